Context: an optimization exercise on an open-source flow, tuned for small area, a short achievable clock period and few clock cycles per item. The choices shown serve that exercise and are no tape-out recipe. At most, simulation tests tie the RTL to the original design; equivalence was not proved. The runs stand in the order in which they began. Some may have run side by side, so a run need not build on the results above it, and the first need not be the original design. The series may have gaps, and a smaller design here may also do less where the tests do not look. The RTL of runs 3 to 10, 18, 19, 23 to 27, 30 to 35, 43, 44, 46 and 49 to 52 was laid out without a check of its function. In runs 17 to 56 the design's own scripts or RTL, not TritonCTS, make the clock network. The flow treats the clock pin as an ideal source. Dropping or thinning the clock tree relies on that and would not hold on a real chip.

## flow/run.sh

```bash
#!/bin/bash
# synth_recipe.tcl (not shown) runs the flow's synth.tcl, then flattens the netlist and writes it again
# the make line also repeats each setting of config.mk as NAME=value (left out here)
make -C /OpenROAD-flow-scripts/flow DESIGN_CONFIG=/design/flow/config.mk WORK_HOME=/design/flow/orfs CLKGATE_MAP_FILE= SYNTH_SCRIPT=/design/flow/synth_recipe.tcl finish
```

## flow/config.mk

```make
export PLATFORM = sky130hd
export DESIGN_NAME = sha256_padder
export DESIGN_NICKNAME = sha256_padder
export VERILOG_FILES = /design/flow/design.v
export SDC_FILE = /design/flow/constraint.sdc
export NUM_CORES = 4
export LEC_CHECK = 0
export CAP_MARGIN = 20
export CORE_MARGIN = 2
export CORE_UTILIZATION = 40
export SLEW_MARGIN = 20
```

## flow/constraint.sdc

```tcl
create_clock -name core_clock -period 4.5 [get_ports {Clk}]
set_input_delay 0.9000 -clock core_clock [delete_from_list [all_inputs] [get_ports {Clk}]]
set_output_delay 0.9000 -clock core_clock [all_outputs]
set_load 0.01 [all_outputs]
```

## flow/design.v

```verilog
module sha256_padder #(
    parameter int LEN_W = 19
) (
    input  logic         Clk,
    input  logic         Reset,
    input  logic [7:0]   InData,
    input  logic         InValid,
    input  logic         InLast,
    output logic         InReady,
    output logic [511:0] Chunk,
    output logic         ChunkValid,
    output logic         ChunkLast,
    input  logic         ChunkReady
);
    typedef enum logic [1:0] {ACCUM, PAD, EMIT, LEN} state_e;
    state_e             state_q;
    logic [5:0]         byte_cnt_q;
    logic [LEN_W-1:0]   bit_len_q;
    logic [511:0]       buf_q;
    logic [511:0]       chunk_q;
    logic               chunk_valid_q;
    logic               chunk_last_q;
    logic               last_pending_q;
    logic               len_pending_q;
    logic [8:0]         hi;
    logic [511:0]       buf_ins;
    logic [511:0]       pad_chunk;
    logic [63:0]        len64;
    assign InReady    = (state_q == ACCUM);
    assign Chunk      = chunk_q;
    assign ChunkValid = chunk_valid_q;
    assign ChunkLast  = chunk_last_q;
    assign len64      = 64'(bit_len_q);
    assign hi         = ~{byte_cnt_q, 3'b000};
    always_comb begin
        buf_ins = buf_q;
        buf_ins[hi -: 8] = InData;
    end
    always_comb begin
        pad_chunk = '0;
        for (int i = 0; i < 64; i++)
            pad_chunk[511-8*i -: 8] = (6'(i) < byte_cnt_q) ? buf_q[511-8*i -: 8] :
                                      (6'(i) == byte_cnt_q) ? 8'h80 : 8'h00;
        if (byte_cnt_q <= 6'd55) pad_chunk[63:0] = len64;
    end
    always_ff @(posedge Clk or negedge Reset) begin
        if (!Reset) begin
            state_q        <= ACCUM;
            byte_cnt_q     <= '0;
            bit_len_q      <= '0;
            buf_q          <= '0;
            chunk_q        <= '0;
            chunk_valid_q  <= 1'b0;
            chunk_last_q   <= 1'b0;
            last_pending_q <= 1'b0;
            len_pending_q  <= 1'b0;
        end else begin
            case (state_q)
                ACCUM: if (InValid) begin
                    bit_len_q <= bit_len_q + LEN_W'(8);
                    if (byte_cnt_q == 6'd63) begin
                        chunk_q        <= buf_ins;
                        chunk_last_q   <= 1'b0;
                        chunk_valid_q  <= 1'b1;
                        byte_cnt_q     <= '0;
                        buf_q          <= '0;
                        last_pending_q <= InLast;
                        state_q        <= EMIT;
                    end else begin
                        buf_q      <= buf_ins;
                        byte_cnt_q <= byte_cnt_q + 6'd1;
                        if (InLast) state_q <= PAD;
                    end
                end
                PAD: begin
                    chunk_q        <= pad_chunk;
                    chunk_last_q   <= (byte_cnt_q <= 6'd55);
                    len_pending_q  <= (byte_cnt_q > 6'd55);
                    last_pending_q <= 1'b0;
                    chunk_valid_q  <= 1'b1;
                    state_q        <= EMIT;
                end
                EMIT: if (ChunkReady) begin
                    chunk_valid_q <= 1'b0;
                    if (chunk_last_q) begin
                        state_q    <= ACCUM;
                        bit_len_q  <= '0;
                        byte_cnt_q <= '0;
                        buf_q      <= '0;
                    end else if (last_pending_q) begin
                        state_q    <= PAD;
                        byte_cnt_q <= '0;
                    end else if (len_pending_q) begin
                        state_q <= LEN;
                    end else begin
                        state_q <= ACCUM;
                        buf_q   <= '0;
                    end
                end
                LEN: begin
                    chunk_q       <= {448'b0, len64};
                    chunk_last_q  <= 1'b1;
                    len_pending_q <= 1'b0;
                    chunk_valid_q <= 1'b1;
                    state_q       <= EMIT;
                end
                default: state_q <= ACCUM;
            endcase
        end
    end
endmodule
```

==> results.txt, run 1 <==
Top_reg_cell synth: dfrtp_1
# DRC: 0
Via/cell ratio: 6.07
Reg2Reg Launch Point: byte_cnt_q[0]$_DFFE_PN0P_
Initial antenna violation count: 1
Vias in the first global route: 31.1k
Setup bufs post-CTS: 0
RR Endpoint: buf_q[112]$_DFFE_PN0P_
Commonest non-fill, non-tap cell in the layout: dfrtp_1
Buffers added on ports: 527
Synthesized instance count: 3201
Yosys top cell area share: 63.7%
DRT antenna net count: 0
Largest net degree at the start of global routing: 100
Max Clock Freq: 0.269 GHz
GRT Util Overall: 28.1%
Via count: 31.5k
Critical Path End: buf_q[112]$_DFFE_PN0P_
Reg2Reg Setup Slack: 790 ps
Minimum clock period: 3710 ps
Status: complete, no violations
Final TNS setup: 0 ps
Sequential area share after synthesis: 63.7%
Synth Register Bits: 1052
Starting Density: 40.5%
Cell Rows: 117
Fin crit share: 82.5%
CTS tree: done
Share of cells above drive strength 1: 10.7%
Detailed Route WL: 152 mm
Iter 0 DRT Violations: 2995
Critical path arrival: 4320 ps
Syn Area/Cell: 12.9 µm²
DRT Pass-1 Iters: 6
Netlist cell types: 85
Number of I/O pins: 528
Max transition margin: 28.8%
# hold bufs at CTS: 0
Cells on worst reg2reg path: 8
RSZ-0062 raised after global routing: false
Crit start category: register
Root buffer selected by CTS: clkbuf_16
Num Clock Sinks: 1052
Max clock buf depth: 3
Core Util, Final: 51.3%
GPL Wtd Cong: 0.903
Number of synthesis warnings: 1
Cts repair resizes: 0
Critical Path Sink Type: register
Most frequent cells in the layout: 1049 x dfrtp_1, 913 x a22o_1, 518 x clkdlybuf4s50_1
Tightest Pin Transition: 1070 ps
Slew Viols, Final: 0
Post-DP HPWL: 104 mm
Die area: 106000 µm²
Async SR Flop Fraction: 100%
GRT Residual Overflow: 0
Largest cells by area after synthesis: dfrtp_1 64%, a22o_1 19%, nand2_1 1.8%, clkbuf_1 1.3%, o21ai_0 1.2%
Worst-skew pair later-pin latency: 710 ps
Avg WL per Cell: 29.3 µm
TritonCTS buffer count: 108
Clk slew on worst S/H paths: 60 ps
Final net count: 3745
Setup slack after layout: 786 ps
Die Y: 326 µm
Htree depth: 3
Critical setup path kind: register to register
Net Count, Synth: 3220
Max-cap viol count: 0
EDFF count, synth: 0
Crit-path max FO: 12
First-pass GRT wire length: 222 mm
Synth area leader: dfrtp_1
Std-Cell Core Area: 102000 µm²
DIE WIDTH: 326 µm
Worst Clk Skew: 37.5 ps
CP startpoint: byte_cnt_q[0]$_DFFE_PN0P_
Req. time, crit path: 5110 ps
Setup WS pre-CTS: 907 ps
Area Overhead vs Synth: 26.7%
Worst hold path type: input port to asynchronous set/reset pin
Hold Violations, Final: 0
Synthesized area: 41400 µm²
Finish-stage setup viols: 0
-- stage by stage --
stage / instances / hold WS, ps / instance area [µm²]
after floorplan: 3201 / 458 / 41400
after global placement: 4984 / 470 / 48600
after detailed placement: 4984 / 473 / 48600
after CTS: 5181 / 380 / 52400
after global routing: 5182 / 402 / 52400
final: 5183 / 342 / 52400
-- cells by family after synthesis --
group / Yosys count / share of synthesized area (%)
adders and majority gates: 6 / 0.182
muxes: 45 / 1.18
DFF: 1052 / 63.7
xor gates and xnor gates: 15 / 0.354
buffers and inverters: 248 / 2.59
and+or+nand+nor: 507 / 6.11
AOI/OAI and AO/OA: 1328 / 25.9
-- final cells by class --
cell class | count | area [µm²]
inverters | 15 | 56.3
repair buffers | 648 | 6460
flip-flops and latches | 1052 | 26300
clock inverters | 58 | 764
multi-input cells | 1901 | 14000
clock buffers | 139 | 3050
fillers | 8922 | 49800
diodes | 2 | 5.00
well taps | 1368 | 1710
-- layer usage --
metal  routed length [µm]  vias to the layer above  global-route usage, %  part of all wire (%)
li1                     -                    13400                      -                     -
met1                63300                    16400                   38.3                    42
met2                69900                     1391                   43.5                    46
met3                12600                      266                   6.81                   8.3
met4                 5820                        0                   10.8                   3.8
met5                    0                        -                      0                     0
-- how the worst min path moves through the flow --
stage	endpoint	depth (start not counted)	slack [ps]
floorplan	chunk_q[47]$_DFFE_PN0P_	2	460
global placement	chunk_q[0]$_DFFE_PN0P_	2	470
detailed placement	chunk_q[1]$_DFFE_PN0P_	2	470
CTS	buf_q[85]$_DFFE_PN0P_	1	380
global route	chunk_q[117]$_DFFE_PN0P_	1	400
finish	chunk_q[117]$_DFFE_PN0P_	1	340
-- cell usage after synthesis, drive strengths merged, types with 12 or more instances --
cell and instances:
a21oi 74, a22oi 45, inv 13, clkbuf 148, a22o 913, and2 24
a31oi 17, a21o 17, nor2b 16, buf 85, xor2 12, dfrtp 1052
nor2 118, mux2i 38, o21ai 165, a221o 27, nand2 194, nor3 58
nand3 27
-- worst max-delay path, stage by stage (launching register included) --
cell and delay, ps:
dfrtp_1 580, inv_1 150, ha_1 520, nand3b_1 310, a211oi_1 840, nand2_1 640, nor2_1 230, buf_4 210
a22o_1 160
-- state kept, by name (all words and copies together), names as in the netlist --
name and cells:
chunk_valid_q 1, byte_cnt_q 6, bit_len_q 16, state_q 2, chunk_last_q 1, buf_q 512, len_pending_q 1, chunk_q 512
last_pending_q 1
Testbench counts, summed over its fixed seeds: cycles 54,660, bytes 53,274.
Power of run 1 is not shown: the default activity estimate is doubtful for this run.
==> inputs of run 2 (changes only) <==
==> flow/design.v (replaced) <==
module sha256_padder #(
    parameter int LEN_W = 19
) (
    input  logic         Clk,
    input  logic         Reset,
    input  logic [7:0]   InData,
    input  logic         InValid,
    input  logic         InLast,
    output logic         InReady,
    output logic [511:0] Chunk,
    output logic         ChunkValid,
    output logic         ChunkLast,
    input  logic         ChunkReady
);
    logic [511:0] r_q;           
    logic         cv_q;          
    logic         cl_q;          
    logic         hv_q;          
    logic [7:0]   hd_q;          
    logic         hl_q;          
    logic         pend2_q;       
    logic         p2_80_q;       
    logic [15:0]  len_q;         
    logic [5:0]   p;
    logic         r_free, wr, wl, p2w, fits, loadlen;
    logic [7:0]   bd;
    logic         bl;
    logic [15:0]  len_inc;
    logic [63:0]  lenbits;       
    logic [63:0]  sel, above, nxt;    
    logic [63:0]  k, w, s;
    logic [511:0] r_d;
    assign p          = len_q[5:0];
    assign InReady    = ~hv_q;
    assign Chunk      = r_q;
    assign ChunkValid = cv_q;
    assign ChunkLast  = cl_q;
    assign r_free  = ~pend2_q & (~cv_q | ChunkReady);
    assign bd      = hv_q ? hd_q : InData;
    assign bl      = hv_q ? hl_q : InLast;
    assign wr      = (hv_q | InValid) & r_free;
    assign wl      = wr & bl;
    assign p2w     = pend2_q & cv_q & ChunkReady;
    assign fits    = (p <= 6'd54);
    assign loadlen = (wl & fits) | p2w;
    assign len_inc = len_q + 16'd1;
    assign lenbits = {45'b0, len_inc, 3'b000};
    always_comb begin
        for (int i = 0; i < 64; i++) begin
            sel[i]   = (p == 6'(i));
            above[i] = (6'(i) > p);
            nxt[i]   = (i > 0) ? (p == 6'(i - 1)) : 1'b0;
        end
    end
    assign w = {64{wr}} & sel;
    assign k = ~(w | ({64{wl}} & above) | {64{p2w}});
    assign s = ({64{wl}} & nxt) | {63'b0, p2w & p2_80_q};   
    always_comb begin
        for (int i = 0; i < 64; i++) begin
            for (int b = 0; b < 8; b++) begin
                r_d[511 - 8*i - 7 + b] =
                    (r_q[511 - 8*i - 7 + b] & k[i]) |
                    (w[i] & bd[b]) |
                    ((b == 7) ? s[i] : 1'b0) |
                    ((i >= 56) ? (loadlen & lenbits[8*(63-i) + b]) : 1'b0);
            end
        end
    end
    always_ff @(posedge Clk) begin
        r_q <= r_d;
        if (~hv_q) begin
            hd_q <= InData;
            hl_q <= InLast;
        end
    end
    always_ff @(posedge Clk or negedge Reset) begin
        if (!Reset) begin
            cv_q    <= 1'b0;
            cl_q    <= 1'b0;
            hv_q    <= 1'b0;
            pend2_q <= 1'b0;
            p2_80_q <= 1'b0;
            len_q   <= '0;
        end else begin
            if (hv_q) begin
                if (r_free) hv_q <= 1'b0;
            end else if (InValid & ~r_free) begin
                hv_q <= 1'b1;
            end
            if (cv_q & ChunkReady) cv_q <= 1'b0;
            if (p2w) begin
                cv_q    <= 1'b1;
                cl_q    <= 1'b1;
                pend2_q <= 1'b0;
                len_q   <= '0;
            end else if (wr) begin
                if (bl) begin
                    cv_q    <= 1'b1;
                    cl_q    <= fits;
                    pend2_q <= ~fits;
                    p2_80_q <= (p == 6'd63);
                    if (fits) len_q <= '0;
                end else begin
                    len_q <= len_inc;
                    if (p == 6'd63) begin
                        cv_q <= 1'b1;
                        cl_q <= 1'b0;
                    end
                end
            end
        end
    end
endmodule
==> run 2 against run 1 <==
Compared with the run above:
- worst hold slack got worse by 100 ps
- fmax rose by 11%
- via count shrank 43%
- sequential share of layout area decreased by 9.8 points
- sequential cell count fell by 510
- worst setup slack better by 360 ps
- synthesized cell count fell by 40%
- register-to-register slack improved by 360 ps
- critical path depth fell by 2
- critical path type unchanged
- largest cell class unchanged
==> results.txt, run 2 <==
Status: complete, no violations
EDFF count, synth: 0 (unchanged)
GRT Util Overall: 30.6% (+2.5 points)
Number of I/O pins: 528 (unchanged)
DIE WIDTH: 224 µm (-31%)
Setup bufs post-CTS: 0 (unchanged)
Cts repair resizes: 0 (unchanged)
Via/cell ratio: 5.85 (-3.6%)
Post-Route M1 WL: 32.4 mm (-49%)
Async SR Flop Fraction: 3.87% (-96 points)
Synthesized instance count: 1914 (-40%)
Initial antenna violation count: 3 (+2)
First-pass GRT wire length: 116 mm (-48%)
Via count: 17.9k (-43%)
Syn Area/Cell: 10.1 µm² (-22%)
Share of cells above drive strength 1: 8.41% (-2.3 points)
Num Clock Sinks: 542 (-48%)
Cell Rows: 80 (-32%)
Commonest non-fill, non-tap cell in the layout: clkdlybuf4s50_1
Yosys top cell area share: 53.9% (-9.8 points)
Slew Viols, Final: 0 (unchanged)
Most frequent cells in the layout: 526 x clkdlybuf4s50_1, 521 x dfxtp_1, 265 x nand2_1
Min Hold Slack: 238 ps (-105 ps)
Max clock buf depth: 3 (unchanged)
Die Y: 224 µm (-31%)
Area Overhead vs Synth: 39.8%
Max Clock Freq: 0.298 GHz (+11%)
Commonest cells post-synth: 521 x dfxtp_1, 265 x nand2_1, 201 x o2bb2ai_1, 165 x o21ai_0, 99 x a22o_1
Post-DP HPWL: 55.0 mm (-47%)
DRT Pass-1 Iters: 5 (-1)
Most common cell in the netlist: dfxtp_1
Max transition margin: 25.2% (-3.6 points)
RSZ-0062 raised after global routing: false
Iter 0 DRT Violations: 1567 (-48%)
Starting Density: 40.6% (+0.077 points)
Fin crit share: 74.6% (-8.0 points)
Largest net degree at the start of global routing: 63 (-37%)
Req. time, crit path: 5040 ps (-70 ps)
Crit start category: register
Synthesized area: 19400 µm² (-53%)
GPL Wtd Cong: 0.932 (+3.2%)
Crit-path max FO: 18 (+6)
Detailed Route WL: 79.6 mm (-48%)
Buffers added on ports: 527 (unchanged)
Number of synthesis warnings: 1 (unchanged)
Max layer used: met4
Std-Cell Core Area: 47700 µm² (-53%)
Post-Layout Cell Count: 3057 (-41%)
Die area: 50200 µm² (-53%)
# hold bufs at CTS: 0 (unchanged)
Met2 wire length: 36.5 mm (-48%)
Htree depth: 2 (-1)
Vias in the first global route: 17.3k (-44%)
CTS tree: done
# fillers: 4230 (-53%)
Max-cap viol count: 0 (unchanged)
Largest regs: r_q: 512 flops, len_q: 16 flops, hd_q: 8 flops
Max reg flops: 512
GRT Residual Overflow: 0 (unchanged)
Worst Clk Skew: 33.5 ps (-4.06 ps)
Root buffer selected by CTS: clkbuf_16
TritonCTS buffer count: 55 (-49%)
Cell area after placement: 25300 µm² (-48%)
Worst-skew pair later-pin latency: 620 ps (-90 ps)
Largest reg by FF count: r_q
Avg WL per Cell: 26.0 µm (-11%)
Netlist cell types: 72 (-15%)
# DRC: 0 (unchanged)
Final net count: 2414 (-36%)
DRT antenna net count: 0 (unchanged)
Critical path arrival: 3890 ps (-430 ps)
Final TNS setup: 0 ps (unchanged)
Placed Instances: 2956 (-41%)
Clk slew on worst S/H paths: 60 ps (about the same)
Hold Violations, Final: 0 (unchanged)
Wire length on met3: 7.11 mm (-44%)
Tightest Pin Transition: 1120 ps (+57.3 ps)
Finish-stage setup viols: 0 (unchanged)
Final Cell Area: 27100 µm² (-48%)
Synth Register Bits: 542 (-48%)
Top_reg_cell synth: dfxtp_1
Minimum clock period: 3360 ps (-358 ps)
Synth area leader: dfxtp_1
Largest cells by area after synthesis: dfxtp_1 54%, o2bb2ai_1 9.1%, nand2_1 5.1%, a22o_1 4.5%, o21ai_0 4.3%
Net Count, Synth: 1930 (-40%)
Worst hold path type: input port to asynchronous set/reset pin
Critical setup path kind: register to register
Sequential area share after synthesis: 56.6% (-7.1 points)
Critical Path Sink Type: register
==> run 2: per-layer routing <==
metal	vias up	track usage [%]
met3	175	9.02
met1	8823	38.7
met2	832	48.7
met4	0	13.2
met5	-	0
li1	8057	-
==> run 2: final timing paths <==
path                                       from                   end  slack, ps  cells past startpoint
max in group asynchronous                 Reset  len_q[2]$_DFFE_PN0P_       3900                      1
min reg2reg                    r_q[441]$_DFF_P_      r_q[441]$_DFF_P_        450                      2
min                                       Reset      cl_q$_DFFE_PN0P_        240                      1
max reg2reg                len_q[0]$_DFFE_PN0P_       r_q[13]$_DFF_P_       1140                      6
min in group core_clock        r_q[441]$_DFF_P_      r_q[441]$_DFF_P_        450                      2
max                        len_q[0]$_DFFE_PN0P_       r_q[13]$_DFF_P_       1140                      6
==> run 2: stage by stage <==
stage / utilization (%) / worst slack, ps
after global placement: 52.9 / 794
after global routing: 56.7 / 991
after detailed placement: 52.9 / 670
after floorplan: - / 2120
final: 56.7 / 1140
after CTS: 56.7 / 1270
==> run 2: worst max-delay path: stages, from the launching register on <==
cell and delay (ps):
dfrtp_1 810, ha_1 520, nand3_1 490, nor2_1 660, o21ai_0 190, a21oi_2 380
a221o_1 220
==> run 2: cell families after synthesis <==
family / share of synthesized area [%]
multiplexers: 0.640
buffers and inverters: 3.75
flip-flops: 56.6
XOR/XNOR: 0.588
AND/OR/NAND/NOR: 11.5
AO/OA/AOI/OAI: 26.7
adder cells (fa/ha/maj): 0.194
==> run 2: final cells by class <==
| class | instances | area (µm²) | share of cell area [%] |
|---|---|---|---|
| well taps | 615 | 769 | 2.84 |
| multi-input cells | 1209 | 7830 | 28.9 |
| repair buffers | 570 | 5620 | 20.8 |
| diodes | 3 | 7.51 | 0.0277 |
| clock inverters | 16 | 193 | 0.712 |
| flip-flops and latches | 542 | 11000 | 40.5 |
| inverters | 20 | 75.1 | 0.277 |
| clock buffers | 82 | 1620 | 5.99 |
Testbench counts for the RTL of run 2, summed over its fixed seeds: cycles 53,324, bytes 53,274.
Power of run 2 is not shown: the default activity estimate is doubtful for this run.
==> inputs of run 3 (changes only) <==
==> flow/design.v (replaced) <==
module sha256_padder #(
    parameter int LEN_W = 19
) (
    input  logic         Clk,
    input  logic         Reset,
    input  logic [7:0]   InData,
    input  logic         InValid,
    input  logic         InLast,
    output logic         InReady,
    output logic [511:0] Chunk,
    output logic         ChunkValid,
    output logic         ChunkLast,
    input  logic         ChunkReady
);
    logic [511:0] r_q;           
    logic         cv_q;          
    logic         cl_q;          
    logic         he_q;          
    logic [7:0]   hd_q;          
    logic         hl_q;          
    logic         pend2_q;       
    logic         p2_80_q;       
    logic [5:0]   p_q;           
    logic [15:0]  cnt_q;         
    logic         r_free, wr, wl, p2w, fits, loadlen;
    logic [7:0]   bd;
    logic         bl;
    logic [63:0]  lenbits;       
    logic [63:0]  sel, above, nxt;    
    logic [63:0]  k, w, s;
    logic [511:0] r_d;
    assign InReady    = he_q;
    assign Chunk      = r_q;
    assign ChunkValid = cv_q;
    assign ChunkLast  = cl_q;
    assign r_free  = ~pend2_q & (~cv_q | ChunkReady);
    assign bd      = he_q ? InData : hd_q;
    assign bl      = he_q ? InLast : hl_q;
    assign wr      = (~he_q | InValid) & r_free;
    assign wl      = wr & bl;
    assign p2w     = pend2_q & cv_q & ChunkReady;
    assign fits    = (p_q <= 6'd54);
    assign loadlen = (wl & fits) | p2w;
    assign lenbits = {45'b0, cnt_q, 3'b000};
    always_comb begin
        for (int i = 0; i < 64; i++) begin
            sel[i]   = (p_q == 6'(i));
            above[i] = (6'(i) > p_q);
            nxt[i]   = (i > 0) ? (p_q == 6'(i - 1)) : 1'b0;
        end
    end
    assign w = {64{wr}} & sel;
    assign k = ~(w | ({64{wl}} & above) | {64{p2w}});
    assign s = ({64{wl}} & nxt) | {63'b0, p2w & p2_80_q};   
    for (genvar i = 0; i < 56; i++) begin : g_lane
        for (genvar b = 0; b < 7; b++) begin : g_bit
            sha256_padder_cell u_cell (
                .q(r_q[511 - 8*i - 7 + b]), .k(k[i]), .w(w[i]), .d(bd[b]),
                .y(r_d[511 - 8*i - 7 + b])
            );
        end
        sha256_padder_cell7 u_cell7 (
            .q(r_q[511 - 8*i]), .k(k[i]), .w(w[i]), .d(bd[7]), .s(s[i]),
            .y(r_d[511 - 8*i])
        );
    end
    always_comb begin
        for (int i = 56; i < 64; i++) begin
            for (int b = 0; b < 8; b++) begin
                r_d[511 - 8*i - 7 + b] =
                    (r_q[511 - 8*i - 7 + b] & k[i]) |
                    (w[i] & bd[b]) |
                    ((b == 7) ? s[i] : 1'b0) |
                    (loadlen & lenbits[8*(63-i) + b]);
            end
        end
    end
    always_ff @(posedge Clk) begin
        r_q <= r_d;
        if (he_q) begin
            hd_q <= InData;
            hl_q <= InLast;
        end
    end
    always_ff @(posedge Clk or negedge Reset) begin
        if (!Reset) begin
            cv_q    <= 1'b0;
            cl_q    <= 1'b0;
            he_q    <= 1'b1;
            pend2_q <= 1'b0;
            p2_80_q <= 1'b0;
            p_q     <= '0;
            cnt_q   <= 16'd1;
        end else begin
            if (!he_q) begin
                if (r_free) he_q <= 1'b1;
            end else if (InValid & ~r_free) begin
                he_q <= 1'b0;
            end
            if (cv_q & ChunkReady) cv_q <= 1'b0;
            if (p2w) begin
                cv_q    <= 1'b1;
                cl_q    <= 1'b1;
                pend2_q <= 1'b0;
                cnt_q   <= 16'd1;
            end else if (wr) begin
                p_q <= p_q + 6'd1;
                if (bl) begin
                    cv_q    <= 1'b1;
                    cl_q    <= fits;
                    pend2_q <= ~fits;
                    p2_80_q <= (p_q == 6'd63);
                    p_q     <= '0;
                    if (fits) cnt_q <= 16'd1;
                end else begin
                    cnt_q <= cnt_q + 16'd1;
                    if (p_q == 6'd63) begin
                        cv_q <= 1'b1;
                        cl_q <= 1'b0;
                    end
                end
            end
        end
    end
endmodule
module sha256_padder_cell (
    input  logic q,
    input  logic k,
    input  logic w,
    input  logic d,
    output logic y
);
    assign y = (q & k) | (w & d);
endmodule
module sha256_padder_cell7 (
    input  logic q,
    input  logic k,
    input  logic w,
    input  logic d,
    input  logic s,
    output logic y
);
    assign y = (q & k) | (w & d) | s;
endmodule
--- a/flow/config.mk
+++ b/flow/config.mk
@@ -8,4 +8,7 @@
 export CAP_MARGIN = 20
 export CORE_MARGIN = 2
-export CORE_UTILIZATION = 40
+export CORE_UTILIZATION = 60
+export SETUP_SLACK_MARGIN = 2.0
 export SLEW_MARGIN = 20
+export SYNTH_HIERARCHICAL = 1
+export SYNTH_MINIMUM_KEEP_SIZE = 0
==> run 3 against run 2 <==
Compared with the run above:
- the run now fails in global routing
- synthesized area decreased by 4.0%
- synthesized cell count down 15%
==> results.txt, run 3 <==
Status: did not finish
Last stage: global routing
Tool error: [ERROR GRT-0232] Routing congestion too high. Check the congestion heatmap in the GUI.
Async SR Flop Fraction: 4.93% (+1.1 points)
Worst ep type: register input
Htree depth: 2 (unchanged)
GRT Util Overall: 80.7%
Largest cells by area after synthesis: dfxtp_1 56%, a22o_1 19%, a221o_1 4.0%, dfrtp_1 3.4%, nor2_1 2.5%
Netlist cell types: 59 (-18%)
Placed Instances: 2540 (-14%)
Synth Register Bits: 548 (+1.1%)
Number of I/O pins: 528 (unchanged)
GPL Wtd Cong: 0.960 (+3.0%)
EDFF count, synth: 0 (unchanged)
Max clock buf depth: 3 (unchanged)
DIE WIDTH: 180 µm (-20%)
Post-DP HPWL: 50.6 mm (-8.1%)
Initial antenna violation count: 15
Root buffer selected by CTS: clkbuf_16
Buffers added on ports: 527 (unchanged)
Die Y: 180 µm (-20%)
Cell Rows: 64 (-20%)
Yosys top cell area share: 56.1% (+2.3 points)
Net Count, Synth: 1644 (-15%)
Most common cell in the netlist: dfxtp_1
Top_reg_cell synth: dfxtp_1
Synth area leader: dfxtp_1
Num Clock Sinks: 548 (+1.1%)
Largest net degree at the start of global routing: 58
Starting Density: 60.9% (+20 points)
GRT Residual Overflow: 72
GR repair worst EP: r_q[207]$_DFF_P_/D
Number of synthesis warnings: 7 (+6)
Commonest cells post-synth: 521 x dfxtp_1, 394 x a22o_1, 124 x nor2_1, 76 x nand2_1, 74 x a221o_1
Synthesized instance count: 1627 (-15%)
Sequential area share after synthesis: 59.8% (+3.2 points)
Syn Area/Cell: 11.4 µm² (+13%)
TritonCTS buffer count: 51 (-7.3%)
Synthesized area: 18600 µm² (-4.0%)
[run 3: cell types whose count changed after synthesis, moves of 50 or more]
cell and change:
a221o_1 +58, nor2_1 +67, o2bb2ai_1 -172, a22o_1 +295, nand2_1 -189, o22ai_1 -50
o21ai_0 -111
[run 3: cell families after synthesis]
| family | Yosys count | synth area share, % |
|---|---|---|
| XOR/XNOR | 4 | 0.189 |
| AND/OR/NAND/NOR | 344 | 8.73 |
| buffers and inverters | 71 | 1.60 |
| adder cells (fa/ha/maj) | 4 | 0.269 |
| flip-flops | 548 | 59.8 |
| AO/OA/AOI/OAI | 644 | 28.8 |
| multiplexers | 12 | 0.673 |
[run 3: worst max-delay path by stage]
| stage | start | end | slack (ps) | depth (start not counted) |
|---|---|---|---|---|
| 2_1_floorplan | InValid | r_q[311]$_DFF_P_ | 1820 | 7 |
| 3_3_place_gp | InLast | r_q[295]$_DFF_P_ | 840 | 7 |
| 3_5_place_dp | ChunkReady | r_q[175]$_DFF_P_ | 760 | 7 |
| 4_1_cts | p_q[1]$_DFFE_PN0P_ | r_q[6]$_DFF_P_ | 1930 | 5 |
[run 3: timing repair]
item | in CTS
pin swaps | 40
hold buffers | 0
setup endpoints to repair | 539
hold endpoints to repair | 0
resized for setup | 121
cloned | 3
setup buffers | 42
[run 3: metal layers]
metal,overflow,GRT usage [%]
met1,0,79.1
met2,33,95.6
met3,3,68.8
met4,36,83.9
met5,0,27.9
[run 3: modules after synthesis (local to each module, per instance)]
| module | flops+latches | cells inside | copies in the design | area (µm²) |
|---|---|---|---|---|
| sha256_padder | 548 | 1179 | 1 | 14600 |
| sha256_padder_cell7 | 0 | 1 | 56 | 10.0 |
| sha256_padder_cell | 0 | 1 | 392 | 8.76 |
[run 3: per-stage QoR]
| stage | area (µm²) | util (%) | setup slack (ps) |
|---|---|---|---|
| after floorplan | 19100 | - | 1820 |
| after global placement | 25000 | 81.8 | 840 |
| after detailed placement | 25000 | 81.8 | 759 |
| after CTS | 27800 | 91.1 | 1930 |
==> inputs of run 4 (changes only) <==
--- a/flow/config.mk
+++ b/flow/config.mk
@@ -9,5 +9,4 @@
 export CORE_MARGIN = 2
 export CORE_UTILIZATION = 60
-export SETUP_SLACK_MARGIN = 2.0
 export SLEW_MARGIN = 20
 export SYNTH_HIERARCHICAL = 1
==> run 4 against run 3 <==
Compared with the run above:
- now clean on timing, DRC and antenna
- synthesized cell count unchanged
- synthesized area unchanged
==> results.txt, run 4 <==
Final TNS setup: 0 ps
Most common cell in the netlist: dfxtp_1
Async SR Flop Fraction: 4.93% (unchanged)
Largest cells by area after synthesis: dfxtp_1 56%, a22o_1 19%, a221o_1 4.0%, dfrtp_1 3.4%, nor2_1 2.5%
Netlist cell types: 59 (unchanged)
Buffers added on ports: 527 (unchanged)
First-pass GRT wire length: 116 mm
Clk slew on worst S/H paths: 70 ps
Num Clock Sinks: 548 (unchanged)
# fillers: 1482
DRT antenna net count: 0
Slew Viols, Final: 0
Crit-path max FO: 19
Synthesized area: 18600 µm² (unchanged)
Critical setup path kind: register to register
Synthesized instance count: 1627 (unchanged)
TritonCTS buffer count: 51 (unchanged)
Max Clock Freq: 0.256 GHz
Final Cell Area: 26600 µm²
Fin crit share: 86.9%
Max clock buf depth: 3 (unchanged)
Root buffer selected by CTS: clkbuf_16
Std-Cell Core Area: 30500 µm²
Hold_sp: r_q[60]$_DFF_P_
Via count: 18.6k
Setup slack after layout: 587 ps
Worst-skew pair later-pin latency: 570 ps
DRT Pass-1 Iters: 8
Critical Path Sink Type: register
Critical path arrival: 4370 ps
Cts repair resizes: 0 (-100%)
Die area: 32400 µm²
Top_reg_cell synth: dfxtp_1
GPL Wtd Cong: 0.971 (+1.2%)
# DRC: 0
Finish-stage setup viols: 0
Final net count: 2238
Number of synthesis warnings: 7 (unchanged)
Req. time, crit path: 4950 ps
Die Y: 180 µm (unchanged)
Iter 0 DRT Violations: 2566
Setup WS pre-CTS: 537 ps (-222 ps)
Sequential area share after synthesis: 59.8% (unchanged)
Initial antenna violation count: 2
Max transition margin: 22.0%
Htree depth: 2 (unchanged)
Reg2Reg Setup Slack: 590 ps
Cells on worst reg2reg path: 5
# hold bufs at CTS: 0 (unchanged)
Commonest cells post-synth: 521 x dfxtp_1, 394 x a22o_1, 124 x nor2_1, 76 x nand2_1, 74 x a221o_1
Hold Path End: r_q[60]$_DFF_P_
Detailed Route WL: 78.5 mm
Vias in the first global route: 18.1k
Worst Clk Skew: 15.7 ps
Largest net degree at the start of global routing: 61
Share of cells above drive strength 1: 8.72%
Reg2Reg Launch Point: p_q[1]$_DFFE_PN0P_
DIE WIDTH: 180 µm (unchanged)
Minimum clock period: 3910 ps
CTS tree: done
Post-DP HPWL: 49.7 mm (-1.7%)
Synth area leader: dfxtp_1
Syn Area/Cell: 11.4 µm² (unchanged)
Avg WL per Cell: 29.5 µm
Largest regs: r_q: 512 flops, cnt_q: 16 flops, hd_q: 8 flops
RSZ-0062 raised after global routing: false
Most frequent cells in the layout: 527 x clkdlybuf4s50_1, 521 x dfxtp_1, 394 x a22o_1
GRT Util Overall: 45.6%
Hold Violations, Final: 0
Area Overhead vs Synth: 43.1%
Synth Register Bits: 548 (unchanged)
EDFF count, synth: 0 (unchanged)
Setup bufs post-CTS: 0 (-100%)
Crit start category: register
Cell area after placement: 24700 µm² (-1.2%)
Starting Density: 60.9% (unchanged)
Largest reg by FF count: r_q
RR Endpoint: r_q[135]$_DFF_P_
WHS Path Cells: 2
Via/cell ratio: 7.00
Max reg flops: 512
Commonest non-fill, non-tap cell in the layout: clkdlybuf4s50_1
Worst hold path type: register to register
Cell Rows: 64 (unchanged)
Net Count, Synth: 1644 (unchanged)
Tightest Pin Transition: 1160 ps
GRT Residual Overflow: 0
Status: complete, no violations
Max-cap viol count: 0
Number of I/O pins: 528 (unchanged)
Yosys top cell area share: 56.1% (unchanged)
-- run 4: cell counts after synthesis --
No cell type changed its count.
-- run 4: Yosys stat by module, one instance, submodules excluded --
module,area [µm²],flops+latches
sha256_padder,14600,548
sha256_padder_cell,8.76,0
sha256_padder_cell7,10.0,0
-- run 4: layout make-up --
class | count | area, µm² | area share (%)
clock inverter | 18 | 277 | 1.04
sequential | 548 | 11100 | 41.8
multi-input combinational | 1008 | 7260 | 27.3
clock buffer | 74 | 1560 | 5.88
timing repair buffer | 596 | 5820 | 21.9
tap | 396 | 495 | 1.86
inverter | 16 | 61.3 | 0.231
antenna | 1 | 2.50 | 0.00941
-- run 4: critical path, stage by stage, from the launching register on --
cell,delay [ps]
dfrtp_1,830
ha_1,860
nand2_2,550
nor2_1,770
nor3_1,370
a221o_1,410
-- run 4: layer usage --
metal  track usage, %  routed length [µm]
met1             54.0               27000
met2             74.4               36400
met3             13.1                9770
met4             26.3                5350
met5                0                   0
-- run 4: kinds of logic (layout without fill, tap and decap cells) --
group	after synthesis	count (layout)	share of synthesized area (%)
AO/OA/AOI/OAI	644	644	28.8
XOR/XNOR	4	4	0.189
adder cells (fa/ha/maj)	4	4	0.269
buffers and inverters	71	704	1.60
flip-flops	548	548	59.8
multiplexers	12	12	0.673
other	0	1	0
AND/OR/NAND/NOR	344	344	8.73
-- run 4: per-stage QoR --
step / util [%] / hold slack (ps) / cells
finish: 87.1 / 473 / 2657
global placement: 80.8 / 435 / 2563
detailed placement: 80.8 / 443 / 2563
global route: 87.1 / 479 / 2657
floorplan: - / 438 / 1627
CTS: 86.9 / 466 / 2655
-- run 4: worst max path at each step --
stage | to | slack [ps] | startpoint
floorplan | r_q[487]$_DFF_P_ | 1480 | InValid
global placement | r_q[383]$_DFF_P_ | 660 | InValid
detailed placement | r_q[191]$_DFF_P_ | 540 | ChunkReady
CTS | r_q[135]$_DFF_P_ | 880 | p_q[1]$_DFFE_PN0P_
global route | r_q[135]$_DFF_P_ | 600 | p_q[1]$_DFFE_PN0P_
finish | r_q[135]$_DFF_P_ | 590 | p_q[1]$_DFFE_PN0P_
Power of run 4 is not shown: the default activity estimate is doubtful for this run.
==> inputs of run 5 (changes only) <==
--- a/flow/design.v
+++ b/flow/design.v
@@ -17,10 +17,11 @@
     logic         cl_q;          
     logic         he_q;          
+    logic         rdy_q;         
     logic [7:0]   hd_q;          
     logic         hl_q;          
     logic         pend2_q;       
     logic         p2_80_q;       
-    logic [5:0]   p_q;           
     logic [15:0]  cnt_q;         
+    logic [5:0]   c;             
     logic         r_free, wr, wl, p2w, fits, loadlen;
     logic [7:0]   bd;
@@ -30,5 +31,6 @@
     logic [63:0]  k, w, s;
     logic [511:0] r_d;
-    assign InReady    = he_q;
+    assign InReady    = rdy_q;
+    assign c          = cnt_q[5:0];
     assign Chunk      = r_q;
     assign ChunkValid = cv_q;
@@ -40,12 +42,12 @@
     assign wl      = wr & bl;
     assign p2w     = pend2_q & cv_q & ChunkReady;
-    assign fits    = (p_q <= 6'd54);
+    assign fits    = (c != 6'd0) & (c <= 6'd55);
     assign loadlen = (wl & fits) | p2w;
     assign lenbits = {45'b0, cnt_q, 3'b000};
     always_comb begin
         for (int i = 0; i < 64; i++) begin
-            sel[i]   = (p_q == 6'(i));
-            above[i] = (6'(i) > p_q);
-            nxt[i]   = (i > 0) ? (p_q == 6'(i - 1)) : 1'b0;
+            sel[i]   = (c == 6'(i + 1));
+            above[i] = (c != 6'd0) & (6'(i) >= c);
+            nxt[i]   = (i > 0) ? (c == 6'(i)) : 1'b0;
         end
     end
@@ -88,13 +90,17 @@
             cl_q    <= 1'b0;
             he_q    <= 1'b1;
+            rdy_q   <= 1'b1;
             pend2_q <= 1'b0;
             p2_80_q <= 1'b0;
-            p_q     <= '0;
             cnt_q   <= 16'd1;
         end else begin
             if (!he_q) begin
-                if (r_free) he_q <= 1'b1;
+                if (r_free) begin
+                    he_q  <= 1'b1;
+                    rdy_q <= 1'b1;
+                end
             end else if (InValid & ~r_free) begin
-                he_q <= 1'b0;
+                he_q  <= 1'b0;
+                rdy_q <= 1'b0;
             end
             if (cv_q & ChunkReady) cv_q <= 1'b0;
@@ -105,15 +111,13 @@
                 cnt_q   <= 16'd1;
             end else if (wr) begin
-                p_q <= p_q + 6'd1;
                 if (bl) begin
                     cv_q    <= 1'b1;
                     cl_q    <= fits;
                     pend2_q <= ~fits;
-                    p2_80_q <= (p_q == 6'd63);
-                    p_q     <= '0;
+                    p2_80_q <= (c == 6'd0);
                     if (fits) cnt_q <= 16'd1;
                 end else begin
                     cnt_q <= cnt_q + 16'd1;
-                    if (p_q == 6'd63) begin
+                    if (c == 6'd0) begin
                         cv_q <= 1'b1;
                         cl_q <= 1'b0;
==> flow/flow/run.sh (new file) <==
#!/bin/bash
# Standard ORFS layout with two changes: the port buffers use a small buffer cell, and
# clock tree synthesis adds no dummy loads. Each tool's output goes to ORFS's own logs
# (orfs/logs/...); this script's and make's output goes to flow.log here.
set -euo pipefail
export BUFFER_PORTS_ARGS="-buffer_cell sky130_fd_sc_hd__buf_1"
export CTS_ARGS="-sink_clustering_enable -repair_clock_nets -dont_use_dummy_load"
bash standard.sh > flow.log 2>&1
==> flow/standard.sh (new file) <==
#!/bin/bash
# synth_recipe.tcl (not shown) runs the flow's synth.tcl, then flattens the netlist and writes it again
# the make line also repeats each setting of config.mk as NAME=value (left out here)
make -C /OpenROAD-flow-scripts/flow DESIGN_CONFIG=/design/flow/config.mk WORK_HOME=/design/flow/orfs CLKGATE_MAP_FILE= SYNTH_SCRIPT=/design/flow/synth_recipe.tcl "${@:-finish}"
--- a/flow/config.mk
+++ b/flow/config.mk
@@ -8,5 +8,5 @@
 export CAP_MARGIN = 20
 export CORE_MARGIN = 2
-export CORE_UTILIZATION = 60
+export CORE_UTILIZATION = 50
 export SLEW_MARGIN = 20
 export SYNTH_HIERARCHICAL = 1
removed: flow/run.sh
==> run 5 against run 4 <==
Compared with the run above:
- still clean
- fmax increased by 11%
- worst setup slack gained 380 ps
- final cell count increased by 0.83%
- sequential share of layout area rose by 6.9 points
==> results.txt, run 5 <==
Initial antenna violation count: 0 (-2)
Htree depth: 2 (unchanged)
GRT Util Overall: 35.3% (-10 points)
Crit start category: register
Minimum clock period: 3530 ps (-383 ps)
Die Y: 196 µm (+8.8%)
Critical setup path kind: register to register
Largest reg by FF count: r_q
Most common cell in the netlist: dfxtp_1
Iter 0 DRT Violations: 1529 (-40%)
Largest cells by area after synthesis: dfxtp_1 57%, a22o_1 19%, a221o_1 3.9%, nor2_1 2.8%, dfrtp_1 2.6%
Die area: 38400 µm² (+18%)
Status: complete, no violations
Largest net degree at the start of global routing: 58 (-4.9%)
Yosys top cell area share: 56.6% (+0.51 points)
Commonest non-fill, non-tap cell in the layout: buf_1
Avg WL per Cell: 26.4 µm (-11%)
Setup bufs post-CTS: 0 (unchanged)
Worst-skew pair later-pin latency: 610 ps (+40 ps)
# DRC: 0 (unchanged)
DRT antenna net count: 0 (unchanged)
Reg2Reg Setup Slack: 970 ps (+380 ps)
Slew Viols, Final: 0 (unchanged)
Max reg flops: 512 (unchanged)
Buffers added on ports: 527 (unchanged)
Worst Clk Skew: 49.2 ps (+33.5 ps)
Commonest cells post-synth: 521 x dfxtp_1, 393 x a22o_1, 137 x nor2_1, 82 x nand2_1, 72 x a221o_1
Crit-path max FO: 14 (-5)
Number of I/O pins: 528 (unchanged)
Worst hold path type: input port to asynchronous set/reset pin
Root buffer selected by CTS: clkbuf_16
Synthesized instance count: 1628 (+0.061%)
Via/cell ratio: 6.28 (-10%)
Clk slew on worst S/H paths: 60 ps (about the same)
Std-Cell Core Area: 36400 µm² (+19%)
CTS tree: done
EDFF count, synth: 0 (unchanged)
GPL Wtd Cong: 0.943 (-2.8%)
Sequential area share after synthesis: 59.7% (-0.12 points)
RSZ-0062 raised after global routing: false
Via count: 16.8k (-9.6%)
Num Clock Sinks: 543 (-0.91%)
Worst-path cell chain: nor2b_1 -> nor3_4 -> nand2_1 -> nor2_1 -> a211oi_1 -> a221o_1
Synthesized area: 18400 µm² (-0.91%)
Max transition margin: 23.2% (+1.2 points)
CP top delay family: simple AND/OR/NAND/NOR gates
Synth Register Bits: 543 (-0.91%)
Tightest Pin Transition: 1150 ps (-15.3 ps)
Fin crit share: 78.4% (-8.5 points)
Area Overhead vs Synth: 22.5%
GRT Residual Overflow: 0 (unchanged)
CP max stage delay: 950 ps (+90 ps)
Max Clock Freq: 0.283 GHz (+11%)
Critical Path Sink Type: register
Net Count, Synth: 1645 (+0.061%)
Final TNS setup: 0 ps (unchanged)
Cts repair resizes: 0 (unchanged)
First-pass GRT wire length: 103 mm (-10%)
Async SR Flop Fraction: 4.05% (-0.88 points)
DRT Pass-1 Iters: 7 (-1)
Vias in the first global route: 15.6k (-14%)
Number of synthesis warnings: 7 (unchanged)
Critical path arrival: 4050 ps (-320 ps)
Syn Area/Cell: 11.3 µm² (-0.97%)
Cells on worst reg2reg path: 6 (+1)
TritonCTS buffer count: 52 (+2.0%)
Reg2Reg Launch Point: he_q$_DFF_PN1_
Most frequent cells in the layout: 527 x buf_1, 521 x dfxtp_1, 393 x a22o_1
Synth area leader: dfxtp_1
Finish-stage setup viols: 0 (unchanged)
Max-cap viol count: 0 (unchanged)
Worst Path Buf+Inv: 0 (unchanged)
Slowest CP cell: a211oi_1
# fillers: 3242 (+120%)
Detailed Route WL: 70.7 mm (-9.9%)
Starting Density: 50.5% (-10 points)
# hold bufs at CTS: 0 (unchanged)
Cell Rows: 70 (+9.4%)
RR Endpoint: r_q[351]$_DFF_P_
Max clock buf depth: 3 (unchanged)
Number of diodes: 0 (-1)
Largest regs: r_q: 512 flops, cnt_q: 16 flops, hd_q: 8 flops
Netlist cell types: 61 (+3.4%)
Final net count: 2230 (-0.36%)
Hold Violations, Final: 0 (unchanged)
DIE WIDTH: 196 µm (+8.8%)
CP startpoint: he_q$_DFF_PN1_
Req. time, crit path: 5020 ps (+70 ps)
Top_reg_cell synth: dfxtp_1
Share of cells above drive strength 1: 7.10% (-1.6 points)
Post-DP HPWL: 49.6 mm (-0.28%)
run 5: final cells by class:
class	instances	area (µm²)	area share [%]
Tap cell	468	586	2.60
Sequential cell	543	11000	48.7
Timing Repair Buffer	588	2450	10.8
Clock buffer	52	1300	5.77
Multi-Input combinational cell	1012	7190	31.8
Inverter	16	60.1	0.266
run 5: worst max-delay path by stage:
stage | to | slack (ps) | cells after the start
CTS | r_q[95]$_DFF_P_ | 980 | 7
global route | r_q[167]$_DFF_P_ | 820 | 7
floorplan | r_q[511]$_DFF_P_ | 1580 | 6
finish | r_q[351]$_DFF_P_ | 970 | 6
global placement | r_q[95]$_DFF_P_ | 800 | 8
detailed placement | r_q[95]$_DFF_P_ | 710 | 8
run 5: routing by layer:
metal  routed length (µm)  global-route usage [%]
met4                 2280                    11.3
met2                32300                    56.8
met3                 6840                    9.54
met1                29200                    46.5
met5                    0                       0
run 5: Yosys stat by module, one instance, submodules excluded:
module | cells | area, µm²
sha256_padder | 1180 | 14400
sha256_padder_cell | 1 | 8.76
sha256_padder_cell7 | 1 | 10.0
run 5: worst register-to-register path, cell delays in order, from the launching register on:
cell and delay, ps:
dfstp_2 790, nor2b_1 450, nor3_4 120, nand2_1 540, nor2_1 340, a211oi_1 950
a221o_1 290
run 5: metrics by stage:
stage               cells  util, %  cell area (µm²)  worst slack, ps  hold WS (ps)
finish               2679     61.9            22600              970           287
global route         2679     61.9            22600              824           308
CTS                  2678     61.8            22500              981           279
detailed placement   2626     58.3            21200              714           445
global placement     2626     58.3            21200              796           435
floorplan            1628        -            18400             1580           442
run 5: logic make-up (layout without fill, tap and decap cells):
group	count (synthesis)	count (layout)	share of synthesized area, %
compound gates	647	647	29.2
mux	10	10	0.544
xor+xnor	6	6	0.285
simple gates	345	345	8.46
flops	543	543	59.7
fa+ha+maj	4	4	0.272
buf+inv	73	656	1.63
Power of run 5 is not shown: the default activity estimate is doubtful for this run.
==> inputs of run 6 (changes only) <==
--- a/flow/config.mk
+++ b/flow/config.mk
@@ -9,4 +9,5 @@
 export CORE_MARGIN = 2
 export CORE_UTILIZATION = 50
+export SETUP_SLACK_MARGIN = 2.2
 export SLEW_MARGIN = 20
 export SYNTH_HIERARCHICAL = 1
==> run 6 against run 5 <==
Compared with the run above:
- critical path depth rose by 1
- fmax grew 49%
- first-iteration DRC count increased by 16%
- synthesized area did not move
- register-to-register slack better by 1200 ps
- via count up 7.5%
- final cell count rose by 6.2%
- clock-buffer cell count is 2 higher
- highest routed layer unchanged
==> results.txt, run 6 <==
TritonCTS buffer count: 54 (+3.8%)
Met2 wire length: 35.7 mm (+11%)
DRT antenna net count: 0 (unchanged)
# DRC: 0 (unchanged)
Netlist cell types: 61 (unchanged)
Htree depth: 2 (unchanged)
Iter 0 DRT Violations: 1767 (+16%)
Area Overhead vs Synth: 41.7%
# hold bufs at CTS: 0 (unchanged)
Die area: 38400 µm² (unchanged)
Commonest cells post-synth: 521 x dfxtp_1, 393 x a22o_1, 137 x nor2_1, 82 x nand2_1, 72 x a221o_1
Max reg flops: 512 (unchanged)
CP max stage delay: 660 ps (-290 ps)
Final net count: 2395 (+7.4%)
Synthesized area: 18400 µm² (unchanged)
Worst Clk Skew: 24.4 ps (-24.8 ps)
Post-DP HPWL: 48.6 mm (-2.0%)
CTS tree: done
Critical path arrival: 2860 ps (-1190 ps)
Worst-path cell chain: mux2i_4 -> buf_6 -> inv_4 -> buf_8 -> nand3_1 -> nor2_1 -> a221o_1
Via count: 18.1k (+7.5%)
Detailed Route WL: 75.4 mm (+6.7%)
Minimum clock period: 2370 ps (-1160 ps)
Slew Viols, Final: 0 (unchanged)
Std-Cell Core Area: 36400 µm² (unchanged)
Number of synthesis warnings: 7 (unchanged)
Largest reg by FF count: r_q
Net Count, Synth: 1645 (unchanged)
GRT Residual Overflow: 0 (unchanged)
Setup slack after layout: 2130 ps (+1160 ps)
Largest regs: r_q: 512 flops, cnt_q: 16 flops, hd_q: 8 flops
Crit-path max FO: 13 (-1)
Vias in the first global route: 16.8k (+7.4%)
Most frequent cells in the layout: 526 x buf_1, 521 x dfxtp_1, 393 x a22o_1
Starting Density: 50.5% (unchanged)
Top_reg_cell synth: dfxtp_1
Max Clock Freq: 0.422 GHz (+49%)
Die Y: 196 µm (unchanged)
Cell Rows: 70 (unchanged)
Global route hottest layer: met2
Finish-stage setup viols: 0 (unchanged)
Slowest CP cell: dfstp_4
Share of cells above drive strength 1: 22.2% (+15 points)
Status: complete, no violations
Root buffer selected by CTS: clkbuf_16
Largest cells by area after synthesis: dfxtp_1 57%, a22o_1 19%, a221o_1 3.9%, nor2_1 2.8%, dfrtp_1 2.6%
Max transition margin: 43.8% (+21 points)
Met2 usage: 61.8% (+5.1 points)
Max clock buf depth: 3 (unchanged)
GRT Util Overall: 37.2% (+1.8 points)
DRT Pass-1 Iters: 7 (unchanged)
First-pass GRT wire length: 109 mm (+5.1%)
Buffers added on ports: 527 (unchanged)
Clk slew on worst S/H paths: 60 ps (about the same)
Fin crit share: 52.7% (-26 points)
Worst Path Buf+Inv: 3 (+3)
M3 GR Usage: 8.85% (-0.69 points)
Synth area leader: dfxtp_1
Max-cap viol count: 0 (unchanged)
Crit start category: register
Number of diodes: 0 (unchanged)
Initial antenna violation count: 0 (unchanged)
Largest net degree at the start of global routing: 58 (unchanged)
Synthesized instance count: 1628 (unchanged)
Critical Path Sink Type: register
GPL Wtd Cong: 0.950 (+0.71%)
Req. time, crit path: 4990 ps (-30 ps)
EDFF count, synth: 0 (unchanged)
Met1 usage: 47.1% (+0.59 points)
Most common cell in the netlist: dfxtp_1
Hold Violations, Final: 0 (unchanged)
Async SR Flop Fraction: 4.05% (unchanged)
Post-Route M1 WL: 29.2 mm (-0.16%)
Yosys top cell area share: 56.6% (unchanged)
Synth Register Bits: 543 (unchanged)
RSZ-0062 raised after global routing: true
Core Util, Final: 71.6% (+9.7 points)
Avg WL per Cell: 26.5 µm (+0.53%)
Commonest non-fill, non-tap cell in the layout: buf_1
Worst hold path type: input port to asynchronous set/reset pin
Syn Area/Cell: 11.3 µm² (unchanged)
Number of I/O pins: 528 (unchanged)
# fillers: 2740 (-15%)
CP top delay family: flip-flops
Max layer used: met4
Final TNS setup: 0 ps (unchanged)
Critical setup path kind: register to register
Wire length on met3: 7.29 mm (+6.5%)
Tightest Pin Transition: 843 ps (-302 ps)
DIE WIDTH: 196 µm (unchanged)
Via/cell ratio: 6.36 (+1.2%)
Worst-skew pair later-pin latency: 600 ps (about the same)
Setup WS pre-CTS: 899 ps (+185 ps)
Num Clock Sinks: 543 (unchanged)
Sequential area share after synthesis: 59.7% (unchanged)
==> run 6: repair_timing <==
item | CTS | global route
gates cloned | 4 | 4
pin swaps | 52 | 59
gates resized for setup | 173 | 69
endpoints found under the setup margin | 538 | 387
setup buffers | 107 | 73
==> run 6: final cells by class <==
type	count	area, µm²	share of cell area (%)
Timing Repair inverter	2	15.0	0.0575
Inverter	16	111	0.427
Clock buffer	54	1350	5.18
Sequential cell	543	11000	42.1
Tap cell	468	586	2.24
Multi-Input combinational cell	1014	8860	33.9
Timing Repair Buffer	747	4180	16.0
==> run 6: final timing paths <==
check	to	startpoint	cells past startpoint	slack, ps
hold / removal	cl_q$_DFFE_PN0P_	Reset	2	310
min in group core_clock	r_q[37]$_DFF_P_	r_q[37]$_DFF_P_	1	470
hold reg to reg	r_q[37]$_DFF_P_	r_q[37]$_DFF_P_	1	470
max in group asynchronous	cnt_q[0]$_DFFE_PN1P_	Reset	2	3890
setup reg to reg	r_q[103]$_DFF_P_	he_q$_DFF_PN1_	7	2130
setup / recovery	r_q[103]$_DFF_P_	he_q$_DFF_PN1_	7	2130
==> run 6: worst reg2reg max path: cells and delay by family (launching register included) <==
| kind | cells | cell delay [ps] |
|---|---|---|
| flops | 1 | 660 |
| mux | 1 | 350 |
| simple gates | 2 | 570 |
| buf+inv | 3 | 380 |
| compound gates | 1 | 310 |
==> run 6: Yosys stat by module (local to each module, per instance) <==
module | cells inside | cell area, µm²
sha256_padder | 1180 | 14400
sha256_padder_cell | 1 | 8.76
sha256_padder_cell7 | 1 | 10.0
==> run 6: logic make-up (layout without fill, tap and decap cells) <==
logic type | after synthesis | in the layout | synth area share (%)
AOI/OAI and AO/OA | 647 | 647 | 29.2
DFF | 543 | 543 | 59.7
and+or+nand+nor | 345 | 347 | 8.46
buffers and inverters | 73 | 819 | 1.63
muxes | 10 | 10 | 0.544
xor gates and xnor gates | 6 | 6 | 0.285
adders and majority gates | 4 | 4 | 0.272
==> run 6: metrics by stage <==
stage / cells / cell area, µm² / hold WS, ps
2_1_floorplan: 1628 / 19500 / 442
3_3_place_gp: 2602 / 22000 / 442
3_5_place_dp: 2602 / 22000 / 444
4_1_cts: 2767 / 25100 / 288
5_1_grt: 2844 / 26100 / 320
6_report: 2844 / 26100 / 305
Power of run 6 is not shown: the default activity estimate is doubtful for this run.
==> inputs of run 7 (changes only) <==
==> flow/design.v (replaced) <==
module sha256_padder #(
    parameter int LEN_W = 19
) (
    input  logic         Clk,
    input  logic         Reset,
    input  logic [7:0]   InData,
    input  logic         InValid,
    input  logic         InLast,
    output logic         InReady,
    output logic [511:0] Chunk,
    output logic         ChunkValid,
    output logic         ChunkLast,
    input  logic         ChunkReady
);
    logic [511:0] r_q;           
    logic         cv_q;          
    logic         cvo_q;         
    logic         cl_q;          
    logic         iv_q;          
    logic [7:0]   id_q;
    logic         il_q;
    logic         hv_q;          
    logic [7:0]   hd_q;
    logic         hl_q;
    logic         rdy_q;         
    logic         pend2_q;       
    logic         p2_80_q;       
    logic [15:0]  cnt_q;         
    logic [5:0]   c;             
    logic         r_free, wr, p2w, fits, loadlen, in_fire, i_free;
    logic [63:0]  lenbits;       
    logic [63:0]  sel, above, nxt, a;    
    logic [63:0]  k, w, s;
    logic [511:0] r_d;
    assign InReady    = rdy_q;
    assign Chunk      = r_q;
    assign ChunkValid = cvo_q;
    assign ChunkLast  = cl_q;
    assign c          = cnt_q[5:0];
    assign r_free  = ~pend2_q & (~cv_q | ChunkReady);
    assign wr      = iv_q & r_free;
    assign p2w     = pend2_q & cv_q & ChunkReady;
    assign fits    = (c != 6'd0) & (c <= 6'd55);
    assign loadlen = (wr & il_q & fits) | p2w;
    assign lenbits = {45'b0, cnt_q, 3'b000};
    assign in_fire = InValid & rdy_q;
    assign i_free  = ~iv_q | wr;
    always_comb begin
        for (int i = 0; i < 64; i++) begin
            sel[i]   = (c == 6'(i + 1));
            above[i] = (c != 6'd0) & (6'(i) >= c);
            nxt[i]   = (i > 0) ? (c == 6'(i)) : 1'b0;
        end
    end
    assign a = sel | ({64{il_q}} & above);
    assign w = {64{wr}} & sel;
    assign k = ~(({64{wr}} & a) | {64{p2w}});
    assign s = ({64{wr & il_q}} & nxt) | {63'b0, p2w & p2_80_q};   
    for (genvar i = 0; i < 56; i++) begin : g_lane
        for (genvar b = 0; b < 7; b++) begin : g_bit
            sha256_padder_cell u_cell (
                .q(r_q[511 - 8*i - 7 + b]), .k(k[i]), .w(w[i]), .d(id_q[b]),
                .y(r_d[511 - 8*i - 7 + b])
            );
        end
        sha256_padder_cell7 u_cell7 (
            .q(r_q[511 - 8*i]), .k(k[i]), .w(w[i]), .d(id_q[7]), .s(s[i]),
            .y(r_d[511 - 8*i])
        );
    end
    always_comb begin
        for (int i = 56; i < 64; i++) begin
            for (int b = 0; b < 8; b++) begin
                r_d[511 - 8*i - 7 + b] =
                    (r_q[511 - 8*i - 7 + b] & k[i]) |
                    (w[i] & id_q[b]) |
                    ((b == 7) ? s[i] : 1'b0) |
                    (loadlen & lenbits[8*(63-i) + b]);
            end
        end
    end
    always_ff @(posedge Clk) begin
        r_q <= r_d;
        if (i_free) begin
            id_q <= hv_q ? hd_q : InData;
            il_q <= hv_q ? hl_q : InLast;
        end
        if (rdy_q) begin
            hd_q <= InData;
            hl_q <= InLast;
        end
    end
    always_ff @(posedge Clk or negedge Reset) begin
        if (!Reset) begin
            cv_q    <= 1'b0;
            cvo_q   <= 1'b0;
            cl_q    <= 1'b0;
            iv_q    <= 1'b0;
            hv_q    <= 1'b0;
            rdy_q   <= 1'b1;
            pend2_q <= 1'b0;
            p2_80_q <= 1'b0;
            cnt_q   <= 16'd1;
        end else begin
            if (i_free) begin
                iv_q <= hv_q | in_fire;
                if (hv_q) begin
                    hv_q  <= 1'b0;
                    rdy_q <= 1'b1;
                end
            end else if (in_fire) begin
                hv_q  <= 1'b1;
                rdy_q <= 1'b0;
            end
            if (cv_q & ChunkReady) begin
                cv_q  <= 1'b0;
                cvo_q <= 1'b0;
            end
            if (p2w) begin
                cv_q    <= 1'b1;
                cvo_q   <= 1'b1;
                cl_q    <= 1'b1;
                pend2_q <= 1'b0;
                cnt_q   <= 16'd1;
            end else if (wr) begin
                if (il_q) begin
                    cv_q    <= 1'b1;
                    cvo_q   <= 1'b1;
                    cl_q    <= fits;
                    pend2_q <= ~fits;
                    p2_80_q <= (c == 6'd0);
                    if (fits) cnt_q <= 16'd1;
                end else begin
                    cnt_q <= cnt_q + 16'd1;
                    if (c == 6'd0) begin
                        cv_q  <= 1'b1;
                        cvo_q <= 1'b1;
                        cl_q  <= 1'b0;
                    end
                end
            end
        end
    end
endmodule
module sha256_padder_cell (
    input  logic q,
    input  logic k,
    input  logic w,
    input  logic d,
    output logic y
);
    assign y = (q & k) | (w & d);
endmodule
module sha256_padder_cell7 (
    input  logic q,
    input  logic k,
    input  logic w,
    input  logic d,
    input  logic s,
    output logic y
);
    assign y = (q & k) | (w & d) | s;
endmodule
--- a/flow/config.mk
+++ b/flow/config.mk
@@ -9,5 +9,5 @@
 export CORE_MARGIN = 2
 export CORE_UTILIZATION = 50
-export SETUP_SLACK_MARGIN = 2.2
+export SETUP_SLACK_MARGIN = 2.4
 export SLEW_MARGIN = 20
 export SYNTH_HIERARCHICAL = 1
==> run 7 against run 6 <==
Compared with the run above:
- still clean on timing, DRC and antenna
- sequential cell count increased by 11
- fmax fell by 3.6%
- first-iteration DRC count up 6.9%
- final area up 6.2%
- clock skew up 16 ps
- routed wire length grew 5.8%
- worst hold slack improved by 6.6 ps
- critical endpoint is now r_q[295]$_DFF_P_
- highest routed layer unchanged
==> results.txt, run 7 <==
# hold bufs at CTS: 0 (unchanged)
CP max stage delay: 520 ps (-140 ps)
DRT antenna net count: 0 (unchanged)
Slew Viols, Final: 0 (unchanged)
Status: complete, no violations
# DRC: 0 (unchanged)
Setup WS pre-CTS: 930 ps (+31.1 ps)
Cell Rows: 71 (+1.4%)
Std-Cell Core Area: 37600 µm² (+3.1%)
Largest reg by FF count: r_q
Detailed Route WL: 79.8 mm (+5.8%)
Req. time, crit path: 4960 ps (-30 ps)
Num Clock Sinks: 554 (+2.0%)
Synth Register Bits: 554 (+2.0%)
Cells on worst reg2reg path: 9 (+2)
Critical path arrival: 2920 ps (+60 ps)
Syn Area/Cell: 11.6 µm² (+2.2%)
Hold Violations, Final: 0 (unchanged)
Reg2Reg Launch Point: cnt_q[1]$_DFFE_PN0P_
Setup slack after layout: 2040 ps (-88.7 ps)
Critical Path End: r_q[295]$_DFF_P_
Max-cap viol count: 0 (unchanged)
Finish-stage setup viols: 0 (unchanged)
Netlist cell types: 62 (+1.6%)
Crit start category: register
Min Hold Slack: 312 ps (+6.58 ps)
Die Y: 199 µm (+1.6%)
Crit-path max FO: 9 (-4)
CP startpoint: cnt_q[1]$_DFFE_PN0P_
Core Util, Final: 73.7% (+2.1 points)
Net Count, Synth: 1663 (+1.1%)
Synthesized instance count: 1646 (+1.1%)
Async SR Flop Fraction: 4.33% (+0.28 points)
Worst Clk Skew: 40.1 ps (+15.7 ps)
Vias in the first global route: 17.4k (+3.5%)
Reg2Reg Setup Slack: 2040 ps (-90 ps)
Number of synthesis warnings: 7 (unchanged)
Largest regs: r_q: 512 flops, cnt_q: 16 flops
Worst-path cell chain: clkinv_4 -> ha_4 -> buf_12 -> buf_12 -> nand3_4 -> nor3_4 -> a2111oi_4 -> buf_4 -> a221o_1
Cell area after placement: 22800 µm² (+3.6%)
TritonCTS buffer count: 54 (unchanged)
# fillers: 2644 (-3.5%)
Iter 0 DRT Violations: 1889 (+6.9%)
Post-DP HPWL: 49.8 mm (+2.4%)
Minimum clock period: 2460 ps (+88.7 ps)
Largest cells by area after synthesis: dfxtp_1 54%, a22o_1 19%, a221o_1 3.4%, dfrtp_1 2.9%, edfxtp_1 2.8%
Final net count: 2429 (+1.4%)
Top_reg_cell synth: dfxtp_1
Max clock buf depth: 3 (unchanged)
Clk slew on worst S/H paths: 60 ps (about the same)
Starting Density: 50.6% (+0.095 points)
Die area: 39600 µm² (+3.3%)
Max transition margin: 36.1% (-7.7 points)
Number of diodes: 0 (unchanged)
Post-Layout Cell Count: 2921 (+2.7%)
Commonest cells post-synth: 512 x dfxtp_1, 423 x a22o_1, 98 x nand2_1, 98 x nor2_1, 64 x a221o_1
Fin crit share: 54.6% (+2.0 points)
Commonest non-fill, non-tap cell in the layout: dfxtp_1
Critical setup path kind: register to register
CTS tree: done
DRT Pass-1 Iters: 5 (-2)
CP Depth: 9 (+2)
Worst Path Buf+Inv: 4 (+1)
Sequential area share after synthesis: 59.9% (+0.23 points)
Slowest CP cell: dfrtp_4
Largest net degree at the start of global routing: 51 (-12%)
Via count: 18.6k (+2.6%)
DIE WIDTH: 199 µm (+1.6%)
Share of cells above drive strength 1: 25.3% (+3.0 points)
Placed Instances: 2647 (+1.7%)
RSZ-0062 raised after global routing: true
run 7: changes by cell type after synthesis, sizes merged, moves of 9 or more:
cell     before  now
nand3        32   22
dfxtp       521  512
buf          19   38
edfxtp        0   18
mux2i        10    0
mux2          0    9
and3          2   22
nand2        83   99
nor2        139  106
o22ai        30    5
a22o        393  423
clkbuf       38   29
o2bb2ai      13    1
run 7: how the worst min path moves through the flow:
stage / from / end / slack (ps) / depth (start not counted)
detailed placement: r_q[18]$_DFF_P_ / r_q[18]$_DFF_P_ / 440 / 1
global placement: r_q[17]$_DFF_P_ / r_q[17]$_DFF_P_ / 430 / 1
CTS: Reset / cnt_q[1]$_DFFE_PN0P_ / 290 / 2
finish: Reset / cnt_q[1]$_DFFE_PN0P_ / 310 / 2
global route: Reset / cnt_q[1]$_DFFE_PN0P_ / 330 / 2
floorplan: p2_80_q$_DFFE_PN0P_ / p2_80_q$_DFFE_PN0P_ / 440 / 2
run 7: final cells by class:
cell class | count | area [µm²] | share of cell area, %
Inverter | 8 | 50.0 | 0.181
Sequential cell | 554 | 11400 | 41.2
Clock buffer | 54 | 1350 | 4.88
Timing Repair Buffer | 773 | 4870 | 17.6
Tap cell | 511 | 639 | 2.31
Multi-Input combinational cell | 1021 | 9390 | 33.9
run 7: cell families after synthesis:
kind of cell / synth area share, %
flip-flops: 59.9
buffers and inverters: 1.74
adder cells (fa/ha/maj): 0.263
AND/OR/NAND/NOR: 9.20
multiplexers: 0.533
AO/OA/AOI/OAI: 28.4
run 7: layer usage:
layer / GRT usage [%] / part of all wire, % / vias up
li1: - / - / 7939
met1: 47.6 / 38 / 9075
met2: 58.7 / 46 / 1241
met3: 9.23 / 11 / 306
met4: 17.1 / 5.2 / 0
met5: 0 / 0 / -
run 7: modules after synthesis (local to each module, per instance):
module | times used | flops+latches | cell area [µm²]
sha256_padder | 1 | 554 | 15000
sha256_padder_cell | 392 | 0 | 8.76
sha256_padder_cell7 | 56 | 0 | 10.0
run 7: what timing repair did:
| action | CTS | global route |
|---|---|---|
| pin swaps | 227 | 149 |
| setup buffers | 166 | 43 |
| hold endpoints to repair | 0 | 0 |
| gates cloned | 8 | 3 |
| gates resized for setup | 220 | 118 |
| endpoints found under the setup margin | 551 | 533 |
Power of run 7 is not shown: the default activity estimate is doubtful for this run.
==> inputs of run 8 (changes only) <==
--- a/flow/config.mk
+++ b/flow/config.mk
@@ -9,5 +9,5 @@
 export CORE_MARGIN = 2
 export CORE_UTILIZATION = 50
-export SETUP_SLACK_MARGIN = 2.4
+export SETUP_SLACK_MARGIN = 2.2
 export SLEW_MARGIN = 20
 export SYNTH_HIERARCHICAL = 1
==> run 8 against run 7 <==
Compared with the run above:
- critical endpoint is now r_q[183]$_DFF_P_
- core utilization fell by 3.9 points
- global-route usage fell by 1.6 points
- non-clock buffer count fell by 67
- still clean on timing, DRC and antenna
- synthesized cell count did not move
- sequential cell count did not move
- clock-buffer cell count fell by 1
- final cell count fell by 2.1%
- synthesized area did not move
==> results.txt, run 8 <==
Status: complete, no violations
Max transition margin: 25.9% (-10 points)
Starting Density: 50.6% (unchanged)
DRT antenna net count: 0 (unchanged)
Final net count: 2365 (-2.6%)
Slowest CP cell: dfstp_2
Critical path arrival: 2880 ps (-40 ps)
# DRC: 0 (unchanged)
CP startpoint: cnt_q[0]$_DFFE_PN1P_
RSZ-0062 raised after global routing: true
First-pass GRT wire length: 106 mm
Htree depth: 2
Netlist cell types: 62 (unchanged)
Via/cell ratio: 6.24
Iter 0 DRT Violations: 1610 (-15%)
Clk slew on worst S/H paths: 70 ps (about the same)
Fin crit share: 53.4% (-1.3 points)
Max reg flops: 512
Die area: 39600 µm² (unchanged)
Largest reg by FF count: r_q
# fillers: 2922 (+11%)
Buffers added on ports: 527
EDFF count, synth: 18
Die Y: 199 µm (unchanged)
Via count: 17.8k (-3.9%)
Minimum clock period: 2400 ps (-57.4 ps)
Vias in the first global route: 16.5k (-5.1%)
Num Clock Sinks: 554 (unchanged)
Syn Area/Cell: 11.6 µm² (unchanged)
Area Overhead vs Synth: 37.9%
GPL Wtd Cong: 0.916
Commonest cells post-synth: 512 x dfxtp_1, 423 x a22o_1, 98 x nand2_1, 98 x nor2_1, 64 x a221o_1
Cell Rows: 71 (unchanged)
Largest regs: r_q: 512 flops, cnt_q: 16 flops
TritonCTS buffer count: 53 (-1.9%)
Synth area leader: dfxtp_1
Initial antenna violation count: 1
Slew Viols, Final: 0 (unchanged)
Reg2Reg Launch Point: cnt_q[0]$_DFFE_PN1P_
Std-Cell Core Area: 37600 µm² (unchanged)
Top_reg_cell synth: dfxtp_1
Area of the multi-input gates: 9000 µm² (-4.2%)
Final TNS setup: 0 ps
Largest net degree at the start of global routing: 65 (+27%)
Max Clock Freq: 0.417 GHz
Synthesized area: 19000 µm²
Synthesized instance count: 1646 (unchanged)
Avg WL per Cell: 26.3 µm
Root buffer selected by CTS: clkbuf_16
Sequential area share after synthesis: 59.9% (unchanged)
GRT Util Overall: 35.4%
Commonest non-fill, non-tap cell in the layout: buf_1
Most frequent CP cell: nor2_4
Tightest Pin Transition: 1110 ps
GRT Residual Overflow: 0
Number of synthesis warnings: 7 (unchanged)
Reg2Reg Setup Slack: 2100 ps (+60 ps)
DIE WIDTH: 199 µm (unchanged)
CP max stage delay: 610 ps (+90 ps)
Most common cell in the netlist: dfxtp_1
Worst-skew pair later-pin latency: 600 ps
Net Count, Synth: 1663 (unchanged)
Yosys top cell area share: 53.9%
Req. time, crit path: 4980 ps (+20 ps)
Register area: 11400 µm² (about the same)
CTS tree: done
Worst-path cell chain: inv_4 -> ha_4 -> or3b_4 -> nor2_4 -> nor2_4 -> clkbuf_16 -> a211oi_4 -> buf_4 -> a221o_1
Finish-stage setup viols: 0 (unchanged)
Critical setup path kind: register to register
Share of cells above drive strength 1: 19.7% (-5.6 points)
Async SR Flop Fraction: 4.33% (unchanged)
Crit start category: register
Synth Register Bits: 554 (unchanged)
DRT Pass-1 Iters: 6 (+1)
Detailed Route WL: 75.3 mm (-5.7%)
Crit-path max FO: 8 (-1)
Largest cells by area after synthesis: dfxtp_1 54%, a22o_1 19%, a221o_1 3.4%, dfrtp_1 2.9%, edfxtp_1 2.8%
Worst hold path type: input port to asynchronous set/reset pin
Cells on worst reg2reg path: 9 (unchanged)
Max-cap viol count: 0 (unchanged)
Worst Clk Skew: 20.9 ps (-19.2 ps)
Number of I/O pins: 528
Post-DP HPWL: 48.9 mm (-1.7%)
RR Endpoint: r_q[183]$_DFF_P_
Critical Path Sink Type: register
Hold Violations, Final: 0 (unchanged)
# hold bufs at CTS: 0 (unchanged)
Max clock buf depth: 3 (unchanged)
Most frequent cells in the layout: 526 x buf_1, 512 x dfxtp_1, 423 x a22o_1
run 8: cell counts after synthesis:
Identical to the previous run, type by type.
run 8: logic make-up (layout without fill, tap and decap cells):
group | count (synthesis) | after routing | synth area share (%)
AO/OA/AOI/OAI | 647 | 650 | 28.4
adder cells (fa/ha/maj) | 4 | 4 | 0.263
buffers and inverters | 75 | 767 | 1.74
flip-flops | 554 | 554 | 59.9
multiplexers | 9 | 9 | 0.533
other | 0 | 2 | 0
AND/OR/NAND/NOR | 357 | 362 | 9.20
run 8: per-layer routing:
layer	vias up	track usage (%)	wire length (µm)
met1	8734	44.9	28800
met2	1046	57.7	35500
met5	-	0	0
li1	7824	-	-
met4	0	15.4	3360
met3	227	8.37	7570
run 8: how the worst max path moves through the flow:
stage,endpoint,slack (ps),cells after the start
finish,r_q[183]$_DFF_P_,2100,9
global route,r_q[14]$_DFF_P_,2080,10
CTS,r_q[375]$_DFF_P_,2130,6
detailed placement,r_q[143]$_DFF_P_,1020,6
global placement,r_q[191]$_DFF_P_,1110,6
floorplan,r_q[447]$_DFF_P_,2100,7
run 8: cell type report:
class	count	share of cell area (%)
well taps	511	2.44
clock buffers	53	5.05
inverters	8	0.176
diodes	2	0.0191
multi-input cells	1025	34.3
flip-flops and latches	554	43.5
repair buffers	706	14.5
run 8: worst max-delay path, delay by kind of cell (launching register included):
| family | cells | cell delay [ps] |
|---|---|---|
| AO/OA/AOI/OAI | 2 | 370 |
| adder cells (fa/ha/maj) | 1 | 180 |
| buffers and inverters | 3 | 500 |
| flip-flops | 1 | 610 |
| AND/OR/NAND/NOR | 3 | 630 |
run 8: metrics by stage:
step / std cells / setup WS, ps / area (µm²) / hold slack [ps] / utilization (%)
2_1_floorplan: 1646 / 2100 / 20100 / 442 / -
3_3_place_gp: 2640 / 1110 / 22500 / 435 / 59.9
3_5_place_dp: 2641 / 1020 / 22500 / 443 / 59.9
4_1_cts: 2803 / 2130 / 25400 / 292 / 67.5
5_1_grt: 2857 / 2080 / 26200 / 333 / 69.8
6_report: 2859 / 2100 / 26200 / 312 / 69.8
run 8: what timing repair did:
action	4_1_cts	5_1_grt
gates cloned	6	7
pin swaps	62	69
setup endpoints to repair	529	434
setup buffers	103	47
resized for setup	122	82
Power of run 8 is not shown: the default activity estimate is doubtful for this run.
==> inputs of run 9 (changes only) <==
==> flow/design.v (replaced) <==
module sha256_padder #(
    parameter int LEN_W = 19
) (
    input  logic         Clk,
    input  logic         Reset,
    input  logic [7:0]   InData,
    input  logic         InValid,
    input  logic         InLast,
    output logic         InReady,
    output logic [511:0] Chunk,
    output logic         ChunkValid,
    output logic         ChunkLast,
    input  logic         ChunkReady
);
    logic [511:0] r_q;           
    logic         cv_q;          
    logic         cvo_q;         
    logic         cl_q;          
    logic         iv_q;          
    logic [7:0]   id_q;
    logic         il_q;
    logic         hv_q;          
    logic [7:0]   hd_q;
    logic         hl_q;
    logic         rdy_q;         
    logic         rdyo_q;        
    logic         xv_q;          
    logic [7:0]   xd_q;
    logic         xl_q;
    logic         pend2_q;       
    logic         p2_80_q;       
    logic [9:0]   hi_q;
    logic [7:1]   ht_q, lt_q;
    logic [8:0]   htc, ltc;      
    logic [2:0]   ch, cl;        
    logic         c0, c1, c2;    
    logic         r_free, c_is1, to_x, wr_i, cmt_x, pad, p2w, fits, loadlen;
    logic         in_fire, i_free, i_take, new_chunk;
    logic         cnt_rst;
    logic [63:0]  lenbits;       
    logic [63:0]  sel, above, nxt;    
    logic [63:0]  k, w, s;
    logic [511:0] r_d;
    assign InReady    = rdyo_q;
    assign Chunk      = r_q;
    assign ChunkValid = cvo_q;
    assign ChunkLast  = cl_q;
    assign htc        = {1'b0, ht_q, 1'b1};
    assign ltc        = {1'b0, lt_q, 1'b1};
    assign ch         = {ht_q[4], (ht_q[2] & ~ht_q[4]) | ht_q[6],
                         (ht_q[1] & ~ht_q[2]) | (ht_q[3] & ~ht_q[4]) | (ht_q[5] & ~ht_q[6]) | ht_q[7]};
    assign cl         = {lt_q[4], (lt_q[2] & ~lt_q[4]) | lt_q[6],
                         (lt_q[1] & ~lt_q[2]) | (lt_q[3] & ~lt_q[4]) | (lt_q[5] & ~lt_q[6]) | lt_q[7]};
    assign c0         = ~ht_q[1] & ~lt_q[1];
    assign c1         = ~ht_q[1] & lt_q[1] & ~lt_q[2];
    assign c2         = ~ht_q[1] & lt_q[2] & ~lt_q[3];
    assign r_free  = ~cv_q & ~pend2_q;
    assign c_is1   = c1;
    assign cmt_x   = xv_q & xl_q & r_free;
    assign to_x    = iv_q & ~pend2_q & c_is1 & (~xv_q | cmt_x);
    assign wr_i    = iv_q & ~c_is1 & r_free;
    assign pad     = (wr_i & il_q) | cmt_x;
    assign p2w     = pend2_q & ~cv_q;
    assign fits    = ~c0 & ~ht_q[7];    
    assign loadlen = (pad & fits) | p2w;
    assign lenbits = {45'b0, hi_q, ch, cl, 3'b000};
    assign new_chunk = (wr_i & (il_q | c0)) | cmt_x | p2w;
    assign in_fire = InValid & rdy_q;
    assign i_free  = ~iv_q | to_x | wr_i;
    logic [7:0] ch1, cl1, ch_lt, cl_le;
    always_comb begin
        for (int j = 0; j < 8; j++) begin
            ch1[j]   = htc[j] & ~htc[j + 1];
            cl1[j]   = ltc[j] & ~ltc[j + 1];
            ch_lt[j] = ~htc[j];
            cl_le[j] = ~ltc[j + 1];
        end
        for (int i = 0; i < 64; i++) begin
            sel[i]   = (i % 8 == 7) ? (ch1[(i / 8 + 1) % 8] & cl1[0]) : (ch1[i / 8] & cl1[i % 8 + 1]);
            nxt[i]   = (i > 0) ? (ch1[i / 8] & cl1[i % 8]) : 1'b0;
            above[i] = ~c0 & (ch_lt[i / 8] | (ch1[i / 8] & cl_le[i % 8]));
        end
    end
    always_comb begin
        w    = {64{wr_i}} & sel;
        w[0] = (wr_i & c2) | cmt_x;
        k    = ~(w | ({64{pad}} & above) | {64{p2w}});
        s    = ({64{pad}} & nxt) | {63'b0, p2w & p2_80_q};   
    end
    for (genvar i = 0; i < 56; i++) begin : g_lane
        for (genvar b = 0; b < 7; b++) begin : g_bit
            sha256_padder_cell u_cell (
                .q(r_q[511 - 8*i - 7 + b]), .k(k[i]), .w(w[i]),
                .d((i == 0) ? xd_q[b] : id_q[b]),
                .y(r_d[511 - 8*i - 7 + b])
            );
        end
        sha256_padder_cell7 u_cell7 (
            .q(r_q[511 - 8*i]), .k(k[i]), .w(w[i]), .d((i == 0) ? xd_q[7] : id_q[7]),
            .s(s[i]), .y(r_d[511 - 8*i])
        );
    end
    always_comb begin
        for (int i = 56; i < 64; i++) begin
            for (int b = 0; b < 8; b++) begin
                r_d[511 - 8*i - 7 + b] =
                    (r_q[511 - 8*i - 7 + b] & k[i]) |
                    (w[i] & id_q[b]) |
                    ((b == 7) ? s[i] : 1'b0) |
                    (loadlen & lenbits[8*(63-i) + b]);
            end
        end
    end
    always_ff @(posedge Clk) begin
        r_q <= r_d;
        if (i_free) begin
            id_q <= hv_q ? hd_q : InData;
            il_q <= hv_q ? hl_q : InLast;
        end
        if (rdy_q) begin
            hd_q <= InData;
            hl_q <= InLast;
        end
        if (to_x) begin
            xd_q <= id_q;
            xl_q <= il_q;
        end
    end
    assign cnt_rst = (pad & fits) | p2w;
    assign i_take  = (to_x | wr_i) & ~il_q;
    always_ff @(posedge Clk or negedge Reset) begin
        if (!Reset) begin
            cv_q    <= 1'b0;
            cvo_q   <= 1'b0;
            cl_q    <= 1'b0;
            iv_q    <= 1'b0;
            hv_q    <= 1'b0;
            rdy_q   <= 1'b1;
            rdyo_q  <= 1'b1;
            xv_q    <= 1'b0;
            pend2_q <= 1'b0;
            p2_80_q <= 1'b0;
            hi_q    <= '0;
            ht_q    <= '0;
            lt_q    <= 7'd1;
        end else begin
            if (i_free) begin
                iv_q <= hv_q | in_fire;
                if (hv_q) begin
                    hv_q  <= 1'b0;
                    rdy_q <= 1'b1;
                end
            end else if (in_fire) begin
                hv_q  <= 1'b1;
                rdy_q <= 1'b0;
            end
            if (to_x) xv_q <= 1'b1;
            else if (wr_i | cmt_x) xv_q <= 1'b0;
            rdyo_q <= i_free | (rdyo_q & ~InValid);
            if (cnt_rst) begin
                hi_q <= '0;
                ht_q <= '0;
                lt_q <= i_take ? 7'd3 : 7'd1;
            end else if (i_take) begin
                lt_q <= lt_q[7] ? 7'd0 : {lt_q[6:1], 1'b1};
                if (lt_q[7]) begin
                    ht_q <= ht_q[7] ? 7'd0 : {ht_q[6:1], 1'b1};
                    if (ht_q[7]) hi_q <= hi_q + 10'd1;
                end
            end
            cvo_q <= new_chunk | (cvo_q & ~ChunkReady);
            if (new_chunk) begin
                cv_q    <= 1'b1;
                cl_q    <= p2w | (pad & fits);
            end else if (ChunkReady) begin
                cv_q  <= 1'b0;
            end
            if (p2w) pend2_q <= 1'b0;
            else if (pad & ~fits) begin
                pend2_q <= 1'b1;
                p2_80_q <= c0;
            end
        end
    end
endmodule
module sha256_padder_cell (
    input  logic q,
    input  logic k,
    input  logic w,
    input  logic d,
    output logic y
);
    assign y = (q & k) | (w & d);
endmodule
module sha256_padder_cell7 (
    input  logic q,
    input  logic k,
    input  logic w,
    input  logic d,
    input  logic s,
    output logic y
);
    assign y = (q & k) | (w & d) | s;
endmodule
--- a/flow/flow/run.sh
+++ b/flow/flow/run.sh
@@ -5,4 +5,4 @@
 set -euo pipefail
 export BUFFER_PORTS_ARGS="-buffer_cell sky130_fd_sc_hd__buf_1"
-export CTS_ARGS="-sink_clustering_enable -repair_clock_nets -dont_use_dummy_load"
+export CTS_ARGS="-sink_clustering_enable -repair_clock_nets -dont_use_dummy_load -sink_clustering_size 25 -sink_clustering_max_diameter 80"
 bash standard.sh > flow.log 2>&1
--- a/flow/config.mk
+++ b/flow/config.mk
@@ -9,5 +9,5 @@
 export CORE_MARGIN = 2
 export CORE_UTILIZATION = 50
-export SETUP_SLACK_MARGIN = 2.2
+export SETUP_SLACK_MARGIN = 2.4
 export SLEW_MARGIN = 20
 export SYNTH_HIERARCHICAL = 1
==> run 9 against run 8 <==
Compared with the run above:
- core utilization increased by 1.3 points
- first-iteration DRC count shrank 22%
- worst hold slack gained 100 ps
- worst setup slack worse by 120 ps
- sequential share of layout area grew 1.1 points
- register-to-register slack got worse by 120 ps
- sequential cell count rose by 19
- routed wire length fell by 1.5%
- highest routed layer unchanged
==> results.txt, run 9 <==
Status: complete, no violations
Commonest cells post-synth: 512 x dfxtp_1, 437 x a22o_1, 169 x nor2_1, 64 x a221o_1, 43 x nand2_1
Worst Path Buf+Inv: 4 (+1)
Finish-stage setup viols: 0 (unchanged)
Reg2Reg Launch Point: cv_q$_DFFE_PN0P_
Synthesized instance count: 1588 (-3.5%)
Vias in the first global route: 16.3k (-0.88%)
DRT antenna net count: 0 (unchanged)
Slew Viols, Final: 0 (unchanged)
Post-DP HPWL: 46.9 mm (-4.1%)
CP max stage delay: 460 ps (-150 ps)
GRT Residual Overflow: 0 (unchanged)
Critical setup path kind: register to register
Area Overhead vs Synth: 40.3%
Slowest CP cell: dfrtp_2
Most frequent CP cell: buf_12
Cells on worst reg2reg path: 10 (+1)
DRT Pass-1 Iters: 5 (-1)
CTS tree: done
Tightest Pin Transition: 1110 ps (-2.82 ps)
Iter 0 DRT Violations: 1253 (-22%)
Avg WL per Cell: 26.4 µm (+0.17%)
Via/cell ratio: 6.15 (-1.4%)
# fillers: 2779 (-4.9%)
Num Clock Sinks: 573 (+3.4%)
Number of diodes: 0 (-2)
Async SR Flop Fraction: 5.93% (+1.6 points)
Most common cell in the netlist: dfxtp_1
Initial antenna violation count: 0 (-1)
Detailed Route WL: 74.2 mm (-1.5%)
Synth Register Bits: 573 (+3.4%)
Critical path arrival: 3030 ps (+150 ps)
Largest cells by area after synthesis: dfxtp_1 54%, a22o_1 20%, edfxtp_1 4.2%, dfrtp_1 4.1%, a221o_1 3.4%
Sequential area share after synthesis: 62.4% (+2.5 points)
Max layer used: met4
# DRC: 0 (unchanged)
Setup WS pre-CTS: 1390 ps (+371 ps)
Max transition margin: 26.1% (+0.19 points)
Largest net degree at the start of global routing: 65 (unchanged)
Req. time, crit path: 5010 ps (+30 ps)
Reg2Reg Setup Slack: 1980 ps (-120 ps)
Crit start category: register
Critical Path Sink Type: register
RR Endpoint: r_q[303]$_DFF_P_
GPL Wtd Cong: 0.862 (-5.9%)
Share of cells above drive strength 1: 26.9% (+7.3 points)
Wire length on met3: 7.00 mm (-7.5%)
Met2 wire length: 35.3 mm (-0.62%)
TritonCTS buffer count: 29 (-45%)
Number of synthesis warnings: 7 (unchanged)
Largest regs: r_q: 512 flops, hi_q: 10 flops
Post-Route M1 WL: 28.4 mm (-1.4%)
Worst Clk Skew: 70.5 ps (+49.6 ps)
Netlist cell types: 59 (-4.8%)
Final TNS setup: 0 ps (unchanged)
Max reg flops: 512 (unchanged)
EDFF count, synth: 27 (+9)
Synth area leader: dfxtp_1
Htree depth: 1 (-1)
Fin crit share: 55.9% (+2.6 points)
Yosys top cell area share: 53.6% (-0.23 points)
CP Depth: 10 (+1)
Max clock buf depth: 3 (unchanged)
Commonest non-fill, non-tap cell in the layout: dfxtp_1
Starting Density: 50.7% (+0.093 points)
Syn Area/Cell: 12.0 µm² (+4.1%)
Worst-skew pair later-pin latency: 620 ps (+20 ps)
CP top delay family: simple AND/OR/NAND/NOR gates
Setup slack after layout: 1980 ps (-116 ps)
Largest reg by FF count: r_q
Max Clock Freq: 0.397 GHz (-4.6%)
Std-Cell Core Area: 37700 µm² (+0.24%)
Die area: 39800 µm² (+0.41%)
Number of I/O pins: 528 (unchanged)
Crit-path max FO: 8 (unchanged)
Final net count: 2317 (-2.0%)
Max-cap viol count: 0 (unchanged)
Worst-path cell chain: buf_4 -> nor3b_4 -> a31oi_4 -> buf_12 -> or3_4 -> buf_12 -> nor2_4 -> nor3b_4 -> buf_12 -> a221o_1
Minimum clock period: 2520 ps (+116 ps)
Cell Rows: 71 (unchanged)
Hold Violations, Final: 0 (unchanged)
Worst hold path type: input port to asynchronous set/reset pin
Clk slew on worst S/H paths: 100 ps (+30 ps)
Buffers added on ports: 527 (unchanged)
Synthesized area: 19100 µm² (+0.42%)
GRT Util Overall: 35.0% (-0.37 points)
Die Y: 199 µm (+0.21%)
Top_reg_cell synth: dfxtp_1
First-pass GRT wire length: 105 mm (-0.12%)
Most frequent cells in the layout: 510 x dfxtp_1, 437 x a22o_1, 428 x buf_1
Net Count, Synth: 1602 (-3.7%)
DIE WIDTH: 199 µm (+0.21%)
Root buffer selected by CTS: clkbuf_16
Via count: 17.3k (-3.0%)
RSZ-0062 raised after global routing: true
## run 9: cell count changes in the layout (fill, tap and decap cells not counted), moves of 27 or more
cell and delta:
buf_1 -98, clkbuf_2 +61, nand2_1 -61, nor2_4 +42
buf_6 +39, buf_2 +34, o21ai_0 -33, clkbuf_16 -29
nor3b_4 +27
## run 9: final cells by class
cell class / instances / area, µm² / share of cell area (%)
clock buffer: 29 / 726 / 2.71
inverter: 18 / 83.8 / 0.313
multi-input combinational: 948 / 9010 / 33.6
sequential: 573 / 11900 / 44.5
tap: 511 / 639 / 2.39
timing repair buffer: 733 / 4410 / 16.4
## run 9: logic make-up after synthesis
| group | synth area share, % |
|---|---|
| AOI/OAI and AO/OA | 27.7 |
| xor gates and xnor gates | 0.0917 |
| and+or+nand+nor | 7.73 |
| adders and majority gates | 0.0655 |
| buffers and inverters | 1.46 |
| muxes | 0.589 |
| DFF | 62.4 |
## run 9: layer usage
layer  track usage [%]  vias to the layer above
li1                  -                     7619
met1              43.2                     8607
met2              58.3                      882
met3              9.16                      183
met4              14.5                        0
met5                 0                        -
## run 9: worst max-delay path by stage
stage / start / to / slack [ps]
floorplan: pend2_q$_DFFE_PN0P_ / r_q[383]$_DFF_P_ / 2150
global placement: ht_q[1]$_DFFE_PN0P_ / r_q[455]$_DFF_P_ / 1450
detailed placement: ht_q[1]$_DFFE_PN0P_ / r_q[455]$_DFF_P_ / 1390
CTS: pend2_q$_DFFE_PN0P_ / r_q[247]$_DFF_P_ / 2030
global route: cv_q$_DFFE_PN0P_ / r_q[175]$_DFF_P_ / 1900
finish: cv_q$_DFFE_PN0P_ / r_q[303]$_DFF_P_ / 1980
## run 9: what timing repair did
item	in CTS	in global routing
pin swaps	152	108
resized for setup	325	165
hold buffers	0	0
setup buffers	132	49
gates cloned	5	0
endpoints found under the setup margin	589	624
## run 9: stage by stage
stage,cell area [µm²],hold WS (ps),std cells,utilization (%)
after floorplan,19900,432,1588,-
after global routing,26800,476,2812,71.2
after global placement,22400,434,2597,59.6
after detailed placement,22400,443,2597,59.6
final,26800,411,2812,71.2
after CTS,25900,408,2763,68.6
Power of run 9 is not shown: the default activity estimate is doubtful for this run.
==> inputs of run 10 (changes only) <==
--- a/flow/config.mk
+++ b/flow/config.mk
@@ -9,5 +9,5 @@
 export CORE_MARGIN = 2
 export CORE_UTILIZATION = 50
-export SETUP_SLACK_MARGIN = 2.4
+export SETUP_SLACK_MARGIN = 2.2
 export SLEW_MARGIN = 20
 export SYNTH_HIERARCHICAL = 1
==> run 10 against run 9 <==
Compared with the run above:
- still clean on timing, DRC and antenna
- worst setup slack improved by 55 ps
- clock skew fell by 32 ps
- final area fell by 3.7%
- routed wire length decreased by 2.5%
- synthesized area is the same
- first-iteration DRC count increased by 3.2%
- sequential cell count stayed put
- critical endpoint is now r_q[431]$_DFF_P_
- highest routed layer unchanged
==> results.txt, run 10 <==
Status: complete, no violations
Core Util, Final: 68.5% (-2.7 points)
Std-Cell Core Area: 37700 µm² (unchanged)
Share of cells above drive strength 1: 20.0% (-6.9 points)
DRT antenna net count: 0 (unchanged)
Vias in the first global route: 16.0k (-2.2%)
Synth Register Bits: 573 (unchanged)
Reg2Reg Launch Point: pend2_q$_DFFE_PN0P_
Buffers added on ports: 527 (unchanged)
Slew Viols, Final: 0 (unchanged)
GPL Wtd Cong: 0.898 (+4.1%)
Req. time, crit path: 4980 ps (-30 ps)
CTS tree: done
Worst hold path type: input port to asynchronous set/reset pin
Die area: 39800 µm² (unchanged)
Worst-skew pair later-pin latency: 610 ps (about the same)
Die Y: 199 µm (unchanged)
Synthesized area: 19100 µm² (unchanged)
Starting Density: 50.7% (unchanged)
Via count: 17.2k (-0.71%)
Async SR Flop Fraction: 5.93% (unchanged)
Worst Clk Skew: 38.3 ps (-32.2 ps)
Critical path arrival: 2940 ps (-90 ps)
Number of diodes: 0 (unchanged)
TritonCTS buffer count: 28 (-3.4%)
Avg WL per Cell: 26.0 µm (-1.5%)
Largest regs: r_q: 512 flops, hi_q: 10 flops
Largest reg by FF count: r_q
EDFF count, synth: 27 (unchanged)
Most common cell in the netlist: dfxtp_1
# DRC: 0 (unchanged)
Top_reg_cell synth: dfxtp_1
# fillers: 2923 (+5.2%)
CP startpoint: pend2_q$_DFFE_PN0P_
Number of synthesis warnings: 7 (unchanged)
Fin crit share: 54.7% (-1.2 points)
Initial antenna violation count: 0 (unchanged)
Detailed Route WL: 72.3 mm (-2.5%)
Syn Area/Cell: 12.0 µm² (unchanged)
Largest net degree at the start of global routing: 65 (unchanged)
Max clock buf depth: 3 (unchanged)
Critical Path Sink Type: register
Cell Rows: 71 (unchanged)
Clk slew on worst S/H paths: 90 ps (about the same)
Max-cap viol count: 0 (unchanged)
Hold Violations, Final: 0 (unchanged)
Yosys top cell area share: 53.6% (unchanged)
Number of I/O pins: 528 (unchanged)
Final Cell Area: 25800 µm² (-3.7%)
DRT Pass-1 Iters: 5 (unchanged)
Minimum clock period: 2460 ps (-54.8 ps)
Synth area leader: dfxtp_1
Critical setup path kind: register to register
Commonest non-fill, non-tap cell in the layout: buf_1
Cell area after placement: 22300 µm² (-0.84%)
Final net count: 2287 (-1.3%)
Synthesized instance count: 1588 (unchanged)
Max reg flops: 512 (unchanged)
GRT Residual Overflow: 0 (unchanged)
Via/cell ratio: 6.17 (+0.36%)
Post-DP HPWL: 47.3 mm (+0.79%)
Commonest cells post-synth: 512 x dfxtp_1, 437 x a22o_1, 169 x nor2_1, 64 x a221o_1, 43 x nand2_1
Crit start category: register
Net Count, Synth: 1602 (unchanged)
Most frequent cells in the layout: 527 x buf_1, 512 x dfxtp_1, 437 x a22o_1
Final TNS setup: 0 ps (unchanged)
Root buffer selected by CTS: clkbuf_16
Min Hold Slack: 402 ps (-9.92 ps)
GRT Util Overall: 34.1% (-0.90 points)
Crit-path max FO: 7 (-1)
DIE WIDTH: 199 µm (unchanged)
First-pass GRT wire length: 102 mm (-2.7%)
Iter 0 DRT Violations: 1293 (+3.2%)
Max Clock Freq: 0.406 GHz (+2.2%)
Max transition margin: 26.8% (+0.70 points)
RSZ-0062 raised after global routing: true
Netlist cell types: 59 (unchanged)
Cells on worst reg2reg path: 10 (unchanged)
Htree depth: 1 (unchanged)
Area Overhead vs Synth: 35.0%
Tightest Pin Transition: 1100 ps (-10.5 ps)
Largest cells by area after synthesis: dfxtp_1 54%, a22o_1 20%, edfxtp_1 4.2%, dfrtp_1 4.1%, a221o_1 3.4%
Num Clock Sinks: 573 (unchanged)
Finish-stage setup viols: 0 (unchanged)
Sequential area share after synthesis: 62.4% (unchanged)
==> run 10: cell counts after synthesis <==
Identical to the previous run, type by type.
==> run 10: routing by layer <==
metal / vias up / global-route usage (%) / share of wire, %
li1: 7587 / - / -
met1: 8545 / 43.4 / 39
met2: 856 / 56.2 / 47
met3: 180 / 7.17 / 9.0
met4: 0 / 14.9 / 4.4
met5: - / 0 / 0
==> run 10: stage by stage <==
step                      setup WS (ps)  std cells
after detailed placement           1400       2598
final                              2040       2782
after CTS                          2090       2718
after global routing               2000       2782
after floorplan                    2140       1588
after global placement             1440       2598
==> run 10: per-module statistics from Yosys (local to each module, per instance) <==
module,cells,area (µm²),copies in the design,flops+latches
sha256_padder,1140,15100,1,573
sha256_padder_cell7,1,10.0,56,0
sha256_padder_cell,1,8.76,392,0
==> run 10: path summary, 6_finish.rpt <==
path	slack, ps	endpoint
max in group asynchronous	3420	ht_q[1]$_DFFE_PN0P_
worst max register to register	2040	r_q[431]$_DFF_P_
worst min-delay path	400	hv_q$_DFFE_PN0P_
min in group core_clock	430	r_q[505]$_DFF_P_
worst max-delay path	2040	r_q[431]$_DFF_P_
worst min register to register	430	r_q[505]$_DFF_P_
==> run 10: layout make-up <==
class,instances,area [µm²],area share [%]
inverter,18,76.3,0.296
multi-input combinational,949,8620,33.4
timing repair buffer,703,3820,14.8
clock buffer,28,701,2.72
tap,511,639,2.48
sequential,573,11900,46.3
==> run 10: cell families after synthesis <==
kind of cell / count (synthesis) / share of synthesized area (%)
fa+ha+maj: 1 / 0.0655
flops: 573 / 62.4
xor+xnor: 2 / 0.0917
mux: 10 / 0.589
buf+inv: 71 / 1.46
simple gates: 317 / 7.73
compound gates: 614 / 27.7
==> run 10: timing repair <==
item | CTS | global route
pin swaps | 85 | 102
hold buffers | 0 | 0
setup buffers | 89 | 61
endpoints found under the setup margin | 549 | 535
cloned | 3 | 3
resized for setup | 202 | 106
==> run 10: critical path: stages (launching register included) <==
cell	delay, ps
dfrtp_2	480
or3b_4	500
o31ai_4	250
buf_6	180
buf_6	130
nand2_8	90
buf_12	150
nor2_4	90
nor3_4	50
buf_4	140
a221o_1	300
Power of run 10 is not shown: the default activity estimate is doubtful for this run.
==> inputs of run 11 (changes only) <==
==> flow/design.v (replaced) <==
module sha256_padder #(
    parameter int LEN_W = 19
) (
    input  logic         Clk,
    input  logic         Reset,
    input  logic [7:0]   InData,
    input  logic         InValid,
    input  logic         InLast,
    output logic         InReady,
    output logic [511:0] Chunk,
    output logic         ChunkValid,
    output logic         ChunkLast,
    input  logic         ChunkReady
);
    localparam int WR     = 0;   
    localparam int TOX    = 1;   
    localparam int CMT    = 2;   
    localparam int PAD    = 3;   
    localparam int P2W    = 4;   
    localparam int PADFIT = 5;   
    function automatic logic [5:0] ctl(input logic iv, input logic cv, input logic pend2,
                                 input logic xv, input logic xl, input logic il,
                                 input logic [7:1] ht, input logic [7:1] lt);
        logic c0, c1, fits, r_free, cmt, wr, pad;
        c0         = ~ht[1] & ~lt[1];
        c1         = ~ht[1] & lt[1] & ~lt[2];
        fits       = ~c0 & ~ht[7];                 
        r_free     = ~cv & ~pend2;
        cmt        = xv & xl & r_free;
        wr         = iv & ~c1 & r_free;
        pad        = (wr & il) | cmt;
        ctl[WR]     = wr;
        ctl[TOX]    = iv & ~pend2 & c1 & (~xv | cmt);
        ctl[CMT]    = cmt;
        ctl[PAD]    = pad;
        ctl[P2W]    = pend2 & ~cv;
        ctl[PADFIT] = pad & fits;
    endfunction
    logic [511:0] r_q;           
    logic         cv_q, cv_d;    
    logic         cvo_q;         
    logic         cl_q, cl_d;    
    logic         iv_q, iv_d;    
    logic [7:0]   id_q, id_d;
    logic         il_q, il_d;
    logic         hv_q, hv_d;    
    logic [7:0]   hd_q;
    logic         hl_q;
    logic         rdy_q;         
    logic         rdyo_q;        
    logic         xv_q, xv_d;    
    logic [7:0]   xd_q;
    logic         xl_q, xl_d;
    logic         pend2_q, pend2_d;    
    logic         p2_80_q, p2_80_d;    
    logic [9:0]   hi_q, hi_d;
    logic [7:1]   ht_q, ht_d, lt_q, lt_d;
    logic [5:0]   ctl_q;         
    logic [8:0]   htc, ltc;      
    logic [2:0]   ch, cl;        
    logic         c0, c2;        
    logic         in_fire, i_free, new_chunk, take, cnt_rst;
    logic [63:0]  lenbits;       
    logic [7:0]   ch1, cl1, ch_lt, cl_le;
    logic [63:0]  sel, above, nxt;    
    logic [63:0]  k, w, s;
    logic [511:0] r_d;
    assign InReady    = rdyo_q;
    assign Chunk      = r_q;
    assign ChunkValid = cvo_q;
    assign ChunkLast  = cl_q;
    assign htc     = {1'b0, ht_q, 1'b1};
    assign ltc     = {1'b0, lt_q, 1'b1};
    assign ch      = {ht_q[4], (ht_q[2] & ~ht_q[4]) | ht_q[6],
                      (ht_q[1] & ~ht_q[2]) | (ht_q[3] & ~ht_q[4]) | (ht_q[5] & ~ht_q[6]) | ht_q[7]};
    assign cl      = {lt_q[4], (lt_q[2] & ~lt_q[4]) | lt_q[6],
                      (lt_q[1] & ~lt_q[2]) | (lt_q[3] & ~lt_q[4]) | (lt_q[5] & ~lt_q[6]) | lt_q[7]};
    assign c0      = ~ht_q[1] & ~lt_q[1];
    assign c2      = ~ht_q[1] & lt_q[2] & ~lt_q[3];
    assign lenbits = {45'b0, hi_q, ch, cl, 3'b000};
    always_comb begin
        for (int j = 0; j < 8; j++) begin
            ch1[j]   = htc[j] & ~htc[j + 1];
            cl1[j]   = ltc[j] & ~ltc[j + 1];
            ch_lt[j] = ~htc[j];
            cl_le[j] = ~ltc[j + 1];
        end
        for (int i = 0; i < 64; i++) begin
            sel[i]   = (i % 8 == 7) ? (ch1[(i / 8 + 1) % 8] & cl1[0]) : (ch1[i / 8] & cl1[i % 8 + 1]);
            nxt[i]   = (i > 0) ? (ch1[i / 8] & cl1[i % 8]) : 1'b0;
            above[i] = ~c0 & (ch_lt[i / 8] | (ch1[i / 8] & cl_le[i % 8]));
        end
    end
    always_comb begin
        w    = {64{ctl_q[WR]}} & sel;
        w[0] = (ctl_q[WR] & c2) | ctl_q[CMT];
        k    = ~(w | ({64{ctl_q[PAD]}} & above) | {64{ctl_q[P2W]}});
        s    = ({64{ctl_q[PAD]}} & nxt) | {63'b0, ctl_q[P2W] & p2_80_q};   
    end
    for (genvar i = 0; i < 56; i++) begin : g_lane
        for (genvar b = 0; b < 7; b++) begin : g_bit
            sha256_padder_cell u_cell (
                .q(r_q[511 - 8*i - 7 + b]), .k(k[i]), .w(w[i]),
                .d((i == 0) ? xd_q[b] : id_q[b]),
                .y(r_d[511 - 8*i - 7 + b])
            );
        end
        sha256_padder_cell7 u_cell7 (
            .q(r_q[511 - 8*i]), .k(k[i]), .w(w[i]), .d((i == 0) ? xd_q[7] : id_q[7]),
            .s(s[i]), .y(r_d[511 - 8*i])
        );
    end
    always_comb begin
        for (int i = 56; i < 64; i++) begin
            for (int b = 0; b < 8; b++) begin
                r_d[511 - 8*i - 7 + b] =
                    (r_q[511 - 8*i - 7 + b] & k[i]) |
                    (w[i] & id_q[b]) |
                    ((b == 7) ? s[i] : 1'b0) |
                    ((ctl_q[PADFIT] | ctl_q[P2W]) & lenbits[8*(63-i) + b]);
            end
        end
    end
    always_comb begin
        in_fire = InValid & rdy_q;
        i_free  = ~iv_q | ctl_q[TOX] | ctl_q[WR];
        iv_d    = i_free ? (hv_q | in_fire) : iv_q;
        hv_d    = ~i_free & (hv_q | in_fire);
        id_d    = i_free ? (hv_q ? hd_q : InData) : id_q;
        il_d    = i_free ? (hv_q ? hl_q : InLast) : il_q;
        xv_d    = ctl_q[TOX] | (xv_q & ~ctl_q[WR] & ~ctl_q[CMT]);
        xl_d    = ctl_q[TOX] ? il_q : xl_q;
        new_chunk = (ctl_q[WR] & (il_q | c0)) | ctl_q[CMT] | ctl_q[P2W];
        cv_d    = new_chunk | (cv_q & ~ChunkReady);
        cl_d    = new_chunk ? (ctl_q[P2W] | ctl_q[PADFIT]) : cl_q;
        pend2_d = ~ctl_q[P2W] & (pend2_q | (ctl_q[PAD] & ~ctl_q[PADFIT]));
        p2_80_d = (ctl_q[PAD] & ~ctl_q[PADFIT]) ? c0 : p2_80_q;
        take    = (ctl_q[TOX] | ctl_q[WR]) & ~il_q;
        cnt_rst = ctl_q[PADFIT] | ctl_q[P2W];
        hi_d    = hi_q;
        ht_d    = ht_q;
        lt_d    = lt_q;
        if (cnt_rst) begin
            hi_d = '0;
            ht_d = '0;
            lt_d = take ? 7'd3 : 7'd1;
        end else if (take) begin
            lt_d = lt_q[7] ? 7'd0 : {lt_q[6:1], 1'b1};
            if (lt_q[7]) begin
                ht_d = ht_q[7] ? 7'd0 : {ht_q[6:1], 1'b1};
                if (ht_q[7]) hi_d = hi_q + 10'd1;
            end
        end
    end
    always_ff @(posedge Clk) begin
        r_q  <= r_d;
        id_q <= id_d;
        il_q <= il_d;
        if (rdy_q) begin
            hd_q <= InData;
            hl_q <= InLast;
        end
        if (ctl_q[TOX]) xd_q <= id_q;
        xl_q <= xl_d;
    end
    always_ff @(posedge Clk or negedge Reset) begin
        if (!Reset) begin
            cv_q    <= 1'b0;
            cvo_q   <= 1'b0;
            cl_q    <= 1'b0;
            iv_q    <= 1'b0;
            hv_q    <= 1'b0;
            rdy_q   <= 1'b1;
            rdyo_q  <= 1'b1;
            xv_q    <= 1'b0;
            pend2_q <= 1'b0;
            p2_80_q <= 1'b0;
            hi_q    <= '0;
            ht_q    <= '0;
            lt_q    <= 7'd1;
            ctl_q   <= '0;
        end else begin
            cv_q    <= cv_d;
            cvo_q   <= new_chunk | (cvo_q & ~ChunkReady);
            cl_q    <= cl_d;
            iv_q    <= iv_d;
            hv_q    <= hv_d;
            rdy_q   <= ~hv_d;
            rdyo_q  <= i_free | (rdyo_q & ~InValid);
            xv_q    <= xv_d;
            pend2_q <= pend2_d;
            p2_80_q <= p2_80_d;
            hi_q    <= hi_d;
            ht_q    <= ht_d;
            lt_q    <= lt_d;
            ctl_q   <= ctl(iv_d, cv_d, pend2_d, xv_d, xl_d, il_d, ht_d, lt_d);
        end
    end
endmodule
module sha256_padder_cell (
    input  logic q,
    input  logic k,
    input  logic w,
    input  logic d,
    output logic y
);
    assign y = (q & k) | (w & d);
endmodule
module sha256_padder_cell7 (
    input  logic q,
    input  logic k,
    input  logic w,
    input  logic d,
    input  logic s,
    output logic y
);
    assign y = (q & k) | (w & d) | s;
endmodule
--- a/flow/config.mk
+++ b/flow/config.mk
@@ -9,5 +9,5 @@
 export CORE_MARGIN = 2
 export CORE_UTILIZATION = 50
-export SETUP_SLACK_MARGIN = 2.2
+export SETUP_SLACK_MARGIN = 2.5
 export SLEW_MARGIN = 20
 export SYNTH_HIERARCHICAL = 1
==> run 11 against run 10 <==
Compared with the run above:
- synthesized area grew 1.6%
- critical path type unchanged
- core utilization grew 4.3 points
- worst hold slack gained 39 ps
- routed wire length grew 0.23%
- sequential share of layout area shrank 1.0 points
==> results.txt, run 11 <==
Final TNS setup: 0 ps (unchanged)
Largest regs: r_q: 512 flops, hi_q: 10 flops
Slew Viols, Final: 0 (unchanged)
TritonCTS buffer count: 30 (+7.1%)
Number of I/O pins: 528 (unchanged)
CP max stage delay: 670 ps (+170 ps)
Max Clock Freq: 0.457 GHz (+13%)
Req. time, crit path: 4980 ps (about the same)
Async SR Flop Fraction: 6.91% (+0.97 points)
# fillers: 2735 (-6.4%)
DRT antenna net count: 0 (unchanged)
Std-Cell Core Area: 38500 µm² (+2.1%)
Vias in the first global route: 15.9k (-0.43%)
Sequential area share after synthesis: 62.1% (-0.31 points)
Netlist cell types: 60 (+1.7%)
Commonest non-fill, non-tap cell in the layout: dfxtp_2
Die area: 40400 µm² (+1.6%)
Final net count: 2286 (-0.044%)
Reg2Reg Setup Slack: 2310 ps (+270 ps)
Critical path arrival: 2670 ps (-270 ps)
Core Util, Final: 72.8% (+4.3 points)
Num Clock Sinks: 579 (+1.0%)
Slowest CP cell: dfstp_2
GRT Residual Overflow: 0 (unchanged)
Via/cell ratio: 6.07 (-1.6%)
Commonest cells post-synth: 514 x dfxtp_1, 443 x a22o_1, 205 x nor2_1, 84 x a21oi_1, 59 x a221o_1
Initial antenna violation count: 0 (unchanged)
Largest reg by FF count: r_q
Critical Path End: r_q[319]$_DFF_P_
Cell Rows: 72 (+1.4%)
CP startpoint: lt_q[1]$_DFF_PN1_
Tightest Pin Transition: 1110 ps (+12.1 ps)
Status: complete, no violations
Post-Layout Cell Count: 2788 (+0.22%)
Largest net degree at the start of global routing: 65 (unchanged)
Max reg flops: 512 (unchanged)
RSZ-0062 raised after global routing: true
Root buffer selected by CTS: clkbuf_16
Synth area leader: dfxtp_1
Cells on worst reg2reg path: 8 (-2)
# DRC: 0 (unchanged)
Avg WL per Cell: 26.0 µm (about the same)
Synthesized area: 19400 µm² (+1.6%)
Minimum clock period: 2190 ps (-275 ps)
Most frequent CP cell: buf_6
Htree depth: 1 (unchanged)
Worst-skew pair later-pin latency: 620 ps (about the same)
Crit start category: register
Critical setup path kind: register to register
CTS tree: done
Die Y: 201 µm (+0.78%)
First-pass GRT wire length: 104 mm (+1.7%)
EDFF count, synth: 25 (-7.4%)
GRT Util Overall: 33.5% (-0.68 points)
Most common cell in the netlist: dfxtp_1
Buffers added on ports: 527 (unchanged)
Worst Path Buf+Inv: 2 (-2)
DIE WIDTH: 201 µm (+0.78%)
Most frequent cells in the layout: 479 x dfxtp_2, 443 x a22o_1, 356 x buf_6
Top_reg_cell synth: dfxtp_1
Cell area after placement: 21900 µm² (-1.5%)
Iter 0 DRT Violations: 1189 (-8.0%)
Number of diodes: 0 (unchanged)
Worst Clk Skew: 45.4 ps (+7.06 ps)
Max clock buf depth: 3 (unchanged)
Number of synthesis warnings: 7 (unchanged)
RR Endpoint: r_q[319]$_DFF_P_
Finish-stage setup viols: 0 (unchanged)
Area Overhead vs Synth: 44.2%
Hold Violations, Final: 0 (unchanged)
Clk slew on worst S/H paths: 100 ps (about the same)
Largest cells by area after synthesis: dfxtp_1 53%, a22o_1 20%, dfrtp_1 4.8%, nor2_1 4.0%, edfxtp_1 3.9%
Share of cells above drive strength 1: 59.2% (+39 points)
Detailed Route WL: 72.4 mm (+0.23%)
Fin crit share: 48.6% (-6.1 points)
Setup slack after layout: 2310 ps (+275 ps)
CP Depth: 8 (-2)
Reg2Reg Launch Point: lt_q[1]$_DFF_PN1_
Final Cell Area: 28000 µm² (+8.5%)
Synthesized instance count: 1659 (+4.5%)
Net Count, Synth: 1673 (+4.4%)
Via count: 16.9k (-1.4%)
Post-DP HPWL: 48.2 mm (+2.1%)
Min Hold Slack: 440 ps (+38.7 ps)
Placed Instances: 2661 (+2.4%)
CP top delay family: flip-flops
Crit-path max FO: 7 (unchanged)
Synth Register Bits: 579 (+1.0%)
Worst hold path type: input port to asynchronous set/reset pin
GPL Wtd Cong: 0.881 (-1.9%)
Syn Area/Cell: 11.7 µm² (-2.8%)
Max transition margin: 25.9% (-0.81 points)
Starting Density: 50.5% (-0.26 points)
Worst-path cell chain: buf_6 -> and2b_2 -> and2_4 -> buf_6 -> nand2_2 -> a21oi_4 -> nor2_4 -> a221o_1
Critical Path Sink Type: register
DRT Pass-1 Iters: 5 (unchanged)
Max-cap viol count: 0 (unchanged)
Setup WS pre-CTS: 1700 ps (+303 ps)
Yosys top cell area share: 53.0% (-0.64 points)
## run 11: cell type report
type	count	area, µm²	area share (%)
Tap cell	518	648	2.32
Timing Repair Buffer	641	5910	21.1
Multi-Input combinational cell	999	7930	28.3
Sequential cell	579	12700	45.3
Inverter	21	87.6	0.313
Clock buffer	30	751	2.68
## run 11: worst min-delay path by stage
| stage | from | endpoint | cells after the start |
|---|---|---|---|
| floorplan | xd_q[0]$_DFFE_PP_ | r_q[504]$_DFF_P_ | 1 |
| global placement | r_q[16]$_DFF_P_ | r_q[16]$_DFF_P_ | 1 |
| detailed placement | xd_q[4]$_DFFE_PP_ | r_q[508]$_DFF_P_ | 1 |
| CTS | InValid | rdyo_q$_DFF_PN1_ | 2 |
| global route | Reset | hi_q[1]$_DFFE_PN0P_ | 1 |
| finish | Reset | hi_q[0]$_DFFE_PN0P_ | 1 |
## run 11: modules after synthesis, one instance, submodules excluded
module	times used	flops+latches
sha256_padder_cell7	56	0
sha256_padder	1	579
sha256_padder_cell	392	0
## run 11: logic make-up (layout without fill, tap and decap cells)
kind of cell               after synthesis  count (layout)  share of synthesized area, %
AOI/OAI and AO/OA                      639             640                          27.2
DFF                                    579             579                          62.1
and+or+nand+nor                        341             341                          8.06
buffers and inverters                   82             692                          1.71
muxes                                   11              11                         0.625
xor gates and xnor gates                 6               6                         0.271
adders and majority gates                1               1                        0.0644
## run 11: metal layers
| metal | global-route usage (%) | vias up | part of all wire (%) |
|---|---|---|---|
| li1 | - | 7539 | - |
| met1 | 43.1 | 8463 | 40 |
| met2 | 56.2 | 787 | 48 |
| met3 | 7.09 | 147 | 8.7 |
| met4 | 10.9 | 0 | 3.7 |
| met5 | 0 | - | 0 |
## run 11: repair_timing
| item | in CTS | in global routing |
|---|---|---|
| gates cloned | 0 | 1 |
| setup buffers | 30 | 66 |
| hold buffers | 0 | 0 |
| setup endpoints to repair | 1040 | 863 |
| gates resized for setup | 1231 | 506 |
| pin swaps | 9 | 29 |
Testbench counts for the RTL of run 11, summed over its fixed seeds: cycles 53,377, bytes 53,274.
Power of run 11 is not shown: the default activity estimate is doubtful for this run.
==> inputs of run 12 (changes only) <==
--- a/flow/config.mk
+++ b/flow/config.mk
@@ -9,5 +9,5 @@
 export CORE_MARGIN = 2
 export CORE_UTILIZATION = 50
-export SETUP_SLACK_MARGIN = 2.5
+export SETUP_SLACK_MARGIN = 2.2
 export SLEW_MARGIN = 20
 export SYNTH_HIERARCHICAL = 1
==> run 12 against run 11 <==
Compared with the run above:
- critical endpoint is now r_q[471]$_DFF_P_
- worst setup slack lost 95 ps
- critical path type unchanged
- routed wire length shrank 4.3%
- largest cell class unchanged
- non-clock buffer count shrank 96
- clock skew shrank 0.62 ps
- synthesized area is the same
- sequential share of layout area grew 7.1 points
- via count shrank 3.6%
- synthesized cell count is the same
- final area shrank 18%
==> results.txt, run 12 <==
DRT Pass-1 Iters: 6 (+1)
First-pass GRT wire length: 102 mm (-2.3%)
Final net count: 2189 (-4.2%)
Detailed Route WL: 69.3 mm (-4.3%)
Synth area leader: dfxtp_1
Status: complete, no violations
Post-DP HPWL: 48.2 mm (unchanged)
Tightest Pin Transition: 1100 ps (-7.32 ps)
Syn Area/Cell: 11.7 µm² (unchanged)
Critical path arrival: 2840 ps (+170 ps)
Cell area after placement: 21900 µm² (unchanged)
DRT antenna net count: 0 (unchanged)
Setup bufs post-CTS: 0 (-100%)
Netlist cell types: 60 (unchanged)
Max-cap viol count: 0 (unchanged)
Area Overhead vs Synth: 18.5%
Yosys top cell area share: 53.0% (unchanged)
Htree depth: 1 (unchanged)
Number of I/O pins: 528 (unchanged)
Critical Path Sink Type: register
Async SR Flop Fraction: 6.91% (unchanged)
Largest net degree at the start of global routing: 65 (unchanged)
GRT Residual Overflow: 0 (unchanged)
Die area: 40400 µm² (unchanged)
TritonCTS buffer count: 30 (unchanged)
Cell Rows: 72 (unchanged)
DIE WIDTH: 201 µm (unchanged)
RSZ-0062 raised after global routing: true
Avg WL per Cell: 25.8 µm (-0.82%)
# hold bufs at CTS: 0 (unchanged)
Crit-path max FO: 15 (+8)
Synth Register Bits: 579 (unchanged)
Sequential area share after synthesis: 62.1% (unchanged)
Worst-skew pair later-pin latency: 620 ps (about the same)
Synthesized area: 19400 µm² (unchanged)
Minimum clock period: 2280 ps (+95.2 ps)
Commonest non-fill, non-tap cell in the layout: buf_1
Std-Cell Core Area: 38500 µm² (unchanged)
Worst Clk Skew: 44.8 ps (-0.623 ps)
Die Y: 201 µm (unchanged)
Final Cell Area: 23000 µm² (-18%)
Via/cell ratio: 6.07 (-0.16%)
Fin crit share: 50.7% (+2.1 points)
Synthesized instance count: 1659 (unchanged)
Iter 0 DRT Violations: 1193 (+0.34%)
GRT Util Overall: 32.9% (-0.59 points)
Initial antenna violation count: 0 (unchanged)
Max transition margin: 26.4% (+0.49 points)
Largest reg by FF count: r_q
CTS tree: done
EDFF count, synth: 25 (unchanged)
Req. time, crit path: 5050 ps (+70 ps)
Net Count, Synth: 1673 (unchanged)
Crit start category: register
Largest cells by area after synthesis: dfxtp_1 53%, a22o_1 20%, dfrtp_1 4.8%, nor2_1 4.0%, edfxtp_1 3.9%
Via count: 16.3k (-3.6%)
Clk slew on worst S/H paths: 100 ps (about the same)
Hold Violations, Final: 0 (unchanged)
Commonest cells post-synth: 514 x dfxtp_1, 443 x a22o_1, 205 x nor2_1, 84 x a21oi_1, 59 x a221o_1
Critical setup path kind: register to register
Max Clock Freq: 0.438 GHz (-4.2%)
GPL Wtd Cong: 0.881 (unchanged)
Most frequent cells in the layout: 524 x buf_1, 514 x dfxtp_1, 443 x a22o_1
Vias in the first global route: 15.4k (-3.3%)
# DRC: 0 (unchanged)
Number of synthesis warnings: 7 (unchanged)
Final TNS setup: 0 ps (unchanged)
Slew Viols, Final: 0 (unchanged)
Max clock buf depth: 3 (unchanged)
Worst hold path type: input port to asynchronous set/reset pin
Number of diodes: 0 (unchanged)
Num Clock Sinks: 579 (unchanged)
Starting Density: 50.5% (unchanged)
Max reg flops: 512 (unchanged)
Root buffer selected by CTS: clkbuf_16
Finish-stage setup viols: 0 (unchanged)
Buffers added on ports: 527 (unchanged)
Most common cell in the netlist: dfxtp_1
Largest regs: r_q: 512 flops, hi_q: 10 flops
Share of cells above drive strength 1: 8.19% (-51 points)
Top_reg_cell synth: dfxtp_1
## run 12: cell counts after synthesis
No cell type changed its count.
## run 12: critical path, cell delays in order (launching register included)
cell and delay (ps):
dfrtp_1 680, and2b_2 320, nand2_2 320, o21ai_0 200, a21oi_2 490, a221o_1 250
## run 12: cell type report
cell class	count	area, µm²
sequential	579	12100
timing repair buffer	545	2120
clock buffer	30	751
fill	3430	15500
inverter	21	80.1
multi-input combinational	998	7350
tap	518	648
## run 12: metrics by stage
step	hold slack (ps)	instances	worst slack (ps)	util (%)
floorplan	432	1659	2510	-
CTS	456	2691	2170	59.4
global route	487	2691	2100	59.8
global placement	435	2660	1870	57.0
finish	442	2691	2220	59.8
detailed placement	441	2661	1700	57.0
## run 12: what timing repair did
item                       CTS  global route
setup endpoints to repair  359           291
hold endpoints to repair     0             0
resized for setup           54            51
## run 12: cell families after synthesis
family                   synth area share [%]
AO/OA/AOI/OAI                            27.2
AND/OR/NAND/NOR                          8.06
adder cells (fa/ha/maj)                0.0644
flip-flops                               62.1
multiplexers                            0.625
XOR/XNOR                                0.271
buffers and inverters                    1.71
## run 12: layer usage
| layer | global-route usage (%) | vias to the layer above | part of all wire [%] |
|---|---|---|---|
| met5 | 0 | - | 0 |
| met4 | 11.0 | 0 | 3.1 |
| met3 | 7.16 | 110 | 8.5 |
| met2 | 54.6 | 732 | 47 |
| met1 | 42.6 | 8135 | 41 |
| li1 | - | 7344 | - |
## run 12: Yosys stat by module, one instance, submodules excluded
| module | cells inside | times used | flops+latches | area (µm²) |
|---|---|---|---|---|
| sha256_padder | 1211 | 1 | 579 | 15400 |
| sha256_padder_cell7 | 1 | 56 | 0 | 10.0 |
| sha256_padder_cell | 1 | 392 | 0 | 8.76 |
## run 12: final timing paths
path	startpoint	to	slack [ps]	cells after the start
setup / recovery	lt_q[7]$_DFFE_PN0P_	r_q[471]$_DFF_P_	2220	5
hold / removal	Reset	cv_q$_DFF_PN0_	440	1
setup reg to reg	lt_q[7]$_DFFE_PN0P_	r_q[471]$_DFF_P_	2220	5
hold reg to reg	xd_q[4]$_DFFE_PP_	r_q[508]$_DFF_P_	450	1
max in group asynchronous	Reset	ht_q[6]$_DFFE_PN0P_	3350	1
min in group core_clock	xd_q[4]$_DFFE_PP_	r_q[508]$_DFF_P_	450	1
Power of run 12 is not shown: the default activity estimate is doubtful for this run.
==> inputs of run 13 (changes only) <==
--- a/flow/config.mk
+++ b/flow/config.mk
@@ -9,5 +9,5 @@
 export CORE_MARGIN = 2
 export CORE_UTILIZATION = 50
-export SETUP_SLACK_MARGIN = 2.2
+export SETUP_SLACK_MARGIN = 2.32
 export SLEW_MARGIN = 20
 export SYNTH_HIERARCHICAL = 1
==> run 13 against run 12 <==
Compared with the run above:
- clock-buffer cell count unchanged
- highest routed layer unchanged
- synthesized cell count unchanged
- critical path depth unchanged
- synthesized area unchanged
- register-to-register slack improved by 110 ps
- sequential cell count unchanged
- first-iteration DRC count increased by 1.6%
==> results.txt, run 13 <==
Starting Density: 50.5% (unchanged)
Area Overhead vs Synth: 19.2%
Die area: 40400 µm² (unchanged)
Critical Path Sink Type: register
Max-cap viol count: 0 (unchanged)
Worst-skew pair later-pin latency: 620 ps (about the same)
Largest regs: r_q: 512 flops, hi_q: 10 flops
Largest reg by FF count: r_q
Number of synthesis warnings: 7 (unchanged)
GPL Wtd Cong: 0.881 (unchanged)
Slowest CP cell: dfrtp_1
Synth area leader: dfxtp_1
Largest net degree at the start of global routing: 65 (unchanged)
Std-Cell Core Area: 38500 µm² (unchanged)
Area of the multi-input gates: 7390 µm² (+0.58%)
Commonest non-fill, non-tap cell in the layout: buf_1
Share of cells above drive strength 1: 9.53% (+1.3 points)
Crit-path max FO: 10 (-5)
First-pass GRT wire length: 102 mm (about the same)
GRT Residual Overflow: 0 (unchanged)
CP max stage delay: 600 ps (-80 ps)
CP Depth: 5 (unchanged)
CP top delay family: simple AND/OR/NAND/NOR gates
Buffers added on ports: 527 (unchanged)
Die Y: 201 µm (unchanged)
Tightest Pin Transition: 1120 ps (+18.3 ps)
RSZ-0062 raised after global routing: true
Slew Viols, Final: 0 (unchanged)
Top_reg_cell synth: dfxtp_1
Async SR Flop Fraction: 6.91% (unchanged)
DIE WIDTH: 201 µm (unchanged)
GRT Util Overall: 32.9% (about the same)
Worst hold path type: input port to asynchronous set/reset pin
Reg2Reg Launch Point: lt_q[5]$_DFFE_PN0P_
Iter 0 DRT Violations: 1212 (+1.6%)
Cells on worst reg2reg path: 5 (unchanged)
Finish-stage setup viols: 0 (unchanged)
Worst Clk Skew: 45.8 ps (+0.994 ps)
Sequential area share after synthesis: 62.1% (unchanged)
Clk slew on worst S/H paths: 100 ps (about the same)
Max reg flops: 512 (unchanged)
Initial antenna violation count: 0 (unchanged)
Avg WL per Cell: 25.8 µm (about the same)
Number of I/O pins: 528 (unchanged)
Via/cell ratio: 6.05 (-0.19%)
Net Count, Synth: 1673 (unchanged)
Reg2Reg Setup Slack: 2330 ps (+110 ps)
Largest cells by area after synthesis: dfxtp_1 53%, a22o_1 20%, dfrtp_1 4.8%, nor2_1 4.0%, edfxtp_1 3.9%
Max clock buf depth: 3 (unchanged)
TritonCTS buffer count: 30 (unchanged)
Critical setup path kind: register to register
Netlist cell types: 60 (unchanged)
Synthesized area: 19400 µm² (unchanged)
Final TNS setup: 0 ps (unchanged)
Synthesized instance count: 1659 (unchanged)
Status: complete, no violations
Number of diodes: 0 (unchanged)
# DRC: 0 (unchanged)
Vias in the first global route: 15.4k (+0.31%)
Worst-path cell chain: and2b_2 -> nand2_2 -> nor2_2 -> nor3_4 -> a22o_1
Register area: 12100 µm² (about the same)
EDFF count, synth: 25 (unchanged)
Cell Rows: 72 (unchanged)
# fillers: 3426 (-0.12%)
# hold bufs at CTS: 0 (unchanged)
Worst Path Buf+Inv: 0 (unchanged)
Commonest cells post-synth: 514 x dfxtp_1, 443 x a22o_1, 205 x nor2_1, 84 x a21oi_1, 59 x a221o_1
Critical path arrival: 2680 ps (-160 ps)
DRT Pass-1 Iters: 5 (-1)
Hold Violations, Final: 0 (unchanged)
Root buffer selected by CTS: clkbuf_16
Max Clock Freq: 0.460 GHz (+5.0%)
Via count: 16.3k (+0.15%)
Req. time, crit path: 5010 ps (-40 ps)
Num Clock Sinks: 579 (unchanged)
Most frequent cells in the layout: 520 x buf_1, 514 x dfxtp_1, 443 x a22o_1
DRT antenna net count: 0 (unchanged)
Most common cell in the netlist: dfxtp_1
RR Endpoint: r_q[31]$_DFF_P_
CP startpoint: lt_q[5]$_DFFE_PN0P_
Crit start category: register
Htree depth: 1 (unchanged)
Synth Register Bits: 579 (unchanged)
Yosys top cell area share: 53.0% (unchanged)
Detailed Route WL: 69.6 mm (+0.32%)
Syn Area/Cell: 11.7 µm² (unchanged)
Max transition margin: 25.2% (-1.2 points)
CTS tree: done
Final net count: 2198 (+0.41%)
Minimum clock period: 2170 ps (-108 ps)
Post-DP HPWL: 48.2 mm (unchanged)
Fin crit share: 48.3% (-2.4 points)
-- run 13: cell counts after synthesis --
No cell type changed its count.
-- run 13: logic make-up after synthesis --
| logic type | after synthesis | synth area share [%] |
|---|---|---|
| AOI/OAI and AO/OA | 639 | 27.2 |
| DFF | 579 | 62.1 |
| and+or+nand+nor | 341 | 8.06 |
| buffers and inverters | 82 | 1.71 |
| muxes | 11 | 0.625 |
| xor gates and xnor gates | 6 | 0.271 |
| adders and majority gates | 1 | 0.0644 |
-- run 13: worst max-delay path by stage --
stage,endpoint
after floorplan,r_q[391]$_DFF_P_
after global placement,r_q[391]$_DFF_P_
after detailed placement,r_q[391]$_DFF_P_
after CTS,r_q[391]$_DFF_P_
after global routing,r_q[391]$_DFF_P_
final,r_q[31]$_DFF_P_
-- run 13: worst reg2reg max path: stages (launching register included) --
cell and delay [ps]:
dfrtp_1 600, and2b_2 280, nand2_2 310, nor2_2 500
nor3_4 140, a22o_1 260
-- run 13: layout make-up --
class | instances | area share, %
clock buffer | 30 | 3.24
inverter | 21 | 0.351
multi-input combinational | 998 | 31.9
sequential | 579 | 52.1
tap | 518 | 2.80
timing repair buffer | 554 | 9.56
-- run 13: repair_timing --
item	in CTS	in global routing
setup endpoints to repair	492	323
setup buffers	2	7
gates resized for setup	78	55
pin swaps	0	3
-- run 13: per-layer routing --
| layer | track usage (%) | wire [µm] |
|---|---|---|
| met5 | 0 | 0 |
| met4 | 11.1 | 2370 |
| met3 | 7.09 | 5890 |
| met2 | 54.8 | 32800 |
| met1 | 42.4 | 28500 |
-- run 13: metrics by stage --
step	std cells	hold slack (ps)	setup slack [ps]	util (%)	instance area (µm²)
floorplan	1659	432	2510	-	19400
global placement	2660	435	1870	57.0	21900
detailed placement	2661	441	1700	57.0	21900
CTS	2693	456	2210	59.6	22900
global route	2700	487	2200	60.2	23100
finish	2700	437	2330	60.2	23100
-- run 13: per-module statistics from Yosys, one instance, submodules excluded --
module               area (µm²)  copies in the design  cells inside  flops+latches
sha256_padder             15400                     1          1211            579
sha256_padder_cell7        10.0                    56             1              0
sha256_padder_cell         8.76                   392             1              0
Power of run 13 is not shown: the default activity estimate is doubtful for this run.
==> inputs of run 14 (changes only) <==
--- a/flow/design.v
+++ b/flow/design.v
@@ -44,9 +44,5 @@
     logic [7:0]   id_q, id_d;
     logic         il_q, il_d;
-    logic         hv_q, hv_d;    
-    logic [7:0]   hd_q;
-    logic         hl_q;
-    logic         rdy_q;         
-    logic         rdyo_q;        
+    logic         rdy_q, rdy_d;  
     logic         xv_q, xv_d;    
     logic [7:0]   xd_q;
@@ -60,5 +56,6 @@
     logic [2:0]   ch, cl;        
     logic         c0, c2;        
-    logic         in_fire, i_free, new_chunk, take, cnt_rst;
+    logic         new_chunk, take, cnt_rst;
+    logic [5:0]   ctl_d;
     logic [63:0]  lenbits;       
     logic [7:0]   ch1, cl1, ch_lt, cl_le;
@@ -66,5 +63,5 @@
     logic [63:0]  k, w, s;
     logic [511:0] r_d;
-    assign InReady    = rdyo_q;
+    assign InReady    = rdy_q;
     assign Chunk      = r_q;
     assign ChunkValid = cvo_q;
@@ -123,10 +120,7 @@
     end
     always_comb begin
-        in_fire = InValid & rdy_q;
-        i_free  = ~iv_q | ctl_q[TOX] | ctl_q[WR];
-        iv_d    = i_free ? (hv_q | in_fire) : iv_q;
-        hv_d    = ~i_free & (hv_q | in_fire);
-        id_d    = i_free ? (hv_q ? hd_q : InData) : id_q;
-        il_d    = i_free ? (hv_q ? hl_q : InLast) : il_q;
+        iv_d    = rdy_q ? InValid : iv_q;
+        id_d    = rdy_q ? InData : id_q;
+        il_d    = rdy_q ? InLast : il_q;
         xv_d    = ctl_q[TOX] | (xv_q & ~ctl_q[WR] & ~ctl_q[CMT]);
         xl_d    = ctl_q[TOX] ? il_q : xl_q;
@@ -152,4 +146,6 @@
             end
         end
+        ctl_d = ctl(iv_d, cv_d, pend2_d, xv_d, xl_d, il_d, ht_d, lt_d);
+        rdy_d = ~iv_d | ctl_d[TOX] | ctl_d[WR];
     end
     always_ff @(posedge Clk) begin
@@ -157,8 +153,4 @@
         id_q <= id_d;
         il_q <= il_d;
-        if (rdy_q) begin
-            hd_q <= InData;
-            hl_q <= InLast;
-        end
         if (ctl_q[TOX]) xd_q <= id_q;
         xl_q <= xl_d;
@@ -170,7 +162,5 @@
             cl_q    <= 1'b0;
             iv_q    <= 1'b0;
-            hv_q    <= 1'b0;
             rdy_q   <= 1'b1;
-            rdyo_q  <= 1'b1;
             xv_q    <= 1'b0;
             pend2_q <= 1'b0;
@@ -185,7 +175,5 @@
             cl_q    <= cl_d;
             iv_q    <= iv_d;
-            hv_q    <= hv_d;
-            rdy_q   <= ~hv_d;
-            rdyo_q  <= i_free | (rdyo_q & ~InValid);
+            rdy_q   <= rdy_d;
             xv_q    <= xv_d;
             pend2_q <= pend2_d;
@@ -194,5 +182,5 @@
             ht_q    <= ht_d;
             lt_q    <= lt_d;
-            ctl_q   <= ctl(iv_d, cv_d, pend2_d, xv_d, xl_d, il_d, ht_d, lt_d);
+            ctl_q   <= ctl_d;
         end
     end
==> run 14 against run 13 <==
Compared with the run above:
- routed wire length fell by 0.32%
- sequential cell count shrank 11
- clock skew shrank 11 ps
- synthesized area decreased by 1.0%
- worst hold slack got worse by 83 ps
- fmax down 2.5%
- global-route usage hardly changed
- core utilization is 0.10 points higher
- final area decreased by 1.7%
- critical path depth is 1 lower
- non-clock buffer count unchanged
- highest routed layer unchanged
==> results.txt, run 14 <==
Status: complete, no violations
Iter 0 DRT Violations: 1307 (+7.8%)
Placed Instances: 2619 (-1.6%)
# DRC: 0 (unchanged)
Final TNS setup: 0 ps (unchanged)
Post-Route M1 WL: 28.5 mm (about the same)
Async SR Flop Fraction: 6.69% (-0.22 points)
Critical Path Sink Type: register
Max-cap viol count: 0 (unchanged)
Met2 usage: 53.0% (-1.9 points)
Buffers added on ports: 527 (unchanged)
Commonest non-fill, non-tap cell in the layout: buf_1
Max Clock Freq: 0.449 GHz (-2.5%)
Starting Density: 50.9% (+0.43 points)
Core Util, Final: 60.3% (+0.10 points)
Die area: 40000 µm² (-1.0%)
CTS tree: done
Htree depth: 1 (unchanged)
Via count: 16.2k (-0.77%)
Max reg flops: 512 (unchanged)
Min Hold Slack: 353 ps (-83.4 ps)
Syn Area/Cell: 11.8 µm² (+0.56%)
Worst Clk Skew: 35.1 ps (-10.7 ps)
Max clock buf depth: 3 (unchanged)
Largest cells by area after synthesis: dfxtp_1 54%, a22o_1 20%, dfrtp_1 4.7%, a221o_1 3.1%, nor2_1 2.7%
Commonest cells post-synth: 514 x dfxtp_1, 439 x a22o_1, 136 x nor2_1, 84 x a21oi_1, 77 x nand2_1
Max layer used: met4
DRT Pass-1 Iters: 6 (+1)
Via/cell ratio: 6.10 (+0.84%)
GRT Util Overall: 32.8% (about the same)
Worst hold path type: input port to asynchronous set/reset pin
Critical setup path kind: register to register
Tightest Pin Transition: 1040 ps (-76.9 ps)
Cell Rows: 71 (-1.4%)
Synthesized area: 19200 µm² (-1.0%)
Largest regs: r_q: 512 flops, hi_q: 10 flops
Setup slack after layout: 2270 ps (-55.1 ps)
First-pass GRT wire length: 99.0 mm (-2.8%)
Sequential area share after synthesis: 61.0% (-1.0 points)
Hold Violations, Final: 0 (unchanged)
Net Count, Synth: 1647 (-1.6%)
Critical path arrival: 2760 ps (+80 ps)
Avg WL per Cell: 26.1 µm (+1.3%)
Number of synthesis warnings: 7 (unchanged)
Post-Layout Cell Count: 2657 (-1.6%)
Std-Cell Core Area: 37800 µm² (-1.9%)
GRT Residual Overflow: 0 (unchanged)
Met2 wire length: 31.9 mm (-2.7%)
Global route hottest layer: met2
Largest reg by FF count: r_q
Largest net degree at the start of global routing: 65 (unchanged)
Cell area after placement: 21600 µm² (-1.5%)
Area Overhead vs Synth: 18.4%
Synthesized instance count: 1633 (-1.6%)
Minimum clock period: 2230 ps (+55.1 ps)
Fin crit share: 49.5% (+1.2 points)
DIE WIDTH: 200 µm (-0.50%)
Crit-path max FO: 14 (+4)
Cells on worst reg2reg path: 4 (-1)
GPL Wtd Cong: 0.840 (-4.6%)
M3 GR Usage: 7.33% (+0.23 points)
Finish-stage setup viols: 0 (unchanged)
Wire length on met3: 6.43 mm (+9.1%)
Root buffer selected by CTS: clkbuf_16
Synth Register Bits: 568 (-1.9%)
Top_reg_cell synth: dfxtp_1
Vias in the first global route: 15.1k (-2.4%)
Final net count: 2162 (-1.6%)
Num Clock Sinks: 568 (-1.9%)
Netlist cell types: 62 (+3.3%)
RSZ-0062 raised after global routing: true
Detailed Route WL: 69.3 mm (-0.32%)
Reg2Reg Launch Point: lt_q[1]$_DFF_PN1_
Setup WS pre-CTS: 1550 ps (-147 ps)
TritonCTS buffer count: 30 (unchanged)
Number of diodes: 0 (unchanged)
RR Endpoint: r_q[319]$_DFF_P_
Number of I/O pins: 528 (unchanged)
Most common cell in the netlist: dfxtp_1
Most frequent cells in the layout: 522 x buf_1, 514 x dfxtp_1, 439 x a22o_1
Post-DP HPWL: 48.0 mm (-0.54%)
Share of cells above drive strength 1: 8.67% (-0.87 points)
Final Cell Area: 22800 µm² (-1.7%)
Worst-skew pair later-pin latency: 600 ps (-20 ps)
Synth area leader: dfxtp_1
Met1 usage: 43.7% (+1.3 points)
Die Y: 200 µm (-0.50%)
Slew Viols, Final: 0 (unchanged)
Initial antenna violation count: 0 (unchanged)
Yosys top cell area share: 53.6% (+0.55 points)
EDFF count, synth: 16 (-36%)
Clk slew on worst S/H paths: 100 ps (about the same)
Reg2Reg Setup Slack: 2270 ps (-60 ps)
DRT antenna net count: 0 (unchanged)
Crit start category: register
CP startpoint: lt_q[1]$_DFF_PN1_
Req. time, crit path: 5030 ps (+20 ps)
Max transition margin: 30.3% (+5.1 points)
Critical Path End: r_q[319]$_DFF_P_
[run 14: cell types whose count changed in the layout (fill, tap and decap cells not counted), sizes merged, moves of 6 or more]
cell | before | now
and3b | 0 | 6
o21a | 0 | 36
edfxtp | 25 | 16
a222oi | 8 | 0
nand2 | 54 | 77
a32oi | 0 | 7
inv | 21 | 10
nor2 | 208 | 139
[run 14: area by class of cell]
class	count	area, µm²
fillers	3342	15000
well taps	511	639
flip-flops and latches	568	11700
multi-input cells	983	7350
repair buffers	554	2220
clock buffers	30	751
inverters	11	45.0
[run 14: Yosys stat by module, one instance, submodules excluded]
module / times used / area (µm²) / cells inside / flops+latches
sha256_padder: 1 / 15200 / 1185 / 568
sha256_padder_cell7: 56 / 10.0 / 1 / 0
sha256_padder_cell: 392 / 8.76 / 1 / 0
[run 14: cell families after synthesis]
group | Yosys count | synth area share [%]
AOI/OAI and AO/OA | 672 | 28.8
DFF | 568 | 61.0
and+or+nand+nor | 300 | 7.33
buffers and inverters | 83 | 2.28
muxes | 7 | 0.397
xor gates and xnor gates | 2 | 0.0912
adders and majority gates | 1 | 0.0651
[run 14: worst max-delay path, stage by stage (launching register included)]
cell	delay [ps]
dfstp_4	740
and2b_1	230
nand2_1	360
nor2_1	610
a221o_1	230
[run 14: how the worst min path moves through the flow]
| stage | startpoint | endpoint | slack (ps) | depth (start not counted) |
|---|---|---|---|---|
| final | Reset | cvo_q$_DFF_PN0_ | 350 | 2 |
| after global routing | Reset | cvo_q$_DFF_PN0_ | 370 | 2 |
| after CTS | Reset | hi_q[0]$_DFFE_PN0P_ | 350 | 2 |
| after global placement | r_q[12]$_DFF_P_ | r_q[12]$_DFF_P_ | 430 | 2 |
| after floorplan | xd_q[0]$_DFFE_PP_ | r_q[504]$_DFF_P_ | 430 | 1 |
| after detailed placement | r_q[17]$_DFF_P_ | r_q[17]$_DFF_P_ | 430 | 2 |
[run 14: timing repair]
| item | CTS | global route |
|---|---|---|
| gates resized for setup | 59 | 58 |
| hold buffers | 0 | 0 |
| setup buffers | 1 | 6 |
| setup endpoints to repair | 504 | 420 |
| pin swaps | 0 | 2 |
| gates cloned | 0 | 1 |
Testbench counts for the RTL of run 14, summed over its fixed seeds: cycles 53,377, bytes 53,274.
Power of run 14 is not shown: the default activity estimate is doubtful for this run.
==> inputs of run 15 (changes only) <==
--- a/flow/config.mk
+++ b/flow/config.mk
@@ -9,5 +9,5 @@
 export CORE_MARGIN = 2
 export CORE_UTILIZATION = 50
-export SETUP_SLACK_MARGIN = 2.32
+export SETUP_SLACK_MARGIN = 2.42
 export SLEW_MARGIN = 20
 export SYNTH_HIERARCHICAL = 1
==> run 15 against run 14 <==
Compared with the run above:
- still clean
- clock-buffer cell count unchanged
- die area stayed put
- synthesized cell count is the same
- register-to-register slack gained 180 ps
- core utilization up 0.86 points
- critical path depth fell by 3
- non-clock buffer count grew 5
- worst hold slack worse by 2.0 ps
- fmax up 2.9%
- routed wire length about the same
- global-route usage up 0.18 points
- highest routed layer unchanged
==> results.txt, run 15 <==
Slew Viols, Final: 0 (unchanged)
Max-cap viol count: 0 (unchanged)
Num Clock Sinks: 568 (unchanged)
Starting Density: 50.9% (unchanged)
EDFF count, synth: 16 (unchanged)
# hold bufs at CTS: 0 (unchanged)
Clk slew on worst S/H paths: 100 ps (about the same)
Max Clock Freq: 0.462 GHz (+2.9%)
Netlist cell types: 62 (unchanged)
Critical setup path kind: register to output pin
Avg WL per Cell: 26.1 µm (-0.17%)
Tightest Pin Transition: 1040 ps (-7.90 ps)
RSZ-0062 raised after global routing: true
Number of diodes: 0 (unchanged)
# DRC: 0 (unchanged)
Critical Path Sink Type: output pin
Number of I/O pins: 528 (unchanged)
Most common cell in the netlist: dfxtp_1
Async SR Flop Fraction: 6.69% (unchanged)
Iter 0 DRT Violations: 1347 (+3.1%)
Cell Rows: 71 (unchanged)
Post-DP HPWL: 48.0 mm (unchanged)
Critical path arrival: 1270 ps (-1490 ps)
GPL Wtd Cong: 0.840 (unchanged)
Worst-skew pair later-pin latency: 600 ps (about the same)
Largest regs: r_q: 512 flops, hi_q: 10 flops
Htree depth: 1 (unchanged)
Finish-stage setup viols: 0 (unchanged)
Final TNS setup: 0 ps (unchanged)
GRT Util Overall: 33.0% (+0.18 points)
Sequential area share after synthesis: 61.0% (unchanged)
Via count: 16.3k (+0.64%)
Min Hold Slack: 351 ps (-1.98 ps)
Detailed Route WL: 69.4 mm (about the same)
Critical Path End: InReady
Largest reg by FF count: r_q
Hold Violations, Final: 0 (unchanged)
Synth Register Bits: 568 (unchanged)
Max clock buf depth: 3 (unchanged)
Crit start category: register
Req. time, crit path: 3600 ps (-1430 ps)
Max reg flops: 512 (unchanged)
DRT antenna net count: 0 (unchanged)
CP Depth: 1 (-3)
DIE WIDTH: 200 µm (unchanged)
CTS tree: done
Final net count: 2168 (+0.28%)
Largest net degree at the start of global routing: 65 (unchanged)
Area Overhead vs Synth: 20.1%
Synthesized area: 19200 µm² (unchanged)
Slowest CP cell: dfstp_2
First-pass GRT wire length: 99.4 mm (+0.42%)
Synthesized instance count: 1633 (unchanged)
Fin crit share: 48.1% (-1.4 points)
Yosys top cell area share: 53.6% (unchanged)
Synth area leader: dfxtp_1
Root buffer selected by CTS: clkbuf_16
DRT Pass-1 Iters: 5 (-1)
Cells on worst reg2reg path: 4 (unchanged)
Reg2Reg Launch Point: lt_q[1]$_DFF_PN1_
CP startpoint: rdy_q$_DFF_PN1_
Die area: 40000 µm² (unchanged)
Initial antenna violation count: 0 (unchanged)
Top_reg_cell synth: dfxtp_1
RR Endpoint: r_q[254]$_DFF_P_
Placed Instances: 2619 (unchanged)
Worst Clk Skew: 32.3 ps (-2.78 ps)
CP top delay family: flip-flops
Minimum clock period: 2170 ps (-63.5 ps)
Status: complete, no violations
Vias in the first global route: 15.2k (+0.68%)
Largest cells by area after synthesis: dfxtp_1 54%, a22o_1 20%, dfrtp_1 4.7%, a221o_1 3.1%, nor2_1 2.7%
Max transition margin: 30.9% (+0.53 points)
Buffers added on ports: 527 (unchanged)
Most frequent cells in the layout: 508 x dfxtp_1, 439 x a22o_1, 403 x buf_1
Number of synthesis warnings: 7 (unchanged)
Post-Layout Cell Count: 2663 (+0.23%)
Via/cell ratio: 6.13 (+0.41%)
Syn Area/Cell: 11.8 µm² (unchanged)
CP max stage delay: 570 ps (-170 ps)
Commonest non-fill, non-tap cell in the layout: dfxtp_1
GRT Residual Overflow: 0 (unchanged)
Std-Cell Core Area: 37800 µm² (unchanged)
Crit-path max FO: 2 (-12)
Worst-path cell chain: buf_6
Commonest cells post-synth: 514 x dfxtp_1, 439 x a22o_1, 136 x nor2_1, 84 x a21oi_1, 77 x nand2_1
TritonCTS buffer count: 30 (unchanged)
Reg2Reg Setup Slack: 2450 ps (+180 ps)
Worst Path Buf+Inv: 1 (+1)
Die Y: 200 µm (unchanged)
Share of cells above drive strength 1: 15.7% (+7.0 points)
Worst hold path type: input port to asynchronous set/reset pin
Net Count, Synth: 1647 (unchanged)
==> run 15: cells by family (layout without fill, tap and decap cells) <==
group           Yosys count  in the layout  synth area share, %
fa+ha+maj                 1              1               0.0651
mux                       7              7                0.397
buf+inv                  83            600                 2.28
xor+xnor                  2              2               0.0912
simple gates            300            300                 7.33
flops                   568            568                 61.0
compound gates          672            674                 28.8
==> run 15: per-module statistics from Yosys, one instance, submodules excluded <==
| module | flip-flops and latches | cells | times used | cell area, µm² |
|---|---|---|---|---|
| sha256_padder_cell | 0 | 1 | 392 | 8.76 |
| sha256_padder_cell7 | 0 | 1 | 56 | 10.0 |
| sha256_padder | 568 | 1185 | 1 | 15200 |
==> run 15: through the flow <==
stage | setup WS, ps | cell area (µm²) | util [%]
2_1_floorplan | 2550 | 19200 | -
5_1_grt | 2300 | 23100 | 61.1
4_1_cts | 2310 | 22800 | 60.3
3_3_place_gp | 1610 | 21600 | 57.2
6_report | 2330 | 23100 | 61.1
3_5_place_dp | 1550 | 21600 | 57.2
==> run 15: worst min-delay path by stage <==
stage                     cells after the start  slack, ps             endpoint
after floorplan                               1        430     r_q[504]$_DFF_P_
after global placement                        2        430      r_q[12]$_DFF_P_
after detailed placement                      2        430      r_q[17]$_DFF_P_
after CTS                                     2        350  hi_q[0]$_DFFE_PN0P_
after global routing                          2        370      cvo_q$_DFF_PN0_
final                                         2        350      cvo_q$_DFF_PN0_
==> run 15: cell type report <==
cell class              instances  area, µm²
well taps                     511        639
fillers                      3296      14700
multi-input cells             984       7460
flip-flops and latches        568      11800
inverters                      11       46.3
repair buffers                559       2420
clock buffers                  30        751
==> run 15: routing by layer <==
metal	wire length, µm	global-route usage (%)	up-vias
met1	28300	43.5	8087
met5	0	0	-
li1	-	-	7303
met3	6550	8.00	150
met4	3020	14.2	0
met2	31500	51.9	783
==> run 15: repair_timing <==
item / in CTS / in global routing
setup buffers: 4 / 8
endpoints found under the setup margin: 559 / 460
gates resized for setup: 149 / 130
cloned: 2 / 0
pin swaps: 1 / 3
Power of run 15 is not shown: the default activity estimate is doubtful for this run.
==> inputs of run 16 (changes only) <==
--- a/flow/config.mk
+++ b/flow/config.mk
@@ -8,5 +8,5 @@
 export CAP_MARGIN = 20
 export CORE_MARGIN = 2
-export CORE_UTILIZATION = 50
+export CORE_UTILIZATION = 62
 export SETUP_SLACK_MARGIN = 2.42
 export SLEW_MARGIN = 20
==> run 16 against run 15 <==
Compared with the run above:
- still clean on timing, DRC and antenna
- die area is 19% lower
- fmax is 0.74% lower
- sequential share of layout area is 0.87 points higher
- final cell count is 4.4% lower
- synthesized cell count stayed put
- routed wire length is 5.9% lower
- synthesized area stayed put
- register-to-register slack worse by 130 ps
==> results.txt, run 16 <==
Status: complete, no violations
Area Overhead vs Synth: 18.0%
Detailed Route WL: 65.3 mm (-5.9%)
Largest reg by FF count: r_q
Cell Rows: 64 (-9.9%)
Final net count: 2165 (-0.14%)
Met2 usage: 61.0% (+9.1 points)
Clk slew on worst S/H paths: 110 ps (about the same)
Worst Clk Skew: 43.3 ps (+11.0 ps)
Critical setup path kind: register to register
Most frequent cells in the layout: 513 x dfxtp_1, 485 x buf_1, 439 x a22o_1
Crit-path max FO: 20 (+18)
Die Y: 180 µm (-10%)
Worst-skew pair later-pin latency: 590 ps (about the same)
DRT antenna net count: 0 (unchanged)
Met1 usage: 50.6% (+7.0 points)
Commonest non-fill, non-tap cell in the layout: dfxtp_1
Crit start category: register
Die area: 32400 µm² (-19%)
Minimum clock period: 2180 ps (+16.2 ps)
Share of cells above drive strength 1: 11.0% (-4.6 points)
Max-cap viol count: 0 (unchanged)
Critical Path Sink Type: register
Largest regs: r_q: 512 flops, hi_q: 10 flops
Number of synthesis warnings: 7 (unchanged)
Synthesized instance count: 1633 (unchanged)
Num Clock Sinks: 568 (unchanged)
Req. time, crit path: 4970 ps (+1370 ps)
# fillers: 2308 (-30%)
Cts repair resizes: 79 (-47%)
Placed Instances: 2502 (-4.5%)
TritonCTS buffer count: 26 (-13%)
Post-DP HPWL: 44.7 mm (-6.8%)
Std-Cell Core Area: 30600 µm² (-19%)
Via count: 16.5k (+1.4%)
# hold bufs at CTS: 0 (unchanged)
Sequential area share after synthesis: 61.0% (unchanged)
M3 GR Usage: 8.31% (+0.31 points)
GRT Util Overall: 38.2% (+5.2 points)
CP max stage delay: 790 ps (+220 ps)
CP Depth: 3 (+2)
Largest net degree at the start of global routing: 65 (unchanged)
# DRC: 0 (unchanged)
Slew Viols, Final: 0 (unchanged)
Synthesized area: 19200 µm² (unchanged)
Worst hold path type: input port to asynchronous set/reset pin
Top_reg_cell synth: dfxtp_1
Hold Violations, Final: 0 (unchanged)
GRT Residual Overflow: 0 (unchanged)
RSZ-0062 raised after global routing: true
CTS tree: done
Max Clock Freq: 0.458 GHz (-0.74%)
Htree depth: 1 (unchanged)
Iter 0 DRT Violations: 1650 (+22%)
Final TNS setup: 0 ps (unchanged)
Global route hottest layer: met2
Critical path arrival: 2650 ps (+1380 ps)
CP top delay family: simple AND/OR/NAND/NOR gates
DIE WIDTH: 180 µm (-10%)
Fin crit share: 48.5% (+0.36 points)
Starting Density: 62.8% (+12 points)
Async SR Flop Fraction: 6.69% (unchanged)
GPL Wtd Cong: 0.914 (+8.7%)
Worst-path cell chain: nor3b_2 -> nor3_2 -> a221o_1
Initial antenna violation count: 0 (unchanged)
CP startpoint: ctl_q[0]$_DFF_PN0_
Slowest CP cell: nor3b_2
First-pass GRT wire length: 97.6 mm (-1.8%)
Critical Path End: r_q[4]$_DFF_P_
DRT Pass-1 Iters: 6 (+1)
Finish-stage setup viols: 0 (unchanged)
Avg WL per Cell: 25.6 µm (-1.6%)
EDFF count, synth: 16 (unchanged)
Max transition margin: 35.9% (+5.0 points)
Yosys top cell area share: 53.6% (unchanged)
Post-Layout Cell Count: 2546 (-4.4%)
Tightest Pin Transition: 962 ps (-74.8 ps)
Buffers added on ports: 527 (unchanged)
Synth Register Bits: 568 (unchanged)
Reg2Reg Setup Slack: 2320 ps (-130 ps)
Largest cells by area after synthesis: dfxtp_1 54%, a22o_1 20%, dfrtp_1 4.7%, a221o_1 3.1%, nor2_1 2.7%
Commonest cells post-synth: 514 x dfxtp_1, 439 x a22o_1, 136 x nor2_1, 84 x a21oi_1, 77 x nand2_1
RR Endpoint: r_q[4]$_DFF_P_
Root buffer selected by CTS: clkbuf_16
Synth area leader: dfxtp_1
Max clock buf depth: 3 (unchanged)
Max reg flops: 512 (unchanged)
Netlist cell types: 62 (unchanged)
Setup bufs post-CTS: 2 (-2)
Vias in the first global route: 15.3k (+1.2%)
Number of I/O pins: 528 (unchanged)
Cells on worst reg2reg path: 3 (-1)
Core Util, Final: 74.1% (+13 points)
Syn Area/Cell: 11.8 µm² (unchanged)
Most common cell in the netlist: dfxtp_1
Via/cell ratio: 6.50 (+6.0%)
Worst Path Buf+Inv: 0 (-1)
Net Count, Synth: 1647 (unchanged)
Reg2Reg Launch Point: ctl_q[0]$_DFF_PN0_
==> run 16: worst register-to-register path: cells and delay by family (launching register included) <==
family	cells	cell delay (ps)
compound gates	1	360
simple gates	2	1070
flops	1	640
==> run 16: how the worst min path moves through the flow <==
| stage | from | endpoint | slack [ps] | cells past startpoint |
|---|---|---|---|---|
| 2_1_floorplan | xd_q[0]$_DFFE_PP_ | r_q[504]$_DFF_P_ | 430 | 1 |
| 3_3_place_gp | r_q[14]$_DFF_P_ | r_q[14]$_DFF_P_ | 430 | 2 |
| 3_5_place_dp | r_q[5]$_DFF_P_ | r_q[5]$_DFF_P_ | 430 | 2 |
| 4_1_cts | r_q[5]$_DFF_P_ | r_q[5]$_DFF_P_ | 450 | 2 |
| 5_1_grt | r_q[17]$_DFF_P_ | r_q[17]$_DFF_P_ | 470 | 2 |
| 6_report | Reset | ctl_q[2]$_DFF_PN0_ | 450 | 1 |
==> run 16: Yosys stat by module, one instance, submodules excluded <==
module	copies in the design	cells	area (µm²)
sha256_padder	1	1185	15200
sha256_padder_cell	392	1	8.76
sha256_padder_cell7	56	1	10.0
==> run 16: final cells by class <==
class                      instances  area (µm²)  share of cell area, %
timing repair buffer             560        2310                   10.2
tap                              396         495                   2.19
sequential                       568       11800                   51.8
antenna                            1        2.50                 0.0110
clock buffer                      26         651                   2.87
multi-input combinational        984        7410                   32.7
inverter                          11        48.8                  0.215
==> run 16: stage by stage <==
step                      hold slack (ps)  setup slack (ps)  cell area (µm²)
after floorplan                       432              2550            19200
after global placement                425              1720            21400
after detailed placement              434              1580            21400
after CTS                             449              2280            22300
after global routing                  467              2250            22700
final                                 453              2320            22700
==> run 16: kinds of logic (layout without fill, tap and decap cells) <==
family / after synthesis / in the layout / share of synthesized area [%]
and+or+nand+nor: 300 / 300 / 7.33
other: 0 / 1 / 0
xor gates and xnor gates: 2 / 2 / 0.0912
AOI/OAI and AO/OA: 672 / 674 / 28.8
buffers and inverters: 83 / 597 / 2.28
adders and majority gates: 1 / 1 / 0.0651
DFF: 568 / 568 / 61.0
muxes: 7 / 7 / 0.397
==> run 16: routing by layer <==
metal / up-vias / share of wire (%)
li1: 7298 / -
met1: 8057 / 39
met2: 1026 / 46
met3: 167 / 10
met4: 0 / 4.6
met5: - / 0
Power of run 16 is not shown: the default activity estimate is doubtful for this run.
==> inputs of run 17 (changes only) <==
--- a/flow/design.v
+++ b/flow/design.v
@@ -162,5 +162,5 @@
             cl_q    <= 1'b0;
             iv_q    <= 1'b0;
-            rdy_q   <= 1'b1;
+            rdy_q   <= 1'b0;     
             xv_q    <= 1'b0;
             pend2_q <= 1'b0;
==> flow/flow/run.sh (replaced) <==
#!/bin/bash
# Standard ORFS layout with these changes: the port buffers use a small buffer cell, and the
# clock tree is a two-level tree built by flow/cts_pre.tcl (ORFS's PRE_CTS_TCL hook) in place
# of TritonCTS. Each ORFS step's full log is in orfs/logs/...; make's output is in flow.log.
set -euo pipefail
export BUFFER_PORTS_ARGS="-buffer_cell sky130_fd_sc_hd__buf_1"
export PRE_CTS_TCL="$PWD/flow/cts_pre.tcl"
bash standard.sh > flow.log 2>&1
==> flow/flow/cts_pre.tcl (new file) <==
# Two-level clock tree, built in place of TritonCTS: the flip-flops are clustered by location
# (k-means), each cluster gets a leaf buffer at its centre; the leaf buffers are grouped the
# same way, and each group gets a root buffer at its centre, driven by the clock port.
proc my_two_level_cts {} {
  set block [ord::get_db_block]
  set db [ord::get_db]
  set leaf_master [$db findMaster $::my_cts_leaf]
  set root_master [$db findMaster sky130_fd_sc_hd__clkbuf_16]
  set clk_port [$block findBTerm $::my_cts_port]
  set clk_net [$clk_port getNet]
  set sinks {}
  set xs {}
  set ys {}
  foreach it [$clk_net getITerms] {
    set inst [$it getInst]
    set box [$inst getBBox]
    lappend sinks $it
    lappend xs [expr {([$box xMin] + [$box xMax]) / 2.0}]
    lappend ys [expr {([$box yMin] + [$box yMax]) / 2.0}]
  }
  set n [llength $sinks]
  set k [expr {int(ceil(double($n) / $::my_cts_size))}]
  # initial centres: sinks sorted by x then split into k groups, each group's mean
  set order [lsort -real -indices $xs]
  set cx {}
  set cy {}
  for {set c 0} {$c < $k} {incr c} {
    set lo [expr {$c * $n / $k}]
    set hi [expr {($c + 1) * $n / $k}]
    set sx 0.0; set sy 0.0
    for {set i $lo} {$i < $hi} {incr i} {
      set j [lindex $order $i]
      set sx [expr {$sx + [lindex $xs $j]}]
      set sy [expr {$sy + [lindex $ys $j]}]
    }
    lappend cx [expr {$sx / ($hi - $lo)}]
    lappend cy [expr {$sy / ($hi - $lo)}]
  }
  # k-means with a soft size limit: a sink goes to the nearest centre with room
  set cap [expr {int(ceil($n * 1.25 / $k))}]
  for {set iter 0} {$iter < 30} {incr iter} {
    set cnt [lrepeat $k 0]
    set assign {}
    for {set i 0} {$i < $n} {incr i} {
      set x [lindex $xs $i]; set y [lindex $ys $i]
      set ds {}
      for {set c 0} {$c < $k} {incr c} {
        lappend ds [expr {abs($x - [lindex $cx $c]) + abs($y - [lindex $cy $c])}]
      }
      set best -1
      foreach c [lsort -real -indices $ds] {
        if {[lindex $cnt $c] < $cap} { set best $c; break }
      }
      lset cnt $best [expr {[lindex $cnt $best] + 1}]
      lappend assign $best
    }
    set sx [lrepeat $k 0.0]; set sy [lrepeat $k 0.0]
    for {set i 0} {$i < $n} {incr i} {
      set c [lindex $assign $i]
      lset sx $c [expr {[lindex $sx $c] + [lindex $xs $i]}]
      lset sy $c [expr {[lindex $sy $c] + [lindex $ys $i]}]
    }
    for {set c 0} {$c < $k} {incr c} {
      if {[lindex $cnt $c] > 0} {
        lset cx $c [expr {[lindex $sx $c] / [lindex $cnt $c]}]
        lset cy $c [expr {[lindex $sy $c] / [lindex $cnt $c]}]
      }
    }
  }
  puts "my_cts: $n sinks in $k clusters of [lsort -integer $cnt]"
  # leaves grouped into r groups by k-means on their centres; one root buffer per group
  set r $::my_cts_roots
  set rorder [lsort -real -indices $cx]
  set rx {}; set ry {}
  for {set g 0} {$g < $r} {incr g} {
    set j [lindex $rorder [expr {int(($g + 0.5) * $k / $r)}]]
    lappend rx [lindex $cx $j]; lappend ry [lindex $cy $j]
  }
  for {set iter 0} {$iter < 30} {incr iter} {
    set rassign {}
    set gx [lrepeat $r 0.0]; set gy [lrepeat $r 0.0]; set gn [lrepeat $r 0]
    for {set c 0} {$c < $k} {incr c} {
      set ds {}
      for {set g 0} {$g < $r} {incr g} {
        lappend ds [expr {abs([lindex $cx $c] - [lindex $rx $g]) + abs([lindex $cy $c] - [lindex $ry $g])}]
      }
      set g [lindex [lsort -real -indices $ds] 0]
      lappend rassign $g
      lset gx $g [expr {[lindex $gx $g] + [lindex $cx $c]}]
      lset gy $g [expr {[lindex $gy $g] + [lindex $cy $c]}]
      lset gn $g [expr {[lindex $gn $g] + 1}]
    }
    for {set g 0} {$g < $r} {incr g} {
      if {[lindex $gn $g] > 0} {
        lset rx $g [expr {[lindex $gx $g] / [lindex $gn $g]}]
        lset ry $g [expr {[lindex $gy $g] / [lindex $gn $g]}]
      }
    }
  }
  puts "my_cts: leaves per root [lsort -integer $gn]"
  set root_nets {}
  set roots {}
  for {set g 0} {$g < $r} {incr g} {
    set root [odb::dbInst_create $block $root_master clkbuf_root_${g}_Clk]
    $root setLocation [expr {int([lindex $rx $g])}] [expr {int([lindex $ry $g])}]
    $root setPlacementStatus PLACED
    set root_net [odb::dbNet_create $block clknet_root_${g}_Clk]
    $root_net setSigType CLOCK
    [$root findITerm X] connect $root_net
    lappend root_nets $root_net
    lappend roots $root
  }
  set leaves {}
  for {set c 0} {$c < $k} {incr c} {
    set leaf [odb::dbInst_create $block $leaf_master clkbuf_leaf_${c}_Clk]
    $leaf setLocation [expr {int([lindex $cx $c])}] [expr {int([lindex $cy $c])}]
    $leaf setPlacementStatus PLACED
    set net [odb::dbNet_create $block clknet_leaf_${c}_Clk]
    $net setSigType CLOCK
    [$leaf findITerm X] connect $net
    [$leaf findITerm A] connect [lindex $root_nets [lindex $rassign $c]]
    lappend leaves $net
  }
  for {set i 0} {$i < $n} {incr i} {
    set it [lindex $sinks $i]
    $it disconnect
    $it connect [lindex $leaves [lindex $assign $i]]
  }
  foreach root $roots { [$root findITerm A] connect $clk_net }
  $clk_net setSigType CLOCK
}

# ORFS's cts.tcl sources this before its clock_tree_synthesis call: build the tree here and
# make that call do nothing. The rest of cts.tcl (legalisation, timing repair) then runs as usual.
set ::my_cts_leaf  sky130_fd_sc_hd__clkbuf_16
set ::my_cts_port  Clk
set ::my_cts_size  25
set ::my_cts_roots 4
my_two_level_cts
set_propagated_clock [all_clocks]
rename clock_tree_synthesis {}
proc clock_tree_synthesis {args} {
  puts "clock_tree_synthesis skipped: the clock tree was built by cts_pre.tcl"
}
--- a/flow/config.mk
+++ b/flow/config.mk
@@ -8,6 +8,6 @@
 export CAP_MARGIN = 20
 export CORE_MARGIN = 2
-export CORE_UTILIZATION = 62
-export SETUP_SLACK_MARGIN = 2.42
+export CORE_UTILIZATION = 50
+export SETUP_SLACK_MARGIN = 2.55
 export SLEW_MARGIN = 20
 export SYNTH_HIERARCHICAL = 1
==> run 17 against run 16 <==
Compared with the run above:
- still clean on timing, DRC and antenna
- sequential cell count unchanged
- core utilization is 13 points lower
- register-to-register slack gained 140 ps
- sequential share of layout area decreased by 0.87 points
- first-iteration DRC count shrank 14%
- clock skew grew 35 ps
- fmax grew 7.0%
- routed wire length grew 6.7%
- worst hold slack worse by 5.3 ps
- final area is 1.8% higher
- worst setup slack improved by 140 ps
==> results.txt, run 17 <==
Critical path arrival: 2270 ps (-380 ps)
Std-Cell Core Area: 37800 µm² (+23%)
Synthesized area: 19200 µm² (about the same)
Hold Path End: r_q[16]$_DFF_P_
# fillers: 3290 (+43%)
Clk slew on worst S/H paths: 100 ps (about the same)
GRT Residual Overflow: 0 (unchanged)
First-pass GRT wire length: 99.8 mm (+2.3%)
Most common cell in the netlist: dfxtp_1
Max layer used: met4
# hold bufs at CTS: 0 (unchanged)
Crit-path max FO: 23 (+15%)
DRT antenna net count: 0 (unchanged)
Cells on worst reg2reg path: 5 (+2)
Worst hold path type: register to register
Critical Path Sink Type: register
Synthesized instance count: 1633 (unchanged)
Number of synthesis warnings: 7 (unchanged)
# DRC: 0 (unchanged)
Buffers added on ports: 527 (unchanged)
Post-DP HPWL: 48.2 mm (+7.8%)
Top_reg_cell synth: dfxtp_1
Register area: 11800 µm² (about the same)
Post-Route M1 WL: 28.8 mm (+14%)
Die area: 40000 µm² (+23%)
Via/cell ratio: 6.09 (-6.3%)
Worst Clk Skew: 78.0 ps (+34.6 ps)
Final TNS setup: 0 ps (unchanged)
Max Clock Freq: 0.491 GHz (+7.0%)
Worst-skew pair later-pin latency: 400 ps (-190 ps)
Cell Rows: 71 (+11%)
Iter 0 DRT Violations: 1419 (-14%)
Met2 usage: 54.4% (-6.6 points)
Max-cap viol count: 0 (unchanged)
Hold_sp: r_q[16]$_DFF_P_
Largest reg by FF count: r_q
Largest net degree at the start of global routing: 65 (unchanged)
Vias in the first global route: 15.0k (-2.4%)
Max transition margin: 33.3% (-2.5 points)
Detailed Route WL: 69.7 mm (+6.7%)
Wire length on met3: 5.75 mm (-14%)
Largest cells by area after synthesis: dfxtp_1 54%, a22o_1 20%, dfrtp_1 4.8%, a221o_1 3.1%, nor2_1 2.7%
Number of I/O pins: 528 (unchanged)
Met2 wire length: 32.7 mm (+8.5%)
Synth area leader: dfxtp_1
Post-Layout Cell Count: 2669 (+4.8%)
Critical setup path kind: register to register
Number of diodes: 0 (-1)
GPL Wtd Cong: 0.868 (-5.0%)
Yosys top cell area share: 53.6% (about the same)
Reg2Reg Launch Point: lt_q[7]$_DFFE_PN0P_
Hold Violations, Final: 0 (unchanged)
Crit start category: register
Area of the multi-input gates: 7610 µm² (+2.7%)
RR Endpoint: r_q[407]$_DFF_P_
Syn Area/Cell: 11.8 µm² (about the same)
Most frequent cells in the layout: 522 x buf_1, 512 x dfxtp_1, 439 x a22o_1
Avg WL per Cell: 26.1 µm (+1.8%)
Die Y: 200 µm (+11%)
Global route hottest layer: met2
Synth Register Bits: 568 (unchanged)
GRT Util Overall: 32.9% (-5.3 points)
Final net count: 2174 (+0.42%)
DRT Pass-1 Iters: 5 (-1)
Netlist cell types: 62 (unchanged)
Placed Instances: 2619 (+4.7%)
Max reg flops: 512 (unchanged)
Area Overhead vs Synth: 20.1%
DIE WIDTH: 200 µm (+11%)
Sequential area share after synthesis: 61.0% (about the same)
WHS Path Cells: 2
Cts repair resizes: 128 (+62%)
Via count: 16.3k (-1.8%)
Share of cells above drive strength 1: 11.4% (+0.42 points)
Finish-stage setup viols: 0 (unchanged)
Req. time, crit path: 4730 ps (-240 ps)
RSZ-0062 raised after global routing: true
Initial antenna violation count: 0 (unchanged)
Status: complete, no violations
Tightest Pin Transition: 1000 ps (+37.7 ps)
Setup bufs post-CTS: 11 (+9)
Reg2Reg Setup Slack: 2460 ps (+140 ps)
Met1 usage: 44.4% (-6.1 points)
Largest regs: r_q: 512 flops, hi_q: 10 flops
Starting Density: 50.9% (-12 points)
M3 GR Usage: 5.23% (-3.1 points)
Commonest non-fill, non-tap cell in the layout: buf_1
Fin crit share: 45.3% (-3.2 points)
Async SR Flop Fraction: 6.69% (unchanged)
Net Count, Synth: 1647 (unchanged)
Commonest cells post-synth: 514 x dfxtp_1, 439 x a22o_1, 136 x nor2_1, 84 x a21oi_1, 77 x nand2_1
Slew Viols, Final: 0 (unchanged)
Minimum clock period: 2040 ps (-144 ps)
EDFF count, synth: 16 (unchanged)
run 17: cell types whose count changed in the layout (fill, tap and decap cells not counted), sizes merged:
cell / change
buf: +36
clkbuf: -27
clkinv: +1
clkinvlp: -1
dfrtp: +1
dfstp: -1
diode: -1
run 17: critical path: stages (launching register included):
cell	delay (ps)
dfrtp_4	600
nor2b_1	290
nand2_2	310
o21ai_0	200
a21oi_2	170
a221o_1	350
run 17: stage by stage:
| step | hold WS (ps) | instance area (µm²) | utilization, % | setup slack, ps |
|---|---|---|---|---|
| global route | 465 | 23100 | 61.1 | 2430 |
| global placement | 427 | 21600 | 57.2 | 1660 |
| floorplan | 432 | 19200 | - | 2560 |
| CTS | 449 | 22800 | 60.3 | 2380 |
| finish | 448 | 23100 | 61.1 | 2460 |
| detailed placement | 430 | 21600 | 57.2 | 1540 |
run 17: how the worst max path moves through the flow:
stage / start / to / slack (ps) / cells past startpoint
after floorplan: lt_q[1]$_DFF_PN1_ / r_q[391]$_DFF_P_ / 2560 / 5
after global placement: ht_q[1]$_DFF_PN0_ / r_q[255]$_DFF_P_ / 1660 / 5
after detailed placement: ht_q[1]$_DFF_PN0_ / r_q[391]$_DFF_P_ / 1540 / 5
after CTS: ht_q[1]$_DFF_PN0_ / r_q[391]$_DFF_P_ / 2380 / 5
after global routing: lt_q[7]$_DFFE_PN0P_ / r_q[407]$_DFF_P_ / 2430 / 5
final: lt_q[7]$_DFFE_PN0P_ / r_q[407]$_DFF_P_ / 2460 / 5
run 17: final cells by class:
cell class | instances | share of cell area [%]
repair buffers | 568 | 10.2
flip-flops and latches | 568 | 51.0
multi-input cells | 984 | 33.0
plain buffers | 27 | 2.93
inverters | 11 | 0.201
well taps | 511 | 2.77
run 17: modules after synthesis (local to each module, per instance):
module	cells inside	cell area (µm²)
sha256_padder	1185	15200
sha256_padder_cell	1	8.76
sha256_padder_cell7	1	10.0
run 17: kinds of logic (layout without fill, tap and decap cells):
family,after synthesis,in the layout,synth area share (%)
multiplexers,7,7,0.397
AND/OR/NAND/NOR,300,300,7.33
flip-flops,568,568,61.0
XOR/XNOR,2,2,0.0912
buffers and inverters,83,606,2.28
AO/OA/AOI/OAI,672,674,28.8
adder cells (fa/ha/maj),1,1,0.0651
Testbench counts for the RTL of run 17, summed over its fixed seeds: cycles 53,377, bytes 53,274.
Power of run 17 is not shown: the default activity estimate is doubtful for this run.
==> inputs of run 18 (changes only) <==
--- a/flow/design.v
+++ b/flow/design.v
@@ -90,8 +90,14 @@
     end
     always_comb begin
-        w    = {64{ctl_q[WR]}} & sel;
         w[0] = (ctl_q[WR] & c2) | ctl_q[CMT];
-        k    = ~(w | ({64{ctl_q[PAD]}} & above) | {64{ctl_q[P2W]}});
-        s    = ({64{ctl_q[PAD]}} & nxt) | {63'b0, ctl_q[P2W] & p2_80_q};   
+        k[0] = ~(w[0] | ctl_q[P2W]);
+        s[0] = ctl_q[P2W] & p2_80_q;
+    end
+    for (genvar i = 1; i < 64; i++) begin : g_ctl
+        sha256_padder_lanectl u_ctl (
+            .wr(ctl_q[WR]), .pad(ctl_q[PAD]), .p2w(ctl_q[P2W]),
+            .sel(sel[i]), .above(above[i]), .nxt(nxt[i]),
+            .w(w[i]), .k(k[i]), .s(s[i])
+        );
     end
     for (genvar i = 0; i < 56; i++) begin : g_lane
@@ -205,2 +211,17 @@
     assign y = (q & k) | (w & d) | s;
 endmodule
+module sha256_padder_lanectl (
+    input  logic wr,       
+    input  logic pad,      
+    input  logic p2w,      
+    input  logic sel,
+    input  logic above,
+    input  logic nxt,      
+    output logic w,
+    output logic k,
+    output logic s
+);
+    assign w = wr & sel;
+    assign k = ~((wr & sel) | (pad & above) | p2w);
+    assign s = pad & nxt;
+endmodule
--- a/flow/flow/cts_pre.tcl
+++ b/flow/flow/cts_pre.tcl
@@ -135,5 +135,5 @@
 set ::my_cts_leaf  sky130_fd_sc_hd__clkbuf_16
 set ::my_cts_port  Clk
-set ::my_cts_size  25
+set ::my_cts_size  20
 set ::my_cts_roots 4
 my_two_level_cts
==> run 18 against run 17 <==
Compared with the run above:
- core utilization rose by 3.7 points
- fmax fell by 0.40%
- global-route usage fell by 0.52 points
- critical endpoint is now ctl_q[5]$_DFF_PN0_
- clock skew fell by 42 ps
- register-to-register slack barely moved
- routed wire length rose by 1.4%
- largest cell class unchanged
==> results.txt, run 18 <==
Commonest non-fill, non-tap cell in the layout: buf_1
Share of cells above drive strength 1: 16.1% (+4.7 points)
Via/cell ratio: 6.15 (+1.0%)
Max Clock Freq: 0.489 GHz (-0.40%)
Synthesized instance count: 1630 (-0.18%)
GRT Residual Overflow: 0 (unchanged)
Post-DP HPWL: 46.9 mm (-2.8%)
Top_reg_cell synth: dfxtp_1
Vias in the first global route: 16.0k (+7.1%)
EDFF count, synth: 16 (unchanged)
Initial antenna violation count: 1 (+1)
# fillers: 3194 (-2.9%)
Setup slack after layout: 2450 ps (-8.26 ps)
Post-Route M1 WL: 29.3 mm (+1.5%)
CP max stage delay: 580 ps (-20 ps)
Worst hold path type: register to register
Fin crit share: 45.5% (+0.18 points)
Tightest Pin Transition: 1140 ps (+137 ps)
Hold Violations, Final: 0 (unchanged)
Starting Density: 51.0% (+0.11 points)
Crit-path max FO: 33 (+43%)
DIE WIDTH: 203 µm (+1.6%)
Number of synthesis warnings: 7 (unchanged)
Die area: 41300 µm² (+3.2%)
Detailed Route WL: 70.7 mm (+1.4%)
Cell Rows: 72 (+1.4%)
Commonest cells post-synth: 514 x dfxtp_1, 434 x a22o_1, 103 x nor2_1, 65 x and2_1
Met2 wire length: 33.4 mm (+1.9%)
Max-cap viol count: 0 (unchanged)
Max reg flops: 512 (unchanged)
Most frequent cells in the layout: 525 x buf_1, 514 x dfxtp_1, 434 x a22o_1
# DRC: 0 (unchanged)
Critical Path Sink Type: register
Final TNS setup: 0 ps (unchanged)
Iter 0 DRT Violations: 1417 (-0.14%)
Largest regs: r_q: 512 flops, hi_q: 10 flops
Setup WS pre-CTS: 1450 ps (-83.9 ps)
Syn Area/Cell: 12.2 µm² (+3.5%)
Status: complete, no violations
Net Count, Synth: 1644 (-0.18%)
Avg WL per Cell: 25.9 µm (-0.82%)
Async SR Flop Fraction: 6.69% (unchanged)
Wire length on met3: 5.84 mm (+1.5%)
Sequential area share after synthesis: 59.1% (-2.0 points)
DRT Pass-1 Iters: 9 (+4)
Minimum clock period: 2050 ps (+8.26 ps)
Area of the multi-input gates: 8900 µm² (+17%)
Worst Clk Skew: 35.6 ps (-42.3 ps)
Req. time, crit path: 4780 ps (+50 ps)
Largest net degree at the start of global routing: 65 (unchanged)
Critical setup path kind: register to register
Largest reg by FF count: r_q
Number of I/O pins: 528 (unchanged)
DRT antenna net count: 0 (unchanged)
Core Util, Final: 64.8% (+3.7 points)
Slowest CP cell: dfrtp_4
GPL Wtd Cong: 0.817 (-5.9%)
Synthesized area: 19800 µm² (+3.3%)
Max transition margin: 24.2% (-9.1 points)
Final net count: 2227 (+2.4%)
Via count: 16.8k (+3.3%)
Register area: 11800 µm² (about the same)
Yosys top cell area share: 51.8% (-1.7 points)
Clk slew on worst S/H paths: 90 ps (about the same)
Std-Cell Core Area: 38900 µm² (+3.1%)
GRT Util Overall: 32.4% (-0.52 points)
Crit start category: register
Worst-path cell chain: buf_16 -> a2111o_1 -> and4b_1 -> a41o_1 -> a21boi_1
First-pass GRT wire length: 104 mm (+4.3%)
RSZ-0062 raised after global routing: true
Worst-skew pair later-pin latency: 380 ps (-20 ps)
Critical path arrival: 2320 ps (+50 ps)
Max layer used: met4
# hold bufs at CTS: 0 (unchanged)
Most common cell in the netlist: dfxtp_1
Synth Register Bits: 568 (unchanged)
Slew Viols, Final: 0 (unchanged)
Buffers added on ports: 527 (unchanged)
Largest cells by area after synthesis: dfxtp_1 52%, a22o_1 19%, a221oi_2 4.8%, dfrtp_1 4.7%, a221o_1 3.1%
Die Y: 203 µm (+1.6%)
Synth area leader: dfxtp_1
Area Overhead vs Synth: 27.1%
Netlist cell types: 50 (-19%)
Finish-stage setup viols: 0 (unchanged)
run 18: cell count changes in the layout (fill, tap and decap cells not counted), sizes merged, moves of 34 or more:
cell,before,now
and2,11,128
a221oi,3,65
nand2,77,24
buf,564,606
nor2,139,103
a21oi,84,50
run 18: critical path, delay by kind of cell, from the launching register on:
kind                   cells  cell delay, ps
buffers and inverters      1             250
flip-flops                 1             580
AND/OR/NAND/NOR            1             300
AO/OA/AOI/OAI              3             780
run 18: stage by stage:
stage,hold slack [ps],instances,cell area (µm²)
after detailed placement,442,2635,22400
after global placement,436,2635,22400
after CTS,446,2706,24600
final,448,2730,25200
after global routing,469,2729,25200
after floorplan,432,1630,19900
run 18: cells by family after synthesis:
family	after synthesis	synth area share, %
AOI/OAI and AO/OA	658	30.2
xor gates and xnor gates	9	0.397
adders and majority gates	1	0.0630
buffers and inverters	88	1.68
DFF	568	59.1
muxes	6	0.334
and+or+nand+nor	300	8.27
run 18: repair_timing:
action	in CTS	in global routing
pin swaps	22	13
gates cloned	1	0
setup buffers	37	23
setup endpoints to repair	532	421
resized for setup	135	73
run 18: path summary, 6_finish.rpt:
kind | endpoint | cells after the start | start | slack, ps
setup / recovery | ctl_q[5]$_DFF_PN0_ | 5 | ctl_q[0]$_DFF_PN0_ | 2450
hold / removal | r_q[510]$_DFF_P_ | 1 | xd_q[6]$_DFFE_PP_ | 450
max in group asynchronous | ht_q[6]$_DFFE_PN0P_ | 1 | Reset | 3170
setup reg to reg | ctl_q[5]$_DFF_PN0_ | 5 | ctl_q[0]$_DFF_PN0_ | 2450
min in group asynchronous | hi_q[4]$_DFFE_PN0P_ | 1 | Reset | 650
hold reg to reg | r_q[510]$_DFF_P_ | 1 | xd_q[6]$_DFFE_PP_ | 450
run 18: cell type report:
type / instances / area share (%)
diodes: 1 / 0.00992
inverters: 28 / 0.466
multi-input cells: 974 / 35.3
repair buffers: 608 / 11.7
plain buffers: 33 / 3.27
flip-flops and latches: 568 / 46.7
well taps: 518 / 2.57
run 18: per-layer routing:
metal | track usage, % | vias up
met5 | 0 | -
met4 | 9.49 | 0
met3 | 6.46 | 113
met2 | 53.3 | 709
met1 | 43.2 | 8453
li1 | - | 7517
Power of run 18 is not shown: the default activity estimate is doubtful for this run.
==> inputs of run 19 (changes only) <==
--- a/flow/config.mk
+++ b/flow/config.mk
@@ -10,5 +10,5 @@
 export CORE_UTILIZATION = 50
 export SETUP_SLACK_MARGIN = 2.55
-export SLEW_MARGIN = 20
+export SLEW_MARGIN = 60
 export SYNTH_HIERARCHICAL = 1
 export SYNTH_MINIMUM_KEEP_SIZE = 0
==> run 19 against run 18 <==
Compared with the run above:
- core utilization shrank 0.88 points
- routed wire length down 0.88%
- register-to-register slack better by 30 ps
- first-iteration DRC count shrank 0.28%
- final cell count up 1.9%
- global-route usage is 0.34 points lower
- fmax up 1.4%
- synthesized area unchanged
- final area decreased by 1.4%
- critical endpoint unchanged
- highest routed layer unchanged
==> results.txt, run 19 <==
Max transition margin: 62.9% (+39 points)
Via/cell ratio: 6.08 (-1.2%)
Largest regs: r_q: 512 flops, hi_q: 10 flops
EDFF count, synth: 16 (unchanged)
Status: complete, no violations
Share of cells above drive strength 1: 16.1% (+0.021 points)
Worst hold path type: input port to asynchronous set/reset pin
Commonest non-fill, non-tap cell in the layout: buf_1
RR Endpoint: ctl_q[5]$_DFF_PN0_
Buffers added on ports: 527 (unchanged)
Worst Path Buf+Inv: 1 (unchanged)
Hold Violations, Final: 0 (unchanged)
Critical Path End: ctl_q[5]$_DFF_PN0_
Critical path arrival: 2230 ps (-90 ps)
GPL Wtd Cong: 0.817 (unchanged)
CP startpoint: lt_q[1]$_DFF_PN1_
Most common cell in the netlist: dfxtp_1
Commonest cells post-synth: 514 x dfxtp_1, 434 x a22o_1, 103 x nor2_1, 65 x and2_1
GRT Residual Overflow: 0 (unchanged)
Setup WS pre-CTS: 1480 ps (+25.4 ps)
Number of I/O pins: 528 (unchanged)
Iter 0 DRT Violations: 1413 (-0.28%)
DRT antenna net count: 0 (unchanged)
Critical Path Sink Type: register
First-pass GRT wire length: 104 mm (-0.22%)
Minimum clock period: 2020 ps (-28.6 ps)
Largest cells by area after synthesis: dfxtp_1 52%, a22o_1 19%, a221oi_2 4.8%, dfrtp_1 4.7%, a221o_1 3.1%
CP top delay family: compound AO/OA/AOI/OAI gates
Yosys top cell area share: 51.8% (unchanged)
Largest reg by FF count: r_q
Sequential area share after synthesis: 59.1% (unchanged)
Std-Cell Core Area: 38900 µm² (unchanged)
Slowest CP cell: or4_1
Critical setup path kind: register to register
Fin crit share: 44.8% (-0.64 points)
Worst-path cell chain: buf_4 -> or4_1 -> o21a_2 -> a41o_1 -> a21boi_1
RSZ-0062 raised after global routing: true
# fillers: 3300 (+3.3%)
Synth area leader: dfxtp_1
DIE WIDTH: 203 µm (unchanged)
Synthesized instance count: 1630 (unchanged)
# DRC: 0 (unchanged)
Number of synthesis warnings: 7 (unchanged)
Cell area after placement: 23100 µm² (+3.0%)
Slew Viols, Final: 0 (unchanged)
Finish-stage setup viols: 0 (unchanged)
Cells on worst reg2reg path: 5 (unchanged)
Reg2Reg Setup Slack: 2480 ps (+30 ps)
Die Y: 203 µm (unchanged)
Detailed Route WL: 70.0 mm (-0.88%)
Worst-skew pair later-pin latency: 380 ps (about the same)
Post-Layout Cell Count: 2782 (+1.9%)
Starting Density: 51.0% (unchanged)
Die area: 41300 µm² (unchanged)
Final net count: 2280 (+2.4%)
Netlist cell types: 50 (unchanged)
Async SR Flop Fraction: 6.69% (unchanged)
CP Depth: 5 (unchanged)
Req. time, crit path: 4720 ps (-60 ps)
Crit-path max FO: 11 (-67%)
Tightest Pin Transition: 557 ps (-580 ps)
Net Count, Synth: 1644 (unchanged)
Placed Instances: 2680 (+1.7%)
Crit start category: register
Max Clock Freq: 0.496 GHz (+1.4%)
Avg WL per Cell: 25.2 µm (-2.7%)
Initial antenna violation count: 0 (-1)
Vias in the first global route: 16.2k (+0.95%)
Clk slew on worst S/H paths: 100 ps (about the same)
DRT Pass-1 Iters: 5 (-4)
Max reg flops: 512 (unchanged)
Worst Clk Skew: 38.1 ps (+2.50 ps)
Syn Area/Cell: 12.2 µm² (unchanged)
Final TNS setup: 0 ps (unchanged)
GRT Util Overall: 32.0% (-0.34 points)
Reg2Reg Launch Point: lt_q[1]$_DFF_PN1_
Number of diodes: 0 (-1)
Setup slack after layout: 2480 ps (+28.6 ps)
Post-DP HPWL: 47.9 mm (+2.2%)
Most frequent cells in the layout: 528 x buf_1, 514 x dfxtp_1, 434 x a22o_1
Synthesized area: 19800 µm² (unchanged)
CP max stage delay: 520 ps (-60 ps)
Largest net degree at the start of global routing: 67 (+3.1%)
Cell Rows: 72 (unchanged)
Area Overhead vs Synth: 25.3%
Via count: 16.9k (+0.65%)
Top_reg_cell synth: dfxtp_1
Max-cap viol count: 0 (unchanged)
Final Cell Area: 24900 µm² (-1.4%)
Synth Register Bits: 568 (unchanged)
==> run 19: cell types whose count changed in the layout (fill, tap and decap cells not counted), moves of 5 or more <==
cell             previous run  this run
buf_2                       1        19
a21oi_2                    24         8
buf_6                       4         9
a221oi_2                    1        37
nor2_2                     27         8
nor2_1                     73        94
clkdlybuf4s15_2             0        13
a221oi_4                   63        27
a21oi_1                    22        42
buf_4                      51        68
buf_12                     21         9
clkdlybuf4s18_2             0         5
==> run 19: what timing repair did <==
action                     in CTS  in global routing
setup endpoints to repair     519                292
resized for setup              54                 41
hold buffers                    0                  0
setup buffers                  39                 26
gates cloned                    0                  0
pin swaps                      11                 16
==> run 19: per-layer routing <==
metal | vias up | routed length [µm] | track usage [%]
li1 | 7634 | - | -
met1 | 8406 | 29900 | 43.2
met2 | 744 | 32400 | 52.9
met3 | 117 | 5320 | 5.37
met4 | 0 | 2400 | 9.54
met5 | - | 0 | 0
==> run 19: cells by family after synthesis <==
logic type                 after synthesis  share of synthesized area [%]
and+or+nand+nor                        300                           8.27
buffers and inverters                   88                           1.68
adders and majority gates                1                         0.0630
xor gates and xnor gates                 9                          0.397
DFF                                    568                           59.1
AOI/OAI and AO/OA                      658                           30.2
muxes                                    6                          0.334
==> run 19: per-module statistics from Yosys, one instance, submodules excluded <==
module | flops+latches | area [µm²] | times used
sha256_padder_cell | 0 | 8.76 | 392
sha256_padder_cell7 | 0 | 10.0 | 56
sha256_padder_lanectl | 0 | 28.8 | 63
sha256_padder | 568 | 14000 | 1
==> run 19: metrics by stage <==
stage          hold slack (ps)  util, %
2_1_floorplan              432        -
3_3_place_gp               436     57.7
3_5_place_dp               446     59.4
4_1_cts                    467     62.9
5_1_grt                    438     63.9
6_report                   425     63.9
==> run 19: layout make-up <==
| cell class | instances | area (µm²) | area share, % |
|---|---|---|---|
| buffer | 33 | 826 | 3.32 |
| inverter | 28 | 118 | 0.473 |
| timing repair buffer | 661 | 3200 | 12.9 |
| multi-input combinational | 974 | 8310 | 33.4 |
| sequential | 568 | 11800 | 47.3 |
| tap | 518 | 648 | 2.61 |
Power of run 19 is not shown: the default activity estimate is doubtful for this run.
==> inputs of run 20 (changes only) <==
--- a/flow/design.v
+++ b/flow/design.v
@@ -90,14 +90,8 @@
     end
     always_comb begin
+        w    = {64{ctl_q[WR]}} & sel;
         w[0] = (ctl_q[WR] & c2) | ctl_q[CMT];
-        k[0] = ~(w[0] | ctl_q[P2W]);
-        s[0] = ctl_q[P2W] & p2_80_q;
-    end
-    for (genvar i = 1; i < 64; i++) begin : g_ctl
-        sha256_padder_lanectl u_ctl (
-            .wr(ctl_q[WR]), .pad(ctl_q[PAD]), .p2w(ctl_q[P2W]),
-            .sel(sel[i]), .above(above[i]), .nxt(nxt[i]),
-            .w(w[i]), .k(k[i]), .s(s[i])
-        );
+        k    = ~(w | ({64{ctl_q[PAD]}} & above) | {64{ctl_q[P2W]}});
+        s    = ({64{ctl_q[PAD]}} & nxt) | {63'b0, ctl_q[P2W] & p2_80_q};   
     end
     for (genvar i = 0; i < 56; i++) begin : g_lane
@@ -211,17 +205,2 @@
     assign y = (q & k) | (w & d) | s;
 endmodule
-module sha256_padder_lanectl (
-    input  logic wr,       
-    input  logic pad,      
-    input  logic p2w,      
-    input  logic sel,
-    input  logic above,
-    input  logic nxt,      
-    output logic w,
-    output logic k,
-    output logic s
-);
-    assign w = wr & sel;
-    assign k = ~((wr & sel) | (pad & above) | p2w);
-    assign s = pad & nxt;
-endmodule
--- a/flow/config.mk
+++ b/flow/config.mk
@@ -10,5 +10,5 @@
 export CORE_UTILIZATION = 50
 export SETUP_SLACK_MARGIN = 2.55
-export SLEW_MARGIN = 60
+export SLEW_MARGIN = 20
 export SYNTH_HIERARCHICAL = 1
 export SYNTH_MINIMUM_KEEP_SIZE = 0
==> run 20 against run 19 <==
Compared with the run above:
- clock skew grew 26 ps
- synthesized cell count is 0.18% higher
- critical path depth rose by 1
- sequential cell count is the same
- first-iteration DRC count is 0.28% lower
- worst setup slack improved by 5.4 ps
- critical endpoint is now r_q[31]$_DFF_P_
==> results.txt, run 20 <==
Status: complete, no violations
Cell Rows: 71 (-1.4%)
Starting Density: 50.9% (-0.11 points)
Max layer used: met4
Area Overhead vs Synth: 22.4%
# DRC: 0 (unchanged)
Met2 wire length: 33.1 mm (+2.2%)
Die area: 40000 µm² (-3.1%)
Share of cells above drive strength 1: 12.8% (-3.4 points)
Buffers added on ports: 527 (unchanged)
Worst-skew pair later-pin latency: 390 ps (about the same)
Crit start category: register
Post-DP HPWL: 48.2 mm (+0.67%)
Synthesized instance count: 1633 (+0.18%)
M3 GR Usage: 6.00% (+0.63 points)
Post-Layout Cell Count: 2696 (-3.1%)
Req. time, crit path: 4790 ps (+70 ps)
Slowest CP cell: dfstp_4
DRT antenna net count: 0 (unchanged)
Critical path arrival: 2300 ps (+70 ps)
Wire length on met3: 5.96 mm (+12%)
Final Cell Area: 23500 µm² (-5.5%)
Netlist cell types: 62 (+24%)
Main combinational cell family by area after synthesis: compound AO/OA/AOI/OAI gates
Max-cap viol count: 0 (unchanged)
Fin crit share: 44.7% (-0.12 points)
DIE WIDTH: 200 µm (-1.6%)
Xor/xnor share of the synthesized area: 0.0912% (-0.31 points)
Tightest Pin Transition: 1000 ps (+443 ps)
Slew Viols, Final: 0 (unchanged)
Met2 usage: 54.6% (+1.7 points)
Final net count: 2201 (-3.5%)
Post-Route M1 WL: 28.9 mm (-3.6%)
Largest reg by FF count: r_q
Synthesized-area fraction occupied by adder cells: 0.0651% (+0.0021 points)
Net Count, Synth: 1647 (+0.18%)
Worst-path cell chain: clkbuf_2 -> buf_4 -> o21ai_4 -> a21oi_1 -> nor3_4 -> a22o_1
Simple-Gate Fraction of Synth Area: 7.33% (-0.94 points)
Number of diodes: 0 (unchanged)
Worst Clk Skew: 63.8 ps (+25.6 ps)
# hold bufs at CTS: 0 (unchanged)
Vias in the first global route: 15.1k (-7.1%)
Via count: 16.5k (-2.4%)
Synth Register Bits: 568 (unchanged)
Number of synthesis warnings: 7 (unchanged)
Avg WL per Cell: 26.1 µm (+3.5%)
GRT Util Overall: 33.0% (+0.95 points)
Most common cell in the netlist: dfxtp_1
Iter 0 DRT Violations: 1409 (-0.28%)
Clk slew on worst S/H paths: 80 ps (-20 ps)
Met1 usage: 44.4% (+1.2 points)
RSZ-0062 raised after global routing: true
Synthesized area: 19200 µm² (-3.2%)
EDFF count, synth: 16 (unchanged)
Commonest non-fill, non-tap cell in the layout: buf_1
DRT Pass-1 Iters: 5 (unchanged)
Largest cells by area after synthesis: dfxtp_1 54%, a22o_1 20%, dfrtp_1 4.8%, a221o_1 3.1%, nor2_1 2.7%
# fillers: 3255 (-1.4%)
Placed Instances: 2619 (-2.3%)
Number of I/O pins: 528 (unchanged)
Crit-path max FO: 10 (-1)
Synth area leader: dfxtp_1
Sequential area share after synthesis: 61.0% (+2.0 points)
Commonest cells post-synth: 514 x dfxtp_1, 439 x a22o_1, 136 x nor2_1, 84 x a21oi_1, 77 x nand2_1
Max transition margin: 33.3% (-30 points)
Multiplexer share of the synthesized area: 0.397% (+0.063 points)
Detailed Route WL: 70.3 mm (+0.35%)
Initial antenna violation count: 0 (unchanged)
First-pass GRT wire length: 99.9 mm (-3.8%)
Syn Area/Cell: 11.8 µm² (-3.4%)
Worst hold path type: register to register
Final TNS setup: 0 ps (unchanged)
Global route hottest layer: met2
Hold Violations, Final: 0 (unchanged)
Min Hold Slack: 444 ps (+18.4 ps)
Cell area after placement: 21600 µm² (-6.6%)
Largest regs: r_q: 512 flops, hi_q: 10 flops
Most frequent cells in the layout: 525 x buf_1, 512 x dfxtp_1, 439 x a22o_1
CP max stage delay: 490 ps (-30 ps)
Max reg flops: 512 (unchanged)
Compound-gate portion of the synthesized area: 28.8% (-1.4 points)
Via/cell ratio: 6.12 (+0.67%)
Die Y: 200 µm (-1.6%)
Max Clock Freq: 0.497 GHz (+0.27%)
Critical setup path kind: register to register
Top_reg_cell synth: dfxtp_1
Async SR Flop Fraction: 6.69% (unchanged)
GRT Residual Overflow: 0 (unchanged)
Yosys top cell area share: 53.6% (+1.7 points)
Largest net degree at the start of global routing: 65 (-3.0%)
Minimum clock period: 2010 ps (-5.39 ps)
Finish-stage setup viols: 0 (unchanged)
Critical Path Sink Type: register
GPL Wtd Cong: 0.868 (+6.2%)
Std-Cell Core Area: 37800 µm² (-3.0%)
==> run 20: cell types whose count changed in the layout (fill, tap and decap cells not counted), moves of 19 or more <==
cell / before / now
a221oi_2: 37 / 1
a21oi_1: 42 / 66
nor2_2: 8 / 29
a221oi_4: 27 / 2
and2_1: 65 / 4
o21a_2: 1 / 30
and2_2: 60 / 1
buf_4: 68 / 49
nand2_1: 14 / 68
==> run 20: critical path: cells and delay by family (launching register included) <==
| family | cells | cell delay (ps) |
|---|---|---|
| AOI/OAI and AO/OA | 3 | 780 |
| DFF | 1 | 490 |
| and+or+nand+nor | 1 | 370 |
| buffers and inverters | 2 | 330 |
==> run 20: metrics by stage <==
stage / worst slack [ps] / utilization (%)
6_report: 2490 / 62.3
4_1_cts: 2450 / 60.8
2_1_floorplan: 2560 / -
5_1_grt: 2490 / 62.3
3_5_place_dp: 1540 / 57.2
3_3_place_gp: 1660 / 57.2
==> run 20: worst paths after layout <==
| kind | from | end | slack, ps | cells past startpoint |
|---|---|---|---|---|
| min reg2reg | r_q[13]$_DFF_P_ | r_q[13]$_DFF_P_ | 440 | 2 |
| max | lt_q[1]$_DFF_PN1_ | r_q[31]$_DFF_P_ | 2490 | 6 |
| min | r_q[13]$_DFF_P_ | r_q[13]$_DFF_P_ | 440 | 2 |
| max in group asynchronous | Reset | ctl_q[3]$_DFF_PN0_ | 3140 | 1 |
| max reg2reg | lt_q[1]$_DFF_PN1_ | r_q[31]$_DFF_P_ | 2490 | 6 |
| min in group asynchronous | Reset | lt_q[2]$_DFF_PN0_ | 680 | 1 |
==> run 20: repair_timing <==
| item | in CTS | in global routing |
|---|---|---|
| cloned | 2 | 0 |
| setup buffers | 8 | 34 |
| pin swaps | 5 | 16 |
| endpoints found under the hold margin | 0 | 0 |
| endpoints found under the setup margin | 539 | 358 |
| gates resized for setup | 149 | 68 |
==> run 20: area by class of cell <==
class | count | area (µm²) | area share [%]
well taps | 511 | 639 | 2.72
multi-input cells | 984 | 7690 | 32.7
repair buffers | 589 | 2550 | 10.9
flip-flops and latches | 568 | 11800 | 50.0
plain buffers | 33 | 826 | 3.51
inverters | 11 | 47.5 | 0.202
Testbench counts for the RTL of run 20, summed over its fixed seeds: cycles 53,377, bytes 53,274.
Power of run 20 is not shown: the default activity estimate is doubtful for this run.
==> inputs of run 21 (changes only) <==
--- a/flow/config.mk
+++ b/flow/config.mk
@@ -9,5 +9,5 @@
 export CORE_MARGIN = 2
 export CORE_UTILIZATION = 50
-export SETUP_SLACK_MARGIN = 2.55
+export SETUP_SLACK_MARGIN = 2.45
 export SLEW_MARGIN = 20
 export SYNTH_HIERARCHICAL = 1
==> run 21 against run 20 <==
Compared with the run above:
- highest routed layer unchanged
- core utilization decreased by 1.3 points
- worst hold slack better by 2.3 ps
- die area stayed put
- still clean on timing, DRC and antenna
- global-route usage grew 0.12 points
- synthesized cell count stayed put
==> results.txt, run 21 <==
Status: complete, no violations
# DRC: 0 (unchanged)
Most frequent cells in the layout: 526 x buf_1, 514 x dfxtp_1, 439 x a22o_1
Area Overhead vs Synth: 19.9%
Die area: 40000 µm² (unchanged)
Commonest non-fill, non-tap cell in the layout: buf_1
Synth Register Bits: 568 (unchanged)
Starting Density: 50.9% (unchanged)
DRT Pass-1 Iters: 5 (unchanged)
Crit start category: register
Syn Area/Cell: 11.8 µm² (unchanged)
GPL Wtd Cong: 0.862 (-0.73%)
Die Y: 200 µm (unchanged)
Largest reg by FF count: r_q
Initial antenna violation count: 0 (unchanged)
Crit-path max FO: 10 (unchanged)
Worst-path cell chain: nor2b_2 -> nand2_2 -> o21ai_0 -> a21oi_4 -> a221o_1
Synth area leader: dfxtp_1
Netlist cell types: 62 (unchanged)
Critical setup path kind: register to register
Net Count, Synth: 1647 (unchanged)
Cells on worst reg2reg path: 5 (-1)
First-pass GRT wire length: 100 mm (+0.36%)
Detailed Route WL: 70.3 mm (about the same)
Largest net degree at the start of global routing: 65 (unchanged)
Worst hold path type: register to register
Std-Cell Core Area: 37800 µm² (unchanged)
Clk slew on worst S/H paths: 90 ps (about the same)
Worst-skew pair later-pin latency: 380 ps (about the same)
Cell area after placement: 21600 µm² (about the same)
Final TNS setup: 0 ps (unchanged)
RR Endpoint: r_q[471]$_DFF_P_
Most common cell in the netlist: dfxtp_1
Reg2Reg Launch Point: lt_q[6]$_DFFE_PN0P_
Tightest Pin Transition: 1040 ps (+44.6 ps)
Max Clock Freq: 0.490 GHz (-1.3%)
Synthesized instance count: 1633 (unchanged)
Commonest cells post-synth: 514 x dfxtp_1, 439 x a22o_1, 136 x nor2_1, 84 x a21oi_1, 77 x nand2_1
Met2 wire length: 32.2 mm (-2.7%)
GRT Residual Overflow: 0 (unchanged)
Slowest CP cell: dfrtp_2
Reg2Reg Setup Slack: 2460 ps (-30 ps)
WHS Path Cells: 1 (-1)
Req. time, crit path: 4750 ps (-40 ps)
Post-Route M1 WL: 29.6 mm (+2.5%)
Buffers added on ports: 527 (unchanged)
CP startpoint: lt_q[6]$_DFFE_PN0P_
Avg WL per Cell: 26.3 µm (+0.94%)
Wire length on met3: 6.28 mm (+5.4%)
# hold bufs at CTS: 0 (unchanged)
Max reg flops: 512 (unchanged)
Sequential area share after synthesis: 61.0% (unchanged)
DRT antenna net count: 0 (unchanged)
Critical Path Sink Type: register
Cell Rows: 71 (unchanged)
RSZ-0062 raised after global routing: true
Critical path arrival: 2290 ps (about the same)
Max layer used: met4
Largest regs: r_q: 512 flops, hi_q: 10 flops
Synthesized area: 19200 µm² (unchanged)
Vias in the first global route: 15.1k (+0.17%)
Final net count: 2177 (-1.1%)
Number of diodes: 0 (unchanged)
Minimum clock period: 2040 ps (+27.5 ps)
GRT Util Overall: 33.1% (+0.12 points)
Iter 0 DRT Violations: 1514 (+7.5%)
Largest cells by area after synthesis: dfxtp_1 54%, a22o_1 20%, dfrtp_1 4.8%, a221o_1 3.1%, nor2_1 2.7%
Max-cap viol count: 0 (unchanged)
Async SR Flop Fraction: 6.69% (unchanged)
Final Cell Area: 23000 µm² (-2.0%)
Share of cells above drive strength 1: 10.0% (-2.7 points)
Fin crit share: 45.3% (+0.61 points)
Max transition margin: 30.4% (-3.0 points)
Post-DP HPWL: 48.0 mm (-0.53%)
Top_reg_cell synth: dfxtp_1
Number of synthesis warnings: 7 (unchanged)
Yosys top cell area share: 53.6% (unchanged)
Critical Path End: r_q[471]$_DFF_P_
Hold Violations, Final: 0 (unchanged)
DIE WIDTH: 200 µm (unchanged)
Via count: 16.2k (-1.5%)
Number of I/O pins: 528 (unchanged)
CP max stage delay: 510 ps (+20 ps)
Finish-stage setup viols: 0 (unchanged)
Worst Clk Skew: 47.7 ps (-16.1 ps)
Via/cell ratio: 6.08 (-0.57%)
EDFF count, synth: 16 (unchanged)
Slew Viols, Final: 0 (unchanged)
Min Hold Slack: 446 ps (+2.26 ps)
[run 21: cell counts after synthesis]
Identical to the previous run, type by type.
[run 21: cell type report]
cell class | instances | area [µm²]
inverter | 11 | 46.3
timing repair buffer | 565 | 2300
sequential | 568 | 11800
fill | 3255 | 14700
multi-input combinational | 984 | 7470
buffer | 33 | 826
tap | 511 | 639
[run 21: what timing repair did]
| action | 4_1_cts | 5_1_grt |
|---|---|---|
| pin swaps | 2 | 2 |
| cloned | 2 | 0 |
| setup buffers | 5 | 13 |
| setup endpoints to repair | 536 | 315 |
| resized for setup | 108 | 40 |
[run 21: how the worst min path moves through the flow]
stage / start / endpoint / slack, ps
after floorplan: xd_q[0]$_DFFE_PP_ / r_q[504]$_DFF_P_ / 430
after global placement: r_q[5]$_DFF_P_ / r_q[5]$_DFF_P_ / 430
after detailed placement: r_q[9]$_DFF_P_ / r_q[9]$_DFF_P_ / 430
after CTS: r_q[5]$_DFF_P_ / r_q[5]$_DFF_P_ / 450
after global routing: r_q[5]$_DFF_P_ / r_q[5]$_DFF_P_ / 460
final: xd_q[6]$_DFFE_PP_ / r_q[510]$_DFF_P_ / 450
[run 21: critical path: cells and delay by family (launching register included)]
family	cells	cell delay, ps
AO/OA/AOI/OAI	3	800
flip-flops	1	510
AND/OR/NAND/NOR	2	620
[run 21: per-stage QoR]
step           instances  worst slack [ps]  util, %
5_1_grt             2672              2430     61.0
3_3_place_gp        2619              1670     57.2
2_1_floorplan       1633              2550        -
4_1_cts             2659              2420     60.4
6_report            2672              2460     61.0
3_5_place_dp        2619              1570     57.2
[run 21: kinds of logic after synthesis]
| logic type | count (synthesis) | share of synthesized area, % |
|---|---|---|
| compound gates | 672 | 28.8 |
| xor+xnor | 2 | 0.0912 |
| fa+ha+maj | 1 | 0.0651 |
| buf+inv | 83 | 2.28 |
| flops | 568 | 61.0 |
| mux | 7 | 0.397 |
| simple gates | 300 | 7.33 |
[run 21: layer usage]
metal  global-route usage (%)  vias to the layer above
met4                     9.08                        0
met5                        0                        -
met3                     6.94                      114
met2                     53.3                      726
li1                         -                     7308
met1                     45.3                     8100
Power of run 21 is not shown: the default activity estimate is doubtful for this run.
==> inputs of run 22 (changes only) <==
--- a/flow/config.mk
+++ b/flow/config.mk
@@ -8,5 +8,5 @@
 export CAP_MARGIN = 20
 export CORE_MARGIN = 2
-export CORE_UTILIZATION = 50
+export CORE_UTILIZATION = 60
 export SETUP_SLACK_MARGIN = 2.45
 export SLEW_MARGIN = 20
==> run 22 against run 21 <==
Compared with the run above:
- global-route usage rose by 4.3 points
- via count is 2.3% higher
- sequential share of layout area barely moved
- synthesized area unchanged
- core utilization is 12 points higher
- synthesized cell count did not move
- register-to-register slack worse by 60 ps
- die area is 16% lower
- final cell count fell by 3.9%
- worst setup slack got worse by 61 ps
- critical path depth is the same
- final area about the same
==> results.txt, run 22 <==
Status: complete, no violations
Main combinational cell family by area after synthesis: compound AO/OA/AOI/OAI gates
Final net count: 2181 (+0.18%)
Reg2Reg Setup Slack: 2400 ps (-60 ps)
Top_reg_cell synth: dfxtp_1
Setup bufs post-CTS: 8 (+3)
Max Clock Freq: 0.476 GHz (-2.9%)
Worst-path cell chain: clkbuf_4 -> buf_4 -> nor3b_4 -> nor3_2 -> a221o_1
Net Count, Synth: 1647 (unchanged)
GPL Wtd Cong: 0.910 (+5.6%)
Detailed Route WL: 66.5 mm (-5.5%)
CP startpoint: lt_q[1]$_DFF_PN1_
Syn Area/Cell: 11.8 µm² (unchanged)
Sequential area share after synthesis: 61.0% (unchanged)
Crit start category: register
# hold bufs at CTS: 0 (unchanged)
Simple-Gate Fraction of Synth Area: 7.33% (unchanged)
Async SR Flop Fraction: 6.69% (unchanged)
Synthesized area: 19200 µm² (unchanged)
Tightest Pin Transition: 1020 ps (-27.9 ps)
Max transition margin: 32.2% (+1.9 points)
Compound-gate portion of the synthesized area: 28.8% (unchanged)
Synthesized instance count: 1633 (unchanged)
Slew Viols, Final: 0 (unchanged)
Worst hold path type: register to register
Largest regs: r_q: 512 flops, hi_q: 10 flops
Most common cell in the netlist: dfxtp_1
# DRC: 0 (unchanged)
Cell Rows: 65 (-8.5%)
Commonest cells post-synth: 514 x dfxtp_1, 439 x a22o_1, 136 x nor2_1, 84 x a21oi_1, 77 x nand2_1
Buffers added on ports: 527 (unchanged)
Number of I/O pins: 528 (unchanged)
DIE WIDTH: 183 µm (-8.5%)
Via/cell ratio: 6.47 (+6.4%)
Clk slew on worst S/H paths: 90 ps (about the same)
Final TNS setup: 0 ps (unchanged)
Avg WL per Cell: 25.9 µm (-1.6%)
Largest reg by FF count: r_q
EDFF count, synth: 16 (unchanged)
RR Endpoint: r_q[6]$_DFF_P_
Critical setup path kind: register to register
Number of diodes: 0 (unchanged)
Starting Density: 60.9% (+10 points)
Largest net degree at the start of global routing: 65 (unchanged)
GRT Util Overall: 37.3% (+4.3 points)
GRT Residual Overflow: 0 (unchanged)
Std-Cell Core Area: 31600 µm² (-16%)
Minimum clock period: 2100 ps (+60.6 ps)
Vias in the first global route: 15.4k (+1.9%)
Critical Path Sink Type: register
Crit-path max FO: 10 (unchanged)
Iter 0 DRT Violations: 1605 (+6.0%)
Die Y: 183 µm (-8.5%)
Post-Layout Cell Count: 2567 (-3.9%)
Post-DP HPWL: 45.2 mm (-5.7%)
Largest cells by area after synthesis: dfxtp_1 54%, a22o_1 20%, dfrtp_1 4.8%, a221o_1 3.1%, nor2_1 2.7%
RSZ-0062 raised after global routing: true
Multiplexer share of the synthesized area: 0.397% (unchanged)
DRT Pass-1 Iters: 6 (+1)
Finish-stage setup viols: 0 (unchanged)
Fin crit share: 46.7% (+1.3 points)
Commonest non-fill, non-tap cell in the layout: buf_1
CP max stage delay: 520 ps (about the same)
Cts repair resizes: 121 (+12%)
First-pass GRT wire length: 97.3 mm (-3.0%)
Worst Clk Skew: 52.4 ps (+4.68 ps)
Cells on worst reg2reg path: 5 (unchanged)
Critical path arrival: 2330 ps (+40 ps)
Die area: 33500 µm² (-16%)
Synth Register Bits: 568 (unchanged)
Slowest CP cell: dfstp_4
Most frequent cells in the layout: 526 x buf_1, 514 x dfxtp_1, 439 x a22o_1
DRT antenna net count: 0 (unchanged)
Reg2Reg Launch Point: lt_q[1]$_DFF_PN1_
Worst-skew pair later-pin latency: 370 ps (about the same)
Area Overhead vs Synth: 20.0% (about the same)
Via count: 16.6k (+2.3%)
# fillers: 2364 (-27%)
Synthesized-area fraction occupied by adder cells: 0.0651% (unchanged)
Synth area leader: dfxtp_1
Placed Instances: 2508 (-4.2%)
Share of cells above drive strength 1: 10.9% (+0.91 points)
Max reg flops: 512 (unchanged)
Xor/xnor share of the synthesized area: 0.0912% (unchanged)
Yosys top cell area share: 53.6% (unchanged)
Max-cap viol count: 0 (unchanged)
Netlist cell types: 62 (unchanged)
Initial antenna violation count: 0 (unchanged)
Critical Path End: r_q[6]$_DFF_P_
Number of synthesis warnings: 7 (unchanged)
Req. time, crit path: 4730 ps (-20 ps)
Hold Violations, Final: 0 (unchanged)
==> run 22: cell count changes in the layout (fill, tap and decap cells not counted), moves of 2 or more <==
cell,change
buf_12,+5
nor2b_2,-2
nand2b_2,+2
o21a_1,-12
nand2_4,+2
nor2_1,-4
nor2_2,+4
o21a_2,+12
==> run 22: final cells by class <==
type	count	area, µm²	share of cell area, %
tap	402	503	2.18
inverter	11	46.3	0.201
multi-input combinational	983	7520	32.6
sequential	568	11800	51.0
buffer	33	826	3.58
timing repair buffer	570	2400	10.4
==> run 22: metrics by stage <==
stage | hold WS, ps | util [%] | setup WS (ps) | area, µm²
after global placement | 425 | 67.9 | 1670 | 21400
after CTS | 447 | 71.9 | 2320 | 22700
after global routing | 470 | 73.0 | 2360 | 23100
after floorplan | 432 | - | 2550 | 19200
final | 448 | 73.0 | 2400 | 23100
after detailed placement | 430 | 67.9 | 1570 | 21400
==> run 22: metal layers <==
layer / wire length (µm) / up-vias / GRT usage [%]
met1: 26100 / 8135 / 49.2
met3: 6640 / 184 / 9.00
li1: - / 7326 / -
met4: 3110 / 0 / 14.0
met2: 30600 / 969 / 60.0
met5: 0 / - / 0
==> run 22: cells by family (layout without fill, tap and decap cells) <==
logic type,count (synthesis),count (layout)
compound gates,672,673
xor+xnor,2,2
fa+ha+maj,1,1
buf+inv,83,614
flops,568,568
mux,7,7
simple gates,300,300
==> run 22: how the worst min path moves through the flow <==
stage	startpoint	end	cells after the start
floorplan	xd_q[0]$_DFFE_PP_	r_q[504]$_DFF_P_	1
finish	r_q[13]$_DFF_P_	r_q[13]$_DFF_P_	2
global placement	r_q[8]$_DFF_P_	r_q[8]$_DFF_P_	2
detailed placement	r_q[13]$_DFF_P_	r_q[13]$_DFF_P_	2
CTS	r_q[13]$_DFF_P_	r_q[13]$_DFF_P_	2
global route	r_q[14]$_DFF_P_	r_q[14]$_DFF_P_	2
==> run 22: Yosys stat by module, one instance, submodules excluded <==
| module | times used | cells inside |
|---|---|---|
| sha256_padder_cell7 | 56 | 1 |
| sha256_padder | 1 | 1185 |
| sha256_padder_cell | 392 | 1 |
==> run 22: critical path: cells and delay by family (launching register included) <==
kind	cells	cell delay [ps]
AO/OA/AOI/OAI	1	350
buffers and inverters	2	360
AND/OR/NAND/NOR	2	730
flip-flops	1	520
Power of run 22 is not shown: the default activity estimate is doubtful for this run.
==> inputs of run 23 (changes only) <==
--- a/flow/design.v
+++ b/flow/design.v
@@ -155,4 +155,6 @@
         if (ctl_q[TOX]) xd_q <= id_q;
         xl_q <= xl_d;
+        cl_q    <= cl_d;
+        p2_80_q <= p2_80_d;
     end
     always_ff @(posedge Clk or negedge Reset) begin
@@ -160,10 +162,8 @@
             cv_q    <= 1'b0;
             cvo_q   <= 1'b0;
-            cl_q    <= 1'b0;
             iv_q    <= 1'b0;
             rdy_q   <= 1'b0;     
             xv_q    <= 1'b0;
             pend2_q <= 1'b0;
-            p2_80_q <= 1'b0;
             hi_q    <= '0;
             ht_q    <= '0;
@@ -173,10 +173,8 @@
             cv_q    <= cv_d;
             cvo_q   <= new_chunk | (cvo_q & ~ChunkReady);
-            cl_q    <= cl_d;
             iv_q    <= iv_d;
             rdy_q   <= rdy_d;
             xv_q    <= xv_d;
             pend2_q <= pend2_d;
-            p2_80_q <= p2_80_d;
             hi_q    <= hi_d;
             ht_q    <= ht_d;
--- a/flow/flow/cts_pre.tcl
+++ b/flow/flow/cts_pre.tcl
@@ -77,4 +77,5 @@
     lappend rx [lindex $cx $j]; lappend ry [lindex $cy $j]
   }
+  set rcap [expr {int(ceil(double($k) / $r))}]
   for {set iter 0} {$iter < 30} {incr iter} {
     set rassign {}
@@ -85,5 +86,8 @@
         lappend ds [expr {abs([lindex $cx $c] - [lindex $rx $g]) + abs([lindex $cy $c] - [lindex $ry $g])}]
       }
-      set g [lindex [lsort -real -indices $ds] 0]
+      set g -1
+      foreach gg [lsort -real -indices $ds] {
+        if {[lindex $gn $gg] < $rcap} { set g $gg; break }
+      }
       lappend rassign $g
       lset gx $g [expr {[lindex $gx $g] + [lindex $cx $c]}]
@@ -133,7 +137,7 @@
 # ORFS's cts.tcl sources this before its clock_tree_synthesis call: build the tree here and
 # make that call do nothing. The rest of cts.tcl (legalisation, timing repair) then runs as usual.
-set ::my_cts_leaf  sky130_fd_sc_hd__clkbuf_16
+set ::my_cts_leaf  sky130_fd_sc_hd__clkbuf_8
 set ::my_cts_port  Clk
-set ::my_cts_size  20
+set ::my_cts_size  14
 set ::my_cts_roots 4
 my_two_level_cts
--- a/flow/config.mk
+++ b/flow/config.mk
@@ -8,5 +8,5 @@
 export CAP_MARGIN = 20
 export CORE_MARGIN = 2
-export CORE_UTILIZATION = 60
+export CORE_UTILIZATION = 50
 export SETUP_SLACK_MARGIN = 2.45
 export SLEW_MARGIN = 20
==> run 23 against run 22 <==
Compared with the run above:
- largest cell class unchanged
- worst hold slack better by 5.0 ps
- synthesized cell count is 0.31% lower
- global-route usage is 4.3 points lower
- still clean on timing, DRC and antenna
- sequential share of layout area is 0.54 points higher
==> results.txt, run 23 <==
Final net count: 2192 (+0.50%)
CP max stage delay: 700 ps (+180 ps)
Finish-stage setup viols: 0 (unchanged)
DIE WIDTH: 199 µm (+8.6%)
Crit start category: register
Most frequent CP cell: buf_4
Max-cap viol count: 0 (unchanged)
Share of cells above drive strength 1: 11.1% (+0.13 points)
Std-Cell Core Area: 37500 µm² (+19%)
DRT antenna net count: 0 (unchanged)
Top_reg_cell synth: dfxtp_1
EDFF count, synth: 18 (+2)
Crit-path max FO: 9 (-1)
Largest reg by FF count: r_q
Req. time, crit path: 4750 ps (+20 ps)
Worst hold path type: register to register
Cell Rows: 71 (+9.2%)
Buffers added on ports: 527 (unchanged)
Avg WL per Cell: 25.5 µm (-1.7%)
GRT Util Overall: 33.0% (-4.3 points)
Critical Path End: r_q[183]$_DFF_P_
Worst-path cell chain: buf_4 -> o21ai_2 -> buf_4 -> o21bai_4 -> nor2_2 -> a221o_1
Initial antenna violation count: 0 (unchanged)
Die area: 39500 µm² (+18%)
Tightest Pin Transition: 1140 ps (+125 ps)
Most frequent cells in the layout: 526 x buf_1, 514 x dfxtp_1, 434 x a22o_1
Max transition margin: 23.9% (-8.3 points)
Largest net degree at the start of global routing: 61 (-6.2%)
Worst Path Buf+Inv: 2 (unchanged)
Worst Clk Skew: 63.0 ps (+10.6 ps)
Synth area leader: dfxtp_1
GRT Residual Overflow: 0 (unchanged)
Async SR Flop Fraction: 6.34% (-0.35 points)
CP top delay family: compound AO/OA/AOI/OAI gates
# DRC: 0 (unchanged)
Vias in the first global route: 15.2k (-0.87%)
Worst-skew pair later-pin latency: 390 ps (+20 ps)
Minimum clock period: 2080 ps (-23.8 ps)
Critical setup path kind: register to register
Largest cells by area after synthesis: dfxtp_1 54%, a22o_1 20%, dfrtp_1 4.6%, nor2_1 3.9%, a221o_1 3.1%
Sequential area share after synthesis: 61.9% (+0.92 points)
Post-Layout Cell Count: 2687 (+4.7%)
Slowest CP cell: dfstp_4
Critical Path Sink Type: register
Slew Viols, Final: 0 (unchanged)
Cells on worst reg2reg path: 6 (+1)
Synth Register Bits: 568 (unchanged)
DRT Pass-1 Iters: 5 (-1)
Final TNS setup: 0 ps (unchanged)
Iter 0 DRT Violations: 1340 (-17%)
Hold Violations, Final: 0 (unchanged)
RSZ-0062 raised after global routing: true
CP Depth: 6 (+1)
Synthesized area: 18900 µm² (-1.4%)
Area Overhead vs Synth: 20.5%
Max Clock Freq: 0.481 GHz (+1.1%)
Via/cell ratio: 6.02 (-7.0%)
Max layer used: met4
Post-DP HPWL: 47.5 mm (+5.1%)
Post-Route M1 WL: 28.0 mm (+7.3%)
Min Hold Slack: 453 ps (+5.01 ps)
Fin crit share: 46.2% (-0.53 points)
Placed Instances: 2624 (+4.6%)
Clk slew on worst S/H paths: 100 ps (about the same)
Largest regs: r_q: 512 flops, hi_q: 10 flops
Synthesized instance count: 1628 (-0.31%)
Detailed Route WL: 68.4 mm (+2.9%)
Critical path arrival: 2330 ps (about the same)
Number of synthesis warnings: 7 (unchanged)
Commonest cells post-synth: 514 x dfxtp_1, 434 x a22o_1, 199 x nor2_1, 76 x a21oi_1, 59 x a221o_1
Met2 wire length: 31.1 mm (+1.8%)
Netlist cell types: 61 (-1.6%)
Reg2Reg Setup Slack: 2420 ps (+20 ps)
Most common cell in the netlist: dfxtp_1
Number of diodes: 0 (unchanged)
Syn Area/Cell: 11.6 µm² (-1.1%)
Die Y: 199 µm (+8.6%)
Via count: 16.2k (-2.7%)
GPL Wtd Cong: 0.896 (-1.5%)
Wire length on met3: 6.53 mm (-1.7%)
Status: complete, no violations
Net Count, Synth: 1642 (-0.30%)
Yosys top cell area share: 54.3% (+0.76 points)
Starting Density: 50.5% (-10 points)
CP startpoint: lt_q[1]$_DFF_PN1_
First-pass GRT wire length: 100 mm (+2.8%)
Commonest non-fill, non-tap cell in the layout: buf_1
Reg2Reg Launch Point: lt_q[1]$_DFF_PN1_
RR Endpoint: r_q[183]$_DFF_P_
Max reg flops: 512 (unchanged)
Number of I/O pins: 528 (unchanged)
[run 23: per-layer routing]
metal / vias to the layer above / GRT usage (%)
li1: 7302 / -
met1: 7920 / 44.2
met2: 783 / 52.6
met3: 160 / 7.75
met4: 0 / 11.3
met5: - / 0
[run 23: how the worst min path moves through the flow]
stage | cells after the start | start | to
after floorplan | 1 | xd_q[0]$_DFFE_PP_ | r_q[504]$_DFF_P_
after global placement | 2 | r_q[16]$_DFF_P_ | r_q[16]$_DFF_P_
after detailed placement | 2 | r_q[18]$_DFF_P_ | r_q[18]$_DFF_P_
after CTS | 2 | r_q[18]$_DFF_P_ | r_q[18]$_DFF_P_
after global routing | 2 | r_q[18]$_DFF_P_ | r_q[18]$_DFF_P_
final | 2 | r_q[18]$_DFF_P_ | r_q[18]$_DFF_P_
[run 23: worst reg2reg max path, cell delays in order (launching register included)]
cell and delay (ps):
dfstp_4 700, buf_4 140, o21ai_2 110, buf_4 200, o21bai_4 310, nor2_2 170
a221o_1 340
[run 23: per-stage QoR]
stage	cell area (µm²)	setup slack (ps)	utilization (%)
floorplan	18900	2470	-
global placement	21500	1580	57.2
detailed placement	21500	1510	57.2
CTS	22600	2350	60.3
global route	22800	2360	60.9
finish	22800	2420	60.9
[run 23: area by class of cell]
cell class / instances / area, µm²
inverters: 18 / 67.6
multi-input cells: 984 / 7450
well taps: 511 / 639
fillers: 3273 / 14700
repair buffers: 561 / 2240
plain buffers: 45 / 664
flip-flops and latches: 568 / 11800
[run 23: kinds of logic (layout without fill, tap and decap cells)]
family	after synthesis	in the layout	synth area share, %
AOI/OAI and AO/OA	633	635	27.7
DFF	568	568	61.9
and+or+nand+nor	336	336	8.03
buffers and inverters	78	624	1.71
xor gates and xnor gates	8	8	0.370
muxes	4	4	0.225
adders and majority gates	1	1	0.0660
[run 23: timing repair]
item                       CTS  global route
pin swaps                    3             4
gates resized for setup    139            43
setup buffers               10             6
setup endpoints to repair  492           321
hold buffers                 0             0
cloned                       1             1
[run 23: modules after synthesis, one instance, submodules excluded]
module	flops+latches	cells	cell area (µm²)	copies in the design
sha256_padder	568	1180	14900	1
sha256_padder_cell7	0	1	10.0	56
sha256_padder_cell	0	1	8.76	392
Power of run 23 is not shown: the default activity estimate is doubtful for this run.
==> inputs of run 24 (changes only) <==
--- a/flow/design.v
+++ b/flow/design.v
@@ -20,10 +20,7 @@
     localparam int PADFIT = 5;   
     function automatic logic [5:0] ctl(input logic iv, input logic cv, input logic pend2,
-                                 input logic xv, input logic xl, input logic il,
-                                 input logic [7:1] ht, input logic [7:1] lt);
-        logic c0, c1, fits, r_free, cmt, wr, pad;
-        c0         = ~ht[1] & ~lt[1];
-        c1         = ~ht[1] & lt[1] & ~lt[2];
-        fits       = ~c0 & ~ht[7];                 
+                                       input logic xv, input logic xl, input logic il,
+                                       input logic c1, input logic fits);
+        logic r_free, cmt, wr, pad;
         r_free     = ~cv & ~pend2;
         cmt        = xv & xl & r_free;
@@ -52,4 +49,5 @@
     logic [9:0]   hi_q, hi_d;
     logic [7:1]   ht_q, ht_d, lt_q, lt_d;
+    logic [7:0]   ch1_q, ch1_d, cl1_q, cl1_d;  
     logic [5:0]   ctl_q;         
     logic [8:0]   htc, ltc;      
@@ -59,5 +57,5 @@
     logic [5:0]   ctl_d;
     logic [63:0]  lenbits;       
-    logic [7:0]   ch1, cl1, ch_lt, cl_le;
+    logic [7:0]   ch_lt, cl_le;
     logic [63:0]  sel, above, nxt;    
     logic [63:0]  k, w, s;
@@ -73,18 +71,17 @@
     assign cl      = {lt_q[4], (lt_q[2] & ~lt_q[4]) | lt_q[6],
                       (lt_q[1] & ~lt_q[2]) | (lt_q[3] & ~lt_q[4]) | (lt_q[5] & ~lt_q[6]) | lt_q[7]};
-    assign c0      = ~ht_q[1] & ~lt_q[1];
-    assign c2      = ~ht_q[1] & lt_q[2] & ~lt_q[3];
+    assign c0      = ch1_q[0] & cl1_q[0];
+    assign c2      = ch1_q[0] & cl1_q[2];
     assign lenbits = {45'b0, hi_q, ch, cl, 3'b000};
     always_comb begin
         for (int j = 0; j < 8; j++) begin
-            ch1[j]   = htc[j] & ~htc[j + 1];
-            cl1[j]   = ltc[j] & ~ltc[j + 1];
             ch_lt[j] = ~htc[j];
             cl_le[j] = ~ltc[j + 1];
         end
         for (int i = 0; i < 64; i++) begin
-            sel[i]   = (i % 8 == 7) ? (ch1[(i / 8 + 1) % 8] & cl1[0]) : (ch1[i / 8] & cl1[i % 8 + 1]);
-            nxt[i]   = (i > 0) ? (ch1[i / 8] & cl1[i % 8]) : 1'b0;
-            above[i] = ~c0 & (ch_lt[i / 8] | (ch1[i / 8] & cl_le[i % 8]));
+            sel[i]   = (i % 8 == 7) ? (ch1_q[(i / 8 + 1) % 8] & cl1_q[0])
+                                    : (ch1_q[i / 8] & cl1_q[i % 8 + 1]);
+            nxt[i]   = (i > 0) ? (ch1_q[i / 8] & cl1_q[i % 8]) : 1'b0;
+            above[i] = ~c0 & (ch_lt[i / 8] | (ch1_q[i / 8] & cl_le[i % 8]));
         end
     end
@@ -135,16 +132,23 @@
         ht_d    = ht_q;
         lt_d    = lt_q;
+        ch1_d   = ch1_q;
+        cl1_d   = cl1_q;
         if (cnt_rst) begin
             hi_d = '0;
             ht_d = '0;
             lt_d = take ? 7'd3 : 7'd1;
+            ch1_d = 8'd1;
+            cl1_d = take ? 8'd4 : 8'd2;
         end else if (take) begin
-            lt_d = lt_q[7] ? 7'd0 : {lt_q[6:1], 1'b1};
+            lt_d  = lt_q[7] ? 7'd0 : {lt_q[6:1], 1'b1};
+            cl1_d = {cl1_q[6:0], cl1_q[7]};
             if (lt_q[7]) begin
-                ht_d = ht_q[7] ? 7'd0 : {ht_q[6:1], 1'b1};
+                ht_d  = ht_q[7] ? 7'd0 : {ht_q[6:1], 1'b1};
+                ch1_d = {ch1_q[6:0], ch1_q[7]};
                 if (ht_q[7]) hi_d = hi_q + 10'd1;
             end
         end
-        ctl_d = ctl(iv_d, cv_d, pend2_d, xv_d, xl_d, il_d, ht_d, lt_d);
+        ctl_d = ctl(iv_d, cv_d, pend2_d, xv_d, xl_d, il_d, ch1_d[0] & cl1_d[1],
+                    ~(ch1_d[0] & cl1_d[0]) & ~ht_d[7]);
         rdy_d = ~iv_d | ctl_d[TOX] | ctl_d[WR];
     end
@@ -169,4 +173,6 @@
             ht_q    <= '0;
             lt_q    <= 7'd1;
+            ch1_q   <= 8'd1;
+            cl1_q   <= 8'd2;
             ctl_q   <= '0;
         end else begin
@@ -180,4 +186,6 @@
             ht_q    <= ht_d;
             lt_q    <= lt_d;
+            ch1_q   <= ch1_d;
+            cl1_q   <= cl1_d;
             ctl_q   <= ctl_d;
         end
==> run 24 against run 23 <==
Compared with the run above:
- sequential share of layout area shrank 1.5 points
- still clean on timing, DRC and antenna
- core utilization grew 1.7 points
- register-to-register slack gained 40 ps
- first-iteration DRC count shrank 2.2%
- routed wire length grew 4.5%
- global-route usage shrank 0.11 points
==> results.txt, run 24 <==
Number of diodes: 0 (unchanged)
Final net count: 2215 (+1.0%)
Final TNS setup: 0 ps (unchanged)
Max reg flops: 512 (unchanged)
Via/cell ratio: 6.22 (+3.4%)
Status: complete, no violations
Req. time, crit path: 4760 ps (about the same)
Post-DP HPWL: 45.6 mm (-4.1%)
Critical Path Sink Type: register
Slowest CP cell: dfstp_2
Std-Cell Core Area: 38800 µm² (+3.6%)
RSZ-0062 raised after global routing: false
Buffers added on ports: 527 (unchanged)
Max-cap viol count: 0 (unchanged)
# fillers: 3341 (+2.1%)
Most common cell in the netlist: dfxtp_1
Largest regs: r_q: 512 flops, hi_q: 10 flops
Clk slew on worst S/H paths: 80 ps (-20 ps)
Synthesized area: 19700 µm² (+4.1%)
GRT Util Overall: 32.9% (-0.11 points)
Commonest non-fill, non-tap cell in the layout: buf_1
Vias in the first global route: 16.0k (+5.3%)
Worst hold path type: input port to asynchronous set/reset pin
Die area: 41000 µm² (+4.0%)
Tightest Pin Transition: 1120 ps (-17.6 ps)
Detailed Route WL: 71.5 mm (+4.5%)
DIE WIDTH: 203 µm (+2.0%)
Max Clock Freq: 0.490 GHz (+1.8%)
Sequential area share after synthesis: 61.5% (-0.39 points)
Slew Viols, Final: 0 (unchanged)
Netlist cell types: 59 (-3.3%)
DRT antenna net count: 0 (unchanged)
Synth Register Bits: 584 (+2.8%)
Top_reg_cell synth: dfxtp_1
Die Y: 203 µm (+2.0%)
Crit start category: register
Max transition margin: 25.1% (+1.2 points)
Iter 0 DRT Violations: 1311 (-2.2%)
Async SR Flop Fraction: 8.90% (+2.6 points)
Share of cells above drive strength 1: 10.5% (-0.62 points)
Net Count, Synth: 1652 (+0.61%)
Yosys top cell area share: 52.2% (-2.1 points)
Fin crit share: 45.3% (-0.81 points)
Synthesized instance count: 1638 (+0.61%)
First-pass GRT wire length: 105 mm (+5.2%)
Critical path arrival: 2300 ps (-30 ps)
Minimum clock period: 2040 ps (-36.5 ps)
Worst Path Buf+Inv: 1 (-1)
Synth area leader: dfxtp_1
Worst Clk Skew: 65.3 ps (+2.29 ps)
CP top delay family: flip-flops
Largest cells by area after synthesis: dfxtp_1 52%, a22o_1 20%, dfrtp_1 6.2%, and3_1 4.0%, a221o_1 3.4%
Largest reg by FF count: r_q
Largest net degree at the start of global routing: 66 (+8.2%)
Most frequent cells in the layout: 526 x buf_1, 514 x dfxtp_1, 444 x a22o_1
Core Util, Final: 62.6% (+1.7 points)
Initial antenna violation count: 0 (unchanged)
Commonest cells post-synth: 514 x dfxtp_1, 444 x a22o_1, 127 x and3_1, 84 x nand2_1
GPL Wtd Cong: 0.842 (-6.0%)
GRT Residual Overflow: 0 (unchanged)
Syn Area/Cell: 12.0 µm² (+3.5%)
EDFF count, synth: 18 (unchanged)
Hold Violations, Final: 0 (unchanged)
# DRC: 0 (unchanged)
Number of I/O pins: 528 (unchanged)
Worst-path cell chain: and3_1 -> nor3_4 -> buf_12 -> a221o_1
Starting Density: 50.8% (+0.25 points)
CP max stage delay: 890 ps (+190 ps)
Via count: 16.9k (+4.5%)
Avg WL per Cell: 26.3 µm (+3.3%)
Finish-stage setup viols: 0 (unchanged)
Cell Rows: 72 (+1.4%)
Number of synthesis warnings: 7 (unchanged)
Critical setup path kind: register to register
Worst-skew pair later-pin latency: 390 ps (about the same)
Crit-path max FO: 18 (+9)
DRT Pass-1 Iters: 5 (unchanged)
Area Overhead vs Synth: 23.2%
## run 24: cell count changes in the layout (fill, tap and decap cells not counted), sizes merged, moves of 8 or more
cell and delta:
a21oi -30, and3 +114, dfrtp +14, a21o +13, nor2 -171, o21ai -19, nand3 -8, nand3b +8
buf +36, nand2 +34, a211oi +43, a22o +10
## run 24: cell families after synthesis
logic type      count (synthesis)  share of synthesized area, %
fa+ha+maj                       1                        0.0634
mux                             4                         0.222
flops                         584                          61.5
xor+xnor                        8                         0.355
simple gates                  304                          8.36
compound gates                638                          27.5
buf+inv                        99                          1.98
## run 24: metrics by stage
step / hold WS (ps) / setup WS, ps / area, µm² / instances
final: 342 / 2460 / 24300 / 2717
after global routing: 341 / 2430 / 24300 / 2717
after CTS: 333 / 2290 / 23600 / 2683
after detailed placement: 441 / 1820 / 22200 / 2624
after global placement: 437 / 1870 / 22200 / 2624
after floorplan: 432 / 2570 / 19700 / 1638
## run 24: metal layers
metal,share of wire (%),track usage (%)
met4,4.5,12.1
met5,0,0
met2,46,52.7
met3,8.4,6.07
met1,41,44.7
## run 24: timing repair
item,CTS,global route
setup buffers,13,33
pin swaps,2,16
cloned,0,1
gates resized for setup,112,57
hold buffers,0,0
setup endpoints to repair,548,467
## run 24: final timing paths
check	start	to	slack, ps	cells past startpoint
worst max-delay path	cl1_q[1]$_DFF_PN1_	r_q[63]$_DFF_P_	2460	4
worst min-delay path	Reset	hi_q[9]$_DFFE_PN0P_	340	1
worst max register to register	cl1_q[1]$_DFF_PN1_	r_q[63]$_DFF_P_	2460	4
worst min register to register	xd_q[6]$_DFFE_PP_	r_q[510]$_DFF_P_	430	1
max in group asynchronous	Reset	ctl_q[4]$_DFF_PN0_	3290	2
min in group core_clock	xd_q[6]$_DFFE_PP_	r_q[510]$_DFF_P_	430	1
## run 24: worst reg2reg max path, cell delays in order (launching register included)
cell and delay (ps):
dfstp_2 890, and3_1 510, nor3_4 90, buf_12 150
a221o_1 280
## run 24: layout make-up
| class | count | area, µm² | area share (%) |
|---|---|---|---|
| sequential | 584 | 12200 | 50.1 |
| tap | 518 | 648 | 2.67 |
| timing repair buffer | 598 | 2740 | 11.3 |
| multi-input combinational | 955 | 8000 | 32.9 |
| buffer | 46 | 678 | 2.79 |
| inverter | 16 | 62.6 | 0.258 |
Power of run 24 is not shown: the default activity estimate is doubtful for this run.
==> inputs of run 25 (changes only) <==
--- a/flow/flow/cts_pre.tcl
+++ b/flow/flow/cts_pre.tcl
@@ -137,7 +137,7 @@
 # ORFS's cts.tcl sources this before its clock_tree_synthesis call: build the tree here and
 # make that call do nothing. The rest of cts.tcl (legalisation, timing repair) then runs as usual.
-set ::my_cts_leaf  sky130_fd_sc_hd__clkbuf_8
+set ::my_cts_leaf  sky130_fd_sc_hd__clkbuf_16
 set ::my_cts_port  Clk
-set ::my_cts_size  14
+set ::my_cts_size  20
 set ::my_cts_roots 4
 my_two_level_cts
==> run 25 against run 24 <==
Compared with the run above:
- synthesized cell count unchanged
- critical path depth up 3
- still clean
- first-iteration DRC count up 6.3%
- worst hold slack worse by 6.1 ps
- clock skew down 35 ps
- routed wire length up 0.33%
- final area up 0.47%
- final cell count down 0.29%
- critical endpoint is now r_q[143]$_DFF_P_
==> results.txt, run 25 <==
Status: complete, no violations
Minimum clock period: 2070 ps (+30.6 ps)
Netlist cell types: 59 (unchanged)
Req. time, crit path: 4750 ps (about the same)
Cells on worst reg2reg path: 7 (+3)
Final net count: 2207 (-0.36%)
Via count: 16.9k (-0.18%)
Starting Density: 50.8% (unchanged)
RR Endpoint: r_q[143]$_DFF_P_
Post-Layout Cell Count: 2709 (-0.29%)
Most frequent cells in the layout: 526 x buf_1, 514 x dfxtp_1, 444 x a22o_1
Net Count, Synth: 1652 (unchanged)
Largest regs: r_q: 512 flops, hi_q: 10 flops
Synthesized instance count: 1638 (unchanged)
Vias in the first global route: 15.8k (-1.2%)
Critical path arrival: 2320 ps (+20 ps)
Detailed Route WL: 71.7 mm (+0.33%)
Commonest cells post-synth: 514 x dfxtp_1, 444 x a22o_1, 127 x and3_1, 84 x nand2_1
Std-Cell Core Area: 38800 µm² (unchanged)
Max transition margin: 25.3% (+0.29 points)
First-pass GRT wire length: 105 mm (about the same)
Tightest Pin Transition: 1120 ps (-4.28 ps)
Synth area leader: dfxtp_1
DRT Pass-1 Iters: 6 (+1)
Crit-path max FO: 8 (-10)
Synth Register Bits: 584 (unchanged)
Min Hold Slack: 336 ps (-6.09 ps)
Reg2Reg Setup Slack: 2430 ps (-30 ps)
Area Overhead vs Synth: 23.8%
Avg WL per Cell: 26.5 µm (+0.63%)
GPL Wtd Cong: 0.842 (unchanged)
Share of cells above drive strength 1: 10.0% (-0.42 points)
Yosys top cell area share: 52.2% (unchanged)
Final TNS setup: 0 ps (unchanged)
Cell area after placement: 22200 µm² (unchanged)
Async SR Flop Fraction: 8.90% (unchanged)
Fin crit share: 46.0% (+0.68 points)
Top_reg_cell synth: dfxtp_1
Sequential area share after synthesis: 61.5% (unchanged)
Commonest non-fill, non-tap cell in the layout: buf_1
Via/cell ratio: 6.23 (+0.12%)
Die area: 41000 µm² (unchanged)
Largest cells by area after synthesis: dfxtp_1 52%, a22o_1 20%, dfrtp_1 6.2%, and3_1 4.0%, a221o_1 3.4%
Cell Rows: 72 (unchanged)
Max reg flops: 512 (unchanged)
Critical setup path kind: register to register
Largest net degree at the start of global routing: 66 (unchanged)
RSZ-0062 raised after global routing: true
Post-DP HPWL: 45.6 mm (unchanged)
Finish-stage setup viols: 0 (unchanged)
Clk slew on worst S/H paths: 80 ps (about the same)
Synthesized area: 19700 µm² (unchanged)
# hold bufs at CTS: 0 (unchanged)
Worst Clk Skew: 30.2 ps (-35.1 ps)
Syn Area/Cell: 12.0 µm² (unchanged)
Slew Viols, Final: 0 (unchanged)
Number of diodes: 0 (unchanged)
Most common cell in the netlist: dfxtp_1
Crit start category: register
Worst-skew pair later-pin latency: 380 ps (about the same)
Number of synthesis warnings: 7 (unchanged)
DRT antenna net count: 0 (unchanged)
Hold Violations, Final: 0 (unchanged)
GRT Util Overall: 33.0% (+0.060 points)
Worst hold path type: input port to asynchronous set/reset pin
DIE WIDTH: 203 µm (unchanged)
Iter 0 DRT Violations: 1394 (+6.3%)
GRT Residual Overflow: 0 (unchanged)
Max Clock Freq: 0.483 GHz (-1.5%)
Final Cell Area: 24400 µm² (+0.47%)
Buffers added on ports: 527 (unchanged)
Die Y: 203 µm (unchanged)
Reg2Reg Launch Point: ch1_q[0]$_DFF_PN1_
Initial antenna violation count: 1 (+1)
Number of I/O pins: 528 (unchanged)
EDFF count, synth: 18 (unchanged)
Critical Path Sink Type: register
# DRC: 0 (unchanged)
Max-cap viol count: 0 (unchanged)
Placed Instances: 2624 (unchanged)
Largest reg by FF count: r_q
[run 25: per-stage QoR]
| step | setup slack, ps | util, % |
|---|---|---|
| finish | 2430 | 62.9 |
| global route | 2390 | 62.9 |
| floorplan | 2570 | - |
| detailed placement | 1820 | 57.2 |
| CTS | 2280 | 61.7 |
| global placement | 1870 | 57.2 |
[run 25: what timing repair did]
action	4_1_cts	5_1_grt
endpoints found under the setup margin	548	441
cloned	0	1
setup buffers	18	32
pin swaps	4	10
resized for setup	131	26
[run 25: layer usage]
metal,track usage [%],part of all wire (%),vias to the layer above
met5,0,0.025,-
met4,10.9,4.1,2
met3,5.63,8.2,152
met2,53.4,46,798
met1,45.1,42,8479
li1,-,-,7435
[run 25: how the worst max path moves through the flow]
stage / start / endpoint / slack, ps / cells after the start
CTS: ch1_q[0]$_DFF_PN1_ / r_q[335]$_DFF_P_ / 2280 / 4
global route: ctl_q[0]$_DFF_PN0_ / r_q[183]$_DFF_P_ / 2390 / 5
detailed placement: ctl_q[0]$_DFF_PN0_ / r_q[79]$_DFF_P_ / 1820 / 4
floorplan: ctl_q[3]$_DFF_PN0_ / r_q[511]$_DFF_P_ / 2570 / 6
finish: ch1_q[0]$_DFF_PN1_ / r_q[143]$_DFF_P_ / 2430 / 7
global placement: ch1_q[0]$_DFF_PN1_ / r_q[407]$_DFF_P_ / 1870 / 4
[run 25: Yosys stat by module (local to each module, per instance)]
module / cells / area (µm²)
sha256_padder: 1190 / 15700
sha256_padder_cell7: 1 / 10.0
sha256_padder_cell: 1 / 8.76
[run 25: worst max-delay path, stage by stage (launching register included)]
cell	delay, ps
dfstp_4	490
a21bo_4	280
buf_4	170
a21oi_4	280
buf_4	190
a211oi_4	50
buf_4	170
a221o_1	320
[run 25: kinds of logic after synthesis]
kind of cell	Yosys count	share of synthesized area, %
AOI/OAI and AO/OA	638	27.5
xor gates and xnor gates	8	0.355
adders and majority gates	1	0.0634
buffers and inverters	99	1.98
DFF	584	61.5
muxes	4	0.222
and+or+nand+nor	304	8.36
[run 25: cell type report]
type	count	area, µm²
Fill cell	3322	14400
Sequential cell	584	12200
Multi-Input combinational cell	955	7970
Timing Repair Buffer	602	2710
Buffer	34	851
Tap cell	518	648
Inverter	16	62.6
Power of run 25 is not shown: the default activity estimate is doubtful for this run.
==> inputs of run 26 (changes only) <==
--- a/flow/design.v
+++ b/flow/design.v
@@ -47,15 +47,13 @@
     logic         pend2_q, pend2_d;    
     logic         p2_80_q, p2_80_d;    
-    logic [9:0]   hi_q, hi_d;
-    logic [7:1]   ht_q, ht_d, lt_q, lt_d;
-    logic [7:0]   ch1_q, ch1_d, cl1_q, cl1_d;  
+    logic [15:0]  cnt_q, cnt_d;
+    logic [7:1]   qht_q, qht_d, qlt_q, qlt_d;
     logic [5:0]   ctl_q;         
-    logic [8:0]   htc, ltc;      
-    logic [2:0]   ch, cl;        
+    logic [8:0]   qhc, qlc;      
+    logic [7:0]   qh1, ql1;      
     logic         c0, c2;        
     logic         new_chunk, take, cnt_rst;
     logic [5:0]   ctl_d;
     logic [63:0]  lenbits;       
-    logic [7:0]   ch_lt, cl_le;
     logic [63:0]  sel, above, nxt;    
     logic [63:0]  k, w, s;
@@ -65,23 +63,19 @@
     assign ChunkValid = cvo_q;
     assign ChunkLast  = cl_q;
-    assign htc     = {1'b0, ht_q, 1'b1};
-    assign ltc     = {1'b0, lt_q, 1'b1};
-    assign ch      = {ht_q[4], (ht_q[2] & ~ht_q[4]) | ht_q[6],
-                      (ht_q[1] & ~ht_q[2]) | (ht_q[3] & ~ht_q[4]) | (ht_q[5] & ~ht_q[6]) | ht_q[7]};
-    assign cl      = {lt_q[4], (lt_q[2] & ~lt_q[4]) | lt_q[6],
-                      (lt_q[1] & ~lt_q[2]) | (lt_q[3] & ~lt_q[4]) | (lt_q[5] & ~lt_q[6]) | lt_q[7]};
-    assign c0      = ch1_q[0] & cl1_q[0];
-    assign c2      = ch1_q[0] & cl1_q[2];
-    assign lenbits = {45'b0, hi_q, ch, cl, 3'b000};
+    assign qhc     = {1'b0, qht_q, 1'b1};
+    assign qlc     = {1'b0, qlt_q, 1'b1};
+    assign c0      = qht_q[7] & qlt_q[7];
+    assign c2      = ~qht_q[1] & qlt_q[1] & ~qlt_q[2];
+    assign lenbits = {45'b0, cnt_q, 3'b000};
     always_comb begin
         for (int j = 0; j < 8; j++) begin
-            ch_lt[j] = ~htc[j];
-            cl_le[j] = ~ltc[j + 1];
+            qh1[j] = qhc[j] & ~qhc[j + 1];
+            ql1[j] = qlc[j] & ~qlc[j + 1];
         end
         for (int i = 0; i < 64; i++) begin
-            sel[i]   = (i % 8 == 7) ? (ch1_q[(i / 8 + 1) % 8] & cl1_q[0])
-                                    : (ch1_q[i / 8] & cl1_q[i % 8 + 1]);
-            nxt[i]   = (i > 0) ? (ch1_q[i / 8] & cl1_q[i % 8]) : 1'b0;
-            above[i] = ~c0 & (ch_lt[i / 8] | (ch1_q[i / 8] & cl_le[i % 8]));
+            sel[i]   = qh1[i / 8] & ql1[i % 8];
+            nxt[i]   = (i == 0) ? 1'b0 :
+                       (i % 8 == 0) ? (qh1[i / 8 - 1] & ql1[7]) : (qh1[i / 8] & ql1[i % 8 - 1]);
+            above[i] = ~qhc[i / 8] | (qh1[i / 8] & ~qlc[i % 8]);
         end
     end
@@ -129,26 +123,18 @@
         take    = (ctl_q[TOX] | ctl_q[WR]) & ~il_q;
         cnt_rst = ctl_q[PADFIT] | ctl_q[P2W];
-        hi_d    = hi_q;
-        ht_d    = ht_q;
-        lt_d    = lt_q;
-        ch1_d   = ch1_q;
-        cl1_d   = cl1_q;
+        cnt_d   = cnt_q;
+        qht_d   = qht_q;
+        qlt_d   = qlt_q;
         if (cnt_rst) begin
-            hi_d = '0;
-            ht_d = '0;
-            lt_d = take ? 7'd3 : 7'd1;
-            ch1_d = 8'd1;
-            cl1_d = take ? 8'd4 : 8'd2;
+            cnt_d = take ? 16'd2 : 16'd1;
+            qht_d = '0;
+            qlt_d = take ? 7'd1 : 7'd0;
         end else if (take) begin
-            lt_d  = lt_q[7] ? 7'd0 : {lt_q[6:1], 1'b1};
-            cl1_d = {cl1_q[6:0], cl1_q[7]};
-            if (lt_q[7]) begin
-                ht_d  = ht_q[7] ? 7'd0 : {ht_q[6:1], 1'b1};
-                ch1_d = {ch1_q[6:0], ch1_q[7]};
-                if (ht_q[7]) hi_d = hi_q + 10'd1;
-            end
+            cnt_d = cnt_q + 16'd1;
+            qlt_d = qlt_q[7] ? 7'd0 : {qlt_q[6:1], 1'b1};
+            if (qlt_q[7]) qht_d = qht_q[7] ? 7'd0 : {qht_q[6:1], 1'b1};
         end
-        ctl_d = ctl(iv_d, cv_d, pend2_d, xv_d, xl_d, il_d, ch1_d[0] & cl1_d[1],
-                    ~(ch1_d[0] & cl1_d[0]) & ~ht_d[7]);
+        ctl_d = ctl(iv_d, cv_d, pend2_d, xv_d, xl_d, il_d, ~qht_d[1] & ~qlt_d[1],
+                    ~qht_d[7] & ~(qht_d[6] & qlt_d[7]));
         rdy_d = ~iv_d | ctl_d[TOX] | ctl_d[WR];
     end
@@ -170,9 +156,7 @@
             xv_q    <= 1'b0;
             pend2_q <= 1'b0;
-            hi_q    <= '0;
-            ht_q    <= '0;
-            lt_q    <= 7'd1;
-            ch1_q   <= 8'd1;
-            cl1_q   <= 8'd2;
+            cnt_q   <= 16'd1;
+            qht_q   <= '0;
+            qlt_q   <= '0;
             ctl_q   <= '0;
         end else begin
@@ -183,9 +167,7 @@
             xv_q    <= xv_d;
             pend2_q <= pend2_d;
-            hi_q    <= hi_d;
-            ht_q    <= ht_d;
-            lt_q    <= lt_d;
-            ch1_q   <= ch1_d;
-            cl1_q   <= cl1_d;
+            cnt_q   <= cnt_d;
+            qht_q   <= qht_d;
+            qlt_q   <= qlt_d;
             ctl_q   <= ctl_d;
         end
==> run 26 against run 25 <==
Compared with the run above:
- still clean on timing, DRC and antenna
- synthesized area fell by 3.9%
- critical path depth down 2
- clock skew grew 13 ps
- critical endpoint is now r_q[463]$_DFF_P_
- largest cell class unchanged
==> results.txt, run 26 <==
Status: complete, no violations
Number of synthesis warnings: 7 (unchanged)
Top_reg_cell synth: dfxtp_1
GRT Util Overall: 32.0% (-1.0 points)
Die area: 39400 µm² (-3.9%)
GPL Wtd Cong: 0.826 (-1.9%)
# hold bufs at CTS: 0 (unchanged)
Finish-stage setup viols: 0 (unchanged)
Avg WL per Cell: 25.2 µm (-4.9%)
Starting Density: 50.5% (-0.26 points)
Initial antenna violation count: 0 (-1)
Worst Path Buf+Inv: 1 (-2)
Max-cap viol count: 0 (unchanged)
Largest regs: r_q: 512 flops, cnt_q: 16 flops
Area Overhead vs Synth: 23.8% (about the same)
CP max stage delay: 540 ps (+50 ps)
Most common cell in the netlist: dfxtp_1
Minimum clock period: 2070 ps (+1.78 ps)
Yosys top cell area share: 54.3% (+2.1 points)
Max reg flops: 512 (unchanged)
Crit-path max FO: 14 (+6)
Die Y: 199 µm (-2.0%)
Largest cells by area after synthesis: dfxtp_1 54%, a22o_1 20%, dfrtp_1 5.4%, nor2_1 3.7%, a221o_1 3.3%
Slew Viols, Final: 0 (unchanged)
Critical Path Sink Type: register
Worst hold path type: register to register
Number of diodes: 0 (unchanged)
Cell Rows: 71 (-1.4%)
Reg2Reg Setup Slack: 2430 ps (about the same)
Number of I/O pins: 528 (unchanged)
Slowest CP cell: dfrtp_2
EDFF count, synth: 18 (unchanged)
Most frequent cells in the layout: 526 x buf_1, 514 x dfxtp_1, 434 x a22o_1
RSZ-0062 raised after global routing: true
Detailed Route WL: 67.0 mm (-6.5%)
Worst-skew pair later-pin latency: 370 ps (about the same)
Final net count: 2168 (-1.8%)
Crit start category: register
Via/cell ratio: 5.99 (-3.8%)
Synth area leader: dfxtp_1
Netlist cell types: 51 (-14%)
CP top delay family: simple AND/OR/NAND/NOR gates
# fillers: 3235 (-2.6%)
Worst-path cell chain: nand2b_2 -> buf_6 -> nor2_2 -> nor3_4 -> a221o_1
DIE WIDTH: 199 µm (-2.0%)
Share of cells above drive strength 1: 12.5% (+2.5 points)
Syn Area/Cell: 12.0 µm² (-0.42%)
Worst Clk Skew: 43.1 ps (+13.0 ps)
Largest net degree at the start of global routing: 65 (-1.5%)
Hold Violations, Final: 0 (unchanged)
Critical setup path kind: register to register
Max Clock Freq: 0.482 GHz (about the same)
Clk slew on worst S/H paths: 90 ps (about the same)
Max transition margin: 25.1% (-0.27 points)
DRT Pass-1 Iters: 5 (-1)
DRT antenna net count: 0 (unchanged)
Std-Cell Core Area: 37500 µm² (-3.4%)
Sequential area share after synthesis: 62.7% (+1.2 points)
Async SR Flop Fraction: 7.32% (-1.6 points)
First-pass GRT wire length: 97.0 mm (-7.8%)
Critical path arrival: 2310 ps (about the same)
Iter 0 DRT Violations: 1234 (-11%)
Commonest non-fill, non-tap cell in the layout: buf_1
Net Count, Synth: 1594 (-3.5%)
# DRC: 0 (unchanged)
Tightest Pin Transition: 1120 ps (+4.10 ps)
Synthesized area: 18900 µm² (-3.9%)
Fin crit share: 46.1% (about the same)
Largest reg by FF count: r_q
Final TNS setup: 0 ps (unchanged)
Req. time, crit path: 4740 ps (about the same)
Synth Register Bits: 574 (-1.7%)
GRT Residual Overflow: 0 (unchanged)
Synthesized instance count: 1580 (-3.5%)
Commonest cells post-synth: 514 x dfxtp_1, 434 x a22o_1, 185 x nor2_1, 62 x a221o_1, 46 x o21ai_0
Via count: 15.9k (-5.5%)
Vias in the first global route: 14.7k (-7.3%)
Buffers added on ports: 527 (unchanged)
Post-DP HPWL: 45.5 mm (-0.12%)
## run 26: changes by cell type in the layout (fill, tap and decap cells not counted), sizes merged, moves of 10 or more
cell,change
a211oi,-39
a21o,-14
a21oi,-28
a222oi,+14
a22o,-10
and3,-122
buf,-13
nand2,-58
nand2b,+25
nor2,+162
nor2b,+19
nor3,-11
o21ai,+40
## run 26: cell type report
class	instances	area, µm²	area share [%]
Buffer	33	826	3.52
Inverter	24	93.8	0.400
Multi-Input combinational cell	933	7480	31.9
Sequential cell	574	11900	50.8
Tap cell	511	639	2.73
Timing Repair Buffer	588	2510	10.7
## run 26: kinds of logic after synthesis
family,Yosys count,share of synthesized area (%)
AOI/OAI and AO/OA,597,26.8
DFF,574,62.7
and+or+nand+nor,319,8.04
buffers and inverters,73,1.55
xor gates and xnor gates,13,0.601
muxes,3,0.178
adders and majority gates,1,0.0661
## run 26: path summary, 6_finish.rpt
check | from | end | depth (start not counted)
min | xd_q[3]$_DFFE_PP_ | r_q[507]$_DFF_P_ | 1
min in group asynchronous | Reset | cnt_q[8]$_DFFE_PN0P_ | 2
min reg2reg | xd_q[3]$_DFFE_PP_ | r_q[507]$_DFF_P_ | 1
max in group asynchronous | Reset | ctl_q[0]$_DFF_PN0_ | 2
max reg2reg | qlt_q[7]$_DFF_PN0_ | r_q[463]$_DFF_P_ | 5
max | qlt_q[7]$_DFF_PN0_ | r_q[463]$_DFF_P_ | 5
## run 26: timing repair
action | in CTS | in global routing
resized for setup | 178 | 55
setup buffers | 6 | 31
endpoints found under the hold margin | 0 | 0
setup endpoints to repair | 502 | 365
gates cloned | 0 | 0
pin swaps | 7 | 24
## run 26: per-layer routing
| layer | global-route usage (%) | up-vias | wire [µm] |
|---|---|---|---|
| met5 | 0 | - | 0 |
| met4 | 10.0 | 0 | 2430 |
| met3 | 6.19 | 116 | 5110 |
| met2 | 53.5 | 653 | 31900 |
| met1 | 41.8 | 7984 | 27600 |
| li1 | - | 7191 | - |
## run 26: metrics by stage
stage	utilization (%)	cell area (µm²)	setup WS (ps)	hold WS (ps)	std cells
floorplan	-	18900	2500	432	1580
global placement	57.5	21500	1800	439	2593
detailed placement	57.5	21500	1770	438	2593
CTS	61.3	23000	2370	446	2632
global route	62.5	23400	2330	464	2663
finish	62.5	23400	2430	453	2663
Power of run 26 is not shown: the default activity estimate is doubtful for this run.
==> inputs of run 27 (changes only) <==
--- a/flow/flow/cts_pre.tcl
+++ b/flow/flow/cts_pre.tcl
@@ -77,5 +77,4 @@
     lappend rx [lindex $cx $j]; lappend ry [lindex $cy $j]
   }
-  set rcap [expr {int(ceil(double($k) / $r))}]
   for {set iter 0} {$iter < 30} {incr iter} {
     set rassign {}
@@ -86,8 +85,5 @@
         lappend ds [expr {abs([lindex $cx $c] - [lindex $rx $g]) + abs([lindex $cy $c] - [lindex $ry $g])}]
       }
-      set g -1
-      foreach gg [lsort -real -indices $ds] {
-        if {[lindex $gn $gg] < $rcap} { set g $gg; break }
-      }
+      set g [lindex [lsort -real -indices $ds] 0]
       lappend rassign $g
       lset gx $g [expr {[lindex $gx $g] + [lindex $cx $c]}]
==> run 27 against run 26 <==
Compared with the run above:
- global-route usage grew 0.050 points
- fmax is 1.3% lower
- clock skew fell by 0.94 ps
- worst hold slack worse by 1.0 ps
- synthesized cell count did not move
- final area increased by 0.19%
- core utilization rose by 0.12 points
- synthesized area stayed put
- largest cell class unchanged
- highest routed layer unchanged
==> results.txt, run 27 <==
Status: complete, no violations
DRT Pass-1 Iters: 5 (unchanged)
Most common cell in the netlist: dfxtp_1
Largest cells by area after synthesis: dfxtp_1 54%, a22o_1 20%, dfrtp_1 5.4%, nor2_1 3.7%, a221o_1 3.3%
Post-DP HPWL: 45.5 mm (unchanged)
Multiplexer share of the synthesized area: 0.178% (unchanged)
Yosys top cell area share: 54.3% (unchanged)
Synthesized instance count: 1580 (unchanged)
Finish-stage setup viols: 0 (unchanged)
Tightest Pin Transition: 1140 ps (+14.6 ps)
Hold Violations, Final: 0 (unchanged)
DRT antenna net count: 0 (unchanged)
Die area: 39400 µm² (unchanged)
# fillers: 3245 (+0.31%)
Clk slew on worst S/H paths: 80 ps (about the same)
Net Count, Synth: 1594 (unchanged)
Cells on worst reg2reg path: 5 (unchanged)
Share of cells above drive strength 1: 12.5% (about the same)
Largest reg by FF count: r_q
Avg WL per Cell: 25.3 µm (+0.32%)
Critical setup path kind: register to register
WHS Path Cells: 1 (unchanged)
Cell Rows: 71 (unchanged)
Synth area leader: dfxtp_1
Crit-path max FO: 11 (-3)
Largest regs: r_q: 512 flops, cnt_q: 16 flops
Slew Viols, Final: 0 (unchanged)
Sequential area share after synthesis: 62.7% (unchanged)
Via/cell ratio: 6.00 (+0.24%)
Std-Cell Core Area: 37500 µm² (unchanged)
Largest net degree at the start of global routing: 65 (unchanged)
Detailed Route WL: 67.3 mm (+0.36%)
Synthesized area: 18900 µm² (unchanged)
Worst-skew pair later-pin latency: 370 ps (about the same)
Initial antenna violation count: 0 (unchanged)
Worst Clk Skew: 42.2 ps (-0.935 ps)
# DRC: 0 (unchanged)
Xor/xnor share of the synthesized area: 0.601% (unchanged)
GRT Util Overall: 32.0% (+0.050 points)
First-pass GRT wire length: 97.2 mm (+0.11%)
Number of I/O pins: 528 (unchanged)
Area Overhead vs Synth: 24.0%
Max layer used: met4
Fin crit share: 46.7% (+0.60 points)
Critical Path Sink Type: register
Req. time, crit path: 4760 ps (+20 ps)
Top_reg_cell synth: dfxtp_1
Buffers added on ports: 527 (unchanged)
Final net count: 2169 (+0.046%)
Syn Area/Cell: 12.0 µm² (unchanged)
Iter 0 DRT Violations: 1142 (-7.5%)
Synthesized-area fraction occupied by adder cells: 0.0661% (unchanged)
Via count: 16.0k (+0.28%)
Starting Density: 50.5% (unchanged)
Critical path arrival: 2360 ps (+50 ps)
Simple-Gate Fraction of Synth Area: 8.04% (unchanged)
GRT Residual Overflow: 0 (unchanged)
Netlist cell types: 51 (unchanged)
Register area: 11900 µm² (about the same)
Commonest cells post-synth: 514 x dfxtp_1, 434 x a22o_1, 185 x nor2_1, 62 x a221o_1, 46 x o21ai_0
Number of diodes: 0 (unchanged)
Minimum clock period: 2100 ps (+27.2 ps)
Main combinational cell family by area after synthesis: compound AO/OA/AOI/OAI gates
EDFF count, synth: 18 (unchanged)
GPL Wtd Cong: 0.826 (unchanged)
Max Clock Freq: 0.476 GHz (-1.3%)
DIE WIDTH: 199 µm (unchanged)
Max-cap viol count: 0 (unchanged)
Vias in the first global route: 14.7k (+0.068%)
Max reg flops: 512 (unchanged)
Die Y: 199 µm (unchanged)
Worst hold path type: register to register
Compound-gate portion of the synthesized area: 26.8% (unchanged)
Met2 wire length: 31.9 mm (about the same)
Crit start category: register
Final TNS setup: 0 ps (unchanged)
Async SR Flop Fraction: 7.32% (unchanged)
Synth Register Bits: 574 (unchanged)
Commonest non-fill, non-tap cell in the layout: buf_1
Most frequent cells in the layout: 526 x buf_1, 514 x dfxtp_1, 434 x a22o_1
RSZ-0062 raised after global routing: true
Max transition margin: 24.1% (-0.97 points)
Area of the multi-input gates: 7500 µm² (+0.38%)
Wire length on met3: 5.37 mm (+5.1%)
Post-Route M1 WL: 27.4 mm (-0.81%)
Number of synthesis warnings: 7 (unchanged)
-- run 27: cell counts after synthesis --
No cell type changed its count.
-- run 27: layout make-up --
type | instances | share of cell area (%)
inverter | 24 | 0.400
tap | 511 | 2.72
multi-input combinational | 933 | 32.0
timing repair buffer | 589 | 10.7
sequential | 574 | 50.7
buffer | 33 | 3.52
-- run 27: final timing paths --
path	from	to	slack (ps)
max in group asynchronous	Reset	ctl_q[0]$_DFF_PN0_	3410
hold / removal	xd_q[4]$_DFFE_PP_	r_q[508]$_DFF_P_	450
setup reg to reg	qht_q[5]$_DFFE_PN0P_	r_q[151]$_DFF_P_	2400
setup / recovery	qht_q[5]$_DFFE_PN0P_	r_q[151]$_DFF_P_	2400
hold reg to reg	xd_q[4]$_DFFE_PP_	r_q[508]$_DFF_P_	450
min in group asynchronous	Reset	cnt_q[8]$_DFFE_PN0P_	620
-- run 27: metrics by stage --
step                      util (%)  hold slack [ps]  cells  instance area (µm²)  setup WS, ps
after floorplan                  -              432   1580                18900          2500
after global placement        57.5              439   2593                21500          1800
after detailed placement      57.5              438   2593                21500          1770
after CTS                     61.2              446   2631                23000          2380
after global routing          62.6              464   2664                23500          2280
final                         62.6              451   2664                23500          2400
-- run 27: metal layers --
layer | up-vias | global-route usage, %
li1 | 7198 | -
met1 | 7948 | 41.8
met2 | 703 | 53.8
met3 | 140 | 6.10
met4 | 0 | 9.87
met5 | - | 0
-- run 27: cells by family after synthesis --
logic type	count (synthesis)
AOI/OAI and AO/OA	597
DFF	574
and+or+nand+nor	319
buffers and inverters	73
xor gates and xnor gates	13
muxes	3
adders and majority gates	1
-- run 27: per-module statistics from Yosys, one instance, submodules excluded --
module | times used | cell area, µm²
sha256_padder_cell | 392 | 8.76
sha256_padder_cell7 | 56 | 10.0
sha256_padder | 1 | 14900
-- run 27: timing repair --
action | in CTS | in global routing
hold buffers | 0 | 0
gates resized for setup | 170 | 68
pin swaps | 6 | 25
setup buffers | 5 | 33
setup endpoints to repair | 503 | 383
hold endpoints to repair | 0 | 0
-- run 27: worst max-delay path, stage by stage (launching register included) --
cell	delay (ps)
dfrtp_1	560
nor2b_1	340
nand2_2	300
nor2_4	310
nor2_2	140
a221o_1	330
Power of run 27 is not shown: the default activity estimate is doubtful for this run.
==> inputs of run 28 (changes only) <==
==> flow/design.v: back to that of run 17 <==
--- a/flow/config.mk
+++ b/flow/config.mk
@@ -9,4 +9,5 @@
 export CORE_MARGIN = 2
 export CORE_UTILIZATION = 50
+export PLACE_DENSITY = 0.75
 export SETUP_SLACK_MARGIN = 2.45
 export SLEW_MARGIN = 20
==> run 28 against run 27 <==
Compared with the run above:
- worst hold slack worse by 4.1 ps
- final cell count is 0.56% higher
- clock skew grew 49 ps
- sequential cell count fell by 6
- routed wire length rose by 4.2%
- still clean
- first-iteration DRC count up 42%
- highest routed layer unchanged
==> results.txt, run 28 <==
Die Y: 200 µm (+0.70%)
First-pass GRT wire length: 99.8 mm (+2.7%)
Finish-stage setup viols: 0 (unchanged)
Hold Violations, Final: 0 (unchanged)
M3 GR Usage: 7.27% (+1.2 points)
# hold bufs at CTS: 0 (unchanged)
Final TNS setup: 0 ps (unchanged)
Die area: 40000 µm² (+1.4%)
Max transition margin: 25.5% (+1.4 points)
Netlist cell types: 62 (+22%)
Met1 usage: 42.4% (+0.61 points)
Synth Register Bits: 568 (-1.0%)
Cts repair resizes: 122 (-28%)
EDFF count, synth: 16 (-2)
Crit-path max FO: 16 (+5)
Final net count: 2184 (+0.69%)
Most frequent cells in the layout: 526 x buf_1, 514 x dfxtp_1, 439 x a22o_1
# DRC: 0 (unchanged)
Critical Path Sink Type: register
Yosys top cell area share: 53.6% (-0.77 points)
Req. time, crit path: 4790 ps (+30 ps)
Commonest non-fill, non-tap cell in the layout: buf_1
GRT Residual Overflow: 0 (unchanged)
Max-cap viol count: 0 (unchanged)
Global route hottest layer: met2
Via count: 16.7k (+4.6%)
Worst Clk Skew: 91.4 ps (+49.2 ps)
Worst-path cell chain: nand2b_2 -> nor2_1 -> a221o_1
Most common cell in the netlist: dfxtp_1
CP Depth: 3 (-2)
Commonest cells post-synth: 514 x dfxtp_1, 439 x a22o_1, 136 x nor2_1, 84 x a21oi_1, 77 x nand2_1
Worst hold path type: input port to asynchronous set/reset pin
RSZ-0062 raised after global routing: true
DRT antenna net count: 0 (unchanged)
CP top delay family: simple AND/OR/NAND/NOR gates
Tightest Pin Transition: 1120 ps (-20.9 ps)
Cells on worst reg2reg path: 3 (-2)
Fin crit share: 47.8% (+1.1 points)
Top_reg_cell synth: dfxtp_1
Largest cells by area after synthesis: dfxtp_1 54%, a22o_1 20%, dfrtp_1 4.8%, a221o_1 3.1%, nor2_1 2.7%
Avg WL per Cell: 26.2 µm (+3.6%)
Net Count, Synth: 1647 (+3.3%)
Vias in the first global route: 15.5k (+5.5%)
Clk slew on worst S/H paths: 70 ps (about the same)
DRT Pass-1 Iters: 6 (+1)
Async SR Flop Fraction: 6.69% (-0.63 points)
GPL Wtd Cong: 0.872 (+5.5%)
Crit start category: register
Slew Viols, Final: 0 (unchanged)
Minimum clock period: 2150 ps (+51.2 ps)
Sequential area share after synthesis: 61.0% (-1.7 points)
GRT Util Overall: 32.8% (+0.82 points)
Post-DP HPWL: 46.2 mm (+1.5%)
Std-Cell Core Area: 37800 µm² (+0.71%)
Via/cell ratio: 6.25 (+4.1%)
Largest regs: r_q: 512 flops, hi_q: 10 flops
Critical setup path kind: register to register
Cell Rows: 71 (unchanged)
Slowest CP cell: nor2_1
Buffers added on ports: 527 (unchanged)
Met2 usage: 53.0% (-0.80 points)
Synthesized instance count: 1633 (+3.4%)
Setup bufs post-CTS: 11 (+6)
Iter 0 DRT Violations: 1623 (+42%)
Worst Path Buf+Inv: 0 (unchanged)
CP max stage delay: 810 ps (+250 ps)
Largest reg by FF count: r_q
Number of synthesis warnings: 7 (unchanged)
Synth area leader: dfxtp_1
Status: complete, no violations
Share of cells above drive strength 1: 11.5% (-1.1 points)
Area Overhead vs Synth: 20.6%
Starting Density: 50.9% (+0.37 points)
Max Clock Freq: 0.465 GHz (-2.4%)
DIE WIDTH: 200 µm (+0.70%)
Number of diodes: 0 (unchanged)
Worst-skew pair later-pin latency: 410 ps (+40 ps)
Number of I/O pins: 528 (unchanged)
Max reg flops: 512 (unchanged)
Synthesized area: 19200 µm² (+1.4%)
Detailed Route WL: 70.1 mm (+4.2%)
Syn Area/Cell: 11.8 µm² (-1.8%)
Initial antenna violation count: 0 (unchanged)
Critical path arrival: 2450 ps (+90 ps)
Largest net degree at the start of global routing: 65 (unchanged)
-- run 28: Yosys stat by module, one instance, submodules excluded --
module               flip-flops and latches  copies in the design  area (µm²)  cells inside
sha256_padder                           568                     1       15200          1185
sha256_padder_cell7                       0                    56        10.0             1
sha256_padder_cell                        0                   392        8.76             1
-- run 28: path summary, 6_finish.rpt --
check	from	end	slack, ps
setup / recovery	ht_q[2]$_DFFE_PN0P_	r_q[335]$_DFF_P_	2350
hold / removal	Reset	hi_q[2]$_DFFE_PN0P_	450
setup reg to reg	ht_q[2]$_DFFE_PN0P_	r_q[335]$_DFF_P_	2350
hold reg to reg	r_q[18]$_DFF_P_	r_q[18]$_DFF_P_	450
max in group asynchronous	Reset	lt_q[1]$_DFF_PN1_	3530
min in group core_clock	r_q[18]$_DFF_P_	r_q[18]$_DFF_P_	450
-- run 28: final cells by class --
class | count | area, µm²
Buffer | 33 | 826
Fill cell | 3176 | 14600
Inverter | 11 | 47.5
Multi-Input combinational cell | 984 | 7560
Sequential cell | 568 | 11800
Tap cell | 511 | 639
Timing Repair Buffer | 572 | 2350
-- run 28: stage by stage --
stage / cells / setup slack, ps / hold WS (ps) / util, % / area (µm²)
after detailed placement: 2619 / 1470 / 427 / 57.2 / 21600
after CTS: 2665 / 2350 / 444 / 60.7 / 22900
after floorplan: 1633 / 2550 / 432 / - / 19200
after global routing: 2679 / 2270 / 463 / 61.4 / 23200
final: 2679 / 2350 / 447 / 61.4 / 23200
after global placement: 2619 / 1500 / 428 / 57.2 / 21600
-- run 28: per-layer routing --
layer,up-vias,part of all wire [%]
met2,943,46
li1,7333,-
met5,-,0
met3,198,9.6
met1,8258,40
met4,0,4.6
-- run 28: kinds of logic (layout without fill, tap and decap cells) --
| logic type | count (synthesis) | in the layout | share of synthesized area (%) |
|---|---|---|---|
| xor+xnor | 2 | 2 | 0.0912 |
| simple gates | 300 | 300 | 7.33 |
| compound gates | 672 | 674 | 28.8 |
| mux | 7 | 7 | 0.397 |
| buf+inv | 83 | 616 | 2.28 |
| flops | 568 | 568 | 61.0 |
| fa+ha+maj | 1 | 1 | 0.0651 |
-- run 28: worst register-to-register path, cell delays in order (launching register included) --
cell and delay, ps:
dfrtp_2 590, nand2b_2 400, nor2_1 820, a221o_1 260
Testbench counts for the RTL of run 28, summed over its fixed seeds: cycles 53,377, bytes 53,274.
Power of run 28 is not shown: the default activity estimate is doubtful for this run.
==> inputs of run 29 (changes only) <==
--- a/flow/config.mk
+++ b/flow/config.mk
@@ -9,5 +9,5 @@
 export CORE_MARGIN = 2
 export CORE_UTILIZATION = 50
-export PLACE_DENSITY = 0.75
+export PLACE_DENSITY = 0.45
 export SETUP_SLACK_MARGIN = 2.45
 export SLEW_MARGIN = 20
==> run 29 against run 28 <==
Compared with the run above:
- highest routed layer unchanged
- sequential share of layout area rose by 0.085 points
- critical path type unchanged
- sequential cell count unchanged
- first-iteration DRC count shrank 12%
- global-route usage shrank 0.13 points
- register-to-register slack better by 60 ps
- core utilization fell by 0.10 points
- final cell count down 0.22%
- still clean
- worst hold slack worse by 6.0 ps
==> results.txt, run 29 <==
Status: complete, no violations
Finish-stage setup viols: 0 (unchanged)
Hold Violations, Final: 0 (unchanged)
Most frequent cells in the layout: 526 x buf_1, 514 x dfxtp_1, 439 x a22o_1
Die area: 40000 µm² (unchanged)
Initial antenna violation count: 0 (unchanged)
Synthesized area: 19200 µm² (unchanged)
Minimum clock period: 2090 ps (-62.1 ps)
Largest regs: r_q: 512 flops, hi_q: 10 flops
Async SR Flop Fraction: 6.69% (unchanged)
Worst Clk Skew: 57.0 ps (-34.4 ps)
Die Y: 200 µm (unchanged)
Commonest non-fill, non-tap cell in the layout: buf_1
Detailed Route WL: 69.7 mm (-0.51%)
RSZ-0062 raised after global routing: true
Area of the multi-input gates: 7540 µm² (-0.22%)
Avg WL per Cell: 26.1 µm (-0.29%)
Worst hold path type: register to register
# hold bufs at CTS: 0 (unchanged)
Synth Register Bits: 568 (unchanged)
Syn Area/Cell: 11.8 µm² (unchanged)
Area Overhead vs Synth: 20.4%
Clk slew on worst S/H paths: 90 ps (+20 ps)
Final TNS setup: 0 ps (unchanged)
Register area: 11800 µm² (unchanged)
Vias in the first global route: 15.0k (-3.2%)
Tightest Pin Transition: 1060 ps (-53.1 ps)
EDFF count, synth: 16 (unchanged)
Cell Rows: 71 (unchanged)
Critical path arrival: 2350 ps (-100 ps)
DIE WIDTH: 200 µm (unchanged)
Max Clock Freq: 0.479 GHz (+3.0%)
Slew Viols, Final: 0 (unchanged)
# fillers: 3305 (+4.1%)
Setup bufs post-CTS: 6 (-5)
Max-cap viol count: 0 (unchanged)
Crit start category: register
Starting Density: 50.9% (unchanged)
Reg2Reg Launch Point: lt_q[3]$_DFFE_PN0P_
Top_reg_cell synth: dfxtp_1
Largest reg by FF count: r_q
Yosys top cell area share: 53.6% (unchanged)
Cts repair resizes: 97 (-20%)
Fin crit share: 46.4% (-1.4 points)
Number of synthesis warnings: 7 (unchanged)
DRT Pass-1 Iters: 5 (-1)
Crit-path max FO: 10 (-6)
Synthesized instance count: 1633 (unchanged)
Reg2Reg Setup Slack: 2410 ps (+60 ps)
Final net count: 2178 (-0.27%)
Critical Path End: r_q[495]$_DFF_P_
Number of I/O pins: 528 (unchanged)
Netlist cell types: 62 (unchanged)
Largest cells by area after synthesis: dfxtp_1 54%, a22o_1 20%, dfrtp_1 4.8%, a221o_1 3.1%, nor2_1 2.7%
Largest net degree at the start of global routing: 65 (unchanged)
Commonest cells post-synth: 514 x dfxtp_1, 439 x a22o_1, 136 x nor2_1, 84 x a21oi_1, 77 x nand2_1
Iter 0 DRT Violations: 1421 (-12%)
DRT antenna net count: 0 (unchanged)
Synth area leader: dfxtp_1
Most common cell in the netlist: dfxtp_1
# DRC: 0 (unchanged)
Max transition margin: 29.0% (+3.5 points)
Req. time, crit path: 4770 ps (-20 ps)
Critical Path Sink Type: register
Worst-skew pair later-pin latency: 390 ps (-20 ps)
RR Endpoint: r_q[495]$_DFF_P_
Sequential area share after synthesis: 61.0% (unchanged)
CP startpoint: lt_q[3]$_DFFE_PN0P_
Critical setup path kind: register to register
First-pass GRT wire length: 99.5 mm (-0.30%)
GRT Util Overall: 32.7% (-0.13 points)
Buffers added on ports: 527 (unchanged)
GPL Wtd Cong: 0.860 (-1.3%)
Via/cell ratio: 6.15 (-1.6%)
Max reg flops: 512 (unchanged)
GRT Residual Overflow: 0 (unchanged)
Number of diodes: 0 (unchanged)
Share of cells above drive strength 1: 10.6% (-0.89 points)
Via count: 16.4k (-1.8%)
Std-Cell Core Area: 37800 µm² (unchanged)
Cells on worst reg2reg path: 6 (+3)
Post-DP HPWL: 48.1 mm (+4.1%)
Net Count, Synth: 1647 (unchanged)
## run 29: through the flow
stage	setup WS, ps	util, %	hold WS, ps	area [µm²]	instances
6_report	2410	61.3	441	23100	2673
5_1_grt	2360	61.3	458	23100	2673
4_1_cts	2350	60.4	443	22800	2661
3_5_place_dp	1520	57.2	432	21600	2620
3_3_place_gp	1580	57.2	427	21600	2620
2_1_floorplan	2550	-	432	19200	1633
## run 29: kinds of logic (layout without fill, tap and decap cells)
family                     count (synthesis)  in the layout  synth area share [%]
adders and majority gates                  1              1                0.0651
DFF                                      568            568                  61.0
buffers and inverters                     83            610                  2.28
and+or+nand+nor                          300            300                  7.33
muxes                                      7              7                 0.397
AOI/OAI and AO/OA                        672            674                  28.8
xor gates and xnor gates                   2              2                0.0912
## run 29: worst min-delay path by stage
stage / startpoint / to / cells after the start
after floorplan: xd_q[0]$_DFFE_PP_ / r_q[504]$_DFF_P_ / 1
after global placement: r_q[13]$_DFF_P_ / r_q[13]$_DFF_P_ / 2
after detailed placement: r_q[8]$_DFF_P_ / r_q[8]$_DFF_P_ / 2
after CTS: r_q[18]$_DFF_P_ / r_q[18]$_DFF_P_ / 2
after global routing: r_q[8]$_DFF_P_ / r_q[8]$_DFF_P_ / 2
final: r_q[18]$_DFF_P_ / r_q[18]$_DFF_P_ / 2
## run 29: cell type report
| cell class | count | share of cell area [%] |
|---|---|---|
| plain buffers | 33 | 3.57 |
| multi-input cells | 984 | 32.6 |
| flip-flops and latches | 568 | 50.8 |
| well taps | 511 | 2.76 |
| repair buffers | 566 | 10.1 |
| inverters | 11 | 0.200 |
## run 29: per-module statistics from Yosys, one instance, submodules excluded
| module | copies in the design | cells | flops+latches | area (µm²) |
|---|---|---|---|---|
| sha256_padder | 1 | 1185 | 568 | 15200 |
| sha256_padder_cell7 | 56 | 1 | 0 | 10.0 |
| sha256_padder_cell | 392 | 1 | 0 | 8.76 |
## run 29: metal layers
layer  vias up  global-route usage [%]  routed length (µm)
met4         0                    8.89                2170
li1       7331                       -                   -
met1      8168                    44.1               28700
met3       123                    7.76                6890
met2       807                    52.8               32000
met5         -                       0                   0
## run 29: critical path, stage by stage, from the launching register on
cell	delay (ps)
dfrtp_2	530
nor2b_1	330
nand2_2	340
o21ai_0	210
a21oi_2	80
buf_4	180
a221o_1	310
Power of run 29 is not shown: the default activity estimate is doubtful for this run.
==> inputs of run 30 (changes only) <==
--- a/flow/design.v
+++ b/flow/design.v
@@ -155,4 +155,6 @@
         if (ctl_q[TOX]) xd_q <= id_q;
         xl_q <= xl_d;
+        cl_q    <= cl_d;
+        p2_80_q <= p2_80_d;
     end
     always_ff @(posedge Clk or negedge Reset) begin
@@ -160,10 +162,8 @@
             cv_q    <= 1'b0;
             cvo_q   <= 1'b0;
-            cl_q    <= 1'b0;
             iv_q    <= 1'b0;
             rdy_q   <= 1'b0;     
             xv_q    <= 1'b0;
             pend2_q <= 1'b0;
-            p2_80_q <= 1'b0;
             hi_q    <= '0;
             ht_q    <= '0;
@@ -173,10 +173,8 @@
             cv_q    <= cv_d;
             cvo_q   <= new_chunk | (cvo_q & ~ChunkReady);
-            cl_q    <= cl_d;
             iv_q    <= iv_d;
             rdy_q   <= rdy_d;
             xv_q    <= xv_d;
             pend2_q <= pend2_d;
-            p2_80_q <= p2_80_d;
             hi_q    <= hi_d;
             ht_q    <= ht_d;
--- a/flow/config.mk
+++ b/flow/config.mk
@@ -9,6 +9,5 @@
 export CORE_MARGIN = 2
 export CORE_UTILIZATION = 50
-export PLACE_DENSITY = 0.45
-export SETUP_SLACK_MARGIN = 2.45
+export SETUP_SLACK_MARGIN = 2.4
 export SLEW_MARGIN = 20
 export SYNTH_HIERARCHICAL = 1
==> run 30 against run 29 <==
Compared with the run above:
- still clean
- fmax increased by 1.1%
- clock skew decreased by 24 ps
- die area decreased by 1.4%
- worst setup slack improved by 22 ps
- sequential share of layout area increased by 0.47 points
- register-to-register slack improved by 20 ps
- synthesized cell count decreased by 0.31%
- core utilization decreased by 0.058 points
- critical endpoint is now r_q[95]$_DFF_P_
==> results.txt, run 30 <==
Status: complete, no violations
Worst Clk Skew: 33.4 ps (-23.6 ps)
Min Hold Slack: 454 ps (+12.8 ps)
Core Util, Final: 61.2% (about the same)
Largest reg by FF count: r_q
Std-Cell Core Area: 37500 µm² (-0.71%)
Sequential area share after synthesis: 61.9% (+0.92 points)
DRT antenna net count: 0 (unchanged)
Initial antenna violation count: 1 (+1)
Minimum clock period: 2070 ps (-22.1 ps)
Post-DP HPWL: 47.5 mm (-1.2%)
Crit-path max FO: 26 (+16)
GPL Wtd Cong: 0.896 (+4.2%)
Cell area after placement: 21500 µm² (-0.67%)
DRT Pass-1 Iters: 6 (+1)
GRT Util Overall: 32.9% (+0.21 points)
Synthesized instance count: 1628 (-0.31%)
Tightest Pin Transition: 1140 ps (+75.7 ps)
M3 GR Usage: 7.65% (-0.12 points)
Synthesized area: 18900 µm² (-1.4%)
Max Clock Freq: 0.484 GHz (+1.1%)
Net Count, Synth: 1642 (-0.30%)
Worst-skew pair later-pin latency: 380 ps (about the same)
Slew Viols, Final: 0 (unchanged)
Largest regs: r_q: 512 flops, hi_q: 10 flops
Synth Register Bits: 568 (unchanged)
Placed Instances: 2624 (+0.15%)
Largest net degree at the start of global routing: 61 (-6.2%)
Detailed Route WL: 68.4 mm (-2.0%)
Synth area leader: dfxtp_1
Top_reg_cell synth: dfxtp_1
DIE WIDTH: 199 µm (-0.69%)
Die area: 39500 µm² (-1.4%)
Final net count: 2181 (+0.14%)
Critical setup path kind: register to register
Final Cell Area: 22900 µm² (-0.80%)
Via count: 16.1k (-1.8%)
Max transition margin: 24.0% (-5.0 points)
Met2 usage: 52.3% (-0.52 points)
# DRC: 0 (unchanged)
Crit start category: register
Met2 wire length: 31.1 mm (-2.9%)
Critical Path Sink Type: register
Buffers added on ports: 527 (unchanged)
Final TNS setup: 0 ps (unchanged)
# hold bufs at CTS: 0 (unchanged)
EDFF count, synth: 18 (+2)
Starting Density: 50.5% (-0.36 points)
Commonest cells post-synth: 514 x dfxtp_1, 434 x a22o_1, 199 x nor2_1, 76 x a21oi_1, 59 x a221o_1
Avg WL per Cell: 25.5 µm (-2.1%)
Hold Violations, Final: 0 (unchanged)
Met1 usage: 44.2% (+0.070 points)
Area Overhead vs Synth: 21.2%
Max layer used: met4
Global route hottest layer: met2
Yosys top cell area share: 54.3% (+0.76 points)
Post-Route M1 WL: 28.1 mm (-1.9%)
Share of cells above drive strength 1: 10.3% (-0.29 points)
Finish-stage setup viols: 0 (unchanged)
Max-cap viol count: 0 (unchanged)
Max reg flops: 512 (unchanged)
Critical path arrival: 2350 ps (about the same)
Netlist cell types: 61 (-1.6%)
Iter 0 DRT Violations: 1372 (-3.4%)
Most common cell in the netlist: dfxtp_1
Async SR Flop Fraction: 6.34% (-0.35 points)
Setup WS pre-CTS: 1510 ps (-7.81 ps)
RSZ-0062 raised after global routing: true
Commonest non-fill, non-tap cell in the layout: buf_1
Most frequent cells in the layout: 526 x buf_1, 514 x dfxtp_1, 434 x a22o_1
Number of I/O pins: 528 (unchanged)
Setup slack after layout: 2430 ps (+22.1 ps)
Post-Layout Cell Count: 2677 (+0.15%)
Via/cell ratio: 6.03 (-1.9%)
Cell Rows: 71 (unchanged)
GRT Residual Overflow: 0 (unchanged)
Number of synthesis warnings: 7 (unchanged)
Worst hold path type: register to register
Die Y: 199 µm (-0.69%)
Fin crit share: 45.9% (-0.49 points)
Wire length on met3: 6.41 mm (-7.1%)
Largest cells by area after synthesis: dfxtp_1 54%, a22o_1 20%, dfrtp_1 4.6%, nor2_1 3.9%, a221o_1 3.1%
Clk slew on worst S/H paths: 90 ps (about the same)
Syn Area/Cell: 11.6 µm² (-1.1%)
Req. time, crit path: 4790 ps (+20 ps)
Vias in the first global route: 15.1k (+1.0%)
First-pass GRT wire length: 99.5 mm (about the same)
run 30: changes by cell type after synthesis, moves of 6 or more:
cell / change
nor3_2: +7
xnor2_1: +6
a222oi_1: +8
a21oi_1: -8
and3_1: +7
and3b_1: -6
o21a_1: -36
nand2_1: -26
inv_1: +6
buf_6: -11
a32oi_1: -7
a21boi_0: +6
nor2_1: +63
run 30: worst max-delay path: stages, from the launching register on:
cell	delay [ps]
dfrtp_4	600
inv_2	350
nand2_4	250
nor2_1	550
a221o_1	240
run 30: layout make-up:
| type | count | area (µm²) |
|---|---|---|
| fillers | 3271 | 14500 |
| repair buffers | 562 | 2260 |
| plain buffers | 33 | 826 |
| inverters | 18 | 67.6 |
| well taps | 511 | 639 |
| multi-input cells | 984 | 7380 |
| diodes | 1 | 2.50 |
| flip-flops and latches | 568 | 11800 |
run 30: kinds of logic after synthesis:
logic type / Yosys count / synth area share (%)
muxes: 4 / 0.225
AOI/OAI and AO/OA: 633 / 27.7
and+or+nand+nor: 336 / 8.03
adders and majority gates: 1 / 0.0660
DFF: 568 / 61.9
buffers and inverters: 78 / 1.71
xor gates and xnor gates: 8 / 0.370
run 30: what timing repair did:
item / 4_1_cts / 5_1_grt
gates resized for setup: 103 / 65
setup buffers: 6 / 11
setup endpoints to repair: 483 / 447
gates cloned: 1 / 1
hold endpoints to repair: 0 / 0
pin swaps: 2 / 4
run 30: Yosys stat by module (local to each module, per instance):
module	cell area, µm²	copies in the design	cells inside
sha256_padder_cell7	10.0	56	1
sha256_padder_cell	8.76	392	1
sha256_padder	14900	1	1180
run 30: final timing paths:
| kind | start | endpoint | slack [ps] | cells after the start |
|---|---|---|---|---|
| setup reg to reg | ht_q[7]$_DFF_PN0_ | r_q[95]$_DFF_P_ | 2430 | 4 |
| hold reg to reg | r_q[18]$_DFF_P_ | r_q[18]$_DFF_P_ | 450 | 2 |
| max in group asynchronous | Reset | ht_q[7]$_DFF_PN0_ | 3070 | 1 |
| setup / recovery | ht_q[7]$_DFF_PN0_ | r_q[95]$_DFF_P_ | 2430 | 4 |
| min in group asynchronous | Reset | iv_q$_DFF_PN0_ | 670 | 1 |
| hold / removal | r_q[18]$_DFF_P_ | r_q[18]$_DFF_P_ | 450 | 2 |
Power of run 30 is not shown: the default activity estimate is doubtful for this run.
==> inputs of run 31 (changes only) <==
--- a/flow/flow/cts_pre.tcl
+++ b/flow/flow/cts_pre.tcl
@@ -77,4 +77,5 @@
     lappend rx [lindex $cx $j]; lappend ry [lindex $cy $j]
   }
+  set rcap [expr {int(ceil(double($k) / $r))}]
   for {set iter 0} {$iter < 30} {incr iter} {
     set rassign {}
@@ -85,5 +86,8 @@
         lappend ds [expr {abs([lindex $cx $c] - [lindex $rx $g]) + abs([lindex $cy $c] - [lindex $ry $g])}]
       }
-      set g [lindex [lsort -real -indices $ds] 0]
+      set g -1
+      foreach gg [lsort -real -indices $ds] {
+        if {[lindex $gn $gg] < $rcap} { set g $gg; break }
+      }
       lappend rassign $g
       lset gx $g [expr {[lindex $gx $g] + [lindex $cx $c]}]
--- a/flow/config.mk
+++ b/flow/config.mk
@@ -9,5 +9,5 @@
 export CORE_MARGIN = 2
 export CORE_UTILIZATION = 50
-export SETUP_SLACK_MARGIN = 2.4
+export SETUP_SLACK_MARGIN = 2.5
 export SLEW_MARGIN = 20
 export SYNTH_HIERARCHICAL = 1
==> run 31 against run 30 <==
Compared with the run above:
- first-iteration DRC count down 1.7%
- sequential cell count unchanged
- register-to-register slack better by 50 ps
- critical endpoint is now r_q[479]$_DFF_P_
- critical path depth up 1
- worst setup slack better by 50 ps
- global-route usage down 0.37 points
- synthesized cell count unchanged
- still clean
==> results.txt, run 31 <==
Via/cell ratio: 6.03 (about the same)
CP max stage delay: 530 ps (-70 ps)
Status: complete, no violations
Detailed Route WL: 68.4 mm (+0.11%)
Req. time, crit path: 4750 ps (-40 ps)
Top_reg_cell synth: dfxtp_1
Critical setup path kind: register to register
Final net count: 2198 (+0.78%)
Std-Cell Core Area: 37500 µm² (unchanged)
Fin crit share: 44.8% (-1.1 points)
Cell Rows: 71 (unchanged)
Final TNS setup: 0 ps (unchanged)
Largest cells by area after synthesis: dfxtp_1 54%, a22o_1 20%, dfrtp_1 4.6%, nor2_1 3.9%, a221o_1 3.1%
RR Endpoint: r_q[479]$_DFF_P_
Number of diodes: 0 (-1)
Placed Instances: 2625 (+0.038%)
Post-DP HPWL: 46.9 mm (-1.3%)
Worst Clk Skew: 32.9 ps (-0.565 ps)
GPL Wtd Cong: 0.870 (-2.9%)
Area of the multi-input gates: 7560 µm² (+2.4%)
Commonest cells post-synth: 514 x dfxtp_1, 434 x a22o_1, 199 x nor2_1, 76 x a21oi_1, 59 x a221o_1
CP startpoint: lt_q[5]$_DFFE_PN0P_
Share of cells above drive strength 1: 11.7% (+1.4 points)
Vias in the first global route: 14.9k (-1.5%)
EDFF count, synth: 18 (unchanged)
Tightest Pin Transition: 1100 ps (-39.8 ps)
Most common cell in the netlist: dfxtp_1
Starting Density: 50.5% (unchanged)
Slowest CP cell: dfrtp_2
Die area: 39500 µm² (unchanged)
First-pass GRT wire length: 97.7 mm (-1.7%)
Hold_sp: r_q[17]$_DFF_P_
Number of synthesis warnings: 7 (unchanged)
Worst-skew pair later-pin latency: 370 ps (about the same)
GRT Residual Overflow: 0 (unchanged)
Hold Violations, Final: 0 (unchanged)
Register area: 11800 µm² (about the same)
Largest regs: r_q: 512 flops, hi_q: 10 flops
Synth Register Bits: 568 (unchanged)
Max-cap viol count: 0 (unchanged)
Area Overhead vs Synth: 23.1%
Crit start category: register
Cells on worst reg2reg path: 5 (+1)
Syn Area/Cell: 11.6 µm² (unchanged)
Critical Path End: r_q[479]$_DFF_P_
Slew Viols, Final: 0 (unchanged)
Synthesized instance count: 1628 (unchanged)
Max Clock Freq: 0.496 GHz (+2.5%)
Finish-stage setup viols: 0 (unchanged)
RSZ-0062 raised after global routing: true
Reg2Reg Launch Point: lt_q[5]$_DFFE_PN0P_
Most frequent cells in the layout: 526 x buf_1, 514 x dfxtp_1, 434 x a22o_1
Minimum clock period: 2020 ps (-49.5 ps)
Reg2Reg Setup Slack: 2480 ps (+50 ps)
Net Count, Synth: 1642 (unchanged)
Buffers added on ports: 527 (unchanged)
WHS Path Cells: 2 (unchanged)
Post-Layout Cell Count: 2693 (+0.60%)
Sequential area share after synthesis: 61.9% (unchanged)
DRT antenna net count: 0 (unchanged)
Critical Path Sink Type: register
Synthesized area: 18900 µm² (unchanged)
Largest net degree at the start of global routing: 65 (+6.6%)
Initial antenna violation count: 0 (-1)
Largest reg by FF count: r_q
Crit-path max FO: 9 (-65%)
Via count: 16.2k (+0.64%)
Iter 0 DRT Violations: 1349 (-1.7%)
Max reg flops: 512 (unchanged)
Commonest non-fill, non-tap cell in the layout: buf_1
Clk slew on worst S/H paths: 80 ps (about the same)
Die Y: 199 µm (unchanged)
Worst hold path type: register to register
GRT Util Overall: 32.5% (-0.37 points)
# DRC: 0 (unchanged)
Worst-path cell chain: nor2b_4 -> nand2_2 -> o21ai_0 -> a21oi_4 -> a221o_1
DIE WIDTH: 199 µm (unchanged)
DRT Pass-1 Iters: 6 (unchanged)
Critical path arrival: 2270 ps (-80 ps)
Yosys top cell area share: 54.3% (unchanged)
Synth area leader: dfxtp_1
Netlist cell types: 61 (unchanged)
Max transition margin: 26.6% (+2.7 points)
Avg WL per Cell: 25.4 µm (-0.49%)
Async SR Flop Fraction: 6.34% (unchanged)
# fillers: 3232 (-1.2%)
Number of I/O pins: 528 (unchanged)
[run 31: per-module statistics from Yosys (local to each module, per instance)]
module,flip-flops and latches,copies in the design
sha256_padder_cell,0,392
sha256_padder_cell7,0,56
sha256_padder,568,1
[run 31: timing repair]
item / 4_1_cts / 5_1_grt
endpoints found under the setup margin: 536 / 285
setup buffers: 15 / 19
cloned: 1 / 0
gates resized for setup: 147 / 59
pin swaps: 4 / 6
hold buffers: 0 / 0
[run 31: per-layer routing]
| metal | routed length, µm | part of all wire (%) | GRT usage [%] | vias up |
|---|---|---|---|---|
| met5 | 0 | 0 | 0 | - |
| met4 | 2770 | 4.1 | 11.9 | 0 |
| met3 | 5960 | 8.7 | 6.61 | 145 |
| met2 | 31900 | 47 | 53.3 | 728 |
| met1 | 27800 | 41 | 42.6 | 8030 |
| li1 | - | - | - | 7333 |
[run 31: through the flow]
step	cell area (µm²)	utilization (%)	hold WS (ps)	setup slack, ps
detailed placement	21500	57.3	439	1530
CTS	22900	61.1	457	2400
finish	23300	62.2	455	2480
global route	23300	62.2	473	2440
floorplan	18900	-	432	2510
global placement	21500	57.3	428	1580
[run 31: worst min-delay path by stage]
stage,end,slack [ps]
after floorplan,r_q[504]$_DFF_P_,430
after global placement,r_q[18]$_DFF_P_,430
after detailed placement,r_q[17]$_DFF_P_,440
after CTS,r_q[17]$_DFF_P_,460
after global routing,r_q[17]$_DFF_P_,470
final,r_q[17]$_DFF_P_,460
[run 31: area by class of cell]
type                    instances  share of cell area [%]
plain buffers                  33                    3.54
well taps                     511                    2.74
multi-input cells             983                    32.4
flip-flops and latches        568                    50.5
repair buffers                580                    10.6
inverters                      18                   0.306
[run 31: logic make-up after synthesis]
group | after synthesis | synth area share (%)
xor gates and xnor gates | 8 | 0.370
DFF | 568 | 61.9
adders and majority gates | 1 | 0.0660
muxes | 4 | 0.225
and+or+nand+nor | 336 | 8.03
buffers and inverters | 78 | 1.71
AOI/OAI and AO/OA | 633 | 27.7
[run 31: worst max-delay path: cells and delay by family (launching register included)]
| kind | cells | cell delay [ps] |
|---|---|---|
| AND/OR/NAND/NOR | 2 | 590 |
| AO/OA/AOI/OAI | 3 | 800 |
| flip-flops | 1 | 530 |
Power of run 31 is not shown: the default activity estimate is doubtful for this run.
==> inputs of run 32 (changes only) <==
--- a/flow/design.v
+++ b/flow/design.v
@@ -20,10 +20,7 @@
     localparam int PADFIT = 5;   
     function automatic logic [5:0] ctl(input logic iv, input logic cv, input logic pend2,
-                                 input logic xv, input logic xl, input logic il,
-                                 input logic [7:1] ht, input logic [7:1] lt);
-        logic c0, c1, fits, r_free, cmt, wr, pad;
-        c0         = ~ht[1] & ~lt[1];
-        c1         = ~ht[1] & lt[1] & ~lt[2];
-        fits       = ~c0 & ~ht[7];                 
+                                       input logic xv, input logic xl, input logic il,
+                                       input logic c1, input logic fits);
+        logic r_free, cmt, wr, pad;
         r_free     = ~cv & ~pend2;
         cmt        = xv & xl & r_free;
@@ -50,14 +47,16 @@
     logic         pend2_q, pend2_d;    
     logic         p2_80_q, p2_80_d;    
-    logic [9:0]   hi_q, hi_d;
-    logic [7:1]   ht_q, ht_d, lt_q, lt_d;
+    logic [15:0]  cnt_q, cnt_d;
+    logic [7:1]   qht_q, qht_d, qlt_q, qlt_d;
     logic [5:0]   ctl_q;         
-    logic [8:0]   htc, ltc;      
-    logic [2:0]   ch, cl;        
+    logic [2:0]   ctlh_q;        
+    logic         cvo_d;
+    logic [5:0]   ctlh_d;
+    logic [8:0]   qhc, qlc;      
+    logic [7:0]   qh1, ql1;      
     logic         c0, c2;        
     logic         new_chunk, take, cnt_rst;
     logic [5:0]   ctl_d;
     logic [63:0]  lenbits;       
-    logic [7:0]   ch1, cl1, ch_lt, cl_le;
     logic [63:0]  sel, above, nxt;    
     logic [63:0]  k, w, s;
@@ -67,31 +66,28 @@
     assign ChunkValid = cvo_q;
     assign ChunkLast  = cl_q;
-    assign htc     = {1'b0, ht_q, 1'b1};
-    assign ltc     = {1'b0, lt_q, 1'b1};
-    assign ch      = {ht_q[4], (ht_q[2] & ~ht_q[4]) | ht_q[6],
-                      (ht_q[1] & ~ht_q[2]) | (ht_q[3] & ~ht_q[4]) | (ht_q[5] & ~ht_q[6]) | ht_q[7]};
-    assign cl      = {lt_q[4], (lt_q[2] & ~lt_q[4]) | lt_q[6],
-                      (lt_q[1] & ~lt_q[2]) | (lt_q[3] & ~lt_q[4]) | (lt_q[5] & ~lt_q[6]) | lt_q[7]};
-    assign c0      = ~ht_q[1] & ~lt_q[1];
-    assign c2      = ~ht_q[1] & lt_q[2] & ~lt_q[3];
-    assign lenbits = {45'b0, hi_q, ch, cl, 3'b000};
+    assign qhc     = {1'b0, qht_q, 1'b1};
+    assign qlc     = {1'b0, qlt_q, 1'b1};
+    assign c0      = qht_q[7] & qlt_q[7];
+    assign c2      = ~qht_q[1] & qlt_q[1] & ~qlt_q[2];
+    assign lenbits = {45'b0, cnt_q, 3'b000};
     always_comb begin
         for (int j = 0; j < 8; j++) begin
-            ch1[j]   = htc[j] & ~htc[j + 1];
-            cl1[j]   = ltc[j] & ~ltc[j + 1];
-            ch_lt[j] = ~htc[j];
-            cl_le[j] = ~ltc[j + 1];
+            qh1[j] = qhc[j] & ~qhc[j + 1];
+            ql1[j] = qlc[j] & ~qlc[j + 1];
         end
         for (int i = 0; i < 64; i++) begin
-            sel[i]   = (i % 8 == 7) ? (ch1[(i / 8 + 1) % 8] & cl1[0]) : (ch1[i / 8] & cl1[i % 8 + 1]);
-            nxt[i]   = (i > 0) ? (ch1[i / 8] & cl1[i % 8]) : 1'b0;
-            above[i] = ~c0 & (ch_lt[i / 8] | (ch1[i / 8] & cl_le[i % 8]));
-        end
-    end
-    always_comb begin
-        w    = {64{ctl_q[WR]}} & sel;
+            sel[i]   = qh1[i / 8] & ql1[i % 8];
+            nxt[i]   = (i == 0) ? 1'b0 :
+                       (i % 8 == 0) ? (qh1[i / 8 - 1] & ql1[7]) : (qh1[i / 8] & ql1[i % 8 - 1]);
+            above[i] = ~qhc[i / 8] | (qh1[i / 8] & ~qlc[i % 8]);
+        end
+    end
+    always_comb begin
+        w    = {{32{ctlh_q[0]}}, {32{ctl_q[WR]}}} & sel;
         w[0] = (ctl_q[WR] & c2) | ctl_q[CMT];
-        k    = ~(w | ({64{ctl_q[PAD]}} & above) | {64{ctl_q[P2W]}});
-        s    = ({64{ctl_q[PAD]}} & nxt) | {63'b0, ctl_q[P2W] & p2_80_q};   
+        k    = ~(w | ({{32{ctlh_q[1]}}, {32{ctl_q[PAD]}}} & above) |
+                 {{32{ctlh_q[2]}}, {32{ctl_q[P2W]}}});
+        s    = ({{32{ctlh_q[1]}}, {32{ctl_q[PAD]}}} & nxt) |
+               {63'b0, ctl_q[P2W] & p2_80_q};   
     end
     for (genvar i = 0; i < 56; i++) begin : g_lane
@@ -127,4 +123,5 @@
         new_chunk = (ctl_q[WR] & (il_q | c0)) | ctl_q[CMT] | ctl_q[P2W];
         cv_d    = new_chunk | (cv_q & ~ChunkReady);
+        cvo_d   = new_chunk | (cvo_q & ~ChunkReady);
         cl_d    = new_chunk ? (ctl_q[P2W] | ctl_q[PADFIT]) : cl_q;
         pend2_d = ~ctl_q[P2W] & (pend2_q | (ctl_q[PAD] & ~ctl_q[PADFIT]));
@@ -132,19 +129,20 @@
         take    = (ctl_q[TOX] | ctl_q[WR]) & ~il_q;
         cnt_rst = ctl_q[PADFIT] | ctl_q[P2W];
-        hi_d    = hi_q;
-        ht_d    = ht_q;
-        lt_d    = lt_q;
+        cnt_d   = cnt_q;
+        qht_d   = qht_q;
+        qlt_d   = qlt_q;
         if (cnt_rst) begin
-            hi_d = '0;
-            ht_d = '0;
-            lt_d = take ? 7'd3 : 7'd1;
+            cnt_d = take ? 16'd2 : 16'd1;
+            qht_d = '0;
+            qlt_d = take ? 7'd1 : 7'd0;
         end else if (take) begin
-            lt_d = lt_q[7] ? 7'd0 : {lt_q[6:1], 1'b1};
-            if (lt_q[7]) begin
-                ht_d = ht_q[7] ? 7'd0 : {ht_q[6:1], 1'b1};
-                if (ht_q[7]) hi_d = hi_q + 10'd1;
-            end
-        end
-        ctl_d = ctl(iv_d, cv_d, pend2_d, xv_d, xl_d, il_d, ht_d, lt_d);
+            cnt_d = cnt_q + 16'd1;
+            qlt_d = qlt_q[7] ? 7'd0 : {qlt_q[6:1], 1'b1};
+            if (qlt_q[7]) qht_d = qht_q[7] ? 7'd0 : {qht_q[6:1], 1'b1};
+        end
+        ctl_d  = ctl(iv_d, cv_d, pend2_d, xv_d, xl_d, il_d, ~qht_d[1] & ~qlt_d[1],
+                     ~qht_d[7] & ~(qht_d[6] & qlt_d[7]));
+        ctlh_d = ctl(iv_d, cvo_d, pend2_d, xv_d, xl_d, il_d, ~qht_d[1] & ~qlt_d[1],
+                     ~qht_d[7] & ~(qht_d[6] & qlt_d[7]));
         rdy_d = ~iv_d | ctl_d[TOX] | ctl_d[WR];
     end
@@ -166,19 +164,21 @@
             xv_q    <= 1'b0;
             pend2_q <= 1'b0;
-            hi_q    <= '0;
-            ht_q    <= '0;
-            lt_q    <= 7'd1;
+            cnt_q   <= 16'd1;
+            qht_q   <= '0;
+            qlt_q   <= '0;
             ctl_q   <= '0;
+            ctlh_q  <= '0;
         end else begin
             cv_q    <= cv_d;
-            cvo_q   <= new_chunk | (cvo_q & ~ChunkReady);
+            cvo_q   <= cvo_d;
             iv_q    <= iv_d;
             rdy_q   <= rdy_d;
             xv_q    <= xv_d;
             pend2_q <= pend2_d;
-            hi_q    <= hi_d;
-            ht_q    <= ht_d;
-            lt_q    <= lt_d;
+            cnt_q   <= cnt_d;
+            qht_q   <= qht_d;
+            qlt_q   <= qlt_d;
             ctl_q   <= ctl_d;
+            ctlh_q  <= {ctlh_d[P2W], ctlh_d[PAD], ctlh_d[WR]};
         end
     end
--- a/flow/config.mk
+++ b/flow/config.mk
@@ -9,5 +9,5 @@
 export CORE_MARGIN = 2
 export CORE_UTILIZATION = 50
-export SETUP_SLACK_MARGIN = 2.5
+export SETUP_SLACK_MARGIN = 2.52
 export SLEW_MARGIN = 20
 export SYNTH_HIERARCHICAL = 1
==> run 32 against run 31 <==
Compared with the run above:
- still clean
- synthesized cell count fell by 1.5%
- final cell count increased by 0.56%
- routed wire length up 0.95%
- register-to-register slack got worse by 20 ps
- final area increased by 3.2%
- critical endpoint is now r_q[95]$_DFF_P_
==> results.txt, run 32 <==
Largest regs: r_q: 512 flops, cnt_q: 16 flops
Async SR Flop Fraction: 7.80% (+1.5 points)
DRT antenna net count: 0 (unchanged)
Detailed Route WL: 69.1 mm (+0.95%)
# fillers: 3096 (-4.2%)
Number of I/O pins: 528 (unchanged)
First-pass GRT wire length: 99.0 mm (+1.3%)
FF+latch count: 577 (+1.6%)
EDFF count, synth: 18 (unchanged)
Register area: 12000 µm² (+1.9%)
Core Util, Final: 64.1% (+1.9 points)
CP top delay family: simple AND/OR/NAND/NOR gates
Slew Viols, Final: 0 (unchanged)
Synthesized instance count: 1603 (-1.5%)
Synth area leader: dfxtp_1
Worst Path Buf+Inv: 1 (+1)
M3 GR Usage: 6.24% (-0.37 points)
Iter 0 DRT Violations: 1383 (+2.5%)
Finish-stage setup viols: 0 (unchanged)
Cell Rows: 71 (unchanged)
Syn Area/Cell: 11.9 µm² (+2.2%)
GPL Wtd Cong: 0.893 (+2.7%)
Largest cells by area after synthesis: dfxtp_1 54%, a22o_1 20%, dfrtp_1 5.8%, nor2_1 3.6%, a221o_1 3.4%
Crit-path max FO: 17 (+8)
Seq/total area: 49.8% (-0.64 points)
Critical setup path kind: register to register
Tightest Pin Transition: 1090 ps (-5.44 ps)
# DRC: 0 (unchanged)
DRT Pass-1 Iters: 5 (-1)
Req. time, crit path: 4750 ps (about the same)
Netlist cell types: 54 (-11%)
Setup slack after layout: 2460 ps (-18.3 ps)
Global route hottest layer: met2
Die area: 39700 µm² (+0.58%)
Final TNS setup: 0 ps (unchanged)
Area Overhead vs Synth: 26.4%
Final net count: 2213 (+0.68%)
Comb_multi_in: 956 (-2.7%)
Crit start category: register
Vias in the first global route: 15.2k (+1.6%)
Initial antenna violation count: 0 (unchanged)
Commonest non-fill, non-tap cell in the layout: buf_1
# hold bufs at CTS: 0 (unchanged)
Final Cell Area: 24100 µm² (+3.2%)
DIE WIDTH: 199 µm (+0.29%)
Largest reg by FF count: r_q
Starting Density: 50.7% (+0.18 points)
CP max stage delay: 550 ps (+20 ps)
Clk slew on worst S/H paths: 80 ps (about the same)
Number of synthesis warnings: 7 (unchanged)
Buffers added on ports: 527 (unchanged)
Max transition margin: 27.0% (+0.36 points)
Net Count, Synth: 1617 (-1.5%)
Status: complete, no violations
Fin crit share: 45.2% (+0.41 points)
Worst Clk Skew: 61.1 ps (+28.2 ps)
Synthesized area: 19100 µm² (+0.59%)
Worst-skew pair later-pin latency: 390 ps (+20 ps)
Tapcell Cnt: 511 (unchanged)
Critical Path Sink Type: register
GRT Residual Overflow: 0 (unchanged)
Sequential area share after synthesis: 62.8% (+0.82 points)
RSZ-0062 raised after global routing: true
Max reg flops: 512 (unchanged)
Via count: 16.5k (+1.4%)
Number of non-clock inverters in the layout: 17 (-1)
Hold Violations, Final: 0 (unchanged)
Avg WL per Cell: 25.5 µm (+0.39%)
Max Clock Freq: 0.491 GHz (-0.90%)
Met2 usage: 53.3% (about the same)
Max-cap viol count: 0 (unchanged)
Worst hold path type: register to register
Slowest CP cell: dfrtp_2
Setup WS pre-CTS: 1330 ps (-193 ps)
Share of cells above drive strength 1: 13.6% (+1.9 points)
GRT Util Overall: 32.8% (+0.24 points)
Leading cell kind: registers
Area of the multi-input gates: 7850 µm² (+3.8%)
Critical path arrival: 2290 ps (+20 ps)
Cell area after placement: 21600 µm² (+0.78%)
Yosys top cell area share: 54.0% (-0.32 points)
Top_reg_cell synth: dfxtp_1
Commonest cells post-synth: 514 x dfxtp_1, 444 x a22o_1, 183 x nor2_1, 64 x a221o_1, 44 x dfrtp_1
Number of diodes: 0 (unchanged)
Worst-path cell chain: nor2b_1 -> nand2_2 -> nor2_4 -> nor3_4 -> buf_4 -> a221o_1
Synth Register Bits: 577 (+1.6%)
Most common cell in the netlist: dfxtp_1
Post-DP HPWL: 46.5 mm (-0.74%)
Most frequent cells in the layout: 525 x buf_1, 514 x dfxtp_1, 444 x a22o_1
Met1 usage: 43.3% (+0.62 points)
Multi-input combinational area share: 32.6% (+0.18 points)
Via/cell ratio: 6.08 (+0.87%)
Die Y: 199 µm (+0.29%)
Minimum clock period: 2040 ps (+18.3 ps)
Largest net degree at the start of global routing: 65 (unchanged)
Std-Cell Core Area: 37600 µm² (+0.24%)
-- run 32: changes by cell type in the layout (fill, tap and decap cells not counted), moves of 10 or more --
cell / previous run / this run
a22o_1: 434 / 444
nor2_1: 128 / 104
and3_1: 13 / 2
nor2_2: 55 / 27
a21o_1: 1 / 12
buf_4: 45 / 81
nor2_4: 19 / 55
a21oi_2: 11 / 0
nor3_4: 8 / 23
a21oi_1: 62 / 26
-- run 32: through the flow --
stage	cells	hold slack, ps
after floorplan	1603	432
after global routing	2708	468
after global placement	2610	431
after detailed placement	2610	439
after CTS	2666	459
final	2708	457
-- run 32: modules after synthesis (local to each module, per instance) --
module / times used / cells / flip-flops and latches / cell area, µm²
sha256_padder: 1 / 1155 / 577 / 15100
sha256_padder_cell7: 56 / 1 / 0 / 10.0
sha256_padder_cell: 392 / 1 / 0 / 8.76
-- run 32: cell families (layout without fill, tap and decap cells) --
kind of cell               after synthesis  after routing  synth area share [%]
muxes                                    2              2                 0.112
AOI/OAI and AO/OA                      601            601                  27.2
and+or+nand+nor                        346            346                  8.20
DFF                                    577            577                  62.8
buffers and inverters                   70            664                  1.42
xor gates and xnor gates                 6              6                 0.276
adders and majority gates                1              1                0.0657
-- run 32: per-layer routing --
layer / share of wire (%) / up-vias
li1: - / 7372
met1: 40 / 8230
met2: 47 / 733
met3: 8.2 / 133
met4: 4.4 / 0
met5: 0 / -
-- run 32: worst paths after layout --
check / start / endpoint / slack [ps] / cells past startpoint
worst max-delay path: qht_q[7]$_DFF_PN0_ / r_q[95]$_DFF_P_ / 2460 / 6
worst min-delay path: id_q[0]$_DFFE_PP_ / xd_q[0]$_DFFE_PP_ / 460 / 0
worst max register to register: qht_q[7]$_DFF_PN0_ / r_q[95]$_DFF_P_ / 2460 / 6
worst min register to register: id_q[0]$_DFFE_PP_ / xd_q[0]$_DFFE_PP_ / 460 / 0
max in group asynchronous: Reset / qlt_q[7]$_DFF_PN0_ / 3370 / 2
min in group asynchronous: Reset / cnt_q[7]$_DFFE_PN0P_ / 610 / 2
-- run 32: timing repair --
| item | 4_1_cts | 5_1_grt |
|---|---|---|
| setup endpoints to repair | 538 | 378 |
| pin swaps | 18 | 17 |
| setup buffers | 22 | 42 |
| cloned | 1 | 0 |
| gates resized for setup | 226 | 45 |
Power of run 32 is not shown: the default activity estimate is doubtful for this run.
==> inputs of run 33 (changes only) <==
--- a/flow/config.mk
+++ b/flow/config.mk
@@ -9,5 +9,5 @@
 export CORE_MARGIN = 2
 export CORE_UTILIZATION = 50
-export SETUP_SLACK_MARGIN = 2.52
+export SETUP_SLACK_MARGIN = 2.45
 export SLEW_MARGIN = 20
 export SYNTH_HIERARCHICAL = 1
==> run 33 against run 32 <==
Compared with the run above:
- still clean on timing, DRC and antenna
- final cell count is 1.2% lower
- clock skew barely moved
- synthesized cell count did not move
- fmax decreased by 4.3%
- routed wire length down 1.0%
- worst setup slack got worse by 92 ps
- sequential share of layout area increased by 0.91 points
- register-to-register slack got worse by 90 ps
- core utilization down 1.2 points
- worst hold slack barely moved
- global-route usage is 0.17 points lower
- critical path type unchanged
- critical endpoint is now r_q[183]$_DFF_P_
- highest routed layer unchanged
==> results.txt, run 33 <==
Status: complete, no violations
Placed Instances: 2610 (unchanged)
Async SR Flop Fraction: 7.80% (unchanged)
Minimum clock period: 2130 ps (+92.4 ps)
Max Clock Freq: 0.470 GHz (-4.3%)
Largest net degree at the start of global routing: 65 (unchanged)
Max-cap viol count: 0 (unchanged)
Critical path arrival: 2390 ps (+100 ps)
Synthesized instance count: 1603 (unchanged)
Req. time, crit path: 4760 ps (about the same)
Syn Area/Cell: 11.9 µm² (unchanged)
Max layer used: met4
CP top delay family: simple AND/OR/NAND/NOR gates
Crit-path max FO: 12 (-5)
Met2 wire length: 32.2 mm (-1.7%)
Crit start category: register
Via/cell ratio: 6.08 (about the same)
Post-Layout Cell Count: 2676 (-1.2%)
Worst Path Buf+Inv: 1 (unchanged)
Most common cell in the netlist: dfxtp_1
Post-DP HPWL: 46.5 mm (unchanged)
Die Y: 199 µm (unchanged)
Worst hold path type: register to register
Sequential area share after synthesis: 62.8% (unchanged)
Largest cells by area after synthesis: dfxtp_1 54%, a22o_1 20%, dfrtp_1 5.8%, nor2_1 3.6%, a221o_1 3.4%
Worst-path cell chain: nand2b_4 -> buf_4 -> nor2_2 -> nor3_2 -> a221o_1
Xor/xnor share of the synthesized area: 0.276% (unchanged)
RSZ-0062 raised after global routing: true
Tightest Pin Transition: 1100 ps (+0.773 ps)
Detailed Route WL: 68.4 mm (-1.0%)
Worst-skew pair later-pin latency: 390 ps (about the same)
Avg WL per Cell: 25.6 µm (+0.18%)
Starting Density: 50.7% (unchanged)
GRT Util Overall: 32.6% (-0.17 points)
GPL Wtd Cong: 0.893 (unchanged)
Slowest CP cell: dfrtp_4
Commonest cells post-synth: 514 x dfxtp_1, 444 x a22o_1, 183 x nor2_1, 64 x a221o_1, 44 x dfrtp_1
Number of synthesis warnings: 7 (unchanged)
Main combinational cell family by area after synthesis: compound AO/OA/AOI/OAI gates
Die area: 39700 µm² (unchanged)
DIE WIDTH: 199 µm (unchanged)
Commonest non-fill, non-tap cell in the layout: buf_1
Most frequent cells in the layout: 526 x buf_1, 514 x dfxtp_1, 444 x a22o_1
GRT Residual Overflow: 0 (unchanged)
Synthesized area: 19100 µm² (unchanged)
Worst Clk Skew: 61.2 ps (+0.124 ps)
Initial antenna violation count: 0 (unchanged)
Cell Rows: 71 (unchanged)
Synthesized-area fraction occupied by adder cells: 0.0657% (unchanged)
Net Count, Synth: 1617 (unchanged)
Area Overhead vs Synth: 24.1%
Std-Cell Core Area: 37600 µm² (unchanged)
Buffers added on ports: 527 (unchanged)
Yosys top cell area share: 54.0% (unchanged)
Compound-gate portion of the synthesized area: 27.2% (unchanged)
Iter 0 DRT Violations: 1523 (+10%)
Synth area leader: dfxtp_1
# DRC: 0 (unchanged)
Slew Viols, Final: 0 (unchanged)
Final TNS setup: 0 ps (unchanged)
Critical setup path kind: register to register
Clk slew on worst S/H paths: 80 ps (about the same)
Number of I/O pins: 528 (unchanged)
DRT antenna net count: 0 (unchanged)
Wire length on met3: 5.45 mm (-4.2%)
Final net count: 2181 (-1.4%)
Largest reg by FF count: r_q
# fillers: 3130 (+1.1%)
Multiplexer share of the synthesized area: 0.112% (unchanged)
Share of cells above drive strength 1: 11.7% (-1.9 points)
Top_reg_cell synth: dfxtp_1
Largest regs: r_q: 512 flops, cnt_q: 16 flops
Finish-stage setup viols: 0 (unchanged)
CP max stage delay: 600 ps (+50 ps)
Via count: 16.3k (-1.3%)
EDFF count, synth: 18 (unchanged)
Max transition margin: 27.0% (-0.052 points)
First-pass GRT wire length: 98.7 mm (-0.36%)
DRT Pass-1 Iters: 5 (unchanged)
Post-Route M1 WL: 27.8 mm (+0.62%)
Max reg flops: 512 (unchanged)
Vias in the first global route: 15.1k (-0.66%)
Critical Path Sink Type: register
Number of diodes: 0 (unchanged)
Netlist cell types: 54 (unchanged)
Hold Violations, Final: 0 (unchanged)
Synth Register Bits: 577 (unchanged)
Simple-Gate Fraction of Synth Area: 8.20% (unchanged)
Fin crit share: 47.3% (+2.1 points)
-- run 33: changes by cell type in the layout (fill, tap and decap cells not counted), sizes merged --
cell | previous run | this run
buf | 612 | 581
clkbuf | 35 | 34
-- run 33: kinds of logic after synthesis --
family                   Yosys count
flip-flops                       577
XOR/XNOR                           6
AO/OA/AOI/OAI                    601
multiplexers                       2
AND/OR/NAND/NOR                  346
adder cells (fa/ha/maj)            1
buffers and inverters             70
-- run 33: layer usage --
metal / track usage, % / vias up
li1: - / 7309
met1: 43.7 / 8097
met2: 52.9 / 725
met3: 5.64 / 130
met4: 12.3 / 0
met5: 0 / -
-- run 33: final timing paths --
kind	slack, ps	start	cells past startpoint	to
setup / recovery	2370	qlt_q[2]$_DFFE_PN0P_	5	r_q[183]$_DFF_P_
hold / removal	460	id_q[0]$_DFFE_PP_	0	xd_q[0]$_DFFE_PP_
setup reg to reg	2370	qlt_q[2]$_DFFE_PN0P_	5	r_q[183]$_DFF_P_
hold reg to reg	460	id_q[0]$_DFFE_PP_	0	xd_q[0]$_DFFE_PP_
max in group asynchronous	3370	Reset	2	ctl_q[4]$_DFF_PN0_
min in group asynchronous	610	Reset	2	cnt_q[6]$_DFFE_PN0P_
-- run 33: stage by stage --
step                      utilization [%]  hold WS [ps]  worst slack (ps)  instance area (µm²)
final                                62.9           456              2370                23600
after CTS                            61.8           459              2290                23200
after floorplan                         -           432              2480                19100
after detailed placement             57.6           439              1330                21600
after global placement               57.6           431              1470                21600
after global routing                 62.9           468              2290                23600
-- run 33: repair_timing --
item                                    CTS  global route
gates cloned                              1             0
resized for setup                       180            61
pin swaps                                 5            17
setup buffers                             9            23
endpoints found under the setup margin  534           364
hold buffers                              0             0
-- run 33: cell type report --
| class | count | area (µm²) | area share, % |
|---|---|---|---|
| plain buffers | 33 | 826 | 3.49 |
| well taps | 511 | 639 | 2.70 |
| repair inverters | 1 | 5.00 | 0.0212 |
| multi-input cells | 956 | 7730 | 32.7 |
| inverters | 16 | 63.8 | 0.270 |
| flip-flops and latches | 577 | 12000 | 50.7 |
| repair buffers | 582 | 2390 | 10.1 |
-- run 33: per-module statistics from Yosys, one instance, submodules excluded --
module | flip-flops and latches | cells inside | copies in the design
sha256_padder_cell7 | 0 | 1 | 56
sha256_padder_cell | 0 | 1 | 392
sha256_padder | 577 | 1155 | 1
Power of run 33 is not shown: the default activity estimate is doubtful for this run.
==> inputs of run 34 (changes only) <==
==> flow/design.v: back to that of run 23 <==
--- a/flow/config.mk
+++ b/flow/config.mk
@@ -6,9 +6,9 @@
 export NUM_CORES = 4
 export LEC_CHECK = 0
-export CAP_MARGIN = 20
+export CAP_MARGIN = 50
 export CORE_MARGIN = 2
 export CORE_UTILIZATION = 50
 export SETUP_SLACK_MARGIN = 2.45
-export SLEW_MARGIN = 20
+export SLEW_MARGIN = 50
 export SYNTH_HIERARCHICAL = 1
 export SYNTH_MINIMUM_KEEP_SIZE = 0
==> run 34 against run 33 <==
Compared with the run above:
- critical endpoint is now r_q[12]$_DFF_P_
- synthesized cell count rose by 1.6%
- via count fell by 1.2%
- clock skew rose by 0.88 ps
- first-iteration DRC count fell by 7.2%
- still clean on timing, DRC and antenna
- final cell count rose by 0.15%
- die area fell by 0.58%
- fmax barely moved
- sequential cell count fell by 9
==> results.txt, run 34 <==
Status: complete, no violations
# hold bufs at CTS: 0 (unchanged)
Worst-skew pair later-pin latency: 380 ps (about the same)
Via/cell ratio: 5.99 (-1.4%)
Detailed Route WL: 68.3 mm (-0.12%)
Slew Viols, Final: 0 (unchanged)
Max-cap viol count: 0 (unchanged)
Commonest cells post-synth: 514 x dfxtp_1, 434 x a22o_1, 199 x nor2_1, 76 x a21oi_1, 59 x a221o_1
Crit-path max FO: 12 (unchanged)
Reg2Reg Launch Point: lt_q[1]$_DFF_PN1_
Max reg flops: 512 (unchanged)
Max transition margin: 49.1% (+22 points)
Synth area leader: dfxtp_1
Most frequent cells in the layout: 526 x buf_1, 514 x dfxtp_1, 434 x a22o_1
Final TNS setup: 0 ps (unchanged)
Crit start category: register
# DRC: 0 (unchanged)
RR Endpoint: r_q[12]$_DFF_P_
Synth Register Bits: 568 (-1.6%)
Cell Rows: 71 (unchanged)
Number of I/O pins: 528 (unchanged)
GRT Residual Overflow: 0 (unchanged)
Finish-stage setup viols: 0 (unchanged)
Xor/xnor share of the synthesized area: 0.370% (+0.094 points)
Fin crit share: 47.3% (about the same)
Buffers added on ports: 527 (unchanged)
Die Y: 199 µm (-0.29%)
Largest cells by area after synthesis: dfxtp_1 54%, a22o_1 20%, dfrtp_1 4.6%, nor2_1 3.9%, a221o_1 3.1%
Largest net degree at the start of global routing: 61 (-6.2%)
Worst hold path type: register to register
Share of cells above drive strength 1: 10.3% (-1.4 points)
Hold Violations, Final: 0 (unchanged)
Area Overhead vs Synth: 21.6%
DRT Pass-1 Iters: 5 (unchanged)
RSZ-0062 raised after global routing: true
Hold_sp: xd_q[4]$_DFFE_PP_
Synthesized instance count: 1628 (+1.6%)
Simple-Gate Fraction of Synth Area: 8.03% (-0.17 points)
Most common cell in the netlist: dfxtp_1
Number of diodes: 0 (unchanged)
Critical setup path kind: register to register
Iter 0 DRT Violations: 1413 (-7.2%)
M3 GR Usage: 8.04% (+2.4 points)
Initial antenna violation count: 0 (unchanged)
Yosys top cell area share: 54.3% (+0.32 points)
Std-Cell Core Area: 37500 µm² (-0.24%)
# fillers: 3351 (+7.1%)
Req. time, crit path: 4780 ps (+20 ps)
Die area: 39500 µm² (-0.58%)
Cells on worst reg2reg path: 5 (unchanged)
Largest reg by FF count: r_q
Register area: 11800 µm² (-1.9%)
Largest regs: r_q: 512 flops, hi_q: 10 flops
Final net count: 2185 (+0.18%)
Post-DP HPWL: 47.6 mm (+2.2%)
First-pass GRT wire length: 98.9 mm (+0.23%)
DIE WIDTH: 199 µm (-0.29%)
Met2 usage: 53.4% (+0.46 points)
Max Clock Freq: 0.470 GHz (about the same)
Met1 usage: 43.2% (-0.44 points)
Final Cell Area: 23000 µm² (-2.6%)
Clk slew on worst S/H paths: 80 ps (about the same)
Compound-gate portion of the synthesized area: 27.7% (+0.50 points)
Main combinational cell family by area after synthesis: compound AO/OA/AOI/OAI gates
Via count: 16.1k (-1.2%)
Reg2Reg Setup Slack: 2370 ps (about the same)
Met2 wire length: 31.8 mm (-1.3%)
WHS Path Cells: 1 (+1)
Multiplexer share of the synthesized area: 0.225% (+0.11 points)
Max layer used: met4
Minimum clock period: 2130 ps (-0.950 ps)
==> run 34: changes by cell type in the layout (fill, tap and decap cells not counted), moves of 9 or more <==
cell	previous run	this run
nor2_2	34	54
a21o_1	12	1
nor2_4	43	10
a22o_1	444	434
a21oi_1	26	66
nor3_4	21	9
buf_4	55	35
dfrtp_1	30	18
a21oi_2	0	9
nor2_1	109	138
and3_1	2	13
==> run 34: critical path, cell delays in order (launching register included) <==
cell      delay [ps]
dfstp_4          530
o21ai_2          620
a21oi_1          110
nor3_2           550
a222oi_1         140
inv_1             90
==> run 34: cell type report <==
type                       instances  share of cell area (%)
multi-input combinational        983                    32.2
tap                              511                    2.78
inverter                          18                   0.304
buffer                            33                    3.58
sequential                       568                    51.1
timing repair buffer             567                    10.1
==> run 34: timing repair <==
action,in CTS,in global routing
cloned,1,0
setup buffers,6,14
endpoints found under the setup margin,489,265
resized for setup,116,35
pin swaps,2,3
==> run 34: how the worst max path moves through the flow <==
stage / start / depth (start not counted) / to
3_3_place_gp: ht_q[7]$_DFF_PN0_ / 5 / r_q[135]$_DFF_P_
4_1_cts: ht_q[1]$_DFF_PN0_ / 5 / r_q[431]$_DFF_P_
3_5_place_dp: ctl_q[0]$_DFF_PN0_ / 5 / r_q[511]$_DFF_P_
5_1_grt: lt_q[1]$_DFF_PN1_ / 6 / r_q[295]$_DFF_P_
6_report: lt_q[1]$_DFF_PN1_ / 5 / r_q[12]$_DFF_P_
2_1_floorplan: lt_q[1]$_DFF_PN1_ / 5 / r_q[391]$_DFF_P_
==> run 34: per-stage QoR <==
step,worst slack [ps],util (%),hold slack [ps],cells
floorplan,2470,-,432,1628
global placement,1580,57.2,427,2624
detailed placement,1730,57.5,440,2626
CTS,2430,60.7,451,2666
global route,2350,61.5,468,2680
finish,2370,61.5,452,2680
==> run 34: cell families after synthesis <==
family,count (synthesis)
buffers and inverters,78
adder cells (fa/ha/maj),1
AND/OR/NAND/NOR,336
AO/OA/AOI/OAI,633
flip-flops,568
XOR/XNOR,8
multiplexers,4
==> run 34: Yosys stat by module (local to each module, per instance) <==
module / copies in the design / cell area, µm² / flip-flops and latches
sha256_padder_cell: 392 / 8.76 / 0
sha256_padder: 1 / 14900 / 568
sha256_padder_cell7: 56 / 10.0 / 0
Power of run 34 is not shown: the default activity estimate is doubtful for this run.
==> inputs of run 35 (changes only) <==
--- a/flow/config.mk
+++ b/flow/config.mk
@@ -6,9 +6,10 @@
 export NUM_CORES = 4
 export LEC_CHECK = 0
-export CAP_MARGIN = 50
+export CAP_MARGIN = 20
 export CORE_MARGIN = 2
 export CORE_UTILIZATION = 50
+export GPL_TIMING_DRIVEN = 0
 export SETUP_SLACK_MARGIN = 2.45
-export SLEW_MARGIN = 50
+export SLEW_MARGIN = 20
 export SYNTH_HIERARCHICAL = 1
 export SYNTH_MINIMUM_KEEP_SIZE = 0
==> run 35 against run 34 <==
Compared with the run above:
- worst setup slack improved by 92 ps
- fmax increased by 4.5%
- largest cell class unchanged
- synthesized area unchanged
- worst hold slack got worse by 74 ps
- routed wire length increased by 1.3%
- still clean
==> results.txt, run 35 <==
Status: complete, no violations
M3 GR Usage: 7.29% (-0.75 points)
Starting Density: 50.5%
Finish-stage setup viols: 0 (unchanged)
Critical setup path kind: register to register
First-pass GRT wire length: 100 mm (+1.2%)
Via count: 16.5k (+2.5%)
Post-DP HPWL: 51.2 mm (+7.7%)
Crit start category: register
Max reg flops: 512 (unchanged)
DRT Pass-1 Iters: 5 (unchanged)
Most common cell in the netlist: dfxtp_1
GPL Wtd Cong: 0.918
Synth Register Bits: 568 (unchanged)
# DRC: 0 (unchanged)
Synthesized area: 18900 µm²
EDFF count, synth: 18
Worst-skew pair later-pin latency: 380 ps (about the same)
DIE WIDTH: 199 µm (unchanged)
Detailed Route WL: 69.2 mm (+1.3%)
Syn Area/Cell: 11.6 µm²
Reg2Reg Launch Point: ht_q[1]$_DFF_PN0_
Synth area leader: dfxtp_1
Met2 wire length: 32.2 mm (+1.3%)
Worst Clk Skew: 34.5 ps
Clk slew on worst S/H paths: 80 ps (about the same)
Top_reg_cell synth: dfxtp_1
Initial antenna violation count: 0 (unchanged)
Avg WL per Cell: 25.2 µm
DRT antenna net count: 0
Final net count: 2256 (+3.2%)
Critical path arrival: 2290 ps
Share of cells above drive strength 1: 13.0% (+2.7 points)
Max layer used: met4
Area Overhead vs Synth: 27.4%
Sequential area share after synthesis: 61.9%
Req. time, crit path: 4760 ps (-20 ps)
Core Util, Final: 64.4% (+2.9 points)
Number of I/O pins: 528 (unchanged)
Met2 usage: 54.1% (+0.69 points)
Post-Route M1 WL: 28.6 mm
Minimum clock period: 2040 ps (-92.2 ps)
Async SR Flop Fraction: 6.34%
Max-cap viol count: 0 (unchanged)
Met1 usage: 44.3% (+1.1 points)
Std-Cell Core Area: 37500 µm² (unchanged)
Final TNS setup: 0 ps (unchanged)
Global route hottest layer: met2
Setup WS pre-CTS: 1550 ps (-179 ps)
Critical Path Sink Type: register
Largest reg by FF count: r_q
Net Count, Synth: 1642
Slew Viols, Final: 0 (unchanged)
Iter 0 DRT Violations: 1250 (-12%)
Largest regs: r_q: 512 flops, hi_q: 10 flops
Largest net degree at the start of global routing: 32 (-48%)
Vias in the first global route: 15.3k
CP startpoint: ht_q[1]$_DFF_PN0_
Area of the multi-input gates: 7710 µm²
RSZ-0062 raised after global routing: true
Yosys top cell area share: 54.3% (unchanged)
Number of diodes: 0 (unchanged)
Fin crit share: 45.2% (-2.0 points)
Via/cell ratio: 5.99 (about the same)
# fillers: 3176 (-5.2%)
Max Clock Freq: 0.491 GHz (+4.5%)
Cell Rows: 71 (unchanged)
Commonest cells post-synth: 514 x dfxtp_1, 434 x a22o_1, 199 x nor2_1, 76 x a21oi_1, 59 x a221o_1
Setup slack after layout: 2460 ps (+92.2 ps)
Commonest non-fill, non-tap cell in the layout: buf_1
Buffers added on ports: 527 (unchanged)
Number of synthesis warnings: 7
Wire length on met3: 6.01 mm
Tightest Pin Transition: 878 ps
Crit-path max FO: 10 (-2)
Most frequent cells in the layout: 535 x buf_1, 514 x dfxtp_1, 434 x a22o_1
Hold Violations, Final: 0 (unchanged)
Die Y: 199 µm (unchanged)
Register area: 11700 µm² (-0.21%)
Netlist cell types: 61
Max transition margin: 41.5% (-7.7 points)
GRT Util Overall: 33.3%
Die area: 39500 µm² (unchanged)
GRT Residual Overflow: 0 (unchanged)
Synthesized instance count: 1628 (unchanged)
Worst hold path type: input port to asynchronous set/reset pin
Largest cells by area after synthesis: dfxtp_1 54%, a22o_1 20%, dfrtp_1 4.6%, nor2_1 3.9%, a221o_1 3.1%
==> run 35: cell counts after synthesis <==
No cell type changed its count.
==> run 35: repair_timing <==
| item | 4_1_cts | 5_1_grt |
|---|---|---|
| gates resized for setup | 199 | 87 |
| hold buffers | 0 | 0 |
| pin swaps | 11 | 7 |
| cloned | 0 | 0 |
| setup buffers | 13 | 6 |
| endpoints found under the setup margin | 465 | 369 |
==> run 35: path summary, 6_finish.rpt <==
kind,end,slack [ps],cells past startpoint
max in group asynchronous,lt_q[1]$_DFF_PN1_,3650,2
hold / removal,cvo_q$_DFF_PN0_,380,1
setup reg to reg,r_q[407]$_DFF_P_,2460,7
hold reg to reg,r_q[509]$_DFF_P_,450,1
setup / recovery,r_q[407]$_DFF_P_,2460,7
min in group core_clock,r_q[509]$_DFF_P_,450,1
==> run 35: layout make-up <==
type	instances	share of cell area, %
Inverter	18	0.295
Tap cell	511	2.65
Timing Repair Buffer	579	11.7
Multi-Input combinational cell	982	31.9
Buffer	93	4.83
Sequential cell	568	48.6
==> run 35: logic make-up (layout without fill, tap and decap cells) <==
kind of cell	Yosys count	count (layout)	share of synthesized area, %
AOI/OAI and AO/OA	633	633	27.7
DFF	568	568	61.9
and+or+nand+nor	336	336	8.03
buffers and inverters	78	690	1.71
xor gates and xnor gates	8	8	0.370
muxes	4	4	0.225
adders and majority gates	1	1	0.0660
==> run 35: modules after synthesis, one instance, submodules excluded <==
| module | area, µm² | times used | flip-flops and latches |
|---|---|---|---|
| sha256_padder | 14900 | 1 | 568 |
| sha256_padder_cell7 | 10.0 | 56 | 0 |
| sha256_padder_cell | 8.76 | 392 | 0 |
==> run 35: worst max-delay path, stage by stage, from the launching register on <==
cell	delay (ps)
dfrtp_2	460
buf_4	280
clkinvlp_4	150
nor2_1	190
clkbuf_4	290
a21oi_2	80
buf_4	180
a221o_1	310
==> run 35: metrics by stage <==
step / hold slack (ps) / area (µm²) / cells
global route: 377 / 24100 / 2751
finish: 378 / 24100 / 2751
detailed placement: 434 / 22200 / 2699
global placement: 431 / 21600 / 2666
floorplan: 432 / 18900 / 1628
CTS: 374 / 23800 / 2745
Power of run 35 is not shown: the default activity estimate is doubtful for this run.
==> inputs of run 36 (changes only) <==
--- a/flow/design.v
+++ b/flow/design.v
@@ -155,6 +155,4 @@
         if (ctl_q[TOX]) xd_q <= id_q;
         xl_q <= xl_d;
-        cl_q    <= cl_d;
-        p2_80_q <= p2_80_d;
     end
     always_ff @(posedge Clk or negedge Reset) begin
@@ -162,8 +160,10 @@
             cv_q    <= 1'b0;
             cvo_q   <= 1'b0;
+            cl_q    <= 1'b0;
             iv_q    <= 1'b0;
             rdy_q   <= 1'b0;     
             xv_q    <= 1'b0;
             pend2_q <= 1'b0;
+            p2_80_q <= 1'b0;
             hi_q    <= '0;
             ht_q    <= '0;
@@ -173,8 +173,10 @@
             cv_q    <= cv_d;
             cvo_q   <= new_chunk | (cvo_q & ~ChunkReady);
+            cl_q    <= cl_d;
             iv_q    <= iv_d;
             rdy_q   <= rdy_d;
             xv_q    <= xv_d;
             pend2_q <= pend2_d;
+            p2_80_q <= p2_80_d;
             hi_q    <= hi_d;
             ht_q    <= ht_d;
--- a/flow/flow/run.sh
+++ b/flow/flow/run.sh
@@ -6,3 +6,4 @@
 export BUFFER_PORTS_ARGS="-buffer_cell sky130_fd_sc_hd__buf_1"
 export PRE_CTS_TCL="$PWD/flow/cts_pre.tcl"
+export RECOVER_POWER=30
 bash standard.sh > flow.log 2>&1
--- a/flow/flow/cts_pre.tcl
+++ b/flow/flow/cts_pre.tcl
@@ -77,5 +77,4 @@
     lappend rx [lindex $cx $j]; lappend ry [lindex $cy $j]
   }
-  set rcap [expr {int(ceil(double($k) / $r))}]
   for {set iter 0} {$iter < 30} {incr iter} {
     set rassign {}
@@ -86,8 +85,5 @@
         lappend ds [expr {abs([lindex $cx $c] - [lindex $rx $g]) + abs([lindex $cy $c] - [lindex $ry $g])}]
       }
-      set g -1
-      foreach gg [lsort -real -indices $ds] {
-        if {[lindex $gn $gg] < $rcap} { set g $gg; break }
-      }
+      set g [lindex [lsort -real -indices $ds] 0]
       lappend rassign $g
       lset gx $g [expr {[lindex $gx $g] + [lindex $cx $c]}]
--- a/flow/config.mk
+++ b/flow/config.mk
@@ -9,5 +9,4 @@
 export CORE_MARGIN = 2
 export CORE_UTILIZATION = 50
-export GPL_TIMING_DRIVEN = 0
 export SETUP_SLACK_MARGIN = 2.45
 export SLEW_MARGIN = 20
==> run 36 against run 35 <==
Compared with the run above:
- now fails the layout checks on max-capacitance violations, max-slew violations
- via count down 0.83%
- die area increased by 1.4%
- final area fell by 4.8%
- global-route usage is 0.18 points lower
- worst setup slack got worse by 970 ps
- sequential cell count stayed put
- routed wire length up 1.4%
- fmax down 32%
- register-to-register slack worse by 970 ps
- largest cell class unchanged
==> results.txt, run 36 <==
Status: finished with violations
Violated Checks: max-capacitance violations, max-slew violations
Worst-skew pair later-pin latency: 380 ps (about the same)
Async SR Flop Fraction: 6.69% (+0.35 points)
Max-cap viol count: 8 (+8)
Commonest non-fill, non-tap cell in the layout: buf_1
DIE WIDTH: 200 µm (+0.70%)
DRT antenna net count: 0 (unchanged)
Tightest Pin Transition: 2540 ps (+1660 ps)
Syn Area/Cell: 11.8 µm² (+1.1%)
Hold Violations, Final: 0 (unchanged)
Starting Density: 50.9% (+0.36 points)
Register area: 11700 µm² (about the same)
Commonest cells post-synth: 514 x dfxtp_1, 439 x a22o_1, 136 x nor2_1, 84 x a21oi_1, 77 x nand2_1
Iter 0 DRT Violations: 1504 (+20%)
Top_reg_cell synth: dfxtp_1
Critical setup path kind: register to register
Synthesized area: 19200 µm² (+1.4%)
Die area: 40000 µm² (+1.4%)
CP top delay family: buffers and inverters
Number of synthesis warnings: 7 (unchanged)
Via/cell ratio: 6.11 (+2.1%)
Detailed Route WL: 70.2 mm (+1.4%)
Synth area leader: dfxtp_1
Finish-stage setup viols: 0 (unchanged)
Worst hold path type: register to register
Synthesized instance count: 1633 (+0.31%)
Synth Register Bits: 568 (unchanged)
Max transition margin: -69.4% (-110 points)
Largest regs: r_q: 512 flops, hi_q: 10 flops
Worst Clk Skew: 49.6 ps (+15.1 ps)
Area of the multi-input gates: 7460 µm² (-3.2%)
Final TNS setup: 0 ps (unchanged)
Req. time, crit path: 4340 ps (-420 ps)
Std-Cell Core Area: 37800 µm² (+0.71%)
Max Clock Freq: 0.333 GHz (-32%)
EDFF count, synth: 16 (-2)
CP max stage delay: 1640 ps (+1180 ps)
Crit-path max FO: 39 (+29)
Most frequent cells in the layout: 526 x buf_1, 514 x dfxtp_1, 439 x a22o_1
RSZ-0062 raised after global routing: true
First-pass GRT wire length: 100 mm (+0.18%)
DRT Pass-1 Iters: 7 (+2)
GRT Util Overall: 33.1% (-0.18 points)
Cell Rows: 71 (unchanged)
Via count: 16.3k (-0.83%)
Share of cells above drive strength 1: 9.21% (-3.8 points)
Largest net degree at the start of global routing: 65 (+100%)
Yosys top cell area share: 53.6% (-0.76 points)
Critical Path Sink Type: register
Clk slew on worst S/H paths: 80 ps (about the same)
Number of I/O pins: 528 (unchanged)
Slowest CP cell: clkbuf_1
GRT Residual Overflow: 0 (unchanged)
Net Count, Synth: 1647 (+0.30%)
Critical path arrival: 2850 ps (+560 ps)
GPL Wtd Cong: 0.862 (-6.2%)
# hold bufs at CTS: 0 (unchanged)
Fin crit share: 66.8% (+22 points)
Minimum clock period: 3000 ps (+970 ps)
Vias in the first global route: 15.1k (-1.2%)
Initial antenna violation count: 0 (unchanged)
Sequential area share after synthesis: 61.0% (-0.92 points)
# fillers: 3271 (+3.0%)
Worst Path Buf+Inv: 1 (-3)
Largest cells by area after synthesis: dfxtp_1 54%, a22o_1 20%, dfrtp_1 4.8%, a221o_1 3.1%, nor2_1 2.7%
Buffers added on ports: 527 (unchanged)
# DRC: 0 (unchanged)
Post-DP HPWL: 48.0 mm (-6.3%)
Crit start category: register
Area Overhead vs Synth: 19.7%
Die Y: 200 µm (+0.70%)
Core Util, Final: 60.9% (-3.5 points)
Largest reg by FF count: r_q
Final net count: 2177 (-3.5%)
Slew Viols, Final: 327 (+327)
Worst-path cell chain: clkbuf_1
Avg WL per Cell: 26.3 µm (+4.4%)
Max reg flops: 512 (unchanged)
Netlist cell types: 62 (+1.6%)
Most common cell in the netlist: dfxtp_1
Min Hold Slack: 448 ps (+70.0 ps)
Number of diodes: 0 (unchanged)
-- run 36: final cells by class --
type,instances,share of cell area (%)
repair buffers,565,9.88
flip-flops and latches,568,51.1
multi-input cells,984,32.5
plain buffers,33,3.59
well taps,511,2.78
inverters,11,0.201
-- run 36: kinds of logic after synthesis --
family          Yosys count  synth area share (%)
compound gates          672                  28.8
xor+xnor                  2                0.0912
fa+ha+maj                 1                0.0651
buf+inv                  83                  2.28
flops                   568                  61.0
mux                       7                 0.397
simple gates            300                  7.33
-- run 36: Yosys stat by module (local to each module, per instance) --
module / copies in the design / cells
sha256_padder_cell7: 56 / 1
sha256_padder: 1 / 1185
sha256_padder_cell: 392 / 1
-- run 36: repair_timing --
| action | CTS | global route |
|---|---|---|
| endpoints found under the setup margin | 536 | 315 |
| hold endpoints to repair | 0 | 0 |
| setup buffers | 5 | 13 |
| gates resized for setup | 108 | 40 |
| pin swaps | 2 | 2 |
| cloned | 2 | 0 |
-- run 36: worst paths after layout --
path,startpoint,to,slack (ps),cells past startpoint
min in group asynchronous,Reset,cl_q$_DFFE_PN0P_,1140,1
max,id_q[7]$_DFFE_PP_,xd_q[7]$_DFFE_PP_,1500,1
max in group asynchronous,Reset,ht_q[1]$_DFF_PN0_,1770,1
min,r_q[5]$_DFF_P_,r_q[5]$_DFF_P_,450,2
min reg2reg,r_q[5]$_DFF_P_,r_q[5]$_DFF_P_,450,2
max reg2reg,id_q[7]$_DFFE_PP_,xd_q[7]$_DFFE_PP_,1500,1
-- run 36: layer usage --
metal,GRT usage [%],share of wire [%],up-vias
met5,0,0,-
met3,6.94,9.1,121
li1,-,-,7318
met1,45.3,42,8101
met2,53.3,46,791
met4,9.08,3.4,0
-- run 36: through the flow --
stage               instance area [µm²]  std cells  setup slack, ps
finish                            23000       2672             1500
global route                      23000       2672             1290
global placement                  21600       2619             1670
CTS                               22800       2659             2420
floorplan                         19200       1633             2550
detailed placement                21600       2619             1570
Testbench counts for the RTL of run 36, summed over its fixed seeds: cycles 53,377, bytes 53,274.
Power of run 36 is not shown: the default activity estimate is doubtful for this run.
==> inputs of run 37 (changes only) <==
--- a/flow/flow/run.sh
+++ b/flow/flow/run.sh
@@ -6,4 +6,4 @@
 export BUFFER_PORTS_ARGS="-buffer_cell sky130_fd_sc_hd__buf_1"
 export PRE_CTS_TCL="$PWD/flow/cts_pre.tcl"
-export RECOVER_POWER=30
+export RECOVER_POWER=100
 bash standard.sh > flow.log 2>&1
==> run 37 against run 36 <==
Compared with the run above:
- still fails the layout checks on max-capacitance violations, max-slew violations
- synthesized cell count unchanged
- sequential cell count unchanged
- register-to-register slack got worse by 20 ps
- routed wire length about the same
- worst setup slack got worse by 24 ps
==> results.txt, run 37 <==
DIE WIDTH: 200 µm (unchanged)
Iter 0 DRT Violations: 1364 (-9.3%)
Final TNS setup: 0 ps (unchanged)
Area of the multi-input gates: 7100 µm² (-4.9%)
Reg2Reg Setup Slack: 1470 ps (-20 ps)
Crit-path max FO: 39 (unchanged)
RSZ-0062 raised after global routing: true
Synthesized area: 19200 µm² (unchanged)
Cell area after placement: 21600 µm² (unchanged)
Critical Path Sink Type: register
Avg WL per Cell: 26.3 µm (about the same)
Largest regs: r_q: 512 flops, hi_q: 10 flops
Final Cell Area: 22600 µm² (-1.7%)
DRT antenna net count: 0 (unchanged)
CP max stage delay: 1660 ps (+20 ps)
Top_reg_cell synth: dfxtp_1
Most common cell in the netlist: dfxtp_1
Hold Path End: r_q[510]$_DFF_P_
CP top delay family: buffers and inverters
Max-cap viol count: 8 (unchanged)
Share of cells above drive strength 1: 5.60% (-3.6 points)
Synth Register Bits: 568 (unchanged)
GRT Util Overall: 33.1% (unchanged)
Starting Density: 50.9% (unchanged)
Cells on worst reg2reg path: 1 (unchanged)
Sequential area share after synthesis: 61.0% (unchanged)
Critical path arrival: 2860 ps (about the same)
Crit start category: register
# hold bufs at CTS: 0 (unchanged)
Register area: 11700 µm² (about the same)
Number of synthesis warnings: 7 (unchanged)
Hold Violations, Final: 0 (unchanged)
Largest reg by FF count: r_q
Finish-stage setup viols: 0 (unchanged)
Setup WS pre-CTS: 1570 ps (unchanged)
EDFF count, synth: 16 (unchanged)
Setup slack after layout: 1470 ps (-24.5 ps)
Worst Path Buf+Inv: 1 (unchanged)
Cell Rows: 71 (unchanged)
# fillers: 3350 (+2.4%)
Critical Path End: xd_q[7]$_DFFE_PP_
Reg2Reg Launch Point: id_q[7]$_DFFE_PP_
Async SR Flop Fraction: 6.69% (unchanged)
DRT Pass-1 Iters: 5 (-2)
CP Depth: 1 (unchanged)
Worst hold path type: register to register
GRT Residual Overflow: 0 (unchanged)
Die area: 40000 µm² (unchanged)
Via/cell ratio: 6.05 (-1.0%)
Std-Cell Core Area: 37800 µm² (unchanged)
Largest cells by area after synthesis: dfxtp_1 54%, a22o_1 20%, dfrtp_1 4.8%, a221o_1 3.1%, nor2_1 2.7%
Fin crit share: 67.3% (+0.54 points)
Max Clock Freq: 0.330 GHz (-0.81%)
Tightest Pin Transition: 2460 ps (-79.4 ps)
Worst-path cell chain: clkbuf_1
# DRC: 0 (unchanged)
Max reg flops: 512 (unchanged)
Synth area leader: dfxtp_1
Most frequent cells in the layout: 519 x buf_1, 514 x dfxtp_1, 439 x a22o_1
Status: finished with violations
Die Y: 200 µm (unchanged)
GPL Wtd Cong: 0.862 (unchanged)
Detailed Route WL: 70.2 mm (about the same)
Yosys top cell area share: 53.6% (unchanged)
Minimum clock period: 3030 ps (+24.4 ps)
WHS Path Cells: 1 (-1)
Hold_sp: xd_q[6]$_DFFE_PP_
Commonest non-fill, non-tap cell in the layout: buf_1
Worst Clk Skew: 44.9 ps (-4.75 ps)
Buffers added on ports: 527 (unchanged)
Largest net degree at the start of global routing: 65 (unchanged)
First-pass GRT wire length: 100 mm (unchanged)
Number of I/O pins: 528 (unchanged)
Synthesized instance count: 1633 (unchanged)
Net Count, Synth: 1647 (unchanged)
Via count: 16.2k (-1.0%)
Req. time, crit path: 4330 ps (about the same)
Commonest cells post-synth: 514 x dfxtp_1, 439 x a22o_1, 136 x nor2_1, 84 x a21oi_1, 77 x nand2_1
Final net count: 2177 (unchanged)
Min Hold Slack: 448 ps (-0.377 ps)
Slew Viols, Final: 327 (unchanged)
Initial antenna violation count: 0 (unchanged)
Area Overhead vs Synth: 17.6%
Netlist cell types: 62 (unchanged)
Worst-skew pair later-pin latency: 380 ps (about the same)
CP startpoint: id_q[7]$_DFFE_PP_
Critical setup path kind: register to register
Syn Area/Cell: 11.8 µm² (unchanged)
Clk slew on worst S/H paths: 80 ps (about the same)
Slowest CP cell: clkbuf_1
Max transition margin: -64.1% (+5.3 points)
Number of diodes: 0 (unchanged)
Vias in the first global route: 15.1k (unchanged)
Post-DP HPWL: 48.0 mm (unchanged)
Violated Checks: max-capacitance violations, max-slew violations
RR Endpoint: xd_q[7]$_DFFE_PP_
==> run 37: changes by cell type in the layout (fill, tap and decap cells not counted), sizes merged <==
| cell | before | now |
|---|---|---|
| buf | 555 | 539 |
| clkinv | 1 | 0 |
| clkbuf | 43 | 59 |
| clkinvlp | 1 | 2 |
==> run 37: cell families after synthesis <==
kind of cell / Yosys count / synth area share [%]
flip-flops: 568 / 61.0
buffers and inverters: 83 / 2.28
AO/OA/AOI/OAI: 672 / 28.8
adder cells (fa/ha/maj): 1 / 0.0651
multiplexers: 7 / 0.397
AND/OR/NAND/NOR: 300 / 7.33
XOR/XNOR: 2 / 0.0912
==> run 37: metal layers <==
layer / vias to the layer above / GRT usage, % / routed length (µm)
met1: 7964 / 45.3 / 29000
met2: 766 / 53.3 / 32100
li1: 7314 / - / -
met3: 116 / 6.94 / 6820
met5: - / 0 / 0
met4: 0 / 9.08 / 2300
==> run 37: per-module statistics from Yosys, one instance, submodules excluded <==
module	flip-flops and latches	times used
sha256_padder	568	1
sha256_padder_cell	0	392
sha256_padder_cell7	0	56
==> run 37: layout make-up <==
| cell class | instances | share of cell area (%) |
|---|---|---|
| buffer | 33 | 3.66 |
| tap | 511 | 2.83 |
| inverter | 11 | 0.205 |
| timing repair buffer | 565 | 9.92 |
| sequential | 568 | 52.0 |
| multi-input combinational | 984 | 31.4 |
==> run 37: metrics by stage <==
| step | util, % | std cells |
|---|---|---|
| 2_1_floorplan | - | 1633 |
| 3_3_place_gp | 57.2 | 2619 |
| 3_5_place_dp | 57.2 | 2619 |
| 4_1_cts | 60.4 | 2659 |
| 5_1_grt | 59.8 | 2672 |
| 6_report | 59.8 | 2672 |
==> run 37: repair_timing <==
| item | 4_1_cts | 5_1_grt |
|---|---|---|
| cloned | 2 | 0 |
| gates resized for setup | 108 | 40 |
| setup buffers | 5 | 13 |
| endpoints found under the setup margin | 536 | 315 |
| endpoints found under the hold margin | 0 | 0 |
| pin swaps | 2 | 2 |
Power of run 37 is not shown: the default activity estimate is doubtful for this run.
==> inputs of run 38 (changes only) <==
--- a/flow/flow/run.sh
+++ b/flow/flow/run.sh
@@ -6,4 +6,3 @@
 export BUFFER_PORTS_ARGS="-buffer_cell sky130_fd_sc_hd__buf_1"
 export PRE_CTS_TCL="$PWD/flow/cts_pre.tcl"
-export RECOVER_POWER=100
 bash standard.sh > flow.log 2>&1
--- a/flow/config.mk
+++ b/flow/config.mk
@@ -13,2 +13,3 @@
 export SYNTH_HIERARCHICAL = 1
 export SYNTH_MINIMUM_KEEP_SIZE = 0
+export TNS_END_PERCENT = 30
==> run 38 against run 37 <==
Compared with the run above:
- now clean on timing, DRC and antenna
- largest cell class unchanged
- fmax increased by 44%
- worst setup slack improved by 930 ps
- routed wire length about the same
- global-route usage decreased by 0.12 points
- first-iteration DRC count increased by 6.2%
- register-to-register slack improved by 930 ps
==> results.txt, run 38 <==
Hold Violations, Final: 0 (unchanged)
Met2 wire length: 31.8 mm (-0.84%)
Die Y: 200 µm (unchanged)
# hold bufs at CTS: 0 (unchanged)
Die area: 40000 µm² (unchanged)
Worst-path cell chain: nor2b_1 -> nand2_2 -> nor2_1 -> a22o_1
Max reg flops: 512 (unchanged)
Max Clock Freq: 0.476 GHz (+44%)
Synth area leader: dfxtp_1
CP startpoint: lt_q[2]$_DFF_PN0_
Finish-stage setup viols: 0 (unchanged)
Via count: 16.2k (+0.27%)
Cells on worst reg2reg path: 4 (+3)
Final TNS setup: 0 ps (unchanged)
Top_reg_cell synth: dfxtp_1
Synthesized instance count: 1633 (unchanged)
Slowest CP cell: nor2_1
Req. time, crit path: 4780 ps (+450 ps)
Synth Register Bits: 568 (unchanged)
Detailed Route WL: 70.2 mm (about the same)
Area Overhead vs Synth: 19.4%
Largest reg by FF count: r_q
Most frequent cells in the layout: 526 x buf_1, 514 x dfxtp_1, 439 x a22o_1
GRT Util Overall: 33.0% (-0.12 points)
Initial antenna violation count: 0 (unchanged)
Number of synthesis warnings: 7 (unchanged)
Synthesized area: 19200 µm² (unchanged)
Largest cells by area after synthesis: dfxtp_1 54%, a22o_1 20%, dfrtp_1 4.8%, a221o_1 3.1%, nor2_1 2.7%
Hold_sp: xd_q[6]$_DFFE_PP_
GRT Residual Overflow: 0 (unchanged)
Tightest Pin Transition: 1050 ps (-1410 ps)
Sequential area share after synthesis: 61.0% (unchanged)
WHS Path Cells: 1 (unchanged)
Critical setup path kind: register to register
Starting Density: 50.9% (unchanged)
# DRC: 0 (unchanged)
Iter 0 DRT Violations: 1449 (+6.2%)
Slew Viols, Final: 0 (-100%)
Max-cap viol count: 0 (-8)
Vias in the first global route: 15.0k (-0.44%)
Core Util, Final: 60.7% (+0.90 points)
CP max stage delay: 620 ps (-1040 ps)
Cell Rows: 71 (unchanged)
Share of cells above drive strength 1: 9.24% (+3.6 points)
Via/cell ratio: 6.08 (+0.54%)
Crit start category: register
# fillers: 3280 (-2.1%)
Final net count: 2170 (-0.32%)
First-pass GRT wire length: 99.5 mm (-0.78%)
Std-Cell Core Area: 37800 µm² (unchanged)
Wire length on met3: 6.58 mm (-3.5%)
Post-Route M1 WL: 29.3 mm (+0.80%)
Largest net degree at the start of global routing: 65 (unchanged)
Commonest non-fill, non-tap cell in the layout: buf_1
Post-DP HPWL: 48.0 mm (unchanged)
Worst-skew pair later-pin latency: 380 ps (about the same)
GPL Wtd Cong: 0.862 (unchanged)
Commonest cells post-synth: 514 x dfxtp_1, 439 x a22o_1, 136 x nor2_1, 84 x a21oi_1, 77 x nand2_1
Largest regs: r_q: 512 flops, hi_q: 10 flops
Buffers added on ports: 527 (unchanged)
Netlist cell types: 62 (unchanged)
DIE WIDTH: 200 µm (unchanged)
DRT antenna net count: 0 (unchanged)
Most common cell in the netlist: dfxtp_1
Max layer used: met4
Avg WL per Cell: 26.3 µm (+0.23%)
Reg2Reg Launch Point: lt_q[2]$_DFF_PN0_
Critical path arrival: 2380 ps (-480 ps)
Number of I/O pins: 528 (unchanged)
Minimum clock period: 2100 ps (-928 ps)
Number of diodes: 0 (unchanged)
Syn Area/Cell: 11.8 µm² (unchanged)
Clk slew on worst S/H paths: 80 ps (about the same)
Fin crit share: 46.7% (-21 points)
Net Count, Synth: 1647 (unchanged)
Critical Path Sink Type: register
Crit-path max FO: 11 (-72%)
EDFF count, synth: 16 (unchanged)
Status: complete, no violations
Worst Clk Skew: 45.4 ps (+0.482 ps)
RSZ-0062 raised after global routing: true
Max transition margin: 30.0% (+94 points)
DRT Pass-1 Iters: 5 (unchanged)
Yosys top cell area share: 53.6% (unchanged)
Async SR Flop Fraction: 6.69% (unchanged)
Worst hold path type: register to register
## run 38: cell counts after synthesis
Identical to the previous run, type by type.
## run 38: final timing paths
check	endpoint	slack, ps
worst max-delay path	r_q[113]$_DFF_P_	2400
worst min-delay path	r_q[510]$_DFF_P_	450
worst max register to register	r_q[113]$_DFF_P_	2400
worst min register to register	r_q[510]$_DFF_P_	450
max in group asynchronous	ht_q[1]$_DFF_PN0_	3130
min in group asynchronous	cl_q$_DFFE_PN0P_	640
## run 38: layer usage
metal	up-vias	GRT usage, %
li1	7308	-
met1	8019	44.7
met2	756	52.6
met3	121	7.33
met4	0	10.5
met5	-	0
## run 38: Yosys stat by module, one instance, submodules excluded
module | cell area (µm²) | flops+latches | cells inside | times used
sha256_padder | 15200 | 568 | 1185 | 1
sha256_padder_cell | 8.76 | 0 | 1 | 392
sha256_padder_cell7 | 10.0 | 0 | 1 | 56
## run 38: per-stage QoR
step,worst slack [ps],area [µm²],hold slack (ps),cells
4_1_cts,2280,22700,446,2655
5_1_grt,2340,22900,464,2665
3_3_place_gp,1670,21600,426,2619
2_1_floorplan,2550,19200,432,1633
3_5_place_dp,1570,21600,432,2619
6_report,2400,22900,446,2665
## run 38: what timing repair did
action | CTS | global route
gates resized for setup | 91 | 42
pin swaps | 1 | 2
gates cloned | 2 | 0
setup endpoints to repair | 536 | 435
setup buffers | 1 | 10
## run 38: final cells by class
type | count | area (µm²) | share of cell area (%)
sequential | 568 | 11800 | 51.3
buffer | 33 | 826 | 3.60
inverter | 11 | 46.3 | 0.202
timing repair buffer | 558 | 2240 | 9.77
multi-input combinational | 984 | 7420 | 32.4
tap | 511 | 639 | 2.79
## run 38: worst max-delay path: cells and delay by family (launching register included)
| kind | cells | cell delay, ps |
|---|---|---|
| AO/OA/AOI/OAI | 1 | 230 |
| AND/OR/NAND/NOR | 3 | 1180 |
| flip-flops | 1 | 610 |
## run 38: logic make-up (layout without fill, tap and decap cells)
family / after synthesis / in the layout / share of synthesized area, %
adders and majority gates: 1 / 1 / 0.0651
AOI/OAI and AO/OA: 672 / 674 / 28.8
xor gates and xnor gates: 2 / 2 / 0.0912
buffers and inverters: 83 / 602 / 2.28
DFF: 568 / 568 / 61.0
muxes: 7 / 7 / 0.397
and+or+nand+nor: 300 / 300 / 7.33
Power of run 38 is not shown: the default activity estimate is doubtful for this run.
==> inputs of run 39 (changes only) <==
--- a/flow/config.mk
+++ b/flow/config.mk
@@ -9,5 +9,5 @@
 export CORE_MARGIN = 2
 export CORE_UTILIZATION = 50
-export SETUP_SLACK_MARGIN = 2.45
+export SETUP_SLACK_MARGIN = 2.55
 export SLEW_MARGIN = 20
 export SYNTH_HIERARCHICAL = 1
==> run 39 against run 38 <==
Compared with the run above:
- still clean
- die area did not move
- clock skew rose by 19 ps
- sequential cell count did not move
- final cell count rose by 0.98%
- sequential share of layout area fell by 0.88 points
- worst hold slack got worse by 1.9 ps
- register-to-register slack improved by 110 ps
- synthesized area did not move
- fmax rose by 5.8%
==> results.txt, run 39 <==
Status: complete, no violations
Sequential area share after synthesis: 61.0% (unchanged)
Max-cap viol count: 0 (unchanged)
Reg2Reg Setup Slack: 2510 ps (+110 ps)
Synth Register Bits: 568 (unchanged)
Setup WS pre-CTS: 1540 ps (-30.9 ps)
DIE WIDTH: 200 µm (unchanged)
Cell Rows: 71 (unchanged)
Max layer used: met4
Std-Cell Core Area: 37800 µm² (unchanged)
M3 GR Usage: 6.08% (-1.2 points)
Wire length on met3: 5.90 mm (-10%)
Commonest cells post-synth: 514 x dfxtp_1, 439 x a22o_1, 136 x nor2_1, 84 x a21oi_1, 77 x nand2_1
Commonest non-fill, non-tap cell in the layout: buf_1
CP startpoint: lt_q[3]$_DFFE_PN0P_
Final net count: 2196 (+1.2%)
Cells on worst reg2reg path: 5 (+1)
# hold bufs at CTS: 0 (unchanged)
Top_reg_cell synth: dfxtp_1
Req. time, crit path: 4770 ps (about the same)
Met2 usage: 54.4% (+1.8 points)
CP max stage delay: 520 ps (-100 ps)
Number of I/O pins: 528 (unchanged)
Die area: 40000 µm² (unchanged)
CP Depth: 5 (+1)
Synth area leader: dfxtp_1
Global route hottest layer: met2
Largest regs: r_q: 512 flops, hi_q: 10 flops
Async SR Flop Fraction: 6.69% (unchanged)
# DRC: 0 (unchanged)
Register area: 11800 µm² (about the same)
Avg WL per Cell: 26.0 µm (-1.2%)
DRT Pass-1 Iters: 5 (unchanged)
Yosys top cell area share: 53.6% (unchanged)
EDFF count, synth: 16 (unchanged)
Most common cell in the netlist: dfxtp_1
Reg2Reg Launch Point: lt_q[3]$_DFFE_PN0P_
Share of cells above drive strength 1: 11.8% (+2.6 points)
Placed Instances: 2619 (unchanged)
Post-Route M1 WL: 28.9 mm (-1.1%)
Critical Path Sink Type: register
Most frequent cells in the layout: 526 x buf_1, 514 x dfxtp_1, 439 x a22o_1
Hold Violations, Final: 0 (unchanged)
Post-DP HPWL: 48.2 mm (+0.54%)
RR Endpoint: r_q[495]$_DFF_P_
# fillers: 3273 (-0.21%)
Detailed Route WL: 70.0 mm (-0.24%)
Setup slack after layout: 2510 ps (+114 ps)
First-pass GRT wire length: 99.8 mm (+0.33%)
Iter 0 DRT Violations: 1429 (-1.4%)
CP top delay family: compound AO/OA/AOI/OAI gates
Crit-path max FO: 10 (-1)
Die Y: 200 µm (unchanged)
Worst-skew pair later-pin latency: 390 ps (about the same)
Met1 usage: 44.2% (-0.52 points)
Syn Area/Cell: 11.8 µm² (unchanged)
Synthesized area: 19200 µm² (unchanged)
DRT antenna net count: 0 (unchanged)
Starting Density: 50.9% (unchanged)
Slowest CP cell: dfrtp_2
Minimum clock period: 1990 ps (-114 ps)
Largest reg by FF count: r_q
Worst Clk Skew: 64.3 ps (+18.9 ps)
Post-Layout Cell Count: 2691 (+0.98%)
Tightest Pin Transition: 1020 ps (-26.6 ps)
GRT Residual Overflow: 0 (unchanged)
Crit start category: register
Slew Viols, Final: 0 (unchanged)
Worst-path cell chain: nor2b_2 -> nand2_2 -> o21ai_0 -> a21oi_4 -> a221o_1
Via/cell ratio: 6.07 (-0.13%)
Via count: 16.3k (+0.84%)
run 39: cell counts after synthesis:
Identical to the previous run, type by type.
run 39: metrics by stage:
step | area, µm² | util (%)
finish | 23300 | 61.8
detailed placement | 21600 | 57.2
global route | 23300 | 61.8
global placement | 21600 | 57.2
floorplan | 19200 | -
CTS | 22900 | 60.6
run 39: worst min-delay path by stage:
| stage | start | to | slack, ps | depth (start not counted) |
|---|---|---|---|---|
| finish | xd_q[3]$_DFFE_PP_ | r_q[507]$_DFF_P_ | 440 | 1 |
| global route | xd_q[3]$_DFFE_PP_ | r_q[507]$_DFF_P_ | 450 | 1 |
| CTS | r_q[17]$_DFF_P_ | r_q[17]$_DFF_P_ | 450 | 2 |
| detailed placement | r_q[17]$_DFF_P_ | r_q[17]$_DFF_P_ | 430 | 2 |
| global placement | r_q[12]$_DFF_P_ | r_q[12]$_DFF_P_ | 430 | 2 |
| floorplan | xd_q[0]$_DFFE_PP_ | r_q[504]$_DFF_P_ | 430 | 1 |
run 39: what timing repair did:
action                                 in CTS  in global routing
setup buffers                               6                 31
gates cloned                                2                  0
endpoints found under the hold margin       0                  0
gates resized for setup                   126                 60
pin swaps                                   2                 11
setup endpoints to repair                 539                431
run 39: final cells by class:
type / instances / area share, %
buffer: 33 / 3.54
sequential: 568 / 50.4
tap: 511 / 2.74
multi-input combinational: 984 / 32.5
timing repair buffer: 584 / 10.7
inverter: 11 / 0.198
run 39: worst register-to-register path, delay by kind of cell (launching register included):
| kind | cells | cell delay (ps) |
|---|---|---|
| and+or+nand+nor | 2 | 580 |
| DFF | 1 | 520 |
| AOI/OAI and AO/OA | 3 | 800 |
run 39: kinds of logic (layout without fill, tap and decap cells):
family / Yosys count / after routing / synth area share (%)
muxes: 7 / 7 / 0.397
adders and majority gates: 1 / 1 / 0.0651
AOI/OAI and AO/OA: 672 / 674 / 28.8
buffers and inverters: 83 / 628 / 2.28
and+or+nand+nor: 300 / 300 / 7.33
DFF: 568 / 568 / 61.0
xor gates and xnor gates: 2 / 2 / 0.0912
run 39: per-module statistics from Yosys, one instance, submodules excluded:
module,times used,area (µm²),flops+latches,cells inside
sha256_padder_cell,392,8.76,0,1
sha256_padder_cell7,56,10.0,0,1
sha256_padder,1,15200,568,1185
Power of run 39 is not shown: the default activity estimate is doubtful for this run.
==> inputs of run 40 (changes only) <==
--- a/flow/config.mk
+++ b/flow/config.mk
@@ -9,5 +9,5 @@
 export CORE_MARGIN = 2
 export CORE_UTILIZATION = 50
-export SETUP_SLACK_MARGIN = 2.55
+export SETUP_SLACK_MARGIN = 2.65
 export SLEW_MARGIN = 20
 export SYNTH_HIERARCHICAL = 1
==> run 40 against run 39 <==
Compared with the run above:
- highest routed layer unchanged
- worst hold slack improved by 1.4 ps
- final area increased by 2.8%
- worst setup slack improved by 19 ps
- first-iteration DRC count increased by 1.6%
- critical path depth unchanged
- critical path type unchanged
- still clean
- via count increased by 0.92%
- synthesized cell count unchanged
==> results.txt, run 40 <==
Detailed Route WL: 69.9 mm (-0.19%)
M3 GR Usage: 6.82% (+0.74 points)
Final Cell Area: 24000 µm² (+2.8%)
Critical Path Sink Type: register
Status: complete, no violations
Hold Violations, Final: 0 (unchanged)
Reg2Reg Setup Slack: 2530 ps (+20 ps)
Via count: 16.5k (+0.92%)
Die Y: 200 µm (unchanged)
Commonest cells post-synth: 514 x dfxtp_1, 439 x a22o_1, 136 x nor2_1, 84 x a21oi_1, 77 x nand2_1
Commonest non-fill, non-tap cell in the layout: buf_1
Share of cells above drive strength 1: 13.9% (+2.2 points)
Synth area leader: dfxtp_1
Std-Cell Core Area: 37800 µm² (unchanged)
Async SR Flop Fraction: 6.69% (unchanged)
Hold Path End: r_q[18]$_DFF_P_
Crit-path max FO: 11 (+1)
Placed Instances: 2618 (-0.038%)
DRT antenna net count: 0 (unchanged)
GRT Residual Overflow: 0 (unchanged)
Wire length on met3: 6.02 mm (+2.0%)
GPL Wtd Cong: 0.851
Netlist cell types: 62
Initial antenna violation count: 0
DIE WIDTH: 200 µm (unchanged)
Reg2Reg Launch Point: ht_q[1]$_DFF_PN0_
Largest regs: r_q: 512 flops, hi_q: 10 flops
Synthesized instance count: 1633
First-pass GRT wire length: 99.4 mm (-0.47%)
Crit start category: register
Core Util, Final: 63.6% (+1.7 points)
Buffers added on ports: 527
Largest net degree at the start of global routing: 65
Most frequent cells in the layout: 524 x buf_1, 514 x dfxtp_1, 439 x a22o_1
Clk slew on worst S/H paths: 90 ps
# DRC: 0 (unchanged)
Number of I/O pins: 528 (unchanged)
Fin crit share: 43.7%
Final TNS setup: 0 ps
Via/cell ratio: 6.06 (-0.15%)
Net Count, Synth: 1647
DRT Pass-1 Iters: 6 (+1)
Avg WL per Cell: 25.7 µm (-1.3%)
Number of synthesis warnings: 7
Met1 usage: 43.6% (-0.64 points)
Synthesized area: 19200 µm² (unchanged)
Finish-stage setup viols: 0
# hold bufs at CTS: 0 (unchanged)
Max layer used: met4
Cell Rows: 71 (unchanged)
Minimum clock period: 1970 ps (-18.9 ps)
Yosys top cell area share: 53.6% (unchanged)
Worst hold path type: register to register
Slew Viols, Final: 0 (unchanged)
EDFF count, synth: 16 (unchanged)
Setup WS pre-CTS: 1470 ps (-67.7 ps)
Largest reg by FF count: r_q
Starting Density: 50.9% (unchanged)
Post-Route M1 WL: 28.9 mm (-0.25%)
Vias in the first global route: 15.1k
Sequential area share after synthesis: 61.0% (unchanged)
Area Overhead vs Synth: 24.9%
Max-cap viol count: 0 (unchanged)
Syn Area/Cell: 11.8 µm² (unchanged)
Setup slack after layout: 2530 ps (+18.9 ps)
Final net count: 2225 (+1.3%)
Die area: 40000 µm² (unchanged)
Worst-skew pair later-pin latency: 370 ps (-20 ps)
Synth Register Bits: 568 (unchanged)
Max reg flops: 512
Global route hottest layer: met2
Met2 usage: 53.3% (-1.0 points)
WHS Path Cells: 2 (+1)
GRT Util Overall: 32.7%
Max transition margin: 24.0%
Number of diodes: 0
Max Clock Freq: 0.508 GHz
Largest cells by area after synthesis: dfxtp_1 54%, a22o_1 20%, dfrtp_1 4.8%, a221o_1 3.1%, nor2_1 2.7%
Critical setup path kind: register to register
RSZ-0062 raised after global routing: true
Post-DP HPWL: 47.4 mm (-1.6%)
Cell area after placement: 21600 µm² (about the same)
Critical path arrival: 2280 ps
Hold_sp: r_q[18]$_DFF_P_
RR Endpoint: r_q[39]$_DFF_P_
Most common cell in the netlist: dfxtp_1
Tightest Pin Transition: 1140 ps (+117 ps)
Cells on worst reg2reg path: 5 (unchanged)
Met2 wire length: 32.4 mm
Req. time, crit path: 4810 ps (+40 ps)
Worst Clk Skew: 32.2 ps (-32.1 ps)
Iter 0 DRT Violations: 1452 (+1.6%)
Top_reg_cell synth: dfxtp_1
Post-Layout Cell Count: 2720 (+1.1%)
Min Hold Slack: 446 ps
## run 40: cell count changes in the layout (fill, tap and decap cells not counted), moves of 2 or more
cell | previous run | this run
o21a_1 | 10 | 1
a21oi_2 | 12 | 20
nand2_4 | 5 | 8
nor2_4 | 13 | 18
buf_12 | 5 | 26
a21oi_1 | 70 | 63
nand2_1 | 68 | 66
o21a_4 | 0 | 9
buf_1 | 526 | 524
nor2_2 | 33 | 27
nand2_2 | 4 | 2
dfrtp_2 | 10 | 8
buf_4 | 49 | 60
and2_2 | 2 | 0
## run 40: modules after synthesis, one instance, submodules excluded
module / flops+latches / cells
sha256_padder: 568 / 1185
sha256_padder_cell: 0 / 1
sha256_padder_cell7: 0 / 1
## run 40: critical path, stage by stage, from the launching register on
cell,delay (ps)
dfrtp_4,580
buf_4,180
o21ai_4,400
a21oi_1,160
nor3_4,370
a22o_1,220
## run 40: layout make-up
cell class                 count  area, µm²
tap                          511        639
buffer                        33        826
multi-input combinational    984       7770
fill                        3206      13800
timing repair buffer         613       2960
inverter                      11       46.3
sequential                   568      11800
## run 40: logic make-up (layout without fill, tap and decap cells)
kind of cell	count (synthesis)	after routing	share of synthesized area [%]
DFF	568	568	61.0
AOI/OAI and AO/OA	672	674	28.8
xor gates and xnor gates	2	2	0.0912
muxes	7	7	0.397
buffers and inverters	83	657	2.28
adders and majority gates	1	1	0.0651
and+or+nand+nor	300	300	7.33
## run 40: how the worst max path moves through the flow
stage,slack (ps),end,from
2_1_floorplan,2590,r_q[199]$_DFF_P_,lt_q[1]$_DFF_PN1_
4_1_cts,2520,ctl_q[5]$_DFF_PN0_,ctl_q[4]$_DFF_PN0_
3_5_place_dp,1470,r_q[327]$_DFF_P_,ht_q[4]$_DFFE_PN0P_
5_1_grt,2500,r_q[103]$_DFF_P_,lt_q[1]$_DFF_PN1_
3_3_place_gp,1620,r_q[407]$_DFF_P_,ht_q[1]$_DFF_PN0_
6_report,2530,r_q[39]$_DFF_P_,ht_q[1]$_DFF_PN0_
## run 40: what timing repair did
action / in CTS / in global routing
gates cloned: 2 / 0
resized for setup: 161 / 67
pin swaps: 9 / 30
setup buffers: 22 / 45
endpoints found under the setup margin: 568 / 570
Power of run 40 is not shown: the default activity estimate is doubtful for this run.
==> inputs of run 41 (changes only) <==
--- a/flow/config.mk
+++ b/flow/config.mk
@@ -9,7 +9,7 @@
 export CORE_MARGIN = 2
 export CORE_UTILIZATION = 50
-export SETUP_SLACK_MARGIN = 2.65
+export SETUP_SLACK_MARGIN = 2.68
 export SLEW_MARGIN = 20
 export SYNTH_HIERARCHICAL = 1
 export SYNTH_MINIMUM_KEEP_SIZE = 0
-export TNS_END_PERCENT = 30
+export TNS_END_PERCENT = 10
==> run 41 against run 40 <==
Compared with the run above:
- final cell count grew 0.18%
- global-route usage about the same
- still clean on timing, DRC and antenna
- routed wire length is 1.1% higher
- clock skew about the same
- die area unchanged
- core utilization is 0.060 points higher
- critical path type unchanged
- fmax up 0.44%
- final area about the same
==> results.txt, run 41 <==
Largest regs: r_q: 512 flops, hi_q: 10 flops
Synthesized instance count: 1633 (unchanged)
RR Endpoint: r_q[391]$_DFF_P_
CP max stage delay: 500 ps (-80 ps)
Clk slew on worst S/H paths: 80 ps (about the same)
Area Overhead vs Synth: 25.1% (about the same)
Worst hold path type: register to register
Die Y: 200 µm (unchanged)
Syn Area/Cell: 11.8 µm² (unchanged)
Synth area leader: dfxtp_1
Commonest cells post-synth: 514 x dfxtp_1, 439 x a22o_1, 136 x nor2_1, 84 x a21oi_1, 77 x nand2_1
Setup WS pre-CTS: 1470 ps (unchanged)
Via/cell ratio: 6.11 (+0.84%)
Post-Route M1 WL: 29.2 mm (+1.2%)
Worst-path cell chain: buf_2 -> inv_4 -> nor2_4 -> nand2_1 -> nor3b_4 -> buf_4 -> a221o_1
Most common cell in the netlist: dfxtp_1
Number of I/O pins: 528 (unchanged)
DRT antenna net count: 0 (unchanged)
GRT Residual Overflow: 0 (unchanged)
Top_reg_cell synth: dfxtp_1
Max Clock Freq: 0.510 GHz (+0.44%)
Max layer used: met4
WHS Path Cells: 2 (unchanged)
Minimum clock period: 1960 ps (-8.67 ps)
Fin crit share: 43.5% (-0.19 points)
Avg WL per Cell: 25.9 µm (+0.89%)
Synthesized area: 19200 µm² (unchanged)
Crit start category: register
DIE WIDTH: 200 µm (unchanged)
Reg2Reg Launch Point: ht_q[1]$_DFF_PN0_
Cells on worst reg2reg path: 7 (+2)
DRT Pass-1 Iters: 5 (-1)
Hold Path End: r_q[13]$_DFF_P_
Synth Register Bits: 568 (unchanged)
Largest reg by FF count: r_q
Tightest Pin Transition: 1140 ps (+4.29 ps)
Min Hold Slack: 443 ps (-2.68 ps)
Reg2Reg Setup Slack: 2540 ps (about the same)
Number of diodes: 0 (unchanged)
Crit-path max FO: 9 (-2)
Die area: 40000 µm² (unchanged)
Core Util, Final: 63.6% (about the same)
Most frequent cells in the layout: 524 x buf_1, 514 x dfxtp_1, 439 x a22o_1
Detailed Route WL: 70.7 mm (+1.1%)
Slowest CP cell: dfrtp_4
Status: complete, no violations
Finish-stage setup viols: 0 (unchanged)
Slew Viols, Final: 0 (unchanged)
Via count: 16.7k (+1.0%)
Buffers added on ports: 527 (unchanged)
# DRC: 0 (unchanged)
RSZ-0062 raised after global routing: true
Async SR Flop Fraction: 6.69% (unchanged)
Hold Violations, Final: 0 (unchanged)
Cell Rows: 71 (unchanged)
Cell area after placement: 21600 µm² (unchanged)
Starting Density: 50.9% (unchanged)
Max-cap viol count: 0 (unchanged)
Placed Instances: 2618 (unchanged)
Post-Layout Cell Count: 2725 (+0.18%)
Vias in the first global route: 15.1k (-0.24%)
# hold bufs at CTS: 0 (unchanged)
Wire length on met3: 6.15 mm (+2.1%)
Netlist cell types: 62 (unchanged)
Max transition margin: 23.7% (-0.29 points)
Final TNS setup: 0 ps (unchanged)
Max reg flops: 512 (unchanged)
Commonest non-fill, non-tap cell in the layout: buf_1
Setup slack after layout: 2540 ps (+8.67 ps)
Worst Clk Skew: 32.0 ps (-0.202 ps)
Sequential area share after synthesis: 61.0% (unchanged)
Critical path arrival: 2200 ps (-80 ps)
CP top delay family: buffers and inverters
Initial antenna violation count: 0 (unchanged)
First-pass GRT wire length: 99.4 mm (about the same)
Critical Path Sink Type: register
Net Count, Synth: 1647 (unchanged)
Largest cells by area after synthesis: dfxtp_1 54%, a22o_1 20%, dfrtp_1 4.8%, a221o_1 3.1%, nor2_1 2.7%
Iter 0 DRT Violations: 1432 (-1.4%)
Post-DP HPWL: 47.4 mm (unchanged)
GPL Wtd Cong: 0.851 (unchanged)
Share of cells above drive strength 1: 14.6% (+0.65 points)
GRT Util Overall: 32.7% (+0.043 points)
Hold_sp: r_q[13]$_DFF_P_
Yosys top cell area share: 53.6% (unchanged)
EDFF count, synth: 16 (unchanged)
Req. time, crit path: 4740 ps (-70 ps)
# fillers: 3167 (-1.2%)
Worst-skew pair later-pin latency: 370 ps (about the same)
Std-Cell Core Area: 37800 µm² (unchanged)
Critical setup path kind: register to register
Final net count: 2230 (+0.22%)
Number of synthesis warnings: 7 (unchanged)
Worst Path Buf+Inv: 3 (+2)
Largest net degree at the start of global routing: 65 (unchanged)
Final Cell Area: 24000 µm² (about the same)
Met2 wire length: 32.9 mm (+1.6%)
==> run 41: cell types whose count changed in the layout (fill, tap and decap cells not counted), sizes merged <==
cell / before / now
inv: 9 / 10
clkbuf: 34 / 35
clkinv: 1 / 0
buf: 612 / 616
==> run 41: per-layer routing <==
layer | vias to the layer above | track usage [%]
li1 | 7437 | -
met5 | - | 0
met1 | 8316 | 43.9
met2 | 784 | 53.3
met3 | 123 | 6.91
met4 | 0 | 10.0
==> run 41: worst max path at each step <==
stage	start	to	depth (start not counted)
6_report	ht_q[1]$_DFF_PN0_	r_q[391]$_DFF_P_	7
5_1_grt	ht_q[1]$_DFF_PN0_	r_q[391]$_DFF_P_	7
4_1_cts	ctl_q[0]$_DFF_PN0_	r_q[15]$_DFF_P_	3
3_5_place_dp	ht_q[4]$_DFFE_PN0P_	r_q[327]$_DFF_P_	5
3_3_place_gp	ht_q[1]$_DFF_PN0_	r_q[407]$_DFF_P_	4
2_1_floorplan	lt_q[1]$_DFF_PN1_	r_q[199]$_DFF_P_	5
==> run 41: repair_timing <==
item	in CTS	in global routing
cloned	2	1
resized for setup	155	107
setup buffers	20	51
setup endpoints to repair	644	791
pin swaps	11	35
==> run 41: cells by family after synthesis <==
kind of cell	share of synthesized area [%]
buffers and inverters	2.28
adder cells (fa/ha/maj)	0.0651
XOR/XNOR	0.0912
flip-flops	61.0
multiplexers	0.397
AND/OR/NAND/NOR	7.33
AO/OA/AOI/OAI	28.8
==> run 41: per-module statistics from Yosys, one instance, submodules excluded <==
module / flip-flops and latches / cell area [µm²] / copies in the design
sha256_padder: 568 / 15200 / 1
sha256_padder_cell7: 0 / 10.0 / 56
sha256_padder_cell: 0 / 8.76 / 392
==> run 41: worst register-to-register path, stage by stage, from the launching register on <==
cell	delay, ps
dfrtp_4	500
buf_2	260
inv_4	140
nor2_4	180
nand2_1	120
nor3b_4	180
buf_4	160
a221o_1	300
==> run 41: final cells by class <==
cell class                      count  area [µm²]  area share (%)
Tap cell                          511         639            2.66
Sequential cell                   568       11800            49.0
Multi-Input combinational cell    984        7880            32.8
Timing Repair Buffer              618        2880            12.0
Buffer                             33         826            3.44
Inverter                           11        47.5           0.198
Power of run 41 is not shown: the default activity estimate is doubtful for this run.
==> inputs of run 42 (changes only) <==
--- a/flow/config.mk
+++ b/flow/config.mk
@@ -9,7 +9,7 @@
 export CORE_MARGIN = 2
 export CORE_UTILIZATION = 50
-export SETUP_SLACK_MARGIN = 2.68
+export SETUP_SLACK_MARGIN = 2.6
 export SLEW_MARGIN = 20
 export SYNTH_HIERARCHICAL = 1
 export SYNTH_MINIMUM_KEEP_SIZE = 0
-export TNS_END_PERCENT = 10
+export TNS_END_PERCENT = 3
==> run 42 against run 41 <==
Compared with the run above:
- final area shrank 3.7%
- register-to-register slack is essentially flat
- sequential share of layout area grew 1.9 points
- global-route usage grew 0.20 points
- fmax shrank 0.75%
- synthesized area is the same
- worst setup slack lost 15 ps
- critical path type unchanged
- largest cell class unchanged
==> results.txt, run 42 <==
Std-Cell Core Area: 37800 µm² (unchanged)
Xor/xnor share of the synthesized area: 0.0912% (unchanged)
Setup slack after layout: 2530 ps (-14.8 ps)
Simple-Gate Fraction of Synth Area: 7.33% (unchanged)
Max transition margin: 33.9% (+10 points)
Cell Rows: 71 (unchanged)
Critical setup path kind: register to register
Synthesized area: 19200 µm² (unchanged)
GRT Residual Overflow: 0 (unchanged)
Via/cell ratio: 6.13 (+0.32%)
Max-cap viol count: 0 (unchanged)
Most common cell in the netlist: dfxtp_1
Worst Clk Skew: 63.7 ps (+31.7 ps)
Synthesized instance count: 1633 (unchanged)
Top_reg_cell synth: dfxtp_1
Max Clock Freq: 0.507 GHz (-0.75%)
Met2 wire length: 32.7 mm (-0.60%)
Fin crit share: 43.9% (+0.33 points)
Setup bufs post-CTS: 8 (-60%)
Multiplexer share of the synthesized area: 0.397% (unchanged)
DRT antenna net count: 0 (unchanged)
Crit-path max FO: 20 (+11)
Number of diodes: 0 (unchanged)
Number of synthesis warnings: 7 (unchanged)
# hold bufs at CTS: 0 (unchanged)
Main combinational cell family by area after synthesis: compound AO/OA/AOI/OAI gates
Syn Area/Cell: 11.8 µm² (unchanged)
Clk slew on worst S/H paths: 80 ps (about the same)
Worst hold path type: register to register
Detailed Route WL: 69.8 mm (-1.3%)
Starting Density: 50.9% (unchanged)
Buffers added on ports: 527 (unchanged)
Die Y: 200 µm (unchanged)
EDFF count, synth: 16 (unchanged)
Synthesized-area fraction occupied by adder cells: 0.0651% (unchanged)
Crit start category: register
Hold Violations, Final: 0 (unchanged)
Initial antenna violation count: 0 (unchanged)
Critical path arrival: 2240 ps (+40 ps)
Share of cells above drive strength 1: 10.4% (-4.2 points)
Largest cells by area after synthesis: dfxtp_1 54%, a22o_1 20%, dfrtp_1 4.8%, a221o_1 3.1%, nor2_1 2.7%
Max layer used: met4
Final TNS setup: 0 ps (unchanged)
Die area: 40000 µm² (unchanged)
Async SR Flop Fraction: 6.69% (unchanged)
Yosys top cell area share: 53.6% (unchanged)
GRT Util Overall: 32.9% (+0.20 points)
Setup WS pre-CTS: 1540 ps (+67.7 ps)
Wire length on met3: 5.91 mm (-3.9%)
Slew Viols, Final: 0 (unchanged)
Synth area leader: dfxtp_1
Finish-stage setup viols: 0 (unchanged)
GPL Wtd Cong: 0.868 (+2.0%)
Via count: 16.4k (-1.7%)
Worst-skew pair later-pin latency: 390 ps (+20 ps)
Post-Route M1 WL: 28.9 mm (-1.2%)
Largest regs: r_q: 512 flops, hi_q: 10 flops
First-pass GRT wire length: 99.9 mm (+0.55%)
Post-DP HPWL: 48.2 mm (+1.7%)
Commonest cells post-synth: 514 x dfxtp_1, 439 x a22o_1, 136 x nor2_1, 84 x a21oi_1, 77 x nand2_1
Sequential area share after synthesis: 61.0% (unchanged)
Area Overhead vs Synth: 20.4%
Synth Register Bits: 568 (unchanged)
DRT Pass-1 Iters: 5 (unchanged)
Largest net degree at the start of global routing: 65 (unchanged)
Req. time, crit path: 4770 ps (+30 ps)
Number of I/O pins: 528 (unchanged)
Cts repair resizes: 129 (-17%)
Largest reg by FF count: r_q
Critical Path Sink Type: register
Min Hold Slack: 444 ps (+0.437 ps)
RSZ-0062 raised after global routing: true
Avg WL per Cell: 26.1 µm (+0.77%)
Max reg flops: 512 (unchanged)
# DRC: 0 (unchanged)
Vias in the first global route: 15.1k (-0.31%)
Netlist cell types: 62 (unchanged)
DIE WIDTH: 200 µm (unchanged)
Tightest Pin Transition: 991 ps (-154 ps)
Most frequent cells in the layout: 526 x buf_1, 514 x dfxtp_1, 439 x a22o_1
Minimum clock period: 1970 ps (+14.8 ps)
# fillers: 3291 (+3.9%)
Compound-gate portion of the synthesized area: 28.8% (unchanged)
Commonest non-fill, non-tap cell in the layout: buf_1
Final net count: 2175 (-2.5%)
Iter 0 DRT Violations: 1398 (-2.4%)
Status: complete, no violations
Net Count, Synth: 1647 (unchanged)
run 42: changes by cell type in the layout (fill, tap and decap cells not counted), sizes merged:
cell,previous run,this run
buf,616,563
clkbuf,35,33
clkinv,0,1
inv,10,9
run 42: layout make-up:
| class | instances | area [µm²] | area share [%] |
|---|---|---|---|
| Sequential cell | 568 | 11800 | 50.8 |
| Multi-Input combinational cell | 984 | 7580 | 32.7 |
| Timing Repair Buffer | 563 | 2290 | 9.90 |
| Buffer | 33 | 826 | 3.57 |
| Tap cell | 511 | 639 | 2.76 |
| Inverter | 11 | 46.3 | 0.200 |
run 42: path summary, 6_finish.rpt:
path	startpoint	end	cells past startpoint	slack (ps)
setup reg to reg	ctl_q[0]$_DFF_PN0_	r_q[111]$_DFF_P_	4	2530
max in group asynchronous	Reset	ctl_q[3]$_DFF_PN0_	1	3140
min in group asynchronous	Reset	lt_q[5]$_DFFE_PN0P_	1	670
hold reg to reg	xd_q[3]$_DFFE_PP_	r_q[507]$_DFF_P_	1	440
hold / removal	xd_q[3]$_DFFE_PP_	r_q[507]$_DFF_P_	1	440
setup / recovery	ctl_q[0]$_DFF_PN0_	r_q[111]$_DFF_P_	4	2530
run 42: per-module statistics from Yosys, one instance, submodules excluded:
module	flip-flops and latches	cells	area, µm²
sha256_padder_cell	0	1	8.76
sha256_padder_cell7	0	1	10.0
sha256_padder	568	1185	15200
run 42: per-stage QoR:
step,instances,area (µm²),util [%]
after floorplan,1633,19200,-
after global placement,2619,21600,57.2
after detailed placement,2619,21600,57.2
after CTS,2662,22900,60.7
after global routing,2670,23100,61.3
final,2670,23100,61.3
run 42: per-layer routing:
layer | up-vias | global-route usage (%)
met5 | - | 0
met4 | 0 | 9.55
met3 | 112 | 5.81
met2 | 769 | 54.4
met1 | 8164 | 44.4
li1 | 7331 | -
run 42: cells by family after synthesis:
group	count (synthesis)
compound gates	672
flops	568
simple gates	300
buf+inv	83
mux	7
xor+xnor	2
fa+ha+maj	1
run 42: critical path: stages, from the launching register on:
cell and delay, ps:
dfrtp_4 650, and3b_1 450, a21oi_1 130, o21a_1 310
a221o_1 350
Power of run 42 is not shown: the default activity estimate is doubtful for this run.
==> inputs of run 43 (changes only) <==
==> flow/design.v: back to that of run 26 <==
--- a/flow/flow/cts_pre.tcl
+++ b/flow/flow/cts_pre.tcl
@@ -77,4 +77,5 @@
     lappend rx [lindex $cx $j]; lappend ry [lindex $cy $j]
   }
+  set rcap [expr {int(ceil(double($k) / $r))}]
   for {set iter 0} {$iter < 30} {incr iter} {
     set rassign {}
@@ -85,5 +86,8 @@
         lappend ds [expr {abs([lindex $cx $c] - [lindex $rx $g]) + abs([lindex $cy $c] - [lindex $ry $g])}]
       }
-      set g [lindex [lsort -real -indices $ds] 0]
+      set g -1
+      foreach gg [lsort -real -indices $ds] {
+        if {[lindex $gn $gg] < $rcap} { set g $gg; break }
+      }
       lappend rassign $g
       lset gx $g [expr {[lindex $gx $g] + [lindex $cx $c]}]
--- a/flow/config.mk
+++ b/flow/config.mk
@@ -13,3 +13,3 @@
 export SYNTH_HIERARCHICAL = 1
 export SYNTH_MINIMUM_KEEP_SIZE = 0
-export TNS_END_PERCENT = 3
+export TNS_END_PERCENT = 10
==> run 43 against run 42 <==
Compared with the run above:
- still clean on timing, DRC and antenna
- worst hold slack improved by 8.5 ps
- fmax decreased by 1.1%
- via count shrank 2.6%
- worst setup slack worse by 22 ps
- global-route usage shrank 0.80 points
- final area grew 2.0%
- critical path depth is 2 higher
- sequential cell count up 6
- core utilization grew 1.7 points
- first-iteration DRC count is 24% lower
- synthesized area is 1.4% lower
- die area fell by 1.4%
- critical path type unchanged
- critical endpoint is now r_q[79]$_DFF_P_
- largest cell class unchanged
==> results.txt, run 43 <==
Status: complete, no violations
Worst Clk Skew: 37.8 ps (-25.8 ps)
Share of cells above drive strength 1: 13.1% (+2.8 points)
Hold Path End: r_q[508]$_DFF_P_
Cell Rows: 71 (unchanged)
RR Endpoint: r_q[79]$_DFF_P_
Buffers added on ports: 527 (unchanged)
Initial antenna violation count: 0 (unchanged)
Synthesized instance count: 1580 (-3.2%)
Commonest non-fill, non-tap cell in the layout: buf_1
Req. time, crit path: 4780 ps (about the same)
Via/cell ratio: 5.97 (-2.7%)
GRT Util Overall: 32.1% (-0.80 points)
Most frequent cells in the layout: 526 x buf_1, 514 x dfxtp_1, 434 x a22o_1
Fin crit share: 44.4% (+0.48 points)
Minimum clock period: 2000 ps (+21.8 ps)
Largest cells by area after synthesis: dfxtp_1 54%, a22o_1 20%, dfrtp_1 5.4%, nor2_1 3.7%, a221o_1 3.3%
Slew Viols, Final: 0 (unchanged)
CP startpoint: qht_q[7]$_DFF_PN0_
Post-DP HPWL: 45.5 mm (-5.6%)
Starting Density: 50.5% (-0.37 points)
Synthesized area: 18900 µm² (-1.4%)
Die Y: 199 µm (-0.70%)
Number of diodes: 0 (unchanged)
Setup slack after layout: 2500 ps (-21.8 ps)
Via count: 16.0k (-2.6%)
Crit-path max FO: 20 (unchanged)
Number of I/O pins: 528 (unchanged)
Critical Path Sink Type: register
Largest regs: r_q: 512 flops, cnt_q: 16 flops
Syn Area/Cell: 12.0 µm² (+1.9%)
Worst-skew pair later-pin latency: 370 ps (-20 ps)
Max transition margin: 25.4% (-8.6 points)
Top_reg_cell synth: dfxtp_1
Critical setup path kind: register to register
Number of synthesis warnings: 7 (unchanged)
Finish-stage setup viols: 0 (unchanged)
DRT Pass-1 Iters: 7 (+2)
Detailed Route WL: 67.4 mm (-3.4%)
Final TNS setup: 0 ps (unchanged)
Commonest cells post-synth: 514 x dfxtp_1, 434 x a22o_1, 185 x nor2_1, 62 x a221o_1, 46 x o21ai_0
Max-cap viol count: 0 (unchanged)
RSZ-0062 raised after global routing: true
Crit start category: register
Reg2Reg Setup Slack: 2500 ps (-20 ps)
Clk slew on worst S/H paths: 90 ps (about the same)
Max Clock Freq: 0.501 GHz (-1.1%)
DIE WIDTH: 199 µm (-0.70%)
First-pass GRT wire length: 97.5 mm (-2.4%)
GPL Wtd Cong: 0.826 (-4.8%)
# DRC: 0 (unchanged)
Async SR Flop Fraction: 7.32% (+0.63 points)
Net Count, Synth: 1594 (-3.2%)
Largest reg by FF count: r_q
# hold bufs at CTS: 0 (unchanged)
Std-Cell Core Area: 37500 µm² (-0.71%)
Vias in the first global route: 14.8k (-1.8%)
Avg WL per Cell: 25.2 µm (-3.5%)
Hold Violations, Final: 0 (unchanged)
GRT Residual Overflow: 0 (unchanged)
Setup WS pre-CTS: 1770 ps (+235 ps)
Reg2Reg Launch Point: qht_q[7]$_DFF_PN0_
Max reg flops: 512 (unchanged)
Largest net degree at the start of global routing: 65 (unchanged)
Critical path arrival: 2270 ps (+30 ps)
EDFF count, synth: 18 (+2)
Tightest Pin Transition: 1120 ps (+128 ps)
WHS Path Cells: 1 (unchanged)
Hold_sp: xd_q[4]$_DFFE_PP_
Yosys top cell area share: 54.3% (+0.77 points)
Most common cell in the netlist: dfxtp_1
Final net count: 2177 (+0.092%)
DRT antenna net count: 0 (unchanged)
Synth Register Bits: 574 (+1.1%)
Worst hold path type: register to register
Cells on worst reg2reg path: 6 (+2)
Die area: 39400 µm² (-1.4%)
Sequential area share after synthesis: 62.7% (+1.7 points)
Iter 0 DRT Violations: 1062 (-24%)
Synth area leader: dfxtp_1
Netlist cell types: 51 (-18%)
Area Overhead vs Synth: 24.6%
[run 43: worst max-delay path, stage by stage, from the launching register on]
cell	delay [ps]
dfrtp_1	380
buf_4	210
nand2b_1	280
o21ai_0	470
nor2_2	70
buf_4	180
a221o_1	300
[run 43: routing by layer]
layer  up-vias  global-route usage [%]  part of all wire, %
li1       7202                       -                    -
met1      7947                    42.0                   41
met2       679                    53.7                   47
met3       124                    6.15                  7.7
met4         0                    10.6                  3.9
met5         -                       0                    0
[run 43: worst max path at each step]
stage	to	cells past startpoint
global placement	r_q[287]$_DFF_P_	5
finish	r_q[79]$_DFF_P_	6
floorplan	r_q[391]$_DFF_P_	7
global route	r_q[103]$_DFF_P_	5
CTS	ctl_q[5]$_DFF_PN0_	6
detailed placement	r_q[287]$_DFF_P_	5
[run 43: stage by stage]
stage | instance area, µm² | utilization [%] | cells | hold WS [ps]
after floorplan | 18900 | - | 1580 | 432
after global placement | 21500 | 57.5 | 2593 | 439
after detailed placement | 21500 | 57.5 | 2593 | 438
after CTS | 23200 | 61.9 | 2644 | 446
after global routing | 23600 | 63.0 | 2672 | 464
final | 23600 | 63.0 | 2672 | 452
[run 43: what timing repair did]
action,in CTS,in global routing
endpoints found under the hold margin,0,0
endpoints found under the setup margin,553,487
pin swaps,10,17
cloned,0,0
setup buffers,18,28
gates resized for setup,209,49
[run 43: final cells by class]
type                    count  area (µm²)
plain buffers              33         826
fillers                  3228       13900
inverters                  24        93.8
multi-input cells         933        7560
flip-flops and latches    574       11900
well taps                 511         639
repair buffers            597        2590
[run 43: cell families after synthesis]
| logic type | Yosys count | synth area share [%] |
|---|---|---|
| compound gates | 597 | 26.8 |
| flops | 574 | 62.7 |
| simple gates | 319 | 8.04 |
| buf+inv | 73 | 1.55 |
| xor+xnor | 13 | 0.601 |
| mux | 3 | 0.178 |
| fa+ha+maj | 1 | 0.0661 |
[run 43: modules after synthesis, one instance, submodules excluded]
module	area, µm²	cells
sha256_padder_cell	8.76	1
sha256_padder	14900	1132
sha256_padder_cell7	10.0	1
Power of run 43 is not shown: the default activity estimate is doubtful for this run.
==> inputs of run 44 (changes only) <==
==> flow/design.v: back to that of run 23 <==
==> run 44 against run 43 <==
Compared with the run above:
- core utilization is 1.0 points lower
- first-iteration DRC count is 22% higher
- synthesized area hardly changed
- synthesized cell count is 3.0% higher
- die area hardly changed
==> results.txt, run 44 <==
Hold Violations, Final: 0 (unchanged)
Largest reg by FF count: r_q
Max Clock Freq: 0.494 GHz (-1.5%)
RSZ-0062 raised after global routing: true
GRT Util Overall: 32.2% (+0.11 points)
Most common cell in the netlist: dfxtp_1
DIE WIDTH: 199 µm (about the same)
Synth area leader: dfxtp_1
Largest net degree at the start of global routing: 65 (unchanged)
Net Count, Synth: 1642 (+3.0%)
Crit start category: register
Commonest cells post-synth: 514 x dfxtp_1, 434 x a22o_1, 199 x nor2_1, 76 x a21oi_1, 59 x a221o_1
Worst Clk Skew: 56.3 ps (+18.5 ps)
Iter 0 DRT Violations: 1296 (+22%)
Synthesized instance count: 1628 (+3.0%)
Status: complete, no violations
# DRC: 0 (unchanged)
# fillers: 3280 (+1.6%)
Std-Cell Core Area: 37500 µm² (unchanged)
Max transition margin: 26.0% (+0.64 points)
Most frequent cells in the layout: 526 x buf_1, 514 x dfxtp_1, 434 x a22o_1
Largest regs: r_q: 512 flops, hi_q: 10 flops
Area Overhead vs Synth: 22.6%
Detailed Route WL: 68.1 mm (+1.1%)
Req. time, crit path: 4770 ps (about the same)
Yosys top cell area share: 54.3% (about the same)
Max-cap viol count: 0 (unchanged)
RR Endpoint: r_q[485]$_DFF_P_
CP max stage delay: 500 ps (+30 ps)
Final net count: 2205 (+1.3%)
CP startpoint: ctl_q[0]$_DFF_PN0_
Vias in the first global route: 14.8k (+0.16%)
Largest cells by area after synthesis: dfxtp_1 54%, a22o_1 20%, dfrtp_1 4.6%, nor2_1 3.9%, a221o_1 3.1%
Top_reg_cell synth: dfxtp_1
Number of synthesis warnings: 7 (unchanged)
Starting Density: 50.5% (about the same)
Xor/xnor share of the synthesized area: 0.370% (-0.23 points)
Slowest CP cell: dfrtp_4
Multiplexer share of the synthesized area: 0.225% (+0.046 points)
Worst hold path type: register to register
First-pass GRT wire length: 97.5 mm (about the same)
Minimum clock period: 2030 ps (+29.6 ps)
Number of I/O pins: 528 (unchanged)
Cells on worst reg2reg path: 5 (-1)
DRT antenna net count: 0 (unchanged)
Synth Register Bits: 568 (-1.0%)
Slew Viols, Final: 0 (unchanged)
Clk slew on worst S/H paths: 90 ps (about the same)
Tightest Pin Transition: 1110 ps (-9.55 ps)
Syn Area/Cell: 11.6 µm² (-2.9%)
Post-Layout Cell Count: 2700 (+1.0%)
Finish-stage setup viols: 0 (unchanged)
GPL Wtd Cong: 0.886 (+7.2%)
Compound-gate portion of the synthesized area: 27.7% (+0.84 points)
Fin crit share: 45.0% (+0.66 points)
Worst-path cell chain: buf_4 -> nand2_2 -> o21ai_0 -> a21oi_2 -> a22o_1
Initial antenna violation count: 0 (unchanged)
Commonest non-fill, non-tap cell in the layout: buf_1
Number of diodes: 0 (unchanged)
Crit-path max FO: 11 (-45%)
Critical Path End: r_q[485]$_DFF_P_
Synthesized-area fraction occupied by adder cells: 0.0661% (about the same)
Reg2Reg Setup Slack: 2470 ps (-30 ps)
Die area: 39500 µm² (about the same)
Worst-skew pair later-pin latency: 380 ps (about the same)
Critical path arrival: 2300 ps (+30 ps)
Async SR Flop Fraction: 6.34% (-0.98 points)
Cell Rows: 71 (unchanged)
Critical setup path kind: register to register
Avg WL per Cell: 25.2 µm (about the same)
Max reg flops: 512 (unchanged)
Netlist cell types: 61 (+20%)
Placed Instances: 2624 (+1.2%)
Share of cells above drive strength 1: 11.4% (-1.8 points)
Synthesized area: 18900 µm² (about the same)
Simple-Gate Fraction of Synth Area: 8.03% (-0.015 points)
Reg2Reg Launch Point: ctl_q[0]$_DFF_PN0_
GRT Residual Overflow: 0 (unchanged)
Die Y: 199 µm (about the same)
Register area: 11800 µm² (-1.1%)
Sequential area share after synthesis: 61.9% (-0.81 points)
Via/cell ratio: 6.00 (+0.46%)
DRT Pass-1 Iters: 5 (-2)
Buffers added on ports: 527 (unchanged)
EDFF count, synth: 18 (unchanged)
Final TNS setup: 0 ps (unchanged)
Final Cell Area: 23200 µm² (-1.6%)
Cell area after placement: 21500 µm² (-0.27%)
Area of the multi-input gates: 7480 µm² (-1.1%)
Main combinational cell family by area after synthesis: compound AO/OA/AOI/OAI gates
Via count: 16.2k (+1.5%)
Critical Path Sink Type: register
Post-DP HPWL: 46.3 mm (+1.8%)
# hold bufs at CTS: 0 (unchanged)
Min Hold Slack: 436 ps (-16.1 ps)
## run 44: cell families after synthesis
kind of cell,count (synthesis)
buffers and inverters,78
xor gates and xnor gates,8
AOI/OAI and AO/OA,633
and+or+nand+nor,336
DFF,568
adders and majority gates,1
muxes,4
## run 44: worst min path at each step
stage	cells after the start	to	startpoint
global placement	2	r_q[17]$_DFF_P_	r_q[17]$_DFF_P_
detailed placement	2	r_q[16]$_DFF_P_	r_q[16]$_DFF_P_
CTS	1	r_q[508]$_DFF_P_	xd_q[4]$_DFFE_PP_
floorplan	1	r_q[504]$_DFF_P_	xd_q[0]$_DFFE_PP_
global route	1	r_q[510]$_DFF_P_	xd_q[6]$_DFFE_PP_
finish	1	r_q[508]$_DFF_P_	xd_q[4]$_DFFE_PP_
## run 44: routing by layer
| layer | vias up | part of all wire (%) | track usage, % |
|---|---|---|---|
| met5 | - | 0 | 0 |
| met4 | 0 | 2.8 | 8.29 |
| met3 | 103 | 8.7 | 7.22 |
| met2 | 731 | 47 | 54.3 |
| met1 | 8054 | 41 | 41.9 |
| li1 | 7306 | - | - |
## run 44: worst max-delay path: cells and delay by family (launching register included)
family                 cells  cell delay (ps)
buffers and inverters      1              210
AO/OA/AOI/OAI              3              900
AND/OR/NAND/NOR            1              330
flip-flops                 1              500
## run 44: cell type report
cell class | count | area share [%]
inverters | 18 | 0.302
flip-flops and latches | 568 | 50.6
multi-input cells | 984 | 32.2
well taps | 511 | 2.75
plain buffers | 33 | 3.56
repair buffers | 586 | 10.5
## run 44: timing repair
action,CTS,global route
setup buffers,16,25
setup endpoints to repair,543,504
cloned,1,1
gates resized for setup,142,36
pin swaps,7,5
## run 44: modules after synthesis (local to each module, per instance)
module	cells inside	copies in the design	area, µm²	flops+latches
sha256_padder	1180	1	14900	568
sha256_padder_cell	1	392	8.76	0
sha256_padder_cell7	1	56	10.0	0
## run 44: stage by stage
step / setup slack, ps / utilization, %
detailed placement: 1650 / 57.3
floorplan: 2510 / -
CTS: 2450 / 61.1
global route: 2410 / 62.0
finish: 2470 / 62.0
global placement: 1730 / 57.3
Power of run 44 is not shown: the default activity estimate is doubtful for this run.
==> inputs of run 45 (changes only) <==
--- a/flow/design.v
+++ b/flow/design.v
@@ -155,6 +155,4 @@
         if (ctl_q[TOX]) xd_q <= id_q;
         xl_q <= xl_d;
-        cl_q    <= cl_d;
-        p2_80_q <= p2_80_d;
     end
     always_ff @(posedge Clk or negedge Reset) begin
@@ -162,8 +160,10 @@
             cv_q    <= 1'b0;
             cvo_q   <= 1'b0;
+            cl_q    <= 1'b0;
             iv_q    <= 1'b0;
             rdy_q   <= 1'b0;     
             xv_q    <= 1'b0;
             pend2_q <= 1'b0;
+            p2_80_q <= 1'b0;
             hi_q    <= '0;
             ht_q    <= '0;
@@ -173,8 +173,10 @@
             cv_q    <= cv_d;
             cvo_q   <= new_chunk | (cvo_q & ~ChunkReady);
+            cl_q    <= cl_d;
             iv_q    <= iv_d;
             rdy_q   <= rdy_d;
             xv_q    <= xv_d;
             pend2_q <= pend2_d;
+            p2_80_q <= p2_80_d;
             hi_q    <= hi_d;
             ht_q    <= ht_d;
--- a/flow/flow/cts_pre.tcl
+++ b/flow/flow/cts_pre.tcl
@@ -77,5 +77,4 @@
     lappend rx [lindex $cx $j]; lappend ry [lindex $cy $j]
   }
-  set rcap [expr {int(ceil(double($k) / $r))}]
   for {set iter 0} {$iter < 30} {incr iter} {
     set rassign {}
@@ -86,8 +85,5 @@
         lappend ds [expr {abs([lindex $cx $c] - [lindex $rx $g]) + abs([lindex $cy $c] - [lindex $ry $g])}]
       }
-      set g -1
-      foreach gg [lsort -real -indices $ds] {
-        if {[lindex $gn $gg] < $rcap} { set g $gg; break }
-      }
+      set g [lindex [lsort -real -indices $ds] 0]
       lappend rassign $g
       lset gx $g [expr {[lindex $gx $g] + [lindex $cx $c]}]
==> run 45 against run 44 <==
Compared with the run above:
- fmax grew 1.6%
- final area is essentially flat
- worst setup slack gained 32 ps
- register-to-register slack gained 30 ps
- final cell count shrank 0.74%
- worst hold slack gained 7.4 ps
- core utilization shrank 0.38 points
- critical path type unchanged
==> results.txt, run 45 <==
Worst Path Buf+Inv: 1 (unchanged)
Starting Density: 50.9% (+0.36 points)
Die Y: 200 µm (+0.70%)
Simple-Gate Fraction of Synth Area: 7.33% (-0.70 points)
Buffers added on ports: 527 (unchanged)
Commonest cells post-synth: 514 x dfxtp_1, 439 x a22o_1, 136 x nor2_1, 84 x a21oi_1, 77 x nand2_1
Largest cells by area after synthesis: dfxtp_1 54%, a22o_1 20%, dfrtp_1 4.8%, a221o_1 3.1%, nor2_1 2.7%
Status: complete, no violations
Initial antenna violation count: 0 (unchanged)
Post-DP HPWL: 48.2 mm (+4.1%)
Synthesized-area fraction occupied by adder cells: 0.0651% (-0.00093 points)
Reg2Reg Launch Point: lt_q[1]$_DFF_PN1_
Net Count, Synth: 1647 (+0.30%)
Area Overhead vs Synth: 21.0%
Number of synthesis warnings: 7 (unchanged)
Xor/xnor share of the synthesized area: 0.0912% (-0.28 points)
Largest net degree at the start of global routing: 65 (unchanged)
CP top delay family: compound AO/OA/AOI/OAI gates
Number of I/O pins: 528 (unchanged)
Tightest Pin Transition: 987 ps (-123 ps)
Clk slew on worst S/H paths: 80 ps (about the same)
GRT Residual Overflow: 0 (unchanged)
Finish-stage setup viols: 0 (unchanged)
Worst-skew pair later-pin latency: 390 ps (about the same)
Most common cell in the netlist: dfxtp_1
WHS Path Cells: 2 (+1)
RSZ-0062 raised after global routing: true
GRT Util Overall: 32.9% (+0.69 points)
Std-Cell Core Area: 37800 µm² (+0.71%)
# hold bufs at CTS: 0 (unchanged)
Via count: 16.4k (+1.0%)
Critical path arrival: 2280 ps (-20 ps)
Synthesized area: 19200 µm² (+1.4%)
Synth Register Bits: 568 (unchanged)
Crit-path max FO: 13 (+2)
Top_reg_cell synth: dfxtp_1
Iter 0 DRT Violations: 1359 (+4.9%)
Global route hottest layer: met2
Hold Violations, Final: 0 (unchanged)
Crit start category: register
Detailed Route WL: 69.9 mm (+2.6%)
Cell Rows: 71 (unchanged)
Max transition margin: 34.2% (+8.2 points)
Via/cell ratio: 6.10 (+1.8%)
CP Depth: 5 (unchanged)
Critical setup path kind: register to register
Worst-path cell chain: buf_4 -> o21ai_4 -> a21oi_1 -> nor3_4 -> a22o_1
Netlist cell types: 62 (+1.6%)
GPL Wtd Cong: 0.868 (-2.0%)
Worst Clk Skew: 63.9 ps (+7.51 ps)
Commonest non-fill, non-tap cell in the layout: buf_1
Reg2Reg Setup Slack: 2510 ps (+30 ps)
Vias in the first global route: 15.1k (+1.6%)
RR Endpoint: r_q[47]$_DFF_P_
Cells on worst reg2reg path: 5 (unchanged)
Worst hold path type: register to register
Sequential area share after synthesis: 61.0% (-0.92 points)
Syn Area/Cell: 11.8 µm² (+1.1%)
Final TNS setup: 0 ps (unchanged)
EDFF count, synth: 16 (-2)
Most frequent cells in the layout: 526 x buf_1, 514 x dfxtp_1, 439 x a22o_1
Hold_sp: r_q[16]$_DFF_P_
M3 GR Usage: 5.80% (-1.4 points)
CP startpoint: lt_q[1]$_DFF_PN1_
Main combinational cell family by area after synthesis: compound AO/OA/AOI/OAI gates
Max Clock Freq: 0.502 GHz (+1.6%)
DRT antenna net count: 0 (unchanged)
Critical Path Sink Type: register
Die area: 40000 µm² (+1.4%)
First-pass GRT wire length: 99.9 mm (+2.4%)
Hold Path End: r_q[16]$_DFF_P_
Met2 usage: 54.6% (+0.25 points)
Yosys top cell area share: 53.6% (-0.76 points)
Minimum clock period: 1990 ps (-32.4 ps)
Slowest CP cell: dfstp_4
Fin crit share: 44.3% (-0.72 points)
Req. time, crit path: 4790 ps (+20 ps)
Multiplexer share of the synthesized area: 0.397% (+0.17 points)
Share of cells above drive strength 1: 11.0% (-0.40 points)
Largest regs: r_q: 512 flops, hi_q: 10 flops
Synth area leader: dfxtp_1
DRT Pass-1 Iters: 5 (unchanged)
Final net count: 2185 (-0.91%)
DIE WIDTH: 200 µm (+0.70%)
Max reg flops: 512 (unchanged)
Largest reg by FF count: r_q
Critical Path End: r_q[47]$_DFF_P_
Slew Viols, Final: 0 (unchanged)
Async SR Flop Fraction: 6.69% (+0.35 points)
CP max stage delay: 540 ps (+40 ps)
Met1 usage: 44.4% (+2.4 points)
Avg WL per Cell: 26.1 µm (+3.3%)
Number of diodes: 0 (unchanged)
Max-cap viol count: 0 (unchanged)
# DRC: 0 (unchanged)
Synthesized instance count: 1633 (+0.31%)
Compound-gate portion of the synthesized area: 28.8% (+1.2 points)
## run 45: cell types whose count changed in the layout (fill, tap and decap cells not counted), sizes merged, moves of 5 or more
cell	previous run	this run
and3	14	6
o21a	0	36
a32oi	0	7
or3	1	6
nor2	202	139
nand2	51	77
and3b	0	6
buf	585	573
a22o	434	439
inv	18	9
xnor2	6	0
a222oi	8	0
a21boi	6	0
a21oi	77	84
## run 45: Yosys stat by module, one instance, submodules excluded
module               flip-flops and latches  copies in the design  area (µm²)
sha256_padder_cell                        0                   392        8.76
sha256_padder                           568                     1       15200
sha256_padder_cell7                       0                    56        10.0
## run 45: worst register-to-register path: cells and delay by family (launching register included)
family	cells	cell delay [ps]
buf+inv	1	180
compound gates	3	830
simple gates	1	410
flops	1	540
## run 45: layout make-up
type / instances / area (µm²)
Fill cell: 3289 / 14500
Sequential cell: 568 / 11800
Multi-Input combinational cell: 984 / 7600
Timing Repair Buffer: 573 / 2370
Buffer: 33 / 826
Tap cell: 511 / 639
Inverter: 11 / 46.3
## run 45: cells by family after synthesis
family          count (synthesis)
compound gates                672
fa+ha+maj                       1
simple gates                  300
buf+inv                        83
flops                         568
xor+xnor                        2
mux                             7
## run 45: stage by stage
step                instances  setup slack [ps]  cell area, µm²  utilization, %  hold slack, ps
global route             2680              2470           23200            61.6             452
global placement         2619              1660           21600            57.2             427
floorplan                1633              2560           19200               -             432
CTS                      2664              2500           22900            60.8             446
finish                   2680              2510           23200            61.6             444
detailed placement       2619              1540           21600            57.2             430
## run 45: layer usage
| metal | up-vias | share of wire [%] |
|---|---|---|
| li1 | 7355 | - |
| met1 | 8128 | 41 |
| met2 | 758 | 47 |
| met3 | 116 | 8.8 |
| met4 | 0 | 3.4 |
| met5 | - | 0 |
## run 45: timing repair
action	in CTS	in global routing
gates resized for setup	136	52
endpoints found under the setup margin	547	477
pin swaps	5	7
setup buffers	10	16
gates cloned	2	0
Testbench counts for the RTL of run 45, summed over its fixed seeds: cycles 53,377, bytes 53,274.
Power of run 45 is not shown: the default activity estimate is doubtful for this run.
==> inputs of run 46 (changes only) <==
--- a/flow/design.v
+++ b/flow/design.v
@@ -20,10 +20,7 @@
     localparam int PADFIT = 5;   
     function automatic logic [5:0] ctl(input logic iv, input logic cv, input logic pend2,
-                                 input logic xv, input logic xl, input logic il,
-                                 input logic [7:1] ht, input logic [7:1] lt);
-        logic c0, c1, fits, r_free, cmt, wr, pad;
-        c0         = ~ht[1] & ~lt[1];
-        c1         = ~ht[1] & lt[1] & ~lt[2];
-        fits       = ~c0 & ~ht[7];                 
+                                       input logic xv, input logic xl, input logic il,
+                                       input logic c1, input logic fits);
+        logic r_free, cmt, wr, pad;
         r_free     = ~cv & ~pend2;
         cmt        = xv & xl & r_free;
@@ -50,14 +47,13 @@
     logic         pend2_q, pend2_d;    
     logic         p2_80_q, p2_80_d;    
-    logic [9:0]   hi_q, hi_d;
-    logic [7:1]   ht_q, ht_d, lt_q, lt_d;
+    logic [15:0]  cnt_q, cnt_d;
+    logic [7:1]   qht_q, qht_d, qlt_q, qlt_d;
+    logic [7:0]   qh1_q, qh1_d, ql1_q, ql1_d;    
     logic [5:0]   ctl_q;         
-    logic [8:0]   htc, ltc;      
-    logic [2:0]   ch, cl;        
+    logic [8:0]   qhc, qlc;      
     logic         c0, c2;        
     logic         new_chunk, take, cnt_rst;
     logic [5:0]   ctl_d;
     logic [63:0]  lenbits;       
-    logic [7:0]   ch1, cl1, ch_lt, cl_le;
     logic [63:0]  sel, above, nxt;    
     logic [63:0]  k, w, s;
@@ -67,24 +63,15 @@
     assign ChunkValid = cvo_q;
     assign ChunkLast  = cl_q;
-    assign htc     = {1'b0, ht_q, 1'b1};
-    assign ltc     = {1'b0, lt_q, 1'b1};
-    assign ch      = {ht_q[4], (ht_q[2] & ~ht_q[4]) | ht_q[6],
-                      (ht_q[1] & ~ht_q[2]) | (ht_q[3] & ~ht_q[4]) | (ht_q[5] & ~ht_q[6]) | ht_q[7]};
-    assign cl      = {lt_q[4], (lt_q[2] & ~lt_q[4]) | lt_q[6],
-                      (lt_q[1] & ~lt_q[2]) | (lt_q[3] & ~lt_q[4]) | (lt_q[5] & ~lt_q[6]) | lt_q[7]};
-    assign c0      = ~ht_q[1] & ~lt_q[1];
-    assign c2      = ~ht_q[1] & lt_q[2] & ~lt_q[3];
-    assign lenbits = {45'b0, hi_q, ch, cl, 3'b000};
-    always_comb begin
-        for (int j = 0; j < 8; j++) begin
-            ch1[j]   = htc[j] & ~htc[j + 1];
-            cl1[j]   = ltc[j] & ~ltc[j + 1];
-            ch_lt[j] = ~htc[j];
-            cl_le[j] = ~ltc[j + 1];
-        end
+    assign qhc     = {1'b0, qht_q, 1'b1};
+    assign qlc     = {1'b0, qlt_q, 1'b1};
+    assign c0      = qht_q[7] & qlt_q[7];
+    assign c2      = ~qht_q[1] & qlt_q[1] & ~qlt_q[2];
+    assign lenbits = {45'b0, cnt_q, 3'b000};
+    always_comb begin
         for (int i = 0; i < 64; i++) begin
-            sel[i]   = (i % 8 == 7) ? (ch1[(i / 8 + 1) % 8] & cl1[0]) : (ch1[i / 8] & cl1[i % 8 + 1]);
-            nxt[i]   = (i > 0) ? (ch1[i / 8] & cl1[i % 8]) : 1'b0;
-            above[i] = ~c0 & (ch_lt[i / 8] | (ch1[i / 8] & cl_le[i % 8]));
+            sel[i]   = qh1_q[i / 8] & ql1_q[i % 8];
+            nxt[i]   = (i == 0) ? 1'b0 :
+                       (i % 8 == 0) ? (qh1_q[i / 8 - 1] & ql1_q[7]) : (qh1_q[i / 8] & ql1_q[i % 8 - 1]);
+            above[i] = ~qhc[i / 8] | (qh1_q[i / 8] & ~qlc[i % 8]);
         end
     end
@@ -132,19 +119,26 @@
         take    = (ctl_q[TOX] | ctl_q[WR]) & ~il_q;
         cnt_rst = ctl_q[PADFIT] | ctl_q[P2W];
-        hi_d    = hi_q;
-        ht_d    = ht_q;
-        lt_d    = lt_q;
+        cnt_d   = cnt_q;
+        qht_d   = qht_q;
+        qlt_d   = qlt_q;
+        qh1_d   = qh1_q;
+        ql1_d   = ql1_q;
         if (cnt_rst) begin
-            hi_d = '0;
-            ht_d = '0;
-            lt_d = take ? 7'd3 : 7'd1;
+            cnt_d = take ? 16'd2 : 16'd1;
+            qht_d = '0;
+            qlt_d = take ? 7'd1 : 7'd0;
+            qh1_d = 8'd1;
+            ql1_d = take ? 8'd2 : 8'd1;
         end else if (take) begin
-            lt_d = lt_q[7] ? 7'd0 : {lt_q[6:1], 1'b1};
-            if (lt_q[7]) begin
-                ht_d = ht_q[7] ? 7'd0 : {ht_q[6:1], 1'b1};
-                if (ht_q[7]) hi_d = hi_q + 10'd1;
+            cnt_d = cnt_q + 16'd1;
+            qlt_d = qlt_q[7] ? 7'd0 : {qlt_q[6:1], 1'b1};
+            ql1_d = {ql1_q[6:0], ql1_q[7]};
+            if (qlt_q[7]) begin
+                qht_d = qht_q[7] ? 7'd0 : {qht_q[6:1], 1'b1};
+                qh1_d = {qh1_q[6:0], qh1_q[7]};
             end
         end
-        ctl_d = ctl(iv_d, cv_d, pend2_d, xv_d, xl_d, il_d, ht_d, lt_d);
+        ctl_d = ctl(iv_d, cv_d, pend2_d, xv_d, xl_d, il_d, ~qht_d[1] & ~qlt_d[1],
+                    ~qht_d[7] & ~(qht_d[6] & qlt_d[7]));
         rdy_d = ~iv_d | ctl_d[TOX] | ctl_d[WR];
     end
@@ -155,4 +149,6 @@
         if (ctl_q[TOX]) xd_q <= id_q;
         xl_q <= xl_d;
+        cl_q    <= cl_d;
+        p2_80_q <= p2_80_d;
     end
     always_ff @(posedge Clk or negedge Reset) begin
@@ -160,26 +156,26 @@
             cv_q    <= 1'b0;
             cvo_q   <= 1'b0;
-            cl_q    <= 1'b0;
             iv_q    <= 1'b0;
             rdy_q   <= 1'b0;     
             xv_q    <= 1'b0;
             pend2_q <= 1'b0;
-            p2_80_q <= 1'b0;
-            hi_q    <= '0;
-            ht_q    <= '0;
-            lt_q    <= 7'd1;
+            cnt_q   <= 16'd1;
+            qht_q   <= '0;
+            qlt_q   <= '0;
+            qh1_q   <= 8'd1;
+            ql1_q   <= 8'd1;
             ctl_q   <= '0;
         end else begin
             cv_q    <= cv_d;
             cvo_q   <= new_chunk | (cvo_q & ~ChunkReady);
-            cl_q    <= cl_d;
             iv_q    <= iv_d;
             rdy_q   <= rdy_d;
             xv_q    <= xv_d;
             pend2_q <= pend2_d;
-            p2_80_q <= p2_80_d;
-            hi_q    <= hi_d;
-            ht_q    <= ht_d;
-            lt_q    <= lt_d;
+            cnt_q   <= cnt_d;
+            qht_q   <= qht_d;
+            qlt_q   <= qlt_d;
+            qh1_q   <= qh1_d;
+            ql1_q   <= ql1_d;
             ctl_q   <= ctl_d;
         end
--- a/flow/flow/cts_pre.tcl
+++ b/flow/flow/cts_pre.tcl
@@ -77,4 +77,5 @@
     lappend rx [lindex $cx $j]; lappend ry [lindex $cy $j]
   }
+  set rcap [expr {int(ceil(double($k) / $r))}]
   for {set iter 0} {$iter < 30} {incr iter} {
     set rassign {}
@@ -85,5 +86,8 @@
         lappend ds [expr {abs([lindex $cx $c] - [lindex $rx $g]) + abs([lindex $cy $c] - [lindex $ry $g])}]
       }
-      set g [lindex [lsort -real -indices $ds] 0]
+      set g -1
+      foreach gg [lsort -real -indices $ds] {
+        if {[lindex $gn $gg] < $rcap} { set g $gg; break }
+      }
       lappend rassign $g
       lset gx $g [expr {[lindex $gx $g] + [lindex $cx $c]}]
==> run 46 against run 45 <==
Compared with the run above:
- synthesized area rose by 2.9%
- via count grew 2.3%
- register-to-register slack is essentially flat
- first-iteration DRC count grew 20%
- critical endpoint is now r_q[511]$_DFF_P_
==> results.txt, run 46 <==
Simple-Gate Fraction of Synth Area: 9.69% (+2.4 points)
Critical path arrival: 2260 ps (-20 ps)
WHS Path Cells: 1 (-1)
Reg2Reg Setup Slack: 2500 ps (about the same)
Commonest non-fill, non-tap cell in the layout: buf_1
GRT Util Overall: 32.1% (-0.81 points)
Worst-skew pair later-pin latency: 380 ps (about the same)
Largest cells by area after synthesis: dfxtp_1 52%, a22o_1 20%, dfrtp_1 7.0%, and3_1 3.9%, a221o_1 3.2%
Compound-gate portion of the synthesized area: 25.8% (-3.0 points)
Req. time, crit path: 4760 ps (-30 ps)
Netlist cell types: 48 (-23%)
Cells on worst reg2reg path: 3 (-2)
Max transition margin: 27.7% (-6.5 points)
Max reg flops: 512 (unchanged)
Crit start category: register
RR Endpoint: r_q[511]$_DFF_P_
Synth area leader: dfxtp_1
Synthesized-area fraction occupied by adder cells: 0.0633% (-0.0018 points)
Post-DP HPWL: 45.4 mm (-5.8%)
Largest regs: r_q: 512 flops, cnt_q: 16 flops
EDFF count, synth: 18 (+2)
Via/cell ratio: 6.23 (+2.0%)
GRT Residual Overflow: 0 (unchanged)
Std-Cell Core Area: 38800 µm² (+2.8%)
Largest reg by FF count: r_q
Vias in the first global route: 15.8k (+5.2%)
Slew Viols, Final: 0 (unchanged)
Syn Area/Cell: 11.9 µm² (+1.5%)
Max-cap viol count: 0 (unchanged)
Commonest cells post-synth: 514 x dfxtp_1, 447 x a22o_1, 124 x and3_1, 83 x nor2_1, 64 x a221o_1
Tightest Pin Transition: 1080 ps (+97.7 ps)
Avg WL per Cell: 26.0 µm (about the same)
Initial antenna violation count: 0 (unchanged)
Finish-stage setup viols: 0 (unchanged)
CP top delay family: compound AO/OA/AOI/OAI gates
Async SR Flop Fraction: 9.83% (+3.1 points)
Sequential area share after synthesis: 62.2% (+1.1 points)
DRT Pass-1 Iters: 5 (unchanged)
# fillers: 3326 (+1.1%)
Placed Instances: 2645 (+0.99%)
Area Overhead vs Synth: 20.3%
Reg2Reg Launch Point: qlt_q[1]$_DFF_PN0_
Critical Path Sink Type: register
Main combinational cell family by area after synthesis: compound AO/OA/AOI/OAI gates
# DRC: 0 (unchanged)
First-pass GRT wire length: 103 mm (+3.0%)
Via count: 16.7k (+2.3%)
Largest net degree at the start of global routing: 65 (unchanged)
Hold Violations, Final: 0 (unchanged)
Critical setup path kind: register to register
Die Y: 203 µm (+1.4%)
Synth Register Bits: 590 (+3.9%)
Hold Path End: r_q[509]$_DFF_P_
Share of cells above drive strength 1: 7.84% (-3.1 points)
CP max stage delay: 790 ps (+250 ps)
Max Clock Freq: 0.499 GHz (-0.55%)
Number of diodes: 0 (unchanged)
Synthesized area: 19800 µm² (+2.9%)
Worst Path Buf+Inv: 0 (-1)
Slowest CP cell: dfrtp_1
DRT antenna net count: 0 (unchanged)
Synthesized instance count: 1655 (+1.3%)
Cell Rows: 72 (+1.4%)
Core Util, Final: 61.3% (-0.31 points)
Most frequent cells in the layout: 526 x buf_1, 514 x dfxtp_1, 447 x a22o_1
Iter 0 DRT Violations: 1629 (+20%)
Top_reg_cell synth: dfxtp_1
Number of synthesis warnings: 7 (unchanged)
Multiplexer share of the synthesized area: 0.266% (-0.13 points)
Final net count: 2185 (unchanged)
Fin crit share: 44.5% (+0.25 points)
Most common cell in the netlist: dfxtp_1
RSZ-0062 raised after global routing: true
Yosys top cell area share: 52.1% (-1.5 points)
Minimum clock period: 2000 ps (+11.1 ps)
Hold_sp: xd_q[5]$_DFFE_PP_
Final TNS setup: 0 ps (unchanged)
Crit-path max FO: 12 (-1)
Worst-path cell chain: a41o_1 -> nor2_1 -> a221o_1
GPL Wtd Cong: 0.845 (-2.7%)
Die area: 41100 µm² (+2.8%)
Status: complete, no violations
Detailed Route WL: 70.0 mm (+0.17%)
Net Count, Synth: 1669 (+1.3%)
Worst hold path type: register to register
Buffers added on ports: 527 (unchanged)
Xor/xnor share of the synthesized area: 0.354% (+0.26 points)
Worst Clk Skew: 29.4 ps (-34.4 ps)
Number of I/O pins: 528 (unchanged)
DIE WIDTH: 203 µm (+1.4%)
Post-Layout Cell Count: 2687 (+0.26%)
Clk slew on worst S/H paths: 80 ps (about the same)
Starting Density: 50.9% (about the same)
[run 46: area by class of cell]
type / count / area (µm²) / share of cell area, %
buffer: 34 / 851 / 3.58
timing repair buffer: 551 / 2200 / 9.27
inverter: 16 / 65.1 / 0.274
sequential: 590 / 12300 / 51.8
multi-input combinational: 978 / 7700 / 32.4
tap: 518 / 648 / 2.72
[run 46: repair_timing]
action	CTS	global route
hold buffers	0	0
pin swaps	0	8
setup buffers	6	2
gates resized for setup	88	46
endpoints found under the setup margin	572	487
[run 46: stage by stage]
step / setup slack [ps] / hold WS, ps / area (µm²)
after detailed placement: 1780 / 439 / 22300
after global routing: 2450 / 456 / 23800
after CTS: 2470 / 445 / 23600
after floorplan: 2580 / 432 / 19800
final: 2500 / 448 / 23800
after global placement: 1840 / 435 / 22300
[run 46: kinds of logic after synthesis]
kind of cell / after synthesis
muxes: 5
and+or+nand+nor: 369
buffers and inverters: 87
adders and majority gates: 1
AOI/OAI and AO/OA: 595
xor gates and xnor gates: 8
DFF: 590
[run 46: worst reg2reg max path, delay by kind of cell (launching register included)]
| kind | cells | cell delay [ps] |
|---|---|---|
| AND/OR/NAND/NOR | 1 | 240 |
| AO/OA/AOI/OAI | 2 | 880 |
| flip-flops | 1 | 790 |
[run 46: per-layer routing]
| layer | routed length [µm] | vias up | share of wire, % | global-route usage (%) |
|---|---|---|---|---|
| li1 | - | 7460 | - | - |
| met1 | 29500 | 8345 | 42 | 43.4 |
| met2 | 32300 | 818 | 46 | 52.5 |
| met3 | 5800 | 112 | 8.3 | 5.75 |
| met4 | 2360 | 0 | 3.4 | 10.4 |
| met5 | 0 | - | 0 | 0 |
[run 46: worst max path at each step]
stage                          from  depth (start not counted)                  to
2_1_floorplan    ctl_q[0]$_DFF_PN0_                          6    r_q[143]$_DFF_P_
3_3_place_gp     ctl_q[4]$_DFF_PN0_                          5  ctl_q[1]$_DFF_PN0_
3_5_place_dp     ctl_q[4]$_DFF_PN0_                          5  ctl_q[1]$_DFF_PN0_
4_1_cts        ql1_q[0]$_DFFE_PN1P_                          3     r_q[63]$_DFF_P_
5_1_grt          qlt_q[1]$_DFF_PN0_                          3    r_q[511]$_DFF_P_
6_report         qlt_q[1]$_DFF_PN0_                          3    r_q[511]$_DFF_P_
Power of run 46 is not shown: the default activity estimate is doubtful for this run.
==> inputs of run 47 (changes only) <==
==> flow/design.v: back to that of run 17 <==
--- a/flow/flow/cts_pre.tcl
+++ b/flow/flow/cts_pre.tcl
@@ -77,5 +77,4 @@
     lappend rx [lindex $cx $j]; lappend ry [lindex $cy $j]
   }
-  set rcap [expr {int(ceil(double($k) / $r))}]
   for {set iter 0} {$iter < 30} {incr iter} {
     set rassign {}
@@ -86,8 +85,5 @@
         lappend ds [expr {abs([lindex $cx $c] - [lindex $rx $g]) + abs([lindex $cy $c] - [lindex $ry $g])}]
       }
-      set g -1
-      foreach gg [lsort -real -indices $ds] {
-        if {[lindex $gn $gg] < $rcap} { set g $gg; break }
-      }
+      set g [lindex [lsort -real -indices $ds] 0]
       lappend rassign $g
       lset gx $g [expr {[lindex $gx $g] + [lindex $cx $c]}]
--- a/flow/config.mk
+++ b/flow/config.mk
@@ -8,5 +8,5 @@
 export CAP_MARGIN = 20
 export CORE_MARGIN = 2
-export CORE_UTILIZATION = 50
+export CORE_UTILIZATION = 55
 export SETUP_SLACK_MARGIN = 2.6
 export SLEW_MARGIN = 20
==> run 47 against run 46 <==
Compared with the run above:
- still clean
- final cell count down 3.0%
- core utilization up 5.5 points
- first-iteration DRC count down 6.3%
- largest cell class unchanged
- critical path depth up 1
- fmax down 0.35%
- sequential cell count down 22
- synthesized cell count down 1.3%
==> results.txt, run 47 <==
# DRC: 0 (unchanged)
Avg WL per Cell: 26.3 µm (+0.90%)
Clk slew on worst S/H paths: 80 ps (about the same)
Syn Area/Cell: 11.8 µm² (-1.5%)
Req. time, crit path: 4790 ps (+30 ps)
Crit start category: register
Hold Violations, Final: 0 (unchanged)
Initial antenna violation count: 0 (unchanged)
Largest net degree at the start of global routing: 65 (unchanged)
Synthesized instance count: 1633 (-1.3%)
Synthesized area: 19200 µm² (-2.8%)
Core Util, Final: 66.7% (+5.5 points)
Yosys top cell area share: 53.6% (+1.5 points)
Worst Clk Skew: 36.6 ps (+7.20 ps)
Worst-path cell chain: nand2b_4 -> nor2_4 -> nor2_1 -> a221o_1
Final TNS setup: 0 ps (unchanged)
Sequential area share after synthesis: 61.0% (-1.1 points)
Slew Viols, Final: 0 (unchanged)
DRT Pass-1 Iters: 5 (unchanged)
# hold bufs at CTS: 0 (unchanged)
Die area: 36400 µm² (-11%)
Share of cells above drive strength 1: 9.20% (+1.4 points)
Via/cell ratio: 6.32 (+1.5%)
Crit-path max FO: 10 (-2)
Worst hold path type: register to register
Minimum clock period: 2010 ps (+7.00 ps)
Most common cell in the netlist: dfxtp_1
Via count: 16.5k (-1.5%)
Critical path arrival: 2300 ps (+40 ps)
Net Count, Synth: 1647 (-1.3%)
DRT antenna net count: 0 (unchanged)
Max Clock Freq: 0.497 GHz (-0.35%)
GRT Util Overall: 35.7% (+3.5 points)
Final net count: 2168 (-0.78%)
Max-cap viol count: 0 (unchanged)
Cell Rows: 68 (-5.6%)
DIE WIDTH: 191 µm (-5.9%)
Top_reg_cell synth: dfxtp_1
Most frequent cells in the layout: 526 x buf_1, 514 x dfxtp_1, 439 x a22o_1
Synth area leader: dfxtp_1
Number of diodes: 0 (unchanged)
Std-Cell Core Area: 34500 µm² (-11%)
Detailed Route WL: 68.5 mm (-2.1%)
Max reg flops: 512 (unchanged)
Main combinational cell family by area after synthesis: compound AO/OA/AOI/OAI gates
Slowest CP cell: dfstp_4
Multiplexer share of the synthesized area: 0.397% (+0.13 points)
Critical setup path kind: register to register
Async SR Flop Fraction: 6.69% (-3.1 points)
First-pass GRT wire length: 99.9 mm (-2.9%)
Buffers added on ports: 527 (unchanged)
Largest regs: r_q: 512 flops, hi_q: 10 flops
Vias in the first global route: 15.1k (-4.6%)
Worst-skew pair later-pin latency: 370 ps (about the same)
Critical Path Sink Type: register
GPL Wtd Cong: 0.872 (+3.3%)
Number of I/O pins: 528 (unchanged)
Die Y: 191 µm (-5.9%)
Iter 0 DRT Violations: 1527 (-6.3%)
Compound-gate portion of the synthesized area: 28.8% (+3.0 points)
Largest reg by FF count: r_q
Fin crit share: 44.7% (+0.16 points)
# fillers: 2777 (-17%)
Commonest cells post-synth: 514 x dfxtp_1, 439 x a22o_1, 136 x nor2_1, 84 x a21oi_1, 77 x nand2_1
Area Overhead vs Synth: 19.7%
CP max stage delay: 730 ps (-60 ps)
Finish-stage setup viols: 0 (unchanged)
Xor/xnor share of the synthesized area: 0.0912% (-0.26 points)
Tightest Pin Transition: 900 ps (-185 ps)
RSZ-0062 raised after global routing: true
Commonest non-fill, non-tap cell in the layout: buf_1
Post-DP HPWL: 47.1 mm (+3.6%)
Max transition margin: 40.0% (+12 points)
Netlist cell types: 62 (+29%)
EDFF count, synth: 16 (-2)
GRT Residual Overflow: 0 (unchanged)
Synthesized-area fraction occupied by adder cells: 0.0651% (+0.0018 points)
Simple-Gate Fraction of Synth Area: 7.33% (-2.4 points)
Starting Density: 55.8% (+4.8 points)
Largest cells by area after synthesis: dfxtp_1 54%, a22o_1 20%, dfrtp_1 4.8%, a221o_1 3.1%, nor2_1 2.7%
Synth Register Bits: 568 (-3.7%)
Status: complete, no violations
Number of synthesis warnings: 7 (unchanged)
## run 47: Yosys stat by module, one instance, submodules excluded
module               cells  area [µm²]
sha256_padder         1185       15200
sha256_padder_cell       1        8.76
sha256_padder_cell7      1        10.0
## run 47: worst max-delay path: cells and delay by family (launching register included)
family | cells | cell delay (ps)
flops | 1 | 730
compound gates | 1 | 270
simple gates | 3 | 940
## run 47: per-stage QoR
step	hold slack, ps	setup WS (ps)	cells	cell area, µm²
finish	449	2490	2607	23000
global route	471	2450	2607	23000
CTS	446	2430	2604	22800
detailed placement	430	1540	2563	21500
global placement	427	1630	2563	21500
floorplan	432	2560	1633	19200
## run 47: timing repair
item | in CTS | in global routing
gates resized for setup | 116 | 43
cloned | 2 | 0
endpoints found under the setup margin | 533 | 477
setup buffers | 6 | 3
pin swaps | 2 | 2
hold endpoints to repair | 0 | 0
## run 47: final timing paths
check	start	end	slack, ps	cells past startpoint
max	lt_q[1]$_DFF_PN1_	r_q[455]$_DFF_P_	2490	4
min reg2reg	r_q[18]$_DFF_P_	r_q[18]$_DFF_P_	450	2
min	r_q[18]$_DFF_P_	r_q[18]$_DFF_P_	450	2
max in group asynchronous	Reset	ctl_q[3]$_DFF_PN0_	3490	2
min in group asynchronous	Reset	ctl_q[1]$_DFF_PN0_	610	2
max reg2reg	lt_q[1]$_DFF_PN1_	r_q[455]$_DFF_P_	2490	4
## run 47: final cells by class
type                       count  area (µm²)  share of cell area, %
sequential                   568       11800                   51.1
timing repair buffer         556        2250                   9.81
inverter                      11        46.3                  0.201
multi-input combinational    984        7540                   32.8
buffer                        33         826                   3.59
tap                          455         569                   2.48
## run 47: cells by family (layout without fill, tap and decap cells)
family	count (synthesis)	in the layout
multiplexers	7	7
adder cells (fa/ha/maj)	1	1
AND/OR/NAND/NOR	300	300
flip-flops	568	568
AO/OA/AOI/OAI	672	674
buffers and inverters	83	600
XOR/XNOR	2	2
## run 47: per-layer routing
metal	vias up	track usage (%)	wire, µm
met4	0	10.7	2380
met1	8113	49.0	28000
met5	-	0	0
met2	917	57.2	31400
li1	7315	-	-
met3	131	6.94	6750
Testbench counts for the RTL of run 47, summed over its fixed seeds: cycles 53,377, bytes 53,274.
Power of run 47 is not shown: the default activity estimate is doubtful for this run.
==> inputs of run 48 (changes only) <==
--- a/flow/flow/cts_pre.tcl
+++ b/flow/flow/cts_pre.tcl
@@ -135,5 +135,5 @@
 set ::my_cts_leaf  sky130_fd_sc_hd__clkbuf_16
 set ::my_cts_port  Clk
-set ::my_cts_size  20
+set ::my_cts_size  16
 set ::my_cts_roots 4
 my_two_level_cts
--- a/flow/config.mk
+++ b/flow/config.mk
@@ -8,5 +8,5 @@
 export CAP_MARGIN = 20
 export CORE_MARGIN = 2
-export CORE_UTILIZATION = 55
+export CORE_UTILIZATION = 50
 export SETUP_SLACK_MARGIN = 2.6
 export SLEW_MARGIN = 20
==> run 48 against run 47 <==
Compared with the run above:
- critical path type unchanged
- core utilization fell by 4.4 points
- first-iteration DRC count is 24% lower
- synthesized area did not move
- sequential share of layout area fell by 1.1 points
- synthesized cell count unchanged
- critical path depth stayed put
- register-to-register slack better by 40 ps
- routed wire length rose by 2.4%
- worst hold slack lost 6.5 ps
- highest routed layer unchanged
- largest cell class unchanged
==> results.txt, run 48 <==
Largest reg by FF count: r_q
Net Count, Synth: 1647 (unchanged)
Netlist cell types: 62 (unchanged)
GRT Residual Overflow: 0 (unchanged)
Initial antenna violation count: 0 (unchanged)
Synthesized instance count: 1633 (unchanged)
DRT antenna net count: 0 (unchanged)
Largest net degree at the start of global routing: 65 (unchanged)
Number of I/O pins: 528 (unchanged)
Number of synthesis warnings: 7 (unchanged)
Yosys top cell area share: 53.6% (unchanged)
Via/cell ratio: 6.08 (-3.7%)
Req. time, crit path: 4770 ps (-20 ps)
Std-Cell Core Area: 37800 µm² (+9.6%)
Most common cell in the netlist: dfxtp_1
Share of cells above drive strength 1: 11.9% (+2.7 points)
Top_reg_cell synth: dfxtp_1
EDFF count, synth: 16 (unchanged)
Syn Area/Cell: 11.8 µm² (unchanged)
Critical Path Sink Type: register
DRT Pass-1 Iters: 6 (+1)
Async SR Flop Fraction: 6.69% (unchanged)
Detailed Route WL: 70.2 mm (+2.4%)
Avg WL per Cell: 26.1 µm (-0.65%)
Final net count: 2193 (+1.2%)
# hold bufs at CTS: 0 (unchanged)
Status: complete, no violations
GRT Util Overall: 33.1% (-2.6 points)
Synth Register Bits: 568 (unchanged)
Synthesized area: 19200 µm² (unchanged)
# DRC: 0 (unchanged)
Number of diodes: 0 (unchanged)
Critical setup path kind: register to register
Cell Rows: 71 (+4.4%)
Buffers added on ports: 527 (unchanged)
Most frequent cells in the layout: 526 x buf_1, 514 x dfxtp_1, 439 x a22o_1
Die Y: 200 µm (+4.8%)
Iter 0 DRT Violations: 1158 (-24%)
Max transition margin: 34.6% (-5.4 points)
First-pass GRT wire length: 100 mm (+0.42%)
Area Overhead vs Synth: 22.4%
Synth area leader: dfxtp_1
RSZ-0062 raised after global routing: true
Commonest cells post-synth: 514 x dfxtp_1, 439 x a22o_1, 136 x nor2_1, 84 x a21oi_1, 77 x nand2_1
Critical path arrival: 2240 ps (-60 ps)
Finish-stage setup viols: 0 (unchanged)
Minimum clock period: 1970 ps (-39.3 ps)
Largest cells by area after synthesis: dfxtp_1 54%, a22o_1 20%, dfrtp_1 4.8%, a221o_1 3.1%, nor2_1 2.7%
Tightest Pin Transition: 980 ps (+80.9 ps)
Commonest non-fill, non-tap cell in the layout: buf_1
Max Clock Freq: 0.507 GHz (+2.0%)
Worst hold path type: register to register
Crit start category: register
Clk slew on worst S/H paths: 70 ps (about the same)
Max-cap viol count: 0 (unchanged)
Starting Density: 50.9% (-4.9 points)
Post-DP HPWL: 48.2 mm (+2.4%)
Worst-skew pair later-pin latency: 390 ps (+20 ps)
Crit-path max FO: 20 (+10)
Fin crit share: 43.8% (-0.87 points)
Via count: 16.4k (-0.73%)
Die area: 40000 µm² (+9.8%)
GPL Wtd Cong: 0.868 (-0.49%)
Slew Viols, Final: 0 (unchanged)
Vias in the first global route: 15.2k (+0.24%)
Max reg flops: 512 (unchanged)
DIE WIDTH: 200 µm (+4.8%)
Final TNS setup: 0 ps (unchanged)
Sequential area share after synthesis: 61.0% (unchanged)
Min Hold Slack: 442 ps (-6.53 ps)
Hold Violations, Final: 0 (unchanged)
Worst Clk Skew: 46.7 ps (+10.1 ps)
Largest regs: r_q: 512 flops, hi_q: 10 flops
[run 48: cell types whose count changed in the layout (fill, tap and decap cells not counted), sizes merged]
cell    delta
buf       +19
clkbuf     +6
[run 48: final cells by class]
| cell class | count | area [µm²] |
|---|---|---|
| fillers | 3249 | 14200 |
| flip-flops and latches | 568 | 11800 |
| multi-input cells | 984 | 7670 |
| repair buffers | 574 | 2400 |
| plain buffers | 40 | 1000 |
| well taps | 511 | 639 |
| inverters | 11 | 46.3 |
[run 48: critical path, cell delays in order (launching register included)]
cell and delay, ps:
dfrtp_4 630, and2_2 450, a21oi_1 140, o21a_2 300, a221o_1 340
[run 48: what timing repair did]
item,in CTS,in global routing
resized for setup,138,68
cloned,2,0
setup endpoints to repair,548,462
setup buffers,10,17
pin swaps,6,8
[run 48: path summary, 6_finish.rpt]
path,from,endpoint,slack [ps],cells past startpoint
setup / recovery,ctl_q[0]$_DFF_PN0_,r_q[207]$_DFF_P_,2530,4
hold / removal,r_q[16]$_DFF_P_,r_q[16]$_DFF_P_,440,2
setup reg to reg,ctl_q[0]$_DFF_PN0_,r_q[207]$_DFF_P_,2530,4
hold reg to reg,r_q[16]$_DFF_P_,r_q[16]$_DFF_P_,440,2
max in group asynchronous,Reset,lt_q[7]$_DFFE_PN0P_,3130,1
min in group asynchronous,Reset,pend2_q$_DFF_PN0_,670,1
[run 48: cell families after synthesis]
family	synth area share, %
compound gates	28.8
flops	61.0
simple gates	7.33
buf+inv	2.28
mux	0.397
xor+xnor	0.0912
fa+ha+maj	0.0651
[run 48: layer usage]
metal / vias to the layer above / track usage [%] / wire (µm) / part of all wire [%]
met5: - / 0 / 0 / 0
met4: 0 / 9.41 / 2350 / 3.3
met3: 121 / 6.35 / 6010 / 8.6
met2: 744 / 54.9 / 32800 / 47
met1: 8141 / 44.1 / 29000 / 41
li1: 7350 / - / - / -
[run 48: per-stage QoR]
| step | area (µm²) | instances | utilization, % | worst slack, ps |
|---|---|---|---|---|
| 3_3_place_gp | 21600 | 2619 | 57.2 | 1660 |
| 2_1_floorplan | 19200 | 1633 | - | 2560 |
| 3_5_place_dp | 21600 | 2619 | 57.2 | 1540 |
| 5_1_grt | 23500 | 2688 | 62.3 | 2490 |
| 6_report | 23500 | 2688 | 62.3 | 2530 |
| 4_1_cts | 23100 | 2671 | 61.3 | 2490 |
Power of run 48 is not shown: the default activity estimate is doubtful for this run.
==> inputs of run 49 (changes only) <==
--- a/flow/design.v
+++ b/flow/design.v
@@ -50,4 +50,6 @@
     logic         pend2_q, pend2_d;    
     logic         p2_80_q, p2_80_d;    
+    logic         odd_q, odd_d;  
+    logic [7:0]   bus_e, bus_o;  
     logic [9:0]   hi_q, hi_d;
     logic [7:1]   ht_q, ht_d, lt_q, lt_d;
@@ -90,21 +92,28 @@
     end
     always_comb begin
-        w    = {64{ctl_q[WR]}} & sel;
+        bus_e = (ctl_q[PAD] & odd_q) ? 8'h80 : id_q;
+        bus_o = (ctl_q[PAD] & ~odd_q) ? 8'h80 : id_q;
+        w    = ({64{ctl_q[WR]}} & sel) | ({64{ctl_q[PAD]}} & nxt & {8'h00, {55{1'b1}}, 1'b0});
         w[0] = (ctl_q[WR] & c2) | ctl_q[CMT];
-        k    = ~(w | ({64{ctl_q[PAD]}} & above) | {64{ctl_q[P2W]}});
-        s    = ({64{ctl_q[PAD]}} & nxt) | {63'b0, ctl_q[P2W] & p2_80_q};   
-    end
-    for (genvar i = 0; i < 56; i++) begin : g_lane
-        for (genvar b = 0; b < 7; b++) begin : g_bit
+        k    = ~(({64{ctl_q[WR]}} & sel) | ({64{ctl_q[PAD]}} & above) | {64{ctl_q[P2W]}});
+        k[0] = ~(w[0] | ctl_q[P2W]);
+        s    = ({64{ctl_q[PAD]}} & nxt & {8'hff, 56'b0}) | {63'b0, ctl_q[P2W] & p2_80_q};
+    end
+    for (genvar b = 0; b < 7; b++) begin : g_bit0
+        sha256_padder_cell u_cell (
+            .q(r_q[511 - 7 + b]), .k(k[0]), .w(w[0]), .d(xd_q[b]), .y(r_d[511 - 7 + b])
+        );
+    end
+    sha256_padder_cell7 u_cell70 (
+        .q(r_q[511]), .k(k[0]), .w(w[0]), .d(xd_q[7]), .s(s[0]), .y(r_d[511])
+    );
+    for (genvar i = 1; i < 56; i++) begin : g_lane
+        for (genvar b = 0; b < 8; b++) begin : g_bit
             sha256_padder_cell u_cell (
                 .q(r_q[511 - 8*i - 7 + b]), .k(k[i]), .w(w[i]),
-                .d((i == 0) ? xd_q[b] : id_q[b]),
+                .d((i % 2 == 1) ? bus_o[b] : bus_e[b]),
                 .y(r_d[511 - 8*i - 7 + b])
             );
         end
-        sha256_padder_cell7 u_cell7 (
-            .q(r_q[511 - 8*i]), .k(k[i]), .w(w[i]), .d((i == 0) ? xd_q[7] : id_q[7]),
-            .s(s[i]), .y(r_d[511 - 8*i])
-        );
     end
     always_comb begin
@@ -132,4 +141,5 @@
         take    = (ctl_q[TOX] | ctl_q[WR]) & ~il_q;
         cnt_rst = ctl_q[PADFIT] | ctl_q[P2W];
+        odd_d   = cnt_rst ? take : (odd_q ^ take);
         hi_d    = hi_q;
         ht_d    = ht_q;
@@ -166,4 +176,5 @@
             pend2_q <= 1'b0;
             p2_80_q <= 1'b0;
+            odd_q   <= 1'b0;
             hi_q    <= '0;
             ht_q    <= '0;
@@ -179,4 +190,5 @@
             pend2_q <= pend2_d;
             p2_80_q <= p2_80_d;
+            odd_q   <= odd_d;
             hi_q    <= hi_d;
             ht_q    <= ht_d;
--- a/flow/flow/cts_pre.tcl
+++ b/flow/flow/cts_pre.tcl
@@ -135,5 +135,5 @@
 set ::my_cts_leaf  sky130_fd_sc_hd__clkbuf_16
 set ::my_cts_port  Clk
-set ::my_cts_size  16
+set ::my_cts_size  20
 set ::my_cts_roots 4
 my_two_level_cts
==> run 49 against run 48 <==
Compared with the run above:
- die area decreased by 1.5%
- clock skew increased by 11 ps
- first-iteration DRC count increased by 17%
- synthesized cell count decreased by 2.3%
- critical endpoint is now r_q[71]$_DFF_P_
==> results.txt, run 49 <==
Fin crit share: 44.9% (+1.1 points)
Starting Density: 50.5% (-0.42 points)
Worst hold path type: register to register
Critical path arrival: 2310 ps (+70 ps)
Detailed Route WL: 68.0 mm (-3.1%)
Netlist cell types: 59 (-4.8%)
Crit start category: register
Final TNS setup: 0 ps (unchanged)
Slew Viols, Final: 0 (unchanged)
GRT Util Overall: 32.4% (-0.64 points)
Via/cell ratio: 5.99 (-1.5%)
Max transition margin: 48.6% (+14 points)
Syn Area/Cell: 11.9 µm² (+0.83%)
Die area: 39400 µm² (-1.5%)
Critical Path End: r_q[71]$_DFF_P_
Commonest non-fill, non-tap cell in the layout: buf_1
Synthesized area: 18900 µm² (-1.5%)
Clk slew on worst S/H paths: 90 ps (+20 ps)
Max-cap viol count: 0 (unchanged)
Max layer used: met4
Initial antenna violation count: 0 (unchanged)
RR Endpoint: r_q[71]$_DFF_P_
Req. time, crit path: 4790 ps (+20 ps)
Cts repair resizes: 180 (+30%)
Worst-skew pair later-pin latency: 380 ps (about the same)
Most common cell in the netlist: dfxtp_1
Reg2Reg Setup Slack: 2480 ps (-50 ps)
# fillers: 3237 (-0.37%)
Largest net degree at the start of global routing: 40 (-38%)
Top_reg_cell synth: dfxtp_1
Largest regs: r_q: 512 flops, hi_q: 10 flops
Critical setup path kind: register to register
Crit-path max FO: 10 (-50%)
Sequential area share after synthesis: 62.1% (+1.1 points)
Die Y: 199 µm (-0.74%)
Share of cells above drive strength 1: 12.9% (+1.0 points)
Tightest Pin Transition: 770 ps (-210 ps)
Cells on worst reg2reg path: 6 (+2)
Number of synthesis warnings: 7 (unchanged)
Largest reg by FF count: r_q
Buffers added on ports: 527 (unchanged)
First-pass GRT wire length: 97.4 mm (-2.9%)
GRT Residual Overflow: 0 (unchanged)
Avg WL per Cell: 25.6 µm (-2.0%)
Synthesized instance count: 1595 (-2.3%)
Largest cells by area after synthesis: dfxtp_1 54%, a22o_1 23%, dfrtp_1 5.0%, nor2_1 3.0%, edfxtp_1 2.5%
CP startpoint: lt_q[1]$_DFF_PN1_
Minimum clock period: 2020 ps (+49.8 ps)
Net Count, Synth: 1609 (-2.3%)
DRT antenna net count: 0 (unchanged)
CP max stage delay: 520 ps (-110 ps)
Worst Clk Skew: 57.3 ps (+10.6 ps)
Commonest cells post-synth: 514 x dfxtp_1, 489 x a22o_1, 149 x nor2_1, 73 x a21oi_1, 38 x dfrtp_1
DRT Pass-1 Iters: 6 (unchanged)
# hold bufs at CTS: 0 (unchanged)
Synth Register Bits: 569 (+0.18%)
Post-DP HPWL: 46.4 mm (-3.8%)
Worst-path cell chain: buf_4 -> o21ai_2 -> a21oi_1 -> a211oi_1 -> buf_4 -> a22o_1
Max reg flops: 512 (unchanged)
DIE WIDTH: 199 µm (-0.74%)
Met2 wire length: 30.8 mm (-6.2%)
Synth area leader: dfxtp_1
Std-Cell Core Area: 37500 µm² (-0.71%)
Critical Path Sink Type: register
Most frequent cells in the layout: 526 x buf_1, 514 x dfxtp_1, 489 x a22o_1
Finish-stage setup viols: 0 (unchanged)
Wire length on met3: 6.60 mm (+9.9%)
GPL Wtd Cong: 0.849 (-2.1%)
Most frequent CP cell: buf_4
Cell Rows: 71 (unchanged)
EDFF count, synth: 16 (unchanged)
WHS Path Cells: 1 (-1)
Slowest CP cell: dfstp_4
# DRC: 0 (unchanged)
Area Overhead vs Synth: 23.3%
RSZ-0062 raised after global routing: true
Via count: 15.9k (-2.6%)
Setup bufs post-CTS: 15 (+5)
Number of I/O pins: 528 (unchanged)
Reg2Reg Launch Point: lt_q[1]$_DFF_PN1_
Async SR Flop Fraction: 6.85% (+0.16 points)
Post-Route M1 WL: 27.8 mm (-4.3%)
Iter 0 DRT Violations: 1352 (+17%)
Number of diodes: 0 (unchanged)
Max Clock Freq: 0.495 GHz (-2.5%)
Final net count: 2163 (-1.4%)
Hold Violations, Final: 0 (unchanged)
Yosys top cell area share: 54.4% (+0.83 points)
Vias in the first global route: 15.0k (-1.2%)
Status: complete, no violations
[run 49: cell types whose count changed after synthesis, moves of 13 or more]
cell / change
a22o_1: +50
a221o_1: -49
nand2_1: -46
o21a_1: -35
and2_1: +15
nor2_1: +13
[run 49: cell type report]
cell class,count,area [µm²],area share (%)
timing repair buffer,576,2440,10.5
tap,511,639,2.74
buffer,33,826,3.54
sequential,569,11800,50.5
inverter,21,78.8,0.338
multi-input combinational,948,7560,32.4
[run 49: how the worst min path moves through the flow]
stage,from,to,slack (ps)
floorplan,id_q[2]$_DFFE_PP_,xd_q[2]$_DFFE_PP_,420
global placement,xd_q[5]$_DFFE_PP_,r_q[509]$_DFF_P_,440
detailed placement,xd_q[5]$_DFFE_PP_,r_q[509]$_DFF_P_,440
CTS,xd_q[4]$_DFFE_PP_,r_q[508]$_DFF_P_,460
global route,xd_q[4]$_DFFE_PP_,r_q[508]$_DFF_P_,460
finish,xd_q[5]$_DFFE_PP_,r_q[509]$_DFF_P_,460
[run 49: cells by family (layout without fill, tap and decap cells)]
group | after synthesis | in the layout | share of synthesized area (%)
simple gates | 282 | 282 | 7.25
xor+xnor | 7 | 7 | 0.324
mux | 6 | 6 | 0.350
compound gates | 650 | 652 | 28.1
flops | 569 | 569 | 62.1
fa+ha+maj | 1 | 1 | 0.0661
buf+inv | 80 | 630 | 1.82
[run 49: Yosys stat by module (local to each module, per instance)]
module               cells inside  copies in the design  flip-flops and latches  area [µm²]
sha256_padder                1147                     1                     569       15000
sha256_padder_cell7             1                     1                       0        10.0
sha256_padder_cell              1                   447                       0        8.76
[run 49: metrics by stage]
step / util [%] / std cells / worst slack, ps / hold WS (ps) / area (µm²)
after floorplan: - / 1595 / 2530 / 424 / 18900
after global placement: 57.3 / 2600 / 1460 / 436 / 21500
after detailed placement: 57.3 / 2600 / 1480 / 442 / 21500
after CTS: 61.6 / 2650 / 2480 / 456 / 23100
after global routing: 62.2 / 2658 / 2440 / 461 / 23300
final: 62.2 / 2658 / 2480 / 458 / 23300
[run 49: per-layer routing]
layer	global-route usage, %	up-vias
li1	-	7184
met1	42.8	7817
met2	52.0	796
met3	7.82	130
met4	11.5	0
met5	0	-
[run 49: worst max-delay path: cells and delay by family (launching register included)]
family	cells	cell delay (ps)
DFF	1	520
AOI/OAI and AO/OA	4	980
buffers and inverters	2	420
Power of run 49 is not shown: the default activity estimate is doubtful for this run.
==> inputs of run 50 (changes only) <==
--- a/flow/config.mk
+++ b/flow/config.mk
@@ -9,5 +9,5 @@
 export CORE_MARGIN = 2
 export CORE_UTILIZATION = 50
-export SETUP_SLACK_MARGIN = 2.6
+export SETUP_SLACK_MARGIN = 2.65
 export SLEW_MARGIN = 20
 export SYNTH_HIERARCHICAL = 1
==> run 50 against run 49 <==
Compared with the run above:
- die area unchanged
- highest routed layer unchanged
- critical path depth decreased by 2
- sequential cell count did not move
- worst setup slack better by 14 ps
- via count hardly changed
- fmax increased by 0.71%
- routed wire length down 3.2%
- first-iteration DRC count grew 1.1%
- worst hold slack lost 99 ps
- final area rose by 0.66%
- clock skew shrank 15 ps
==> results.txt, run 50 <==
Minimum clock period: 2010 ps (-14.3 ps)
Post-DP HPWL: 45.6 mm (-1.6%)
Cells on worst reg2reg path: 4 (-2)
Largest cells by area after synthesis: dfxtp_1 54%, a22o_1 23%, dfrtp_1 5.0%, nor2_1 3.0%, edfxtp_1 2.5%
Slowest CP cell: dfrtp_2
Synthesized-area fraction occupied by adder cells: 0.0661% (unchanged)
Largest reg by FF count: r_q
Fin crit share: 44.6% (-0.32 points)
Synthesized instance count: 1595 (unchanged)
Final TNS setup: 0 ps (unchanged)
Cell Rows: 71 (unchanged)
Setup slack after layout: 2490 ps (+14.3 ps)
Buffers added on ports: 527 (unchanged)
Synth Register Bits: 569 (unchanged)
DIE WIDTH: 199 µm (unchanged)
Finish-stage setup viols: 0 (unchanged)
GRT Residual Overflow: 0 (unchanged)
RSZ-0062 raised after global routing: true
Critical path arrival: 2320 ps (about the same)
Avg WL per Cell: 24.8 µm (-3.2%)
Crit-path max FO: 22 (+12)
Die area: 39400 µm² (unchanged)
Most common cell in the netlist: dfxtp_1
GRT Util Overall: 31.4% (-1.0 points)
Area of the multi-input gates: 7680 µm² (+1.5%)
Worst-skew pair later-pin latency: 370 ps (about the same)
Top_reg_cell synth: dfxtp_1
Async SR Flop Fraction: 6.85% (unchanged)
Status: complete, no violations
Number of synthesis warnings: 7 (unchanged)
Critical setup path kind: register to register
Register area: 11800 µm² (unchanged)
Xor/xnor share of the synthesized area: 0.324% (unchanged)
Std-Cell Core Area: 37500 µm² (unchanged)
Share of cells above drive strength 1: 13.2% (+0.38 points)
Vias in the first global route: 14.8k (-1.3%)
Worst Clk Skew: 42.5 ps (-14.8 ps)
Max reg flops: 512 (unchanged)
Via/cell ratio: 6.00 (about the same)
Req. time, crit path: 4810 ps (+20 ps)
Max-cap viol count: 0 (unchanged)
CP max stage delay: 680 ps (+160 ps)
DRT Pass-1 Iters: 5 (-1)
Crit start category: register
Final net count: 2161 (-0.092%)
Main combinational cell family by area after synthesis: compound AO/OA/AOI/OAI gates
Max transition margin: 55.1% (+6.5 points)
Die Y: 199 µm (unchanged)
EDFF count, synth: 16 (unchanged)
Hold Violations, Final: 0 (unchanged)
Iter 0 DRT Violations: 1367 (+1.1%)
Setup WS pre-CTS: 1650 ps (+173 ps)
Clk slew on worst S/H paths: 90 ps (about the same)
DRT antenna net count: 0 (unchanged)
Synth area leader: dfxtp_1
Max Clock Freq: 0.498 GHz (+0.71%)
Commonest non-fill, non-tap cell in the layout: buf_1
Yosys top cell area share: 54.4% (unchanged)
CP startpoint: ht_q[6]$_DFFE_PN0P_
Most frequent cells in the layout: 526 x buf_1, 514 x dfxtp_1, 489 x a22o_1
Reg2Reg Launch Point: ht_q[6]$_DFFE_PN0P_
Number of I/O pins: 528 (unchanged)
Largest net degree at the start of global routing: 33 (-18%)
# fillers: 3306 (+2.1%)
Net Count, Synth: 1609 (unchanged)
GPL Wtd Cong: 0.877 (+3.2%)
Detailed Route WL: 65.8 mm (-3.2%)
Critical Path End: r_q[138]$_DFF_P_
Largest regs: r_q: 512 flops, hi_q: 10 flops
# DRC: 0 (unchanged)
Syn Area/Cell: 11.9 µm² (unchanged)
Initial antenna violation count: 1 (+1)
Simple-Gate Fraction of Synth Area: 7.25% (unchanged)
Worst hold path type: input port to asynchronous set/reset pin
Min Hold Slack: 359 ps (-99.4 ps)
Synthesized area: 18900 µm² (unchanged)
Critical Path Sink Type: register
Sequential area share after synthesis: 62.1% (unchanged)
Multiplexer share of the synthesized area: 0.350% (unchanged)
Slew Viols, Final: 0 (unchanged)
Area Overhead vs Synth: 24.2%
Tightest Pin Transition: 672 ps (-98.4 ps)
Starting Density: 50.5% (unchanged)
Worst-path cell chain: nor2b_1 -> a221oi_1 -> buf_2 -> a22o_1
First-pass GRT wire length: 94.8 mm (-2.7%)
Compound-gate portion of the synthesized area: 28.1% (unchanged)
# hold bufs at CTS: 0 (unchanged)
Netlist cell types: 59 (unchanged)
RR Endpoint: r_q[138]$_DFF_P_
Via count: 15.9k (+0.031%)
Commonest cells post-synth: 514 x dfxtp_1, 489 x a22o_1, 149 x nor2_1, 73 x a21oi_1, 38 x dfrtp_1
Reg2Reg Setup Slack: 2490 ps (about the same)
==> run 50: cell count changes in the layout (fill, tap and decap cells not counted), sizes merged <==
cell	delta
buf	-2
diode	+1
==> run 50: cells by family after synthesis <==
logic type               after synthesis
flip-flops                           569
multiplexers                           6
adder cells (fa/ha/maj)                1
AND/OR/NAND/NOR                      282
buffers and inverters                 80
AO/OA/AOI/OAI                        650
XOR/XNOR                               7
==> run 50: how the worst min path moves through the flow <==
stage	from	end	slack (ps)	cells after the start
after floorplan	id_q[2]$_DFFE_PP_	xd_q[2]$_DFFE_PP_	420	0
after global placement	xd_q[4]$_DFFE_PP_	r_q[508]$_DFF_P_	440	1
after detailed placement	xd_q[3]$_DFFE_PP_	r_q[507]$_DFF_P_	450	1
after CTS	Reset	hi_q[8]$_DFFE_PN0P_	360	1
after global routing	Reset	hi_q[8]$_DFFE_PN0P_	370	1
final	Reset	hi_q[6]$_DFFE_PN0P_	360	1
==> run 50: layout make-up <==
class / count / area share (%)
repair buffers: 574 / 10.5
well taps: 511 / 2.72
multi-input cells: 948 / 32.7
flip-flops and latches: 569 / 50.2
plain buffers: 33 / 3.52
inverters: 21 / 0.336
diodes: 1 / 0.0107
==> run 50: per-layer routing <==
metal | wire length (µm) | share of wire (%) | track usage, % | vias up
met1 | 27000 | 41 | 41.3 | 7880
met2 | 31200 | 47 | 52.6 | 710
met4 | 2520 | 3.8 | 10.4 | 0
met5 | 0 | 0 | 0 | -
li1 | - | - | - | 7227
met3 | 5010 | 7.6 | 5.29 | 115
==> run 50: repair_timing <==
action                                  in CTS  in global routing
resized for setup                          199                 47
cloned                                       2                  1
setup buffers                               21                 10
pin swaps                                   10                  5
endpoints found under the setup margin     566                604
==> run 50: through the flow <==
step / util [%] / instances / area, µm²
2_1_floorplan: - / 1595 / 18900
3_3_place_gp: 57.1 / 2588 / 21400
3_5_place_dp: 57.1 / 2589 / 21400
4_1_cts: 61.7 / 2645 / 23100
5_1_grt: 62.7 / 2657 / 23500
6_report: 62.7 / 2657 / 23500
==> run 50: worst max-delay path: cells and delay by family (launching register included) <==
family          cells  cell delay (ps)
compound gates      2              750
flops               1              680
simple gates        1              230
buf+inv             1              290
Power of run 50 is not shown: the default activity estimate is doubtful for this run.
==> inputs of run 51 (changes only) <==
--- a/flow/config.mk
+++ b/flow/config.mk
@@ -9,5 +9,5 @@
 export CORE_MARGIN = 2
 export CORE_UTILIZATION = 50
-export SETUP_SLACK_MARGIN = 2.65
+export SETUP_SLACK_MARGIN = 2.55
 export SLEW_MARGIN = 20
 export SYNTH_HIERARCHICAL = 1
==> run 51 against run 50 <==
Compared with the run above:
- global-route usage is 0.97 points higher
- clock skew up 16 ps
- critical endpoint is now r_q[351]$_DFF_P_
- routed wire length increased by 2.9%
- core utilization fell by 0.83 points
- final cell count is essentially flat
- critical path type unchanged
==> results.txt, run 51 <==
Status: complete, no violations
Commonest cells post-synth: 514 x dfxtp_1, 489 x a22o_1, 149 x nor2_1, 73 x a21oi_1, 38 x dfrtp_1
Buffers added on ports: 527 (unchanged)
Worst Clk Skew: 58.5 ps (+16.0 ps)
First-pass GRT wire length: 97.4 mm (+2.7%)
Worst hold path type: register to register
Vias in the first global route: 15.0k (+1.5%)
Most common cell in the netlist: dfxtp_1
Max Clock Freq: 0.473 GHz (-5.1%)
Largest regs: r_q: 512 flops, hi_q: 10 flops
Setup WS pre-CTS: 1480 ps (-173 ps)
Largest net degree at the start of global routing: 40 (+21%)
Crit-path max FO: 10 (-55%)
Fin crit share: 47.0% (+2.4 points)
Critical setup path kind: register to register
Share of cells above drive strength 1: 11.9% (-1.4 points)
Post-DP HPWL: 46.4 mm (+1.7%)
Area of the multi-input gates: 7410 µm² (-3.5%)
Number of synthesis warnings: 7 (unchanged)
Largest reg by FF count: r_q
Die Y: 199 µm (unchanged)
Tightest Pin Transition: 776 ps (+104 ps)
Async SR Flop Fraction: 6.85% (unchanged)
Worst-skew pair later-pin latency: 380 ps (about the same)
Die area: 39400 µm² (unchanged)
Req. time, crit path: 4800 ps (about the same)
Sequential area share after synthesis: 62.1% (unchanged)
Iter 0 DRT Violations: 1439 (+5.3%)
Synth area leader: dfxtp_1
Number of I/O pins: 528 (unchanged)
Placed Instances: 2600 (+0.42%)
Post-Layout Cell Count: 2656 (-0.038%)
Avg WL per Cell: 25.5 µm (+3.0%)
Max transition margin: 48.3% (-6.8 points)
Minimum clock period: 2120 ps (+109 ps)
Critical Path Sink Type: register
Initial antenna violation count: 0 (-1)
Finish-stage setup viols: 0 (unchanged)
Crit start category: register
GRT Residual Overflow: 0 (unchanged)
# fillers: 3271 (-1.1%)
Detailed Route WL: 67.7 mm (+2.9%)
Syn Area/Cell: 11.9 µm² (unchanged)
Critical path arrival: 2420 ps (+100 ps)
GRT Util Overall: 32.3% (+0.97 points)
Net Count, Synth: 1609 (unchanged)
Netlist cell types: 59 (unchanged)
Top_reg_cell synth: dfxtp_1
Final Cell Area: 23200 µm² (-1.3%)
Hold Violations, Final: 0 (unchanged)
Max reg flops: 512 (unchanged)
DRT antenna net count: 0 (unchanged)
DIE WIDTH: 199 µm (unchanged)
DRT Pass-1 Iters: 5 (unchanged)
Max-cap viol count: 0 (unchanged)
Synthesized area: 18900 µm² (unchanged)
Synth Register Bits: 569 (unchanged)
# DRC: 0 (unchanged)
Clk slew on worst S/H paths: 80 ps (about the same)
Starting Density: 50.5% (unchanged)
Std-Cell Core Area: 37500 µm² (unchanged)
Synthesized instance count: 1595 (unchanged)
Slew Viols, Final: 0 (unchanged)
Via/cell ratio: 6.00 (about the same)
Final net count: 2161 (unchanged)
Cell Rows: 71 (unchanged)
Largest cells by area after synthesis: dfxtp_1 54%, a22o_1 23%, dfrtp_1 5.0%, nor2_1 3.0%, edfxtp_1 2.5%
Cell area after placement: 21500 µm² (+0.29%)
Register area: 11800 µm² (about the same)
Core Util, Final: 61.8% (-0.83 points)
Yosys top cell area share: 54.4% (unchanged)
Setup slack after layout: 2380 ps (-109 ps)
EDFF count, synth: 16 (unchanged)
RSZ-0062 raised after global routing: true
Final TNS setup: 0 ps (unchanged)
Via count: 15.9k (unchanged)
Most frequent cells in the layout: 526 x buf_1, 514 x dfxtp_1, 489 x a22o_1
Commonest non-fill, non-tap cell in the layout: buf_1
Min Hold Slack: 459 ps (+99.7 ps)
GPL Wtd Cong: 0.849 (-3.1%)
Area Overhead vs Synth: 22.5%
Number of diodes: 0 (-1)
-- run 51: cell counts after synthesis --
Identical to the previous run, type by type.
-- run 51: final timing paths --
path	depth (start not counted)	slack [ps]	end	start
worst min-delay path	1	460	r_q[509]$_DFF_P_	xd_q[5]$_DFFE_PP_
max in group asynchronous	2	3420	ctl_q[0]$_DFF_PN0_	Reset
worst max-delay path	5	2380	r_q[351]$_DFF_P_	lt_q[5]$_DFFE_PN0P_
min in group asynchronous	2	610	ctl_q[4]$_DFF_PN0_	Reset
worst min register to register	1	460	r_q[509]$_DFF_P_	xd_q[5]$_DFFE_PP_
worst max register to register	5	2380	r_q[351]$_DFF_P_	lt_q[5]$_DFFE_PN0P_
-- run 51: what timing repair did --
| action | CTS | global route |
|---|---|---|
| gates cloned | 1 | 1 |
| setup endpoints to repair | 530 | 472 |
| hold buffers | 0 | 0 |
| pin swaps | 4 | 5 |
| setup buffers | 15 | 6 |
| resized for setup | 157 | 32 |
-- run 51: per-module statistics from Yosys (local to each module, per instance) --
module | flops+latches | cells inside | area [µm²]
sha256_padder | 569 | 1147 | 15000
sha256_padder_cell | 0 | 1 | 8.76
sha256_padder_cell7 | 0 | 1 | 10.0
-- run 51: layout make-up --
class,instances,share of cell area (%)
timing repair buffer,575,10.5
buffer,33,3.56
inverter,21,0.340
sequential,569,50.8
tap,511,2.76
multi-input combinational,947,32.0
-- run 51: worst max-delay path, cell delays in order (launching register included) --
cell     delay [ps]
dfrtp_1         620
nor2b_2         380
and2_2          330
a21oi_4         130
nor2_2          380
a22o_1          190
-- run 51: kinds of logic after synthesis --
family / after synthesis / synth area share [%]
adder cells (fa/ha/maj): 1 / 0.0661
multiplexers: 6 / 0.350
XOR/XNOR: 7 / 0.324
AO/OA/AOI/OAI: 650 / 28.1
AND/OR/NAND/NOR: 282 / 7.25
flip-flops: 569 / 62.1
buffers and inverters: 80 / 1.82
-- run 51: per-layer routing --
layer	vias to the layer above	global-route usage, %	share of wire, %
met5	-	0	0
met4	0	11.0	4.1
met3	132	7.93	9.9
met2	817	52.0	45
met1	7792	42.7	41
li1	7191	-	-
Power of run 51 is not shown: the default activity estimate is doubtful for this run.
==> inputs of run 52 (changes only) <==
--- a/flow/config.mk
+++ b/flow/config.mk
@@ -9,7 +9,7 @@
 export CORE_MARGIN = 2
 export CORE_UTILIZATION = 50
-export SETUP_SLACK_MARGIN = 2.55
+export SETUP_SLACK_MARGIN = 2.6
 export SLEW_MARGIN = 20
 export SYNTH_HIERARCHICAL = 1
 export SYNTH_MINIMUM_KEEP_SIZE = 0
-export TNS_END_PERCENT = 10
+export TNS_END_PERCENT = 3
==> run 52 against run 51 <==
Compared with the run above:
- final cell count shrank 0.26%
- die area is the same
- routed wire length is essentially flat
- sequential share of layout area grew 0.10 points
- clock skew shrank 2.5 ps
- highest routed layer unchanged
==> results.txt, run 52 <==
Top_reg_cell synth: dfxtp_1
Finish-stage setup viols: 0 (unchanged)
Crit start category: register
Commonest non-fill, non-tap cell in the layout: buf_1
Async SR Flop Fraction: 6.85% (unchanged)
Synthesized area: 18900 µm² (unchanged)
Post-Layout Cell Count: 2649 (-0.26%)
Final Cell Area: 23100 µm² (-0.19%)
Via count: 15.9k (-0.044%)
Critical path arrival: 2320 ps (-100 ps)
RSZ-0062 raised after global routing: true
Netlist cell types: 59 (unchanged)
Cell Rows: 71 (unchanged)
GPL Wtd Cong: 0.849 (unchanged)
Critical Path Sink Type: register
Final TNS setup: 0 ps (unchanged)
GRT Residual Overflow: 0 (unchanged)
Yosys top cell area share: 54.4% (unchanged)
Worst Clk Skew: 55.9 ps (-2.53 ps)
Starting Density: 50.5% (unchanged)
Max transition margin: 45.9% (-2.3 points)
Largest reg by FF count: r_q
Setup slack after layout: 2480 ps (+92.9 ps)
Synth area leader: dfxtp_1
Core Util, Final: 61.7% (-0.12 points)
Largest cells by area after synthesis: dfxtp_1 54%, a22o_1 23%, dfrtp_1 5.0%, nor2_1 3.0%, edfxtp_1 2.5%
Min Hold Slack: 459 ps (+0.336 ps)
Crit-path max FO: 10 (unchanged)
Detailed Route WL: 67.7 mm (about the same)
Cell area after placement: 21500 µm² (unchanged)
Setup WS pre-CTS: 1480 ps (unchanged)
Max Clock Freq: 0.494 GHz (+4.6%)
Worst hold path type: register to register
DRT Pass-1 Iters: 5 (unchanged)
Buffers added on ports: 527 (unchanged)
Critical setup path kind: register to register
Sequential area share after synthesis: 62.1% (unchanged)
Largest net degree at the start of global routing: 40 (unchanged)
Iter 0 DRT Violations: 1241 (-14%)
Largest regs: r_q: 512 flops, hi_q: 10 flops
Final net count: 2153 (-0.37%)
Die area: 39400 µm² (unchanged)
Placed Instances: 2600 (unchanged)
# fillers: 3267 (-0.12%)
Post-DP HPWL: 46.4 mm (unchanged)
Commonest cells post-synth: 514 x dfxtp_1, 489 x a22o_1, 149 x nor2_1, 73 x a21oi_1, 38 x dfrtp_1
Net Count, Synth: 1609 (unchanged)
GRT Util Overall: 32.4% (+0.085 points)
Synthesized instance count: 1595 (unchanged)
Std-Cell Core Area: 37500 µm² (unchanged)
Tightest Pin Transition: 811 ps (+35.2 ps)
Initial antenna violation count: 0 (unchanged)
Share of cells above drive strength 1: 12.1% (+0.18 points)
Status: complete, no violations
Hold Violations, Final: 0 (unchanged)
Vias in the first global route: 15.0k (-0.047%)
Fin crit share: 45.0% (-2.1 points)
Number of I/O pins: 528 (unchanged)
Most frequent cells in the layout: 526 x buf_1, 514 x dfxtp_1, 489 x a22o_1
EDFF count, synth: 16 (unchanged)
Via/cell ratio: 6.01 (+0.22%)
Req. time, crit path: 4800 ps (about the same)
First-pass GRT wire length: 97.5 mm (+0.11%)
Slew Viols, Final: 0 (unchanged)
Max-cap viol count: 0 (unchanged)
Syn Area/Cell: 11.9 µm² (unchanged)
Max reg flops: 512 (unchanged)
Clk slew on worst S/H paths: 80 ps (about the same)
DRT antenna net count: 0 (unchanged)
Number of synthesis warnings: 7 (unchanged)
Most common cell in the netlist: dfxtp_1
DIE WIDTH: 199 µm (unchanged)
Avg WL per Cell: 25.5 µm (+0.24%)
Die Y: 199 µm (unchanged)
# DRC: 0 (unchanged)
Area Overhead vs Synth: 22.3%
Minimum clock period: 2020 ps (-92.9 ps)
Worst-skew pair later-pin latency: 380 ps (about the same)
Synth Register Bits: 569 (unchanged)
==> run 52: cell families (layout without fill, tap and decap cells) <==
group / Yosys count / in the layout / share of synthesized area (%)
other: 0 / 1 / 0
multiplexers: 6 / 6 / 0.350
AO/OA/AOI/OAI: 650 / 652 / 28.1
flip-flops: 569 / 569 / 62.1
adder cells (fa/ha/maj): 1 / 1 / 0.0661
buffers and inverters: 80 / 620 / 1.82
AND/OR/NAND/NOR: 282 / 282 / 7.25
XOR/XNOR: 7 / 7 / 0.324
==> run 52: worst max-delay path: stages (launching register included) <==
cell	delay, ps
dfrtp_2	520
nor2b_2	350
and2_2	320
a21oi_4	60
buf_12	160
nor2_2	330
a22o_1	190
==> run 52: routing by layer <==
metal	wire [µm]	vias to the layer above	share of wire [%]	GRT usage, %
li1	-	7166	-	-
met4	2800	0	4.1	11.2
met1	28100	7862	42	42.7
met3	6220	132	9.2	7.97
met2	30600	765	45	52.1
met5	0	-	0	0
==> run 52: final timing paths <==
| path | startpoint | to | slack [ps] | cells after the start |
|---|---|---|---|---|
| max | lt_q[5]$_DFFE_PN0P_ | r_q[351]$_DFF_P_ | 2480 | 6 |
| min | xd_q[5]$_DFFE_PP_ | r_q[509]$_DFF_P_ | 460 | 1 |
| max reg2reg | lt_q[5]$_DFFE_PN0P_ | r_q[351]$_DFF_P_ | 2480 | 6 |
| min reg2reg | xd_q[5]$_DFFE_PP_ | r_q[509]$_DFF_P_ | 460 | 1 |
| max in group asynchronous | Reset | ctl_q[1]$_DFF_PN0_ | 3450 | 2 |
| min in group asynchronous | Reset | ctl_q[4]$_DFF_PN0_ | 600 | 2 |
==> run 52: per-module statistics from Yosys, one instance, submodules excluded <==
module,area (µm²),flops+latches
sha256_padder,15000,569
sha256_padder_cell7,10.0,0
sha256_padder_cell,8.76,0
==> run 52: what timing repair did <==
action                                  CTS  global route
endpoints found under the setup margin  541           468
pin swaps                                 3             3
hold buffers                              0             0
gates resized for setup                 177            28
setup buffers                            12             1
gates cloned                              2             0
==> run 52: final cells by class <==
cell class | count | area (µm²) | share of cell area, %
inverter | 21 | 78.8 | 0.341
timing repair buffer | 566 | 2330 | 10.1
multi-input combinational | 948 | 7470 | 32.3
buffer | 33 | 826 | 3.57
tap | 511 | 639 | 2.76
antenna | 1 | 2.50 | 0.0108
sequential | 569 | 11800 | 50.9
Power of run 52 is not shown: the default activity estimate is doubtful for this run.
==> inputs of run 53 (changes only) <==
==> flow/design.v: back to that of run 17 <==
--- a/flow/config.mk
+++ b/flow/config.mk
@@ -6,4 +6,5 @@
 export NUM_CORES = 4
 export LEC_CHECK = 0
+export ABC_CLOCK_PERIOD_IN_PS = 2000
 export CAP_MARGIN = 20
 export CORE_MARGIN = 2
@@ -13,3 +14,3 @@
 export SYNTH_HIERARCHICAL = 1
 export SYNTH_MINIMUM_KEEP_SIZE = 0
-export TNS_END_PERCENT = 3
+export TNS_END_PERCENT = 10
==> run 53 against run 52 <==
Compared with the run above:
- largest cell class unchanged
- sequential cell count down 1
- die area up 1.5%
- global-route usage up 0.52 points
- still clean
- critical path type unchanged
- first-iteration DRC count up 9.5%
==> results.txt, run 53 <==
Fin crit share: 44.3% (-0.67 points)
CP startpoint: lt_q[1]$_DFF_PN1_
Critical path arrival: 2280 ps (-40 ps)
Placed Instances: 2619 (+0.73%)
DIE WIDTH: 200 µm (+0.75%)
# hold bufs at CTS: 0 (unchanged)
Max-cap viol count: 0 (unchanged)
# DRC: 0 (unchanged)
Finish-stage setup viols: 0 (unchanged)
Crit-path max FO: 13 (+3)
Status: complete, no violations
Buffers added on ports: 527 (unchanged)
Starting Density: 50.9% (+0.42 points)
Detailed Route WL: 69.9 mm (+3.2%)
Commonest non-fill, non-tap cell in the layout: buf_1
Cells on worst reg2reg path: 5 (-1)
Yosys top cell area share: 53.6% (-0.83 points)
Largest net degree at the start of global routing: 65 (+63%)
Critical Path Sink Type: register
Final net count: 2185 (+1.5%)
Setup slack after layout: 2510 ps (+30.3 ps)
Die area: 40000 µm² (+1.5%)
Via/cell ratio: 6.10 (+1.5%)
Final TNS setup: 0 ps (unchanged)
Post-DP HPWL: 48.2 mm (+3.9%)
Minimum clock period: 1990 ps (-30.3 ps)
Slowest CP cell: dfstp_4
Max layer used: met4
Clk slew on worst S/H paths: 80 ps (about the same)
GPL Wtd Cong: 0.868 (+2.2%)
Worst Path Buf+Inv: 1 (unchanged)
First-pass GRT wire length: 99.9 mm (+2.5%)
Syn Area/Cell: 11.8 µm² (-0.82%)
Max transition margin: 34.2% (-12 points)
Top_reg_cell synth: dfxtp_1
Most common cell in the netlist: dfxtp_1
DRT Pass-1 Iters: 5 (unchanged)
DRT antenna net count: 0 (unchanged)
Max reg flops: 512 (unchanged)
Synthesized area: 19200 µm² (+1.5%)
Synthesized instance count: 1633 (+2.4%)
Async SR Flop Fraction: 6.69% (-0.16 points)
Share of cells above drive strength 1: 11.0% (-1.1 points)
GRT Residual Overflow: 0 (unchanged)
Std-Cell Core Area: 37800 µm² (+0.71%)
Iter 0 DRT Violations: 1359 (+9.5%)
Post-Route M1 WL: 28.6 mm (+1.7%)
Die Y: 200 µm (+0.75%)
Netlist cell types: 62 (+5.1%)
Tightest Pin Transition: 987 ps (+176 ps)
Reg2Reg Setup Slack: 2510 ps (+30 ps)
RSZ-0062 raised after global routing: true
CP Depth: 5 (-1)
Critical setup path kind: register to register
Reg2Reg Launch Point: lt_q[1]$_DFF_PN1_
Crit start category: register
Cell Rows: 71 (unchanged)
Number of I/O pins: 528 (unchanged)
CP top delay family: compound AO/OA/AOI/OAI gates
Most frequent cells in the layout: 526 x buf_1, 514 x dfxtp_1, 439 x a22o_1
Worst-skew pair later-pin latency: 390 ps (about the same)
Via count: 16.4k (+2.7%)
Largest reg by FF count: r_q
Synth area leader: dfxtp_1
Post-Layout Cell Count: 2680 (+1.2%)
Vias in the first global route: 15.1k (+0.50%)
Req. time, crit path: 4790 ps (about the same)
Number of synthesis warnings: 7 (unchanged)
GRT Util Overall: 32.9% (+0.52 points)
Synth Register Bits: 568 (-0.18%)
Worst-path cell chain: buf_4 -> o21ai_4 -> a21oi_1 -> nor3_4 -> a22o_1
Largest regs: r_q: 512 flops, hi_q: 10 flops
Commonest cells post-synth: 514 x dfxtp_1, 439 x a22o_1, 136 x nor2_1, 84 x a21oi_1, 77 x nand2_1
Critical Path End: r_q[47]$_DFF_P_
CP max stage delay: 540 ps (+20 ps)
Met2 wire length: 32.8 mm (+7.3%)
Worst hold path type: register to register
Worst Clk Skew: 63.9 ps (+7.91 ps)
Number of diodes: 0 (-1)
Net Count, Synth: 1647 (+2.4%)
Core Util, Final: 61.6% (-0.14 points)
EDFF count, synth: 16 (unchanged)
Sequential area share after synthesis: 61.0% (-1.1 points)
Setup WS pre-CTS: 1540 ps (+63.0 ps)
Initial antenna violation count: 0 (unchanged)
Max Clock Freq: 0.502 GHz (+1.5%)
Slew Viols, Final: 0 (unchanged)
Hold Violations, Final: 0 (unchanged)
Wire length on met3: 6.14 mm (-1.4%)
Avg WL per Cell: 26.1 µm (+2.0%)
Largest cells by area after synthesis: dfxtp_1 54%, a22o_1 20%, dfrtp_1 4.8%, a221o_1 3.1%, nor2_1 2.7%
Area Overhead vs Synth: 21.0%
RR Endpoint: r_q[47]$_DFF_P_
## run 53: cell types whose count changed after synthesis, sizes merged, moves of 10 or more
cell / change
nand2: +46
a222oi: -11
a221o: +49
and2: -12
nor2: -18
inv: -11
buf: +10
a21oi: +11
a22o: -50
o21a: +35
## run 53: routing by layer
layer | vias up | global-route usage (%)
li1 | 7355 | -
met1 | 8128 | 44.4
met2 | 758 | 54.6
met3 | 116 | 5.80
met4 | 0 | 9.38
met5 | - | 0
## run 53: stage by stage
step	hold slack, ps	instance area, µm²
final	444	23200
after global routing	452	23200
after CTS	446	22900
after detailed placement	430	21600
after global placement	427	21600
after floorplan	432	19200
## run 53: how the worst min path moves through the flow
stage,startpoint,to,slack (ps),cells past startpoint
after floorplan,xd_q[0]$_DFFE_PP_,r_q[504]$_DFF_P_,430,1
after global placement,r_q[12]$_DFF_P_,r_q[12]$_DFF_P_,430,2
after detailed placement,r_q[17]$_DFF_P_,r_q[17]$_DFF_P_,430,2
after CTS,r_q[17]$_DFF_P_,r_q[17]$_DFF_P_,450,2
after global routing,xd_q[3]$_DFFE_PP_,r_q[507]$_DFF_P_,450,1
final,r_q[16]$_DFF_P_,r_q[16]$_DFF_P_,440,2
## run 53: layout make-up
class | count | area, µm²
well taps | 511 | 639
inverters | 11 | 46.3
fillers | 3289 | 14500
flip-flops and latches | 568 | 11800
repair buffers | 573 | 2370
multi-input cells | 984 | 7600
plain buffers | 33 | 826
## run 53: cells by family (layout without fill, tap and decap cells)
family / count (synthesis) / after routing / share of synthesized area [%]
buffers and inverters: 83 / 617 / 2.28
XOR/XNOR: 2 / 2 / 0.0912
AND/OR/NAND/NOR: 300 / 300 / 7.33
flip-flops: 568 / 568 / 61.0
adder cells (fa/ha/maj): 1 / 1 / 0.0651
multiplexers: 7 / 7 / 0.397
AO/OA/AOI/OAI: 672 / 674 / 28.8
## run 53: worst reg2reg max path, delay by kind of cell, from the launching register on
family / cells / cell delay (ps)
simple gates: 1 / 410
compound gates: 3 / 830
flops: 1 / 540
buf+inv: 1 / 180
## run 53: what timing repair did
item | 4_1_cts | 5_1_grt
pin swaps | 5 | 7
setup buffers | 10 | 16
gates resized for setup | 136 | 52
endpoints found under the setup margin | 547 | 477
gates cloned | 2 | 0
Testbench counts for the RTL of run 53, summed over its fixed seeds: cycles 53,377, bytes 53,274.
Power of run 53 is not shown: the default activity estimate is doubtful for this run.
==> inputs of run 54 (changes only) <==
--- a/flow/config.mk
+++ b/flow/config.mk
@@ -6,5 +6,5 @@
 export NUM_CORES = 4
 export LEC_CHECK = 0
-export ABC_CLOCK_PERIOD_IN_PS = 2000
+export ABC_CLOCK_PERIOD_IN_PS = 1200
 export CAP_MARGIN = 20
 export CORE_MARGIN = 2
==> run 54 against run 53 <==
Compared with the run above:
- final cell count is the same
- global-route usage is the same
- via count is the same
- fmax is the same
- core utilization is the same
- clock skew is the same
- first-iteration DRC count is the same
- critical endpoint unchanged
==> results.txt, run 54 <==
Critical Path End: r_q[47]$_DFF_P_
Yosys top cell area share: 53.6% (unchanged)
Die area: 40000 µm² (unchanged)
Largest net degree at the start of global routing: 65 (unchanged)
Area Overhead vs Synth: 21.0% (unchanged)
EDFF count, synth: 16 (unchanged)
Max transition margin: 34.2% (unchanged)
Starting Density: 50.9% (unchanged)
Via count: 16.4k (unchanged)
Via/cell ratio: 6.10 (unchanged)
Post-DP HPWL: 48.2 mm (unchanged)
DIE WIDTH: 200 µm (unchanged)
Detailed Route WL: 69.9 mm (unchanged)
Syn Area/Cell: 11.8 µm² (unchanged)
Status: complete, no violations
Fin crit share: 44.3% (unchanged)
Worst hold path type: register to register
GRT Residual Overflow: 0 (unchanged)
Synthesized area: 19200 µm² (unchanged)
# DRC: 0 (unchanged)
Post-Layout Cell Count: 2680 (unchanged)
Min Hold Slack: 444 ps (unchanged)
GRT Util Overall: 32.9% (unchanged)
Critical setup path kind: register to register
DRT antenna net count: 0 (unchanged)
Largest regs: r_q: 512 flops, hi_q: 10 flops
Sequential area share after synthesis: 61.0% (unchanged)
Slew Viols, Final: 0 (unchanged)
Netlist cell types: 62 (unchanged)
Avg WL per Cell: 26.1 µm (unchanged)
Net Count, Synth: 1647 (unchanged)
Minimum clock period: 1990 ps (unchanged)
Clk slew on worst S/H paths: 80 ps (about the same)
Commonest non-fill, non-tap cell in the layout: buf_1
Top_reg_cell synth: dfxtp_1
Max reg flops: 512 (unchanged)
Vias in the first global route: 15.1k (unchanged)
Synth Register Bits: 568 (unchanged)
RSZ-0062 raised after global routing: true
Worst-skew pair later-pin latency: 390 ps (about the same)
Async SR Flop Fraction: 6.69% (unchanged)
Std-Cell Core Area: 37800 µm² (unchanged)
Buffers added on ports: 527 (unchanged)
Max Clock Freq: 0.502 GHz (unchanged)
Number of diodes: 0 (unchanged)
Most frequent cells in the layout: 526 x buf_1, 514 x dfxtp_1, 439 x a22o_1
Finish-stage setup viols: 0 (unchanged)
Final TNS setup: 0 ps (unchanged)
Hold Violations, Final: 0 (unchanged)
DRT Pass-1 Iters: 5 (unchanged)
Synth area leader: dfxtp_1
Req. time, crit path: 4790 ps (about the same)
Cells on worst reg2reg path: 5 (unchanged)
Crit-path max FO: 13 (unchanged)
Number of I/O pins: 528 (unchanged)
Die Y: 200 µm (unchanged)
GPL Wtd Cong: 0.868 (unchanged)
Commonest cells post-synth: 514 x dfxtp_1, 439 x a22o_1, 136 x nor2_1, 84 x a21oi_1, 77 x nand2_1
Placed Instances: 2619 (unchanged)
Final net count: 2185 (unchanged)
Crit start category: register
Max-cap viol count: 0 (unchanged)
Reg2Reg Launch Point: lt_q[1]$_DFF_PN1_
Number of synthesis warnings: 7 (unchanged)
CP startpoint: lt_q[1]$_DFF_PN1_
Synthesized instance count: 1633 (unchanged)
Cell Rows: 71 (unchanged)
Initial antenna violation count: 0 (unchanged)
Most common cell in the netlist: dfxtp_1
Largest cells by area after synthesis: dfxtp_1 54%, a22o_1 20%, dfrtp_1 4.8%, a221o_1 3.1%, nor2_1 2.7%
Critical path arrival: 2280 ps (about the same)
Largest reg by FF count: r_q
Share of cells above drive strength 1: 11.0% (unchanged)
Critical Path Sink Type: register
Tightest Pin Transition: 987 ps (unchanged)
Reg2Reg Setup Slack: 2510 ps (about the same)
# hold bufs at CTS: 0 (unchanged)
RR Endpoint: r_q[47]$_DFF_P_
Worst Clk Skew: 63.9 ps (unchanged)
First-pass GRT wire length: 99.9 mm (unchanged)
Iter 0 DRT Violations: 1359 (unchanged)
run 54: worst min path at each step:
stage               slack (ps)               end  cells past startpoint         startpoint
CTS                        450   r_q[17]$_DFF_P_                      2    r_q[17]$_DFF_P_
global placement           430   r_q[12]$_DFF_P_                      2    r_q[12]$_DFF_P_
finish                     440   r_q[16]$_DFF_P_                      2    r_q[16]$_DFF_P_
floorplan                  430  r_q[504]$_DFF_P_                      1  xd_q[0]$_DFFE_PP_
global route               450  r_q[507]$_DFF_P_                      1  xd_q[3]$_DFFE_PP_
detailed placement         430   r_q[17]$_DFF_P_                      2    r_q[17]$_DFF_P_
run 54: cell families after synthesis:
family / after synthesis / share of synthesized area [%]
buf+inv: 83 / 2.28
simple gates: 300 / 7.33
fa+ha+maj: 1 / 0.0651
flops: 568 / 61.0
xor+xnor: 2 / 0.0912
mux: 7 / 0.397
compound gates: 672 / 28.8
run 54: per-layer routing:
| metal | track usage [%] | routed length, µm |
|---|---|---|
| met5 | 0 | 0 |
| met4 | 9.38 | 2370 |
| met3 | 5.80 | 6140 |
| met2 | 54.6 | 32800 |
| met1 | 44.4 | 28600 |
run 54: critical path, cell delays in order (launching register included):
cell     delay [ps]
dfstp_4         540
buf_4           180
o21ai_4         450
a21oi_1         170
nor3_4          410
a22o_1          210
run 54: per-module statistics from Yosys, one instance, submodules excluded:
| module | area (µm²) | cells | times used | flip-flops and latches |
|---|---|---|---|---|
| sha256_padder_cell | 8.76 | 1 | 392 | 0 |
| sha256_padder | 15200 | 1185 | 1 | 568 |
| sha256_padder_cell7 | 10.0 | 1 | 56 | 0 |
run 54: final cells by class:
class / instances / area [µm²]
Multi-Input combinational cell: 984 / 7600
Sequential cell: 568 / 11800
Fill cell: 3289 / 14500
Tap cell: 511 / 639
Inverter: 11 / 46.3
Buffer: 33 / 826
Timing Repair Buffer: 573 / 2370
run 54: repair_timing:
item,CTS,global route
endpoints found under the setup margin,547,477
gates resized for setup,136,52
setup buffers,10,16
cloned,2,0
pin swaps,5,7
run 54: through the flow:
step           util (%)  cell area, µm²  worst slack [ps]
2_1_floorplan         -           19200              2560
3_3_place_gp       57.2           21600              1660
3_5_place_dp       57.2           21600              1540
4_1_cts            60.8           22900              2500
5_1_grt            61.6           23200              2470
6_report           61.6           23200              2510
Power of run 54 is not shown: the default activity estimate is doubtful for this run.
==> inputs of run 55 (changes only) <==
--- a/flow/config.mk
+++ b/flow/config.mk
@@ -6,8 +6,8 @@
 export NUM_CORES = 4
 export LEC_CHECK = 0
-export ABC_CLOCK_PERIOD_IN_PS = 1200
 export CAP_MARGIN = 20
 export CORE_MARGIN = 2
 export CORE_UTILIZATION = 50
+export GPL_ROUTABILITY_DRIVEN = 0
 export SETUP_SLACK_MARGIN = 2.6
 export SLEW_MARGIN = 20
==> run 55 against run 54 <==
Compared with the run above:
- still clean on timing, DRC and antenna
- fmax unchanged
- register-to-register slack about the same
- final area unchanged
- worst hold slack unchanged
- final cell count unchanged
- clock skew unchanged
- sequential cell count unchanged
- critical path depth unchanged
- synthesized cell count unchanged
- global-route usage unchanged
- critical endpoint unchanged
- highest routed layer unchanged
==> results.txt, run 55 <==
Status: complete, no violations
Vias in the first global route: 15.1k (unchanged)
Die Y: 200 µm (unchanged)
Via count: 16.4k (unchanged)
Crit-path max FO: 13 (unchanged)
Share of cells above drive strength 1: 11.0% (unchanged)
Starting Density: 50.9% (unchanged)
Worst-skew pair later-pin latency: 390 ps (about the same)
Placed Instances: 2619 (unchanged)
Syn Area/Cell: 11.8 µm² (unchanged)
Final net count: 2185 (unchanged)
Number of diodes: 0 (unchanged)
DRT Pass-1 Iters: 5 (unchanged)
Fin crit share: 44.3% (unchanged)
First-pass GRT wire length: 99.9 mm (unchanged)
Synthesized area: 19200 µm² (unchanged)
Synth area leader: dfxtp_1
# DRC: 0 (unchanged)
Tightest Pin Transition: 987 ps (unchanged)
Max transition margin: 34.2% (unchanged)
EDFF count, synth: 16 (unchanged)
Clk slew on worst S/H paths: 80 ps (about the same)
Iter 0 DRT Violations: 1359 (unchanged)
Largest regs: r_q: 512 flops, hi_q: 10 flops
Critical path arrival: 2280 ps (about the same)
Final TNS setup: 0 ps (unchanged)
Largest reg by FF count: r_q
RSZ-0062 raised after global routing: true
Post-DP HPWL: 48.2 mm (unchanged)
Avg WL per Cell: 26.1 µm (unchanged)
Max Clock Freq: 0.502 GHz (unchanged)
Std-Cell Core Area: 37800 µm² (unchanged)
Async SR Flop Fraction: 6.69% (unchanged)
Worst hold path type: register to register
Max reg flops: 512 (unchanged)
# fillers: 3289 (unchanged)
Yosys top cell area share: 53.6% (unchanged)
Via/cell ratio: 6.10 (unchanged)
Finish-stage setup viols: 0 (unchanged)
Worst Clk Skew: 63.9 ps (unchanged)
Setup slack after layout: 2510 ps (unchanged)
Die area: 40000 µm² (unchanged)
Commonest non-fill, non-tap cell in the layout: buf_1
Critical setup path kind: register to register
# hold bufs at CTS: 0 (unchanged)
GRT Residual Overflow: 0 (unchanged)
Cell Rows: 71 (unchanged)
Sequential area share after synthesis: 61.0% (unchanged)
Initial antenna violation count: 0 (unchanged)
Most common cell in the netlist: dfxtp_1
Detailed Route WL: 69.9 mm (unchanged)
DIE WIDTH: 200 µm (unchanged)
GRT Util Overall: 32.9% (unchanged)
Area Overhead vs Synth: 21.0% (unchanged)
Most frequent cells in the layout: 526 x buf_1, 514 x dfxtp_1, 439 x a22o_1
Req. time, crit path: 4790 ps (about the same)
Critical Path Sink Type: register
Commonest cells post-synth: 514 x dfxtp_1, 439 x a22o_1, 136 x nor2_1, 84 x a21oi_1, 77 x nand2_1
Setup WS pre-CTS: 1540 ps (unchanged)
Netlist cell types: 62 (unchanged)
Largest cells by area after synthesis: dfxtp_1 54%, a22o_1 20%, dfrtp_1 4.8%, a221o_1 3.1%, nor2_1 2.7%
Number of synthesis warnings: 7 (unchanged)
Slew Viols, Final: 0 (unchanged)
Net Count, Synth: 1647 (unchanged)
DRT antenna net count: 0 (unchanged)
Hold Violations, Final: 0 (unchanged)
Number of I/O pins: 528 (unchanged)
Minimum clock period: 1990 ps (unchanged)
Synthesized instance count: 1633 (unchanged)
Post-Layout Cell Count: 2680 (unchanged)
Min Hold Slack: 444 ps (unchanged)
Synth Register Bits: 568 (unchanged)
Buffers added on ports: 527 (unchanged)
Largest net degree at the start of global routing: 65 (unchanged)
Max-cap viol count: 0 (unchanged)
Top_reg_cell synth: dfxtp_1
Crit start category: register
==> run 55: per-module statistics from Yosys, one instance, submodules excluded <==
module | copies in the design | cells inside
sha256_padder | 1 | 1185
sha256_padder_cell7 | 56 | 1
sha256_padder_cell | 392 | 1
==> run 55: per-stage QoR <==
step           area, µm²  util (%)
6_report           23200      61.6
3_5_place_dp       21600      57.2
2_1_floorplan      19200         -
3_3_place_gp       21600      57.2
4_1_cts            22900      60.8
5_1_grt            23200      61.6
==> run 55: timing repair <==
| action | in CTS | in global routing |
|---|---|---|
| setup buffers | 10 | 16 |
| pin swaps | 5 | 7 |
| cloned | 2 | 0 |
| gates resized for setup | 136 | 52 |
| endpoints found under the setup margin | 547 | 477 |
==> run 55: path summary, 6_finish.rpt <==
check,start,to,slack [ps],depth (start not counted)
worst max-delay path,lt_q[1]$_DFF_PN1_,r_q[47]$_DFF_P_,2510,5
worst min-delay path,r_q[16]$_DFF_P_,r_q[16]$_DFF_P_,440,2
worst max register to register,lt_q[1]$_DFF_PN1_,r_q[47]$_DFF_P_,2510,5
worst min register to register,r_q[16]$_DFF_P_,r_q[16]$_DFF_P_,440,2
max in group asynchronous,Reset,ctl_q[3]$_DFF_PN0_,3130,1
min in group asynchronous,Reset,lt_q[5]$_DFFE_PN0P_,680,1
==> run 55: per-layer routing <==
layer / track usage (%) / wire [µm] / up-vias
met3: 5.80 / 6140 / 116
met1: 44.4 / 28600 / 8128
met4: 9.38 / 2370 / 0
met5: 0 / 0 / -
li1: - / - / 7355
met2: 54.6 / 32800 / 758
==> run 55: critical path: stages (launching register included) <==
cell and delay [ps]:
dfstp_4 540, buf_4 180, o21ai_4 450, a21oi_1 170, nor3_4 410, a22o_1 210
==> run 55: cell type report <==
cell class | instances | area (µm²) | area share, %
well taps | 511 | 639 | 2.75
multi-input cells | 984 | 7600 | 32.7
repair buffers | 573 | 2370 | 10.2
flip-flops and latches | 568 | 11800 | 50.6
plain buffers | 33 | 826 | 3.55
inverters | 11 | 46.3 | 0.199
==> run 55: logic make-up after synthesis <==
logic type,share of synthesized area (%)
buf+inv,2.28
simple gates,7.33
xor+xnor,0.0912
mux,0.397
fa+ha+maj,0.0651
compound gates,28.8
flops,61.0
Power of run 55 is not shown: the default activity estimate is doubtful for this run.
==> inputs of run 56 (changes only) <==
--- a/flow/config.mk
+++ b/flow/config.mk
@@ -9,5 +9,5 @@
 export CORE_MARGIN = 2
 export CORE_UTILIZATION = 50
-export GPL_ROUTABILITY_DRIVEN = 0
+export PLACE_DENSITY = 0.65
 export SETUP_SLACK_MARGIN = 2.6
 export SLEW_MARGIN = 20
==> run 56 against run 55 <==
Compared with the run above:
- still clean
- core utilization rose by 0.096 points
- synthesized area stayed put
- register-to-register slack lost 100 ps
- sequential share of layout area is 0.13 points lower
- first-iteration DRC count shrank 5.7%
- via count fell by 0.13%
- clock skew shrank 19 ps
- critical path depth is the same
- critical path type unchanged
- largest cell class unchanged
==> results.txt, run 56 <==
Die Y: 200 µm (unchanged)
Fin crit share: 46.5% (+2.3 points)
Finish-stage setup viols: 0 (unchanged)
Worst hold path type: register to register
DRT antenna net count: 0 (unchanged)
DIE WIDTH: 200 µm (unchanged)
Number of synthesis warnings: 7 (unchanged)
RR Endpoint: r_q[495]$_DFF_P_
Synthesized area: 19200 µm² (unchanged)
Final Cell Area: 23300 µm² (+0.16%)
DRT Pass-1 Iters: 5 (unchanged)
Max Clock Freq: 0.477 GHz (-4.9%)
Max transition margin: 28.0% (-6.2 points)
Area Overhead vs Synth: 21.2%
Synth Register Bits: 568 (unchanged)
Clk slew on worst S/H paths: 90 ps (about the same)
Cells on worst reg2reg path: 5 (unchanged)
GRT Util Overall: 32.5% (-0.42 points)
Minimum clock period: 2090 ps (+102 ps)
Synth area leader: dfxtp_1
Number of I/O pins: 528 (unchanged)
Final net count: 2197 (+0.55%)
Req. time, crit path: 4740 ps (-50 ps)
First-pass GRT wire length: 98.9 mm (-1.0%)
Min Hold Slack: 450 ps (+6.33 ps)
Number of diodes: 0 (unchanged)
Critical Path Sink Type: register
Share of cells above drive strength 1: 9.86% (-1.1 points)
Reg2Reg Launch Point: lt_q[3]$_DFFE_PN0P_
RSZ-0062 raised after global routing: true
WHS Path Cells: 2 (unchanged)
Critical path arrival: 2330 ps (+50 ps)
Detailed Route WL: 69.6 mm (-0.37%)
CP max stage delay: 540 ps (about the same)
Final TNS setup: 0 ps (unchanged)
Initial antenna violation count: 0 (unchanged)
GRT Residual Overflow: 0 (unchanged)
Top_reg_cell synth: dfxtp_1
Worst Clk Skew: 45.2 ps (-18.7 ps)
Max-cap viol count: 0 (unchanged)
Avg WL per Cell: 25.9 µm (-0.82%)
Yosys top cell area share: 53.6% (unchanged)
Commonest cells post-synth: 514 x dfxtp_1, 439 x a22o_1, 136 x nor2_1, 84 x a21oi_1, 77 x nand2_1
Tightest Pin Transition: 1080 ps (+93.1 ps)
Starting Density: 50.9% (unchanged)
Max reg flops: 512 (unchanged)
Synthesized instance count: 1633 (unchanged)
Post-Layout Cell Count: 2692 (+0.45%)
Hold Path End: r_q[14]$_DFF_P_
Iter 0 DRT Violations: 1281 (-5.7%)
Slowest CP cell: dfrtp_2
Via/cell ratio: 6.07 (-0.58%)
Status: complete, no violations
Crit-path max FO: 10 (-3)
Async SR Flop Fraction: 6.69% (unchanged)
Slew Viols, Final: 0 (unchanged)
Largest cells by area after synthesis: dfxtp_1 54%, a22o_1 20%, dfrtp_1 4.8%, a221o_1 3.1%, nor2_1 2.7%
Post-DP HPWL: 46.8 mm (-3.1%)
Hold_sp: r_q[14]$_DFF_P_
Hold Violations, Final: 0 (unchanged)
Most frequent cells in the layout: 526 x buf_1, 514 x dfxtp_1, 439 x a22o_1
Vias in the first global route: 15.1k (+0.21%)
Crit start category: register
Netlist cell types: 62 (unchanged)
Cell area after placement: 21600 µm² (about the same)
EDFF count, synth: 16 (unchanged)
Buffers added on ports: 527 (unchanged)
Die area: 40000 µm² (unchanged)
Largest net degree at the start of global routing: 65 (unchanged)
Most common cell in the netlist: dfxtp_1
Critical setup path kind: register to register
Cell Rows: 71 (unchanged)
Largest reg by FF count: r_q
Worst-path cell chain: nor2b_1 -> nand2_2 -> o21ai_0 -> a21oi_4 -> a221o_1
GPL Wtd Cong: 0.848
Syn Area/Cell: 11.8 µm² (unchanged)
# DRC: 0 (unchanged)
Net Count, Synth: 1647 (unchanged)
Placed Instances: 2622 (+0.11%)
Reg2Reg Setup Slack: 2410 ps (-100 ps)
Worst-skew pair later-pin latency: 370 ps (-20 ps)
Largest regs: r_q: 512 flops, hi_q: 10 flops
Std-Cell Core Area: 37800 µm² (unchanged)
Commonest non-fill, non-tap cell in the layout: buf_1
Sequential area share after synthesis: 61.0% (unchanged)
Via count: 16.3k (-0.13%)
## run 56: worst max-delay path by stage
stage	startpoint	endpoint	slack, ps	cells past startpoint
floorplan	lt_q[1]$_DFF_PN1_	r_q[391]$_DFF_P_	2560	5
global placement	ht_q[1]$_DFF_PN0_	r_q[255]$_DFF_P_	1580	5
detailed placement	ht_q[1]$_DFF_PN0_	r_q[255]$_DFF_P_	1520	5
CTS	ctl_q[0]$_DFF_PN0_	r_q[463]$_DFF_P_	2440	5
global route	ctl_q[4]$_DFF_PN0_	hi_q[9]$_DFFE_PN0P_	2360	4
finish	lt_q[3]$_DFFE_PN0P_	r_q[495]$_DFF_P_	2410	5
## run 56: cell families (layout without fill, tap and decap cells)
family	Yosys count	in the layout	synth area share, %
compound gates	672	673	28.8
flops	568	568	61.0
simple gates	300	300	7.33
buf+inv	83	630	2.28
mux	7	7	0.397
xor+xnor	2	2	0.0912
fa+ha+maj	1	1	0.0651
## run 56: final cells by class
class | instances | area [µm²]
Buffer | 33 | 826
Fill cell | 3225 | 14500
Inverter | 11 | 42.5
Multi-Input combinational cell | 983 | 7510
Sequential cell | 568 | 11700
Tap cell | 511 | 639
Timing Repair Buffer | 586 | 2520
## run 56: timing repair
action | in CTS | in global routing
gates resized for setup | 102 | 44
pin swaps | 3 | 12
setup endpoints to repair | 545 | 531
setup buffers | 13 | 23
cloned | 1 | 0
hold buffers | 0 | 0
## run 56: worst max-delay path, delay by kind of cell (launching register included)
kind / cells / cell delay (ps)
AO/OA/AOI/OAI: 3 / 800
flip-flops: 1 / 540
AND/OR/NAND/NOR: 2 / 660
## run 56: metal layers
metal	vias up	track usage, %	wire (µm)
li1	7368	-	-
met1	8062	43.5	28600
met2	763	52.9	32100
met3	142	6.52	6220
met4	0	10.8	2700
met5	-	0	0
## run 56: per-stage QoR
step / setup WS [ps] / utilization [%]
2_1_floorplan: 2560 / -
3_5_place_dp: 1520 / 57.2
5_1_grt: 2360 / 61.7
6_report: 2410 / 61.7
4_1_cts: 2440 / 60.7
3_3_place_gp: 1580 / 57.2
## run 56: per-module statistics from Yosys (local to each module, per instance)
module               flip-flops and latches  area (µm²)  copies in the design
sha256_padder                           568       15200                     1
sha256_padder_cell7                       0        10.0                    56
sha256_padder_cell                        0        8.76                   392
Power of run 56 is not shown: the default activity estimate is doubtful for this run.

[re-timing with driven ports]
Ports are ideal in the flow. The routed layouts listed here were re-timed in OpenROAD. Step 1, drivers: a clkbuf_16 drives Clk and a buf_2 each remaining input, both assumed. Step 2, shift: input delay + t, output delay - t, t = (earliest + latest rising clock arrival at the registers) / 2. This alone moves slack from input paths to output paths. Slacks: ideal ports / drivers / drivers and shift; pairs: ideal ports / drivers.
run | t, ns | slack for setup (ns) | clock arrival spread, ns | pins driven straight from the clock port
run 1 | 0.754 | 0.786 / 0.786 / 0.724 | 0.045 / 0.045 | 1
run 2 | 0.665 | 1.145 / 1.145 / 0.564 | 0.034 / 0.033 | 1
run 4 | 0.620 | 0.587 / 0.587 / 0.216 | 0.022 / 0.022 | 1
run 5 | 0.645 | 0.970 / 0.970 / 0.677 | 0.050 / 0.050 | 1
run 6 | 0.642 | 2.130 / 2.130 / 1.538 | 0.026 / 0.026 | 1
run 7 | 0.642 | 2.042 / 2.042 / 1.534 | 0.041 / 0.040 | 1
run 8 | 0.645 | 2.099 / 2.099 / 1.515 | 0.025 / 0.026 | 1
run 9 | 0.637 | 1.983 / 1.983 / 1.983 | 0.070 / 0.071 | 1
run 10 | 0.655 | 2.038 / 2.038 / 2.038 | 0.039 / 0.039 | 1
run 11 | 0.653 | 2.313 / 2.295 / 2.313 | 0.046 / 0.045 | 1
run 12 | 0.653 | 2.218 / 2.218 / 2.218 | 0.045 / 0.045 | 1
run 13 | 0.651 | 2.326 / 2.288 / 2.326 | 0.047 / 0.046 | 1
run 14 | 0.641 | 2.271 / 2.271 / 2.271 | 0.039 / 0.039 | 1
run 15 | 0.641 | 2.334 / 2.280 / 2.446 | 0.037 / 0.037 | 1
run 16 | 0.616 | 2.318 / 2.293 / 2.318 | 0.043 / 0.044 | 1
run 17 | 0.468 | 2.462 / 2.461 / 2.462 | 0.078 / 0.078 | 4
run 18 | 0.493 | 2.453 / 2.435 / 2.232 | 0.041 / 0.041 | 4
run 19 | 0.488 | 2.482 / 2.447 / 2.210 | 0.038 / 0.039 | 4
run 20 | 0.471 | 2.487 / 2.458 / 2.488 | 0.065 / 0.064 | 4
run 21 | 0.484 | 2.460 / 2.410 / 2.460 | 0.050 / 0.050 | 4
run 22 | 0.472 | 2.399 / 2.387 / 2.399 | 0.053 / 0.053 | 4
run 23 | 0.481 | 2.423 / 2.423 / 2.423 | 0.063 / 0.063 | 4
run 24 | 0.496 | 2.460 / 2.391 / 2.460 | 0.068 / 0.068 | 4
run 25 | 0.479 | 2.429 / 2.429 / 2.429 | 0.037 / 0.037 | 4
run 26 | 0.474 | 2.427 / 2.393 / 2.427 | 0.052 / 0.052 | 4
run 27 | 0.479 | 2.400 / 2.398 / 2.400 | 0.043 / 0.043 | 4
run 28 | 0.487 | 2.349 / 2.349 / 2.349 | 0.092 / 0.092 | 4
run 29 | 0.490 | 2.411 / 2.411 / 2.411 | 0.070 / 0.070 | 4
run 30 | 0.477 | 2.433 / 2.427 / 2.433 | 0.042 / 0.042 | 4
run 31 | 0.467 | 2.483 / 2.442 / 2.483 | 0.040 / 0.040 | 4
run 32 | 0.483 | 2.464 / 2.434 / 2.307 | 0.062 / 0.063 | 4
run 33 | 0.480 | 2.372 / 2.372 / 2.280 | 0.063 / 0.064 | 4
run 34 | 0.477 | 2.373 / 2.373 / 2.373 | 0.063 / 0.062 | 4
run 35 | 0.486 | 2.465 / 2.427 / 2.465 | 0.037 / 0.037 | 4
run 36 | 0.485 | 1.495 / 1.495 / 1.361 | 0.052 / 0.052 | 4
run 37 | 0.489 | 1.471 / 1.471 / 1.388 | 0.049 / 0.049 | 4
run 38 | 0.489 | 2.399 / 2.269 / 2.399 | 0.050 / 0.050 | 4
run 39 | 0.474 | 2.513 / 2.449 / 2.513 | 0.065 / 0.065 | 4
run 40 | 0.479 | 2.532 / 2.434 / 2.532 | 0.034 / 0.034 | 4
run 41 | 0.480 | 2.541 / 2.433 / 2.541 | 0.033 / 0.033 | 4
run 42 | 0.472 | 2.526 / 2.446 / 2.526 | 0.065 / 0.066 | 4
run 43 | 0.476 | 2.504 / 2.393 / 2.504 | 0.050 / 0.050 | 4
run 44 | 0.486 | 2.475 / 2.425 / 2.475 | 0.056 / 0.057 | 4
run 45 | 0.472 | 2.507 / 2.442 / 2.507 | 0.065 / 0.064 | 4
run 46 | 0.477 | 2.496 / 2.408 / 2.377 | 0.036 / 0.036 | 4
run 47 | 0.477 | 2.489 / 2.426 / 2.489 | 0.039 / 0.038 | 4
run 48 | 0.490 | 2.528 / 2.422 / 2.528 | 0.047 / 0.046 | 4
run 49 | 0.486 | 2.478 / 2.445 / 2.479 | 0.063 / 0.063 | 4
run 50 | 0.474 | 2.493 / 2.440 / 2.493 | 0.053 / 0.054 | 4
run 51 | 0.483 | 2.384 / 2.362 / 2.384 | 0.063 / 0.062 | 4
run 52 | 0.484 | 2.477 / 2.439 / 2.477 | 0.062 / 0.061 | 4
run 53 | 0.472 | 2.507 / 2.442 / 2.507 | 0.065 / 0.064 | 4
run 54 | 0.472 | 2.507 / 2.442 / 2.507 | 0.065 / 0.064 | 4
run 55 | 0.472 | 2.507 / 2.442 / 2.507 | 0.065 / 0.064 | 4
run 56 | 0.473 | 2.405 / 2.405 / 2.405 | 0.045 / 0.045 | 4
The setup slack of run 6, which loses most, moves by 0.000 ns with the drivers and by -0.592 ns with both steps. Setup slack includes reset recovery checks.
